Source: an optimization exercise on an open RTL-to-GDS flow (aim: small area, a short achievable clock period and few clock cycles per item). Production flows keep margins and buffers that such runs may drop. Function was checked by simulation only, so behaviour that the tests miss may differ from the original. Runs are listed by start time; runs that overlapped did not see each other's results, and the first one shown may already differ from the original design. Not every run is shown, and edits may drop behaviour that the tests do not exercise.

==> flow/design.v <==
`timescale 1ns / 1ps
module epoch_seconds_to_date (
    input  logic        i_clk,
    input  logic        i_rst_n,
    input  logic        start,
    output logic        busy,
    input  logic [31:0] i_epoch_seconds,
    output logic        o_done,
    output logic [11:0] o_year,
    output logic [3:0]  o_month,
    output logic [4:0]  o_day,
    output logic [4:0]  o_hour,
    output logic [5:0]  o_minute,
    output logic [5:0]  o_second
);
    localparam logic [22:0] DAY_RECIP     = 23'd6362914;   
    localparam logic [16:0] SECS_PER_DAY  = 17'd86400;
    localparam logic [17:0] YEAR_RECIP    = 18'd183734;    
    localparam logic [10:0] HOUR_RECIP    = 11'd1165;      
    localparam logic [11:0] SECS_PER_HOUR = 12'd3600;
    localparam logic [10:0] MIN_RECIP     = 11'd1092;      
    localparam logic [5:0]  SECS_PER_MIN  = 6'd60;
    localparam logic [11:0] FIRST_YEAR    = 12'd1970;
    localparam logic [7:0]  CENTURY_SKIP  = 8'd130;        
    localparam logic [7:0]  AFTER_SKIP    = 8'd131;
    localparam logic [3:0]  LAST_MONTH    = 4'd11;
    localparam logic [3:0]  FEBRUARY      = 4'd1;
    function automatic logic is_leap_idx(input logic [7:0] idx);
        is_leap_idx = (idx[1:0] == 2'd2) && (idx != CENTURY_SKIP);
    endfunction
    function automatic logic [15:0] year_start(input logic [7:0] idx);
        logic [16:0] acc;
        logic [8:0]  plus1;
        plus1 = 9'(idx) + 9'd1;
        acc = 17'(idx) * 17'd365 + 17'(plus1 >> 2) - 17'(idx >= AFTER_SKIP);
        year_start = acc[15:0];
    endfunction
    function automatic logic [8:0] month_start(input logic [3:0] mon, input logic leap);
        logic [8:0]  base;
        case (mon)
            4'd0:    base = 9'd0;
            4'd1:    base = 9'd31;
            4'd2:    base = 9'd59;
            4'd3:    base = 9'd90;
            4'd4:    base = 9'd120;
            4'd5:    base = 9'd151;
            4'd6:    base = 9'd181;
            4'd7:    base = 9'd212;
            4'd8:    base = 9'd243;
            4'd9:    base = 9'd273;
            4'd10:   base = 9'd304;
            4'd11:   base = 9'd334;
            default: base = '0;
        endcase
        month_start = base + 9'(leap && (mon > FEBRUARY));
    endfunction
    logic [9:0]  r_vld;
    logic [31:0] r1_secs;
    logic [47:0] n2_prod;
    logic [15:0] r2_q0;
    logic [31:0] r2_secs;
    logic [32:0] n3_prod;
    logic [32:0] n3_rem;
    logic [17:0] r3_rem;
    logic [15:0] r3_q0;
    logic [15:0] n4_days;
    logic [16:0] n4_tod;
    logic [15:0] r4_days;
    logic [16:0] r4_tod;
    logic [34:0] n5_yprod;
    logic [27:0] n5_hprod;
    logic [7:0]  r5_est;
    logic [15:0] r5_days;
    logic [4:0]  r5_h0;
    logic [16:0] r5_tod;
    logic [16:0] n6_hrem;
    logic [15:0] r6_ystart;
    logic [7:0]  r6_est;
    logic [15:0] r6_days;
    logic [4:0]  r6_h0;
    logic [12:0] r6_hrem;
    logic [17:0] n7_diff;
    logic [17:0] n7_wrap;
    logic [7:0]  n7_idx;
    logic        n7_leap;
    logic [8:0]  n7_doy;
    logic [4:0]  n7_hour;
    logic [11:0] n7_msec;
    logic [7:0]  r7_idx;
    logic        r7_leap;
    logic [8:0]  r7_doy;
    logic [4:0]  r7_hour;
    logic [11:0] r7_msec;
    logic [3:0]  n8_mon;
    logic [22:0] n8_mprod;
    logic [3:0]  r8_mon;
    logic [7:0]  r8_idx;
    logic        r8_leap;
    logic [8:0]  r8_doy;
    logic [4:0]  r8_hour;
    logic [11:0] r8_msec;
    logic [5:0]  r8_m0;
    logic [8:0]  n9_dom;
    logic [11:0] n9_srem;
    logic [3:0]  r9_mon;
    logic [7:0]  r9_idx;
    logic [4:0]  r9_day;
    logic [4:0]  r9_hour;
    logic [5:0]  r9_m0;
    logic [6:0]  r9_srem;
    logic [11:0] r10_year;
    logic [3:0]  r10_month;
    logic [4:0]  r10_day;
    logic [4:0]  r10_hour;
    logic [5:0]  r10_minute;
    logic [5:0]  r10_second;
    assign busy = 1'b0;
    always_ff @(posedge i_clk) begin
        if (!i_rst_n) begin
            r_vld <= '0;
        end else begin
            r_vld <= {r_vld[8:0], start};
        end
    end
    always_comb begin
        n2_prod = 48'(r1_secs[31:7]) * 48'(DAY_RECIP);
        n3_prod = 33'(r2_q0) * 33'(SECS_PER_DAY);
        n3_rem  = 33'(r2_secs) - n3_prod;
        if (r3_rem >= 18'(SECS_PER_DAY)) begin
            n4_days = r3_q0 + 16'd1;
            n4_tod  = 17'(r3_rem - 18'(SECS_PER_DAY));
        end else begin
            n4_days = r3_q0;
            n4_tod  = r3_rem[16:0];
        end
        n5_yprod = 35'(17'(r4_days) + 17'd2) * 35'(YEAR_RECIP);
        n5_hprod = 28'(r4_tod) * 28'(HOUR_RECIP);
        n6_hrem = r5_tod - 17'(r5_h0) * 17'(SECS_PER_HOUR);
        n7_diff = 18'(r6_days) - 18'(r6_ystart);
        if (n7_diff[17]) begin
            n7_idx  = r6_est - 8'd1;
            n7_leap = is_leap_idx(n7_idx);
            n7_wrap = n7_diff + 18'd365 + 18'(n7_leap);
            n7_doy  = n7_wrap[8:0];
        end else begin
            n7_idx  = r6_est;
            n7_leap = is_leap_idx(r6_est);
            n7_wrap = n7_diff;
            n7_doy  = n7_diff[8:0];
        end
        if (r6_hrem >= 13'(SECS_PER_HOUR)) begin
            n7_hour = r6_h0 + 5'd1;
            n7_msec = 12'(r6_hrem - 13'(SECS_PER_HOUR));
        end else begin
            n7_hour = r6_h0;
            n7_msec = r6_hrem[11:0];
        end
        n8_mon = '0;
        for (int m = 1; m < 12; m++) begin
            n8_mon = n8_mon + 4'(r7_doy >= month_start(4'(m), r7_leap));
        end
        n8_mprod = 23'(r7_msec) * 23'(MIN_RECIP);
        n9_dom  = r8_doy - month_start(r8_mon, r8_leap) + 9'd1;
        n9_srem = r8_msec - 12'(r8_m0) * 12'(SECS_PER_MIN);
    end
    always_ff @(posedge i_clk) begin
        r1_secs <= i_epoch_seconds;
        r2_q0   <= n2_prod[47:32];
        r2_secs <= r1_secs;
        r3_rem <= n3_rem[17:0];
        r3_q0  <= r2_q0;
        r4_days <= n4_days;
        r4_tod  <= n4_tod;
        r5_est  <= n5_yprod[33:26];
        r5_days <= r4_days;
        r5_h0   <= n5_hprod[26:22];
        r5_tod  <= r4_tod;
        r6_ystart <= year_start(r5_est);
        r6_est    <= r5_est;
        r6_days   <= r5_days;
        r6_h0     <= r5_h0;
        r6_hrem   <= n6_hrem[12:0];
        r7_idx  <= n7_idx;
        r7_leap <= n7_leap;
        r7_doy  <= n7_doy;
        r7_hour <= n7_hour;
        r7_msec <= n7_msec;
        r8_mon  <= n8_mon;
        r8_idx  <= r7_idx;
        r8_leap <= r7_leap;
        r8_doy  <= r7_doy;
        r8_hour <= r7_hour;
        r8_msec <= r7_msec;
        r8_m0   <= n8_mprod[21:16];
        r9_mon  <= r8_mon;
        r9_idx  <= r8_idx;
        r9_day  <= n9_dom[4:0];
        r9_hour <= r8_hour;
        r9_m0   <= r8_m0;
        r9_srem <= n9_srem[6:0];
        r10_year  <= FIRST_YEAR + 12'(r9_idx);
        r10_month <= r9_mon + 4'd1;
        r10_day   <= r9_day;
        r10_hour  <= r9_hour;
        if (r9_srem >= 7'(SECS_PER_MIN)) begin
            r10_minute <= r9_m0 + 6'd1;
            r10_second <= 6'(r9_srem - 7'(SECS_PER_MIN));
        end else begin
            r10_minute <= r9_m0;
            r10_second <= r9_srem[5:0];
        end
    end
    assign o_done   = r_vld[9];
    assign o_year   = r10_year;
    assign o_month  = r10_month;
    assign o_day    = r10_day;
    assign o_hour   = r10_hour;
    assign o_minute = r10_minute;
    assign o_second = r10_second;
endmodule
==> flow/run.sh <==
#!/bin/bash
# synth_recipe.tcl (not shown) runs the flow's synth.tcl, then flattens the netlist and writes it again
# the make line also repeats each setting of config.mk as NAME=value (left out here)
make -C /OpenROAD-flow-scripts/flow DESIGN_CONFIG=/design/flow/config.mk WORK_HOME=/design/flow/orfs CLKGATE_MAP_FILE= SYNTH_SCRIPT=/design/flow/synth_recipe.tcl finish
==> flow/config.mk <==
export PLATFORM = sky130hd
export DESIGN_NAME = epoch_seconds_to_date
export DESIGN_NICKNAME = epoch_seconds_to_date
export VERILOG_FILES = /design/flow/design.v
export SDC_FILE = /design/flow/constraint.sdc
export NUM_CORES = 4
export LEC_CHECK = 0
export CAP_MARGIN = 20
export CORE_MARGIN = 2
export CORE_UTILIZATION = 40
export SLEW_MARGIN = 20
==> flow/constraint.sdc <==
create_clock -name core_clock -period 20.0 [get_ports {i_clk}]
set_input_delay 4.0000 -clock core_clock [delete_from_list [all_inputs] [get_ports {i_clk}]]
set_output_delay 4.0000 -clock core_clock [all_outputs]
set_load 0.01 [all_outputs]
==> results of run 1 <==
-- placed cells by master, fill, tap and decap left out, drive strengths merged, types with 11 or more instances in the layout --
cell type and n:
and3 14, clkinv 14, clkdlybuf4s50 73, a21oi 99
nor2 62, o21a 12, dfxtp 392, nand2b 13
and2 19, o21ai 42, nand3 30, nand4 19
clkbuf 57, xor2 74, nor3 32, nor2b 14
nand2 79, inv 593, o21bai 12, ha 724
a21o 53, fa 317, xnor2 161, a211oi 11
-- registers in the layout, summed over array words and instances, names as in the netlist, 13 cells and up, named ones only --
name	count
r2_secs	18
r6_ystart	16
r6_hrem	13
r5_tod	13
r1_secs	32
r6_days	16
r5_days	16
r3_rem	18
r3_q0	16
r2_q0	16
r4_tod	17
r4_days	16
-- critical path, stage by stage (launching register included) --
cell	delay [ns]
dfxtp_1	0.43
nand3_1	0.16
nor3_1	0.33
nand3_1	0.22
nor2_1	0.18
xnor2_1	0.34
inv_1	0.30
ha_1	0.36
xor2_1	0.17
ha_1	0.28
inv_1	0.05
fa_1	0.50
inv_1	0.05
fa_1	0.46
fa_1	0.54
inv_1	0.05
fa_1	0.52
inv_1	0.04
ha_1	0.29
nand4_1	0.10
or3_1	0.41
a2111oi_1	0.57
o2111ai_1	0.26
a31oi_1	0.27
a21o_1	0.19
a21oi_1	0.08
xnor2_1	0.12
-- final timing paths --
check	to	startpoint	depth (start not counted)	slack, ns
worst max-delay path	r5_est[7]	r4_days[3]	26	12.62
worst min register to register	r6_days[15]	r5_days[15]	0	0.32
worst max register to register	r5_est[7]	r4_days[3]	26	12.62
worst min-delay path	r6_days[15]	r5_days[15]	0	0.32
-- metal layers --
| layer | up-vias | wire length (um) | track usage (%) |
|---|---|---|---|
| li1 | 9670 | - | - |
| met1 | 8876 | 26050 | 19.02 |
| met2 | 213 | 27790 | 26.32 |
| met3 | 83 | 1743 | 1.820 |
| met4 | 0 | 1403 | 4.484 |
| met5 | - | 0 | 0 |
-- cell families after synthesis --
group                      synth area share (%)
buffers and inverters                     7.213
muxes                                    0.3047
DFF                                       25.15
xor gates and xnor gates                  6.596
other                                   0.01202
adders and majority gates                 49.37
and+or+nand+nor                           5.112
AOI/OAI and AO/OA                         6.247
-- per-stage QoR --
step | setup WS [ns] | instances | hold WS (ns)
floorplan | 13.40 | 2889 | 0.3096
global placement | 12.81 | 3999 | 0.3100
detailed placement | 12.63 | 3999 | 0.3121
CTS | 12.62 | 4084 | 0.3111
global route | 12.12 | 4084 | 0.3290
finish | 12.62 | 4084 | 0.3215
-- Yosys cell counts (9+ instances only) --
| cell | number | area share [%] |
|---|---|---|
| ha_1 | 724 | 29 |
| inv_1 | 587 | 7.1 |
| dfxtp_1 | 392 | 25 |
| fa_1 | 317 | 20 |
| xnor2_1 | 161 | 4.5 |
| a21oi_1 | 97 | 1.6 |
| nand2_1 | 79 | 0.95 |
| xor2_1 | 74 | 2.1 |
| nor2_1 | 62 | 0.75 |
| a21o_1 | 52 | 1.3 |
| o21ai_0 | 42 | 0.67 |
| nor3_1 | 32 | 0.51 |
| nand3_1 | 30 | 0.48 |
| nand4_1 | 19 | 0.38 |
| and2_1 | 18 | 0.36 |
| and3_1 | 14 | 0.28 |
| nor2b_1 | 14 | 0.28 |
| nand2b_1 | 13 | 0.26 |
| o21a_1 | 12 | 0.29 |
| o21bai_1 | 12 | 0.29 |
| a211oi_1 | 10 | 0.24 |
| o211ai_1 | 9 | 0.22 |
-- final cells by class --
cell class	instances	area share, %
clock buffers	57	3.652
clock inverters	28	0.9408
inverters	588	6.334
multi-input cells	1899	60.57
flip-flops and latches	392	22.52
well taps	1040	3.734
repair buffers	80	2.248
==> impl_metrics.py, run 1 <==
metrics = {
    "die": {
        "die_w_um": 283.3,
        "design.die.area_um2": 80260,
        "start_util_pct": 40.35,
        "die_y_um": 283.3,
        "core_um2": 77340,
        "ioPinCount": 75,
        "num_rows": 102,
    },
    "cts": {
        "clk_pin_slew_ns": 0.05,
        "clockBufferDepth": 3,
        "cts_resized": 0,
        "insertion_delay_ns": 0.58,
        "clockRootBuffer": "clkbuf_16",
        "cts_tree": "done",
        "post_cts_buffers": 0,
        "h-tree-depth": 2,
        "clock_sinks": 392,
        "cts_buffers": 46,
        "cts_hold_buf": 0,
    },
    "yosys": {
        "syn_inst": 2889,
        "synth_area_per_cell_um2": 10.80,
        "yosys_warnings": 1,
        "syn_area_um2": 31200,
        "synth_edf_count": 0,
        "synth_cell_types": 72,
        "synth_flop_cell": "dfxtp_1",
        "ys_seq_area_share_pct": 25.15,
        "async_reset_ff_share_pct": 0,
        "synth_fp_nets": 3965,
        "synth-seq-cells": 392,
    },
    "place": {
        "portBuffers": 73,
        "dpl-instance-area_um2": 33250,
        "gp_congestion": 0.8731,
        "dp_hpwl_mm": 47.48,
    },
    "critical_path": {
        "worstSetupPathType": "flop to flop",
        "worstPathArrival_ns": 7.84,
        "endpoint_kind": "flop",
        "critPathMaxFanout": 6,
        "crit_required_ns": 20.45,
        "startpoint_type": "flop",
    },
    "cells_and_area": {
        "antenna_cells": 0,
        "area_growth_pct": 11.67,
        "fin_util_pct": 45.06,
        "multi_input_area_um2": 21110,
        "layout.nets": 4083,
        "regArea_um2": 7848,
        "drive_gt1_share_pct": 3.909,
        "postLayoutCellArea_um2": 34850,
        "fillers": 7326,
    },
    "sta": {
        "fmax_ghz": 0.1354,
        "maxSlewViolCount": 0,
        "setup_tns_ns": 0,
        "fin_crit_ns": 7.383,
        "rsz0062_at_grt": "false",
        "skew_ns": 0.01990,
        "finalHoldViolCount": 0,
        "slew_headroom_pct": 39.40,
        "post-route-period-util_pct": 36.92,
        "finalSetupViolations": 0,
        "worstMarginPinSlew_ns": 0.9024,
    },
    "route": {
        "drc": 0,
        "drt_wl_total_mm": 56.98,
        "drtIter0Drc": 600,
        "firstDrtPassIters": 5,
        "ant_nets": 0,
        "wl_per_cell_um": 13.95,
        "vias_per_cell": 4.614,
        "num_vias": 18840,
    },
    "status": {
        "status": "finished clean",
    },
    "global_routing": {
        "antenna_found_initial": 4,
        "grt_max_degree": 17,
        "grt_pass1_wl_mm": 97.49,
        "overflow": 0,
        "grt_pass1_vias": 19810,
        "track_usage_pct": 14.92,
    },
    "run": {
        "drv_cap": 0,
    },
    "hold_path": {
        "holdCritPathClass": "flop to flop",
    },
}
Testbench counts, summed over its fixed seeds: cycles 32,008, items 3,200.
Power of run 1 is not shown: default switching activity piles up to over one toggle a cycle in this logic, so the estimate is an artifact.
==> run 2, diff against run 1 <==
==> flow/design.v (replaced) <==
`timescale 1ns / 1ps
module epoch_seconds_to_date (
    input  logic        i_clk,
    input  logic        i_rst_n,
    input  logic        start,
    output logic        busy,
    input  logic [31:0] i_epoch_seconds,
    output logic        o_done,
    output logic [11:0] o_year,
    output logic [3:0]  o_month,
    output logic [4:0]  o_day,
    output logic [4:0]  o_hour,
    output logic [5:0]  o_minute,
    output logic [5:0]  o_second
);
    localparam logic [26:0] DAY_RECIP = 27'd50903317;   
    localparam logic [31:0] SKIP_2100 = 32'd4107542400;
    logic        r_vld;
    logic [15:0] r_days;
    logic        r_skip;
    logic [9:0]  r_qlo;
    logic [6:0]  r_s7;
    logic [51:0] n_dprod;
    always_comb begin
        n_dprod = 52'(i_epoch_seconds[31:7]) * 52'(DAY_RECIP);
    end
    always_ff @(posedge i_clk) begin
        if (!i_rst_n) r_vld <= 1'b0;
        else          r_vld <= start;
    end
    always_ff @(posedge i_clk) begin
        r_days <= n_dprod[50:35];
        r_skip <= i_epoch_seconds >= SKIP_2100;
        r_qlo  <= i_epoch_seconds[16:7];
        r_s7   <= i_epoch_seconds[6:0];
    end
    logic [15:0] dd;
    logic [7:0]  yidx;        
    logic [32:0] yprod;
    logic [8:0]  doy;         
    logic [3:0]  mp;          
    logic [8:0]  mstart;
    logic [9:0]  rem;         
    logic [12:0] u;
    logic [14:0] x;
    logic [23:0] hprod;
    logic [30:0] mprod;
    logic [4:0]  hour;
    logic [10:0] mt;          
    always_comb begin
        dd    = r_days + 16'd671 + 16'(r_skip);
        yprod = 33'(dd) * 33'd91867 + 33'd70284;    
        yidx  = yprod[25 +: 8] ;
        doy   = 9'(dd) - 9'(yidx) * 9'd365 - 9'(yidx >> 2);
        mp = 4'd0;
        if (doy >= 9'd31)  mp = 4'd1;
        if (doy >= 9'd61)  mp = 4'd2;
        if (doy >= 9'd92)  mp = 4'd3;
        if (doy >= 9'd122) mp = 4'd4;
        if (doy >= 9'd153) mp = 4'd5;
        if (doy >= 9'd184) mp = 4'd6;
        if (doy >= 9'd214) mp = 4'd7;
        if (doy >= 9'd245) mp = 4'd8;
        if (doy >= 9'd275) mp = 4'd9;
        if (doy >= 9'd306) mp = 4'd10;
        if (doy >= 9'd337) mp = 4'd11;
        case (mp)
            4'd0:    mstart = 9'd0;
            4'd1:    mstart = 9'd31;
            4'd2:    mstart = 9'd61;
            4'd3:    mstart = 9'd92;
            4'd4:    mstart = 9'd122;
            4'd5:    mstart = 9'd153;
            4'd6:    mstart = 9'd184;
            4'd7:    mstart = 9'd214;
            4'd8:    mstart = 9'd245;
            4'd9:    mstart = 9'd275;
            4'd10:   mstart = 9'd306;
            default: mstart = 9'd337;
        endcase
        rem   = r_qlo - 10'(r_days) * 10'd675;
        u     = {rem, r_s7[6:4]};                       
        x     = {rem, r_s7[6:2]};                       
        hprod = 24'(u) * 24'd1165 + 24'd437;            
        mprod = 31'(x) * 31'd4369 + 31'd1439;           
        hour  = hprod[18 +: 5];
        mt    = mprod[16 +: 11];
    end
    assign busy     = 1'b0;
    assign o_done   = r_vld;
    assign o_year   = 12'd1968 + 12'(yidx) + 12'(mp >= 4'd10);
    assign o_month  = (mp >= 4'd10) ? mp - 4'd9 : mp + 4'd3;
    assign o_day    = 5'(doy) - 5'(mstart) + 5'd1;
    assign o_hour   = hour;
    assign o_minute = 6'(mt) + {hour[3:0], 2'b00};
    assign o_second = {4'(x) + 4'(mt), r_s7[1:0]};
endmodule
==> run 2 against run 1 <==
  * Still clean
  * Worst hold slack improved by 3.8 ns
  * Core utilization decreased by 1.3 points
  * Area after synthesis decreased by 29%
  * Flip-flop and latch count decreased by 357
  * Critical path type is now flop to output pin
==> impl_metrics.py, run 2 <==
metrics = {
    "status": {
        "status": "finished clean",
    },
    "cells_and_area": {
        "drive_gt1_share_pct": 2.417,
        "largest_reg_flops": 16,
        "final_common_cell": "ha_1",
        "area_growth_pct": 8.473,
        "largest-register": "r_days",
        "stdcell_count": 3021,
        "fillers": 5233,
        "antenna_cells": 0,
        "layout.nets": 3357,
        "final_cell_mix": "643 x ha_1, 623 x inv_1, 363 x fa_1, 73 x clkdlybuf4s50_1, 66 x xnor2_1",
        "reg_top3": "r_days x16, r_qlo x10, r_s7 x7",
    },
    "sta": {
        "fin_hold_ws_ns": 4.124,
        "fin_crit_ns": 19.07,
        "maxSlewViolCount": 0,
        "worstMarginPinSlew_ns": 1.045,
        "post-route-period-util_pct": 95.34,
        "finalSetupViolations": 0,
        "setup_tns_ns": 0,
        "fmax_ghz": 0.05244,
        "rsz0062_at_grt": "false",
        "slew_headroom_pct": 30.12,
        "finalHoldViolCount": 0,
    },
    "place": {
        "dp_hpwl_mm": 43.20,
        "gp_congestion": 0.8854,
        "portBuffers": 73,
        "placedCellCount": 3013,
    },
    "cts": {
        "clockBufferDepth": 2,
        "clockRootBuffer": "clkbuf_16",
        "cts_buffers": 5,
        "clock_sinks": 35,
        "clk_pin_slew_ns": 0.08,
        "cts_hold_buf": 0,
        "cts_tree": "done",
        "h-tree-depth": 2,
    },
    "route": {
        "wl_per_cell_um": 16.02,
        "drtIter0Drc": 503,
        "drc": 0,
        "drt_wl_total_mm": 48.39,
        "vias_per_cell": 4.869,
        "num_vias": 14710,
        "firstDrtPassIters": 4,
        "ant_nets": 0,
    },
    "yosys": {
        "syn_area_um2": 22120,
        "synth_flop_cell": "dfxtp_1",
        "async_reset_ff_share_pct": 0,
        "yosys_warnings": 1,
        "synth_area_per_cell_um2": 9.919,
        "yosysTopAreaCell": "ha_1",
        "synth_commonest_cells": "643 x ha_1, 623 x inv_1, 363 x fa_1",
        "syn_inst": 2230,
        "ys_seq_area_share_pct": 3.168,
        "synth_cell_types": 75,
        "synth_most_common_cell": "ha_1",
        "synth_edf_count": 0,
        "synth_fp_nets": 3271,
        "synth.area.top_cells": "ha_1 36%, fa_1 33%, inv_1 11%",
        "synth_top_cell_area_share_pct": 36.37,
        "synth-seq-cells": 35,
    },
    "critical_path": {
        "critPathMaxStageDelay_ns": 0.55,
        "endpoint_kind": "output pin",
        "startpoint_type": "flop",
        "worstPathArrival_ns": 15.07,
        "crit_path_frequent_cell": "inv_1",
        "crit_required_ns": 16.00,
        "critPathMaxFanout": 8,
        "worstSetupPathType": "flop to output pin",
        "worst_path_max_delay_cell": "fa_1",
    },
    "die": {
        "num_rows": 86,
        "die_w_um": 239.2,
        "die_y_um": 239.2,
        "design.die.area_um2": 57200,
        "ioPinCount": 75,
        "start_util_pct": 40.31,
        "core_um2": 54880,
    },
    "run": {
        "drv_cap": 0,
    },
    "global_routing": {
        "grt_max_degree": 14,
        "track_usage_pct": 17.87,
        "antenna_found_initial": 0,
        "grt_pass1_wl_mm": 80.93,
        "overflow": 0,
        "grt_pass1_vias": 16090,
    },
    "hold_path": {
        "holdCritPathClass": "input pin to flop",
    },
}
==> run 2: changes by cell type after synthesis, sizes merged, moves of 7 or more <==
| cell | delta |
|---|---|
| a21o | -18 |
| dfxtp | -357 |
| and2 | -11 |
| nand3 | -11 |
| ha | -81 |
| a21oi | -38 |
| xnor2 | -91 |
| xor2 | -36 |
| nand4 | -7 |
| nand2 | -39 |
| fa | +46 |
| a21boi | -7 |
| inv | +37 |
| nor3 | -23 |
==> run 2: area by class of cell <==
cell class / count / area (um2) / share of cell area [%]
clock inverters: 3 / 43.79 / 0.1825
repair buffers: 87 / 835.8 / 3.483
flip-flops and latches: 35 / 700.7 / 2.920
multi-input cells: 1563 / 19070 / 79.46
inverters: 624 / 2342 / 9.762
clock buffers: 5 / 125.1 / 0.5215
well taps: 704 / 880.8 / 3.671
==> run 2: metal layers <==
metal | wire length [um] | share of wire (%) | global-route usage, %
met5 | 0 | 0 | 0
met4 | 611 | 1.3 | 3.106
met3 | 1145 | 2.4 | 1.236
met2 | 24170 | 50 | 32.41
met1 | 22460 | 46 | 23.53
==> run 2: through the flow <==
| stage | setup WS [ns] | instance area (um2) | util (%) |
|---|---|---|---|
| finish | 0.9323 | 23990 | 43.72 |
| global route | 0.008283 | 23990 | 43.72 |
| CTS | 0.3053 | 23950 | 43.64 |
| detailed placement | 0.7179 | 23780 | 43.33 |
| global placement | 1.092 | 23780 | 43.33 |
| floorplan | 2.415 | 22120 | - |
==> run 2: path summary, 6_finish.rpt <==
kind                  endpoint  slack (ns)  cells past startpoint               start
worst max-delay path  o_day[4]        0.93                     61           r_days[0]
worst min-delay path   r_s7[2]        4.12                      1  i_epoch_seconds[2]
==> run 2: critical path, delay by kind of cell (launching register included) <==
kind                     cells  cell delay [ns]
adder cells (fa/ha/maj)     18             6.65
AND/OR/NAND/NOR              2             0.43
flip-flops                   1             0.37
buffers and inverters       14             1.50
multiplexers                 3             0.56
AO/OA/AOI/OAI               17             3.75
XOR/XNOR                     7             1.49
==> run 2: logic make-up after synthesis <==
family / share of synthesized area (%)
AOI/OAI and AO/OA: 6.709
xor gates and xnor gates: 4.565
adders and majority gates: 69.22
buffers and inverters: 10.85
DFF: 3.168
muxes: 0.4638
other: 0.01695
and+or+nand+nor: 5.006
==> run 2: what timing repair did <==
| item | in CTS | in global routing |
|---|---|---|
| setup buffers | 0 | 0 |
| gates resized for setup | 0 | 8 |
| setup endpoints to repair | 0 | 3 |
Testbench counts for the RTL of run 2, summed over its fixed seeds: cycles 3,208, items 3,200.
Power of run 2 is left out for the same reason.
==> run 3, diff against run 2 <==
==> flow/design.v (replaced) <==
`timescale 1ns / 1ps
module epoch_seconds_to_date (
    input  logic        i_clk,
    input  logic        i_rst_n,
    input  logic        start,
    output logic        busy,
    input  logic [31:0] i_epoch_seconds,
    output logic        o_done,
    output logic [11:0] o_year,
    output logic [3:0]  o_month,
    output logic [4:0]  o_day,
    output logic [4:0]  o_hour,
    output logic [5:0]  o_minute,
    output logic [5:0]  o_second
);
    localparam logic [31:0] SKIP_2100 = 32'd4107542400;
    logic        r_vld;
    logic [15:0] r_days;      
    logic [0:0]  r_skip;      
    logic [9:0]  r_qlo;       
    logic [6:0]  r_s7;        
    logic [24:0] q;
    assign q = i_epoch_seconds[31:7];
    logic a1;
    logic a2;
    logic a3;
    logic a4;
    logic a5;
    logic a6;
    logic a7;
    logic a8;
    logic a9;
    logic a10;
    logic a11;
    logic a12;
    logic a13;
    logic a14;
    logic a15;
    logic a16;
    logic a17;
    logic a18;
    logic a19;
    logic a20;
    logic a21;
    logic a22;
    logic a23;
    logic a24;
    logic a25;
    logic a26;
    logic a27;
    logic a28;
    logic a29;
    logic a30;
    logic a31;
    logic a32;
    logic a33;
    logic a34;
    logic a35;
    logic a36;
    logic a37;
    logic a38;
    logic a39;
    logic a40;
    logic a41;
    logic a42;
    logic a43;
    logic a44;
    logic a45;
    logic a46;
    logic a47;
    logic a48;
    logic a49;
    logic a50;
    logic a51;
    logic a52;
    logic a53;
    logic a54;
    logic a55;
    logic a56;
    logic a57;
    logic a58;
    logic a59;
    logic a60;
    logic a61;
    logic a62;
    logic a63;
    logic a64;
    logic a65;
    logic a66;
    logic a67;
    logic a68;
    logic a69;
    logic a70;
    logic a71;
    logic a72;
    logic a73;
    logic a74;
    logic a75;
    logic a76;
    logic a77;
    logic a78;
    logic a79;
    logic a80;
    logic a81;
    logic a82;
    logic a83;
    logic a84;
    logic a85;
    logic a86;
    logic a87;
    logic a88;
    logic a89;
    logic a90;
    logic a91;
    logic a92;
    logic a93;
    logic a94;
    logic a95;
    logic a96;
    logic a97;
    logic a98;
    logic a99;
    logic a100;
    logic a101;
    logic a102;
    logic a103;
    logic a104;
    logic a105;
    logic a106;
    logic a107;
    logic a108;
    logic a109;
    logic a110;
    logic a111;
    logic a112;
    logic a113;
    logic a114;
    logic a115;
    logic a116;
    logic a117;
    logic a118;
    logic a119;
    logic a120;
    logic a121;
    logic a122;
    logic a123;
    logic a124;
    logic a125;
    logic a126;
    logic a127;
    logic a128;
    logic a129;
    logic a130;
    logic a131;
    logic a132;
    logic a133;
    logic a134;
    logic a135;
    logic a136;
    logic a137;
    logic a138;
    logic a139;
    logic a140;
    logic a141;
    logic a142;
    logic a143;
    logic a144;
    logic a145;
    logic a146;
    logic a147;
    logic a148;
    logic a149;
    logic a150;
    logic a151;
    logic a152;
    logic a153;
    logic a154;
    logic a155;
    logic a156;
    logic a157;
    logic a158;
    logic a159;
    logic a160;
    logic a161;
    logic a162;
    logic a163;
    logic a164;
    logic a165;
    logic a166;
    logic a167;
    logic a168;
    logic a169;
    logic a170;
    logic a171;
    logic a172;
    logic a173;
    logic a174;
    logic a175;
    logic a176;
    logic a177;
    logic a178;
    logic a179;
    logic a180;
    logic a181;
    logic a182;
    logic a183;
    logic a184;
    logic a185;
    logic a186;
    logic a187;
    logic a188;
    logic a189;
    logic a190;
    logic a191;
    logic a192;
    logic a193;
    logic a194;
    logic a195;
    logic a196;
    logic a197;
    logic a198;
    logic a199;
    logic a200;
    logic a201;
    logic a202;
    logic a203;
    logic a204;
    logic a205;
    logic a206;
    logic a207;
    logic a208;
    logic a209;
    logic a210;
    logic a211;
    logic a212;
    logic a213;
    logic a214;
    logic a215;
    logic a216;
    logic a217;
    logic a218;
    logic a219;
    logic a220;
    logic a221;
    logic a222;
    logic a223;
    logic a224;
    logic a225;
    logic a226;
    logic a227;
    logic a228;
    logic a229;
    logic a230;
    logic a231;
    logic a232;
    logic a233;
    logic a234;
    logic a235;
    logic a236;
    logic a237;
    logic a238;
    logic a239;
    logic a240;
    logic a241;
    logic a242;
    logic a243;
    logic a244;
    logic a245;
    logic a246;
    logic a247;
    logic a248;
    logic a249;
    logic a250;
    logic a251;
    logic a252;
    logic a253;
    logic a254;
    logic a255;
    logic a256;
    logic a257;
    logic a258;
    logic a259;
    logic a260;
    logic a261;
    logic a262;
    logic a263;
    logic a264;
    logic a265;
    logic a266;
    logic a267;
    logic a268;
    logic a269;
    logic a270;
    logic a271;
    logic a272;
    logic a273;
    logic a274;
    logic a275;
    logic a276;
    logic a277;
    logic a278;
    logic a279;
    logic a280;
    logic a281;
    logic a282;
    logic a283;
    logic a284;
    logic a285;
    logic a286;
    logic a287;
    logic a288;
    logic a289;
    logic a290;
    logic a291;
    logic a292;
    logic a293;
    logic a294;
    logic a295;
    logic a296;
    logic a297;
    logic a298;
    logic a299;
    logic a300;
    logic a301;
    logic a302;
    logic a303;
    logic a304;
    logic a305;
    logic a306;
    logic a307;
    logic a308;
    logic a309;
    logic a310;
    logic a311;
    logic a312;
    logic a313;
    logic a314;
    logic a315;
    logic a316;
    logic a317;
    logic a318;
    logic a319;
    logic a320;
    logic a321;
    logic a322;
    logic a323;
    logic a324;
    logic [27:0] n_days_a, n_days_b, n_days_s;
    logic [15:0] n_days;
    esd_ha u_a1 (.a(q[24]), .b(q[22]), .s(a1), .co(a2));
    esd_ha u_a3 (.a(q[21]), .b(q[19]), .s(a3), .co(a4));
    esd_fa u_a5 (.a(q[22]), .b(q[20]), .c(q[16]), .s(a5), .co(a6));
    esd_ha u_a7 (.a(q[8]), .b(q[5]), .s(a7), .co(a8));
    esd_fa u_a9 (.a(q[23]), .b(q[21]), .c(q[17]), .s(a9), .co(a10));
    esd_fa u_a11 (.a(q[14]), .b(q[11]), .c(q[1]), .s(a11), .co(a12));
    esd_fa u_a13 (.a(a1), .b(q[18]), .c(q[10]), .s(a13), .co(a14));
    esd_ha u_a15 (.a(q[15]), .b(q[12]), .s(a15), .co(a16));
    esd_ha u_a17 (.a(q[7]), .b(q[0]), .s(a17), .co(a18));
    esd_fa u_a19 (.a(q[23]), .b(q[19]), .c(q[11]), .s(a19), .co(a20));
    esd_fa u_a21 (.a(q[16]), .b(q[13]), .c(q[3]), .s(a21), .co(a22));
    esd_fa u_a23 (.a(q[8]), .b(q[1]), .c(a2), .s(a23), .co(a24));
    esd_fa u_a25 (.a(q[24]), .b(q[20]), .c(q[12]), .s(a25), .co(a26));
    esd_fa u_a27 (.a(q[17]), .b(q[14]), .c(q[4]), .s(a27), .co(a28));
    esd_ha u_a29 (.a(q[9]), .b(q[2]), .s(a29), .co(a30));
    esd_fa u_a31 (.a(q[21]), .b(q[13]), .c(q[10]), .s(a31), .co(a32));
    esd_fa u_a33 (.a(q[18]), .b(q[15]), .c(q[5]), .s(a33), .co(a34));
    esd_fa u_a35 (.a(q[22]), .b(q[14]), .c(q[11]), .s(a35), .co(a36));
    assign a37 = q[19] ^ q[16];
    assign a38 = q[19] | q[16];
    esd_fa u_a39 (.a(q[23]), .b(q[15]), .c(q[12]), .s(a39), .co(a40));
    assign a41 = q[20] ^ q[17];
    assign a42 = q[20] | q[17];
    esd_fa u_a43 (.a(q[24]), .b(q[16]), .c(q[13]), .s(a43), .co(a44));
    assign a45 = q[21] ^ q[18];
    assign a46 = q[21] | q[18];
    esd_fa u_a47 (.a(q[22]), .b(q[19]), .c(q[9]), .s(a47), .co(a48));
    esd_ha u_a49 (.a(q[18]), .b(q[15]), .s(a49), .co(a50));
    esd_ha u_a51 (.a(q[19]), .b(q[16]), .s(a51), .co(a52));
    esd_ha u_a53 (.a(q[20]), .b(q[17]), .s(a53), .co(a54));
    esd_ha u_a55 (.a(q[21]), .b(q[18]), .s(a55), .co(a56));
    esd_ha u_a57 (.a(q[22]), .b(q[19]), .s(a57), .co(a58));
    esd_fa u_a59 (.a(a3), .b(q[15]), .c(q[7]), .s(a59), .co(a60));
    esd_fa u_a61 (.a(q[13]), .b(q[10]), .c(q[0]), .s(a61), .co(a62));
    esd_ha u_a63 (.a(a5), .b(a7), .s(a63), .co(a64));
    esd_fa u_a65 (.a(a9), .b(q[9]), .c(q[6]), .s(a65), .co(a66));
    assign a67 = ~a11;
    esd_fa u_a68 (.a(a6), .b(a8), .c(a67), .s(a68), .co(a69));
    esd_fa u_a70 (.a(a15), .b(q[2]), .c(a12), .s(a70), .co(a71));
    esd_fa u_a72 (.a(a13), .b(a17), .c(a10), .s(a72), .co(a73));
    esd_fa u_a74 (.a(a19), .b(a23), .c(a14), .s(a74), .co(a75));
    assign a76 = ~a18;
    esd_fa u_a77 (.a(a21), .b(a16), .c(a76), .s(a77), .co(a78));
    esd_fa u_a79 (.a(a25), .b(a29), .c(a20), .s(a79), .co(a80));
    assign a81 = ~a24;
    esd_fa u_a82 (.a(a27), .b(a22), .c(a81), .s(a82), .co(a83));
    esd_fa u_a84 (.a(a31), .b(q[3]), .c(a26), .s(a84), .co(a85));
    assign a86 = ~a30;
    esd_fa u_a87 (.a(a33), .b(a28), .c(a86), .s(a87), .co(a88));
    esd_fa u_a89 (.a(a35), .b(a37), .c(q[4]), .s(a89), .co(a90));
    assign a91 = ~a32;
    esd_fa u_a92 (.a(q[6]), .b(a34), .c(a91), .s(a92), .co(a93));
    esd_fa u_a94 (.a(a39), .b(a41), .c(q[5]), .s(a94), .co(a95));
    assign a96 = ~a36;
    esd_fa u_a97 (.a(q[7]), .b(a38), .c(a96), .s(a97), .co(a98));
    esd_fa u_a99 (.a(a43), .b(a45), .c(q[6]), .s(a99), .co(a100));
    assign a101 = ~a40;
    esd_fa u_a102 (.a(q[8]), .b(a42), .c(a101), .s(a102), .co(a103));
    esd_fa u_a104 (.a(q[17]), .b(q[14]), .c(q[7]), .s(a104), .co(a105));
    assign a106 = ~a44;
    esd_fa u_a107 (.a(a47), .b(a46), .c(a106), .s(a107), .co(a108));
    esd_fa u_a109 (.a(q[23]), .b(q[20]), .c(q[10]), .s(a109), .co(a110));
    assign a111 = ~a48;
    esd_fa u_a112 (.a(a49), .b(q[8]), .c(a111), .s(a112), .co(a113));
    esd_fa u_a114 (.a(q[24]), .b(q[21]), .c(q[11]), .s(a114), .co(a115));
    esd_fa u_a116 (.a(a51), .b(q[9]), .c(a50), .s(a116), .co(a117));
    esd_ha u_a118 (.a(q[22]), .b(q[12]), .s(a118), .co(a119));
    esd_fa u_a120 (.a(a53), .b(q[10]), .c(a52), .s(a120), .co(a121));
    esd_ha u_a122 (.a(q[23]), .b(q[13]), .s(a122), .co(a123));
    esd_fa u_a124 (.a(a55), .b(q[11]), .c(a54), .s(a124), .co(a125));
    esd_ha u_a126 (.a(q[24]), .b(q[14]), .s(a126), .co(a127));
    esd_fa u_a128 (.a(a57), .b(q[12]), .c(a56), .s(a128), .co(a129));
    esd_fa u_a130 (.a(q[23]), .b(q[20]), .c(q[13]), .s(a130), .co(a131));
    assign a132 = a58 ^ q[15];
    assign a133 = a58 & ~q[15];
    esd_fa u_a134 (.a(q[24]), .b(q[21]), .c(q[14]), .s(a134), .co(a135));
    assign a136 = ~q[17];
    esd_fa u_a137 (.a(q[22]), .b(q[15]), .c(a136), .s(a137), .co(a138));
    esd_ha u_a139 (.a(q[23]), .b(q[16]), .s(a139), .co(a140));
    esd_ha u_a141 (.a(q[24]), .b(q[17]), .s(a141), .co(a142));
    esd_ha u_a143 (.a(a59), .b(q[4]), .s(a143), .co(a144));
    esd_fa u_a145 (.a(a63), .b(a4), .c(a60), .s(a145), .co(a146));
    esd_fa u_a147 (.a(a65), .b(a68), .c(a64), .s(a147), .co(a148));
    esd_fa u_a149 (.a(a72), .b(a66), .c(a69), .s(a149), .co(a150));
    assign a151 = ~a77;
    esd_fa u_a152 (.a(a74), .b(a73), .c(a151), .s(a152), .co(a153));
    assign a154 = ~a82;
    esd_fa u_a155 (.a(a79), .b(a75), .c(a154), .s(a155), .co(a156));
    assign a157 = ~a87;
    esd_fa u_a158 (.a(a84), .b(a80), .c(a157), .s(a158), .co(a159));
    assign a160 = ~a92;
    esd_fa u_a161 (.a(a89), .b(a85), .c(a160), .s(a161), .co(a162));
    assign a163 = ~a97;
    esd_fa u_a164 (.a(a94), .b(a90), .c(a163), .s(a164), .co(a165));
    assign a166 = ~a102;
    esd_fa u_a167 (.a(a99), .b(a95), .c(a166), .s(a167), .co(a168));
    assign a169 = ~a107;
    esd_fa u_a170 (.a(a104), .b(a100), .c(a169), .s(a170), .co(a171));
    assign a172 = ~a109;
    esd_fa u_a173 (.a(a112), .b(a105), .c(a172), .s(a173), .co(a174));
    assign a175 = ~a114;
    esd_fa u_a176 (.a(a116), .b(a113), .c(a175), .s(a176), .co(a177));
    assign a178 = ~a118;
    esd_fa u_a179 (.a(a120), .b(a117), .c(a178), .s(a179), .co(a180));
    assign a181 = ~a122;
    esd_fa u_a182 (.a(a124), .b(a121), .c(a181), .s(a182), .co(a183));
    assign a184 = ~a126;
    esd_fa u_a185 (.a(a128), .b(a125), .c(a184), .s(a185), .co(a186));
    assign a187 = ~a132;
    esd_fa u_a188 (.a(a130), .b(a129), .c(a187), .s(a188), .co(a189));
    esd_fa u_a190 (.a(a134), .b(q[16]), .c(a131), .s(a190), .co(a191));
    esd_ha u_a192 (.a(a137), .b(a135), .s(a192), .co(a193));
    assign a194 = ~q[18];
    esd_fa u_a195 (.a(a139), .b(a138), .c(a194), .s(a195), .co(a196));
    assign a197 = ~q[19];
    esd_fa u_a198 (.a(a141), .b(a140), .c(a197), .s(a198), .co(a199));
    assign a200 = ~q[20];
    esd_fa u_a201 (.a(q[18]), .b(a142), .c(a200), .s(a201), .co(a202));
    assign a203 = q[12] ^ q[9];
    assign a204 = q[12] | q[9];
    assign a205 = ~a61;
    esd_fa u_a206 (.a(a145), .b(a144), .c(a205), .s(a206), .co(a207));
    assign a208 = ~a62;
    esd_fa u_a209 (.a(a147), .b(a146), .c(a208), .s(a209), .co(a210));
    assign a211 = ~a70;
    esd_fa u_a212 (.a(a149), .b(a148), .c(a211), .s(a212), .co(a213));
    assign a214 = ~a71;
    esd_fa u_a215 (.a(a152), .b(a150), .c(a214), .s(a215), .co(a216));
    assign a217 = ~a78;
    esd_fa u_a218 (.a(a155), .b(a153), .c(a217), .s(a218), .co(a219));
    assign a220 = ~a83;
    esd_fa u_a221 (.a(a158), .b(a156), .c(a220), .s(a221), .co(a222));
    assign a223 = ~a88;
    esd_fa u_a224 (.a(a161), .b(a159), .c(a223), .s(a224), .co(a225));
    assign a226 = ~a93;
    esd_fa u_a227 (.a(a164), .b(a162), .c(a226), .s(a227), .co(a228));
    assign a229 = ~a98;
    esd_fa u_a230 (.a(a167), .b(a165), .c(a229), .s(a230), .co(a231));
    assign a232 = ~a103;
    esd_fa u_a233 (.a(a170), .b(a168), .c(a232), .s(a233), .co(a234));
    assign a235 = ~a108;
    esd_fa u_a236 (.a(a173), .b(a171), .c(a235), .s(a236), .co(a237));
    assign a238 = ~a110;
    esd_fa u_a239 (.a(a176), .b(a174), .c(a238), .s(a239), .co(a240));
    assign a241 = ~a115;
    esd_fa u_a242 (.a(a179), .b(a177), .c(a241), .s(a242), .co(a243));
    assign a244 = ~a119;
    esd_fa u_a245 (.a(a182), .b(a180), .c(a244), .s(a245), .co(a246));
    assign a247 = ~a123;
    esd_fa u_a248 (.a(a185), .b(a183), .c(a247), .s(a248), .co(a249));
    assign a250 = ~a127;
    esd_fa u_a251 (.a(a188), .b(a186), .c(a250), .s(a251), .co(a252));
    esd_fa u_a253 (.a(a190), .b(a133), .c(a189), .s(a253), .co(a254));
    esd_fa u_a255 (.a(a192), .b(q[16]), .c(a191), .s(a255), .co(a256));
    esd_ha u_a257 (.a(a195), .b(a193), .s(a257), .co(a258));
    esd_ha u_a259 (.a(a198), .b(a196), .s(a259), .co(a260));
    esd_ha u_a261 (.a(a201), .b(a199), .s(a261), .co(a262));
    esd_fa u_a263 (.a(q[21]), .b(q[19]), .c(a202), .s(a263), .co(a264));
    assign a265 = ~q[21];
    esd_fa u_a266 (.a(q[22]), .b(q[20]), .c(a265), .s(a266), .co(a267));
    assign a268 = ~q[22];
    esd_fa u_a269 (.a(q[23]), .b(q[21]), .c(a268), .s(a269), .co(a270));
    assign a271 = ~q[23];
    esd_fa u_a272 (.a(q[24]), .b(q[22]), .c(a271), .s(a272), .co(a273));
    assign a274 = q[23] ^ q[24];
    assign a275 = q[23] & ~q[24];
    esd_ha u_a276 (.a(a257), .b(q[16]), .s(a276), .co(a277));
    esd_ha u_a278 (.a(a259), .b(a258), .s(a278), .co(a279));
    esd_ha u_a280 (.a(a261), .b(a260), .s(a280), .co(a281));
    esd_ha u_a282 (.a(a263), .b(a262), .s(a282), .co(a283));
    esd_ha u_a284 (.a(a266), .b(a264), .s(a284), .co(a285));
    esd_ha u_a286 (.a(a269), .b(a267), .s(a286), .co(a287));
    esd_ha u_a288 (.a(a272), .b(a270), .s(a288), .co(a289));
    assign a290 = a273 ^ a274;
    assign a291 = a273 & ~a274;
    assign a292 = a275 ^ q[24];
    assign a293 = a275 & ~q[24];
    esd_ha u_a294 (.a(a278), .b(q[16]), .s(a294), .co(a295));
    esd_ha u_a296 (.a(a280), .b(a279), .s(a296), .co(a297));
    esd_ha u_a298 (.a(a282), .b(a281), .s(a298), .co(a299));
    esd_ha u_a300 (.a(a284), .b(a283), .s(a300), .co(a301));
    esd_ha u_a302 (.a(a286), .b(a285), .s(a302), .co(a303));
    esd_ha u_a304 (.a(a288), .b(a287), .s(a304), .co(a305));
    assign a306 = a289 ^ a290;
    assign a307 = a289 & ~a290;
    assign a308 = a291 ^ a292;
    assign a309 = a291 & ~a292;
    esd_ha u_a310 (.a(a296), .b(q[16]), .s(a310), .co(a311));
    assign a312 = ~q[16];
    esd_fa u_a313 (.a(a298), .b(a297), .c(a312), .s(a313), .co(a314));
    esd_ha u_a315 (.a(a300), .b(a299), .s(a315), .co(a316));
    esd_ha u_a317 (.a(a302), .b(a301), .s(a317), .co(a318));
    esd_ha u_a319 (.a(a304), .b(a303), .s(a319), .co(a320));
    assign a321 = a305 ^ a306;
    assign a322 = a305 & ~a306;
    assign a323 = a307 ^ a308;
    assign a324 = a307 & ~a308;
    assign n_days_a = {~a323, ~a321, a319, a317, a315, a313, a310, a294, a276, a255, a253, a251, a248, a245, a242, a239, a236, a233, a230, a227, a224, a221, a218, a215, a212, a209, a206, a203};
    assign n_days_b = {a322, a320, a318, a316, a314, a311, a295, a277, a256, a254, a252, a249, a246, a243, a240, a237, a234, a231, a228, a225, a222, a219, a216, a213, a210, a207, ~a204, a143};
    assign n_days_s = n_days_a + n_days_b;
    assign n_days = n_days_s[27:12];
    always_ff @(posedge i_clk) begin
        if (!i_rst_n) r_vld <= 1'b0;
        else          r_vld <= start;
    end
    always_ff @(posedge i_clk) begin
        r_days <= n_days;
        r_skip <= i_epoch_seconds >= SKIP_2100;
        r_qlo  <= i_epoch_seconds[16:7];
        r_s7   <= i_epoch_seconds[6:0];
    end
    logic [5:0]  yidx_q;
    logic [12:0] u;           
    logic [14:0] x;           
    logic [3:0]  mp;          
    logic [8:0]  mstart;
    logic w1;
    logic w2;
    logic w3;
    logic w4;
    logic w5;
    logic w6;
    logic w7;
    logic w8;
    logic w9;
    logic w10;
    logic w11;
    logic w12;
    logic w13;
    logic w14;
    logic w15;
    logic w16;
    logic w17;
    logic w18;
    logic w19;
    logic w20;
    logic w21;
    logic w22;
    logic w23;
    logic w24;
    logic w25;
    logic w26;
    logic w27;
    logic w28;
    logic w29;
    logic w30;
    logic w31;
    logic w32;
    logic w33;
    logic w34;
    logic w35;
    logic w36;
    logic w37;
    logic w38;
    logic w39;
    logic w40;
    logic w41;
    logic w42;
    logic w43;
    logic w44;
    logic w45;
    logic w46;
    logic w47;
    logic w48;
    logic w49;
    logic w50;
    logic w51;
    logic w52;
    logic w53;
    logic w54;
    logic w55;
    logic w56;
    logic w57;
    logic w58;
    logic w59;
    logic w60;
    logic w61;
    logic w62;
    logic w63;
    logic w64;
    logic w65;
    logic w66;
    logic w67;
    logic w68;
    logic w69;
    logic w70;
    logic w71;
    logic w72;
    logic w73;
    logic w74;
    logic w75;
    logic w76;
    logic w77;
    logic w78;
    logic w79;
    logic w80;
    logic w81;
    logic w82;
    logic w83;
    logic w84;
    logic w85;
    logic w86;
    logic w87;
    logic w88;
    logic w89;
    logic w90;
    logic w91;
    logic w92;
    logic w93;
    logic w94;
    logic w95;
    logic w96;
    logic w97;
    logic w98;
    logic w99;
    logic w100;
    logic w101;
    logic w102;
    logic w103;
    logic w104;
    logic w105;
    logic w106;
    logic w107;
    logic w108;
    logic w109;
    logic w110;
    logic w111;
    logic w112;
    logic w113;
    logic w114;
    logic w115;
    logic w116;
    logic w117;
    logic w118;
    logic w119;
    logic w120;
    logic w121;
    logic w122;
    logic w123;
    logic w124;
    logic w125;
    logic w126;
    logic w127;
    logic w128;
    logic w129;
    logic w130;
    logic w131;
    logic w132;
    logic w133;
    logic w134;
    logic w135;
    logic w136;
    logic w137;
    logic w138;
    logic w139;
    logic w140;
    logic w141;
    logic w142;
    logic w143;
    logic w144;
    logic w145;
    logic w146;
    logic w147;
    logic w148;
    logic w149;
    logic w150;
    logic w151;
    logic w152;
    logic w153;
    logic w154;
    logic w155;
    logic w156;
    logic w157;
    logic w158;
    logic w159;
    logic w160;
    logic w161;
    logic w162;
    logic w163;
    logic w164;
    logic w165;
    logic w166;
    logic w167;
    logic w168;
    logic w169;
    logic w170;
    logic w171;
    logic w172;
    logic w173;
    logic w174;
    logic w175;
    logic w176;
    logic [20:0] yidx_a, yidx_b, yidx_s;
    logic [7:0] yidx;
    logic w177;
    logic w178;
    logic w179;
    logic w180;
    logic w181;
    logic w182;
    logic w183;
    logic w184;
    logic w185;
    logic w186;
    logic w187;
    logic w188;
    logic w189;
    logic w190;
    logic w191;
    logic w192;
    logic w193;
    logic w194;
    logic w195;
    logic w196;
    logic w197;
    logic w198;
    logic w199;
    logic w200;
    logic w201;
    logic w202;
    logic w203;
    logic w204;
    logic w205;
    logic w206;
    logic w207;
    logic w208;
    logic w209;
    logic w210;
    logic w211;
    logic w212;
    logic w213;
    logic w214;
    logic w215;
    logic w216;
    logic w217;
    logic w218;
    logic w219;
    logic w220;
    logic w221;
    logic w222;
    logic w223;
    logic w224;
    logic w225;
    logic w226;
    logic w227;
    logic w228;
    logic w229;
    logic w230;
    logic w231;
    logic w232;
    logic w233;
    logic w234;
    logic w235;
    logic w236;
    logic w237;
    logic w238;
    logic w239;
    logic w240;
    logic w241;
    logic [8:0] doy_a, doy_b, doy_s;
    logic [8:0] doy;
    logic w242;
    logic w243;
    logic w244;
    logic w245;
    logic w246;
    logic w247;
    logic w248;
    logic w249;
    logic w250;
    logic w251;
    logic w252;
    logic w253;
    logic w254;
    logic w255;
    logic w256;
    logic w257;
    logic w258;
    logic w259;
    logic w260;
    logic w261;
    logic w262;
    logic w263;
    logic w264;
    logic w265;
    logic w266;
    logic w267;
    logic w268;
    logic w269;
    logic w270;
    logic w271;
    logic w272;
    logic w273;
    logic w274;
    logic w275;
    logic w276;
    logic w277;
    logic w278;
    logic w279;
    logic w280;
    logic w281;
    logic w282;
    logic w283;
    logic w284;
    logic w285;
    logic w286;
    logic w287;
    logic w288;
    logic w289;
    logic w290;
    logic w291;
    logic w292;
    logic w293;
    logic w294;
    logic w295;
    logic w296;
    logic w297;
    logic w298;
    logic w299;
    logic w300;
    logic w301;
    logic w302;
    logic w303;
    logic w304;
    logic w305;
    logic w306;
    logic w307;
    logic w308;
    logic w309;
    logic w310;
    logic w311;
    logic w312;
    logic w313;
    logic w314;
    logic w315;
    logic w316;
    logic w317;
    logic w318;
    logic w319;
    logic w320;
    logic w321;
    logic w322;
    logic w323;
    logic w324;
    logic [9:0] rem_a, rem_b, rem_s;
    logic [9:0] rem;
    logic w325;
    logic w326;
    logic w327;
    logic w328;
    logic w329;
    logic w330;
    logic w331;
    logic w332;
    logic w333;
    logic w334;
    logic w335;
    logic w336;
    logic w337;
    logic w338;
    logic w339;
    logic w340;
    logic w341;
    logic w342;
    logic w343;
    logic w344;
    logic w345;
    logic w346;
    logic w347;
    logic w348;
    logic w349;
    logic w350;
    logic w351;
    logic w352;
    logic w353;
    logic w354;
    logic w355;
    logic w356;
    logic w357;
    logic w358;
    logic w359;
    logic w360;
    logic w361;
    logic w362;
    logic w363;
    logic w364;
    logic w365;
    logic w366;
    logic w367;
    logic w368;
    logic w369;
    logic w370;
    logic w371;
    logic w372;
    logic w373;
    logic w374;
    logic w375;
    logic w376;
    logic w377;
    logic w378;
    logic w379;
    logic w380;
    logic w381;
    logic w382;
    logic w383;
    logic w384;
    logic w385;
    logic w386;
    logic w387;
    logic w388;
    logic w389;
    logic w390;
    logic w391;
    logic w392;
    logic w393;
    logic w394;
    logic w395;
    logic w396;
    logic w397;
    logic w398;
    logic w399;
    logic w400;
    logic [13:0] hour_a, hour_b, hour_s;
    logic [4:0] hour;
    logic w401;
    logic w402;
    logic w403;
    logic w404;
    logic w405;
    logic w406;
    logic w407;
    logic w408;
    logic w409;
    logic w410;
    logic w411;
    logic w412;
    logic w413;
    logic w414;
    logic w415;
    logic w416;
    logic w417;
    logic w418;
    logic w419;
    logic w420;
    logic w421;
    logic w422;
    logic w423;
    logic w424;
    logic w425;
    logic w426;
    logic w427;
    logic w428;
    logic w429;
    logic w430;
    logic w431;
    logic w432;
    logic w433;
    logic w434;
    logic w435;
    logic w436;
    logic w437;
    logic w438;
    logic w439;
    logic w440;
    logic w441;
    logic w442;
    logic w443;
    logic w444;
    logic w445;
    logic w446;
    logic w447;
    logic w448;
    logic w449;
    logic w450;
    logic w451;
    logic w452;
    logic w453;
    logic w454;
    logic w455;
    logic w456;
    logic w457;
    logic w458;
    logic w459;
    logic w460;
    logic w461;
    logic w462;
    logic w463;
    logic w464;
    logic [11:0] mt_a, mt_b, mt_s;
    logic [5:0] mt;
    assign yidx_q = yidx[7:2];
    assign u = {rem, r_s7[6:4]};
    assign x = {rem, r_s7[6:2]};
    esd_ha u_w1 (.a(r_days[13]), .b(r_days[11]), .s(w1), .co(w2));
    esd_ha u_w3 (.a(r_days[14]), .b(r_days[12]), .s(w3), .co(w4));
    esd_ha u_w5 (.a(r_days[15]), .b(r_days[13]), .s(w5), .co(w6));
    esd_fa u_w7 (.a(r_days[10]), .b(r_days[7]), .c(r_days[2]), .s(w7), .co(w8));
    esd_fa u_w9 (.a(r_days[14]), .b(r_days[11]), .c(r_days[8]), .s(w9), .co(w10));
    esd_fa u_w11 (.a(r_days[15]), .b(r_days[12]), .c(r_days[9]), .s(w11), .co(w12));
    esd_ha u_w13 (.a(r_days[6]), .b(r_days[0]), .s(w13), .co(w14));
    esd_fa u_w15 (.a(r_days[13]), .b(r_days[10]), .c(r_days[5]), .s(w15), .co(w16));
    esd_ha u_w17 (.a(r_days[14]), .b(r_days[11]), .s(w17), .co(w18));
    esd_ha u_w19 (.a(r_days[9]), .b(r_days[3]), .s(w19), .co(w20));
    esd_ha u_w21 (.a(r_days[12]), .b(r_days[10]), .s(w21), .co(w22));
    esd_fa u_w23 (.a(w1), .b(r_days[8]), .c(r_days[5]), .s(w23), .co(w24));
    assign w25 = r_days[0] ^ r_skip[0];
    assign w26 = r_days[0] | r_skip[0];
    esd_fa u_w27 (.a(w3), .b(r_days[9]), .c(r_days[6]), .s(w27), .co(w28));
    assign w29 = ~r_days[3];
    esd_fa u_w30 (.a(r_days[1]), .b(w2), .c(w29), .s(w30), .co(w31));
    esd_fa u_w32 (.a(w5), .b(w7), .c(r_days[0]), .s(w32), .co(w33));
    assign w34 = ~r_days[4];
    esd_fa u_w35 (.a(r_skip[0]), .b(w4), .c(w34), .s(w35), .co(w36));
    esd_fa u_w37 (.a(w9), .b(r_days[3]), .c(r_days[1]), .s(w37), .co(w38));
    assign w39 = ~r_days[5];
    esd_fa u_w40 (.a(w6), .b(w8), .c(w39), .s(w40), .co(w41));
    esd_fa u_w42 (.a(w11), .b(r_days[4]), .c(r_days[2]), .s(w42), .co(w43));
    assign w44 = ~w10;
    esd_fa u_w45 (.a(w13), .b(r_skip[0]), .c(w44), .s(w45), .co(w46));
    esd_fa u_w47 (.a(w15), .b(r_days[3]), .c(w12), .s(w47), .co(w48));
    esd_fa u_w49 (.a(r_days[7]), .b(r_days[1]), .c(w14), .s(w49), .co(w50));
    esd_fa u_w51 (.a(w17), .b(r_days[6]), .c(r_days[4]), .s(w51), .co(w52));
    assign w53 = ~w16;
    esd_fa u_w54 (.a(r_days[8]), .b(r_days[2]), .c(w53), .s(w54), .co(w55));
    esd_fa u_w56 (.a(r_days[15]), .b(r_days[12]), .c(r_days[7]), .s(w56), .co(w57));
    assign w58 = ~w19;
    esd_fa u_w59 (.a(r_days[5]), .b(w18), .c(w58), .s(w59), .co(w60));
    esd_fa u_w61 (.a(r_days[13]), .b(r_days[8]), .c(r_days[6]), .s(w61), .co(w62));
    esd_fa u_w63 (.a(r_days[10]), .b(r_days[4]), .c(w20), .s(w63), .co(w64));
    esd_fa u_w65 (.a(r_days[14]), .b(r_days[9]), .c(r_days[7]), .s(w65), .co(w66));
    esd_ha u_w67 (.a(r_days[11]), .b(r_days[5]), .s(w67), .co(w68));
    esd_ha u_w69 (.a(r_days[15]), .b(r_days[10]), .s(w69), .co(w70));
    assign w71 = ~r_days[8];
    esd_fa u_w72 (.a(r_days[12]), .b(r_days[6]), .c(w71), .s(w72), .co(w73));
    assign w74 = ~r_days[11];
    esd_fa u_w75 (.a(r_days[13]), .b(r_days[7]), .c(w74), .s(w75), .co(w76));
    esd_ha u_w77 (.a(r_days[12]), .b(r_days[10]), .s(w77), .co(w78));
    esd_ha u_w79 (.a(r_days[15]), .b(r_days[9]), .s(w79), .co(w80));
    assign w81 = w21 ^ r_days[7];
    assign w82 = w21 | r_days[7];
    assign w83 = ~w23;
    esd_fa u_w84 (.a(w25), .b(r_days[2]), .c(w83), .s(w84), .co(w85));
    esd_fa u_w86 (.a(w27), .b(w30), .c(w24), .s(w86), .co(w87));
    esd_fa u_w88 (.a(w32), .b(w35), .c(w28), .s(w88), .co(w89));
    esd_fa u_w90 (.a(w37), .b(w40), .c(w33), .s(w90), .co(w91));
    esd_fa u_w92 (.a(w42), .b(w38), .c(w41), .s(w92), .co(w93));
    assign w94 = ~w47;
    esd_fa u_w95 (.a(w49), .b(w46), .c(w94), .s(w95), .co(w96));
    assign w97 = ~w51;
    esd_fa u_w98 (.a(w54), .b(w50), .c(w97), .s(w98), .co(w99));
    esd_fa u_w100 (.a(w56), .b(w59), .c(w52), .s(w100), .co(w101));
    esd_fa u_w102 (.a(w61), .b(w57), .c(w60), .s(w102), .co(w103));
    assign w104 = ~w65;
    esd_fa u_w105 (.a(w67), .b(w64), .c(w104), .s(w105), .co(w106));
    assign w107 = ~w69;
    esd_fa u_w108 (.a(w72), .b(w68), .c(w107), .s(w108), .co(w109));
    assign w110 = ~r_days[9];
    esd_fa u_w111 (.a(w75), .b(w73), .c(w110), .s(w111), .co(w112));
    esd_fa u_w113 (.a(r_days[14]), .b(r_days[8]), .c(w76), .s(w113), .co(w114));
    esd_fa u_w115 (.a(r_days[13]), .b(r_days[11]), .c(w78), .s(w115), .co(w116));
    assign w117 = ~r_days[14];
    esd_fa u_w118 (.a(r_days[10]), .b(w80), .c(w117), .s(w118), .co(w119));
    assign w120 = r_days[15] ^ r_days[13];
    assign w121 = r_days[15] | r_days[13];
    esd_ha u_w122 (.a(w81), .b(r_days[1]), .s(w122), .co(w123));
    assign w124 = ~w84;
    esd_fa u_w125 (.a(w22), .b(w82), .c(w124), .s(w125), .co(w126));
    assign w127 = ~w85;
    esd_fa u_w128 (.a(w86), .b(w26), .c(w127), .s(w128), .co(w129));
    esd_fa u_w130 (.a(w88), .b(w31), .c(w87), .s(w130), .co(w131));
    esd_fa u_w132 (.a(w90), .b(w36), .c(w89), .s(w132), .co(w133));
    assign w134 = ~w45;
    esd_fa u_w135 (.a(w92), .b(w91), .c(w134), .s(w135), .co(w136));
    assign w137 = ~w95;
    esd_fa u_w138 (.a(w43), .b(w93), .c(w137), .s(w138), .co(w139));
    assign w140 = ~w48;
    esd_fa u_w141 (.a(w98), .b(w96), .c(w140), .s(w141), .co(w142));
    assign w143 = ~w100;
    esd_fa u_w144 (.a(w55), .b(w99), .c(w143), .s(w144), .co(w145));
    assign w146 = ~w63;
    esd_fa u_w147 (.a(w102), .b(w101), .c(w146), .s(w147), .co(w148));
    assign w149 = ~w105;
    esd_fa u_w150 (.a(w62), .b(w103), .c(w149), .s(w150), .co(w151));
    assign w152 = ~w66;
    esd_fa u_w153 (.a(w108), .b(w106), .c(w152), .s(w153), .co(w154));
    assign w155 = ~w70;
    esd_fa u_w156 (.a(w111), .b(w109), .c(w155), .s(w156), .co(w157));
    assign w158 = ~w77;
    esd_fa u_w159 (.a(w113), .b(w112), .c(w158), .s(w159), .co(w160));
    assign w161 = ~w115;
    esd_fa u_w162 (.a(w79), .b(w114), .c(w161), .s(w162), .co(w163));
    assign w164 = ~w118;
    esd_fa u_w165 (.a(r_days[12]), .b(w116), .c(w164), .s(w165), .co(w166));
    esd_fa u_w167 (.a(w120), .b(r_days[11]), .c(w119), .s(w167), .co(w168));
    assign w169 = ~w121;
    esd_fa u_w170 (.a(r_days[14]), .b(r_days[12]), .c(w169), .s(w170), .co(w171));
    assign w172 = ~r_days[14];
    esd_fa u_w173 (.a(r_days[15]), .b(r_days[13]), .c(w172), .s(w173), .co(w174));
    assign w175 = r_days[14] ^ r_days[15];
    assign w176 = r_days[14] & ~r_days[15];
    assign yidx_a = {~r_days[15], ~w175, w173, w170, w167, ~w165, w162, w159, w156, w153, ~w150, ~w147, w144, w141, ~w138, ~w135, ~w132, ~w130, ~w128, ~w125, w122};
    assign yidx_b = {w176, w174, w171, w168, ~w166, w163, w160, w157, w154, ~w151, ~w148, w145, w142, ~w139, ~w136, ~w133, ~w131, ~w129, ~w126, w123, ~r_days[4]};
    assign yidx_s = yidx_a + yidx_b;
    assign yidx = yidx_s[20:13];
    esd_ha u_w177 (.a(r_days[0]), .b(r_skip[0]), .s(w177), .co(w178));
    esd_ha u_w179 (.a(r_days[4]), .b(yidx[2]), .s(w179), .co(w180));
    esd_ha u_w181 (.a(yidx[5]), .b(yidx_q[5]), .s(w181), .co(w182));
    esd_ha u_w183 (.a(r_days[5]), .b(yidx[3]), .s(w183), .co(w184));
    esd_fa u_w185 (.a(r_days[6]), .b(yidx[4]), .c(yidx[2]), .s(w185), .co(w186));
    esd_fa u_w187 (.a(r_days[7]), .b(yidx[5]), .c(yidx[3]), .s(w187), .co(w188));
    assign w189 = yidx[0] ^ yidx[7];
    assign w190 = yidx[0] & ~yidx[7];
    esd_fa u_w191 (.a(r_days[8]), .b(yidx[6]), .c(yidx[4]), .s(w191), .co(w192));
    assign w193 = yidx[0] ^ yidx_q[0];
    assign w194 = yidx[0] | yidx_q[0];
    assign w195 = ~yidx[1];
    esd_fa u_w196 (.a(r_days[1]), .b(w178), .c(w195), .s(w196), .co(w197));
    assign w198 = ~yidx[2];
    esd_fa u_w199 (.a(r_days[2]), .b(yidx[0]), .c(w198), .s(w199), .co(w200));
    assign w201 = ~yidx[3];
    esd_fa u_w202 (.a(r_days[3]), .b(yidx[1]), .c(w201), .s(w202), .co(w203));
    assign w204 = ~yidx[4];
    esd_fa u_w205 (.a(w179), .b(yidx[0]), .c(w204), .s(w205), .co(w206));
    esd_fa u_w207 (.a(w183), .b(yidx[1]), .c(w180), .s(w207), .co(w208));
    esd_fa u_w209 (.a(w185), .b(yidx[6]), .c(w184), .s(w209), .co(w210));
    assign w211 = ~w189;
    esd_fa u_w212 (.a(w187), .b(w186), .c(w211), .s(w212), .co(w213));
    esd_fa u_w214 (.a(w191), .b(w188), .c(w190), .s(w214), .co(w215));
    esd_ha u_w216 (.a(w193), .b(w177), .s(w216), .co(w217));
    assign w218 = ~w196;
    esd_fa u_w219 (.a(yidx_q[1]), .b(w194), .c(w218), .s(w219), .co(w220));
    assign w221 = ~yidx_q[2];
    esd_fa u_w222 (.a(w199), .b(w197), .c(w221), .s(w222), .co(w223));
    assign w224 = ~yidx_q[3];
    esd_fa u_w225 (.a(w202), .b(w200), .c(w224), .s(w225), .co(w226));
    assign w227 = ~yidx_q[4];
    esd_fa u_w228 (.a(w205), .b(w203), .c(w227), .s(w228), .co(w229));
    assign w230 = ~w181;
    esd_fa u_w231 (.a(w207), .b(w206), .c(w230), .s(w231), .co(w232));
    assign w233 = ~w182;
    esd_fa u_w234 (.a(w209), .b(w208), .c(w233), .s(w234), .co(w235));
    assign w236 = ~yidx[6];
    esd_fa u_w237 (.a(w212), .b(w210), .c(w236), .s(w237), .co(w238));
    assign w239 = ~yidx[1];
    esd_fa u_w240 (.a(w214), .b(w213), .c(w239), .s(w240), .co(w241));
    assign doy_a = {w240, w237, w234, w231, w228, w225, w222, ~w219, w216};
    assign doy_b = {w238, w235, w232, w229, w226, w223, ~w220, w217, 1'b1};
    assign doy_s = doy_a + doy_b;
    assign doy = doy_s[8:0];
    assign w242 = r_days[9] ^ r_days[8];
    assign w243 = r_days[9] | r_days[8];
    assign w244 = r_days[5] ^ r_days[4];
    assign w245 = r_days[5] | r_days[4];
    assign w246 = r_days[6] ^ r_days[5];
    assign w247 = r_days[6] | r_days[5];
    esd_ha u_w248 (.a(r_days[7]), .b(r_days[6]), .s(w248), .co(w249));
    assign w250 = r_days[2] ^ r_days[0];
    assign w251 = r_days[2] | r_days[0];
    esd_fa u_w252 (.a(r_days[8]), .b(r_days[7]), .c(r_days[3]), .s(w252), .co(w253));
    assign w254 = r_qlo[8] ^ r_days[1];
    assign w255 = r_qlo[8] & ~r_days[1];
    esd_ha u_w256 (.a(r_days[4]), .b(r_days[2]), .s(w256), .co(w257));
    assign w258 = ~r_days[0];
    esd_fa u_w259 (.a(w242), .b(r_qlo[9]), .c(w258), .s(w259), .co(w260));
    assign w261 = r_days[1] ^ r_days[0];
    assign w262 = r_days[1] | r_days[0];
    assign w263 = r_days[2] ^ r_days[1];
    assign w264 = r_days[2] | r_days[1];
    assign w265 = r_days[3] ^ r_days[2];
    assign w266 = r_days[3] | r_days[2];
    assign w267 = r_days[4] ^ r_days[3];
    assign w268 = r_days[4] | r_days[3];
    assign w269 = ~r_days[0];
    esd_fa u_w270 (.a(w244), .b(r_qlo[5]), .c(w269), .s(w270), .co(w271));
    assign w272 = ~r_days[1];
    esd_fa u_w273 (.a(w246), .b(r_qlo[6]), .c(w272), .s(w273), .co(w274));
    assign w275 = ~w248;
    esd_fa u_w276 (.a(w250), .b(r_qlo[7]), .c(w275), .s(w276), .co(w277));
    esd_fa u_w278 (.a(w252), .b(w254), .c(w249), .s(w278), .co(w279));
    assign w280 = ~w256;
    esd_fa u_w281 (.a(w259), .b(w255), .c(w280), .s(w281), .co(w282));
    esd_ha u_w283 (.a(w261), .b(r_qlo[1]), .s(w283), .co(w284));
    assign w285 = ~w262;
    esd_fa u_w286 (.a(w263), .b(r_qlo[2]), .c(w285), .s(w286), .co(w287));
    assign w288 = ~w264;
    esd_fa u_w289 (.a(w265), .b(r_qlo[3]), .c(w288), .s(w289), .co(w290));
    assign w291 = ~w266;
    esd_fa u_w292 (.a(w267), .b(r_qlo[4]), .c(w291), .s(w292), .co(w293));
    assign w294 = ~w270;
    esd_ha u_w295 (.a(w268), .b(w294), .s(w295), .co(w296));
    assign w297 = ~w245;
    esd_fa u_w298 (.a(w273), .b(w271), .c(w297), .s(w298), .co(w299));
    assign w300 = ~w247;
    esd_fa u_w301 (.a(w276), .b(w274), .c(w300), .s(w301), .co(w302));
    assign w303 = ~w277;
    esd_fa u_w304 (.a(w278), .b(w251), .c(w303), .s(w304), .co(w305));
    assign w306 = ~w281;
    esd_fa u_w307 (.a(w253), .b(w279), .c(w306), .s(w307), .co(w308));
    esd_ha u_w309 (.a(w286), .b(w284), .s(w309), .co(w310));
    esd_ha u_w311 (.a(w289), .b(w287), .s(w311), .co(w312));
    esd_ha u_w313 (.a(w292), .b(w290), .s(w313), .co(w314));
    assign w315 = w293 ^ w295;
    assign w316 = w293 & ~w295;
    assign w317 = w298 ^ w296;
    assign w318 = w298 & ~w296;
    esd_ha u_w319 (.a(w301), .b(w299), .s(w319), .co(w320));
    assign w321 = w302 ^ w304;
    assign w322 = w302 & ~w304;
    assign w323 = w307 ^ w305;
    assign w324 = w307 | w305;
    assign rem_a = {w323, ~w321, w319, ~w317, ~w315, w313, w311, w309, r_days[0], r_days[0]};
    assign rem_b = {w322, w320, w318, w316, w314, w312, w310, ~r_days[0], w283, r_qlo[0]};
    assign rem_s = rem_a + rem_b;
    assign rem = rem_s[9:0];
    esd_ha u_w325 (.a(u[9]), .b(u[7]), .s(w325), .co(w326));
    esd_fa u_w327 (.a(u[10]), .b(u[8]), .c(u[7]), .s(w327), .co(w328));
    esd_ha u_w329 (.a(u[3]), .b(u[0]), .s(w329), .co(w330));
    esd_fa u_w331 (.a(u[11]), .b(u[9]), .c(u[8]), .s(w331), .co(w332));
    esd_ha u_w333 (.a(u[4]), .b(u[1]), .s(w333), .co(w334));
    esd_fa u_w335 (.a(u[12]), .b(u[10]), .c(u[9]), .s(w335), .co(w336));
    esd_ha u_w337 (.a(u[5]), .b(u[2]), .s(w337), .co(w338));
    esd_fa u_w339 (.a(u[11]), .b(u[10]), .c(u[6]), .s(w339), .co(w340));
    esd_ha u_w341 (.a(u[12]), .b(u[11]), .s(w341), .co(w342));
    esd_ha u_w343 (.a(w325), .b(u[6]), .s(w343), .co(w344));
    esd_fa u_w345 (.a(w327), .b(w329), .c(w326), .s(w345), .co(w346));
    esd_fa u_w347 (.a(w331), .b(w333), .c(w328), .s(w347), .co(w348));
    esd_fa u_w349 (.a(w335), .b(w337), .c(w332), .s(w349), .co(w350));
    esd_fa u_w351 (.a(w339), .b(u[3]), .c(w336), .s(w351), .co(w352));
    esd_fa u_w353 (.a(w341), .b(u[7]), .c(u[4]), .s(w353), .co(w354));
    esd_fa u_w355 (.a(u[12]), .b(u[8]), .c(u[5]), .s(w355), .co(w356));
    esd_ha u_w357 (.a(w343), .b(u[2]), .s(w357), .co(w358));
    esd_ha u_w359 (.a(w345), .b(w344), .s(w359), .co(w360));
    esd_fa u_w361 (.a(w347), .b(w330), .c(w346), .s(w361), .co(w362));
    esd_fa u_w363 (.a(w349), .b(w334), .c(w348), .s(w363), .co(w364));
    esd_fa u_w365 (.a(w351), .b(w338), .c(w350), .s(w365), .co(w366));
    esd_fa u_w367 (.a(w353), .b(w340), .c(w352), .s(w367), .co(w368));
    esd_fa u_w369 (.a(w355), .b(w342), .c(w354), .s(w369), .co(w370));
    esd_fa u_w371 (.a(u[9]), .b(u[6]), .c(w356), .s(w371), .co(w372));
    esd_ha u_w373 (.a(u[10]), .b(u[7]), .s(w373), .co(w374));
    esd_ha u_w375 (.a(u[11]), .b(u[8]), .s(w375), .co(w376));
    esd_ha u_w377 (.a(u[12]), .b(u[9]), .s(w377), .co(w378));
    esd_ha u_w379 (.a(w359), .b(w358), .s(w379), .co(w380));
    esd_ha u_w381 (.a(w361), .b(w360), .s(w381), .co(w382));
    esd_ha u_w383 (.a(w363), .b(w362), .s(w383), .co(w384));
    esd_ha u_w385 (.a(w365), .b(w364), .s(w385), .co(w386));
    esd_ha u_w387 (.a(w367), .b(w366), .s(w387), .co(w388));
    esd_ha u_w389 (.a(w369), .b(w368), .s(w389), .co(w390));
    esd_ha u_w391 (.a(w371), .b(w370), .s(w391), .co(w392));
    esd_ha u_w393 (.a(w373), .b(w372), .s(w393), .co(w394));
    esd_ha u_w395 (.a(w375), .b(w374), .s(w395), .co(w396));
    esd_ha u_w397 (.a(w377), .b(w376), .s(w397), .co(w398));
    esd_ha u_w399 (.a(u[10]), .b(w378), .s(w399), .co(w400));
    assign hour_a = {u[12], u[11], w399, w397, w395, w393, w391, w389, w387, w385, w383, w381, w379, w357};
    assign hour_b = {1'b0, w400, w398, w396, w394, w392, w390, w388, w386, w384, w382, w380, 1'b1, 1'b1};
    assign hour_s = hour_a + hour_b;
    assign hour = hour_s[13:9];
    esd_ha u_w401 (.a(x[12]), .b(x[8]), .s(w401), .co(w402));
    esd_ha u_w403 (.a(x[13]), .b(x[9]), .s(w403), .co(w404));
    esd_ha u_w405 (.a(x[14]), .b(x[10]), .s(w405), .co(w406));
    esd_ha u_w407 (.a(w401), .b(x[4]), .s(w407), .co(w408));
    esd_fa u_w409 (.a(w403), .b(x[5]), .c(x[1]), .s(w409), .co(w410));
    esd_fa u_w411 (.a(w405), .b(x[6]), .c(x[2]), .s(w411), .co(w412));
    esd_fa u_w413 (.a(x[11]), .b(x[7]), .c(x[3]), .s(w413), .co(w414));
    esd_ha u_w415 (.a(x[12]), .b(x[8]), .s(w415), .co(w416));
    esd_ha u_w417 (.a(x[13]), .b(x[9]), .s(w417), .co(w418));
    esd_ha u_w419 (.a(x[14]), .b(x[10]), .s(w419), .co(w420));
    esd_ha u_w421 (.a(x[10]), .b(x[6]), .s(w421), .co(w422));
    esd_fa u_w423 (.a(x[11]), .b(x[7]), .c(x[3]), .s(w423), .co(w424));
    esd_ha u_w425 (.a(w407), .b(x[0]), .s(w425), .co(w426));
    esd_fa u_w427 (.a(w409), .b(w402), .c(w408), .s(w427), .co(w428));
    esd_fa u_w429 (.a(w411), .b(w404), .c(w410), .s(w429), .co(w430));
    esd_fa u_w431 (.a(w413), .b(w406), .c(w412), .s(w431), .co(w432));
    esd_fa u_w433 (.a(w415), .b(x[4]), .c(w414), .s(w433), .co(w434));
    esd_fa u_w435 (.a(w417), .b(x[5]), .c(w416), .s(w435), .co(w436));
    esd_fa u_w437 (.a(w419), .b(x[6]), .c(w418), .s(w437), .co(w438));
    esd_fa u_w439 (.a(x[11]), .b(x[7]), .c(w420), .s(w439), .co(w440));
    esd_ha u_w441 (.a(x[12]), .b(x[8]), .s(w441), .co(w442));
    esd_ha u_w443 (.a(x[13]), .b(x[9]), .s(w443), .co(w444));
    esd_ha u_w445 (.a(w425), .b(w424), .s(w445), .co(w446));
    esd_ha u_w447 (.a(w427), .b(w426), .s(w447), .co(w448));
    esd_ha u_w449 (.a(w429), .b(w428), .s(w449), .co(w450));
    esd_ha u_w451 (.a(w431), .b(w430), .s(w451), .co(w452));
    esd_ha u_w453 (.a(w433), .b(w432), .s(w453), .co(w454));
    esd_ha u_w455 (.a(w435), .b(w434), .s(w455), .co(w456));
    esd_ha u_w457 (.a(w437), .b(w436), .s(w457), .co(w458));
    esd_ha u_w459 (.a(w439), .b(w438), .s(w459), .co(w460));
    esd_ha u_w461 (.a(w441), .b(w440), .s(w461), .co(w462));
    esd_ha u_w463 (.a(w443), .b(w442), .s(w463), .co(w464));
    assign mt_a = {w463, w461, w459, w457, w455, w453, w451, w449, w447, w445, w423, w421};
    assign mt_b = {w462, w460, w458, w456, w454, w452, w450, w448, w446, 1'b1, w422, x[2]};
    assign mt_s = mt_a + mt_b;
    assign mt = mt_s[11:6];
    always_comb begin
        mp = 4'd0;
        if (doy >= 9'd31)  mp = 4'd1;
        if (doy >= 9'd61)  mp = 4'd2;
        if (doy >= 9'd92)  mp = 4'd3;
        if (doy >= 9'd122) mp = 4'd4;
        if (doy >= 9'd153) mp = 4'd5;
        if (doy >= 9'd184) mp = 4'd6;
        if (doy >= 9'd214) mp = 4'd7;
        if (doy >= 9'd245) mp = 4'd8;
        if (doy >= 9'd275) mp = 4'd9;
        if (doy >= 9'd306) mp = 4'd10;
        if (doy >= 9'd337) mp = 4'd11;
        case (mp)
            4'd0:    mstart = 9'd0;
            4'd1:    mstart = 9'd31;
            4'd2:    mstart = 9'd61;
            4'd3:    mstart = 9'd92;
            4'd4:    mstart = 9'd122;
            4'd5:    mstart = 9'd153;
            4'd6:    mstart = 9'd184;
            4'd7:    mstart = 9'd214;
            4'd8:    mstart = 9'd245;
            4'd9:    mstart = 9'd275;
            4'd10:   mstart = 9'd306;
            default: mstart = 9'd337;
        endcase
    end
    assign busy     = 1'b0;
    assign o_done   = r_vld;
    assign o_year   = 12'd1968 + 12'(yidx) + 12'(mp >= 4'd10);
    assign o_month  = (mp >= 4'd10) ? mp - 4'd9 : mp + 4'd3;
    assign o_day    = 5'(doy) - 5'(mstart) + 5'd1;
    assign o_hour   = hour;
    assign o_minute = mt + {hour[3:0], 2'b00};
    assign o_second = {x[3:0] + mt[3:0], r_s7[1:0]};
endmodule
module esd_fa (
    input  logic a,
    input  logic b,
    input  logic c,
    output logic s,
    output logic co
);
    assign s  = a ^ b ^ c;
    assign co = (a & b) | (a & c) | (b & c);
endmodule
module esd_ha (
    input  logic a,
    input  logic b,
    output logic s,
    output logic co
);
    assign s  = a ^ b;
    assign co = a & b;
endmodule
--- a/flow/config.mk
+++ b/flow/config.mk
@@ -9,3 +9,4 @@
 export CORE_MARGIN = 2
 export CORE_UTILIZATION = 40
 export SLEW_MARGIN = 20
+export SYNTH_HIERARCHICAL = 1
==> run 3 against run 2 <==
  * Sequential share of layout area grew 2.8 points
  * Fmax grew 23%
  * Global-route usage shrank 0.98 points
  * Wire length shrank 54%
  * Critical endpoint unchanged
  * First-iteration DRC count shrank 50%
  * Final cell count shrank 52%
  * Non-clock buffer count shrank 9
  * Clock-buffer cell count is the same
  * Design area shrank 49%
  * Synthesized cell count shrank 54%
==> impl_metrics.py, run 3 <==
metrics = {
    "status": {
        "status": "finished clean",
    },
    "route": {
        "ant_nets": 0,
        "drt_wl_total_mm": 22.05,
        "drtIter0Drc": 252,
        "drc": 0,
        "wl_per_cell_um": 15.32,
        "vias_per_cell": 5.068,
        "firstDrtPassIters": 6,
        "num_vias": 7293,
    },
    "hold_path": {
        "hold_depth": 1,
        "holdCritPathClass": "input pin to flop",
    },
    "global_routing": {
        "grt_max_degree": 14,
        "overflow": 0,
        "antenna_found_initial": 0,
        "track_usage_pct": 16.88,
        "grt_pass1_wl_mm": 38.83,
        "grt_pass1_vias": 7943,
    },
    "sta": {
        "rsz0062_at_grt": "false",
        "maxSlewViolCount": 0,
        "slew_headroom_pct": 31.77,
        "fmax_ghz": 0.06466,
        "fin_crit_ns": 15.47,
        "post-route-period-util_pct": 77.33,
        "setup_tns_ns": 0,
        "finalSetupViolations": 0,
        "worstMarginPinSlew_ns": 1.020,
        "finalHoldViolCount": 0,
    },
    "die": {
        "die_y_um": 169.6,
        "die_w_um": 169.6,
        "core_um2": 26950,
        "start_util_pct": 40.68,
        "ioPinCount": 75,
        "design.die.area_um2": 28750,
        "num_rows": 60,
    },
    "yosys": {
        "async_reset_ff_share_pct": 0,
        "synth_top_cell_area_share_pct": 38.35,
        "synth_flop_cell": "dfxtp_1",
        "synth_cell_types": 67,
        "syn_inst": 1018,
        "synth_most_common_cell": "ha_1",
        "synth-seq-cells": 35,
        "synth.area.top_cells": "fa_1 38%, ha_1 27%, dfxtp_1 6.4%",
        "synth_area_per_cell_um2": 10.77,
        "synth_fp_nets": 1502,
        "syn_area_um2": 10960,
        "ys_seq_area_share_pct": 6.391,
        "yosys_warnings": 7,
        "yosysTopAreaCell": "fa_1",
        "synth_edf_count": 0,
        "synth_commonest_cells": "239 x ha_1, 210 x fa_1, 165 x inv_1",
    },
    "critical_path": {
        "endpoint_kind": "output pin",
        "crit_required_ns": 16.00,
        "worst_path_max_delay_cell": "dfxtp_1",
        "worstSetupPathType": "flop to output pin",
        "critPathMaxStageDelay_ns": 0.73,
        "critPathMaxFanout": 12,
        "startpoint_type": "flop",
        "worstPathArrival_ns": 11.47,
    },
    "cts": {
        "clockRootBuffer": "clkbuf_16",
        "cts_buffers": 5,
        "cts_tree": "done",
        "clock_sinks": 35,
        "h-tree-depth": 2,
        "clk_pin_slew_ns": 0.06,
        "post_cts_buffers": 0,
        "cts_resized": 0,
        "clockBufferDepth": 2,
        "cts_hold_buf": 0,
    },
    "cells_and_area": {
        "antenna_cells": 0,
        "final_common_cell": "ha_1",
        "final_cell_mix": "239 x ha_1, 210 x fa_1, 165 x inv_1, 73 x clkdlybuf4s50_1, 50 x a21oi_1",
        "largest-register": "r_days",
        "area_growth_pct": 12.14,
        "fillers": 2569,
        "drive_gt1_share_pct": 2.823,
        "reg_top3": "r_days x16, r_qlo x10, r_s7 x7",
        "largest_reg_flops": 16,
        "layout.nets": 1581,
    },
    "place": {
        "gp_congestion": 0.8086,
        "dp_hpwl_mm": 19.19,
        "portBuffers": 73,
    },
    "run": {
        "drv_cap": 0,
    },
}
==> run 3: cell count changes in the layout (fill, tap and decap cells not counted), moves of 10 or more <==
cell,before,now
nor3_1,9,21
nor2b_1,15,4
nand4_1,12,2
nor2_1,61,37
nand2_1,40,27
ha_1,643,239
xnor2_1,66,47
inv_1,623,165
fa_1,363,210
o21ai_0,38,16
nand3_1,19,8
==> run 3: cell type report <==
| class | instances | area [um2] | area share, % |
|---|---|---|---|
| clock buffers | 5 | 125.1 | 1.018 |
| clock inverters | 3 | 46.29 | 0.3766 |
| inverters | 165 | 619.3 | 5.038 |
| multi-input cells | 812 | 9608 | 78.15 |
| flip-flops and latches | 35 | 700.7 | 5.699 |
| well taps | 341 | 426.7 | 3.470 |
| repair buffers | 78 | 768.2 | 6.249 |
==> run 3: stage by stage <==
| step | hold WS [ns] | cells | setup slack (ns) | util, % | cell area [um2] |
|---|---|---|---|---|---|
| 2_1_floorplan | 4.028 | 1018 | 6.327 | - | 10960 |
| 3_3_place_gp | 4.450 | 1431 | 5.034 | 44.98 | 12120 |
| 3_5_place_dp | 4.452 | 1431 | 4.786 | 44.98 | 12120 |
| 4_1_cts | 4.142 | 1439 | 4.456 | 45.62 | 12290 |
| 5_1_grt | 4.150 | 1439 | 3.675 | 45.62 | 12290 |
| 6_report | 4.150 | 1439 | 4.534 | 45.62 | 12290 |
==> run 3: worst paths after layout <==
kind / from / to / slack (ns)
worst min-delay path: i_epoch_seconds[1] / r_s7[1] / 4.15
worst max-delay path: r_days[8] / o_day[4] / 4.53
==> run 3: logic make-up (layout without fill, tap and decap cells) <==
kind of cell	after synthesis	count (layout)	share of synthesized area, %
buffers and inverters	171	251	5.969
adder cells (fa/ha/maj)	449	449	65.62
flip-flops	35	35	6.391
AND/OR/NAND/NOR	133	133	6.072
AO/OA/AOI/OAI	151	151	9.633
multiplexers	3	3	0.2853
other	1	1	0.03421
XOR/XNOR	75	75	5.992
==> run 3: routing by layer <==
| layer | global-route usage [%] | vias to the layer above | part of all wire, % |
|---|---|---|---|
| met5 | 0 | - | 0 |
| met4 | 1.821 | 0 | 0.46 |
| met3 | 2.169 | 7 | 3.0 |
| met2 | 29.80 | 83 | 49 |
| met1 | 22.96 | 3648 | 48 |
| li1 | - | 3555 | - |
==> run 3: critical path: cells and delay by family, from the launching register on <==
kind	cells	cell delay [ns]
adders and majority gates	12	4.99
AOI/OAI and AO/OA	12	3.06
xor gates and xnor gates	4	0.75
DFF	1	0.73
and+or+nand+nor	3	0.68
buffers and inverters	3	0.65
muxes	1	0.34
==> run 3: per-module statistics from Yosys (local to each module, per instance) <==
module | cell area, um2 | copies in the design | flops+latches
esd_ha | 12.51 | 107 | 0
esd_fa | 20.02 | 205 | 0
epoch_seconds_to_date | 5520 | 1 | 35
Testbench counts for the RTL of run 3, summed over its fixed seeds: cycles 3,208, items 3,200.
Power of run 3 is left out for the same reason.
## Run 4: large edit since run 3, in outline
flow/design.v: 1397 -> 1241 lines; modules unchanged: 2
  epoch_seconds_to_date: edited, 1377 -> 1221 lines, shown in part
==> module epoch_seconds_to_date, changes in run 4, first 46 of 796 lines <==
@@ -16,6 +16,7 @@
     logic        r_vld;
     logic [15:0] r_days;      
     logic [0:0]  r_skip;      
+    logic [7:0]  r_yq;        
     logic [9:0]  r_qlo;       
     logic [6:0]  r_s7;        
     logic [24:0] q;
@@ -346,6 +347,22 @@
     logic a324;
     logic [27:0] n_days_a, n_days_b, n_days_s;
     logic [15:0] n_days;
+    logic a325;
+    logic a326;
+    logic a327;
+    logic a328;
+    logic a329;
+    logic a330;
+    logic a331;
+    logic a332;
+    logic a333;
+    logic a334;
+    logic a335;
+    logic a336;
+    logic a337;
+    logic a338;
+    logic [8:0] n_yq_a, n_yq_b, n_yq_s;
+    logic [7:0] n_yq;
     esd_ha u_a1 (.a(q[24]), .b(q[22]), .s(a1), .co(a2));
     esd_ha u_a3 (.a(q[21]), .b(q[19]), .s(a3), .co(a4));
     esd_fa u_a5 (.a(q[22]), .b(q[20]), .c(q[16]), .s(a5), .co(a6));
@@ -547,6 +564,17 @@
     assign n_days_b = {a322, a320, a318, a316, a314, a311, a295, a277, a256, a254, a252, a249, a246, a243, a240, a237, a234, a231, a228, a225, a222, a219, a216, a213, a210, a207, ~a204, a143};
     assign n_days_s = n_days_a + n_days_b;
     assign n_days = n_days_s[27:12];
+    esd_ha u_a325 (.a(q[21]), .b(q[17]), .s(a325), .co(a326));
+    esd_ha u_a327 (.a(q[22]), .b(q[18]), .s(a327), .co(a328));
+    esd_ha u_a329 (.a(q[23]), .b(q[19]), .s(a329), .co(a330));
+    esd_ha u_a331 (.a(q[24]), .b(q[20]), .s(a331), .co(a332));
+    esd_ha u_a333 (.a(a329), .b(a328), .s(a333), .co(a334));
+    esd_ha u_a335 (.a(a331), .b(a330), .s(a335), .co(a336));
+    esd_ha u_a337 (.a(q[21]), .b(a332), .s(a337), .co(a338));
+    assign n_yq_a = {1'b0, q[24], q[23], q[22], a337, a335, a333, a327, a325};
+    assign n_yq_b = {1'b0, 1'b0, 1'b0, a338, a336, a334, 1'b1, a326, 1'b1};
+    assign n_yq_s = n_yq_a + n_yq_b;
+    assign n_yq = n_yq_s[8:1];
==> run 4 against run 3 <==
  * Critical path depth down 4
  * Synthesized cell count down 7.9%
  * Area after synthesis down 11%
  * Via count down 6.5%
  * Sequential share of layout area up 1.0 points
  * Global-route usage down 0.14 points
  * Non-clock buffer count down 4
  * Flip-flop and latch count up 2
  * First-iteration DRC count down 14%
  * Final cell count down 7.2%
  * Clock-buffer cell count unchanged
  * Die area down 11%
  * Critical path type unchanged
  * Highest routed layer unchanged
==> impl_metrics.py, run 4 <==
metrics = {
    "route": {
        "drtIter0Drc": 216,
        "drc": 0,
        "wl_per_cell_um": 15.36,
        "ant_nets": 0,
        "drt_wl_total_mm": 20.51,
        "num_vias": 6821,
        "firstDrtPassIters": 4,
        "vias_per_cell": 5.109,
    },
    "yosys": {
        "synth_flop_cell": "dfxtp_1",
        "synth.area.top_cells": "fa_1 32%, ha_1 28%, dfxtp_1 7.6%",
        "ys_seq_area_share_pct": 7.593,
        "synth_top_cell_area_share_pct": 31.81,
        "syn_inst": 938,
        "synth_edf_count": 0,
        "yosys_warnings": 7,
        "synth-seq-cells": 37,
        "synth_area_per_cell_um2": 10.40,
        "synth_commonest_cells": "222 x ha_1, 155 x fa_1, 116 x inv_1",
        "synth_cell_types": 67,
        "synth_most_common_cell": "ha_1",
        "synth_fp_nets": 1350,
        "yosysTopAreaCell": "fa_1",
        "syn_area_um2": 9756,
        "async_reset_ff_share_pct": 0,
    },
    "sta": {
        "fin_hold_ws_ns": 4.161,
        "post-route-period-util_pct": 64.31,
        "setup_tns_ns": 0,
        "fmax_ghz": 0.07775,
        "slew_headroom_pct": 26.10,
        "fin_crit_ns": 12.86,
        "worstMarginPinSlew_ns": 1.101,
        "rsz0062_at_grt": "false",
        "maxSlewViolCount": 0,
        "finalSetupViolations": 0,
        "finalHoldViolCount": 0,
    },
    "cts": {
        "clk_pin_slew_ns": 0.05,
        "post_cts_buffers": 0,
        "cts_buffers": 5,
        "clockBufferDepth": 2,
        "cts_hold_buf": 0,
        "clock_sinks": 37,
        "cts_tree": "done",
        "cts_resized": 0,
        "clockRootBuffer": "clkbuf_16",
        "h-tree-depth": 2,
    },
    "hold_path": {
        "hp-start": "i_epoch_seconds[2]",
        "hold_depth": 1,
        "holdCritPathClass": "input pin to flop",
    },
    "cells_and_area": {
        "drive_gt1_share_pct": 2.374,
        "layout.nets": 1422,
        "final_cell_mix": "222 x ha_1, 155 x fa_1, 116 x inv_1, 73 x clkdlybuf4s50_1, 45 x a21oi_1",
        "area_growth_pct": 12.94,
        "fin_util_pct": 45.71,
        "postLayoutCellArea_um2": 11020,
        "final_common_cell": "ha_1",
        "antenna_cells": 0,
        "reg_top3": "r_days x10, r_qlo x10, r_yq x8",
    },
    "global_routing": {
        "overflow": 0,
        "grt_pass1_vias": 7293,
        "globalRouteMet2Util_pct": 29.42,
        "met1_usage_pct": 22.76,
        "gr-max-usage-layer": "met2",
        "grt_pass1_wl_mm": 35.37,
        "track_usage_pct": 16.74,
        "use_met3_pct": 0.8831,
        "grt_max_degree": 29,
        "antenna_found_initial": 0,
    },
    "critical_path": {
        "startpoint_type": "flop",
        "worst_path_max_delay_cell": "xnor2_1",
        "critPathMaxStageDelay_ns": 0.77,
        "crit_path_frequent_cell": "ha_1",
        "crit_required_ns": 16.00,
        "worstPathArrival_ns": 8.86,
        "critPathMaxFanout": 8,
        "crit_path_start": "r_days[2]",
        "endpoint_kind": "output pin",
        "worstSetupPathType": "flop to output pin",
    },
    "run": {
        "drv_cap": 0,
    },
    "die": {
        "ioPinCount": 75,
        "start_util_pct": 40.47,
        "num_rows": 57,
        "die_y_um": 160.2,
        "die_w_um": 160.2,
        "design.die.area_um2": 25650,
        "core_um2": 24110,
    },
    "place": {
        "gp_congestion": 0.8679,
        "dp_hpwl_mm": 17.64,
        "dpl-instance-area_um2": 10850,
        "portBuffers": 73,
    },
    "status": {
        "status": "finished clean",
    },
}
-- run 4: cell types whose count changed after synthesis, moves of 8 or more --
cell and delta:
fa_1 -55, ha_1 -17, nor3_1 -8, inv_1 -49, xor2_1 -8, a21o_1 -10
nand2_1 +8, o21ai_0 +20
-- run 4: final timing paths --
kind                           to  slack, ns
worst max-delay path  o_minute[5]       7.14
worst min-delay path      r_s7[2]       4.16
-- run 4: critical path: cells and delay by family, from the launching register on --
kind	cells	cell delay, ns
AO/OA/AOI/OAI	14	2.26
buffers and inverters	2	0.66
XOR/XNOR	5	1.43
flip-flops	1	0.39
adder cells (fa/ha/maj)	10	3.86
-- run 4: per-module statistics from Yosys (local to each module, per instance) --
module	cells	cell area [um2]
esd_fa	1	20.02
esd_ha	1	12.51
epoch_seconds_to_date	678	5399
-- run 4: final cells by class --
cell class / instances / area, um2
clock buffers: 5 / 125.1
clock inverters: 3 / 46.29
fillers: 2336 / 13090
inverters: 116 / 435.4
multi-input cells: 776 / 8527
flip-flops and latches: 37 / 740.7
well taps: 324 / 405.4
repair buffers: 74 / 738.2
-- run 4: metal layers --
layer  wire [um]  part of all wire (%)  up-vias
li1            -                     -     3375
met1        9728                    47     3301
met2        9981                    49      122
met3         535                   2.6       23
met4         264                   1.3        0
met5           0                     0        -
-- run 4: kinds of logic after synthesis --
group           after synthesis  share of synthesized area, %
fa+ha+maj                   377                         60.28
compound gates              170                         11.86
simple gates                149                         7.606
buf+inv                     125                         5.002
xor+xnor                     66                         6.195
flops                        37                         7.593
mux                          13                         1.424
other cells                   1                       0.03844
-- run 4: stage by stage --
step / setup slack (ns) / instances
final: 7.139 / 1335
after floorplan: 8.379 / 938
after global routing: 6.490 / 1335
after CTS: 7.065 / 1335
after detailed placement: 7.376 / 1327
after global placement: 7.512 / 1327
Testbench counts for the RTL of run 4, summed over its fixed seeds: cycles 3,208, items 3,200.
Power of run 4 is left out for the same reason.
--- run 5: outline of the changes from run 4 ---
flow/design.v: 1241 -> 1229 lines; modules unchanged: 2
  epoch_seconds_to_date: edited, 1221 -> 1209 lines, shown in part
==> module epoch_seconds_to_date, changes in run 5, first 66 of 1278 lines <==
@@ -13,14 +13,11 @@
     output logic [5:0]  o_second
 );
     localparam logic [31:0] SKIP_2100 = 32'd4107542400;
-    logic        r_vld;
-    logic [15:0] r_days;      
-    logic [0:0]  r_skip;      
-    logic [7:0]  r_yq;        
-    logic [9:0]  r_qlo;       
-    logic [6:0]  r_s7;        
     logic [24:0] q;
-    assign q = i_epoch_seconds[31:7];
+    logic [0:0]  skip;
+    logic        lz_a;
+    assign q    = i_epoch_seconds[31:7];
+    assign skip = i_epoch_seconds >= SKIP_2100;
     logic a1;
     logic a2;
     logic a3;
@@ -205,6 +202,8 @@
     logic a182;
     logic a183;
     logic a184;
+    logic [18:0] dq_a, dq_b, dq_s;
+    logic [15:0] dq;
     logic a185;
     logic a186;
     logic a187;
@@ -219,6 +218,8 @@
     logic a196;
     logic a197;
     logic a198;
+    logic [8:0] n_yq_a, n_yq_b, n_yq_s;
+    logic [7:0] n_yq;
     logic a199;
     logic a200;
     logic a201;
@@ -317,6 +318,8 @@
     logic a294;
     logic a295;
     logic a296;
+    logic [10:0] n_rem0_a, n_rem0_b, n_rem0_s;
+    logic [10:0] n_rem0;
     logic a297;
     logic a298;
     logic a299;
@@ -345,8 +348,6 @@
     logic a322;
     logic a323;
     logic a324;
-    logic [27:0] n_days_a, n_days_b, n_days_s;
-    logic [15:0] n_days;
     logic a325;
     logic a326;
     logic a327;
@@ -361,241 +362,439 @@
     logic a336;
     logic a337;
     logic a338;
-    logic [8:0] n_yq_a, n_yq_b, n_yq_s;
-    logic [7:0] n_yq;
-    esd_ha u_a1 (.a(q[24]), .b(q[22]), .s(a1), .co(a2));
-    esd_ha u_a3 (.a(q[21]), .b(q[19]), .s(a3), .co(a4));
-    esd_fa u_a5 (.a(q[22]), .b(q[20]), .c(q[16]), .s(a5), .co(a6));
-    esd_ha u_a7 (.a(q[8]), .b(q[5]), .s(a7), .co(a8));
-    esd_fa u_a9 (.a(q[23]), .b(q[21]), .c(q[17]), .s(a9), .co(a10));
==> run 5 against run 4 <==
  * Worst setup slack gained 1.1 ns
  * Final cell count down 3.3%
  * Flip-flop and latch count rose by 9
  * Via count down 5.8%
  * Non-clock buffer count up 1
  * Wire length shrank 10%
  * Critical path type is now input pin to flop
  * Highest routed layer unchanged
==> impl_metrics.py, run 5 <==
metrics = {
    "yosys": {
        "async_reset_ff_share_pct": 0,
        "synth_comb_area_leader": "adder cells",
        "synth-seq-cells": 46,
        "synth_most_common_cell": "ha_1",
        "syn_area_um2": 9464,
        "synth_area_per_cell_um2": 10.52,
        "synth_compound_area_share_pct": 10.25,
        "synth-simple-area-share_pct": 8.488,
        "synth_xor_area_share_pct": 8.051,
        "synth_fp_nets": 1299,
        "synth_commonest_cells": "247 x ha_1, 117 x fa_1, 100 x inv_1",
        "yosysTopAreaCell": "ha_1",
        "yosys_warnings": 7,
        "muxShareOfSynthArea_pct": 1.296,
        "synth.area.top_cells": "ha_1 33%, fa_1 25%, dfxtp_1 9.7%",
        "synth_edf_count": 0,
        "synth_flop_cell": "dfxtp_1",
        "ys_seq_area_share_pct": 9.730,
        "synth_top_cell_area_share_pct": 32.65,
        "synth_cell_types": 73,
        "synth-adder-area-share_pct": 57.40,
        "syn_inst": 900,
    },
    "die": {
        "core_um2": 23330,
        "die_y_um": 157.8,
        "num_rows": 56,
        "start_util_pct": 40.56,
        "design.die.area_um2": 24910,
        "ioPinCount": 75,
        "die_w_um": 157.8,
    },
    "critical_path": {
        "endpoint_kind": "flop",
        "critical_path.top_delay_family": "adder cells",
        "worstPathArrival_ns": 12.03,
        "startpoint_type": "input pin",
        "crit_required_ns": 20.22,
        "crit_buf_inv": 2,
        "critPathMaxFanout": 9,
        "worst_path_max_delay_cell": "clkdlybuf4s50_1",
        "worstSetupPathType": "input pin to flop",
        "crit_path_frequent_cell": "ha_1",
        "critPathMaxStageDelay_ns": 0.74,
    },
    "sta": {
        "fmax_ghz": 0.08472,
        "rsz0062_at_grt": "false",
        "setup_tns_ns": 0,
        "post-route-period-util_pct": 59.02,
        "slew_headroom_pct": 40.24,
        "maxSlewViolCount": 0,
        "fin_crit_ns": 11.80,
        "worstMarginPinSlew_ns": 0.8952,
        "finalSetupViolations": 0,
        "finalHoldViolCount": 0,
    },
    "cells_and_area": {
        "area_growth_pct": 13.21,
        "fillers": 2185,
        "largest-register": "r_rem0",
        "largest_reg_flops": 11,
        "antenna_cells": 0,
        "final_common_cell": "ha_1",
        "reg_top3": "r_rem0 x11, r_doy0 x10, r_doyb x9",
        "final_cell_mix": "247 x ha_1, 117 x fa_1, 100 x inv_1, 73 x clkdlybuf4s50_1, 55 x xnor2_1",
        "postLayoutCellArea_um2": 10710,
        "drive_gt1_share_pct": 3.189,
        "layout.nets": 1370,
    },
    "place": {
        "portBuffers": 73,
        "gp_congestion": 0.8305,
        "dp_hpwl_mm": 15.92,
        "dpl-instance-area_um2": 10530,
    },
    "global_routing": {
        "grt_pass1_vias": 6675,
        "grt_pass1_wl_mm": 31.77,
        "grt_max_degree": 27,
        "antenna_found_initial": 0,
        "overflow": 0,
        "track_usage_pct": 15.75,
    },
    "run": {
        "drv_cap": 0,
    },
    "cts": {
        "clock_sinks": 46,
        "clockBufferDepth": 2,
        "cts_buffers": 5,
        "post_cts_buffers": 0,
        "cts_hold_buf": 0,
        "clk_pin_slew_ns": 0.07,
        "cts_tree": "done",
        "h-tree-depth": 2,
        "cts_resized": 0,
        "clockRootBuffer": "clkbuf_16",
    },
    "route": {
        "wl_per_cell_um": 14.25,
        "drtIter0Drc": 177,
        "drt_wl_total_mm": 18.39,
        "drc": 0,
        "firstDrtPassIters": 4,
        "ant_nets": 0,
        "vias_per_cell": 4.978,
        "num_vias": 6426,
    },
    "hold_path": {
        "holdCritPathClass": "input pin to flop",
    },
    "status": {
        "status": "finished clean",
    },
}
==> run 5: changes by cell type after synthesis, moves of 10 or more <==
cell,change
fa_1,-38
ha_1,+25
nand2_1,-18
o21ai_0,-18
inv_1,-16
xnor2_1,+11
o21bai_1,+10
==> run 5: kinds of logic after synthesis <==
group / after synthesis
flip-flops: 46
AO/OA/AOI/OAI: 141
buffers and inverters: 112
XOR/XNOR: 84
adder cells (fa/ha/maj): 364
other: 1
AND/OR/NAND/NOR: 140
multiplexers: 12
==> run 5: final timing paths <==
path  cells after the start  slack (ns)         to                start
max                      25        8.20  r_doyb[8]  i_epoch_seconds[30]
min                       1        4.13    r_s7[6]   i_epoch_seconds[6]
==> run 5: cell type report <==
| cell class | instances | area [um2] | area share, % |
|---|---|---|---|
| Clock inverter | 3 | 48.80 | 0.4554 |
| Timing Repair Buffer | 75 | 743.2 | 6.937 |
| Inverter | 101 | 381.6 | 3.562 |
| Tap cell | 319 | 399.1 | 3.725 |
| Multi-Input combinational cell | 742 | 8095 | 75.56 |
| Clock buffer | 5 | 125.1 | 1.168 |
| Sequential cell | 46 | 920.9 | 8.595 |
==> run 5: per-module statistics from Yosys, one instance, submodules excluded <==
module                 cells  cell area, um2
epoch_seconds_to_date    646            5468
esd_fa                     1           20.02
esd_ha                     1           12.51
==> run 5: metal layers <==
| layer | part of all wire (%) | GRT usage (%) |
|---|---|---|
| met2 | 47 | 27.33 |
| met3 | 1.9 | 1.314 |
| met5 | 0 | 0 |
| met1 | 50 | 21.63 |
| met4 | 0.70 | 2.771 |
==> run 5: stage by stage <==
| stage | instances | utilization (%) | hold WS [ns] | setup WS (ns) |
|---|---|---|---|---|
| finish | 1291 | 45.92 | 4.134 | 8.197 |
| global route | 1291 | 45.92 | 4.131 | 7.778 |
| CTS | 1290 | 45.89 | 4.120 | 8.142 |
| detailed placement | 1282 | 45.15 | 4.452 | 7.858 |
| global placement | 1282 | 45.15 | 4.451 | 7.997 |
| floorplan | 900 | - | 4.028 | 9.124 |
Testbench counts for the RTL of run 5, summed over its fixed seeds: cycles 3,208, items 3,200.
Power of run 5 is left out for the same reason.
==> run 6, diff against run 5 <==
--- a/flow/design.v
+++ b/flow/design.v
@@ -396,8 +396,6 @@
     logic a369;
     logic a370;
     logic a371;
-    logic [9:0] n_doy0_a, n_doy0_b, n_doy0_s;
-    logic [9:0] n_doy0;
     logic a372;
     logic a373;
     logic a374;
@@ -437,6 +435,8 @@
     logic a408;
     logic a409;
     logic a410;
+    logic [12:0] n_doy0_a, n_doy0_b, n_doy0_s;
+    logic [9:0] n_doy0;
     logic a411;
     logic a412;
     logic a413;
@@ -444,7 +444,57 @@
     logic a415;
     logic a416;
     logic a417;
-    logic [8:0] n_doyb_a, n_doyb_b, n_doyb_s;
+    logic a418;
+    logic a419;
+    logic a420;
+    logic a421;
+    logic a422;
+    logic a423;
+    logic a424;
+    logic a425;
+    logic a426;
+    logic a427;
+    logic a428;
+    logic a429;
+    logic a430;
+    logic a431;
+    logic a432;
+    logic a433;
+    logic a434;
+    logic a435;
+    logic a436;
+    logic a437;
+    logic a438;
+    logic a439;
+    logic a440;
+    logic a441;
+    logic a442;
+    logic a443;
+    logic a444;
+    logic a445;
+    logic a446;
+    logic a447;
+    logic a448;
+    logic a449;
+    logic a450;
+    logic a451;
+    logic a452;
+    logic a453;
+    logic a454;
+    logic a455;
+    logic a456;
+    logic a457;
+    logic a458;
+    logic a459;
+    logic a460;
+    logic a461;
+    logic a462;
+    logic a463;
+    logic a464;
+    logic a465;
+    logic a466;
+    logic a467;
+    logic [11:0] n_doyb_a, n_doyb_b, n_doyb_s;
     logic [8:0] n_doyb;
     assign lz_a = n_yq[1:0] == 2'd0;
     esd_ha u_a1 (.a(q[16]), .b(q[13]), .s(a1), .co(a2));
@@ -651,85 +701,114 @@
     assign n_rem0_b = {~a294, a292, a290, a288, a286, a284, a282, a280, ~dq[0], a250, q[0]};
     assign n_rem0_s = n_rem0_a + n_rem0_b;
     assign n_rem0 = n_rem0_s[10:0];
-    esd_ha u_a297 (.a(dq[0]), .b(skip[0]), .s(a297), .co(a298));
-    esd_ha u_a299 (.a(dq[4]), .b(n_yq[2]), .s(a299), .co(a300));
-    esd_ha u_a301 (.a(n_yq[5]), .b(n_yq[7]), .s(a301), .co(a302));
-    esd_ha u_a303 (.a(dq[5]), .b(n_yq[3]), .s(a303), .co(a304));
-    esd_fa u_a305 (.a(dq[6]), .b(n_yq[4]), .c(n_yq[2]), .s(a305), .co(a306));
-    esd_fa u_a307 (.a(dq[7]), .b(n_yq[5]), .c(n_yq[3]), .s(a307), .co(a308));
-    assign a309 = n_yq[0] ^ n_yq[7];
-    assign a310 = n_yq[0] & ~n_yq[7];
-    esd_fa u_a311 (.a(dq[8]), .b(n_yq[6]), .c(n_yq[4]), .s(a311), .co(a312));
-    esd_fa u_a313 (.a(dq[9]), .b(n_yq[7]), .c(n_yq[5]), .s(a313), .co(a314));
-    assign a315 = ~n_yq[2];
-    esd_ha u_a316 (.a(n_yq[0]), .b(a315), .s(a316), .co(a317));
-    assign a318 = n_yq[0] ^ n_yq[2];
-    assign a319 = n_yq[0] | n_yq[2];
-    assign a320 = ~n_yq[1];
-    esd_fa u_a321 (.a(dq[1]), .b(a298), .c(a320), .s(a321), .co(a322));
-    assign a323 = ~n_yq[2];
-    esd_fa u_a324 (.a(dq[2]), .b(n_yq[0]), .c(a323), .s(a324), .co(a325));
-    assign a326 = ~n_yq[3];
-    esd_fa u_a327 (.a(dq[3]), .b(n_yq[1]), .c(a326), .s(a327), .co(a328));
-    assign a329 = ~n_yq[4];
-    esd_fa u_a330 (.a(a299), .b(n_yq[0]), .c(a329), .s(a330), .co(a331));
-    esd_fa u_a332 (.a(a303), .b(n_yq[1]), .c(a300), .s(a332), .co(a333));
-    esd_fa u_a334 (.a(a305), .b(n_yq[6]), .c(a304), .s(a334), .co(a335));
-    assign a336 = ~a309;
-    esd_fa u_a337 (.a(a307), .b(a306), .c(a336), .s(a337), .co(a338));
-    esd_fa u_a339 (.a(a311), .b(a308), .c(a310), .s(a339), .co(a340));
-    esd_fa u_a341 (.a(a313), .b(a312), .c(n_yq[1]), .s(a341), .co(a342));
-    esd_ha u_a343 (.a(a318), .b(a297), .s(a343), .co(a344));
-    assign a345 = ~a321;
-    esd_fa u_a346 (.a(n_yq[3]), .b(a319), .c(a345), .s(a346), .co(a347));
-    assign a348 = ~n_yq[4];
-    esd_fa u_a349 (.a(a324), .b(a322), .c(a348), .s(a349), .co(a350));
-    assign a351 = ~n_yq[5];
-    esd_fa u_a352 (.a(a327), .b(a325), .c(a351), .s(a352), .co(a353));
-    assign a354 = ~n_yq[6];
-    esd_fa u_a355 (.a(a330), .b(a328), .c(a354), .s(a355), .co(a356));
-    assign a357 = ~a301;
-    esd_fa u_a358 (.a(a332), .b(a331), .c(a357), .s(a358), .co(a359));
-    assign a360 = ~a302;
-    esd_fa u_a361 (.a(a334), .b(a333), .c(a360), .s(a361), .co(a362));
-    assign a363 = ~n_yq[6];
-    esd_fa u_a364 (.a(a337), .b(a335), .c(a363), .s(a364), .co(a365));
-    assign a366 = ~n_yq[1];
-    esd_fa u_a367 (.a(a339), .b(a338), .c(a366), .s(a367), .co(a368));
-    assign a369 = ~a316;
-    esd_fa u_a370 (.a(a341), .b(a340), .c(a369), .s(a370), .co(a371));
-    assign n_doy0_a = {a370, a367, a364, a361, a358, a355, a352, a349, ~a346, a343};
-    assign n_doy0_b = {a368, a365, a362, a359, a356, a353, a350, ~a347, a344, 1'b1};
+    esd_ha u_a297 (.a(n_yq[3]), .b(n_yq[1]), .s(a297), .co(a298));
+    esd_ha u_a299 (.a(n_yq[4]), .b(n_yq[2]), .s(a299), .co(a300));
+    esd_ha u_a301 (.a(n_yq[5]), .b(n_yq[3]), .s(a301), .co(a302));
+    esd_ha u_a303 (.a(n_yq[6]), .b(n_yq[4]), .s(a303), .co(a304));
+    esd_fa u_a305 (.a(n_yq[7]), .b(n_yq[5]), .c(n_yq[2]), .s(a305), .co(a306));
+    assign a307 = n_yq[0] ^ n_yq[2];
+    assign a308 = n_yq[0] | n_yq[2];
+    esd_ha u_a309 (.a(n_yq[2]), .b(n_yq[0]), .s(a309), .co(a310));
+    esd_ha u_a311 (.a(n_yq[5]), .b(n_yq[7]), .s(a311), .co(a312));
+    assign a313 = ~n_yq[6];
+    esd_fa u_a314 (.a(a299), .b(a298), .c(a313), .s(a314), .co(a315));
+    esd_fa u_a316 (.a(a301), .b(n_yq[0]), .c(a300), .s(a316), .co(a317));
+    esd_fa u_a318 (.a(a303), .b(n_yq[1]), .c(a302), .s(a318), .co(a319));
+    assign a320 = ~n_yq[0];
+    esd_fa u_a321 (.a(a305), .b(a304), .c(a320), .s(a321), .co(a322));
+    esd_ha u_a323 (.a(a307), .b(skip[0]), .s(a323), .co(a324));
+    esd_fa u_a325 (.a(n_yq[1]), .b(n_yq[3]), .c(a308), .s(a325), .co(a326));
+    assign a327 = ~n_yq[0];
+    esd_fa u_a328 (.a(n_yq[2]), .b(n_yq[4]), .c(a327), .s(a328), .co(a329));
+    assign a330 = ~n_yq[1];
+    esd_fa u_a331 (.a(n_yq[3]), .b(n_yq[5]), .c(a330), .s(a331), .co(a332));
+    assign a333 = ~a309;
+    esd_fa u_a334 (.a(n_yq[4]), .b(n_yq[6]), .c(a333), .s(a334), .co(a335));
+    assign a336 = ~a311;
+    esd_fa u_a337 (.a(a297), .b(a310), .c(a336), .s(a337), .co(a338));
+    assign a339 = ~a314;
+    esd_ha u_a340 (.a(a312), .b(a339), .s(a340), .co(a341));
+    assign a342 = ~n_yq[7];
+    esd_fa u_a343 (.a(a316), .b(a315), .c(a342), .s(a343), .co(a344));
+    esd_ha u_a345 (.a(a318), .b(a317), .s(a345), .co(a346));
+    esd_ha u_a347 (.a(a321), .b(a319), .s(a347), .co(a348));
+    esd_ha u_a349 (.a(a345), .b(a344), .s(a349), .co(a350));
+    esd_ha u_a351 (.a(a347), .b(a346), .s(a351), .co(a352));
+    esd_ha u_a353 (.a(a351), .b(a350), .s(a353), .co(a354));
+    esd_ha u_a355 (.a(a99), .b(a97), .s(a355), .co(a356));
+    esd_fa u_a357 (.a(a102), .b(a100), .c(a324), .s(a357), .co(a358));
+    assign a359 = ~a328;
+    esd_fa u_a360 (.a(a105), .b(a103), .c(a359), .s(a360), .co(a361));
+    assign a362 = ~a331;
+    esd_fa u_a363 (.a(a108), .b(a106), .c(a362), .s(a363), .co(a364));
+    assign a365 = ~a334;
+    esd_fa u_a366 (.a(a111), .b(a109), .c(a365), .s(a366), .co(a367));
+    esd_fa u_a368 (.a(a113), .b(a112), .c(a337), .s(a368), .co(a369));
+    esd_fa u_a370 (.a(a115), .b(a114), .c(a338), .s(a370), .co(a371));
+    esd_fa u_a372 (.a(a136), .b(a116), .c(a343), .s(a372), .co(a373));
+    esd_fa u_a374 (.a(a154), .b(a137), .c(a349), .s(a374), .co(a375));
+    esd_fa u_a376 (.a(a170), .b(a155), .c(a353), .s(a376), .co(a377));
+    esd_ha u_a378 (.a(a355), .b(a323), .s(a378), .co(a379));
+    assign a380 = ~a325;
+    esd_fa u_a381 (.a(a357), .b(a356), .c(a380), .s(a381), .co(a382));
+    assign a383 = ~a326;
+    esd_fa u_a384 (.a(a360), .b(a358), .c(a383), .s(a384), .co(a385));
+    assign a386 = ~a329;
+    esd_fa u_a387 (.a(a363), .b(a361), .c(a386), .s(a387), .co(a388));
+    assign a389 = ~a332;
+    esd_fa u_a390 (.a(a366), .b(a364), .c(a389), .s(a390), .co(a391));
+    assign a392 = ~a335;
+    esd_fa u_a393 (.a(a368), .b(a367), .c(a392), .s(a393), .co(a394));
+    assign a395 = ~a340;
+    esd_fa u_a396 (.a(a370), .b(a369), .c(a395), .s(a396), .co(a397));
+    assign a398 = ~a341;
+    esd_fa u_a399 (.a(a372), .b(a371), .c(a398), .s(a399), .co(a400));
+    esd_ha u_a401 (.a(a374), .b(a373), .s(a401), .co(a402));
+    esd_ha u_a403 (.a(a376), .b(a375), .s(a403), .co(a404));
+    esd_ha u_a405 (.a(a401), .b(a400), .s(a405), .co(a406));
+    esd_ha u_a407 (.a(a403), .b(a402), .s(a407), .co(a408));
+    esd_ha u_a409 (.a(a407), .b(a406), .s(a409), .co(a410));
+    assign n_doy0_a = {a409, a405, a399, a396, a393, a390, a387, a384, a381, a378, a96, a93, a90};
+    assign n_doy0_b = {1'b1, 1'b1, a397, a394, a391, a388, a385, a382, a379, 1'b1, a94, ~a91, a55};
     assign n_doy0_s = n_doy0_a + n_doy0_b;
-    assign n_doy0 = n_doy0_s[9:0];
-    esd_ha u_a372 (.a(a343), .b(lz_a), .s(a372), .co(a373));
-    assign a374 = ~a346;
-    esd_fa u_a375 (.a(a344), .b(a373), .c(a374), .s(a375), .co(a376));
-    assign a377 = ~a349;
-    esd_ha u_a378 (.a(a347), .b(a377), .s(a378), .co(a379));
-    esd_ha u_a380 (.a(a352), .b(a350), .s(a380), .co(a381));
-    esd_ha u_a382 (.a(a355), .b(a353), .s(a382), .co(a383));
-    esd_ha u_a384 (.a(a358), .b(a356), .s(a384), .co(a385));
-    esd_ha u_a386 (.a(a361), .b(a359), .s(a386), .co(a387));
-    esd_ha u_a388 (.a(a364), .b(a362), .s(a388), .co(a389));
-    esd_ha u_a390 (.a(a367), .b(a365), .s(a390), .co(a391));
-    esd_ha u_a392 (.a(a382), .b(a381), .s(a392), .co(a393));
-    esd_ha u_a394 (.a(a384), .b(a383), .s(a394), .co(a395));
-    esd_ha u_a396 (.a(a386), .b(a385), .s(a396), .co(a397));
-    esd_ha u_a398 (.a(a388), .b(a387), .s(a398), .co(a399));
-    esd_ha u_a400 (.a(a390), .b(a389), .s(a400), .co(a401));
-    esd_ha u_a402 (.a(a394), .b(a393), .s(a402), .co(a403));
-    esd_ha u_a404 (.a(a396), .b(a395), .s(a404), .co(a405));
-    esd_ha u_a406 (.a(a398), .b(a397), .s(a406), .co(a407));
-    esd_ha u_a408 (.a(a400), .b(a399), .s(a408), .co(a409));
-    esd_ha u_a410 (.a(a404), .b(a403), .s(a410), .co(a411));
-    esd_ha u_a412 (.a(a406), .b(a405), .s(a412), .co(a413));
-    esd_ha u_a414 (.a(a408), .b(a407), .s(a414), .co(a415));
-    esd_ha u_a416 (.a(a414), .b(a413), .s(a416), .co(a417));
-    assign n_doyb_a = {a416, a412, a410, a402, a392, a379, ~a378, a375, 1'b0};
-    assign n_doyb_b = {1'b1, a411, 1'b1, 1'b1, ~a379, a380, a376, 1'b1, a372};
+    assign n_doy0 = n_doy0_s[12:3];
+    esd_ha u_a411 (.a(a378), .b(lz_a), .s(a411), .co(a412));
+    esd_fa u_a413 (.a(a381), .b(a379), .c(a412), .s(a413), .co(a414));
+    esd_ha u_a415 (.a(a384), .b(a382), .s(a415), .co(a416));
+    esd_ha u_a417 (.a(a387), .b(a385), .s(a417), .co(a418));
+    esd_ha u_a419 (.a(a390), .b(a388), .s(a419), .co(a420));
+    esd_ha u_a421 (.a(a393), .b(a391), .s(a421), .co(a422));
+    esd_ha u_a423 (.a(a396), .b(a394), .s(a423), .co(a424));
+    esd_ha u_a425 (.a(a399), .b(a397), .s(a425), .co(a426));
+    assign a427 = ~a405;
+    esd_ha u_a428 (.a(a415), .b(a414), .s(a428), .co(a429));
+    esd_ha u_a430 (.a(a417), .b(a416), .s(a430), .co(a431));
+    esd_ha u_a432 (.a(a419), .b(a418), .s(a432), .co(a433));
+    esd_ha u_a434 (.a(a421), .b(a420), .s(a434), .co(a435));
+    esd_ha u_a436 (.a(a423), .b(a422), .s(a436), .co(a437));
+    esd_ha u_a438 (.a(a425), .b(a424), .s(a438), .co(a439));
+    assign a440 = a426 ^ a427;
+    assign a441 = a426 & ~a427;
+    esd_ha u_a442 (.a(a430), .b(a429), .s(a442), .co(a443));
+    esd_ha u_a444 (.a(a432), .b(a431), .s(a444), .co(a445));
+    esd_ha u_a446 (.a(a434), .b(a433), .s(a446), .co(a447));
+    esd_ha u_a448 (.a(a436), .b(a435), .s(a448), .co(a449));
+    esd_ha u_a450 (.a(a438), .b(a437), .s(a450), .co(a451));
+    assign a452 = a439 ^ a440;
+    assign a453 = a439 & ~a440;
+    esd_ha u_a454 (.a(a446), .b(a445), .s(a454), .co(a455));
+    esd_ha u_a456 (.a(a448), .b(a447), .s(a456), .co(a457));
+    esd_ha u_a458 (.a(a450), .b(a449), .s(a458), .co(a459));
+    assign a460 = a451 ^ a452;
+    assign a461 = a451 & ~a452;
+    esd_ha u_a462 (.a(a456), .b(a455), .s(a462), .co(a463));
+    esd_ha u_a464 (.a(a458), .b(a457), .s(a464), .co(a465));
+    assign a466 = a459 ^ a460;
+    assign a467 = a459 & ~a460;
+    assign n_doyb_a = {~a466, a464, a462, a454, a444, a442, a428, a413, 1'b0, a96, a93, a90};
+    assign n_doyb_b = {a465, a463, 1'b1, 1'b1, a443, 1'b1, 1'b1, 1'b1, a411, a94, ~a91, a55};
     assign n_doyb_s = n_doyb_a + n_doyb_b;
-    assign n_doyb = n_doyb_s[8:0];
+    assign n_doyb = n_doyb_s[11:3];
     logic        r_vld;
     logic [10:0] r_rem0;
     logic [9:0]  r_doy0;
==> run 6 against run 5 <==
  * Global-route usage fell by 0.14 points
  * Fmax increased by 7.4%
  * Highest routed layer unchanged
  * Non-clock buffer count stayed put
==> impl_metrics.py, run 6 <==
metrics = {
    "run": {
        "drv_cap": 0,
    },
    "route": {
        "drtIter0Drc": 223,
        "wl_per_cell_um": 14.53,
        "num_vias": 6613,
        "drc": 0,
        "ant_nets": 0,
        "vias_per_cell": 5.040,
        "firstDrtPassIters": 4,
        "drt_wl_total_mm": 19.07,
    },
    "die": {
        "ioPinCount": 75,
        "core_um2": 23540,
        "die_w_um": 159.0,
        "design.die.area_um2": 25290,
        "num_rows": 56,
        "start_util_pct": 40.83,
        "die_y_um": 159.0,
    },
    "critical_path": {
        "worstPathArrival_ns": 6.99,
        "endpoint_kind": "output pin",
        "critical_path.top_delay_family": "compound AO/OA/AOI/OAI gates",
        "startpoint_type": "flop",
        "crit_buf_inv": 3,
        "worst_path_max_delay_cell": "dfxtp_1",
        "critPathMaxStageDelay_ns": 0.84,
        "worstSetupPathType": "flop to output pin",
        "critPathMaxFanout": 20,
        "cp.depth": 25,
        "crit_path_frequent_cell": "ha_1",
        "crit_required_ns": 16.00,
    },
    "global_routing": {
        "track_usage_pct": 15.61,
        "grt_pass1_wl_mm": 32.95,
        "overflow": 0,
        "grt_max_degree": 21,
        "antenna_found_initial": 0,
        "grt_pass1_vias": 6821,
    },
    "cells_and_area": {
        "largest_reg_flops": 11,
        "area_growth_pct": 13.04,
        "largest-register": "r_rem0",
        "fin_util_pct": 46.16,
        "antenna_cells": 0,
        "drive_gt1_share_pct": 2.820,
        "reg_top3": "r_rem0 x11, r_doy0 x10, r_doyb x9",
        "final_cell_mix": "259 x ha_1, 120 x fa_1, 98 x inv_1, 73 x clkdlybuf4s50_1, 63 x xnor2_1",
        "layout.nets": 1406,
        "final_common_cell": "ha_1",
    },
    "cts": {
        "clockBufferDepth": 2,
        "clock_sinks": 46,
        "clk_pin_slew_ns": 0.07,
        "cts_resized": 0,
        "h-tree-depth": 2,
        "clockRootBuffer": "clkbuf_16",
        "cts_hold_buf": 0,
        "post_cts_buffers": 0,
        "cts_buffers": 5,
        "cts_tree": "done",
    },
    "yosys": {
        "async_reset_ff_share_pct": 0,
        "synth_edf_count": 0,
        "ys_seq_area_share_pct": 9.580,
        "synth_top_cell_area_share_pct": 33.71,
        "syn_inst": 918,
        "yosysTopAreaCell": "ha_1",
        "yosys_warnings": 7,
        "synth_flop_cell": "dfxtp_1",
        "synth_fp_nets": 1332,
        "synth-seq-cells": 46,
        "synth.area.top_cells": "ha_1 34%, fa_1 25%, dfxtp_1 9.6%",
        "synth_cell_types": 67,
        "syn_area_um2": 9613,
        "synth_area_per_cell_um2": 10.47,
        "synth_commonest_cells": "259 x ha_1, 120 x fa_1, 98 x inv_1",
        "synth_most_common_cell": "ha_1",
    },
    "sta": {
        "setup_tns_ns": 0,
        "fin_crit_ns": 10.99,
        "post-route-period-util_pct": 54.94,
        "finalHoldViolCount": 0,
        "fmax_ghz": 0.09100,
        "slew_headroom_pct": 30.31,
        "worstMarginPinSlew_ns": 1.032,
        "rsz0062_at_grt": "false",
        "finalSetupViolations": 0,
        "maxSlewViolCount": 0,
    },
    "hold_path": {
        "hold_depth": 1,
        "holdCritPathClass": "input pin to flop",
    },
    "place": {
        "gp_congestion": 0.8794,
        "portBuffers": 73,
        "dp_hpwl_mm": 16.87,
    },
    "status": {
        "status": "finished clean",
    },
}
## run 6: kinds of logic after synthesis
family	after synthesis	synth area share [%]
AOI/OAI and AO/OA	133	9.424
xor gates and xnor gates	84	7.653
adders and majority gates	379	58.70
buffers and inverters	106	4.451
DFF	46	9.580
muxes	17	1.822
other	1	0.03901
and+or+nand+nor	152	8.330
## run 6: layout make-up
class                      count  area [um2]
clock inverter                 3       43.79
clock buffer                   5       125.1
inverter                      98       367.9
fill                        2297       12680
multi-input combinational    766        8264
tap                          319       399.1
timing repair buffer          75       745.7
sequential                    46       920.9
## run 6: per-module statistics from Yosys (local to each module, per instance)
module / times used / cells / flip-flops and latches
esd_ha: 161 / 1 / 0
esd_fa: 114 / 1 / 0
epoch_seconds_to_date: 1 / 643 / 46
## run 6: routing by layer
layer	wire length [um]	vias up	part of all wire (%)	track usage [%]
li1	-	3330	-	-
met1	9075	3183	48	20.66
met2	9206	88	48	27.51
met3	468	12	2.5	1.433
met4	314	0	1.6	3.802
met5	0	-	0	0
## run 6: worst paths after layout
kind | slack (ns) | end | startpoint
worst max-delay path | 9.01 | o_day[4] | r_doy0[9]
worst min-delay path | 4.14 | r_s7[5] | i_epoch_seconds[5]
## run 6: stage by stage
stage / area (um2) / worst slack, ns / std cells / hold WS, ns
after floorplan: 9613 / 9.804 / 918 / 4.028
after global placement: 10700 / 8.765 / 1304 / 4.452
after detailed placement: 10700 / 8.682 / 1304 / 4.453
after CTS: 10870 / 8.959 / 1312 / 4.125
after global routing: 10870 / 8.457 / 1312 / 4.131
final: 10870 / 9.011 / 1312 / 4.135
Testbench counts for the RTL of run 6, summed over its fixed seeds: cycles 3,208, items 3,200.
Power of run 6 is left out for the same reason.
## Run 7: large edit since run 6, in outline
flow/design.v: 1308 -> 964 lines; modules unchanged: 2
  epoch_seconds_to_date: edited, 1288 -> 944 lines, shown in part
==> module epoch_seconds_to_date, changes in run 7, first 90 of 1056 lines <==
@@ -149,6 +149,8 @@
     logic a129;
     logic a130;
     logic a131;
+    logic [18:0] dq_a, dq_b, dq_s;
+    logic [15:0] dq;
     logic a132;
     logic a133;
     logic a134;
@@ -157,6 +159,8 @@
     logic a137;
     logic a138;
     logic a139;
+    logic [8:0] n_yq_a, n_yq_b, n_yq_s;
+    logic [7:0] n_yq;
     logic a140;
     logic a141;
     logic a142;
@@ -202,8 +206,6 @@
     logic a182;
     logic a183;
     logic a184;
-    logic [18:0] dq_a, dq_b, dq_s;
-    logic [15:0] dq;
     logic a185;
     logic a186;
     logic a187;
@@ -218,8 +220,6 @@
     logic a196;
     logic a197;
     logic a198;
-    logic [8:0] n_yq_a, n_yq_b, n_yq_s;
-    logic [7:0] n_yq;
     logic a199;
     logic a200;
     logic a201;
@@ -241,6 +241,8 @@
     logic a217;
     logic a218;
     logic a219;
+    logic [10:0] n_rem0_a, n_rem0_b, n_rem0_s;
+    logic [10:0] n_rem0;
     logic a220;
     logic a221;
     logic a222;
@@ -318,8 +320,6 @@
     logic a294;
     logic a295;
     logic a296;
-    logic [10:0] n_rem0_a, n_rem0_b, n_rem0_s;
-    logic [10:0] n_rem0;
     logic a297;
     logic a298;
     logic a299;
@@ -350,6 +350,8 @@
     logic a324;
     logic a325;
     logic a326;
+    logic [12:0] n_doy0_a, n_doy0_b, n_doy0_s;
+    logic [9:0] n_doy0;
     logic a327;
     logic a328;
     logic a329;
@@ -369,443 +371,256 @@
     logic a343;
     logic a344;
     logic a345;
-    logic a346;
-    logic a347;
-    logic a348;
-    logic a349;
-    logic a350;
-    logic a351;
-    logic a352;
-    logic a353;
-    logic a354;
-    logic a355;
-    logic a356;
-    logic a357;
-    logic a358;
-    logic a359;
-    logic a360;
-    logic a361;
-    logic a362;
-    logic a363;
-    logic a364;
-    logic a365;
-    logic a366;
-    logic a367;
-    logic a368;
==> run 7 against run 6 <==
  * Non-clock buffer count down 1
  * Clock-buffer cell count unchanged
  * Wire length down 3.0%
  * Sequential share of layout area up 0.50 points
  * Final cell count about the same
  * Area after synthesis down 5.8%
  * First-iteration DRC count down 33%
  * Global-route usage up 0.78 points
  * Design area down 5.6%
  * Via count down 1.7%
  * Die area down 5.7%
==> impl_metrics.py, run 7 <==
metrics = {
    "critical_path": {
        "crit_path_start": "i_epoch_seconds[29]",
        "critPathMaxFanout": 10,
        "worstPathArrival_ns": 11.79,
        "endpoint_kind": "flop",
        "worstSetupPathType": "input pin to flop",
        "startpoint_type": "input pin",
        "crit_required_ns": 20.16,
    },
    "yosys": {
        "async_reset_ff_share_pct": 0,
        "synth_fp_nets": 1283,
        "synth-seq-cells": 46,
        "synth_most_common_cell": "inv_1",
        "ys_seq_area_share_pct": 10.17,
        "synth_commonest_cells": "185 x inv_1, 176 x ha_1, 120 x fa_1",
        "synth_edf_count": 0,
        "synth_top_cell_area_share_pct": 26.54,
        "syn_area_um2": 9052,
        "synth.area.top_cells": "fa_1 27%, ha_1 24%, dfxtp_1 10%",
        "synth_area_per_cell_um2": 9.509,
        "synth_flop_cell": "dfxtp_1",
        "yosys_warnings": 7,
        "syn_inst": 952,
        "yosysTopAreaCell": "fa_1",
        "synth_cell_types": 73,
    },
    "cells_and_area": {
        "postLayoutCellArea_um2": 10260,
        "final_cell_mix": "185 x inv_1, 176 x ha_1, 120 x fa_1, 73 x clkdlybuf4s50_1, 56 x nor2_1",
        "final_common_cell": "inv_1",
        "largest-register": "r_rem0",
        "layout.nets": 1358,
        "reg_top3": "r_rem0 x11, r_doy0 x10, r_doyb x9",
        "area_growth_pct": 13.30,
        "largest_reg_flops": 11,
        "antenna_cells": 0,
        "drive_gt1_share_pct": 2.724,
    },
    "die": {
        "die_w_um": 154.4,
        "num_rows": 55,
        "core_um2": 22430,
        "die_y_um": 154.4,
        "design.die.area_um2": 23850,
        "ioPinCount": 75,
        "start_util_pct": 40.35,
    },
    "cts": {
        "clockRootBuffer": "clkbuf_16",
        "cts_buffers": 5,
        "clk_pin_slew_ns": 0.07,
        "cts_resized": 0,
        "cts_hold_buf": 0,
        "clock_sinks": 46,
        "h-tree-depth": 2,
        "post_cts_buffers": 0,
        "cts_tree": "done",
        "clockBufferDepth": 2,
    },
    "sta": {
        "rsz0062_at_grt": "false",
        "fin_crit_ns": 11.62,
        "fmax_ghz": 0.08602,
        "slew_headroom_pct": 37.88,
        "setup_tns_ns": 0,
        "finalHoldViolCount": 0,
        "finalSetupViolations": 0,
        "setup_ws_ns": 8.375,
        "worstMarginPinSlew_ns": 0.9286,
        "fin_hold_ws_ns": 4.144,
        "maxSlewViolCount": 0,
        "post-route-period-util_pct": 58.12,
    },
    "run": {
        "drv_cap": 0,
    },
    "place": {
        "dp_slack_ns": 8.065,
        "portBuffers": 73,
        "dp_hpwl_mm": 16.09,
        "gp_congestion": 0.8688,
        "dpl-instance-area_um2": 10100,
    },
    "route": {
        "drc": 0,
        "vias_per_cell": 4.952,
        "ant_nets": 0,
        "drt_wl_total_mm": 18.50,
        "wl_per_cell_um": 14.09,
        "firstDrtPassIters": 4,
        "drtIter0Drc": 150,
        "num_vias": 6502,
    },
    "status": {
        "status": "finished clean",
    },
    "global_routing": {
        "grt_pass1_vias": 6659,
        "overflow": 0,
        "track_usage_pct": 16.38,
        "grt_pass1_wl_mm": 32.27,
        "grt_max_degree": 25,
        "antenna_found_initial": 0,
    },
    "hold_path": {
        "min_to": "r_s7[3]",
        "hold_depth": 1,
        "holdCritPathClass": "input pin to flop",
        "hp-start": "i_epoch_seconds[3]",
    },
}
## run 7: cell types whose count changed in the layout (fill, tap and decap cells not counted), moves of 4 or more
| cell | delta |
|---|---|
| and3_1 | +5 |
| ha_1 | -83 |
| inv_1 | +87 |
| nand2_1 | +6 |
| nand2b_1 | -7 |
| nand4b_1 | +4 |
| nor2_1 | +15 |
| nor2b_1 | -7 |
| o21a_1 | +4 |
| or3_1 | +4 |
| xnor2_1 | -12 |
## run 7: routing by layer
metal	part of all wire (%)	routed length (um)	track usage, %
met1	49	9060	22.45
met3	2.1	395	0.8686
met5	0	0	0
met4	1.5	274	3.616
met2	47	8772	28.70
## run 7: how the worst max path moves through the flow
stage                       to  cells after the start
global placement    r_rem0[10]                     24
global route        r_rem0[10]                     24
CTS                 r_rem0[10]                     24
finish              r_rem0[10]                     24
detailed placement  r_rem0[10]                     24
floorplan           r_rem0[10]                     22
## run 7: cell families (layout without fill, tap and decap cells)
| family | count (synthesis) | in the layout | synth area share [%] |
|---|---|---|---|
| AO/OA/AOI/OAI | 149 | 149 | 11.32 |
| XOR/XNOR | 71 | 71 | 7.229 |
| adder cells (fa/ha/maj) | 296 | 296 | 50.86 |
| buffers and inverters | 192 | 268 | 8.224 |
| flip-flops | 46 | 46 | 10.17 |
| multiplexers | 16 | 16 | 1.811 |
| other | 1 | 1 | 0.04143 |
| AND/OR/NAND/NOR | 181 | 181 | 10.34 |
## run 7: Yosys stat by module, one instance, submodules excluded
module / area (um2) / times used / flip-flops and latches / cells
esd_ha: 12.51 / 54 / 0 / 1
esd_fa: 20.02 / 114 / 0 / 1
epoch_seconds_to_date: 6095 / 1 / 46 / 784
## run 7: through the flow
stage	util, %	cells
2_1_floorplan	-	952
3_3_place_gp	45.04	1305
3_5_place_dp	45.04	1305
4_1_cts	45.72	1313
5_1_grt	45.72	1313
6_report	45.72	1313
## run 7: worst max-delay path: stages
cell	delay, ns
clkdlybuf4s50_1	0.68
fa_1	0.64
inv_1	0.05
fa_1	0.46
fa_1	0.43
ha_1	0.32
a21oi_1	0.37
a21boi_0	0.26
o31a_1	0.32
o41ai_1	0.50
o21ai_0	0.34
nor2_1	0.19
xnor2_1	0.19
inv_1	0.08
ha_1	0.30
fa_1	0.51
fa_1	0.55
inv_1	0.05
fa_1	0.47
inv_1	0.04
ha_1	0.33
and3_1	0.16
a2111oi_0	0.38
o211ai_1	0.16
## run 7: final cells by class
class,count,area [um2]
clock inverter,3,27.53
tap,285,356.6
inverter,186,700.7
timing repair buffer,74,738.2
multi-input combinational,714,7387
sequential,46,920.9
fill,2210,12180
clock buffer,5,125.1
Testbench counts for the RTL of run 7, summed over its fixed seeds: cycles 3,208, items 3,200.
Power of run 7 is left out for the same reason.
==> run 8, diff against run 7 <==
==> flow/flow/run.sh (new file) <==
#!/bin/bash
# Standard layout, with the ports buffered by buf_2 cells instead of the
# cell buffer_ports picks by default.
set -e
cp standard.sh standard.sh.log
export BUFFER_PORTS_ARGS="-buffer_cell sky130_fd_sc_hd__buf_2"
bash standard.sh > standard_run.log 2>&1
==> flow/standard.sh (new file) <==
#!/bin/bash
# synth_recipe.tcl (not shown) runs the flow's synth.tcl, then flattens the netlist and writes it again
# the make line also repeats each setting of config.mk as NAME=value (left out here)
make -C /OpenROAD-flow-scripts/flow DESIGN_CONFIG=/design/flow/config.mk WORK_HOME=/design/flow/orfs CLKGATE_MAP_FILE= SYNTH_SCRIPT=/design/flow/synth_recipe.tcl "${@:-finish}"
removed: flow/run.sh
==> run 8 against run 7 <==
  * Final cell count hardly changed
  * Global-route usage is 0.32 points lower
  * Design area is 3.6% lower
  * Clock-buffer cell count stayed put
  * Die area stayed put
==> impl_metrics.py, run 8 <==
metrics = {
    "route": {
        "drt_wl_total_mm": 18.46,
        "wl_met1_mm": 9.106,
        "wl_met2_mm": 8.764,
        "drc": 0,
        "firstDrtPassIters": 4,
        "num_vias": 6467,
        "drtIter0Drc": 161,
        "ant_nets": 0,
        "vias_per_cell": 4.929,
        "dr_wl_met3_um": 365,
        "top_layer": "met4",
        "wl_per_cell_um": 14.07,
    },
    "cts": {
        "clk_pin_slew_ns": 0.07,
        "cts_resized": 0,
        "clockRootBuffer": "clkbuf_16",
        "clockBufferDepth": 2,
        "post_cts_buffers": 0,
        "cts_hold_buf": 0,
        "cts_buffers": 5,
        "cts_tree": "done",
        "h-tree-depth": 2,
        "clock_sinks": 46,
    },
    "yosys": {
        "async_reset_ff_share_pct": 0,
        "ys_seq_area_share_pct": 10.17,
        "synth_fp_nets": 1283,
        "syn_inst": 952,
        "synth_most_common_cell": "inv_1",
        "synth.area.top_cells": "fa_1 27%, ha_1 24%, dfxtp_1 10%",
        "synth-seq-cells": 46,
        "synth_area_per_cell_um2": 9.509,
        "synth_flop_cell": "dfxtp_1",
        "synth_cell_types": 73,
        "synth_edf_count": 0,
        "yosysTopAreaCell": "fa_1",
        "syn_area_um2": 9052,
        "synth_top_cell_area_share_pct": 26.54,
        "yosys_warnings": 7,
        "synth_commonest_cells": "185 x inv_1, 176 x ha_1, 120 x fa_1",
    },
    "cells_and_area": {
        "layout.nets": 1357,
        "final_cell_mix": "185 x inv_1, 176 x ha_1, 120 x fa_1, 73 x buf_2, 56 x nor2_1",
        "final_common_cell": "inv_1",
        "drive_gt1_share_pct": 9.737,
        "reg_top3": "r_rem0 x11, r_doy0 x10, r_doyb x9",
        "stdcell_count": 1312,
        "fillers": 2226,
        "area_growth_pct": 9.178,
        "antenna_cells": 0,
        "largest_reg_flops": 11,
        "largest-register": "r_rem0",
    },
    "sta": {
        "rsz0062_at_grt": "false",
        "finalHoldViolCount": 0,
        "maxSlewViolCount": 0,
        "fin_crit_ns": 11.18,
        "worstMarginPinSlew_ns": 0.8619,
        "fmax_ghz": 0.08946,
        "post-route-period-util_pct": 55.89,
        "finalSetupViolations": 0,
        "setup_tns_ns": 0,
        "slew_headroom_pct": 42.35,
    },
    "critical_path": {
        "startpoint_type": "input pin",
        "crit_required_ns": 20.16,
        "worstSetupPathType": "input pin to flop",
        "endpoint_kind": "flop",
        "worstPathArrival_ns": 11.34,
        "critPathMaxFanout": 9,
    },
    "global_routing": {
        "grt_max_degree": 25,
        "overflow": 0,
        "grt_pass1_vias": 6571,
        "antenna_found_initial": 0,
        "grt_pass1_wl_mm": 31.56,
        "track_usage_pct": 16.06,
    },
    "die": {
        "start_util_pct": 40.35,
        "ioPinCount": 75,
        "core_um2": 22430,
        "design.die.area_um2": 23850,
        "die_w_um": 154.4,
        "num_rows": 55,
        "die_y_um": 154.4,
    },
    "hold_path": {
        "holdCritPathClass": "input pin to flop",
    },
    "place": {
        "placedCellCount": 1304,
        "portBuffers": 73,
        "dp_hpwl_mm": 16.15,
        "gp_congestion": 0.8630,
    },
    "run": {
        "drv_cap": 0,
    },
    "status": {
        "status": "finished clean",
    },
}
==> run 8: changes by cell type in the layout (fill, tap and decap cells not counted), sizes merged <==
| cell | change |
|---|---|
| clkdlybuf4s50 | -73 |
| buf | +72 |
==> run 8: cells by family (layout without fill, tap and decap cells) <==
logic type / Yosys count / in the layout / share of synthesized area, %
other cells: 1 / 1 / 0.04143
fa+ha+maj: 296 / 296 / 50.86
simple gates: 181 / 181 / 10.34
mux: 16 / 16 / 1.811
flops: 46 / 46 / 10.17
compound gates: 149 / 149 / 11.32
xor+xnor: 71 / 71 / 7.229
buf+inv: 192 / 267 / 8.224
==> run 8: per-module statistics from Yosys, one instance, submodules excluded <==
module,cells,times used,flip-flops and latches
esd_fa,1,114,0
epoch_seconds_to_date,784,1,46
esd_ha,1,54,0
==> run 8: per-layer routing <==
metal	up-vias	GRT usage, %
li1	3338	-
met2	88	28.02
met1	3028	22.07
met3	13	0.9526
met4	0	3.439
met5	-	0
==> run 8: critical path: stages <==
cell	delay, ns
buf_2	0.18
fa_1	0.56
inv_1	0.05
fa_1	0.46
fa_1	0.49
ha_1	0.30
a21oi_1	0.41
a21boi_0	0.28
o31a_1	0.32
o41ai_1	0.52
o21ai_0	0.33
o21ai_0	0.24
nand2b_1	0.09
xnor2_1	0.14
ha_1	0.33
fa_1	0.51
fa_1	0.55
inv_1	0.05
fa_1	0.47
inv_1	0.04
ha_1	0.32
and3_1	0.16
a2111oi_0	0.38
o211ai_1	0.15
==> run 8: through the flow <==
step                      setup slack (ns)  util [%]  cell area [um2]  hold WS [ns]
after global placement               8.791     43.37             9731         4.106
after detailed placement             8.610     43.37             9731         4.107
final                                8.822     44.05             9883         3.805
after floorplan                      9.396         -             9052         4.028
after CTS                            8.876     44.05             9883         3.794
after global routing                 8.335     44.05             9883         3.793
==> run 8: layout make-up <==
cell class | count | area [um2] | area share, %
clock buffer | 5 | 125.1 | 1.266
clock inverter | 3 | 27.53 | 0.2785
inverter | 186 | 700.7 | 7.090
multi-input combinational | 714 | 7387 | 74.74
sequential | 46 | 920.9 | 9.318
tap | 285 | 356.6 | 3.608
timing repair buffer | 73 | 365.4 | 3.697
==> run 8: final timing paths <==
path | from | to | slack [ns] | cells after the start
setup / recovery | i_epoch_seconds[30] | r_rem0[10] | 8.82 | 24
hold / removal | i_epoch_seconds[2] | r_s7[2] | 3.81 | 1
Power of run 8 is left out for the same reason.
==> run 9, diff against run 8 <==
==> flow/flow/run.sh (replaced) <==
#!/bin/bash
# Standard layout, with the ports buffered by buf_2 cells and timing repair
# aiming for a larger setup slack.
set -e
cp standard.sh standard.sh.log
export BUFFER_PORTS_ARGS="-buffer_cell sky130_fd_sc_hd__buf_2"
export SETUP_SLACK_MARGIN=9.3
bash standard.sh > standard_run.log 2>&1
==> run 9 against run 8 <==
  * First-iteration DRC count increased by 1.9%
  * Area after synthesis unchanged
  * Synthesized cell count stayed put
  * Sequential share of layout area down 0.085 points
  * Worst hold slack worse by 0.00051 ns
  * Still clean
==> impl_metrics.py, run 9 <==
metrics = {
    "status": {
        "status": "finished clean",
    },
    "cells_and_area": {
        "reg_top3": "r_rem0 x11, r_doy0 x10, r_doyb x9",
        "drive_gt1_share_pct": 11.35,
        "regArea_um2": 924.6,
        "antenna_cells": 0,
        "postLayoutCellArea_um2": 10010,
        "final_cell_mix": "185 x inv_1, 175 x ha_1, 120 x fa_1, 72 x buf_2, 55 x nor2_1",
        "largest_reg_flops": 11,
        "largest-register": "r_rem0",
        "fin_util_pct": 44.64,
        "fillers": 2218,
        "final_common_cell": "inv_1",
        "layout.nets": 1361,
        "multi_input_area_um2": 7482,
        "area_growth_pct": 10.63,
    },
    "route": {
        "vias_per_cell": 4.929,
        "wl_per_cell_um": 14.14,
        "ant_nets": 0,
        "firstDrtPassIters": 4,
        "drtIter0Drc": 164,
        "drt_wl_total_mm": 18.61,
        "num_vias": 6486,
        "drc": 0,
    },
    "die": {
        "die_w_um": 154.4,
        "start_util_pct": 40.35,
        "core_um2": 22430,
        "num_rows": 55,
        "design.die.area_um2": 23850,
        "die_y_um": 154.4,
        "ioPinCount": 75,
    },
    "cts": {
        "clock_sinks": 46,
        "clockRootBuffer": "clkbuf_16",
        "clk_pin_slew_ns": 0.07,
        "h-tree-depth": 2,
        "cts_buffers": 5,
        "clockBufferDepth": 2,
        "cts_tree": "done",
    },
    "place": {
        "dpl-instance-area_um2": 9731,
        "gp_congestion": 0.8630,
        "dp_hpwl_mm": 16.15,
        "portBuffers": 73,
        "dp_slack_ns": 8.610,
    },
    "yosys": {
        "synth_cell_types": 73,
        "synth_fp_nets": 1283,
        "syn_area_um2": 9052,
        "synth-seq-cells": 46,
        "synth.area.top_cells": "fa_1 27%, ha_1 24%, dfxtp_1 10%",
        "synth_commonest_cells": "185 x inv_1, 176 x ha_1, 120 x fa_1",
        "synth_flop_cell": "dfxtp_1",
        "synth_top_cell_area_share_pct": 26.54,
        "yosys_warnings": 7,
        "ys_seq_area_share_pct": 10.17,
        "async_reset_ff_share_pct": 0,
        "synth_edf_count": 0,
        "synth_area_per_cell_um2": 9.509,
        "synth_most_common_cell": "inv_1",
        "syn_inst": 952,
        "yosysTopAreaCell": "fa_1",
    },
    "sta": {
        "finalSetupViolations": 0,
        "setup_tns_ns": 0,
        "post-route-period-util_pct": 51.99,
        "worstMarginPinSlew_ns": 0.8692,
        "rsz0062_at_grt": "false",
        "setup_ws_ns": 9.603,
        "maxSlewViolCount": 0,
        "finalHoldViolCount": 0,
        "fin_crit_ns": 10.40,
        "fmax_ghz": 0.09618,
        "slew_headroom_pct": 41.86,
    },
    "critical_path": {
        "crit_required_ns": 20.16,
        "crit_path_frequent_cell": "fa_1",
        "worstSetupPathType": "input pin to flop",
        "startpoint_type": "input pin",
        "critPathMaxStageDelay_ns": 0.58,
        "critical_path.top_delay_family": "adder cells",
        "worstPathArrival_ns": 10.56,
        "endpoint_kind": "flop",
        "worst_path_max_delay_cell": "fa_1",
        "critPathMaxFanout": 6,
        "crit_buf_inv": 3,
        "crit_chain": "buf_2, ha_4, fa_1, fa_1, fa_1, ha_1, a21boi_1, o31a_1, o41ai_4, o21ai_2, o21ai_1, nand2b_1, xnor2_1, ha_1, fa_1, fa_1, inv_1, fa_1, inv_1, ha_1, and3_1, a2111oi_2, o211ai_1",
    },
    "run": {
        "drv_cap": 0,
    },
    "hold_path": {
        "holdCritPathClass": "input pin to flop",
    },
    "global_routing": {
        "grt_pass1_wl_mm": 31.63,
        "track_usage_pct": 16.09,
        "grt_max_degree": 25,
        "overflow": 0,
        "grt_pass1_vias": 6591,
        "antenna_found_initial": 0,
    },
}
==> run 9: what timing repair did <==
item / 4_1_cts / 5_1_grt
pin swaps: 0 / 5
hold buffers: 0 / 0
setup buffers: 0 / 4
gates resized for setup: 6 / 16
setup endpoints to repair: 3 / 3
==> run 9: routing by layer <==
layer  wire length (um)  track usage [%]  share of wire [%]  vias to the layer above
met4                227            3.439                1.2                        0
met1               9131            22.09                 49                     3046
met3                325           0.9526                1.7                       13
met5                  0                0                  0                        -
met2               8926            28.10                 48                       84
li1                   -                -                  -                     3343
==> run 9: worst paths after layout <==
kind / start / endpoint / depth (start not counted) / slack, ns
setup / recovery: i_epoch_seconds[23] / r_rem0[10] / 23 / 9.60
hold / removal: i_epoch_seconds[2] / r_s7[2] / 1 / 3.80
==> run 9: through the flow <==
| step | std cells | hold WS (ns) |
|---|---|---|
| final | 1316 | 3.805 |
| after global placement | 1304 | 4.106 |
| after detailed placement | 1304 | 4.107 |
| after floorplan | 952 | 4.028 |
| after CTS | 1312 | 3.794 |
| after global routing | 1316 | 3.793 |
==> run 9: modules after synthesis (local to each module, per instance) <==
module | times used | cells
epoch_seconds_to_date | 1 | 784
esd_fa | 114 | 1
esd_ha | 54 | 1
==> run 9: final cells by class <==
class                           count  area share, %
Timing Repair Buffer               77          3.973
Inverter                          186          6.997
Multi-Input combinational cell    714          74.71
Sequential cell                    46          9.233
Tap cell                          285          3.561
Clock buffer                        5          1.249
Clock inverter                      3         0.2749
==> run 9: cell families after synthesis <==
| family | synth area share [%] |
|---|---|
| buffers and inverters | 8.224 |
| multiplexers | 1.811 |
| other | 0.04143 |
| adder cells (fa/ha/maj) | 50.86 |
| flip-flops | 10.17 |
| XOR/XNOR | 7.229 |
| AND/OR/NAND/NOR | 10.34 |
| AO/OA/AOI/OAI | 11.32 |
Power of run 9 is left out for the same reason.
==> run 10, diff against run 9 <==
--- a/flow/flow/run.sh
+++ b/flow/flow/run.sh
@@ -4,5 +4,5 @@
 set -e
 cp standard.sh standard.sh.log
 export BUFFER_PORTS_ARGS="-buffer_cell sky130_fd_sc_hd__buf_2"
-export SETUP_SLACK_MARGIN=9.3
+export SETUP_SLACK_MARGIN=10.0
 bash standard.sh > standard_run.log 2>&1
==> run 10 against run 9 <==
  * Synthesized cell count did not move
  * Final cell count rose by 1.4%
  * Via count rose by 2.5%
  * First-iteration DRC count rose by 29%
  * Clock-buffer cell count did not move
  * Wire length rose by 3.2%
  * Design area rose by 4.1%
  * Worst hold slack improved by 0.0031 ns
  * Core utilization rose by 1.8 points
  * Area after synthesis did not move
  * Global-route usage rose by 0.36 points
==> impl_metrics.py, run 10 <==
metrics = {
    "cells_and_area": {
        "drive_gt1_share_pct": 15.14,
        "final_cell_mix": "182 x inv_1, 164 x ha_1, 119 x fa_1, 65 x buf_2, 54 x nor2_1",
        "layout.nets": 1380,
        "largest-register": "r_rem0",
        "antenna_cells": 0,
        "area_growth_pct": 15.19,
        "regArea_um2": 924.6,
        "largest_reg_flops": 11,
        "reg_top3": "r_rem0 x11, r_doy0 x10, r_doyb x9",
        "fillers": 2183,
        "multi_input_area_um2": 7707,
        "final_common_cell": "inv_1",
    },
    "cts": {
        "cts_hold_buf": 0,
        "cts_buffers": 5,
        "clockBufferDepth": 2,
        "clk_pin_slew_ns": 0.07,
        "cts_tree": "done",
        "clock_sinks": 46,
        "clockRootBuffer": "clkbuf_16",
        "h-tree-depth": 2,
    },
    "sta": {
        "rsz0062_at_grt": "true",
        "post-route-period-util_pct": 50.06,
        "fin_crit_ns": 10.01,
        "worstMarginPinSlew_ns": 0.8922,
        "slew_headroom_pct": 40.32,
        "maxSlewViolCount": 0,
        "fmax_ghz": 0.09988,
        "setup_tns_ns": 0,
        "finalHoldViolCount": 0,
        "finalSetupViolations": 0,
    },
    "yosys": {
        "yosysTopAreaCell": "fa_1",
        "synth-seq-cells": 46,
        "yosys_warnings": 7,
        "syn_area_um2": 9052,
        "synth_flop_cell": "dfxtp_1",
        "synth_top_cell_area_share_pct": 26.54,
        "syn_inst": 952,
        "synth_edf_count": 0,
        "synth_area_per_cell_um2": 9.509,
        "async_reset_ff_share_pct": 0,
        "synth_cell_types": 73,
        "synth_fp_nets": 1283,
        "synth_commonest_cells": "185 x inv_1, 176 x ha_1, 120 x fa_1",
        "ys_seq_area_share_pct": 10.17,
        "synth_most_common_cell": "inv_1",
        "synth.area.top_cells": "fa_1 27%, ha_1 24%, dfxtp_1 10%",
    },
    "die": {
        "start_util_pct": 40.35,
        "core_um2": 22430,
        "die_w_um": 154.4,
        "ioPinCount": 75,
        "num_rows": 55,
        "die_y_um": 154.4,
        "design.die.area_um2": 23850,
    },
    "route": {
        "num_vias": 6651,
        "firstDrtPassIters": 4,
        "wl_per_cell_um": 14.39,
        "drtIter0Drc": 212,
        "ant_nets": 0,
        "vias_per_cell": 4.982,
        "drt_wl_total_mm": 19.21,
        "drc": 0,
    },
    "critical_path": {
        "endpoint": "r_rem0[10]",
        "endpoint_kind": "flop",
        "startpoint_type": "input pin",
        "crit_path_start": "i_epoch_seconds[26]",
        "crit_required_ns": 20.16,
        "critPathMaxFanout": 6,
        "worstPathArrival_ns": 10.18,
        "worstSetupPathType": "input pin to flop",
    },
    "place": {
        "dp_hpwl_mm": 16.14,
        "portBuffers": 73,
        "gp_congestion": 0.8407,
    },
    "global_routing": {
        "overflow": 0,
        "grt_max_degree": 19,
        "antenna_found_initial": 0,
        "track_usage_pct": 16.45,
        "grt_pass1_vias": 6735,
        "grt_pass1_wl_mm": 32.43,
    },
    "status": {
        "status": "finished clean",
    },
    "hold_path": {
        "holdCritPathClass": "input pin to flop",
    },
    "run": {
        "drv_cap": 0,
    },
}
-- run 10: worst min path at each step --
stage,startpoint,to,slack [ns],cells after the start
final,i_epoch_seconds[1],r_s7[1],3.81,1
after global routing,i_epoch_seconds[0],r_s7[0],3.80,1
after CTS,i_epoch_seconds[1],r_s7[1],3.80,1
after detailed placement,i_epoch_seconds[4],r_s7[4],4.10,1
after global placement,i_epoch_seconds[4],r_s7[4],4.10,1
after floorplan,i_epoch_seconds[0],r_s7[0],4.03,0
-- run 10: metal layers --
layer	share of wire, %	wire [um]	up-vias	global-route usage, %
met3	1.9	362	16	0.7565
met5	0	0	-	0
li1	-	-	3383	-
met2	48	9294	88	28.55
met1	49	9353	3164	22.78
met4	1.0	201	0	3.792
-- run 10: modules after synthesis, one instance, submodules excluded --
module | flops+latches | times used
epoch_seconds_to_date | 46 | 1
esd_fa | 0 | 114
esd_ha | 0 | 54
-- run 10: layout make-up --
class                           count  area share [%]
Multi-Input combinational cell    714           73.91
Sequential cell                    46           8.867
Inverter                          186           6.719
Timing Repair Buffer               96           5.616
Tap cell                          285           3.420
Clock buffer                        5           1.200
Clock inverter                      3          0.2640
-- run 10: cells by family (layout without fill, tap and decap cells) --
| logic type | count (synthesis) | in the layout | synth area share (%) |
|---|---|---|---|
| and+or+nand+nor | 181 | 181 | 10.34 |
| other | 1 | 1 | 0.04143 |
| adders and majority gates | 296 | 296 | 50.86 |
| xor gates and xnor gates | 71 | 71 | 7.229 |
| DFF | 46 | 46 | 10.17 |
| muxes | 16 | 16 | 1.811 |
| AOI/OAI and AO/OA | 149 | 149 | 11.32 |
| buffers and inverters | 192 | 290 | 8.224 |
-- run 10: worst max-delay path: stages --
cell and delay, ns:
buf_8 0.12, ha_4 0.23, fa_1 0.46, fa_1 0.51, fa_1 0.62, ha_4 0.22, a21boi_4 0.14, o31a_1 0.29
o41ai_4 0.39, o21ai_4 0.14, o21ai_2 0.13, nand2b_1 0.10, xnor2_2 0.21, ha_4 0.23, fa_1 0.49, fa_1 0.49
inv_1 0.04, fa_1 0.49, inv_2 0.05, ha_4 0.22, and3_4 0.15, a2111oi_4 0.31, o211ai_1 0.13
-- run 10: repair_timing --
item | 4_1_cts | 5_1_grt
hold endpoints to repair | 0 | 0
pin swaps | 6 | 22
cloned | 0 | 0
setup endpoints to repair | 5 | 5
setup buffers | 6 | 17
gates resized for setup | 10 | 48
-- run 10: stage by stage --
stage	std cells	util [%]	setup slack (ns)	hold WS (ns)	area, um2
floorplan	952	-	10.01	4.028	9156
detailed placement	1304	43.84	9.308	4.105	9834
global placement	1304	43.84	9.342	4.104	9834
global route	1335	46.48	9.753	3.799	10430
finish	1335	46.48	9.988	3.808	10430
CTS	1318	44.95	10.01	3.802	10080
Power of run 10 is left out for the same reason.
==> run 11: too many edits to list; what changed since run 10 <==
flow/design.v: 964 -> 890 lines; modules unchanged: 2
  epoch_seconds_to_date: edited, 944 -> 870 lines, shown in part
==> module epoch_seconds_to_date, changes in run 11, first 88 of 563 lines <==
@@ -115,6 +115,8 @@
     logic a95;
     logic a96;
     logic a97;
+    logic [18:0] dq_a, dq_b, dq_s;
+    logic [15:0] dq;
     logic a98;
     logic a99;
     logic a100;
@@ -123,6 +125,8 @@
     logic a103;
     logic a104;
     logic a105;
+    logic [8:0] n_yq_a, n_yq_b, n_yq_s;
+    logic [7:0] n_yq;
     logic a106;
     logic a107;
     logic a108;
@@ -149,8 +153,6 @@
     logic a129;
     logic a130;
     logic a131;
-    logic [18:0] dq_a, dq_b, dq_s;
-    logic [15:0] dq;
     logic a132;
     logic a133;
     logic a134;
@@ -159,8 +161,6 @@
     logic a137;
     logic a138;
     logic a139;
-    logic [8:0] n_yq_a, n_yq_b, n_yq_s;
-    logic [7:0] n_yq;
     logic a140;
     logic a141;
     logic a142;
@@ -207,6 +207,8 @@
     logic a183;
     logic a184;
     logic a185;
+    logic [10:0] n_rem0_a, n_rem0_b, n_rem0_s;
+    logic [10:0] n_rem0;
     logic a186;
     logic a187;
     logic a188;
@@ -241,8 +243,6 @@
     logic a217;
     logic a218;
     logic a219;
-    logic [10:0] n_rem0_a, n_rem0_b, n_rem0_s;
-    logic [10:0] n_rem0;
     logic a220;
     logic a221;
     logic a222;
@@ -313,6 +313,8 @@
     logic a287;
     logic a288;
     logic a289;
+    logic [12:0] n_doy0_a, n_doy0_b, n_doy0_s;
+    logic [9:0] n_doy0;
     logic a290;
     logic a291;
     logic a292;
@@ -331,296 +333,220 @@
     logic a305;
     logic a306;
     logic a307;
-    logic a308;
-    logic a309;
-    logic a310;
-    logic a311;
-    logic a312;
-    logic a313;
-    logic a314;
-    logic a315;
-    logic a316;
-    logic a317;
-    logic a318;
-    logic a319;
-    logic a320;
-    logic a321;
-    logic a322;
-    logic a323;
-    logic a324;
-    logic a325;
-    logic a326;
-    logic [12:0] n_doy0_a, n_doy0_b, n_doy0_s;
-    logic [9:0] n_doy0;
==> flow/flow/run.sh (replaced) <==
#!/bin/bash
# Standard layout (bash standard.sh, its synthesis unchanged), with the ports
# buffered by buf_2 cells and timing repair aiming for a larger setup slack.
set -e
cp standard.sh standard.sh.log
export BUFFER_PORTS_ARGS="-buffer_cell sky130_fd_sc_hd__buf_2"
export SETUP_SLACK_MARGIN=10.0
bash standard.sh > standard_run.log 2>&1
==> run 11 against run 10 <==
  * Non-clock buffer count fell by 14
  * Synthesized cell count fell by 6.1%
  * Via count fell by 7.1%
  * Highest routed layer unchanged
==> impl_metrics.py, run 11 <==
metrics = {
    "yosys": {
        "synth.area.top_cells": "fa_1 28%, ha_1 24%, dfxtp_1 10%",
        "synth_flop_cell": "dfxtp_1",
        "synth_commonest_cells": "169 x ha_1, 150 x inv_1, 122 x fa_1",
        "synth_most_common_cell": "ha_1",
        "syn_inst": 894,
        "syn_area_um2": 8801,
        "synth_top_cell_area_share_pct": 27.75,
        "async_reset_ff_share_pct": 0,
        "synth_fp_nets": 1220,
        "synth-seq-cells": 46,
        "yosys_warnings": 7,
        "yosysTopAreaCell": "fa_1",
        "synth_cell_types": 66,
        "synth_area_per_cell_um2": 9.844,
        "synth_edf_count": 0,
        "ys_seq_area_share_pct": 10.46,
    },
    "cts": {
        "cts_buffers": 5,
        "clockRootBuffer": "clkbuf_16",
        "cts_tree": "done",
        "h-tree-depth": 2,
        "clockBufferDepth": 2,
        "clk_pin_slew_ns": 0.07,
        "clock_sinks": 46,
    },
    "global_routing": {
        "grt_pass1_vias": 6494,
        "gr-max-usage-layer": "met2",
        "overflow": 0,
        "use_met3_pct": 0.8532,
        "grt_pass1_wl_mm": 31.34,
        "track_usage_pct": 16.12,
        "grt_max_degree": 26,
        "antenna_found_initial": 0,
        "met1_usage_pct": 22.00,
        "globalRouteMet2Util_pct": 28.72,
    },
    "cells_and_area": {
        "largest-register": "r_rem0",
        "fillers": 2043,
        "final_cell_mix": "165 x ha_1, 148 x inv_1, 116 x fa_1, 68 x buf_2, 54 x xnor2_1",
        "largest_reg_flops": 11,
        "final_common_cell": "ha_1",
        "reg_top3": "r_rem0 x11, r_doy0 x10, r_doyb x9",
        "antenna_cells": 0,
        "area_growth_pct": 12.38,
        "drive_gt1_share_pct": 14.48,
        "layout.nets": 1299,
    },
    "die": {
        "die_y_um": 152.3,
        "ioPinCount": 75,
        "die_w_um": 152.3,
        "start_util_pct": 40.58,
        "num_rows": 54,
        "core_um2": 21690,
        "design.die.area_um2": 23200,
    },
    "sta": {
        "setup_tns_ns": 0,
        "finalSetupViolations": 0,
        "worstMarginPinSlew_ns": 0.8882,
        "post-route-period-util_pct": 50.27,
        "fin_crit_ns": 10.05,
        "finalHoldViolCount": 0,
        "maxSlewViolCount": 0,
        "fmax_ghz": 0.09946,
        "rsz0062_at_grt": "true",
        "slew_headroom_pct": 40.36,
    },
    "place": {
        "portBuffers": 73,
        "gp_congestion": 0.8015,
        "dp_hpwl_mm": 15.63,
    },
    "hold_path": {
        "holdCritPathClass": "input pin to flop",
    },
    "critical_path": {
        "crit_buf_inv": 4,
        "cp.depth": 25,
        "worst_path_max_delay_cell": "fa_1",
        "critPathMaxStageDelay_ns": 0.54,
        "startpoint_type": "input pin",
        "crit_path_frequent_cell": "fa_1",
        "worstSetupPathType": "input pin to flop",
        "crit_path_start": "i_epoch_seconds[27]",
        "endpoint": "r_rem0[9]",
        "critical_path.top_delay_family": "adder cells",
        "critPathMaxFanout": 4,
        "endpoint_kind": "flop",
        "worstPathArrival_ns": 10.22,
        "crit_required_ns": 20.17,
    },
    "route": {
        "firstDrtPassIters": 4,
        "drt_wl_total_mm": 18.11,
        "num_vias": 6180,
        "ant_nets": 0,
        "drtIter0Drc": 166,
        "wl_per_cell_um": 14.44,
        "vias_per_cell": 4.928,
        "drc": 0,
    },
    "run": {
        "drv_cap": 0,
    },
    "status": {
        "status": "finished clean",
    },
}
[run 11: cell types whose count changed in the layout (fill, tap and decap cells not counted), moves of 5 or more]
cell	delta
o21a_1	-9
nor2_1	-13
nor2b_1	+7
buf_4	-17
ha_4	-6
a21oi_2	+5
fa_2	+5
a21oi_1	+6
inv_1	-34
xnor2_1	+6
[run 11: metrics by stage]
stage	setup WS (ns)	cell area, um2	cells	util (%)	hold slack (ns)
after floorplan	9.870	8833	894	-	4.028
after global placement	9.458	9477	1237	43.69	4.107
after detailed placement	9.322	9477	1237	43.69	4.105
after CTS	9.931	9858	1254	45.45	3.795
after global routing	9.709	9891	1254	45.60	3.791
final	9.946	9891	1254	45.60	3.804
[run 11: metal layers]
layer	share of wire (%)	vias up
li1	-	3141
met1	48	2959
met2	49	70
met3	1.9	10
met4	0.98	0
met5	0	-
[run 11: Yosys stat by module (local to each module, per instance)]
| module | flops+latches | cells | copies in the design |
|---|---|---|---|
| esd_fa | 0 | 1 | 116 |
| epoch_seconds_to_date | 46 | 728 | 1 |
| esd_ha | 0 | 1 | 50 |
[run 11: logic make-up (layout without fill, tap and decap cells)]
logic type,after synthesis,in the layout,synth area share (%)
DFF,46,46,10.46
buffers and inverters,160,240,7.222
AOI/OAI and AO/OA,147,147,11.23
and+or+nand+nor,152,152,9.127
muxes,15,15,1.720
adders and majority gates,291,291,51.78
xor gates and xnor gates,82,82,8.416
other,1,1,0.04261
[run 11: final cells by class]
type,count,area [um2],area share (%)
Clock inverter,3,43.79,0.4428
Timing Repair Buffer,82,481.7,4.870
Inverter,150,565.5,5.718
Sequential cell,46,924.6,9.349
Tap cell,280,350.3,3.542
Clock buffer,5,125.1,1.265
Multi-Input combinational cell,688,7400,74.81
[run 11: worst min path at each step]
stage,slack (ns),to,depth (start not counted),startpoint
after floorplan,4.03,r_s7[0],0,i_epoch_seconds[0]
after global placement,4.11,r_s7[1],1,i_epoch_seconds[1]
after detailed placement,4.11,r_s7[2],1,i_epoch_seconds[2]
after CTS,3.79,r_s7[1],1,i_epoch_seconds[1]
after global routing,3.79,r_s7[1],1,i_epoch_seconds[1]
final,3.80,r_s7[1],1,i_epoch_seconds[1]
[run 11: what timing repair did]
item / CTS / global route
hold buffers: 0 / 0
setup buffers: 9 / 0
setup endpoints to repair: 6 / 6
gates resized for setup: 34 / 12
pin swaps: 18 / 5
Testbench counts for the RTL of run 11, summed over its fixed seeds: cycles 3,208, items 3,200.
Power of run 11 is left out for the same reason.
==> run 12, diff against run 11 <==
--- a/flow/design.v
+++ b/flow/design.v
@@ -116,8 +116,6 @@
     logic a95;
     logic a96;
     logic a97;
-    logic [18:0] dq_a, dq_b, dq_s;
-    logic [15:0] dq;
     logic a98;
     logic a99;
     logic a100;
@@ -126,8 +124,6 @@
     logic a103;
     logic a104;
     logic a105;
-    logic [8:0] n_yq_a, n_yq_b, n_yq_s;
-    logic [7:0] n_yq;
     logic a106;
     logic a107;
     logic a108;
@@ -154,6 +150,8 @@
     logic a129;
     logic a130;
     logic a131;
+    logic [18:0] dq_a, dq_b, dq_s;
+    logic [15:0] dq;
     logic a132;
     logic a133;
     logic a134;
@@ -162,6 +160,8 @@
     logic a137;
     logic a138;
     logic a139;
+    logic [8:0] n_yq_a, n_yq_b, n_yq_s;
+    logic [7:0] n_yq;
     logic a140;
     logic a141;
     logic a142;
@@ -208,8 +208,6 @@
     logic a183;
     logic a184;
     logic a185;
-    logic [10:0] n_rem0_a, n_rem0_b, n_rem0_s;
-    logic [10:0] n_rem0;
     logic a186;
     logic a187;
     logic a188;
@@ -217,6 +215,9 @@
     logic a190;
     logic a191;
     logic a192;
+    logic [10:0] n_rem0_n_a, n_rem0_n_b, n_rem0_n_s;
+    logic [10:0] n_rem0_n;
+    logic [10:0] n_rem0;
     logic a193;
     logic a194;
     logic a195;
@@ -314,8 +315,6 @@
     logic a287;
     logic a288;
     logic a289;
-    logic [12:0] n_doy0_a, n_doy0_b, n_doy0_s;
-    logic [9:0] n_doy0;
     logic a290;
     logic a291;
     logic a292;
@@ -326,6 +325,8 @@
     logic a297;
     logic a298;
     logic a299;
+    logic [12:0] n_doy0_a, n_doy0_b, n_doy0_s;
+    logic [9:0] n_doy0;
     logic a300;
     logic a301;
     logic a302;
@@ -334,220 +335,240 @@
     logic a305;
     logic a306;
     logic a307;
+    logic a308;
+    logic a309;
+    logic a310;
+    logic a311;
+    logic a312;
+    logic a313;
+    logic a314;
+    logic a315;
+    logic a316;
+    logic a317;
+    logic a318;
     logic [11:0] n_doyb_a, n_doyb_b, n_doyb_s;
     logic [8:0] n_doyb;
     assign lz_a = n_yq[1:0] == 2'd0;
-    esd_ha u_a1 (.a(q[21]), .b(q[20]), .s(a1), .co(a2));
-    esd_fa u_a3 (.a(q[22]), .b(q[21]), .c(q[20]), .s(a3), .co(a4));
-    esd_fa u_a5 (.a(q[23]), .b(q[22]), .c(q[21]), .s(a5), .co(a6));
-    esd_fa u_a7 (.a(q[24]), .b(q[23]), .c(q[22]), .s(a7), .co(a8));
-    esd_ha u_a9 (.a(q[20]), .b(q[16]), .s(a9), .co(a10));
-    esd_fa u_a11 (.a(q[24]), .b(q[23]), .c(q[21]), .s(a11), .co(a12));
-    esd_fa u_a13 (.a(a1), .b(q[19]), .c(q[17]), .s(a13), .co(a14));
-    esd_fa u_a15 (.a(a3), .b(q[18]), .c(q[14]), .s(a15), .co(a16));
-    esd_ha u_a17 (.a(q[9]), .b(q[8]), .s(a17), .co(a18));
-    esd_fa u_a19 (.a(a5), .b(q[19]), .c(q[15]), .s(a19), .co(a20));
-    esd_fa u_a21 (.a(q[10]), .b(q[9]), .c(a4), .s(a21), .co(a22));
-    esd_fa u_a23 (.a(a7), .b(a9), .c(q[11]), .s(a23), .co(a24));
-    assign a25 = q[10] ^ a6;
-    assign a26 = q[10] | a6;
-    esd_fa u_a27 (.a(a11), .b(q[17]), .c(q[12]), .s(a27), .co(a28));
-    esd_fa u_a29 (.a(q[11]), .b(a8), .c(a10), .s(a29), .co(a30));
-    esd_fa u_a31 (.a(q[24]), .b(q[22]), .c(q[18]), .s(a31), .co(a32));
-    esd_fa u_a33 (.a(q[13]), .b(q[12]), .c(a12), .s(a33), .co(a34));
-    esd_fa u_a35 (.a(q[23]), .b(q[19]), .c(q[14]), .s(a35), .co(a36));
-    esd_ha u_a37 (.a(q[24]), .b(q[20]), .s(a37), .co(a38));
-    esd_ha u_a39 (.a(a13), .b(q[13]), .s(a39), .co(a40));
-    esd_fa u_a41 (.a(a15), .b(a17), .c(a2), .s(a41), .co(a42));
-    esd_fa u_a43 (.a(a19), .b(a21), .c(a16), .s(a43), .co(a44));
-    esd_fa u_a45 (.a(a23), .b(a20), .c(a22), .s(a45), .co(a46));
-    esd_fa u_a47 (.a(a27), .b(a29), .c(a24), .s(a47), .co(a48));
-    esd_fa u_a49 (.a(a31), .b(a33), .c(a28), .s(a49), .co(a50));
-    esd_fa u_a51 (.a(a35), .b(q[13]), .c(a32), .s(a51), .co(a52));
-    esd_fa u_a53 (.a(a37), .b(q[15]), .c(q[14]), .s(a53), .co(a54));
-    esd_fa u_a55 (.a(q[21]), .b(q[16]), .c(q[15]), .s(a55), .co(a56));
-    esd_ha u_a57 (.a(q[22]), .b(q[17]), .s(a57), .co(a58));
-    esd_ha u_a59 (.a(q[23]), .b(q[18]), .s(a59), .co(a60));
-    esd_ha u_a61 (.a(q[24]), .b(q[19]), .s(a61), .co(a62));
-    esd_ha u_a63 (.a(a39), .b(q[8]), .s(a63), .co(a64));
-    esd_fa u_a65 (.a(a41), .b(a14), .c(a40), .s(a65), .co(a66));
-    esd_fa u_a67 (.a(a43), .b(a18), .c(a42), .s(a67), .co(a68));
-    assign a69 = ~a25;
-    esd_fa u_a70 (.a(a45), .b(a44), .c(a69), .s(a70), .co(a71));
-    esd_fa u_a72 (.a(a47), .b(a26), .c(a46), .s(a72), .co(a73));
-    esd_fa u_a74 (.a(a49), .b(a30), .c(a48), .s(a74), .co(a75));
-    esd_fa u_a76 (.a(a51), .b(a34), .c(a50), .s(a76), .co(a77));
-    esd_fa u_a78 (.a(a53), .b(a36), .c(a52), .s(a78), .co(a79));
-    esd_fa u_a80 (.a(a55), .b(a38), .c(a54), .s(a80), .co(a81));
-    esd_fa u_a82 (.a(a57), .b(q[16]), .c(a56), .s(a82), .co(a83));
-    esd_fa u_a84 (.a(a59), .b(q[17]), .c(a58), .s(a84), .co(a85));
-    esd_fa u_a86 (.a(a61), .b(q[18]), .c(a60), .s(a86), .co(a87));
-    esd_fa u_a88 (.a(q[20]), .b(q[19]), .c(a62), .s(a88), .co(a89));
-    esd_ha u_a90 (.a(q[21]), .b(q[20]), .s(a90), .co(a91));
-    esd_ha u_a92 (.a(q[22]), .b(q[21]), .s(a92), .co(a93));
-    esd_ha u_a94 (.a(q[23]), .b(q[22]), .s(a94), .co(a95));
-    esd_ha u_a96 (.a(q[24]), .b(q[23]), .s(a96), .co(a97));
-    assign dq_a = {1'b0, q[24], a96, a94, a92, a90, a88, a86, a84, a82, a80, a78, a76, a74, a72, a70, a67, a65, a63};
-    assign dq_b = {1'b0, a97, a95, a93, a91, a89, a87, a85, a83, a81, a79, a77, a75, a73, a71, a68, a66, a64, q[7]};
+    esd_ha u_a1 (.a(q[19]), .b(q[16]), .s(a1), .co(a2));
+    esd_ha u_a3 (.a(q[20]), .b(q[17]), .s(a3), .co(a4));
+    esd_ha u_a5 (.a(q[21]), .b(q[18]), .s(a5), .co(a6));
+    esd_ha u_a7 (.a(q[22]), .b(q[19]), .s(a7), .co(a8));
+    esd_fa u_a9 (.a(q[21]), .b(q[18]), .c(q[8]), .s(a9), .co(a10));
+    esd_fa u_a11 (.a(q[22]), .b(q[19]), .c(q[9]), .s(a11), .co(a12));
+    esd_ha u_a13 (.a(q[17]), .b(q[14]), .s(a13), .co(a14));
+    esd_fa u_a15 (.a(q[23]), .b(q[20]), .c(q[10]), .s(a15), .co(a16));
+    esd_fa u_a17 (.a(q[18]), .b(q[15]), .c(q[8]), .s(a17), .co(a18));
+    esd_ha u_a19 (.a(q[24]), .b(q[21]), .s(a19), .co(a20));
+    assign a21 = ~q[11];
+    esd_fa u_a22 (.a(a1), .b(q[9]), .c(a21), .s(a22), .co(a23));
+    esd_ha u_a24 (.a(q[22]), .b(q[12]), .s(a24), .co(a25));
+    esd_fa u_a26 (.a(a3), .b(q[10]), .c(a2), .s(a26), .co(a27));
+    esd_ha u_a28 (.a(q[23]), .b(q[13]), .s(a28), .co(a29));
+    esd_fa u_a30 (.a(a5), .b(q[11]), .c(a4), .s(a30), .co(a31));
+    esd_ha u_a32 (.a(q[24]), .b(q[14]), .s(a32), .co(a33));
+    esd_fa u_a34 (.a(a7), .b(q[12]), .c(a6), .s(a34), .co(a35));
+    esd_fa u_a36 (.a(q[23]), .b(q[20]), .c(q[13]), .s(a36), .co(a37));
+    assign a38 = a8 ^ q[15];
+    assign a39 = a8 & ~q[15];
+    esd_fa u_a40 (.a(q[24]), .b(q[21]), .c(q[14]), .s(a40), .co(a41));
+    assign a42 = ~q[17];
+    esd_fa u_a43 (.a(q[22]), .b(q[15]), .c(a42), .s(a43), .co(a44));
+    esd_ha u_a45 (.a(q[23]), .b(q[16]), .s(a45), .co(a46));
+    esd_ha u_a47 (.a(q[24]), .b(q[17]), .s(a47), .co(a48));
+    esd_ha u_a49 (.a(q[16]), .b(q[13]), .s(a49), .co(a50));
+    assign a51 = ~a11;
+    esd_fa u_a52 (.a(a13), .b(q[7]), .c(a51), .s(a52), .co(a53));
+    assign a54 = ~a15;
+    esd_fa u_a55 (.a(a17), .b(a14), .c(a54), .s(a55), .co(a56));
+    assign a57 = ~a19;
+    esd_fa u_a58 (.a(a22), .b(a18), .c(a57), .s(a58), .co(a59));
+    assign a60 = ~a24;
+    esd_fa u_a61 (.a(a26), .b(a23), .c(a60), .s(a61), .co(a62));
+    assign a63 = ~a28;
+    esd_fa u_a64 (.a(a30), .b(a27), .c(a63), .s(a64), .co(a65));
+    assign a66 = ~a32;
+    esd_fa u_a67 (.a(a34), .b(a31), .c(a66), .s(a67), .co(a68));
+    assign a69 = ~a38;
+    esd_fa u_a70 (.a(a36), .b(a35), .c(a69), .s(a70), .co(a71));
+    esd_fa u_a72 (.a(a40), .b(q[16]), .c(a37), .s(a72), .co(a73));
+    assign a74 = a43 ^ a41;
+    assign a75 = a43 | a41;
+    assign a76 = ~q[18];
+    esd_fa u_a77 (.a(a45), .b(a44), .c(a76), .s(a77), .co(a78));
+    assign a79 = ~q[19];
+    esd_fa u_a80 (.a(a47), .b(a46), .c(a79), .s(a80), .co(a81));
+    assign a82 = ~q[20];
+    esd_fa u_a83 (.a(q[18]), .b(a48), .c(a82), .s(a83), .co(a84));
+    esd_ha u_a85 (.a(a49), .b(q[6]), .s(a85), .co(a86));
+    assign a87 = ~a10;
+    esd_fa u_a88 (.a(a52), .b(a50), .c(a87), .s(a88), .co(a89));
+    assign a90 = ~a12;
+    esd_fa u_a91 (.a(a55), .b(a53), .c(a90), .s(a91), .co(a92));
+    assign a93 = ~a16;
+    esd_fa u_a94 (.a(a58), .b(a56), .c(a93), .s(a94), .co(a95));
+    assign a96 = ~a20;
+    esd_fa u_a97 (.a(a61), .b(a59), .c(a96), .s(a97), .co(a98));
+    assign a99 = ~a25;
+    esd_fa u_a100 (.a(a64), .b(a62), .c(a99), .s(a100), .co(a101));
+    assign a102 = ~a29;
+    esd_fa u_a103 (.a(a67), .b(a65), .c(a102), .s(a103), .co(a104));
+    assign a105 = ~a33;
+    esd_fa u_a106 (.a(a70), .b(a68), .c(a105), .s(a106), .co(a107));
+    esd_fa u_a108 (.a(a72), .b(a39), .c(a71), .s(a108), .co(a109));
+    assign a110 = ~a73;
+    esd_fa u_a111 (.a(a74), .b(q[16]), .c(a110), .s(a111), .co(a112));
+    assign a113 = a77 ^ a75;
+    assign a114 = a77 | a75;
+    assign a115 = a80 ^ a78;
+    assign a116 = a80 | a78;
+    assign a117 = a83 ^ a81;
+    assign a118 = a83 | a81;
+    esd_fa u_a119 (.a(q[21]), .b(q[19]), .c(a84), .s(a119), .co(a120));
+    assign a121 = ~q[21];
+    esd_fa u_a122 (.a(q[22]), .b(q[20]), .c(a121), .s(a122), .co(a123));
+    assign a124 = ~q[22];
+    esd_fa u_a125 (.a(q[23]), .b(q[21]), .c(a124), .s(a125), .co(a126));
+    assign a127 = ~q[23];
+    esd_fa u_a128 (.a(q[24]), .b(q[22]), .c(a127), .s(a128), .co(a129));
+    assign a130 = q[23] ^ q[24];
+    assign a131 = q[23] & ~q[24];
+    assign dq_a = {~q[24], ~a130, a128, a125, a122, a119, ~a117, ~a115, ~a113, ~a111, a108, a106, a103, a100, a97, a94, a91, a88, a85};
+    assign dq_b = {a131, a129, a126, a123, a120, a118, a116, a114, ~a112, a109, a107, a104, a101, a98, a95, a92, a89, a86, ~a9};
     assign dq_s = dq_a + dq_b;
     assign dq = dq_s[18:3];
-    esd_ha u_a98 (.a(q[21]), .b(q[17]), .s(a98), .co(a99));
-    esd_ha u_a100 (.a(q[22]), .b(q[18]), .s(a100), .co(a101));
-    assign a102 = q[23] ^ q[19];
-    assign a103 = q[23] | q[19];
-    esd_ha u_a104 (.a(q[24]), .b(q[20]), .s(a104), .co(a105));
-    assign n_yq_a = {1'b0, q[24], q[23], q[22], q[21], a104, ~a102, a100, a98};
-    assign n_yq_b = {1'b0, 1'b0, 1'b0, 1'b0, a105, a103, a101, a99, 1'b1};
+    esd_ha u_a132 (.a(q[21]), .b(q[17]), .s(a132), .co(a133));
+    esd_ha u_a134 (.a(q[22]), .b(q[18]), .s(a134), .co(a135));
+    assign a136 = q[23] ^ q[19];
+    assign a137 = q[23] | q[19];
+    esd_ha u_a138 (.a(q[24]), .b(q[20]), .s(a138), .co(a139));
+    assign n_yq_a = {1'b0, q[24], q[23], q[22], q[21], a138, ~a136, a134, a132};
+    assign n_yq_b = {1'b0, 1'b0, 1'b0, 1'b0, a139, a137, a135, a133, 1'b1};
     assign n_yq_s = n_yq_a + n_yq_b;
     assign n_yq = n_yq_s[8:1];
-    assign a106 = dq[9] ^ dq[8];
-    assign a107 = dq[9] | dq[8];
-    assign a108 = dq[10] ^ dq[9];
-    assign a109 = dq[10] | dq[9];
-    assign a110 = dq[5] ^ dq[4];
-    assign a111 = dq[5] | dq[4];
-    assign a112 = dq[6] ^ dq[5];
-    assign a113 = dq[6] | dq[5];
-    esd_ha u_a114 (.a(dq[7]), .b(dq[6]), .s(a114), .co(a115));
-    assign a116 = dq[2] ^ dq[0];
-    assign a117 = dq[2] | dq[0];
-    esd_fa u_a118 (.a(dq[8]), .b(dq[7]), .c(dq[3]), .s(a118), .co(a119));
-    assign a120 = q[8] ^ dq[1];
-    assign a121 = q[8] & ~dq[1];
-    esd_ha u_a122 (.a(dq[4]), .b(dq[2]), .s(a122), .co(a123));
-    assign a124 = ~dq[0];
-    esd_fa u_a125 (.a(a106), .b(q[9]), .c(a124), .s(a125), .co(a126));
-    esd_fa u_a127 (.a(dq[5]), .b(dq[3]), .c(dq[1]), .s(a127), .co(a128));
-    assign a129 = ~a107;
-    esd_fa u_a130 (.a(a108), .b(q[10]), .c(a129), .s(a130), .co(a131));
-    assign a132 = dq[1] ^ dq[0];
-    assign a133 = dq[1] | dq[0];
-    assign a134 = dq[2] ^ dq[1];
-    assign a135 = dq[2] | dq[1];
-    assign a136 = dq[3] ^ dq[2];
-    assign a137 = dq[3] | dq[2];
-    assign a138 = dq[4] ^ dq[3];
-    assign a139 = dq[4] | dq[3];
-    assign a140 = ~dq[0];
-    esd_fa u_a141 (.a(a110), .b(q[5]), .c(a140), .s(a141), .co(a142));
-    assign a143 = ~dq[1];
-    esd_fa u_a144 (.a(a112), .b(q[6]), .c(a143), .s(a144), .co(a145));
-    assign a146 = ~a114;
-    esd_fa u_a147 (.a(a116), .b(q[7]), .c(a146), .s(a147), .co(a148));
-    esd_fa u_a149 (.a(a118), .b(a120), .c(a115), .s(a149), .co(a150));
-    assign a151 = ~a122;
-    esd_fa u_a152 (.a(a125), .b(a121), .c(a151), .s(a152), .co(a153));
-    assign a154 = ~a127;
-    esd_fa u_a155 (.a(a130), .b(a126), .c(a154), .s(a155), .co(a156));
-    assign a157 = a132 ^ q[1];
-    assign a158 = a132 | q[1];
-    assign a159 = ~a133;
-    esd_fa u_a160 (.a(a134), .b(q[2]), .c(a159), .s(a160), .co(a161));
-    assign a162 = ~a135;
-    esd_fa u_a163 (.a(a136), .b(q[3]), .c(a162), .s(a163), .co(a164));
-    assign a165 = ~a137;
-    esd_fa u_a166 (.a(a138), .b(q[4]), .c(a165), .s(a166), .co(a167));
-    assign a168 = ~a141;
-    esd_ha u_a169 (.a(a139), .b(a168), .s(a169), .co(a170));
-    assign a171 = ~a111;
-    esd_fa u_a172 (.a(a144), .b(a142), .c(a171), .s(a172), .co(a173));
-    assign a174 = ~a113;
-    esd_fa u_a175 (.a(a147), .b(a145), .c(a174), .s(a175), .co(a176));
-    assign a177 = ~a148;
-    esd_fa u_a178 (.a(a149), .b(a117), .c(a177), .s(a178), .co(a179));
-    assign a180 = ~a152;
-    esd_fa u_a181 (.a(a119), .b(a150), .c(a180), .s(a181), .co(a182));
-    assign a183 = ~a123;
-    esd_fa u_a184 (.a(a155), .b(a153), .c(a183), .s(a184), .co(a185));
-    assign n_rem0_a = {a184, ~a181, ~a178, a175, a172, ~a169, a166, a163, a160, ~a157, dq[0]};
-    assign n_rem0_b = {~a182, ~a179, a176, a173, ~a170, a167, a164, a161, a158, ~dq[0], q[0]};
-    assign n_rem0_s = n_rem0_a + n_rem0_b;
-    assign n_rem0 = n_rem0_s[10:0];
-    esd_ha u_a186 (.a(n_yq[3]), .b(n_yq[1]), .s(a186), .co(a187));
-    esd_ha u_a188 (.a(n_yq[4]), .b(n_yq[2]), .s(a188), .co(a189));
-    esd_ha u_a190 (.a(n_yq[5]), .b(n_yq[3]), .s(a190), .co(a191));
-    esd_ha u_a192 (.a(n_yq[6]), .b(n_yq[4]), .s(a192), .co(a193));
-    esd_fa u_a194 (.a(n_yq[7]), .b(n_yq[5]), .c(n_yq[2]), .s(a194), .co(a195));
-    assign a196 = n_yq[0] ^ n_yq[2];
-    assign a197 = n_yq[0] | n_yq[2];
-    esd_ha u_a198 (.a(n_yq[2]), .b(n_yq[0]), .s(a198), .co(a199));
-    esd_ha u_a200 (.a(n_yq[5]), .b(n_yq[7]), .s(a200), .co(a201));
-    assign a202 = ~n_yq[6];
-    esd_fa u_a203 (.a(a188), .b(a187), .c(a202), .s(a203), .co(a204));
-    esd_fa u_a205 (.a(a190), .b(n_yq[0]), .c(a189), .s(a205), .co(a206));
-    esd_fa u_a207 (.a(a192), .b(n_yq[1]), .c(a191), .s(a207), .co(a208));
-    assign a209 = ~n_yq[0];
-    esd_fa u_a210 (.a(a194), .b(a193), .c(a209), .s(a210), .co(a211));
-    esd_ha u_a212 (.a(a196), .b(skip[0]), .s(a212), .co(a213));
-    esd_fa u_a214 (.a(n_yq[1]), .b(n_yq[3]), .c(a197), .s(a214), .co(a215));
+    esd_ha u_a140 (.a(dq[7]), .b(dq[6]), .s(a140), .co(a141));
+    esd_fa u_a142 (.a(dq[8]), .b(dq[7]), .c(dq[3]), .s(a142), .co(a143));
+    esd_fa u_a144 (.a(dq[9]), .b(dq[8]), .c(dq[4]), .s(a144), .co(a145));
+    esd_ha u_a146 (.a(dq[2]), .b(dq[0]), .s(a146), .co(a147));
+    esd_fa u_a148 (.a(dq[10]), .b(dq[9]), .c(dq[5]), .s(a148), .co(a149));
+    assign a150 = ~q[10];
+    esd_fa u_a151 (.a(dq[3]), .b(dq[1]), .c(a150), .s(a151), .co(a152));
+    esd_ha u_a153 (.a(dq[5]), .b(dq[4]), .s(a153), .co(a154));
+    esd_fa u_a155 (.a(dq[6]), .b(dq[5]), .c(dq[1]), .s(a155), .co(a156));
+    esd_fa u_a157 (.a(a140), .b(dq[2]), .c(dq[0]), .s(a157), .co(a158));
+    esd_fa u_a159 (.a(a142), .b(dq[1]), .c(a141), .s(a159), .co(a160));
+    esd_fa u_a161 (.a(a144), .b(a146), .c(a143), .s(a161), .co(a162));
+    esd_fa u_a163 (.a(a148), .b(a151), .c(a145), .s(a163), .co(a164));
+    esd_ha u_a165 (.a(dq[1]), .b(dq[0]), .s(a165), .co(a166));
+    assign a167 = ~q[2];
+    esd_fa u_a168 (.a(dq[2]), .b(dq[1]), .c(a167), .s(a168), .co(a169));
+    assign a170 = ~q[3];
+    esd_fa u_a171 (.a(dq[3]), .b(dq[2]), .c(a170), .s(a171), .co(a172));
+    assign a173 = ~q[4];
+    esd_fa u_a174 (.a(dq[4]), .b(dq[3]), .c(a173), .s(a174), .co(a175));
+    assign a176 = ~q[5];
+    esd_fa u_a177 (.a(a153), .b(dq[0]), .c(a176), .s(a177), .co(a178));
+    assign a179 = ~q[6];
+    esd_fa u_a180 (.a(a155), .b(a154), .c(a179), .s(a180), .co(a181));
+    assign a182 = ~q[7];
+    esd_fa u_a183 (.a(a157), .b(a156), .c(a182), .s(a183), .co(a184));
+    assign a185 = ~q[8];
+    esd_fa u_a186 (.a(a159), .b(a158), .c(a185), .s(a186), .co(a187));
+    assign a188 = ~q[9];
+    esd_fa u_a189 (.a(a161), .b(a160), .c(a188), .s(a189), .co(a190));
+    esd_fa u_a191 (.a(a163), .b(a147), .c(a162), .s(a191), .co(a192));
+    assign n_rem0_n_a = {a191, a189, a186, a183, a180, a177, a174, a171, a168, a165, ~q[0]};
+    assign n_rem0_n_b = {a190, a187, a184, a181, a178, a175, a172, a169, a166, ~q[1], dq[0]};
+    assign n_rem0_n_s = n_rem0_n_a + n_rem0_n_b;
+    assign n_rem0_n = n_rem0_n_s[10:0];
+    assign n_rem0 = ~n_rem0_n;
+    esd_ha u_a193 (.a(n_yq[3]), .b(n_yq[1]), .s(a193), .co(a194));
+    esd_ha u_a195 (.a(n_yq[4]), .b(n_yq[2]), .s(a195), .co(a196));
+    esd_ha u_a197 (.a(n_yq[5]), .b(n_yq[3]), .s(a197), .co(a198));
+    esd_ha u_a199 (.a(n_yq[6]), .b(n_yq[4]), .s(a199), .co(a200));
+    esd_fa u_a201 (.a(n_yq[7]), .b(n_yq[5]), .c(n_yq[2]), .s(a201), .co(a202));
+    assign a203 = n_yq[0] ^ n_yq[2];
+    assign a204 = n_yq[0] | n_yq[2];
+    esd_ha u_a205 (.a(n_yq[2]), .b(n_yq[0]), .s(a205), .co(a206));
+    esd_ha u_a207 (.a(n_yq[5]), .b(n_yq[7]), .s(a207), .co(a208));
+    assign a209 = ~n_yq[6];
+    esd_fa u_a210 (.a(a195), .b(a194), .c(a209), .s(a210), .co(a211));
+    esd_fa u_a212 (.a(a197), .b(n_yq[0]), .c(a196), .s(a212), .co(a213));
+    esd_fa u_a214 (.a(a199), .b(n_yq[1]), .c(a198), .s(a214), .co(a215));
     assign a216 = ~n_yq[0];
-    esd_fa u_a217 (.a(n_yq[2]), .b(n_yq[4]), .c(a216), .s(a217), .co(a218));
-    assign a219 = ~n_yq[1];
-    esd_fa u_a220 (.a(n_yq[3]), .b(n_yq[5]), .c(a219), .s(a220), .co(a221));
-    assign a222 = ~a198;
-    esd_fa u_a223 (.a(n_yq[4]), .b(n_yq[6]), .c(a222), .s(a223), .co(a224));
-    assign a225 = ~a200;
-    esd_fa u_a226 (.a(a186), .b(a199), .c(a225), .s(a226), .co(a227));
-    assign a228 = ~a203;
-    esd_ha u_a229 (.a(a201), .b(a228), .s(a229), .co(a230));
-    assign a231 = ~n_yq[7];
-    esd_fa u_a232 (.a(a205), .b(a204), .c(a231), .s(a232), .co(a233));
-    assign a234 = a207 ^ a206;
-    assign a235 = a207 | a206;
-    assign a236 = a210 ^ a208;
-    assign a237 = a210 | a208;
-    esd_ha u_a238 (.a(a70), .b(a68), .s(a238), .co(a239));
-    esd_fa u_a240 (.a(a72), .b(a71), .c(a213), .s(a240), .co(a241));
-    assign a242 = ~a217;
-    esd_fa u_a243 (.a(a74), .b(a73), .c(a242), .s(a243), .co(a244));
-    assign a245 = ~a220;
-    esd_fa u_a246 (.a(a76), .b(a75), .c(a245), .s(a246), .co(a247));
-    assign a248 = ~a223;
-    esd_fa u_a249 (.a(a78), .b(a77), .c(a248), .s(a249), .co(a250));
-    esd_fa u_a251 (.a(a80), .b(a79), .c(a226), .s(a251), .co(a252));
-    esd_fa u_a253 (.a(a82), .b(a81), .c(a227), .s(a253), .co(a254));
-    esd_fa u_a255 (.a(a84), .b(a83), .c(a232), .s(a255), .co(a256));
-    esd_fa u_a257 (.a(a86), .b(a85), .c(a233), .s(a257), .co(a258));
-    esd_fa u_a259 (.a(a88), .b(a87), .c(a235), .s(a259), .co(a260));
-    esd_ha u_a261 (.a(a238), .b(a212), .s(a261), .co(a262));
-    assign a263 = ~a214;
-    esd_fa u_a264 (.a(a240), .b(a239), .c(a263), .s(a264), .co(a265));
-    assign a266 = ~a215;
-    esd_fa u_a267 (.a(a243), .b(a241), .c(a266), .s(a267), .co(a268));
-    assign a269 = ~a218;
-    esd_fa u_a270 (.a(a246), .b(a244), .c(a269), .s(a270), .co(a271));
-    assign a272 = ~a221;
-    esd_fa u_a273 (.a(a249), .b(a247), .c(a272), .s(a273), .co(a274));
-    assign a275 = ~a224;
-    esd_fa u_a276 (.a(a251), .b(a250), .c(a275), .s(a276), .co(a277));
-    assign a278 = ~a229;
-    esd_fa u_a279 (.a(a253), .b(a252), .c(a278), .s(a279), .co(a280));
-    assign a281 = ~a230;
-    esd_fa u_a282 (.a(a255), .b(a254), .c(a281), .s(a282), .co(a283));
-    assign a284 = ~a234;
-    esd_fa u_a285 (.a(a257), .b(a256), .c(a284), .s(a285), .co(a286));
-    assign a287 = ~a236;
-    esd_fa u_a288 (.a(a259), .b(a258), .c(a287), .s(a288), .co(a289));
-    assign n_doy0_a = {a288, a285, a282, a279, a276, a273, a270, a267, a264, a261, a67, a65, a63};
-    assign n_doy0_b = {a286, a283, a280, a277, a274, a271, a268, a265, a262, 1'b1, a66, a64, q[7]};
+    esd_fa u_a217 (.a(a201), .b(a200), .c(a216), .s(a217), .co(a218));
+    esd_ha u_a219 (.a(a203), .b(skip[0]), .s(a219), .co(a220));
+    esd_fa u_a221 (.a(n_yq[1]), .b(n_yq[3]), .c(a204), .s(a221), .co(a222));
+    assign a223 = ~n_yq[0];
+    esd_fa u_a224 (.a(n_yq[2]), .b(n_yq[4]), .c(a223), .s(a224), .co(a225));
+    assign a226 = ~n_yq[1];
+    esd_fa u_a227 (.a(n_yq[3]), .b(n_yq[5]), .c(a226), .s(a227), .co(a228));
+    assign a229 = ~a205;
+    esd_fa u_a230 (.a(n_yq[4]), .b(n_yq[6]), .c(a229), .s(a230), .co(a231));
+    assign a232 = ~a207;
+    esd_fa u_a233 (.a(a193), .b(a206), .c(a232), .s(a233), .co(a234));
+    assign a235 = ~a210;
+    esd_ha u_a236 (.a(a208), .b(a235), .s(a236), .co(a237));
+    assign a238 = ~n_yq[7];
+    esd_fa u_a239 (.a(a212), .b(a211), .c(a238), .s(a239), .co(a240));
+    assign a241 = a214 ^ a213;
+    assign a242 = a214 | a213;
+    assign a243 = a217 ^ a215;
+    assign a244 = a217 | a215;
+    esd_ha u_a245 (.a(a94), .b(a92), .s(a245), .co(a246));
+    esd_fa u_a247 (.a(a97), .b(a95), .c(a220), .s(a247), .co(a248));
+    assign a249 = ~a224;
+    esd_fa u_a250 (.a(a100), .b(a98), .c(a249), .s(a250), .co(a251));
+    assign a252 = ~a227;
+    esd_fa u_a253 (.a(a103), .b(a101), .c(a252), .s(a253), .co(a254));
+    assign a255 = ~a230;
+    esd_fa u_a256 (.a(a106), .b(a104), .c(a255), .s(a256), .co(a257));
+    esd_fa u_a258 (.a(a108), .b(a107), .c(a233), .s(a258), .co(a259));
+    assign a260 = ~a111;
+    esd_fa u_a261 (.a(a109), .b(a234), .c(a260), .s(a261), .co(a262));
+    esd_fa u_a263 (.a(a113), .b(a112), .c(a237), .s(a263), .co(a264));
+    assign a265 = ~a115;
+    esd_fa u_a266 (.a(a114), .b(a240), .c(a265), .s(a266), .co(a267));
+    assign a268 = ~a117;
+    esd_fa u_a269 (.a(a116), .b(a242), .c(a268), .s(a269), .co(a270));
+    esd_ha u_a271 (.a(a245), .b(a219), .s(a271), .co(a272));
+    assign a273 = ~a221;
+    esd_fa u_a274 (.a(a247), .b(a246), .c(a273), .s(a274), .co(a275));
+    assign a276 = ~a222;
+    esd_fa u_a277 (.a(a250), .b(a248), .c(a276), .s(a277), .co(a278));
+    assign a279 = ~a225;
+    esd_fa u_a280 (.a(a253), .b(a251), .c(a279), .s(a280), .co(a281));
+    assign a282 = ~a228;
+    esd_fa u_a283 (.a(a256), .b(a254), .c(a282), .s(a283), .co(a284));
+    assign a285 = ~a231;
+    esd_fa u_a286 (.a(a258), .b(a257), .c(a285), .s(a286), .co(a287));
+    assign a288 = ~a236;
+    esd_fa u_a289 (.a(a261), .b(a259), .c(a288), .s(a289), .co(a290));
+    assign a291 = ~a263;
+    esd_fa u_a292 (.a(a239), .b(a262), .c(a291), .s(a292), .co(a293));
+    assign a294 = ~a266;
+    esd_fa u_a295 (.a(a241), .b(a264), .c(a294), .s(a295), .co(a296));
+    assign a297 = ~a243;
+    esd_fa u_a298 (.a(a269), .b(a267), .c(a297), .s(a298), .co(a299));
+    assign n_doy0_a = {a298, ~a295, a292, a289, a286, a283, a280, a277, a274, a271, a91, a88, a85};
+    assign n_doy0_b = {~a296, a293, a290, a287, a284, a281, a278, a275, a272, 1'b1, a89, a86, ~a9};
     assign n_doy0_s = n_doy0_a + n_doy0_b;
     assign n_doy0 = n_doy0_s[12:3];
-    esd_ha u_a290 (.a(a261), .b(lz_a), .s(a290), .co(a291));
-    esd_fa u_a292 (.a(a264), .b(a262), .c(a291), .s(a292), .co(a293));
-    assign a294 = a267 ^ a265;
-    assign a295 = a267 | a265;
-    assign a296 = a270 ^ a268;
-    assign a297 = a270 | a268;
-    esd_ha u_a298 (.a(a273), .b(a271), .s(a298), .co(a299));
-    assign a300 = a276 ^ a274;
-    assign a301 = a276 | a274;
-    assign a302 = a279 ^ a277;
-    assign a303 = a279 | a277;
-    esd_ha u_a304 (.a(a282), .b(a280), .s(a304), .co(a305));
-    assign a306 = a285 ^ a283;
-    assign a307 = a285 | a283;
-    assign n_doyb_a = {~a306, a304, ~a302, ~a300, a298, ~a296, ~a294, a292, 1'b0, a67, a65, a63};
-    assign n_doyb_b = {a305, a303, a301, a299, a297, a295, a293, 1'b1, a290, a66, a64, q[7]};
+    esd_ha u_a300 (.a(a271), .b(lz_a), .s(a300), .co(a301));
+    esd_fa u_a302 (.a(a274), .b(a272), .c(a301), .s(a302), .co(a303));
+    assign a304 = a277 ^ a275;
+    assign a305 = a277 | a275;
+    assign a306 = a280 ^ a278;
+    assign a307 = a280 | a278;
+    esd_ha u_a308 (.a(a283), .b(a281), .s(a308), .co(a309));
+    assign a310 = a286 ^ a284;
+    assign a311 = a286 | a284;
+    assign a312 = a289 ^ a287;
+    assign a313 = a289 | a287;
+    esd_ha u_a314 (.a(a292), .b(a290), .s(a314), .co(a315));
+    assign a316 = ~a293;
+    esd_ha u_a317 (.a(a295), .b(a316), .s(a317), .co(a318));
+    assign n_doyb_a = {~a317, a314, ~a312, ~a310, a308, ~a306, ~a304, a302, 1'b0, a91, a88, a85};
+    assign n_doyb_b = {a315, a313, a311, a309, a307, a305, a303, 1'b1, a300, a89, a86, ~a9};
     assign n_doyb_s = n_doyb_a + n_doyb_b;
     assign n_doyb = n_doyb_s[11:3];
     logic        r_vld;
==> run 12 against run 11 <==
  * Synthesized cell count grew 2.5%
  * Non-clock buffer count shrank 2
  * Die area grew 1.4%
  * Area after synthesis grew 1.4%
  * Worst setup slack gained 0.31 ns
  * Sequential share of layout area shrank 0.13 points
  * Critical endpoint is now r_rem0[10]
  * Largest cell class unchanged
  * Highest routed layer unchanged
==> impl_metrics.py, run 12 <==
metrics = {
    "status": {
        "status": "finished clean",
    },
    "route": {
        "wl_met1_mm": 8.855,
        "top_layer": "met4",
        "num_vias": 6278,
        "vias_per_cell": 4.920,
        "dr_wl_met3_um": 340,
        "firstDrtPassIters": 4,
        "ant_nets": 0,
        "wl_per_cell_um": 14.18,
        "drc": 0,
        "drtIter0Drc": 201,
        "wl_met2_mm": 8.662,
        "drt_wl_total_mm": 18.10,
    },
    "hold_path": {
        "holdCritPathClass": "input pin to flop",
    },
    "yosys": {
        "synth_fp_nets": 1239,
        "synth-seq-cells": 46,
        "synth_most_common_cell": "inv_1",
        "yosysTopAreaCell": "fa_1",
        "ys_seq_area_share_pct": 10.32,
        "synth_edf_count": 0,
        "synth_top_cell_area_share_pct": 26.92,
        "synth_commonest_cells": "173 x inv_1, 168 x ha_1, 120 x fa_1",
        "yosys_warnings": 7,
        "synth_area_per_cell_um2": 9.743,
        "synth_flop_cell": "dfxtp_1",
        "async_reset_ff_share_pct": 0,
        "syn_area_um2": 8925,
        "syn_inst": 916,
        "synth.area.top_cells": "fa_1 27%, ha_1 24%, dfxtp_1 10%",
        "synth_cell_types": 79,
    },
    "place": {
        "dpl-instance-area_um2": 9588,
        "gp_congestion": 0.8821,
        "dp_hpwl_mm": 15.77,
        "portBuffers": 73,
    },
    "die": {
        "num_rows": 54,
        "die_w_um": 153.4,
        "design.die.area_um2": 23520,
        "core_um2": 21890,
        "ioPinCount": 75,
        "start_util_pct": 40.77,
        "die_y_um": 153.4,
    },
    "global_routing": {
        "grt_pass1_wl_mm": 31.37,
        "grt_max_degree": 25,
        "grt_pass1_vias": 6613,
        "track_usage_pct": 15.91,
        "antenna_found_initial": 0,
        "overflow": 0,
    },
    "critical_path": {
        "worstPathArrival_ns": 9.97,
        "worstSetupPathType": "input pin to flop",
        "endpoint_kind": "flop",
        "startpoint_type": "input pin",
        "crit_required_ns": 20.22,
        "critPathMaxFanout": 6,
    },
    "cells_and_area": {
        "reg_top3": "r_rem0 x11, r_doy0 x10, r_doyb x9",
        "fillers": 2129,
        "postLayoutCellArea_um2": 9995,
        "final_common_cell": "inv_1",
        "layout.nets": 1318,
        "largest-register": "r_rem0",
        "largest_reg_flops": 11,
        "drive_gt1_share_pct": 13.96,
        "antenna_cells": 0,
        "final_cell_mix": "173 x inv_1, 165 x ha_1, 120 x fa_1, 71 x buf_2, 52 x nor2_1",
        "area_growth_pct": 11.99,
    },
    "sta": {
        "slew_headroom_pct": 41.41,
        "finalSetupViolations": 0,
        "worstMarginPinSlew_ns": 0.8759,
        "maxSlewViolCount": 0,
        "post-route-period-util_pct": 48.71,
        "finalHoldViolCount": 0,
        "setup_tns_ns": 0,
        "rsz0062_at_grt": "false",
        "fin_crit_ns": 9.742,
        "fmax_ghz": 0.1026,
    },
    "cts": {
        "cts_buffers": 5,
        "clock_sinks": 46,
        "h-tree-depth": 2,
        "clockRootBuffer": "clkbuf_16",
        "cts_hold_buf": 0,
        "cts_tree": "done",
        "clockBufferDepth": 2,
        "clk_pin_slew_ns": 0.07,
    },
    "run": {
        "drv_cap": 0,
    },
}
-- run 12: cell types whose count changed after synthesis, sizes merged, moves of 4 or more --
cell    change
a21oi      -10
nor3b       -5
nand2       -5
o21a        +6
nor4b       +5
nor4        +6
xnor2       -8
nand2b      +5
xor2        -8
mux2        +4
a21o        -5
inv        +23
nor2       +14
-- run 12: critical path: stages --
cell      delay [ns]
buf_2           0.16
ha_1            0.33
fa_1            0.51
fa_1            0.52
fa_1            0.52
ha_1            0.31
a21boi_4        0.21
o211ai_1        0.13
a31o_2          0.30
o21ai_4         0.17
o21a_1          0.22
nor2_1          0.09
xnor2_2         0.24
fa_1            0.48
fa_1            0.48
fa_1            0.49
ha_1            0.22
or4_1           0.52
nand3_1         0.09
-- run 12: cell families (layout without fill, tap and decap cells) --
family	count (synthesis)	count (layout)	share of synthesized area (%)
AOI/OAI and AO/OA	141	141	11.30
DFF	46	46	10.32
buffers and inverters	181	261	8.033
adders and majority gates	288	288	50.47
muxes	17	17	2.117
xor gates and xnor gates	67	67	6.813
other	1	1	0.04202
and+or+nand+nor	175	175	10.91
-- run 12: timing repair --
item                                    in CTS  in global routing
endpoints found under the setup margin       4                  4
setup buffers                                0                  5
pin swaps                                    0                 13
gates resized for setup                      8                 31
-- run 12: cell type report --
cell class / count / area [um2] / share of cell area [%]
multi-input cells: 689 / 7457 / 74.61
inverters: 173 / 649.4 / 6.497
flip-flops and latches: 46 / 920.9 / 9.214
well taps: 280 / 350.3 / 3.505
clock inverters: 3 / 43.79 / 0.4382
clock buffers: 5 / 125.1 / 1.252
repair buffers: 80 / 447.9 / 4.482
-- run 12: routing by layer --
metal  global-route usage, %  vias to the layer above
met2                   28.25                       73
met5                       0                        -
li1                        -                     3209
met4                   3.014                        0
met3                  0.9356                       14
met1                   21.62                     2982
-- run 12: Yosys stat by module (local to each module, per instance) --
module	cells inside	area (um2)	flip-flops and latches	times used
epoch_seconds_to_date	747	5954	46	1
esd_fa	1	20.02	0	114
esd_ha	1	12.51	0	55
-- run 12: path summary, 6_finish.rpt --
check                            from          to  depth (start not counted)
hold / removal     i_epoch_seconds[3]     r_s7[3]                          1
setup / recovery  i_epoch_seconds[26]  r_rem0[10]                         19
-- run 12: metrics by stage --
step | instances | hold WS [ns] | setup WS [ns] | utilization [%]
final | 1276 | 3.806 | 10.26 | 45.66
after global routing | 1276 | 3.793 | 9.999 | 45.66
after CTS | 1271 | 3.796 | 10.03 | 44.70
after detailed placement | 1263 | 4.104 | 9.300 | 43.80
after global placement | 1263 | 4.102 | 9.530 | 43.80
after floorplan | 916 | 4.028 | 10.07 | -
Testbench counts for the RTL of run 12, summed over its fixed seeds: cycles 3,208, items 3,200.
Power of run 12 is left out for the same reason.
==> run 13, diff against run 12 <==
--- a/flow/design.v
+++ b/flow/design.v
@@ -16,7 +16,6 @@
     localparam logic [31:0] SKIP_2100 = 32'd4107542400;
     logic [24:0] q;
     logic [0:0]  skip;
-    logic        lz_a;
     assign q    = i_epoch_seconds[31:7];
     assign skip = i_epoch_seconds >= SKIP_2100;
     logic a1;
@@ -327,28 +326,6 @@
     logic a299;
     logic [12:0] n_doy0_a, n_doy0_b, n_doy0_s;
     logic [9:0] n_doy0;
-    logic a300;
-    logic a301;
-    logic a302;
-    logic a303;
-    logic a304;
-    logic a305;
-    logic a306;
-    logic a307;
-    logic a308;
-    logic a309;
-    logic a310;
-    logic a311;
-    logic a312;
-    logic a313;
-    logic a314;
-    logic a315;
-    logic a316;
-    logic a317;
-    logic a318;
-    logic [11:0] n_doyb_a, n_doyb_b, n_doyb_s;
-    logic [8:0] n_doyb;
-    assign lz_a = n_yq[1:0] == 2'd0;
     esd_ha u_a1 (.a(q[19]), .b(q[16]), .s(a1), .co(a2));
     esd_ha u_a3 (.a(q[20]), .b(q[17]), .s(a3), .co(a4));
     esd_ha u_a5 (.a(q[21]), .b(q[18]), .s(a5), .co(a6));
@@ -553,28 +530,9 @@
     assign n_doy0_b = {~a296, a293, a290, a287, a284, a281, a278, a275, a272, 1'b1, a89, a86, ~a9};
     assign n_doy0_s = n_doy0_a + n_doy0_b;
     assign n_doy0 = n_doy0_s[12:3];
-    esd_ha u_a300 (.a(a271), .b(lz_a), .s(a300), .co(a301));
-    esd_fa u_a302 (.a(a274), .b(a272), .c(a301), .s(a302), .co(a303));
-    assign a304 = a277 ^ a275;
-    assign a305 = a277 | a275;
-    assign a306 = a280 ^ a278;
-    assign a307 = a280 | a278;
-    esd_ha u_a308 (.a(a283), .b(a281), .s(a308), .co(a309));
-    assign a310 = a286 ^ a284;
-    assign a311 = a286 | a284;
-    assign a312 = a289 ^ a287;
-    assign a313 = a289 | a287;
-    esd_ha u_a314 (.a(a292), .b(a290), .s(a314), .co(a315));
-    assign a316 = ~a293;
-    esd_ha u_a317 (.a(a295), .b(a316), .s(a317), .co(a318));
-    assign n_doyb_a = {~a317, a314, ~a312, ~a310, a308, ~a306, ~a304, a302, 1'b0, a91, a88, a85};
-    assign n_doyb_b = {a315, a313, a311, a309, a307, a305, a303, 1'b1, a300, a89, a86, ~a9};
-    assign n_doyb_s = n_doyb_a + n_doyb_b;
-    assign n_doyb = n_doyb_s[11:3];
     logic        r_vld;
     logic [10:0] r_rem0;
     logic [9:0]  r_doy0;
-    logic [8:0]  r_doyb;
     logic [7:0]  r_yq;
     logic [6:0]  r_s7;        
     always_ff @(posedge i_clk) begin
@@ -584,7 +542,6 @@
     always_ff @(posedge i_clk) begin
         r_rem0 <= n_rem0;
         r_doy0 <= n_doy0;
-        r_doyb <= n_doyb;
         r_yq   <= n_yq;
         r_s7   <= i_epoch_seconds[6:0];
     end
@@ -592,6 +549,7 @@
     logic        negy;
     logic        lz;
     logic        wrap;
+    logic [8:0]  doyb;
     logic [8:0]  base;
     logic [8:0]  doy;         
     logic [3:0]  mp;          
@@ -601,7 +559,8 @@
     assign negr = r_rem0[10];
     assign negy = r_doy0[9];
     assign lz   = r_yq[1:0] == 2'd0;
-    assign base = negy ? r_doyb : r_doy0[8:0];
+    assign doyb = r_doy0[8:0] + 9'd365 + 9'(lz);
+    assign base = negy ? doyb : r_doy0[8:0];
     assign wrap = negr && (base == 9'd0);
     assign doy  = wrap ? 9'd364 + 9'(lz) : base - 9'(negr);
     assign year_m1 = 12'd1967 + 12'(r_yq);
==> run 13 against run 12 <==
  * Still clean
  * First-iteration DRC count up 28%
  * Die area shrank 5.3%
  * Flip-flop and latch count fell by 9
  * Area after synthesis is 5.5% lower
  * Clock-buffer cell count increased by 1
  * Via count down 1.7%
  * Worst setup slack lost 0.045 ns
  * Worst hold slack better by 0.0067 ns
  * Critical path type unchanged
  * Non-clock buffer count up 26
  * Sequential share of layout area decreased by 1.7 points
==> impl_metrics.py, run 13 <==
metrics = {
    "cells_and_area": {
        "area_growth_pct": 17.71,
        "antenna_cells": 0,
        "largest_reg_flops": 11,
        "drive_gt1_share_pct": 19.45,
        "final_common_cell": "inv_1",
        "layout.nets": 1292,
        "final_cell_mix": "158 x inv_1, 149 x ha_1, 119 x fa_1, 70 x buf_2, 45 x xnor2_1",
        "largest-register": "r_rem0",
        "reg_top3": "r_rem0 x11, r_doy0 x10, r_yq x8",
        "fillers": 2000,
    },
    "yosys": {
        "yosysTopAreaCell": "fa_1",
        "synth_cell_types": 81,
        "synth.area.top_cells": "fa_1 28%, ha_1 23%, dfxtp_1 8.8%",
        "synth-adder-area-share_pct": 51.53,
        "synth_flop_cell": "dfxtp_1",
        "yosys_warnings": 7,
        "synth_most_common_cell": "inv_1",
        "syn_inst": 879,
        "synth_comb_area_leader": "adder cells",
        "synth_area_per_cell_um2": 9.597,
        "synth_fp_nets": 1190,
        "synth_edf_count": 0,
        "syn_area_um2": 8436,
        "synth-seq-cells": 37,
        "muxShareOfSynthArea_pct": 1.216,
        "synth_compound_area_share_pct": 12.59,
        "async_reset_ff_share_pct": 0,
        "synth_commonest_cells": "161 x inv_1, 157 x ha_1, 119 x fa_1",
        "synth-simple-area-share_pct": 10.06,
        "synth_top_cell_area_share_pct": 28.24,
        "synth_xor_area_share_pct": 7.654,
        "ys_seq_area_share_pct": 8.781,
    },
    "cts": {
        "cts_tree": "done",
        "clockRootBuffer": "clkbuf_16",
        "clock_sinks": 37,
        "clockBufferDepth": 2,
        "h-tree-depth": 2,
        "clk_pin_slew_ns": 0.06,
        "cts_buffers": 5,
        "cts_hold_buf": 0,
    },
    "global_routing": {
        "antenna_found_initial": 0,
        "overflow": 0,
        "grt_pass1_wl_mm": 29.55,
        "grt_pass1_vias": 6249,
        "grt_max_degree": 24,
        "track_usage_pct": 16.28,
    },
    "sta": {
        "rsz0062_at_grt": "true",
        "slew_headroom_pct": 49.35,
        "setup_tns_ns": 0,
        "fin_crit_ns": 9.787,
        "worstMarginPinSlew_ns": 0.7572,
        "post-route-period-util_pct": 48.93,
        "finalSetupViolations": 0,
        "finalHoldViolCount": 0,
        "fmax_ghz": 0.1022,
        "maxSlewViolCount": 0,
    },
    "place": {
        "dp_hpwl_mm": 14.64,
        "gp_congestion": 0.8838,
        "portBuffers": 73,
    },
    "critical_path": {
        "crit_path_frequent_cell": "fa_1",
        "startpoint_type": "input pin",
        "worstPathArrival_ns": 9.96,
        "crit_required_ns": 20.17,
        "worst_path_max_delay_cell": "fa_1",
        "critPathMaxFanout": 4,
        "crit_chain": "buf_12, fa_1, inv_2, fa_1, fa_1, ha_1, and3b_1, o21ai_2, a21boi_2, o21a_1, o21a_1, o41a_1, a41o_1, o21ai_1, nand2b_1, xor2_2, fa_1, fa_1, fa_1, ha_4, a21oi_2, xnor2_1",
        "critPathMaxStageDelay_ns": 0.54,
        "crit_path_start": "i_epoch_seconds[26]",
        "endpoint_kind": "flop",
        "worstSetupPathType": "input pin to flop",
    },
    "hold_path": {
        "hp-start": "i_epoch_seconds[2]",
        "holdCritPathClass": "input pin to flop",
    },
    "route": {
        "ant_nets": 0,
        "wl_met2_mm": 8.697,
        "top_layer": "met4",
        "drc": 0,
        "dr_wl_met3_um": 442,
        "wl_per_cell_um": 14.23,
        "drtIter0Drc": 258,
        "firstDrtPassIters": 4,
        "wl_met1_mm": 8.534,
        "drt_wl_total_mm": 17.89,
        "vias_per_cell": 4.908,
        "num_vias": 6169,
    },
    "die": {
        "ioPinCount": 75,
        "die_y_um": 149.2,
        "die_w_um": 149.2,
        "num_rows": 53,
        "start_util_pct": 40.38,
        "design.die.area_um2": 22270,
        "core_um2": 20890,
    },
    "run": {
        "drv_cap": 0,
    },
    "status": {
        "status": "finished clean",
    },
}
run 13: cell count changes in the layout (fill, tap and decap cells not counted), sizes merged, moves of 6 or more:
| cell | before | now |
|---|---|---|
| ha | 168 | 157 |
| nor4b | 6 | 0 |
| nor2 | 55 | 44 |
| xor2 | 15 | 23 |
| dfxtp | 46 | 37 |
| buf | 78 | 105 |
| inv | 174 | 162 |
| nand2b | 7 | 15 |
| nor3 | 21 | 15 |
run 13: cells by family (layout without fill, tap and decap cells):
kind of cell,Yosys count,count (layout)
compound gates,148,148
flops,37,37
mux,10,10
other cells,1,1
buf+inv,173,276
xor+xnor,72,72
fa+ha+maj,276,276
simple gates,162,162
run 13: cell type report:
cell class	instances	area (um2)	share of cell area, %
timing repair buffer	106	649.4	6.540
multi-input combinational	669	7410	74.62
clock buffer	6	138.9	1.399
tap	275	344.1	3.465
inverter	162	608.1	6.124
clock inverter	2	37.54	0.3780
sequential	37	742.0	7.472
run 13: critical path: cells and delay by family:
family | cells | cell delay, ns
compound gates | 8 | 1.73
fa+ha+maj | 8 | 3.46
buf+inv | 2 | 0.15
simple gates | 2 | 0.28
xor+xnor | 2 | 0.30
run 13: metal layers:
metal | GRT usage (%) | vias to the layer above
met5 | 0 | -
met1 | 22.67 | 2934
met3 | 1.529 | 15
met4 | 3.048 | 0
met2 | 27.81 | 93
li1 | - | 3127
run 13: path summary, 6_finish.rpt:
| path | depth (start not counted) | to | slack, ns |
|---|---|---|---|
| hold / removal | 1 | r_s7[2] | 3.81 |
| setup / recovery | 22 | r_rem0[10] | 10.21 |
run 13: per-module statistics from Yosys (local to each module, per instance):
module / area [um2] / flip-flops and latches
epoch_seconds_to_date: 5535 / 37
esd_fa: 20.02 / 0
esd_ha: 12.51 / 0
run 13: per-stage QoR:
| step | instance area [um2] | instances | utilization, % | setup slack (ns) | hold WS [ns] |
|---|---|---|---|---|---|
| 6_report | 9930 | 1257 | 47.54 | 10.21 | 3.813 |
| 5_1_grt | 9930 | 1257 | 47.54 | 9.915 | 3.807 |
| 4_1_cts | 9374 | 1230 | 44.88 | 10.01 | 3.808 |
| 3_5_place_dp | 9075 | 1217 | 43.44 | 9.563 | 4.105 |
| 3_3_place_gp | 9075 | 1217 | 43.44 | 9.652 | 4.102 |
| 2_1_floorplan | 8436 | 879 | - | 10.07 | 4.028 |
run 13: repair_timing:
item,CTS,global route
gates resized for setup,16,68
pin swaps,2,50
setup endpoints to repair,5,6
setup buffers,5,27
Testbench counts for the RTL of run 13, summed over its fixed seeds: cycles 3,208, items 3,200.
Power of run 13 is left out for the same reason.
==> run 14, diff against run 13 <==
--- a/flow/flow/run.sh
+++ b/flow/flow/run.sh
@@ -4,5 +4,5 @@
 set -e
 cp standard.sh standard.sh.log
 export BUFFER_PORTS_ARGS="-buffer_cell sky130_fd_sc_hd__buf_2"
-export SETUP_SLACK_MARGIN=10.0
+export SETUP_SLACK_MARGIN=10.7
 bash standard.sh > standard_run.log 2>&1
==> run 14 against run 13 <==
  * Area after synthesis unchanged
  * Clock-buffer cell count did not move
  * Final cell count increased by 3.3%
  * Flip-flop and latch count unchanged
  * Non-clock buffer count is 41 higher
  * Critical path depth decreased by 2
==> impl_metrics.py, run 14 <==
metrics = {
    "global_routing": {
        "overflow": 0,
        "grt_pass1_vias": 6626,
        "grt_pass1_wl_mm": 32.06,
        "track_usage_pct": 17.73,
        "grt_max_degree": 24,
        "antenna_found_initial": 0,
    },
    "yosys": {
        "synth_top_cell_area_share_pct": 28.24,
        "ys_seq_area_share_pct": 8.781,
        "synth-seq-cells": 37,
        "syn_area_um2": 8436,
        "yosysTopAreaCell": "fa_1",
        "yosys_warnings": 7,
        "synth.area.top_cells": "fa_1 28%, ha_1 23%, dfxtp_1 8.8%",
        "synth_fp_nets": 1190,
        "synth_edf_count": 0,
        "syn_inst": 879,
        "synth_commonest_cells": "161 x inv_1, 157 x ha_1, 119 x fa_1",
        "synth_cell_types": 81,
        "async_reset_ff_share_pct": 0,
        "synth_flop_cell": "dfxtp_1",
        "synth_most_common_cell": "inv_1",
        "synth_area_per_cell_um2": 9.597,
    },
    "cts": {
        "clockBufferDepth": 2,
        "cts_tree": "done",
        "cts_buffers": 5,
        "clk_pin_slew_ns": 0.06,
        "h-tree-depth": 2,
        "clock_sinks": 37,
        "clockRootBuffer": "clkbuf_16",
    },
    "critical_path": {
        "worstSetupPathType": "input pin to flop",
        "crit_chain": "buf_4, ha_1, fa_1, fa_1, fa_1, ha_1, a21boi_2, o21a_1, o21a_1, o41a_1, a21o_1, a211oi_2, nor2_2, fa_1, fa_1, fa_1, ha_4, a21o_1, a21oi_2, xnor2_1",
        "critPathMaxFanout": 6,
        "critical_path.top_delay_family": "adder cells",
        "crit_buf_inv": 1,
        "crit_required_ns": 20.21,
        "startpoint_type": "input pin",
        "worstPathArrival_ns": 9.81,
        "critPathMaxStageDelay_ns": 0.55,
        "endpoint_kind": "flop",
        "worst_path_max_delay_cell": "fa_1",
        "crit_path_frequent_cell": "fa_1",
    },
    "route": {
        "wl_per_cell_um": 15.03,
        "num_vias": 6484,
        "drtIter0Drc": 259,
        "drc": 0,
        "firstDrtPassIters": 5,
        "vias_per_cell": 4.995,
        "ant_nets": 0,
        "drt_wl_total_mm": 19.51,
    },
    "sta": {
        "finalSetupViolations": 0,
        "maxSlewViolCount": 0,
        "fmax_ghz": 0.1042,
        "rsz0062_at_grt": "true",
        "finalHoldViolCount": 0,
        "fin_crit_ns": 9.597,
        "worstMarginPinSlew_ns": 0.7979,
        "setup_tns_ns": 0,
        "slew_headroom_pct": 46.42,
        "post-route-period-util_pct": 47.99,
    },
    "die": {
        "num_rows": 53,
        "ioPinCount": 75,
        "die_y_um": 149.2,
        "design.die.area_um2": 22270,
        "core_um2": 20890,
        "start_util_pct": 40.38,
        "die_w_um": 149.2,
    },
    "cells_and_area": {
        "area_growth_pct": 25.38,
        "final_cell_mix": "153 x inv_1, 148 x ha_1, 118 x fa_1, 68 x buf_2, 62 x buf_4",
        "largest_reg_flops": 11,
        "layout.nets": 1333,
        "drive_gt1_share_pct": 27.17,
        "antenna_cells": 0,
        "reg_top3": "r_rem0 x11, r_doy0 x10, r_yq x8",
        "fillers": 1915,
        "largest-register": "r_rem0",
        "final_common_cell": "inv_1",
    },
    "place": {
        "gp_congestion": 0.8801,
        "portBuffers": 73,
        "dp_hpwl_mm": 14.84,
    },
    "status": {
        "status": "finished clean",
    },
    "hold_path": {
        "holdCritPathClass": "input pin to flop",
    },
    "run": {
        "drv_cap": 0,
    },
}
-- run 14: cell count changes in the layout (fill, tap and decap cells not counted), moves of 6 or more --
cell	change
buf_4	+30
buf_6	+14
dfxtp_1	-12
dfxtp_2	+9
a21oi_1	-6
a21oi_2	+6
xnor2_1	-6
-- run 14: stage by stage --
step | cell area [um2] | hold WS, ns | worst slack, ns | utilization, % | cells
6_report | 10580 | 3.810 | 10.40 | 50.63 | 1298
5_1_grt | 10580 | 3.803 | 10.14 | 50.63 | 1298
4_1_cts | 10100 | 3.802 | 10.44 | 48.37 | 1273
3_5_place_dp | 9141 | 4.104 | 9.855 | 43.76 | 1216
3_3_place_gp | 9141 | 4.102 | 9.969 | 43.76 | 1216
2_1_floorplan | 8509 | 4.028 | 10.34 | - | 879
-- run 14: Yosys stat by module (local to each module, per instance) --
module,times used,flops+latches
epoch_seconds_to_date,1,37
esd_fa,113,0
esd_ha,51,0
-- run 14: worst paths after layout --
kind                  slack (ns)  cells past startpoint    endpoint                start
worst max-delay path       10.40                     20  r_rem0[10]  i_epoch_seconds[23]
worst min-delay path        3.81                      1     r_s7[3]   i_epoch_seconds[3]
-- run 14: area by class of cell --
cell class / instances / area [um2] / share of cell area, %
Clock buffer: 6 / 128.9 / 1.219
Clock inverter: 2 / 38.79 / 0.3667
Inverter: 162 / 614.3 / 5.809
Multi-Input combinational cell: 669 / 7684 / 72.65
Sequential cell: 37 / 764.5 / 7.228
Tap cell: 275 / 344.1 / 3.253
Timing Repair Buffer: 147 / 1002 / 9.476
-- run 14: kinds of logic (layout without fill, tap and decap cells) --
family / count (synthesis) / count (layout) / synth area share (%)
adder cells (fa/ha/maj): 276 / 276 / 51.53
multiplexers: 10 / 10 / 1.216
flip-flops: 37 / 37 / 8.781
XOR/XNOR: 72 / 72 / 7.654
buffers and inverters: 173 / 317 / 8.128
AO/OA/AOI/OAI: 148 / 148 / 12.59
AND/OR/NAND/NOR: 162 / 162 / 10.06
other: 1 / 1 / 0.04445
-- run 14: routing by layer --
| metal | global-route usage, % | routed length (um) |
|---|---|---|
| met2 | 31.61 | 9705 |
| met5 | 0 | 0 |
| met1 | 23.19 | 8798 |
| met3 | 1.498 | 627 |
| met4 | 4.524 | 381 |
-- run 14: timing repair --
| item | CTS | global route |
|---|---|---|
| gates cloned | 0 | 0 |
| gates resized for setup | 89 | 67 |
| endpoints found under the setup margin | 11 | 15 |
| pin swaps | 39 | 39 |
| setup buffers | 49 | 25 |
| hold buffers | 0 | 0 |
Power of run 14 is left out for the same reason.
==> run 15, diff against run 14 <==
--- a/flow/flow/run.sh
+++ b/flow/flow/run.sh
@@ -4,5 +4,5 @@
 set -e
 cp standard.sh standard.sh.log
 export BUFFER_PORTS_ARGS="-buffer_cell sky130_fd_sc_hd__buf_2"
-export SETUP_SLACK_MARGIN=10.7
+export SETUP_SLACK_MARGIN=9.6
 bash standard.sh > standard_run.log 2>&1
==> run 15 against run 14 <==
  * Non-clock buffer count fell by 61
  * Critical path type is now flop to output pin
  * Synthesized cell count did not move
  * Global-route usage decreased by 1.1 points
==> impl_metrics.py, run 15 <==
metrics = {
    "die": {
        "start_util_pct": 40.38,
        "core_um2": 20890,
        "num_rows": 53,
        "ioPinCount": 75,
        "die_w_um": 149.2,
        "design.die.area_um2": 22270,
        "die_y_um": 149.2,
    },
    "cts": {
        "cts_buffers": 5,
        "clock_sinks": 37,
        "clockBufferDepth": 2,
        "h-tree-depth": 2,
        "cts_tree": "done",
        "clockRootBuffer": "clkbuf_16",
        "clk_pin_slew_ns": 0.07,
    },
    "route": {
        "drtIter0Drc": 203,
        "ant_nets": 0,
        "firstDrtPassIters": 4,
        "wl_per_cell_um": 14.23,
        "drt_wl_total_mm": 17.61,
        "num_vias": 6161,
        "drc": 0,
        "vias_per_cell": 4.981,
    },
    "hold_path": {
        "hp-start": "i_epoch_seconds[2]",
        "holdCritPathClass": "input pin to flop",
    },
    "place": {
        "dp_hpwl_mm": 14.86,
        "portBuffers": 73,
        "placedCellCount": 1217,
        "dpl-instance-area_um2": 9075,
        "gp_congestion": 0.8906,
    },
    "global_routing": {
        "grt_max_degree": 24,
        "grt_pass1_vias": 6419,
        "grt_pass1_wl_mm": 30.19,
        "antenna_found_initial": 0,
        "overflow": 0,
        "track_usage_pct": 16.64,
    },
    "yosys": {
        "synth-seq-cells": 37,
        "synth.area.top_cells": "fa_1 28%, ha_1 23%, dfxtp_1 8.8%",
        "synth_commonest_cells": "161 x inv_1, 157 x ha_1, 119 x fa_1",
        "synth_most_common_cell": "inv_1",
        "synth_top_cell_area_share_pct": 28.24,
        "synth_xor_area_share_pct": 7.654,
        "async_reset_ff_share_pct": 0,
        "synth_compound_area_share_pct": 12.59,
        "synth_cell_types": 81,
        "synth-simple-area-share_pct": 10.06,
        "synth_flop_cell": "dfxtp_1",
        "ys_seq_area_share_pct": 8.781,
        "yosys_warnings": 7,
        "synth_area_per_cell_um2": 9.597,
        "syn_inst": 879,
        "synth_fp_nets": 1190,
        "syn_area_um2": 8436,
        "synth_comb_area_leader": "adder cells",
        "synth-adder-area-share_pct": 51.53,
        "synth_edf_count": 0,
        "muxShareOfSynthArea_pct": 1.216,
        "yosysTopAreaCell": "fa_1",
    },
    "critical_path": {
        "critPathMaxFanout": 10,
        "worst_path_max_delay_cell": "a22oi_2",
        "startpoint_type": "flop",
        "crit_path_frequent_cell": "ha_1",
        "crit_required_ns": 16.00,
        "critPathMaxStageDelay_ns": 0.45,
        "worstPathArrival_ns": 6.15,
        "endpoint_kind": "output pin",
        "crit_path_start": "r_yq[0]",
        "worstSetupPathType": "flop to output pin",
    },
    "cells_and_area": {
        "reg_top3": "r_rem0 x11, r_doy0 x10, r_yq x8",
        "area_growth_pct": 12.41,
        "fillers": 2037,
        "antenna_cells": 0,
        "final_cell_mix": "161 x inv_1, 156 x ha_1, 119 x fa_1, 73 x buf_2, 46 x xnor2_1",
        "layout.nets": 1272,
        "postLayoutCellArea_um2": 9483,
        "final_common_cell": "inv_1",
        "largest_reg_flops": 11,
        "largest-register": "r_rem0",
        "stdcell_count": 1237,
        "drive_gt1_share_pct": 14.24,
    },
    "run": {
        "drv_cap": 0,
    },
    "status": {
        "status": "finished clean",
    },
    "sta": {
        "slew_headroom_pct": 49.93,
        "finalSetupViolations": 0,
        "worstMarginPinSlew_ns": 0.7457,
        "finalHoldViolCount": 0,
        "rsz0062_at_grt": "true",
        "post-route-period-util_pct": 50.77,
        "maxSlewViolCount": 0,
        "fmax_ghz": 0.09848,
        "fin_crit_ns": 10.15,
        "setup_tns_ns": 0,
    },
}
run 15: worst max-delay path: cells and delay by family, from the launching register on:
kind / cells / cell delay (ns)
buf+inv: 6 / 0.75
fa+ha+maj: 5 / 1.29
simple gates: 4 / 0.47
mux: 1 / 0.10
xor+xnor: 3 / 0.45
compound gates: 10 / 2.51
flops: 1 / 0.30
run 15: final timing paths:
path	to	slack, ns	cells past startpoint
setup / recovery	o_day[4]	9.85	29
hold / removal	r_s7[2]	3.81	1
run 15: kinds of logic after synthesis:
| logic type | Yosys count |
|---|---|
| fa+ha+maj | 276 |
| buf+inv | 173 |
| simple gates | 162 |
| compound gates | 148 |
| xor+xnor | 72 |
| flops | 37 |
| mux | 10 |
| other cells | 1 |
run 15: final cells by class:
class / instances / area (um2) / share of cell area (%)
Multi-Input combinational cell: 669 / 7158 / 75.48
Tap cell: 275 / 344.1 / 3.628
Timing Repair Buffer: 86 / 462.9 / 4.882
Sequential cell: 37 / 742.0 / 7.824
Clock inverter: 2 / 38.79 / 0.4090
Clock buffer: 6 / 128.9 / 1.359
Inverter: 162 / 608.1 / 6.412
run 15: routing by layer:
metal  vias up  track usage, %  part of all wire (%)
li1       3087               -                     -
met4         0           3.524                   1.6
met5         -               0                     0
met3        19           1.468                   2.4
met1      2947           22.76                    48
met2       108           28.78                    48
run 15: modules after synthesis (local to each module, per instance):
module	cell area, um2	cells
esd_fa	20.02	1
esd_ha	12.51	1
epoch_seconds_to_date	5535	715
run 15: through the flow:
| stage | setup WS, ns | hold slack (ns) | util [%] |
|---|---|---|---|
| global route | 9.476 | 3.801 | 45.40 |
| detailed placement | 9.438 | 4.104 | 43.44 |
| global placement | 9.520 | 4.102 | 43.44 |
| finish | 9.846 | 3.805 | 45.40 |
| floorplan | 9.970 | 4.028 | - |
| CTS | 9.602 | 3.799 | 44.38 |
run 15: repair_timing:
item                       CTS  global route
setup buffers                0            12
hold buffers                 0             0
pin swaps                    0             5
gates resized for setup      4            24
setup endpoints to repair    1             5
Power of run 15 is left out for the same reason.
==> run 16, diff against run 15 <==
==> flow/flow/run.sh (replaced) <==
#!/bin/bash
# Standard layout (bash standard.sh, its synthesis unchanged), with the ports
# buffered by buf_1 cells and timing repair aiming for a larger setup slack.
set -e
cp standard.sh standard.sh.log
export BUFFER_PORTS_ARGS="-buffer_cell sky130_fd_sc_hd__buf_1"
export SETUP_SLACK_MARGIN=10.0
bash standard.sh > standard_run.log 2>&1
==> run 16 against run 15 <==
  * First-iteration DRC count is 7.9% lower
  * Worst setup slack better by 0.30 ns
  * Flip-flop and latch count stayed put
  * Final cell count increased by 2.3%
  * Via count rose by 1.1%
  * Fmax is 3.0% higher
==> impl_metrics.py, run 16 <==
metrics = {
    "status": {
        "status": "finished clean",
    },
    "cells_and_area": {
        "fillers": 1992,
        "layout.nets": 1301,
        "largest-register": "r_rem0",
        "fin_util_pct": 47.43,
        "reg_top3": "r_rem0 x11, r_doy0 x10, r_yq x8",
        "largest_reg_flops": 11,
        "antenna_cells": 0,
        "area_growth_pct": 17.46,
        "drive_gt1_share_pct": 14.03,
        "final_common_cell": "inv_1",
        "final_cell_mix": "159 x inv_1, 150 x ha_1, 119 x fa_1, 66 x buf_1, 44 x xnor2_1",
    },
    "place": {
        "portBuffers": 73,
        "dp_hpwl_mm": 14.69,
        "gp_congestion": 0.8651,
    },
    "yosys": {
        "yosys_warnings": 7,
        "synth_comb_area_leader": "adder cells",
        "muxShareOfSynthArea_pct": 1.216,
        "synth_most_common_cell": "inv_1",
        "synth.area.top_cells": "fa_1 28%, ha_1 23%, dfxtp_1 8.8%",
        "synth_fp_nets": 1190,
        "synth-simple-area-share_pct": 10.06,
        "synth_xor_area_share_pct": 7.654,
        "synth-adder-area-share_pct": 51.53,
        "syn_inst": 879,
        "synth_flop_cell": "dfxtp_1",
        "async_reset_ff_share_pct": 0,
        "synth_compound_area_share_pct": 12.59,
        "synth_cell_types": 81,
        "synth-seq-cells": 37,
        "yosysTopAreaCell": "fa_1",
        "synth_edf_count": 0,
        "synth_commonest_cells": "161 x inv_1, 157 x ha_1, 119 x fa_1",
        "ys_seq_area_share_pct": 8.781,
        "synth_top_cell_area_share_pct": 28.24,
        "synth_area_per_cell_um2": 9.597,
        "syn_area_um2": 8436,
    },
    "cts": {
        "clock_sinks": 37,
        "clk_pin_slew_ns": 0.07,
        "cts_hold_buf": 0,
        "clockRootBuffer": "clkbuf_16",
        "h-tree-depth": 2,
        "cts_tree": "done",
        "clockBufferDepth": 2,
        "cts_buffers": 5,
    },
    "sta": {
        "fin_crit_ns": 9.858,
        "worstMarginPinSlew_ns": 0.7751,
        "fin_hold_ws_ns": 3.790,
        "finalHoldViolCount": 0,
        "maxSlewViolCount": 0,
        "rsz0062_at_grt": "false",
        "setup_tns_ns": 0,
        "fmax_ghz": 0.1014,
        "post-route-period-util_pct": 49.29,
        "slew_headroom_pct": 47.95,
        "finalSetupViolations": 0,
    },
    "global_routing": {
        "overflow": 0,
        "grt_max_degree": 24,
        "grt_pass1_vias": 6244,
        "grt_pass1_wl_mm": 29.90,
        "antenna_found_initial": 0,
        "track_usage_pct": 16.51,
    },
    "critical_path": {
        "startpoint_type": "input pin",
        "crit_required_ns": 20.22,
        "worstSetupPathType": "input pin to flop",
        "endpoint_kind": "flop",
        "critPathMaxFanout": 10,
        "crit_path_start": "i_epoch_seconds[29]",
        "worstPathArrival_ns": 10.07,
    },
    "die": {
        "design.die.area_um2": 22270,
        "ioPinCount": 75,
        "die_w_um": 149.2,
        "die_y_um": 149.2,
        "start_util_pct": 40.38,
        "num_rows": 53,
        "core_um2": 20890,
    },
    "route": {
        "wl_per_cell_um": 14.41,
        "drc": 0,
        "ant_nets": 0,
        "drt_wl_total_mm": 18.24,
        "vias_per_cell": 4.920,
        "firstDrtPassIters": 4,
        "num_vias": 6229,
        "drtIter0Drc": 187,
    },
    "hold_path": {
        "holdCritPathClass": "input pin to flop",
        "hp-start": "i_epoch_seconds[0]",
    },
    "run": {
        "drv_cap": 0,
    },
}
[run 16: area by class of cell]
cell class | count | area, um2 | area share, %
clock buffers | 6 | 138.9 | 1.402
inverters | 162 | 608.1 | 6.137
repair buffers | 115 | 614.3 | 6.200
flip-flops and latches | 37 | 743.2 | 7.501
clock inverters | 2 | 37.54 | 0.3788
well taps | 275 | 344.1 | 3.473
multi-input cells | 669 | 7422 | 74.91
[run 16: path summary, 6_finish.rpt]
kind,slack [ns],endpoint,depth (start not counted)
max,10.14,r_rem0[10],22
min,3.79,r_s7[0],1
[run 16: through the flow]
step | instance area, um2 | worst slack [ns] | instances
6_report | 9908 | 10.14 | 1266
5_1_grt | 9908 | 9.874 | 1266
4_1_cts | 9392 | 9.984 | 1237
3_5_place_dp | 8984 | 9.326 | 1217
3_3_place_gp | 8984 | 9.466 | 1217
2_1_floorplan | 8436 | 10.07 | 879
[run 16: per-module statistics from Yosys, one instance, submodules excluded]
| module | area (um2) | cells inside | times used |
|---|---|---|---|
| esd_ha | 12.51 | 1 | 51 |
| epoch_seconds_to_date | 5535 | 715 | 1 |
| esd_fa | 20.02 | 1 | 113 |
[run 16: logic make-up (layout without fill, tap and decap cells)]
group                    count (synthesis)  count (layout)
AO/OA/AOI/OAI                          148             148
XOR/XNOR                                72              72
adder cells (fa/ha/maj)                276             276
buffers and inverters                  173             285
flip-flops                              37              37
multiplexers                            10              10
other                                    1               1
AND/OR/NAND/NOR                        162             162
[run 16: layer usage]
metal	vias to the layer above	routed length [um]	GRT usage (%)
met4	0	243	3.143
met2	119	9032	28.46
met5	-	0	0
met1	2937	8422	22.70
met3	21	546	1.651
li1	3152	-	-
[run 16: critical path, cell delays in order]
cell and delay [ns]:
buf_6 0.13, fa_1 0.53, inv_1 0.06, fa_1 0.57, fa_1 0.43, ha_1 0.27, and3b_1 0.19, o21ai_2 0.22
a21boi_2 0.10, o21a_1 0.21, o21a_1 0.22, o41a_1 0.42, a41o_1 0.28, nor2_2 0.18, xnor2_2 0.11, fa_1 0.56
fa_1 0.43, fa_1 0.54, ha_4 0.22, a21o_1 0.16, a21oi_2 0.13, xnor2_1 0.12
[run 16: what timing repair did]
| action | CTS | global route |
|---|---|---|
| setup endpoints to repair | 6 | 5 |
| gates cloned | 0 | 0 |
| pin swaps | 7 | 46 |
| setup buffers | 12 | 29 |
| gates resized for setup | 28 | 66 |
Power of run 16 is left out for the same reason.
==> run 17, diff against run 16 <==
==> flow/flow/run.sh (replaced) <==
#!/bin/bash
# Standard layout (bash standard.sh, its synthesis unchanged), with the ports
# buffered by buf_2 cells and timing repair aiming for a larger setup slack.
set -e
cp standard.sh standard.sh.log
export BUFFER_PORTS_ARGS="-buffer_cell sky130_fd_sc_hd__buf_2"
export SETUP_SLACK_MARGIN=9.0
bash standard.sh > standard_run.log 2>&1
==> run 17 against run 16 <==
  * Synthesized cell count unchanged
  * Fmax shrank 5.1%
  * Global-route usage grew 0.12 points
==> impl_metrics.py, run 17 <==
metrics = {
    "route": {
        "drtIter0Drc": 255,
        "wl_per_cell_um": 13.95,
        "vias_per_cell": 4.961,
        "ant_nets": 0,
        "drc": 0,
        "drt_wl_total_mm": 17.09,
        "num_vias": 6077,
        "firstDrtPassIters": 4,
    },
    "yosys": {
        "syn_inst": 879,
        "synth_flop_cell": "dfxtp_1",
        "yosys_warnings": 7,
        "synth_most_common_cell": "inv_1",
        "synth_fp_nets": 1190,
        "synth_cell_types": 81,
        "synth-seq-cells": 37,
        "synth_edf_count": 0,
        "async_reset_ff_share_pct": 0,
        "synth_area_per_cell_um2": 9.597,
        "synth.area.top_cells": "fa_1 28%, ha_1 23%, dfxtp_1 8.8%",
        "synth_top_cell_area_share_pct": 28.24,
        "ys_seq_area_share_pct": 8.781,
        "yosysTopAreaCell": "fa_1",
        "synth_commonest_cells": "161 x inv_1, 157 x ha_1, 119 x fa_1",
        "syn_area_um2": 8436,
    },
    "die": {
        "ioPinCount": 75,
        "start_util_pct": 40.38,
        "num_rows": 53,
        "die_y_um": 149.2,
        "die_w_um": 149.2,
        "design.die.area_um2": 22270,
        "core_um2": 20890,
    },
    "critical_path": {
        "startpoint_type": "flop",
        "crit_required_ns": 16.00,
        "critPathMaxFanout": 10,
        "worstSetupPathType": "flop to output pin",
        "endpoint_kind": "output pin",
        "worstPathArrival_ns": 6.38,
    },
    "sta": {
        "fin_crit_ns": 10.38,
        "slew_headroom_pct": 49.92,
        "finalHoldViolCount": 0,
        "maxSlewViolCount": 0,
        "post-route-period-util_pct": 51.92,
        "rsz0062_at_grt": "false",
        "finalSetupViolations": 0,
        "worstMarginPinSlew_ns": 0.7458,
        "setup_tns_ns": 0,
        "fmax_ghz": 0.09630,
    },
    "cells_and_area": {
        "area_growth_pct": 9.686,
        "layout.nets": 1260,
        "reg_top3": "r_rem0 x11, r_doy0 x10, r_yq x8",
        "drive_gt1_share_pct": 11.37,
        "final_cell_mix": "161 x inv_1, 157 x ha_1, 119 x fa_1, 73 x buf_2, 48 x xnor2_1",
        "largest-register": "r_rem0",
        "final_common_cell": "inv_1",
        "stdcell_count": 1225,
        "antenna_cells": 0,
        "fillers": 2049,
        "fin_util_pct": 44.29,
        "postLayoutCellArea_um2": 9253,
        "largest_reg_flops": 11,
    },
    "place": {
        "dp_hpwl_mm": 14.86,
        "dpl-instance-area_um2": 9075,
        "gp_congestion": 0.8906,
        "portBuffers": 73,
        "placedCellCount": 1217,
    },
    "hold_path": {
        "holdCritPathClass": "input pin to flop",
    },
    "global_routing": {
        "grt_pass1_vias": 6409,
        "track_usage_pct": 16.64,
        "grt_pass1_wl_mm": 30.19,
        "grt_max_degree": 24,
        "antenna_found_initial": 0,
        "overflow": 0,
    },
    "cts": {
        "post_cts_buffers": 0,
        "cts_hold_buf": 0,
        "cts_resized": 0,
        "clock_sinks": 37,
        "clockBufferDepth": 2,
        "cts_buffers": 5,
        "clk_pin_slew_ns": 0.07,
        "h-tree-depth": 2,
        "clockRootBuffer": "clkbuf_16",
        "cts_tree": "done",
    },
    "run": {
        "drv_cap": 0,
    },
    "status": {
        "status": "finished clean",
    },
}
## run 17: Yosys stat by module, one instance, submodules excluded
module                 cell area (um2)  cells inside  flip-flops and latches
esd_fa                           20.02             1                       0
epoch_seconds_to_date             5535           715                      37
esd_ha                           12.51             1                       0
## run 17: kinds of logic (layout without fill, tap and decap cells)
logic type / after synthesis / after routing / share of synthesized area, %
adder cells (fa/ha/maj): 276 / 276 / 51.53
buffers and inverters: 173 / 244 / 8.128
XOR/XNOR: 72 / 72 / 7.654
flip-flops: 37 / 37 / 8.781
AO/OA/AOI/OAI: 148 / 148 / 12.59
other: 1 / 1 / 0.04445
AND/OR/NAND/NOR: 162 / 162 / 10.06
multiplexers: 10 / 10 / 1.216
## run 17: critical path, stage by stage, from the launching register on
cell	delay (ns)
dfxtp_1	0.30
inv_1	0.15
nand2_1	0.14
ha_1	0.20
inv_1	0.05
ha_1	0.35
nor4bb_1	0.12
o31ai_2	0.40
and4bb_2	0.30
xnor2_1	0.53
nand2_1	0.25
a311oi_2	0.46
a211oi_1	0.10
o22ai_1	0.28
o22a_1	0.27
ha_1	0.20
inv_1	0.05
nor2_1	0.20
a21oi_1	0.06
mux2i_1	0.17
ha_1	0.27
ha_1	0.30
a21o_1	0.18
a21oi_1	0.18
xnor2_1	0.15
xnor2_1	0.16
xnor2_1	0.14
buf_2	0.15
## run 17: layout make-up
class	instances	area, um2	share of cell area, %
Timing Repair Buffer	74	372.9	4.030
Multi-Input combinational cell	669	7019	75.86
Clock inverter	2	38.79	0.4192
Clock buffer	6	128.9	1.393
Inverter	162	608.1	6.572
Tap cell	275	344.1	3.719
Sequential cell	37	740.7	8.005
## run 17: routing by layer
layer	track usage [%]	up-vias	part of all wire [%]
li1	-	3065	-
met1	22.81	2898	48
met2	28.59	94	48
met3	1.468	20	2.2
met4	3.762	0	1.7
met5	0	-	0
## run 17: final timing paths
path / from / slack (ns) / depth (start not counted) / endpoint
worst max-delay path: r_yq[0] / 9.62 / 27 / o_day[4]
worst min-delay path: i_epoch_seconds[2] / 3.81 / 1 / r_s7[2]
## run 17: per-stage QoR
step / setup WS, ns / hold WS (ns)
floorplan: 9.970 / 4.028
global placement: 9.520 / 4.102
detailed placement: 9.438 / 4.104
CTS: 9.449 / 3.799
global route: 9.027 / 3.801
finish: 9.616 / 3.806
Power of run 17 is left out for the same reason.
==> run 18, diff against run 17 <==
--- a/flow/design.v
+++ b/flow/design.v
@@ -138,6 +138,8 @@
     logic a118;
     logic a119;
     logic a120;
+    logic [13:0] dq_a, dq_b, dq_s;
+    logic [10:0] dq;
     logic a121;
     logic a122;
     logic a123;
@@ -146,11 +148,11 @@
     logic a126;
     logic a127;
     logic a128;
+    logic [8:0] n_yq_a, n_yq_b, n_yq_s;
+    logic [7:0] n_yq;
     logic a129;
     logic a130;
     logic a131;
-    logic [18:0] dq_a, dq_b, dq_s;
-    logic [15:0] dq;
     logic a132;
     logic a133;
     logic a134;
@@ -159,8 +161,6 @@
     logic a137;
     logic a138;
     logic a139;
-    logic [8:0] n_yq_a, n_yq_b, n_yq_s;
-    logic [7:0] n_yq;
     logic a140;
     logic a141;
     logic a142;
@@ -203,6 +203,9 @@
     logic a179;
     logic a180;
     logic a181;
+    logic [10:0] n_rem0_n_a, n_rem0_n_b, n_rem0_n_s;
+    logic [10:0] n_rem0_n;
+    logic [10:0] n_rem0;
     logic a182;
     logic a183;
     logic a184;
@@ -214,9 +217,6 @@
     logic a190;
     logic a191;
     logic a192;
-    logic [10:0] n_rem0_n_a, n_rem0_n_b, n_rem0_n_s;
-    logic [10:0] n_rem0_n;
-    logic [10:0] n_rem0;
     logic a193;
     logic a194;
     logic a195;
@@ -313,17 +313,6 @@
     logic a286;
     logic a287;
     logic a288;
-    logic a289;
-    logic a290;
-    logic a291;
-    logic a292;
-    logic a293;
-    logic a294;
-    logic a295;
-    logic a296;
-    logic a297;
-    logic a298;
-    logic a299;
     logic [12:0] n_doy0_a, n_doy0_b, n_doy0_s;
     logic [9:0] n_doy0;
     esd_ha u_a1 (.a(q[19]), .b(q[16]), .s(a1), .co(a2));
@@ -401,133 +390,125 @@
     assign a117 = a83 ^ a81;
     assign a118 = a83 | a81;
     esd_fa u_a119 (.a(q[21]), .b(q[19]), .c(a84), .s(a119), .co(a120));
-    assign a121 = ~q[21];
-    esd_fa u_a122 (.a(q[22]), .b(q[20]), .c(a121), .s(a122), .co(a123));
-    assign a124 = ~q[22];
-    esd_fa u_a125 (.a(q[23]), .b(q[21]), .c(a124), .s(a125), .co(a126));
-    assign a127 = ~q[23];
-    esd_fa u_a128 (.a(q[24]), .b(q[22]), .c(a127), .s(a128), .co(a129));
-    assign a130 = q[23] ^ q[24];
-    assign a131 = q[23] & ~q[24];
-    assign dq_a = {~q[24], ~a130, a128, a125, a122, a119, ~a117, ~a115, ~a113, ~a111, a108, a106, a103, a100, a97, a94, a91, a88, a85};
-    assign dq_b = {a131, a129, a126, a123, a120, a118, a116, a114, ~a112, a109, a107, a104, a101, a98, a95, a92, a89, a86, ~a9};
-    assign dq_s = dq_a + dq_b;
-    assign dq = dq_s[18:3];
-    esd_ha u_a132 (.a(q[21]), .b(q[17]), .s(a132), .co(a133));
-    esd_ha u_a134 (.a(q[22]), .b(q[18]), .s(a134), .co(a135));
-    assign a136 = q[23] ^ q[19];
-    assign a137 = q[23] | q[19];
-    esd_ha u_a138 (.a(q[24]), .b(q[20]), .s(a138), .co(a139));
-    assign n_yq_a = {1'b0, q[24], q[23], q[22], q[21], a138, ~a136, a134, a132};
-    assign n_yq_b = {1'b0, 1'b0, 1'b0, 1'b0, a139, a137, a135, a133, 1'b1};
+    assign dq_a = {a119, a117, a115, a113, a111, a108, a106, a103, a100, a97, a94, a91, a88, a85};
+    assign dq_b = {a118, a116, a114, a112, a109, a107, a104, a101, a98, a95, a92, a89, a86, a9};
+    esd_add #(.W(14), .IA(14'd7680), .IB(14'd1025), .MA(14'd0), .MB(14'd0), .KA(14'd0), .KB(14'd0)) u_dq (.a(dq_a), .b(dq_b), .s(dq_s));
+    assign dq = dq_s[13:3];
+    esd_ha u_a121 (.a(q[21]), .b(q[17]), .s(a121), .co(a122));
+    esd_ha u_a123 (.a(q[22]), .b(q[18]), .s(a123), .co(a124));
+    assign a125 = q[23] ^ q[19];
+    assign a126 = q[23] | q[19];
+    esd_ha u_a127 (.a(q[24]), .b(q[20]), .s(a127), .co(a128));
+    assign n_yq_a = {1'b0, q[24], q[23], q[22], q[21], a127, ~a125, a123, a121};
+    assign n_yq_b = {1'b0, 1'b0, 1'b0, 1'b0, a128, a126, a124, a122, 1'b1};
     assign n_yq_s = n_yq_a + n_yq_b;
     assign n_yq = n_yq_s[8:1];
-    esd_ha u_a140 (.a(dq[7]), .b(dq[6]), .s(a140), .co(a141));
-    esd_fa u_a142 (.a(dq[8]), .b(dq[7]), .c(dq[3]), .s(a142), .co(a143));
-    esd_fa u_a144 (.a(dq[9]), .b(dq[8]), .c(dq[4]), .s(a144), .co(a145));
-    esd_ha u_a146 (.a(dq[2]), .b(dq[0]), .s(a146), .co(a147));
-    esd_fa u_a148 (.a(dq[10]), .b(dq[9]), .c(dq[5]), .s(a148), .co(a149));
-    assign a150 = ~q[10];
-    esd_fa u_a151 (.a(dq[3]), .b(dq[1]), .c(a150), .s(a151), .co(a152));
-    esd_ha u_a153 (.a(dq[5]), .b(dq[4]), .s(a153), .co(a154));
-    esd_fa u_a155 (.a(dq[6]), .b(dq[5]), .c(dq[1]), .s(a155), .co(a156));
-    esd_fa u_a157 (.a(a140), .b(dq[2]), .c(dq[0]), .s(a157), .co(a158));
-    esd_fa u_a159 (.a(a142), .b(dq[1]), .c(a141), .s(a159), .co(a160));
-    esd_fa u_a161 (.a(a144), .b(a146), .c(a143), .s(a161), .co(a162));
-    esd_fa u_a163 (.a(a148), .b(a151), .c(a145), .s(a163), .co(a164));
-    esd_ha u_a165 (.a(dq[1]), .b(dq[0]), .s(a165), .co(a166));
-    assign a167 = ~q[2];
-    esd_fa u_a168 (.a(dq[2]), .b(dq[1]), .c(a167), .s(a168), .co(a169));
-    assign a170 = ~q[3];
-    esd_fa u_a171 (.a(dq[3]), .b(dq[2]), .c(a170), .s(a171), .co(a172));
-    assign a173 = ~q[4];
-    esd_fa u_a174 (.a(dq[4]), .b(dq[3]), .c(a173), .s(a174), .co(a175));
-    assign a176 = ~q[5];
-    esd_fa u_a177 (.a(a153), .b(dq[0]), .c(a176), .s(a177), .co(a178));
-    assign a179 = ~q[6];
-    esd_fa u_a180 (.a(a155), .b(a154), .c(a179), .s(a180), .co(a181));
-    assign a182 = ~q[7];
-    esd_fa u_a183 (.a(a157), .b(a156), .c(a182), .s(a183), .co(a184));
-    assign a185 = ~q[8];
-    esd_fa u_a186 (.a(a159), .b(a158), .c(a185), .s(a186), .co(a187));
-    assign a188 = ~q[9];
-    esd_fa u_a189 (.a(a161), .b(a160), .c(a188), .s(a189), .co(a190));
-    esd_fa u_a191 (.a(a163), .b(a147), .c(a162), .s(a191), .co(a192));
-    assign n_rem0_n_a = {a191, a189, a186, a183, a180, a177, a174, a171, a168, a165, ~q[0]};
-    assign n_rem0_n_b = {a190, a187, a184, a181, a178, a175, a172, a169, a166, ~q[1], dq[0]};
+    esd_ha u_a129 (.a(dq[7]), .b(dq[6]), .s(a129), .co(a130));
+    esd_fa u_a131 (.a(dq[8]), .b(dq[7]), .c(dq[3]), .s(a131), .co(a132));
+    esd_fa u_a133 (.a(dq[9]), .b(dq[8]), .c(dq[4]), .s(a133), .co(a134));
+    esd_ha u_a135 (.a(dq[2]), .b(dq[0]), .s(a135), .co(a136));
+    esd_fa u_a137 (.a(dq[10]), .b(dq[9]), .c(dq[5]), .s(a137), .co(a138));
+    assign a139 = ~q[10];
+    esd_fa u_a140 (.a(dq[3]), .b(dq[1]), .c(a139), .s(a140), .co(a141));
+    esd_ha u_a142 (.a(dq[5]), .b(dq[4]), .s(a142), .co(a143));
+    esd_fa u_a144 (.a(dq[6]), .b(dq[5]), .c(dq[1]), .s(a144), .co(a145));
+    esd_fa u_a146 (.a(a129), .b(dq[2]), .c(dq[0]), .s(a146), .co(a147));
+    esd_fa u_a148 (.a(a131), .b(dq[1]), .c(a130), .s(a148), .co(a149));
+    esd_fa u_a150 (.a(a133), .b(a135), .c(a132), .s(a150), .co(a151));
+    esd_fa u_a152 (.a(a137), .b(a140), .c(a134), .s(a152), .co(a153));
+    esd_ha u_a154 (.a(dq[1]), .b(dq[0]), .s(a154), .co(a155));
+    assign a156 = ~q[2];
+    esd_fa u_a157 (.a(dq[2]), .b(dq[1]), .c(a156), .s(a157), .co(a158));
+    assign a159 = ~q[3];
+    esd_fa u_a160 (.a(dq[3]), .b(dq[2]), .c(a159), .s(a160), .co(a161));
+    assign a162 = ~q[4];
+    esd_fa u_a163 (.a(dq[4]), .b(dq[3]), .c(a162), .s(a163), .co(a164));
+    assign a165 = ~q[5];
+    esd_fa u_a166 (.a(a142), .b(dq[0]), .c(a165), .s(a166), .co(a167));
+    assign a168 = ~q[6];
+    esd_fa u_a169 (.a(a144), .b(a143), .c(a168), .s(a169), .co(a170));
+    assign a171 = ~q[7];
+    esd_fa u_a172 (.a(a146), .b(a145), .c(a171), .s(a172), .co(a173));
+    assign a174 = ~q[8];
+    esd_fa u_a175 (.a(a148), .b(a147), .c(a174), .s(a175), .co(a176));
+    assign a177 = ~q[9];
+    esd_fa u_a178 (.a(a150), .b(a149), .c(a177), .s(a178), .co(a179));
+    esd_fa u_a180 (.a(a152), .b(a136), .c(a151), .s(a180), .co(a181));
+    assign n_rem0_n_a = {a180, a178, a175, a172, a169, a166, a163, a160, a157, a154, ~q[0]};
+    assign n_rem0_n_b = {a179, a176, a173, a170, a167, a164, a161, a158, a155, ~q[1], dq[0]};
     assign n_rem0_n_s = n_rem0_n_a + n_rem0_n_b;
     assign n_rem0_n = n_rem0_n_s[10:0];
     assign n_rem0 = ~n_rem0_n;
-    esd_ha u_a193 (.a(n_yq[3]), .b(n_yq[1]), .s(a193), .co(a194));
-    esd_ha u_a195 (.a(n_yq[4]), .b(n_yq[2]), .s(a195), .co(a196));
-    esd_ha u_a197 (.a(n_yq[5]), .b(n_yq[3]), .s(a197), .co(a198));
-    esd_ha u_a199 (.a(n_yq[6]), .b(n_yq[4]), .s(a199), .co(a200));
-    esd_fa u_a201 (.a(n_yq[7]), .b(n_yq[5]), .c(n_yq[2]), .s(a201), .co(a202));
-    assign a203 = n_yq[0] ^ n_yq[2];
-    assign a204 = n_yq[0] | n_yq[2];
-    esd_ha u_a205 (.a(n_yq[2]), .b(n_yq[0]), .s(a205), .co(a206));
-    esd_ha u_a207 (.a(n_yq[5]), .b(n_yq[7]), .s(a207), .co(a208));
-    assign a209 = ~n_yq[6];
-    esd_fa u_a210 (.a(a195), .b(a194), .c(a209), .s(a210), .co(a211));
-    esd_fa u_a212 (.a(a197), .b(n_yq[0]), .c(a196), .s(a212), .co(a213));
-    esd_fa u_a214 (.a(a199), .b(n_yq[1]), .c(a198), .s(a214), .co(a215));
-    assign a216 = ~n_yq[0];
-    esd_fa u_a217 (.a(a201), .b(a200), .c(a216), .s(a217), .co(a218));
-    esd_ha u_a219 (.a(a203), .b(skip[0]), .s(a219), .co(a220));
-    esd_fa u_a221 (.a(n_yq[1]), .b(n_yq[3]), .c(a204), .s(a221), .co(a222));
-    assign a223 = ~n_yq[0];
-    esd_fa u_a224 (.a(n_yq[2]), .b(n_yq[4]), .c(a223), .s(a224), .co(a225));
-    assign a226 = ~n_yq[1];
-    esd_fa u_a227 (.a(n_yq[3]), .b(n_yq[5]), .c(a226), .s(a227), .co(a228));
-    assign a229 = ~a205;
-    esd_fa u_a230 (.a(n_yq[4]), .b(n_yq[6]), .c(a229), .s(a230), .co(a231));
-    assign a232 = ~a207;
-    esd_fa u_a233 (.a(a193), .b(a206), .c(a232), .s(a233), .co(a234));
-    assign a235 = ~a210;
-    esd_ha u_a236 (.a(a208), .b(a235), .s(a236), .co(a237));
-    assign a238 = ~n_yq[7];
-    esd_fa u_a239 (.a(a212), .b(a211), .c(a238), .s(a239), .co(a240));
-    assign a241 = a214 ^ a213;
-    assign a242 = a214 | a213;
-    assign a243 = a217 ^ a215;
-    assign a244 = a217 | a215;
-    esd_ha u_a245 (.a(a94), .b(a92), .s(a245), .co(a246));
-    esd_fa u_a247 (.a(a97), .b(a95), .c(a220), .s(a247), .co(a248));
-    assign a249 = ~a224;
-    esd_fa u_a250 (.a(a100), .b(a98), .c(a249), .s(a250), .co(a251));
-    assign a252 = ~a227;
-    esd_fa u_a253 (.a(a103), .b(a101), .c(a252), .s(a253), .co(a254));
-    assign a255 = ~a230;
-    esd_fa u_a256 (.a(a106), .b(a104), .c(a255), .s(a256), .co(a257));
-    esd_fa u_a258 (.a(a108), .b(a107), .c(a233), .s(a258), .co(a259));
-    assign a260 = ~a111;
-    esd_fa u_a261 (.a(a109), .b(a234), .c(a260), .s(a261), .co(a262));
-    esd_fa u_a263 (.a(a113), .b(a112), .c(a237), .s(a263), .co(a264));
-    assign a265 = ~a115;
-    esd_fa u_a266 (.a(a114), .b(a240), .c(a265), .s(a266), .co(a267));
-    assign a268 = ~a117;
-    esd_fa u_a269 (.a(a116), .b(a242), .c(a268), .s(a269), .co(a270));
-    esd_ha u_a271 (.a(a245), .b(a219), .s(a271), .co(a272));
-    assign a273 = ~a221;
-    esd_fa u_a274 (.a(a247), .b(a246), .c(a273), .s(a274), .co(a275));
-    assign a276 = ~a222;
-    esd_fa u_a277 (.a(a250), .b(a248), .c(a276), .s(a277), .co(a278));
-    assign a279 = ~a225;
-    esd_fa u_a280 (.a(a253), .b(a251), .c(a279), .s(a280), .co(a281));
-    assign a282 = ~a228;
-    esd_fa u_a283 (.a(a256), .b(a254), .c(a282), .s(a283), .co(a284));
-    assign a285 = ~a231;
-    esd_fa u_a286 (.a(a258), .b(a257), .c(a285), .s(a286), .co(a287));
-    assign a288 = ~a236;
-    esd_fa u_a289 (.a(a261), .b(a259), .c(a288), .s(a289), .co(a290));
-    assign a291 = ~a263;
-    esd_fa u_a292 (.a(a239), .b(a262), .c(a291), .s(a292), .co(a293));
-    assign a294 = ~a266;
-    esd_fa u_a295 (.a(a241), .b(a264), .c(a294), .s(a295), .co(a296));
-    assign a297 = ~a243;
-    esd_fa u_a298 (.a(a269), .b(a267), .c(a297), .s(a298), .co(a299));
-    assign n_doy0_a = {a298, ~a295, a292, a289, a286, a283, a280, a277, a274, a271, a91, a88, a85};
-    assign n_doy0_b = {~a296, a293, a290, a287, a284, a281, a278, a275, a272, 1'b1, a89, a86, ~a9};
+    esd_ha u_a182 (.a(n_yq[3]), .b(n_yq[1]), .s(a182), .co(a183));
+    esd_ha u_a184 (.a(n_yq[4]), .b(n_yq[2]), .s(a184), .co(a185));
+    esd_ha u_a186 (.a(n_yq[5]), .b(n_yq[3]), .s(a186), .co(a187));
+    esd_ha u_a188 (.a(n_yq[6]), .b(n_yq[4]), .s(a188), .co(a189));
+    esd_fa u_a190 (.a(n_yq[7]), .b(n_yq[5]), .c(n_yq[2]), .s(a190), .co(a191));
+    assign a192 = n_yq[0] ^ n_yq[2];
+    assign a193 = n_yq[0] | n_yq[2];
+    esd_ha u_a194 (.a(n_yq[2]), .b(n_yq[0]), .s(a194), .co(a195));
+    esd_ha u_a196 (.a(n_yq[5]), .b(n_yq[7]), .s(a196), .co(a197));
+    assign a198 = ~n_yq[6];
+    esd_fa u_a199 (.a(a184), .b(a183), .c(a198), .s(a199), .co(a200));
+    esd_fa u_a201 (.a(a186), .b(n_yq[0]), .c(a185), .s(a201), .co(a202));
+    esd_fa u_a203 (.a(a188), .b(n_yq[1]), .c(a187), .s(a203), .co(a204));
+    assign a205 = ~n_yq[0];
+    esd_fa u_a206 (.a(a190), .b(a189), .c(a205), .s(a206), .co(a207));
+    esd_ha u_a208 (.a(a192), .b(skip[0]), .s(a208), .co(a209));
+    esd_fa u_a210 (.a(n_yq[1]), .b(n_yq[3]), .c(a193), .s(a210), .co(a211));
+    assign a212 = ~n_yq[0];
+    esd_fa u_a213 (.a(n_yq[2]), .b(n_yq[4]), .c(a212), .s(a213), .co(a214));
+    assign a215 = ~n_yq[1];
+    esd_fa u_a216 (.a(n_yq[3]), .b(n_yq[5]), .c(a215), .s(a216), .co(a217));
+    assign a218 = ~a194;
+    esd_fa u_a219 (.a(n_yq[4]), .b(n_yq[6]), .c(a218), .s(a219), .co(a220));
+    assign a221 = ~a196;
+    esd_fa u_a222 (.a(a182), .b(a195), .c(a221), .s(a222), .co(a223));
+    assign a224 = ~a199;
+    esd_ha u_a225 (.a(a197), .b(a224), .s(a225), .co(a226));
+    assign a227 = ~n_yq[7];
+    esd_fa u_a228 (.a(a201), .b(a200), .c(a227), .s(a228), .co(a229));
+    assign a230 = a203 ^ a202;
+    assign a231 = a203 | a202;
+    assign a232 = a206 ^ a204;
+    assign a233 = a206 | a204;
+    esd_ha u_a234 (.a(a94), .b(a92), .s(a234), .co(a235));
+    esd_fa u_a236 (.a(a97), .b(a95), .c(a209), .s(a236), .co(a237));
+    assign a238 = ~a213;
+    esd_fa u_a239 (.a(a100), .b(a98), .c(a238), .s(a239), .co(a240));
+    assign a241 = ~a216;
+    esd_fa u_a242 (.a(a103), .b(a101), .c(a241), .s(a242), .co(a243));
+    assign a244 = ~a219;
+    esd_fa u_a245 (.a(a106), .b(a104), .c(a244), .s(a245), .co(a246));
+    esd_fa u_a247 (.a(a108), .b(a107), .c(a222), .s(a247), .co(a248));
+    assign a249 = ~a111;
+    esd_fa u_a250 (.a(a109), .b(a223), .c(a249), .s(a250), .co(a251));
+    esd_fa u_a252 (.a(a113), .b(a112), .c(a226), .s(a252), .co(a253));
+    assign a254 = ~a115;
+    esd_fa u_a255 (.a(a114), .b(a229), .c(a254), .s(a255), .co(a256));
+    assign a257 = ~a117;
+    esd_fa u_a258 (.a(a116), .b(a231), .c(a257), .s(a258), .co(a259));
+    esd_ha u_a260 (.a(a234), .b(a208), .s(a260), .co(a261));
+    assign a262 = ~a210;
+    esd_fa u_a263 (.a(a236), .b(a235), .c(a262), .s(a263), .co(a264));
+    assign a265 = ~a211;
+    esd_fa u_a266 (.a(a239), .b(a237), .c(a265), .s(a266), .co(a267));
+    assign a268 = ~a214;
+    esd_fa u_a269 (.a(a242), .b(a240), .c(a268), .s(a269), .co(a270));
+    assign a271 = ~a217;
+    esd_fa u_a272 (.a(a245), .b(a243), .c(a271), .s(a272), .co(a273));
+    assign a274 = ~a220;
+    esd_fa u_a275 (.a(a247), .b(a246), .c(a274), .s(a275), .co(a276));
+    assign a277 = ~a225;
+    esd_fa u_a278 (.a(a250), .b(a248), .c(a277), .s(a278), .co(a279));
+    assign a280 = ~a252;
+    esd_fa u_a281 (.a(a228), .b(a251), .c(a280), .s(a281), .co(a282));
+    assign a283 = ~a255;
+    esd_fa u_a284 (.a(a230), .b(a253), .c(a283), .s(a284), .co(a285));
+    assign a286 = ~a232;
+    esd_fa u_a287 (.a(a258), .b(a256), .c(a286), .s(a287), .co(a288));
+    assign n_doy0_a = {a287, ~a284, a281, a278, a275, a272, a269, a266, a263, a260, a91, a88, a85};
+    assign n_doy0_b = {~a285, a282, a279, a276, a273, a270, a267, a264, a261, 1'b1, a89, a86, ~a9};
     assign n_doy0_s = n_doy0_a + n_doy0_b;
     assign n_doy0 = n_doy0_s[12:3];
     logic        r_vld;
@@ -868,3 +849,21 @@
     assign s  = a ^ b;
     assign co = a & b;
 endmodule
+module esd_add #(
+    parameter int W = 8,
+    parameter logic [W-1:0] IA = '0,
+    parameter logic [W-1:0] IB = '0,
+    parameter logic [W-1:0] MA = '0,
+    parameter logic [W-1:0] MB = '0,
+    parameter logic [W-1:0] KA = '0,
+    parameter logic [W-1:0] KB = '0
+) (
+    input  logic [W-1:0] a,
+    input  logic [W-1:0] b,
+    output logic [W-1:0] s
+);
+    logic [W-1:0] ea, eb;
+    assign ea = ((a ^ IA) & ~MA) | (KA & MA);
+    assign eb = ((b ^ IB) & ~MB) | (KB & MB);
+    assign s  = ea + eb;
+endmodule
--- a/flow/flow/run.sh
+++ b/flow/flow/run.sh
@@ -4,5 +4,5 @@
 set -e
 cp standard.sh standard.sh.log
 export BUFFER_PORTS_ARGS="-buffer_cell sky130_fd_sc_hd__buf_2"
-export SETUP_SLACK_MARGIN=9.0
+export SETUP_SLACK_MARGIN=9.3
 bash standard.sh > standard_run.log 2>&1
==> run 18 against run 17 <==
  * Die area up 3.7%
  * Flip-flop and latch count unchanged
  * Final cell count up 5.6%
  * Core utilization up 0.081 points
  * Still clean
  * Fmax up 2.3%
  * Non-clock buffer count up 4
  * Critical path depth down 1
  * Area after synthesis up 3.8%
  * Worst hold slack better by 0.0029 ns
  * Design area up 4.0%
  * Via count up 6.7%
==> impl_metrics.py, run 18 <==
metrics = {
    "cells_and_area": {
        "stdcell_count": 1293,
        "final_common_cell": "inv_1",
        "layout.nets": 1327,
        "antenna_cells": 0,
        "final_cell_mix": "164 x inv_1, 160 x ha_1, 120 x fa_1, 73 x buf_2, 64 x nor2_1",
        "largest-register": "r_rem0",
        "largest_reg_flops": 11,
        "area_growth_pct": 9.901,
        "reg_top3": "r_rem0 x11, r_doy0 x10, r_yq x8",
        "drive_gt1_share_pct": 11.15,
        "fillers": 2115,
    },
    "place": {
        "gp_congestion": 0.8366,
        "dp_hpwl_mm": 16.12,
        "placedCellCount": 1280,
        "portBuffers": 73,
    },
    "critical_path": {
        "worstSetupPathType": "flop to output pin",
        "worstPathArrival_ns": 6.15,
        "startpoint_type": "flop",
        "endpoint_kind": "output pin",
        "crit_required_ns": 16.00,
        "critPathMaxFanout": 10,
        "crit_path_start": "r_yq[0]",
    },
    "hold_path": {
        "holdCritPathClass": "input pin to flop",
        "hp-start": "i_epoch_seconds[0]",
    },
    "global_routing": {
        "use_met3_pct": 1.740,
        "met1_usage_pct": 22.24,
        "grt_max_degree": 22,
        "antenna_found_initial": 0,
        "grt_pass1_wl_mm": 32.09,
        "track_usage_pct": 16.77,
        "grt_pass1_vias": 6665,
        "overflow": 0,
        "gr-max-usage-layer": "met2",
        "globalRouteMet2Util_pct": 29.34,
    },
    "cts": {
        "clockRootBuffer": "clkbuf_16",
        "cts_buffers": 5,
        "h-tree-depth": 2,
        "clk_pin_slew_ns": 0.06,
        "cts_tree": "done",
        "clockBufferDepth": 2,
        "clock_sinks": 37,
    },
    "route": {
        "drt_wl_total_mm": 18.70,
        "vias_per_cell": 5.016,
        "drtIter0Drc": 378,
        "ant_nets": 0,
        "drc": 0,
        "firstDrtPassIters": 4,
        "num_vias": 6486,
        "wl_per_cell_um": 14.46,
    },
    "yosys": {
        "syn_area_um2": 8757,
        "synth_fp_nets": 1261,
        "synth_area_per_cell_um2": 9.257,
        "yosys_warnings": 7,
        "syn_inst": 946,
    },
    "sta": {
        "fin_hold_ws_ns": 3.809,
        "finalHoldViolCount": 0,
        "fmax_ghz": 0.09849,
        "post-route-period-util_pct": 50.77,
        "rsz0062_at_grt": "false",
        "setup_tns_ns": 0,
        "slew_headroom_pct": 45.19,
        "finalSetupViolations": 0,
        "worstMarginPinSlew_ns": 0.8163,
        "fin_crit_ns": 10.15,
        "maxSlewViolCount": 0,
    },
    "die": {
        "start_util_pct": 40.38,
        "die_w_um": 152.0,
        "die_y_um": 152.0,
        "num_rows": 54,
        "design.die.area_um2": 23090,
        "ioPinCount": 75,
        "core_um2": 21690,
    },
    "status": {
        "status": "finished clean",
    },
    "run": {
        "drv_cap": 0,
    },
}
## run 18: changes by cell type in the layout (fill, tap and decap cells not counted), sizes merged, moves of 4 or more
cell,change
o31a,+4
o211ai,-4
nor2,+21
nor2b,+6
xnor2,-5
nand4,+4
mux2i,-4
nand2,+6
buf,+4
a21o,+4
a21oi,+11
o21ai,+11
or3,-5
## run 18: final cells by class
class / count / area [um2] / share of cell area, %
clock inverter: 3 / 68.82 / 0.7150
clock buffer: 5 / 125.1 / 1.300
timing repair buffer: 78 / 402.9 / 4.186
inverter: 164 / 615.6 / 6.396
tap: 280 / 350.3 / 3.640
multi-input combinational: 726 / 7321 / 76.07
sequential: 37 / 740.7 / 7.696
## run 18: critical path, stage by stage (launching register included)
cell and delay [ns]:
dfxtp_1 0.33, inv_1 0.09, nand2_1 0.13, ha_1 0.16
inv_1 0.04, ha_1 0.30, o31a_1 0.35, nor3_2 0.16
a32oi_1 0.23, or3_1 0.53, o31ai_4 0.41, nand2_1 0.17
o21bai_2 0.28, o21ai_1 0.30, o311ai_2 0.16, ha_1 0.27
or2_0 0.22, a21oi_1 0.13, a21oi_1 0.05, ha_1 0.30
ha_1 0.30, a21o_1 0.18, a21oi_1 0.16, xor2_1 0.18
xnor2_1 0.15, xnor2_1 0.13, buf_2 0.14
## run 18: worst paths after layout
kind	endpoint	slack (ns)	cells after the start
hold / removal	r_s7[0]	3.81	1
setup / recovery	o_day[4]	9.85	26
## run 18: metal layers
layer	up-vias	routed length, um
met3	13	392
met5	-	0
met1	3112	8875
li1	3271	-
met2	90	9160
met4	0	272
## run 18: metrics by stage
step	utilization (%)	setup WS [ns]	instance area (um2)
6_report	44.38	9.846	9624
5_1_grt	44.38	9.358	9624
4_1_cts	44.10	9.330	9564
3_5_place_dp	43.15	9.405	9359
3_3_place_gp	43.15	9.660	9359
2_1_floorplan	-	10.47	8757
## run 18: timing repair
| item | in CTS | in global routing |
|---|---|---|
| hold buffers | 0 | 0 |
| setup buffers | 0 | 5 |
| pin swaps | 0 | 2 |
| setup endpoints to repair | 1 | 3 |
| resized for setup | 1 | 4 |
Testbench counts for the RTL of run 18, summed over its fixed seeds: cycles 3,208, items 3,200.
Power of run 18 is left out for the same reason.
==> run 19, diff against run 18 <==
==> flow/design.v: back to that of run 13 <==
==> run 19 against run 18 <==
  * Still clean on timing, DRC and antenna
  * Global-route usage down 0.13 points
  * Non-clock buffer count down 3
  * Die area down 3.6%
  * Area after synthesis down 3.7%
  * Final cell count down 5.2%
  * Critical path type unchanged
  * Largest cell class unchanged
==> impl_metrics.py, run 19 <==
metrics = {
    "status": {
        "status": "finished clean",
    },
    "yosys": {
        "synth.area.top_cells": "fa_1 28%, ha_1 23%, dfxtp_1 8.8%",
        "syn_inst": 879,
        "yosys_warnings": 7,
        "synth_most_common_cell": "inv_1",
        "synth_area_per_cell_um2": 9.597,
        "yosysTopAreaCell": "fa_1",
        "async_reset_ff_share_pct": 0,
        "syn_area_um2": 8436,
        "synth_flop_cell": "dfxtp_1",
        "synth-seq-cells": 37,
        "ys_seq_area_share_pct": 8.781,
        "synth_edf_count": 0,
        "synth_top_cell_area_share_pct": 28.24,
        "synth_fp_nets": 1190,
        "synth_commonest_cells": "161 x inv_1, 157 x ha_1, 119 x fa_1",
        "synth_cell_types": 81,
    },
    "global_routing": {
        "track_usage_pct": 16.64,
        "overflow": 0,
        "grt_pass1_vias": 6409,
        "antenna_found_initial": 0,
        "grt_max_degree": 24,
        "grt_pass1_wl_mm": 30.19,
    },
    "sta": {
        "finalSetupViolations": 0,
        "setup_tns_ns": 0,
        "fin_crit_ns": 10.24,
        "setup_ws_ns": 9.756,
        "rsz0062_at_grt": "true",
        "worstMarginPinSlew_ns": 0.7854,
        "post-route-period-util_pct": 51.22,
        "finalHoldViolCount": 0,
        "maxSlewViolCount": 0,
        "slew_headroom_pct": 47.57,
        "fmax_ghz": 0.09762,
    },
    "cells_and_area": {
        "largest-register": "r_rem0",
        "multi_input_area_um2": 7056,
        "regArea_um2": 740.7,
        "final_common_cell": "inv_1",
        "reg_top3": "r_rem0 x11, r_doy0 x10, r_yq x8",
        "drive_gt1_share_pct": 11.88,
        "antenna_cells": 0,
        "largest_reg_flops": 11,
        "fillers": 2050,
        "layout.nets": 1261,
        "final_cell_mix": "161 x inv_1, 156 x ha_1, 119 x fa_1, 73 x buf_2, 47 x xnor2_1",
        "area_growth_pct": 10.20,
    },
    "die": {
        "design.die.area_um2": 22270,
        "num_rows": 53,
        "die_w_um": 149.2,
        "die_y_um": 149.2,
        "core_um2": 20890,
        "start_util_pct": 40.38,
        "ioPinCount": 75,
    },
    "hold_path": {
        "holdCritPathClass": "input pin to flop",
    },
    "route": {
        "drtIter0Drc": 228,
        "ant_nets": 0,
        "wl_met2_mm": 8.191,
        "firstDrtPassIters": 4,
        "top_layer": "met4",
        "wl_per_cell_um": 13.98,
        "vias_per_cell": 4.971,
        "drt_wl_total_mm": 17.14,
        "wl_met1_mm": 8.215,
        "dr_wl_met3_um": 426,
        "num_vias": 6094,
        "drc": 0,
    },
    "critical_path": {
        "worstPathArrival_ns": 6.24,
        "critPathMaxFanout": 10,
        "startpoint_type": "flop",
        "worstSetupPathType": "flop to output pin",
        "endpoint_kind": "output pin",
        "worst_path_max_delay_cell": "o41ai_2",
        "crit_required_ns": 16.00,
        "critPathMaxStageDelay_ns": 0.47,
    },
    "place": {
        "gp_congestion": 0.8906,
        "dp_hpwl_mm": 14.86,
        "portBuffers": 73,
        "dp_slack_ns": 9.438,
    },
    "cts": {
        "clockRootBuffer": "clkbuf_16",
        "cts_buffers": 5,
        "cts_hold_buf": 0,
        "clockBufferDepth": 2,
        "h-tree-depth": 2,
        "clock_sinks": 37,
        "cts_tree": "done",
        "clk_pin_slew_ns": 0.07,
    },
    "run": {
        "drv_cap": 0,
    },
}
run 19: changes by cell type in the layout (fill, tap and decap cells not counted), sizes merged, moves of 5 or more:
cell / change
nor2: -21
a21oi: -11
o21ai: -11
nand2: -6
nor2b: -6
or3: +5
xnor2: +5
run 19: worst paths after layout:
path | cells past startpoint | startpoint | end
worst max-delay path | 28 | r_yq[0] | o_day[4]
worst min-delay path | 1 | i_epoch_seconds[2] | r_s7[2]
run 19: worst max-delay path, delay by kind of cell, from the launching register on:
family          cells  cell delay [ns]
fa+ha+maj           5             1.25
xor+xnor            4             0.62
mux                 1             0.17
flops               1             0.30
compound gates      9             2.15
simple gates        4             0.97
buf+inv             5             0.52
run 19: Yosys stat by module, one instance, submodules excluded:
| module | cells inside | flops+latches |
|---|---|---|
| esd_ha | 1 | 0 |
| epoch_seconds_to_date | 715 | 37 |
| esd_fa | 1 | 0 |
run 19: cell type report:
class	count	area share, %
clock buffer	6	1.386
clock inverter	2	0.4172
inverter	162	6.541
multi-input combinational	669	75.90
sequential	37	7.968
tap	275	3.701
timing repair buffer	75	4.092
run 19: layer usage:
| layer | global-route usage, % | vias to the layer above |
|---|---|---|
| met5 | 0 | - |
| met3 | 1.468 | 22 |
| li1 | - | 3066 |
| met1 | 22.81 | 2910 |
| met2 | 28.59 | 96 |
| met4 | 3.762 | 0 |
run 19: through the flow:
step	std cells	area (um2)	utilization [%]	hold slack (ns)
2_1_floorplan	879	8436	-	4.028
3_3_place_gp	1217	9075	43.44	4.102
6_report	1226	9296	44.50	3.806
5_1_grt	1226	9296	44.50	3.801
3_5_place_dp	1217	9075	43.44	4.104
4_1_cts	1225	9243	44.25	3.799
run 19: what timing repair did:
item | in CTS | in global routing
endpoints found under the setup margin | 0 | 4
gates resized for setup | 0 | 9
setup buffers | 0 | 1
run 19: logic make-up after synthesis:
| logic type | after synthesis | synth area share, % |
|---|---|---|
| and+or+nand+nor | 162 | 10.06 |
| adders and majority gates | 276 | 51.53 |
| muxes | 10 | 1.216 |
| buffers and inverters | 173 | 8.128 |
| other | 1 | 0.04445 |
| xor gates and xnor gates | 72 | 7.654 |
| AOI/OAI and AO/OA | 148 | 12.59 |
| DFF | 37 | 8.781 |
Testbench counts for the RTL of run 19, summed over its fixed seeds: cycles 3,208, items 3,200.
Power of run 19 is left out for the same reason.
==> run 20, diff against run 19 <==
--- a/flow/config.mk
+++ b/flow/config.mk
@@ -7,6 +7,7 @@
 export LEC_CHECK = 0
 export CAP_MARGIN = 20
 export CORE_MARGIN = 2
-export CORE_UTILIZATION = 40
+export CORE_UTILIZATION = 65
+export PLACE_DENSITY = 0.8
 export SLEW_MARGIN = 20
 export SYNTH_HIERARCHICAL = 1
==> run 20 against run 19 <==
  * Die area down 38%
  * Critical path depth down 6
  * Clock-buffer cell count down 1
  * Wire length down 0.75%
  * Synthesized cell count unchanged
  * Sequential share of layout area up 0.083 points
  * First-iteration DRC count down 0.44%
  * Worst setup slack worse by 0.12 ns
  * Critical path type is now input pin to flop
==> impl_metrics.py, run 20 <==
metrics = {
    "status": {
        "status": "finished clean",
    },
    "cts": {
        "clk_pin_slew_ns": 0.06,
        "clock_sinks": 37,
        "cts_hold_buf": 0,
        "cts_tree": "done",
        "clockBufferDepth": 2,
        "h-tree-depth": 2,
        "clockRootBuffer": "clkbuf_16",
        "cts_buffers": 5,
    },
    "yosys": {
        "synth-seq-cells": 37,
        "synth_cell_types": 81,
        "synth-adder-area-share_pct": 51.53,
        "synth_commonest_cells": "161 x inv_1, 157 x ha_1, 119 x fa_1",
        "syn_inst": 879,
        "synth-simple-area-share_pct": 10.06,
        "async_reset_ff_share_pct": 0,
        "syn_area_um2": 8436,
        "synth_flop_cell": "dfxtp_1",
        "muxShareOfSynthArea_pct": 1.216,
        "synth_edf_count": 0,
        "synth_fp_nets": 1190,
        "synth_top_cell_area_share_pct": 28.24,
        "synth_compound_area_share_pct": 12.59,
        "yosys_warnings": 7,
        "synth_xor_area_share_pct": 7.654,
        "synth.area.top_cells": "fa_1 28%, ha_1 23%, dfxtp_1 8.8%",
        "synth_most_common_cell": "inv_1",
        "ys_seq_area_share_pct": 8.781,
        "synth_comb_area_leader": "adder cells",
        "synth_area_per_cell_um2": 9.597,
        "yosysTopAreaCell": "fa_1",
    },
    "route": {
        "wl_met2_mm": 8.447,
        "ant_nets": 0,
        "num_vias": 6259,
        "vias_per_cell": 5.578,
        "dr_wl_met3_um": 605,
        "drtIter0Drc": 227,
        "drt_wl_total_mm": 17.01,
        "top_layer": "met4",
        "drc": 0,
        "firstDrtPassIters": 5,
        "wl_met1_mm": 7.551,
        "wl_per_cell_um": 15.16,
    },
    "die": {
        "die_y_um": 117.9,
        "design.die.area_um2": 13910,
        "ioPinCount": 75,
        "core_um2": 12670,
        "num_rows": 41,
        "start_util_pct": 66.57,
        "die_w_um": 117.9,
    },
    "sta": {
        "slew_headroom_pct": 47.31,
        "finalHoldViolCount": 0,
        "setup_tns_ns": 0,
        "fin_crit_ns": 10.37,
        "finalSetupViolations": 0,
        "fmax_ghz": 0.09645,
        "maxSlewViolCount": 0,
        "worstMarginPinSlew_ns": 0.7877,
        "post-route-period-util_pct": 51.84,
        "rsz0062_at_grt": "false",
        "setup_ws_ns": 9.631,
    },
    "global_routing": {
        "grt_max_degree": 24,
        "overflow": 0,
        "grt_pass1_vias": 6325,
        "grt_pass1_wl_mm": 29.12,
        "antenna_found_initial": 0,
        "track_usage_pct": 25.42,
    },
    "place": {
        "dp_slack_ns": 9.294,
        "dp_hpwl_mm": 14.34,
        "portBuffers": 73,
        "gp_congestion": 0.9252,
    },
    "cells_and_area": {
        "drive_gt1_share_pct": 12.00,
        "largest-register": "r_rem0",
        "area_growth_pct": 9.063,
        "layout.nets": 1260,
        "final_cell_mix": "161 x inv_1, 156 x ha_1, 119 x fa_1, 73 x buf_2, 47 x xnor2_1",
        "largest_reg_flops": 11,
        "antenna_cells": 0,
        "final_common_cell": "inv_1",
        "reg_top3": "r_rem0 x11, r_doy0 x10, r_yq x8",
    },
    "critical_path": {
        "critPathMaxStageDelay_ns": 0.55,
        "crit_chain": "buf_2, fa_1, inv_1, fa_1, fa_1, ha_1, and3b_1, o21ai_0, a21boi_0, o21a_1, o21a_1, o41a_1, a41o_1, o21ai_0, nand2b_1, xor2_1, fa_1, fa_1, fa_1, ha_1, a21oi_1, xnor2_1",
        "worstSetupPathType": "input pin to flop",
        "worstPathArrival_ns": 10.58,
        "crit_required_ns": 20.21,
        "worst_path_max_delay_cell": "fa_1",
        "startpoint_type": "input pin",
        "critPathMaxFanout": 10,
        "crit_path_frequent_cell": "fa_1",
        "endpoint_kind": "flop",
    },
    "hold_path": {
        "holdCritPathClass": "input pin to flop",
    },
    "run": {
        "drv_cap": 0,
    },
}
==> run 20: repair_timing <==
| item | 4_1_cts | 5_1_grt |
|---|---|---|
| setup buffers | 0 | 1 |
| gates resized for setup | 0 | 10 |
| setup endpoints to repair | 0 | 3 |
==> run 20: worst paths after layout <==
path | from | end | slack, ns | depth (start not counted)
worst max-delay path | i_epoch_seconds[29] | r_rem0[10] | 9.63 | 22
worst min-delay path | i_epoch_seconds[2] | r_s7[2] | 3.82 | 1
==> run 20: layout make-up <==
type,instances,area (um2)
inverter,162,608.1
sequential,37,740.7
clock inverter,3,65.06
clock buffer,5,125.1
multi-input combinational,669,7073
fill,956,3471
timing repair buffer,74,372.9
tap,172,215.2
==> run 20: layer usage <==
metal,GRT usage [%],vias up
met5,0,-
met4,7.681,0
met3,2.955,30
met2,44.59,158
met1,32.98,3002
li1,-,3069
==> run 20: logic make-up after synthesis <==
logic type | count (synthesis)
multiplexers | 10
AO/OA/AOI/OAI | 148
XOR/XNOR | 72
adder cells (fa/ha/maj) | 276
AND/OR/NAND/NOR | 162
other | 1
flip-flops | 37
buffers and inverters | 173
==> run 20: per-stage QoR <==
stage / util, % / hold slack (ns) / area, um2 / std cells
2_1_floorplan: - / 4.028 / 8436 / 879
3_3_place_gp: 70.54 / 4.102 / 8939 / 1113
3_5_place_dp: 70.54 / 4.105 / 8939 / 1113
4_1_cts: 72.05 / 3.812 / 9129 / 1121
5_1_grt: 72.61 / 3.805 / 9200 / 1122
6_report: 72.61 / 3.815 / 9200 / 1122
==> run 20: critical path: cells and delay by family <==
kind                       cells  cell delay [ns]
xor gates and xnor gates       2             0.42
buffers and inverters          2             0.23
AOI/OAI and AO/OA              8             2.04
adders and majority gates      8             3.61
and+or+nand+nor                2             0.27
==> run 20: modules after synthesis, one instance, submodules excluded <==
module / cells / copies in the design
epoch_seconds_to_date: 715 / 1
esd_fa: 1 / 113
esd_ha: 1 / 51
Power of run 20 is left out for the same reason.
==> run 21, diff against run 20 <==
--- a/flow/design.v
+++ b/flow/design.v
@@ -551,7 +551,6 @@
     logic        wrap;
     logic [8:0]  doyb;
     logic [8:0]  base;
-    logic [8:0]  doy;         
     logic [3:0]  mp;          
     logic [8:0]  mstart;
     logic        jf;          
@@ -559,26 +558,26 @@
     assign negr = r_rem0[10];
     assign negy = r_doy0[9];
     assign lz   = r_yq[1:0] == 2'd0;
-    assign doyb = r_doy0[8:0] + 9'd365 + 9'(lz);
+    assign doyb = lz ? r_doy0[8:0] + 9'd366 : r_doy0[8:0] + 9'd365;
     assign base = negy ? doyb : r_doy0[8:0];
     assign wrap = negr && (base == 9'd0);
-    assign doy  = wrap ? 9'd364 + 9'(lz) : base - 9'(negr);
     assign year_m1 = 12'd1967 + 12'(r_yq);
     assign year_0  = 12'd1968 + 12'(r_yq);
     assign year_p1 = 12'd1969 + 12'(r_yq);
     always_comb begin
         mp = 4'd0;
-        if (doy >= 9'd31)  mp = 4'd1;
-        if (doy >= 9'd61)  mp = 4'd2;
-        if (doy >= 9'd92)  mp = 4'd3;
-        if (doy >= 9'd122) mp = 4'd4;
-        if (doy >= 9'd153) mp = 4'd5;
-        if (doy >= 9'd184) mp = 4'd6;
-        if (doy >= 9'd214) mp = 4'd7;
-        if (doy >= 9'd245) mp = 4'd8;
-        if (doy >= 9'd275) mp = 4'd9;
-        if (doy >= 9'd306) mp = 4'd10;
-        if (doy >= 9'd337) mp = 4'd11;
+        if (negr ? base >= 9'd32 : base >= 9'd31) mp = 4'd1;
+        if (negr ? base >= 9'd62 : base >= 9'd61) mp = 4'd2;
+        if (negr ? base >= 9'd93 : base >= 9'd92) mp = 4'd3;
+        if (negr ? base >= 9'd123 : base >= 9'd122) mp = 4'd4;
+        if (negr ? base >= 9'd154 : base >= 9'd153) mp = 4'd5;
+        if (negr ? base >= 9'd185 : base >= 9'd184) mp = 4'd6;
+        if (negr ? base >= 9'd215 : base >= 9'd214) mp = 4'd7;
+        if (negr ? base >= 9'd246 : base >= 9'd245) mp = 4'd8;
+        if (negr ? base >= 9'd276 : base >= 9'd275) mp = 4'd9;
+        if (negr ? base >= 9'd307 : base >= 9'd306) mp = 4'd10;
+        if (negr ? base >= 9'd338 : base >= 9'd337) mp = 4'd11;
+        if (wrap) mp = 4'd11;
         case (mp)
             4'd0:    mstart = 9'd0;
             4'd1:    mstart = 9'd31;
@@ -841,10 +840,10 @@
     assign mt0 = mt0_s[11:6];
     assign busy     = 1'b0;
     assign o_done   = r_vld;
-    assign jf       = doy >= 9'd306;
+    assign jf       = mp >= 4'd10;
     assign o_year   = (jf == (negy || wrap)) ? year_0 : (jf ? year_p1 : year_m1);
     assign o_month  = jf ? mp - 4'd9 : mp + 4'd3;
-    assign o_day    = 5'(doy) - 5'(mstart) + 5'd1;
+    assign o_day    = wrap ? 5'd28 + 5'(lz) : 5'(base) - 5'(mstart) + 5'(!negr);
     assign o_hour   = h0 + (negr ? 5'd24 : 5'd0);
     assign o_minute = mt0 + {h0[3:0], 2'b00};
     assign o_second = {x[3:0] + mt0[3:0], r_s7[1:0]};
--- a/flow/config.mk
+++ b/flow/config.mk
@@ -7,7 +7,6 @@
 export LEC_CHECK = 0
 export CAP_MARGIN = 20
 export CORE_MARGIN = 2
-export CORE_UTILIZATION = 65
-export PLACE_DENSITY = 0.8
+export CORE_UTILIZATION = 40
 export SLEW_MARGIN = 20
 export SYNTH_HIERARCHICAL = 1
==> run 21 against run 20 <==
  * Still clean on timing, DRC and antenna
  * First-iteration DRC count grew 48%
  * Non-clock buffer count decreased by 1
  * Critical path depth is 1 lower
  * Clock-buffer cell count unchanged
  * Synthesized cell count down 0.11%
==> impl_metrics.py, run 21 <==
metrics = {
    "yosys": {
        "syn_inst": 878,
        "async_reset_ff_share_pct": 0,
        "synth_top_cell_area_share_pct": 28.22,
        "synth-seq-cells": 37,
        "synth_cell_types": 78,
        "synth_flop_cell": "dfxtp_1",
        "synth_commonest_cells": "159 x inv_1, 157 x ha_1, 119 x fa_1",
        "synth_fp_nets": 1189,
        "synth_edf_count": 0,
        "synth.area.top_cells": "fa_1 28%, ha_1 23%, dfxtp_1 8.8%",
        "syn_area_um2": 8443,
        "yosysTopAreaCell": "fa_1",
        "yosys_warnings": 7,
        "synth_area_per_cell_um2": 9.616,
        "ys_seq_area_share_pct": 8.773,
        "synth_most_common_cell": "inv_1",
    },
    "hold_path": {
        "holdCritPathClass": "input pin to flop",
    },
    "route": {
        "drtIter0Drc": 337,
        "drt_wl_total_mm": 17.79,
        "firstDrtPassIters": 5,
        "num_vias": 6183,
        "drc": 0,
        "vias_per_cell": 5.060,
        "ant_nets": 0,
        "wl_per_cell_um": 14.56,
    },
    "sta": {
        "worstMarginPinSlew_ns": 0.8460,
        "finalHoldViolCount": 0,
        "fmax_ghz": 0.09750,
        "post-route-period-util_pct": 51.28,
        "slew_headroom_pct": 43.20,
        "finalSetupViolations": 0,
        "rsz0062_at_grt": "true",
        "setup_tns_ns": 0,
        "maxSlewViolCount": 0,
        "fin_crit_ns": 10.26,
    },
    "die": {
        "design.die.area_um2": 22290,
        "num_rows": 53,
        "start_util_pct": 40.42,
        "ioPinCount": 75,
        "die_y_um": 149.3,
        "die_w_um": 149.3,
        "core_um2": 20890,
    },
    "cells_and_area": {
        "largest_reg_flops": 11,
        "final_cell_mix": "159 x inv_1, 157 x ha_1, 119 x fa_1, 73 x buf_2, 45 x xnor2_1",
        "final_common_cell": "inv_1",
        "reg_top3": "r_rem0 x11, r_doy0 x10, r_yq x8",
        "layout.nets": 1257,
        "largest-register": "r_rem0",
        "regArea_um2": 742.0,
        "postLayoutCellArea_um2": 9253,
        "multi_input_area_um2": 7029,
        "drive_gt1_share_pct": 11.62,
        "antenna_cells": 0,
        "fillers": 2080,
        "area_growth_pct": 9.588,
    },
    "place": {
        "portBuffers": 73,
        "dpl-instance-area_um2": 9067,
        "gp_congestion": 0.8481,
        "dp_hpwl_mm": 15.36,
    },
    "global_routing": {
        "overflow": 0,
        "antenna_found_initial": 0,
        "grt_pass1_vias": 6250,
        "grt_pass1_wl_mm": 30.28,
        "met1_usage_pct": 23.18,
        "gr-max-usage-layer": "met2",
        "grt_max_degree": 21,
        "track_usage_pct": 16.78,
        "globalRouteMet2Util_pct": 28.87,
        "use_met3_pct": 1.162,
    },
    "cts": {
        "clockBufferDepth": 2,
        "cts_tree": "done",
        "post_cts_buffers": 0,
        "cts_hold_buf": 0,
        "clock_sinks": 37,
        "cts_buffers": 5,
        "cts_resized": 0,
        "h-tree-depth": 2,
        "clk_pin_slew_ns": 0.06,
        "clockRootBuffer": "clkbuf_16",
    },
    "critical_path": {
        "worstPathArrival_ns": 10.49,
        "crit_path_frequent_cell": "fa_1",
        "crit_buf_inv": 2,
        "crit_chain": "buf_2, fa_1, inv_1, fa_1, fa_1, ha_1, and3b_1, o21a_1, or2_2, a21oi_1, o21ai_1, o211ai_1, nand3b_1, xor2_1, fa_1, fa_1, fa_1, ha_1, a21boi_0, or4_1, nand3_1",
        "critPathMaxStageDelay_ns": 0.55,
        "worst_path_max_delay_cell": "fa_1",
        "endpoint_kind": "flop",
        "critPathMaxFanout": 10,
        "crit_required_ns": 20.23,
        "startpoint_type": "input pin",
        "critical_path.top_delay_family": "adder cells",
        "worstSetupPathType": "input pin to flop",
    },
    "status": {
        "status": "finished clean",
    },
    "run": {
        "drv_cap": 0,
    },
}
-- run 21: cell count changes in the layout (fill, tap and decap cells not counted), sizes merged, moves of 5 or more --
cell / change
nor2b: +7
nand2: -8
o31ai: +5
and3: +5
nand2b: -9
or2: +5
-- run 21: layout make-up --
type / instances / area share (%)
Tap cell: 275 / 3.719
Clock buffer: 5 / 1.352
Multi-Input combinational cell: 669 / 75.97
Clock inverter: 3 / 0.5003
Inverter: 160 / 6.491
Sequential cell: 37 / 8.019
Timing Repair Buffer: 73 / 3.949
-- run 21: per-stage QoR --
| step | cells | hold slack [ns] | setup WS [ns] | util, % |
|---|---|---|---|---|
| 2_1_floorplan | 878 | 4.028 | 9.861 | - |
| 3_3_place_gp | 1214 | 4.104 | 9.433 | 43.41 |
| 3_5_place_dp | 1214 | 4.104 | 9.278 | 43.41 |
| 4_1_cts | 1222 | 3.799 | 9.578 | 44.23 |
| 5_1_grt | 1222 | 3.798 | 9.296 | 44.29 |
| 6_report | 1222 | 3.809 | 9.743 | 44.29 |
-- run 21: path summary, 6_finish.rpt --
path / start / end / slack (ns) / depth (start not counted)
setup / recovery: i_epoch_seconds[29] / r_rem0[10] / 9.74 / 21
hold / removal: i_epoch_seconds[1] / r_s7[1] / 3.81 / 1
-- run 21: kinds of logic (layout without fill, tap and decap cells) --
group	Yosys count	after routing	synth area share (%)
other	1	1	0.04441
muxes	10	10	1.245
xor gates and xnor gates	69	69	7.410
DFF	37	37	8.773
adders and majority gates	276	276	51.48
AOI/OAI and AO/OA	155	155	12.95
and+or+nand+nor	158	158	9.973
buffers and inverters	172	241	8.121
-- run 21: per-layer routing --
layer / share of wire [%] / up-vias
met5: 0 / -
met3: 3.1 / 17
met4: 1.3 / 0
li1: - / 3079
met2: 48 / 115
met1: 48 / 2972
-- run 21: Yosys stat by module, one instance, submodules excluded --
| module | flops+latches | copies in the design | area [um2] |
|---|---|---|---|
| esd_ha | 0 | 51 | 12.51 |
| epoch_seconds_to_date | 37 | 1 | 5543 |
| esd_fa | 0 | 113 | 20.02 |
Testbench counts for the RTL of run 21, summed over its fixed seeds: cycles 3,208, items 3,200.
Power of run 21 is left out for the same reason.
==> run 22, diff against run 21 <==
--- a/flow/design.v
+++ b/flow/design.v
@@ -214,11 +214,11 @@
     logic a190;
     logic a191;
     logic a192;
+    logic a193;
+    logic a194;
     logic [10:0] n_rem0_n_a, n_rem0_n_b, n_rem0_n_s;
     logic [10:0] n_rem0_n;
     logic [10:0] n_rem0;
-    logic a193;
-    logic a194;
     logic a195;
     logic a196;
     logic a197;
@@ -324,6 +324,8 @@
     logic a297;
     logic a298;
     logic a299;
+    logic a300;
+    logic a301;
     logic [12:0] n_doy0_a, n_doy0_b, n_doy0_s;
     logic [9:0] n_doy0;
     esd_ha u_a1 (.a(q[19]), .b(q[16]), .s(a1), .co(a2));
@@ -422,112 +424,114 @@
     assign n_yq_b = {1'b0, 1'b0, 1'b0, 1'b0, a139, a137, a135, a133, 1'b1};
     assign n_yq_s = n_yq_a + n_yq_b;
     assign n_yq = n_yq_s[8:1];
-    esd_ha u_a140 (.a(dq[7]), .b(dq[6]), .s(a140), .co(a141));
-    esd_fa u_a142 (.a(dq[8]), .b(dq[7]), .c(dq[3]), .s(a142), .co(a143));
-    esd_fa u_a144 (.a(dq[9]), .b(dq[8]), .c(dq[4]), .s(a144), .co(a145));
-    esd_ha u_a146 (.a(dq[2]), .b(dq[0]), .s(a146), .co(a147));
-    esd_fa u_a148 (.a(dq[10]), .b(dq[9]), .c(dq[5]), .s(a148), .co(a149));
-    assign a150 = ~q[10];
-    esd_fa u_a151 (.a(dq[3]), .b(dq[1]), .c(a150), .s(a151), .co(a152));
-    esd_ha u_a153 (.a(dq[5]), .b(dq[4]), .s(a153), .co(a154));
-    esd_fa u_a155 (.a(dq[6]), .b(dq[5]), .c(dq[1]), .s(a155), .co(a156));
-    esd_fa u_a157 (.a(a140), .b(dq[2]), .c(dq[0]), .s(a157), .co(a158));
-    esd_fa u_a159 (.a(a142), .b(dq[1]), .c(a141), .s(a159), .co(a160));
-    esd_fa u_a161 (.a(a144), .b(a146), .c(a143), .s(a161), .co(a162));
-    esd_fa u_a163 (.a(a148), .b(a151), .c(a145), .s(a163), .co(a164));
-    esd_ha u_a165 (.a(dq[1]), .b(dq[0]), .s(a165), .co(a166));
-    assign a167 = ~q[2];
-    esd_fa u_a168 (.a(dq[2]), .b(dq[1]), .c(a167), .s(a168), .co(a169));
-    assign a170 = ~q[3];
-    esd_fa u_a171 (.a(dq[3]), .b(dq[2]), .c(a170), .s(a171), .co(a172));
-    assign a173 = ~q[4];
-    esd_fa u_a174 (.a(dq[4]), .b(dq[3]), .c(a173), .s(a174), .co(a175));
-    assign a176 = ~q[5];
-    esd_fa u_a177 (.a(a153), .b(dq[0]), .c(a176), .s(a177), .co(a178));
-    assign a179 = ~q[6];
-    esd_fa u_a180 (.a(a155), .b(a154), .c(a179), .s(a180), .co(a181));
-    assign a182 = ~q[7];
-    esd_fa u_a183 (.a(a157), .b(a156), .c(a182), .s(a183), .co(a184));
-    assign a185 = ~q[8];
-    esd_fa u_a186 (.a(a159), .b(a158), .c(a185), .s(a186), .co(a187));
-    assign a188 = ~q[9];
-    esd_fa u_a189 (.a(a161), .b(a160), .c(a188), .s(a189), .co(a190));
-    esd_fa u_a191 (.a(a163), .b(a147), .c(a162), .s(a191), .co(a192));
-    assign n_rem0_n_a = {a191, a189, a186, a183, a180, a177, a174, a171, a168, a165, ~q[0]};
-    assign n_rem0_n_b = {a190, a187, a184, a181, a178, a175, a172, a169, a166, ~q[1], dq[0]};
+    assign a140 = ~q[0];
+    assign a141 = ~q[1];
+    esd_fa u_a142 (.a(a141), .b(dq[0]), .c(dq[1]), .s(a142), .co(a143));
+    assign a144 = ~q[2];
+    esd_fa u_a145 (.a(a144), .b(dq[1]), .c(dq[2]), .s(a145), .co(a146));
+    assign a147 = ~q[3];
+    esd_fa u_a148 (.a(a147), .b(dq[2]), .c(dq[3]), .s(a148), .co(a149));
+    assign a150 = ~q[4];
+    esd_fa u_a151 (.a(a150), .b(dq[3]), .c(dq[4]), .s(a151), .co(a152));
+    assign a153 = ~q[5];
+    esd_fa u_a154 (.a(a153), .b(dq[0]), .c(dq[4]), .s(a154), .co(a155));
+    esd_fa u_a156 (.a(dq[5]), .b(a152), .c(a154), .s(a156), .co(a157));
+    assign a158 = ~q[6];
+    esd_fa u_a159 (.a(a158), .b(dq[1]), .c(dq[5]), .s(a159), .co(a160));
+    esd_fa u_a161 (.a(dq[6]), .b(a155), .c(a159), .s(a161), .co(a162));
+    assign a163 = ~q[7];
+    esd_fa u_a164 (.a(a163), .b(dq[0]), .c(dq[2]), .s(a164), .co(a165));
+    esd_fa u_a166 (.a(dq[6]), .b(a164), .c(dq[7]), .s(a166), .co(a167));
+    esd_fa u_a168 (.a(a160), .b(a166), .c(a162), .s(a168), .co(a169));
+    assign a170 = ~q[8];
+    esd_fa u_a171 (.a(a170), .b(dq[1]), .c(dq[3]), .s(a171), .co(a172));
+    esd_fa u_a173 (.a(a165), .b(dq[7]), .c(a171), .s(a173), .co(a174));
+    esd_fa u_a175 (.a(dq[8]), .b(a167), .c(a173), .s(a175), .co(a176));
+    assign a177 = ~q[9];
+    esd_fa u_a178 (.a(a177), .b(dq[0]), .c(dq[2]), .s(a178), .co(a179));
+    esd_fa u_a180 (.a(dq[4]), .b(a178), .c(a172), .s(a180), .co(a181));
+    esd_fa u_a182 (.a(dq[8]), .b(dq[9]), .c(a180), .s(a182), .co(a183));
+    esd_fa u_a184 (.a(a174), .b(a182), .c(a176), .s(a184), .co(a185));
+    assign a186 = ~q[10];
+    esd_fa u_a187 (.a(a186), .b(dq[1]), .c(dq[3]), .s(a187), .co(a188));
+    esd_fa u_a189 (.a(dq[5]), .b(a179), .c(a187), .s(a189), .co(a190));
+    esd_fa u_a191 (.a(dq[9]), .b(dq[10]), .c(a181), .s(a191), .co(a192));
+    esd_fa u_a193 (.a(a189), .b(a183), .c(a191), .s(a193), .co(a194));
+    assign n_rem0_n_a = {a185, a184, a169, a168, a157, a156, a149, a146, a143, a142, a140};
+    assign n_rem0_n_b = {a193, 1'b0, a175, 1'b0, a161, 1'b0, a151, a148, a145, 1'b0, dq[0]};
     assign n_rem0_n_s = n_rem0_n_a + n_rem0_n_b;
     assign n_rem0_n = n_rem0_n_s[10:0];
     assign n_rem0 = ~n_rem0_n;
-    esd_ha u_a193 (.a(n_yq[3]), .b(n_yq[1]), .s(a193), .co(a194));
-    esd_ha u_a195 (.a(n_yq[4]), .b(n_yq[2]), .s(a195), .co(a196));
-    esd_ha u_a197 (.a(n_yq[5]), .b(n_yq[3]), .s(a197), .co(a198));
-    esd_ha u_a199 (.a(n_yq[6]), .b(n_yq[4]), .s(a199), .co(a200));
-    esd_fa u_a201 (.a(n_yq[7]), .b(n_yq[5]), .c(n_yq[2]), .s(a201), .co(a202));
-    assign a203 = n_yq[0] ^ n_yq[2];
-    assign a204 = n_yq[0] | n_yq[2];
-    esd_ha u_a205 (.a(n_yq[2]), .b(n_yq[0]), .s(a205), .co(a206));
-    esd_ha u_a207 (.a(n_yq[5]), .b(n_yq[7]), .s(a207), .co(a208));
-    assign a209 = ~n_yq[6];
-    esd_fa u_a210 (.a(a195), .b(a194), .c(a209), .s(a210), .co(a211));
-    esd_fa u_a212 (.a(a197), .b(n_yq[0]), .c(a196), .s(a212), .co(a213));
-    esd_fa u_a214 (.a(a199), .b(n_yq[1]), .c(a198), .s(a214), .co(a215));
-    assign a216 = ~n_yq[0];
-    esd_fa u_a217 (.a(a201), .b(a200), .c(a216), .s(a217), .co(a218));
-    esd_ha u_a219 (.a(a203), .b(skip[0]), .s(a219), .co(a220));
-    esd_fa u_a221 (.a(n_yq[1]), .b(n_yq[3]), .c(a204), .s(a221), .co(a222));
-    assign a223 = ~n_yq[0];
-    esd_fa u_a224 (.a(n_yq[2]), .b(n_yq[4]), .c(a223), .s(a224), .co(a225));
-    assign a226 = ~n_yq[1];
-    esd_fa u_a227 (.a(n_yq[3]), .b(n_yq[5]), .c(a226), .s(a227), .co(a228));
-    assign a229 = ~a205;
-    esd_fa u_a230 (.a(n_yq[4]), .b(n_yq[6]), .c(a229), .s(a230), .co(a231));
-    assign a232 = ~a207;
-    esd_fa u_a233 (.a(a193), .b(a206), .c(a232), .s(a233), .co(a234));
-    assign a235 = ~a210;
-    esd_ha u_a236 (.a(a208), .b(a235), .s(a236), .co(a237));
-    assign a238 = ~n_yq[7];
-    esd_fa u_a239 (.a(a212), .b(a211), .c(a238), .s(a239), .co(a240));
-    assign a241 = a214 ^ a213;
-    assign a242 = a214 | a213;
-    assign a243 = a217 ^ a215;
-    assign a244 = a217 | a215;
-    esd_ha u_a245 (.a(a94), .b(a92), .s(a245), .co(a246));
-    esd_fa u_a247 (.a(a97), .b(a95), .c(a220), .s(a247), .co(a248));
-    assign a249 = ~a224;
-    esd_fa u_a250 (.a(a100), .b(a98), .c(a249), .s(a250), .co(a251));
-    assign a252 = ~a227;
-    esd_fa u_a253 (.a(a103), .b(a101), .c(a252), .s(a253), .co(a254));
-    assign a255 = ~a230;
-    esd_fa u_a256 (.a(a106), .b(a104), .c(a255), .s(a256), .co(a257));
-    esd_fa u_a258 (.a(a108), .b(a107), .c(a233), .s(a258), .co(a259));
-    assign a260 = ~a111;
-    esd_fa u_a261 (.a(a109), .b(a234), .c(a260), .s(a261), .co(a262));
-    esd_fa u_a263 (.a(a113), .b(a112), .c(a237), .s(a263), .co(a264));
-    assign a265 = ~a115;
-    esd_fa u_a266 (.a(a114), .b(a240), .c(a265), .s(a266), .co(a267));
-    assign a268 = ~a117;
-    esd_fa u_a269 (.a(a116), .b(a242), .c(a268), .s(a269), .co(a270));
-    esd_ha u_a271 (.a(a245), .b(a219), .s(a271), .co(a272));
-    assign a273 = ~a221;
-    esd_fa u_a274 (.a(a247), .b(a246), .c(a273), .s(a274), .co(a275));
-    assign a276 = ~a222;
-    esd_fa u_a277 (.a(a250), .b(a248), .c(a276), .s(a277), .co(a278));
-    assign a279 = ~a225;
-    esd_fa u_a280 (.a(a253), .b(a251), .c(a279), .s(a280), .co(a281));
-    assign a282 = ~a228;
-    esd_fa u_a283 (.a(a256), .b(a254), .c(a282), .s(a283), .co(a284));
-    assign a285 = ~a231;
-    esd_fa u_a286 (.a(a258), .b(a257), .c(a285), .s(a286), .co(a287));
-    assign a288 = ~a236;
-    esd_fa u_a289 (.a(a261), .b(a259), .c(a288), .s(a289), .co(a290));
-    assign a291 = ~a263;
-    esd_fa u_a292 (.a(a239), .b(a262), .c(a291), .s(a292), .co(a293));
-    assign a294 = ~a266;
-    esd_fa u_a295 (.a(a241), .b(a264), .c(a294), .s(a295), .co(a296));
-    assign a297 = ~a243;
-    esd_fa u_a298 (.a(a269), .b(a267), .c(a297), .s(a298), .co(a299));
-    assign n_doy0_a = {a298, ~a295, a292, a289, a286, a283, a280, a277, a274, a271, a91, a88, a85};
-    assign n_doy0_b = {~a296, a293, a290, a287, a284, a281, a278, a275, a272, 1'b1, a89, a86, ~a9};
+    esd_ha u_a195 (.a(n_yq[3]), .b(n_yq[1]), .s(a195), .co(a196));
+    esd_ha u_a197 (.a(n_yq[4]), .b(n_yq[2]), .s(a197), .co(a198));
+    esd_ha u_a199 (.a(n_yq[5]), .b(n_yq[3]), .s(a199), .co(a200));
+    esd_ha u_a201 (.a(n_yq[6]), .b(n_yq[4]), .s(a201), .co(a202));
+    esd_fa u_a203 (.a(n_yq[7]), .b(n_yq[5]), .c(n_yq[2]), .s(a203), .co(a204));
+    assign a205 = n_yq[0] ^ n_yq[2];
+    assign a206 = n_yq[0] | n_yq[2];
+    esd_ha u_a207 (.a(n_yq[2]), .b(n_yq[0]), .s(a207), .co(a208));
+    esd_ha u_a209 (.a(n_yq[5]), .b(n_yq[7]), .s(a209), .co(a210));
+    assign a211 = ~n_yq[6];
+    esd_fa u_a212 (.a(a197), .b(a196), .c(a211), .s(a212), .co(a213));
+    esd_fa u_a214 (.a(a199), .b(n_yq[0]), .c(a198), .s(a214), .co(a215));
+    esd_fa u_a216 (.a(a201), .b(n_yq[1]), .c(a200), .s(a216), .co(a217));
+    assign a218 = ~n_yq[0];
+    esd_fa u_a219 (.a(a203), .b(a202), .c(a218), .s(a219), .co(a220));
+    esd_ha u_a221 (.a(a205), .b(skip[0]), .s(a221), .co(a222));
+    esd_fa u_a223 (.a(n_yq[1]), .b(n_yq[3]), .c(a206), .s(a223), .co(a224));
+    assign a225 = ~n_yq[0];
+    esd_fa u_a226 (.a(n_yq[2]), .b(n_yq[4]), .c(a225), .s(a226), .co(a227));
+    assign a228 = ~n_yq[1];
+    esd_fa u_a229 (.a(n_yq[3]), .b(n_yq[5]), .c(a228), .s(a229), .co(a230));
+    assign a231 = ~a207;
+    esd_fa u_a232 (.a(n_yq[4]), .b(n_yq[6]), .c(a231), .s(a232), .co(a233));
+    assign a234 = ~a209;
+    esd_fa u_a235 (.a(a195), .b(a208), .c(a234), .s(a235), .co(a236));
+    assign a237 = ~a212;
+    esd_ha u_a238 (.a(a210), .b(a237), .s(a238), .co(a239));
+    assign a240 = ~n_yq[7];
+    esd_fa u_a241 (.a(a214), .b(a213), .c(a240), .s(a241), .co(a242));
+    assign a243 = a216 ^ a215;
+    assign a244 = a216 | a215;
+    assign a245 = a219 ^ a217;
+    assign a246 = a219 | a217;
+    esd_ha u_a247 (.a(a94), .b(a92), .s(a247), .co(a248));
+    esd_fa u_a249 (.a(a97), .b(a95), .c(a222), .s(a249), .co(a250));
+    assign a251 = ~a226;
+    esd_fa u_a252 (.a(a100), .b(a98), .c(a251), .s(a252), .co(a253));
+    assign a254 = ~a229;
+    esd_fa u_a255 (.a(a103), .b(a101), .c(a254), .s(a255), .co(a256));
+    assign a257 = ~a232;
+    esd_fa u_a258 (.a(a106), .b(a104), .c(a257), .s(a258), .co(a259));
+    esd_fa u_a260 (.a(a108), .b(a107), .c(a235), .s(a260), .co(a261));
+    assign a262 = ~a111;
+    esd_fa u_a263 (.a(a109), .b(a236), .c(a262), .s(a263), .co(a264));
+    esd_fa u_a265 (.a(a113), .b(a112), .c(a239), .s(a265), .co(a266));
+    assign a267 = ~a115;
+    esd_fa u_a268 (.a(a114), .b(a242), .c(a267), .s(a268), .co(a269));
+    assign a270 = ~a117;
+    esd_fa u_a271 (.a(a116), .b(a244), .c(a270), .s(a271), .co(a272));
+    esd_ha u_a273 (.a(a247), .b(a221), .s(a273), .co(a274));
+    assign a275 = ~a223;
+    esd_fa u_a276 (.a(a249), .b(a248), .c(a275), .s(a276), .co(a277));
+    assign a278 = ~a224;
+    esd_fa u_a279 (.a(a252), .b(a250), .c(a278), .s(a279), .co(a280));
+    assign a281 = ~a227;
+    esd_fa u_a282 (.a(a255), .b(a253), .c(a281), .s(a282), .co(a283));
+    assign a284 = ~a230;
+    esd_fa u_a285 (.a(a258), .b(a256), .c(a284), .s(a285), .co(a286));
+    assign a287 = ~a233;
+    esd_fa u_a288 (.a(a260), .b(a259), .c(a287), .s(a288), .co(a289));
+    assign a290 = ~a238;
+    esd_fa u_a291 (.a(a263), .b(a261), .c(a290), .s(a291), .co(a292));
+    assign a293 = ~a265;
+    esd_fa u_a294 (.a(a241), .b(a264), .c(a293), .s(a294), .co(a295));
+    assign a296 = ~a268;
+    esd_fa u_a297 (.a(a243), .b(a266), .c(a296), .s(a297), .co(a298));
+    assign a299 = ~a245;
+    esd_fa u_a300 (.a(a271), .b(a269), .c(a299), .s(a300), .co(a301));
+    assign n_doy0_a = {a300, ~a297, a294, a291, a288, a285, a282, a279, a276, a273, a91, a88, a85};
+    assign n_doy0_b = {~a298, a295, a292, a289, a286, a283, a280, a277, a274, 1'b1, a89, a86, ~a9};
     assign n_doy0_s = n_doy0_a + n_doy0_b;
     assign n_doy0 = n_doy0_s[12:3];
     logic        r_vld;
--- a/flow/flow/run.sh
+++ b/flow/flow/run.sh
@@ -4,5 +4,5 @@
 set -e
 cp standard.sh standard.sh.log
 export BUFFER_PORTS_ARGS="-buffer_cell sky130_fd_sc_hd__buf_2"
-export SETUP_SLACK_MARGIN=9.3
+export SETUP_SLACK_MARGIN=9.6
 bash standard.sh > standard_run.log 2>&1
==> run 22 against run 21 <==
  * Still clean on timing, DRC and antenna
  * Wire length shrank 4.5%
  * Final cell count down 1.1%
  * Via count decreased by 2.1%
  * Synthesized cell count down 1.4%
  * Worst setup slack improved by 0.45 ns
  * Critical endpoint is now o_day[4]
  * Largest cell class unchanged
  * Highest routed layer unchanged
==> impl_metrics.py, run 22 <==
metrics = {
    "die": {
        "die_w_um": 149.1,
        "design.die.area_um2": 22220,
        "start_util_pct": 40.43,
        "num_rows": 53,
        "die_y_um": 149.1,
        "ioPinCount": 75,
        "core_um2": 20820,
    },
    "route": {
        "ant_nets": 0,
        "firstDrtPassIters": 5,
        "drt_wl_total_mm": 16.98,
        "num_vias": 6055,
        "drc": 0,
        "wl_per_cell_um": 14.06,
        "vias_per_cell": 5.012,
        "drtIter0Drc": 224,
    },
    "cells_and_area": {
        "final_cell_mix": "149 x inv_1, 148 x ha_1, 122 x fa_1, 73 x buf_2",
        "multi_input_area_um2": 7029,
        "area_growth_pct": 9.199,
        "layout.nets": 1237,
        "largest-register": "r_rem0",
        "final_common_cell": "inv_1",
        "regArea_um2": 742.0,
        "drive_gt1_share_pct": 12.43,
        "fillers": 2043,
        "fin_util_pct": 44.15,
        "reg_top3": "r_rem0 x11, r_doy0 x10, r_yq x8",
        "antenna_cells": 0,
        "largest_reg_flops": 11,
    },
    "sta": {
        "fmax_ghz": 0.1019,
        "maxSlewViolCount": 0,
        "slew_headroom_pct": 48.31,
        "setup_tns_ns": 0,
        "worstMarginPinSlew_ns": 0.7698,
        "fin_crit_ns": 9.811,
        "finalSetupViolations": 0,
        "post-route-period-util_pct": 49.06,
        "finalHoldViolCount": 0,
        "rsz0062_at_grt": "false",
    },
    "cts": {
        "cts_resized": 0,
        "clockRootBuffer": "clkbuf_16",
        "post_cts_buffers": 0,
        "cts_tree": "done",
        "h-tree-depth": 2,
        "clockBufferDepth": 2,
        "clk_pin_slew_ns": 0.05,
        "cts_buffers": 5,
        "cts_hold_buf": 0,
        "clock_sinks": 37,
    },
    "yosys": {
        "ys_seq_area_share_pct": 8.798,
        "synth_fp_nets": 1171,
        "synth_top_cell_area_share_pct": 29.01,
        "synth_cell_types": 79,
        "synth_area_per_cell_um2": 9.722,
        "synth_flop_cell": "dfxtp_1",
        "syn_area_um2": 8419,
        "synth_most_common_cell": "inv_1",
        "async_reset_ff_share_pct": 0,
        "syn_inst": 866,
        "synth_commonest_cells": "149 x inv_1, 148 x ha_1, 122 x fa_1",
        "synth.area.top_cells": "fa_1 29%, ha_1 22%, dfxtp_1 8.8%",
        "synth-seq-cells": 37,
        "synth_edf_count": 0,
        "yosys_warnings": 7,
        "yosysTopAreaCell": "fa_1",
    },
    "place": {
        "gp_congestion": 0.8533,
        "dp_hpwl_mm": 14.76,
        "portBuffers": 73,
    },
    "critical_path": {
        "endpoint_kind": "output pin",
        "worstSetupPathType": "flop to output pin",
        "worst_path_max_delay_cell": "dfxtp_1",
        "critPathMaxFanout": 13,
        "crit_required_ns": 16.00,
        "worstPathArrival_ns": 5.81,
        "critPathMaxStageDelay_ns": 0.54,
        "startpoint_type": "flop",
    },
    "global_routing": {
        "antenna_found_initial": 0,
        "grt_max_degree": 22,
        "grt_pass1_vias": 6217,
        "overflow": 0,
        "track_usage_pct": 16.33,
        "grt_pass1_wl_mm": 29.75,
    },
    "status": {
        "status": "finished clean",
    },
    "run": {
        "drv_cap": 0,
    },
    "hold_path": {
        "holdCritPathClass": "input pin to flop",
    },
}
-- run 22: stage by stage --
stage               instances  hold slack (ns)  area, um2  worst slack (ns)
floorplan                 866            4.028       8419             10.63
global placement         1200            4.102       9045             10.14
detailed placement       1200            4.104       9045             10.04
CTS                      1208            3.809       9184             10.01
global route             1208            3.808       9194             9.634
finish                   1208            3.817       9194             10.19
-- run 22: cell families (layout without fill, tap and decap cells) --
| group | after synthesis | count (layout) | share of synthesized area (%) |
|---|---|---|---|
| adders and majority gates | 270 | 270 | 51.00 |
| buffers and inverters | 166 | 233 | 7.817 |
| and+or+nand+nor | 159 | 159 | 9.823 |
| AOI/OAI and AO/OA | 152 | 152 | 13.41 |
| xor gates and xnor gates | 71 | 71 | 7.728 |
| DFF | 37 | 37 | 8.798 |
| muxes | 10 | 10 | 1.382 |
| other | 1 | 1 | 0.04454 |
-- run 22: final cells by class --
cell class	count	share of cell area (%)
multi-input combinational	663	76.46
sequential	37	8.070
inverter	151	6.165
timing repair buffer	74	4.056
tap	275	3.743
clock buffer	6	1.402
clock inverter	2	0.1089
-- run 22: layer usage --
metal	GRT usage (%)	up-vias	part of all wire [%]
li1	-	3027	-
met1	23.22	2931	49
met2	28.11	90	49
met3	0.5505	7	1.9
met4	3.000	0	0.82
met5	0	-	0
-- run 22: worst paths after layout --
kind	start	end	cells past startpoint
worst min-delay path	i_epoch_seconds[4]	r_s7[4]	1
worst max-delay path	r_doy0[1]	o_day[4]	28
-- run 22: Yosys stat by module (local to each module, per instance) --
module | cell area, um2 | copies in the design | cells inside | flops+latches
epoch_seconds_to_date | 5489 | 1 | 702 | 37
esd_fa | 20.02 | 117 | 1 | 0
esd_ha | 12.51 | 47 | 1 | 0
-- run 22: critical path: cells and delay by family (launching register included) --
family	cells	cell delay, ns
AOI/OAI and AO/OA	8	1.55
adders and majority gates	5	1.37
xor gates and xnor gates	4	0.82
and+or+nand+nor	5	0.65
DFF	1	0.54
buffers and inverters	5	0.41
muxes	1	0.17
Testbench counts for the RTL of run 22, summed over its fixed seeds: cycles 3,208, items 3,200.
Power of run 22 is left out for the same reason.
==> run 23, diff against run 22 <==
--- a/flow/flow/run.sh
+++ b/flow/flow/run.sh
@@ -4,5 +4,5 @@
 set -e
 cp standard.sh standard.sh.log
 export BUFFER_PORTS_ARGS="-buffer_cell sky130_fd_sc_hd__buf_2"
-export SETUP_SLACK_MARGIN=9.6
+export SETUP_SLACK_MARGIN=10.1
 bash standard.sh > standard_run.log 2>&1
==> run 23 against run 22 <==
  * Still clean on timing, DRC and antenna
  * Fmax grew 3.4%
  * Critical path depth shrank 10
  * Wire length grew 0.68%
  * Via count grew 0.66%
  * Clock-buffer cell count is the same
  * Worst setup slack gained 0.32 ns
  * Critical path type is now input pin to flop
  * Critical endpoint is now r_rem0[10]
==> impl_metrics.py, run 23 <==
metrics = {
    "status": {
        "status": "finished clean",
    },
    "die": {
        "num_rows": 53,
        "ioPinCount": 75,
        "design.die.area_um2": 22220,
        "start_util_pct": 40.43,
        "die_w_um": 149.1,
        "die_y_um": 149.1,
        "core_um2": 20820,
    },
    "sta": {
        "slew_headroom_pct": 46.15,
        "finalSetupViolations": 0,
        "setup_tns_ns": 0,
        "maxSlewViolCount": 0,
        "finalHoldViolCount": 0,
        "fmax_ghz": 0.1054,
        "worstMarginPinSlew_ns": 0.8020,
        "fin_crit_ns": 9.489,
        "post-route-period-util_pct": 47.44,
        "rsz0062_at_grt": "true",
    },
    "critical_path": {
        "endpoint": "r_rem0[10]",
        "crit_path_frequent_cell": "fa_1",
        "critical_path.top_delay_family": "adder cells",
        "crit_chain": "buf_2, ha_1, fa_1, fa_1, fa_1, ha_1, a21boi_0, o211ai_1, a31o_2, xnor2_1, fa_1, fa_1, fa_1, ha_1, inv_1, nor2_1, o21ai_0, xnor2_1",
        "crit_buf_inv": 2,
        "crit_required_ns": 20.21,
        "critPathMaxFanout": 6,
        "crit_path_start": "i_epoch_seconds[26]",
        "worstPathArrival_ns": 9.70,
        "critPathMaxStageDelay_ns": 0.53,
        "worstSetupPathType": "input pin to flop",
        "worst_path_max_delay_cell": "fa_1",
        "cp.depth": 18,
        "endpoint_kind": "flop",
        "startpoint_type": "input pin",
    },
    "route": {
        "wl_per_cell_um": 14.12,
        "drt_wl_total_mm": 17.09,
        "num_vias": 6095,
        "ant_nets": 0,
        "drc": 0,
        "vias_per_cell": 5.033,
        "drtIter0Drc": 279,
        "firstDrtPassIters": 5,
    },
    "place": {
        "dp_hpwl_mm": 14.76,
        "gp_congestion": 0.8533,
        "portBuffers": 73,
    },
    "yosys": {
        "synth_commonest_cells": "149 x inv_1, 148 x ha_1, 122 x fa_1",
        "ys_seq_area_share_pct": 8.798,
        "async_reset_ff_share_pct": 0,
        "synth_fp_nets": 1171,
        "synth_edf_count": 0,
        "synth_flop_cell": "dfxtp_1",
        "synth_area_per_cell_um2": 9.722,
        "yosys_warnings": 7,
        "syn_inst": 866,
        "syn_area_um2": 8419,
        "synth.area.top_cells": "fa_1 29%, ha_1 22%, dfxtp_1 8.8%",
        "synth_top_cell_area_share_pct": 29.01,
        "synth-seq-cells": 37,
        "synth_cell_types": 79,
        "synth_most_common_cell": "inv_1",
        "yosysTopAreaCell": "fa_1",
    },
    "cts": {
        "cts_hold_buf": 0,
        "h-tree-depth": 2,
        "clockRootBuffer": "clkbuf_16",
        "cts_buffers": 5,
        "clock_sinks": 37,
        "cts_tree": "done",
        "clk_pin_slew_ns": 0.05,
        "clockBufferDepth": 2,
    },
    "cells_and_area": {
        "area_growth_pct": 10.37,
        "reg_top3": "r_rem0 x11, r_doy0 x10, r_yq x8",
        "layout.nets": 1240,
        "final_common_cell": "inv_1",
        "regArea_um2": 748.2,
        "final_cell_mix": "149 x inv_1, 148 x ha_1, 122 x fa_1, 73 x buf_2, 46 x nor2_1",
        "drive_gt1_share_pct": 14.32,
        "largest-register": "r_rem0",
        "largest_reg_flops": 11,
        "antenna_cells": 0,
        "fillers": 2047,
        "multi_input_area_um2": 7099,
    },
    "global_routing": {
        "grt_pass1_wl_mm": 29.74,
        "gr-max-usage-layer": "met2",
        "overflow": 0,
        "met1_usage_pct": 23.16,
        "antenna_found_initial": 0,
        "grt_pass1_vias": 6230,
        "track_usage_pct": 16.33,
        "use_met3_pct": 0.5810,
        "grt_max_degree": 22,
        "globalRouteMet2Util_pct": 28.09,
    },
    "hold_path": {
        "holdCritPathClass": "input pin to flop",
    },
    "run": {
        "drv_cap": 0,
    },
}
run 23: layout make-up:
cell class	count	share of cell area, %
Clock buffer	6	1.387
Multi-Input combinational cell	663	76.40
Clock inverter	2	0.1077
Inverter	151	6.099
Sequential cell	37	8.052
Timing Repair Buffer	77	4.255
Tap cell	275	3.703
run 23: kinds of logic (layout without fill, tap and decap cells):
family | after synthesis | after routing | synth area share, %
fa+ha+maj | 270 | 270 | 51.00
buf+inv | 166 | 236 | 7.817
simple gates | 159 | 159 | 9.823
compound gates | 152 | 152 | 13.41
xor+xnor | 71 | 71 | 7.728
flops | 37 | 37 | 8.798
mux | 10 | 10 | 1.382
other cells | 1 | 1 | 0.04454
run 23: routing by layer:
layer | share of wire (%) | up-vias
met4 | 0.92 | 0
li1 | - | 3038
met1 | 48 | 2943
met3 | 2.2 | 9
met5 | 0 | -
met2 | 49 | 105
run 23: worst min-delay path by stage:
stage | to | start | cells after the start | slack [ns]
CTS | r_s7[4] | i_epoch_seconds[4] | 1 | 3.81
detailed placement | r_s7[4] | i_epoch_seconds[4] | 1 | 4.10
global placement | r_s7[0] | i_epoch_seconds[0] | 1 | 4.10
global route | r_s7[4] | i_epoch_seconds[4] | 1 | 3.81
floorplan | r_s7[0] | i_epoch_seconds[0] | 0 | 4.03
finish | r_s7[4] | i_epoch_seconds[4] | 1 | 3.82
run 23: what timing repair did:
item | CTS | global route
gates cloned | 0 | 0
pin swaps | 0 | 3
setup buffers | 0 | 3
setup endpoints to repair | 2 | 8
gates resized for setup | 3 | 20
run 23: through the flow:
stage / area (um2) / cells / util (%) / hold WS, ns / worst slack, ns
global placement: 9045 / 1200 / 43.44 / 4.102 / 10.14
finish: 9293 / 1211 / 44.63 / 3.817 / 10.51
CTS: 9194 / 1208 / 44.15 / 3.809 / 10.15
global route: 9293 / 1211 / 44.63 / 3.808 / 10.05
detailed placement: 9045 / 1200 / 43.44 / 4.104 / 10.04
floorplan: 8419 / 866 / - / 4.028 / 10.63
run 23: modules after synthesis (local to each module, per instance):
module,cell area (um2),cells
esd_ha,12.51,1
epoch_seconds_to_date,5489,702
esd_fa,20.02,1
Power of run 23 is left out for the same reason.
==> run 24, diff against run 23 <==
--- a/flow/flow/run.sh
+++ b/flow/flow/run.sh
@@ -4,5 +4,5 @@
 set -e
 cp standard.sh standard.sh.log
 export BUFFER_PORTS_ARGS="-buffer_cell sky130_fd_sc_hd__buf_2"
-export SETUP_SLACK_MARGIN=10.1
+export SETUP_SLACK_MARGIN=10.5
 bash standard.sh > standard_run.log 2>&1
==> run 24 against run 23 <==
  * First-iteration DRC count down 12%
  * Clock-buffer cell count unchanged
  * Sequential share of layout area down 0.13 points
  * Flip-flop and latch count unchanged
  * Wire length up 1.7%
  * Fmax up 2.7%
  * Highest routed layer unchanged
==> impl_metrics.py, run 24 <==
metrics = {
    "status": {
        "status": "finished clean",
    },
    "run": {
        "drv_cap": 0,
    },
    "hold_path": {
        "hold_depth": 1,
        "hp-start": "i_epoch_seconds[4]",
        "min_to": "r_s7[4]",
        "holdCritPathClass": "input pin to flop",
    },
    "yosys": {
        "synth_area_per_cell_um2": 9.722,
        "synth_flop_cell": "dfxtp_1",
        "yosysTopAreaCell": "fa_1",
        "synth_fp_nets": 1171,
        "synth.area.top_cells": "fa_1 29%, ha_1 22%, dfxtp_1 8.8%",
        "synth-seq-cells": 37,
        "synth_cell_types": 79,
        "yosys_warnings": 7,
        "synth_most_common_cell": "inv_1",
        "syn_inst": 866,
        "synth_edf_count": 0,
        "synth_commonest_cells": "149 x inv_1, 148 x ha_1, 122 x fa_1",
        "syn_area_um2": 8419,
        "synth_top_cell_area_share_pct": 29.01,
        "ys_seq_area_share_pct": 8.798,
        "async_reset_ff_share_pct": 0,
    },
    "sta": {
        "setup_tns_ns": 0,
        "post-route-period-util_pct": 46.20,
        "finalSetupViolations": 0,
        "finalHoldViolCount": 0,
        "maxSlewViolCount": 0,
        "rsz0062_at_grt": "true",
        "fin_crit_ns": 9.240,
        "slew_headroom_pct": 48.31,
        "worstMarginPinSlew_ns": 0.7698,
        "fmax_ghz": 0.1082,
    },
    "critical_path": {
        "critPathMaxStageDelay_ns": 0.59,
        "startpoint_type": "input pin",
        "crit_required_ns": 20.20,
        "worstPathArrival_ns": 9.44,
        "endpoint_kind": "flop",
        "critPathMaxFanout": 6,
        "worstSetupPathType": "input pin to flop",
        "crit_path_frequent_cell": "fa_1",
        "worst_path_max_delay_cell": "fa_1",
        "crit_chain": "buf_2, ha_1, fa_1, fa_1, fa_1, ha_1, a21boi_2, o211ai_1, nand2_2, nor2_4, nor2b_1, nor2_1, xnor2_2, fa_2, fa_1, fa_1, ha_1, inv_1, nor2_1, o21ai_1, xnor2_1",
    },
    "die": {
        "die_y_um": 149.1,
        "core_um2": 20820,
        "die_w_um": 149.1,
        "num_rows": 53,
        "design.die.area_um2": 22220,
        "start_util_pct": 40.43,
        "ioPinCount": 75,
    },
    "route": {
        "num_vias": 6124,
        "wl_met2_mm": 8.607,
        "drc": 0,
        "vias_per_cell": 5.016,
        "wl_per_cell_um": 14.24,
        "drt_wl_total_mm": 17.39,
        "ant_nets": 0,
        "drtIter0Drc": 246,
        "top_layer": "met4",
        "firstDrtPassIters": 5,
        "wl_met1_mm": 8.326,
        "dr_wl_met3_um": 314,
    },
    "cts": {
        "clockRootBuffer": "clkbuf_16",
        "h-tree-depth": 2,
        "cts_buffers": 5,
        "clockBufferDepth": 2,
        "clk_pin_slew_ns": 0.05,
        "clock_sinks": 37,
        "cts_tree": "done",
        "cts_hold_buf": 0,
    },
    "place": {
        "portBuffers": 73,
        "gp_congestion": 0.8533,
        "dp_hpwl_mm": 14.76,
    },
    "cells_and_area": {
        "final_common_cell": "inv_1",
        "layout.nets": 1250,
        "largest_reg_flops": 11,
        "drive_gt1_share_pct": 18.29,
        "largest-register": "r_rem0",
        "antenna_cells": 0,
        "area_growth_pct": 14.04,
        "final_cell_mix": "146 x inv_1, 145 x ha_1, 120 x fa_1, 73 x buf_2, 43 x nor2_1",
        "fillers": 2022,
        "reg_top3": "r_rem0 x11, r_doy0 x10, r_yq x8",
    },
    "global_routing": {
        "grt_pass1_vias": 6277,
        "antenna_found_initial": 0,
        "grt_max_degree": 22,
        "overflow": 0,
        "grt_pass1_wl_mm": 30.01,
        "track_usage_pct": 16.48,
    },
}
[run 24: area by class of cell]
cell class	count	area, um2	share of cell area, %
timing repair buffer	87	483.0	5.030
tap	275	344.1	3.584
sequential	37	760.7	7.923
multi-input combinational	663	7302	76.05
inverter	151	573.1	5.968
clock inverter	2	10.01	0.1042
clock buffer	6	128.9	1.342
[run 24: kinds of logic after synthesis]
family	count (synthesis)	synth area share, %
adders and majority gates	270	51.00
buffers and inverters	166	7.817
and+or+nand+nor	159	9.823
AOI/OAI and AO/OA	152	13.41
xor gates and xnor gates	71	7.728
DFF	37	8.798
muxes	10	1.382
other	1	0.04454
[run 24: per-module statistics from Yosys (local to each module, per instance)]
module | times used | cell area [um2] | cells inside
epoch_seconds_to_date | 1 | 5489 | 702
esd_fa | 117 | 20.02 | 1
esd_ha | 47 | 12.51 | 1
[run 24: critical path, delay by kind of cell]
kind / cells / cell delay [ns]
and+or+nand+nor: 5 / 0.60
buffers and inverters: 2 / 0.24
xor gates and xnor gates: 2 / 0.29
adders and majority gates: 9 / 3.72
AOI/OAI and AO/OA: 3 / 0.58
[run 24: per-layer routing]
layer / track usage (%) / up-vias
li1: - / 3061
met1: 23.19 / 2976
met2: 28.69 / 80
met3: 0.5505 / 7
met4: 3.000 / 0
met5: 0 / -
[run 24: timing repair]
item	in CTS	in global routing
gates resized for setup	22	49
hold endpoints to repair	0	0
pin swaps	4	26
setup buffers	4	9
endpoints found under the setup margin	11	12
[run 24: metrics by stage]
step	cells	setup WS, ns	hold slack, ns	utilization [%]	instance area (um2)
after floorplan	866	10.63	4.028	-	8419
after global placement	1200	10.14	4.102	43.44	9045
after detailed placement	1200	10.04	4.104	43.44	9045
after CTS	1212	10.50	3.809	44.67	9301
after global routing	1221	10.46	3.808	46.11	9602
final	1221	10.76	3.818	46.11	9602
[run 24: worst max-delay path by stage]
stage / startpoint / to
final: i_epoch_seconds[26] / r_rem0[10]
after global routing: r_doy0[1] / o_day[4]
after CTS: r_doy0[1] / o_day[4]
after detailed placement: i_epoch_seconds[29] / r_rem0[10]
after global placement: i_epoch_seconds[29] / r_rem0[10]
after floorplan: i_epoch_seconds[29] / r_rem0[10]
Power of run 24 is left out for the same reason.
==> run 25, diff against run 24 <==
--- a/flow/flow/run.sh
+++ b/flow/flow/run.sh
@@ -4,5 +4,5 @@
 set -e
 cp standard.sh standard.sh.log
 export BUFFER_PORTS_ARGS="-buffer_cell sky130_fd_sc_hd__buf_2"
-export SETUP_SLACK_MARGIN=10.5
+export SETUP_SLACK_MARGIN=10.9
 bash standard.sh > standard_run.log 2>&1
==> run 25 against run 24 <==
  * Still clean on timing, DRC and antenna
  * Synthesized cell count is the same
  * Design area grew 6.9%
  * Flip-flop and latch count did not move
  * Core utilization increased by 3.2 points
  * Fmax is 1.1% higher
  * Area after synthesis stayed put
  * Via count up 3.5%
==> impl_metrics.py, run 25 <==
metrics = {
    "cells_and_area": {
        "antenna_cells": 0,
        "drive_gt1_share_pct": 26.40,
        "reg_top3": "r_rem0 x11, r_doy0 x10, r_yq x8",
        "largest_reg_flops": 11,
        "fillers": 1960,
        "largest-register": "r_rem0",
        "final_cell_mix": "141 x inv_1, 137 x ha_1, 117 x fa_1, 69 x buf_2, 44 x buf_4",
        "final_common_cell": "inv_1",
        "area_growth_pct": 21.93,
        "layout.nets": 1285,
    },
    "sta": {
        "fmax_ghz": 0.1094,
        "finalSetupViolations": 0,
        "post-route-period-util_pct": 45.69,
        "slew_headroom_pct": 46.72,
        "fin_crit_ns": 9.138,
        "maxSlewViolCount": 0,
        "worstMarginPinSlew_ns": 0.7964,
        "rsz0062_at_grt": "true",
        "finalHoldViolCount": 0,
        "setup_tns_ns": 0,
    },
    "critical_path": {
        "critPathMaxStageDelay_ns": 0.47,
        "startpoint_type": "flop",
        "critPathMaxFanout": 5,
        "worst_path_max_delay_cell": "or4b_4",
        "worstSetupPathType": "flop to output pin",
        "crit_required_ns": 16.00,
        "worstPathArrival_ns": 5.14,
        "endpoint_kind": "output pin",
    },
    "die": {
        "die_w_um": 149.1,
        "die_y_um": 149.1,
        "core_um2": 20820,
        "ioPinCount": 75,
        "design.die.area_um2": 22220,
        "start_util_pct": 40.43,
        "num_rows": 53,
    },
    "route": {
        "drtIter0Drc": 268,
        "vias_per_cell": 5.045,
        "ant_nets": 0,
        "drt_wl_total_mm": 18.55,
        "num_vias": 6336,
        "drc": 0,
        "firstDrtPassIters": 5,
        "wl_per_cell_um": 14.77,
    },
    "global_routing": {
        "grt_max_degree": 22,
        "grt_pass1_wl_mm": 31.48,
        "antenna_found_initial": 0,
        "overflow": 0,
        "track_usage_pct": 17.26,
        "grt_pass1_vias": 6560,
    },
    "cts": {
        "h-tree-depth": 2,
        "cts_hold_buf": 0,
        "cts_buffers": 5,
        "clk_pin_slew_ns": 0.05,
        "clock_sinks": 37,
        "clockRootBuffer": "clkbuf_16",
        "cts_tree": "done",
        "clockBufferDepth": 2,
    },
    "yosys": {
        "synth.area.top_cells": "fa_1 29%, ha_1 22%, dfxtp_1 8.8%",
        "synth_most_common_cell": "inv_1",
        "syn_inst": 866,
        "async_reset_ff_share_pct": 0,
        "synth_commonest_cells": "149 x inv_1, 148 x ha_1, 122 x fa_1",
        "synth_area_per_cell_um2": 9.722,
        "synth_top_cell_area_share_pct": 29.01,
        "yosys_warnings": 7,
        "synth-seq-cells": 37,
        "synth_edf_count": 0,
        "syn_area_um2": 8419,
        "synth_fp_nets": 1171,
        "ys_seq_area_share_pct": 8.798,
        "yosysTopAreaCell": "fa_1",
        "synth_cell_types": 79,
        "synth_flop_cell": "dfxtp_1",
    },
    "status": {
        "status": "finished clean",
    },
    "place": {
        "portBuffers": 73,
        "gp_congestion": 0.8454,
        "dp_hpwl_mm": 15.00,
    },
    "run": {
        "drv_cap": 0,
    },
    "hold_path": {
        "holdCritPathClass": "input pin to flop",
    },
}
-- run 25: cell counts after synthesis --
No cell type changed its count.
-- run 25: critical path: cells and delay by family, from the launching register on --
family	cells	cell delay [ns]
AOI/OAI and AO/OA	8	1.70
adders and majority gates	4	0.81
xor gates and xnor gates	4	0.53
buffers and inverters	8	0.87
DFF	1	0.36
and+or+nand+nor	3	0.58
-- run 25: path summary, 6_finish.rpt --
path,startpoint,end,slack (ns),depth (start not counted)
max,r_doy0[1],o_day[4],10.86,27
min,i_epoch_seconds[3],r_s7[3],3.82,1
-- run 25: metrics by stage --
| stage | std cells | utilization [%] | hold WS [ns] | instance area [um2] | setup WS, ns |
|---|---|---|---|---|---|
| after global placement | 1200 | 43.61 | 4.102 | 9081 | 10.48 |
| final | 1256 | 49.30 | 3.822 | 10270 | 10.86 |
| after global routing | 1256 | 49.30 | 3.816 | 10270 | 10.62 |
| after detailed placement | 1200 | 43.61 | 4.104 | 9081 | 10.33 |
| after floorplan | 866 | - | 4.028 | 8456 | 10.87 |
| after CTS | 1238 | 47.33 | 3.813 | 9856 | 10.83 |
-- run 25: what timing repair did --
item / 4_1_cts / 5_1_grt
gates resized for setup: 94 / 62
gates cloned: 0 / 0
setup buffers: 30 / 18
endpoints found under the setup margin: 16 / 15
pin swaps: 41 / 51
-- run 25: cell families (layout without fill, tap and decap cells) --
group                    Yosys count  in the layout  share of synthesized area, %
other                              1              1                       0.04454
AND/OR/NAND/NOR                  159            159                         9.823
flip-flops                        37             37                         8.798
buffers and inverters            166            281                         7.817
adder cells (fa/ha/maj)          270            270                         51.00
XOR/XNOR                          71             71                         7.728
AO/OA/AOI/OAI                    152            152                         13.41
multiplexers                      10             10                         1.382
-- run 25: per-layer routing --
layer	vias up	global-route usage (%)	wire, um
met3	21	0.9174	340
met1	3096	23.37	8576
li1	3131	-	-
met5	-	0	0
met4	0	4.429	307
met2	88	30.25	9326
-- run 25: modules after synthesis, one instance, submodules excluded --
module / cell area, um2 / cells inside / flops+latches
epoch_seconds_to_date: 5489 / 702 / 37
esd_fa: 20.02 / 1 / 0
esd_ha: 12.51 / 1 / 0
-- run 25: area by class of cell --
type	count	area [um2]	share of cell area, %
multi-input cells	663	7615	74.17
repair buffers	122	798.3	7.776
clock inverters	2	10.01	0.09750
flip-flops and latches	37	784.5	7.642
inverters	151	585.6	5.704
well taps	275	344.1	3.352
clock buffers	6	128.9	1.255
Power of run 25 is left out for the same reason.
==> run 26, diff against run 25 <==
--- a/flow/design.v
+++ b/flow/design.v
@@ -149,20 +149,20 @@
     logic a129;
     logic a130;
     logic a131;
-    logic [18:0] dq_a, dq_b, dq_s;
-    logic [15:0] dq;
     logic a132;
     logic a133;
+    logic [18:0] dq_a, dq_b, dq_s;
+    logic [15:0] dq;
     logic a134;
     logic a135;
     logic a136;
     logic a137;
     logic a138;
     logic a139;
-    logic [8:0] n_yq_a, n_yq_b, n_yq_s;
-    logic [7:0] n_yq;
     logic a140;
     logic a141;
+    logic [8:0] n_yq_a, n_yq_b, n_yq_s;
+    logic [7:0] n_yq;
     logic a142;
     logic a143;
     logic a144;
@@ -216,11 +216,11 @@
     logic a192;
     logic a193;
     logic a194;
+    logic a195;
+    logic a196;
     logic [10:0] n_rem0_n_a, n_rem0_n_b, n_rem0_n_s;
     logic [10:0] n_rem0_n;
     logic [10:0] n_rem0;
-    logic a195;
-    logic a196;
     logic a197;
     logic a198;
     logic a199;
@@ -310,228 +310,205 @@
     logic a283;
     logic a284;
     logic a285;
-    logic a286;
-    logic a287;
-    logic a288;
-    logic a289;
-    logic a290;
-    logic a291;
-    logic a292;
-    logic a293;
-    logic a294;
-    logic a295;
-    logic a296;
-    logic a297;
-    logic a298;
-    logic a299;
-    logic a300;
-    logic a301;
     logic [12:0] n_doy0_a, n_doy0_b, n_doy0_s;
     logic [9:0] n_doy0;
-    esd_ha u_a1 (.a(q[19]), .b(q[16]), .s(a1), .co(a2));
-    esd_ha u_a3 (.a(q[20]), .b(q[17]), .s(a3), .co(a4));
-    esd_ha u_a5 (.a(q[21]), .b(q[18]), .s(a5), .co(a6));
-    esd_ha u_a7 (.a(q[22]), .b(q[19]), .s(a7), .co(a8));
-    esd_fa u_a9 (.a(q[21]), .b(q[18]), .c(q[8]), .s(a9), .co(a10));
-    esd_fa u_a11 (.a(q[22]), .b(q[19]), .c(q[9]), .s(a11), .co(a12));
-    esd_ha u_a13 (.a(q[17]), .b(q[14]), .s(a13), .co(a14));
-    esd_fa u_a15 (.a(q[23]), .b(q[20]), .c(q[10]), .s(a15), .co(a16));
-    esd_fa u_a17 (.a(q[18]), .b(q[15]), .c(q[8]), .s(a17), .co(a18));
-    esd_ha u_a19 (.a(q[24]), .b(q[21]), .s(a19), .co(a20));
-    assign a21 = ~q[11];
-    esd_fa u_a22 (.a(a1), .b(q[9]), .c(a21), .s(a22), .co(a23));
-    esd_ha u_a24 (.a(q[22]), .b(q[12]), .s(a24), .co(a25));
-    esd_fa u_a26 (.a(a3), .b(q[10]), .c(a2), .s(a26), .co(a27));
-    esd_ha u_a28 (.a(q[23]), .b(q[13]), .s(a28), .co(a29));
-    esd_fa u_a30 (.a(a5), .b(q[11]), .c(a4), .s(a30), .co(a31));
-    esd_ha u_a32 (.a(q[24]), .b(q[14]), .s(a32), .co(a33));
-    esd_fa u_a34 (.a(a7), .b(q[12]), .c(a6), .s(a34), .co(a35));
-    esd_fa u_a36 (.a(q[23]), .b(q[20]), .c(q[13]), .s(a36), .co(a37));
-    assign a38 = a8 ^ q[15];
-    assign a39 = a8 & ~q[15];
-    esd_fa u_a40 (.a(q[24]), .b(q[21]), .c(q[14]), .s(a40), .co(a41));
-    assign a42 = ~q[17];
-    esd_fa u_a43 (.a(q[22]), .b(q[15]), .c(a42), .s(a43), .co(a44));
-    esd_ha u_a45 (.a(q[23]), .b(q[16]), .s(a45), .co(a46));
-    esd_ha u_a47 (.a(q[24]), .b(q[17]), .s(a47), .co(a48));
-    esd_ha u_a49 (.a(q[16]), .b(q[13]), .s(a49), .co(a50));
-    assign a51 = ~a11;
-    esd_fa u_a52 (.a(a13), .b(q[7]), .c(a51), .s(a52), .co(a53));
-    assign a54 = ~a15;
-    esd_fa u_a55 (.a(a17), .b(a14), .c(a54), .s(a55), .co(a56));
-    assign a57 = ~a19;
-    esd_fa u_a58 (.a(a22), .b(a18), .c(a57), .s(a58), .co(a59));
-    assign a60 = ~a24;
-    esd_fa u_a61 (.a(a26), .b(a23), .c(a60), .s(a61), .co(a62));
-    assign a63 = ~a28;
-    esd_fa u_a64 (.a(a30), .b(a27), .c(a63), .s(a64), .co(a65));
-    assign a66 = ~a32;
-    esd_fa u_a67 (.a(a34), .b(a31), .c(a66), .s(a67), .co(a68));
-    assign a69 = ~a38;
-    esd_fa u_a70 (.a(a36), .b(a35), .c(a69), .s(a70), .co(a71));
-    esd_fa u_a72 (.a(a40), .b(q[16]), .c(a37), .s(a72), .co(a73));
-    assign a74 = a43 ^ a41;
-    assign a75 = a43 | a41;
-    assign a76 = ~q[18];
-    esd_fa u_a77 (.a(a45), .b(a44), .c(a76), .s(a77), .co(a78));
-    assign a79 = ~q[19];
-    esd_fa u_a80 (.a(a47), .b(a46), .c(a79), .s(a80), .co(a81));
-    assign a82 = ~q[20];
-    esd_fa u_a83 (.a(q[18]), .b(a48), .c(a82), .s(a83), .co(a84));
-    esd_ha u_a85 (.a(a49), .b(q[6]), .s(a85), .co(a86));
-    assign a87 = ~a10;
-    esd_fa u_a88 (.a(a52), .b(a50), .c(a87), .s(a88), .co(a89));
-    assign a90 = ~a12;
-    esd_fa u_a91 (.a(a55), .b(a53), .c(a90), .s(a91), .co(a92));
-    assign a93 = ~a16;
-    esd_fa u_a94 (.a(a58), .b(a56), .c(a93), .s(a94), .co(a95));
-    assign a96 = ~a20;
-    esd_fa u_a97 (.a(a61), .b(a59), .c(a96), .s(a97), .co(a98));
-    assign a99 = ~a25;
-    esd_fa u_a100 (.a(a64), .b(a62), .c(a99), .s(a100), .co(a101));
-    assign a102 = ~a29;
-    esd_fa u_a103 (.a(a67), .b(a65), .c(a102), .s(a103), .co(a104));
-    assign a105 = ~a33;
-    esd_fa u_a106 (.a(a70), .b(a68), .c(a105), .s(a106), .co(a107));
-    esd_fa u_a108 (.a(a72), .b(a39), .c(a71), .s(a108), .co(a109));
-    assign a110 = ~a73;
-    esd_fa u_a111 (.a(a74), .b(q[16]), .c(a110), .s(a111), .co(a112));
-    assign a113 = a77 ^ a75;
-    assign a114 = a77 | a75;
-    assign a115 = a80 ^ a78;
-    assign a116 = a80 | a78;
-    assign a117 = a83 ^ a81;
-    assign a118 = a83 | a81;
-    esd_fa u_a119 (.a(q[21]), .b(q[19]), .c(a84), .s(a119), .co(a120));
-    assign a121 = ~q[21];
-    esd_fa u_a122 (.a(q[22]), .b(q[20]), .c(a121), .s(a122), .co(a123));
-    assign a124 = ~q[22];
-    esd_fa u_a125 (.a(q[23]), .b(q[21]), .c(a124), .s(a125), .co(a126));
-    assign a127 = ~q[23];
-    esd_fa u_a128 (.a(q[24]), .b(q[22]), .c(a127), .s(a128), .co(a129));
-    assign a130 = q[23] ^ q[24];
-    assign a131 = q[23] & ~q[24];
-    assign dq_a = {~q[24], ~a130, a128, a125, a122, a119, ~a117, ~a115, ~a113, ~a111, a108, a106, a103, a100, a97, a94, a91, a88, a85};
-    assign dq_b = {a131, a129, a126, a123, a120, a118, a116, a114, ~a112, a109, a107, a104, a101, a98, a95, a92, a89, a86, ~a9};
+    assign a1 = ~q[21];
+    assign a2 = ~q[18];
+    assign a3 = ~q[8];
+    esd_fa u_a4 (.a(a1), .b(a2), .c(q[16]), .s(a4), .co(a5));
+    esd_fa u_a6 (.a(q[13]), .b(a3), .c(q[6]), .s(a6), .co(a7));
+    assign a8 = ~q[22];
+    assign a9 = ~q[19];
+    assign a10 = ~q[9];
+    esd_fa u_a11 (.a(a8), .b(a9), .c(q[17]), .s(a11), .co(a12));
+    esd_fa u_a13 (.a(q[14]), .b(a10), .c(q[7]), .s(a13), .co(a14));
+    esd_fa u_a15 (.a(a5), .b(a7), .c(a11), .s(a15), .co(a16));
+    assign a17 = ~q[23];
+    assign a18 = ~q[20];
+    assign a19 = ~q[10];
+    esd_fa u_a20 (.a(a17), .b(a18), .c(q[18]), .s(a20), .co(a21));
+    esd_fa u_a22 (.a(q[15]), .b(a19), .c(q[8]), .s(a22), .co(a23));
+    esd_fa u_a24 (.a(a12), .b(a14), .c(a20), .s(a24), .co(a25));
+    esd_fa u_a26 (.a(a22), .b(a16), .c(a24), .s(a26), .co(a27));
+    assign a28 = ~q[24];
+    assign a29 = ~q[11];
+    esd_fa u_a30 (.a(a28), .b(a1), .c(q[19]), .s(a30), .co(a31));
+    esd_fa u_a32 (.a(q[16]), .b(a29), .c(q[9]), .s(a32), .co(a33));
+    esd_fa u_a34 (.a(a21), .b(a23), .c(a30), .s(a34), .co(a35));
+    esd_fa u_a36 (.a(a32), .b(a25), .c(a34), .s(a36), .co(a37));
+    assign a38 = ~(a27 ^ a36);
+    assign a39 = a27 | a36;
+    assign a40 = ~q[12];
+    esd_fa u_a41 (.a(a8), .b(q[20]), .c(q[17]), .s(a41), .co(a42));
+    esd_fa u_a43 (.a(a40), .b(q[10]), .c(a31), .s(a43), .co(a44));
+    esd_fa u_a45 (.a(a33), .b(a41), .c(a35), .s(a45), .co(a46));
+    esd_fa u_a47 (.a(a43), .b(a37), .c(a45), .s(a47), .co(a48));
+    assign a49 = ~(a39 ^ a47);
+    assign a50 = a39 | a47;
+    assign a51 = ~q[13];
+    esd_fa u_a52 (.a(a17), .b(q[21]), .c(q[18]), .s(a52), .co(a53));
+    esd_fa u_a54 (.a(a51), .b(q[11]), .c(a42), .s(a54), .co(a55));
+    esd_fa u_a56 (.a(a52), .b(a44), .c(a54), .s(a56), .co(a57));
+    esd_fa u_a58 (.a(a46), .b(a56), .c(a48), .s(a58), .co(a59));
+    assign a60 = ~(a50 ^ a58);
+    assign a61 = a50 | a58;
+    assign a62 = ~q[14];
+    esd_fa u_a63 (.a(a28), .b(q[22]), .c(q[19]), .s(a63), .co(a64));
+    esd_fa u_a65 (.a(a62), .b(q[12]), .c(a53), .s(a65), .co(a66));
+    esd_fa u_a67 (.a(a63), .b(a55), .c(a65), .s(a67), .co(a68));
+    esd_fa u_a69 (.a(a57), .b(a67), .c(a59), .s(a69), .co(a70));
+    assign a71 = ~(a61 ^ a69);
+    assign a72 = a61 | a69;
+    assign a73 = ~q[15];
+    esd_fa u_a74 (.a(q[23]), .b(q[20]), .c(a73), .s(a74), .co(a75));
+    esd_fa u_a76 (.a(q[13]), .b(a64), .c(a74), .s(a76), .co(a77));
+    esd_fa u_a78 (.a(a66), .b(a76), .c(a68), .s(a78), .co(a79));
+    esd_fa u_a80 (.a(a78), .b(a70), .c(a72), .s(a80), .co(a81));
+    assign a82 = ~q[16];
+    esd_fa u_a83 (.a(q[24]), .b(q[21]), .c(a82), .s(a83), .co(a84));
+    esd_fa u_a85 (.a(q[14]), .b(a75), .c(a83), .s(a85), .co(a86));
+    esd_fa u_a87 (.a(a77), .b(a85), .c(a79), .s(a87), .co(a88));
+    assign a89 = ~(a87 ^ a81);
+    assign a90 = a87 | a81;
+    assign a91 = ~q[17];
+    esd_fa u_a92 (.a(q[22]), .b(a91), .c(q[15]), .s(a92), .co(a93));
+    esd_fa u_a94 (.a(a84), .b(a92), .c(a86), .s(a94), .co(a95));
+    esd_fa u_a96 (.a(a94), .b(a88), .c(a90), .s(a96), .co(a97));
+    esd_fa u_a98 (.a(q[23]), .b(a2), .c(q[16]), .s(a98), .co(a99));
+    esd_fa u_a100 (.a(a93), .b(a98), .c(a95), .s(a100), .co(a101));
+    assign a102 = ~(a100 ^ a97);
+    assign a103 = a100 | a97;
+    esd_fa u_a104 (.a(q[24]), .b(a9), .c(q[17]), .s(a104), .co(a105));
+    esd_fa u_a106 (.a(a99), .b(a104), .c(a101), .s(a106), .co(a107));
+    assign a108 = ~(a106 ^ a103);
+    assign a109 = a106 | a103;
+    esd_fa u_a110 (.a(a18), .b(q[18]), .c(a105), .s(a110), .co(a111));
+    esd_fa u_a112 (.a(a110), .b(a107), .c(a109), .s(a112), .co(a113));
+    esd_fa u_a114 (.a(a1), .b(q[19]), .c(a111), .s(a114), .co(a115));
+    assign a116 = ~(a114 ^ a113);
+    assign a117 = a114 | a113;
+    esd_fa u_a118 (.a(a8), .b(q[20]), .c(a115), .s(a118), .co(a119));
+    assign a120 = ~(a118 ^ a117);
+    assign a121 = a118 | a117;
+    esd_fa u_a122 (.a(a17), .b(q[21]), .c(a119), .s(a122), .co(a123));
+    assign a124 = ~(a122 ^ a121);
+    assign a125 = a122 | a121;
+    esd_fa u_a126 (.a(a28), .b(q[22]), .c(a123), .s(a126), .co(a127));
+    assign a128 = ~(a126 ^ a125);
+    assign a129 = a126 | a125;
+    esd_fa u_a130 (.a(q[23]), .b(a127), .c(a129), .s(a130), .co(a131));
+    assign a132 = ~(q[24] ^ a131);
+    assign a133 = q[24] | a131;
+    assign dq_a = {a132, a130, a128, a124, a120, a116, a112, a108, a102, a96, a89, a80, a71, a60, a49, a38, a26, a13, a4};
+    assign dq_b = {1'b0, 1'b0, 1'b0, 1'b0, 1'b0, 1'b0, 1'b1, 1'b0, 1'b0, 1'b1, 1'b0, 1'b0, 1'b0, 1'b0, 1'b0, 1'b0, 1'b0, a15, a6};
     assign dq_s = dq_a + dq_b;
     assign dq = dq_s[18:3];
-    esd_ha u_a132 (.a(q[21]), .b(q[17]), .s(a132), .co(a133));
-    esd_ha u_a134 (.a(q[22]), .b(q[18]), .s(a134), .co(a135));
-    assign a136 = q[23] ^ q[19];
-    assign a137 = q[23] | q[19];
-    esd_ha u_a138 (.a(q[24]), .b(q[20]), .s(a138), .co(a139));
-    assign n_yq_a = {1'b0, q[24], q[23], q[22], q[21], a138, ~a136, a134, a132};
-    assign n_yq_b = {1'b0, 1'b0, 1'b0, 1'b0, a139, a137, a135, a133, 1'b1};
+    esd_ha u_a134 (.a(q[21]), .b(q[17]), .s(a134), .co(a135));
+    esd_ha u_a136 (.a(q[22]), .b(q[18]), .s(a136), .co(a137));
+    assign a138 = q[23] ^ q[19];
+    assign a139 = q[23] | q[19];
+    esd_ha u_a140 (.a(q[24]), .b(q[20]), .s(a140), .co(a141));
+    assign n_yq_a = {1'b0, q[24], q[23], q[22], q[21], a140, ~a138, a136, a134};
+    assign n_yq_b = {1'b0, 1'b0, 1'b0, 1'b0, a141, a139, a137, a135, 1'b1};
     assign n_yq_s = n_yq_a + n_yq_b;
     assign n_yq = n_yq_s[8:1];
-    assign a140 = ~q[0];
-    assign a141 = ~q[1];
-    esd_fa u_a142 (.a(a141), .b(dq[0]), .c(dq[1]), .s(a142), .co(a143));
-    assign a144 = ~q[2];
-    esd_fa u_a145 (.a(a144), .b(dq[1]), .c(dq[2]), .s(a145), .co(a146));
-    assign a147 = ~q[3];
-    esd_fa u_a148 (.a(a147), .b(dq[2]), .c(dq[3]), .s(a148), .co(a149));
-    assign a150 = ~q[4];
-    esd_fa u_a151 (.a(a150), .b(dq[3]), .c(dq[4]), .s(a151), .co(a152));
-    assign a153 = ~q[5];
-    esd_fa u_a154 (.a(a153), .b(dq[0]), .c(dq[4]), .s(a154), .co(a155));
-    esd_fa u_a156 (.a(dq[5]), .b(a152), .c(a154), .s(a156), .co(a157));
-    assign a158 = ~q[6];
-    esd_fa u_a159 (.a(a158), .b(dq[1]), .c(dq[5]), .s(a159), .co(a160));
-    esd_fa u_a161 (.a(dq[6]), .b(a155), .c(a159), .s(a161), .co(a162));
-    assign a163 = ~q[7];
-    esd_fa u_a164 (.a(a163), .b(dq[0]), .c(dq[2]), .s(a164), .co(a165));
-    esd_fa u_a166 (.a(dq[6]), .b(a164), .c(dq[7]), .s(a166), .co(a167));
-    esd_fa u_a168 (.a(a160), .b(a166), .c(a162), .s(a168), .co(a169));
-    assign a170 = ~q[8];
-    esd_fa u_a171 (.a(a170), .b(dq[1]), .c(dq[3]), .s(a171), .co(a172));
-    esd_fa u_a173 (.a(a165), .b(dq[7]), .c(a171), .s(a173), .co(a174));
-    esd_fa u_a175 (.a(dq[8]), .b(a167), .c(a173), .s(a175), .co(a176));
-    assign a177 = ~q[9];
-    esd_fa u_a178 (.a(a177), .b(dq[0]), .c(dq[2]), .s(a178), .co(a179));
-    esd_fa u_a180 (.a(dq[4]), .b(a178), .c(a172), .s(a180), .co(a181));
-    esd_fa u_a182 (.a(dq[8]), .b(dq[9]), .c(a180), .s(a182), .co(a183));
-    esd_fa u_a184 (.a(a174), .b(a182), .c(a176), .s(a184), .co(a185));
-    assign a186 = ~q[10];
-    esd_fa u_a187 (.a(a186), .b(dq[1]), .c(dq[3]), .s(a187), .co(a188));
-    esd_fa u_a189 (.a(dq[5]), .b(a179), .c(a187), .s(a189), .co(a190));
-    esd_fa u_a191 (.a(dq[9]), .b(dq[10]), .c(a181), .s(a191), .co(a192));
-    esd_fa u_a193 (.a(a189), .b(a183), .c(a191), .s(a193), .co(a194));
-    assign n_rem0_n_a = {a185, a184, a169, a168, a157, a156, a149, a146, a143, a142, a140};
-    assign n_rem0_n_b = {a193, 1'b0, a175, 1'b0, a161, 1'b0, a151, a148, a145, 1'b0, dq[0]};
+    assign a142 = ~q[0];
+    assign a143 = ~q[1];
+    esd_fa u_a144 (.a(a143), .b(dq[0]), .c(dq[1]), .s(a144), .co(a145));
+    assign a146 = ~q[2];
+    esd_fa u_a147 (.a(a146), .b(dq[1]), .c(dq[2]), .s(a147), .co(a148));
+    assign a149 = ~q[3];
+    esd_fa u_a150 (.a(a149), .b(dq[2]), .c(dq[3]), .s(a150), .co(a151));
+    assign a152 = ~q[4];
+    esd_fa u_a153 (.a(a152), .b(dq[3]), .c(dq[4]), .s(a153), .co(a154));
+    assign a155 = ~q[5];
+    esd_fa u_a156 (.a(a155), .b(dq[0]), .c(dq[4]), .s(a156), .co(a157));
+    esd_fa u_a158 (.a(dq[5]), .b(a154), .c(a156), .s(a158), .co(a159));
+    assign a160 = ~q[6];
+    esd_fa u_a161 (.a(a160), .b(dq[1]), .c(dq[5]), .s(a161), .co(a162));
+    esd_fa u_a163 (.a(dq[6]), .b(a157), .c(a161), .s(a163), .co(a164));
+    assign a165 = ~q[7];
+    esd_fa u_a166 (.a(a165), .b(dq[0]), .c(dq[2]), .s(a166), .co(a167));
+    esd_fa u_a168 (.a(dq[6]), .b(a166), .c(dq[7]), .s(a168), .co(a169));
+    esd_fa u_a170 (.a(a162), .b(a168), .c(a164), .s(a170), .co(a171));
+    assign a172 = ~q[8];
+    esd_fa u_a173 (.a(a172), .b(dq[1]), .c(dq[3]), .s(a173), .co(a174));
+    esd_fa u_a175 (.a(a167), .b(dq[7]), .c(a173), .s(a175), .co(a176));
+    esd_fa u_a177 (.a(dq[8]), .b(a169), .c(a175), .s(a177), .co(a178));
+    assign a179 = ~q[9];
+    esd_fa u_a180 (.a(a179), .b(dq[0]), .c(dq[2]), .s(a180), .co(a181));
+    esd_fa u_a182 (.a(dq[4]), .b(a180), .c(a174), .s(a182), .co(a183));
+    esd_fa u_a184 (.a(dq[8]), .b(dq[9]), .c(a182), .s(a184), .co(a185));
+    esd_fa u_a186 (.a(a176), .b(a184), .c(a178), .s(a186), .co(a187));
+    assign a188 = ~q[10];
+    esd_fa u_a189 (.a(a188), .b(dq[1]), .c(dq[3]), .s(a189), .co(a190));
+    esd_fa u_a191 (.a(dq[5]), .b(a181), .c(a189), .s(a191), .co(a192));
+    esd_fa u_a193 (.a(dq[9]), .b(dq[10]), .c(a183), .s(a193), .co(a194));
+    esd_fa u_a195 (.a(a191), .b(a185), .c(a193), .s(a195), .co(a196));
+    assign n_rem0_n_a = {a187, a186, a171, a170, a159, a158, a151, a148, a145, a144, a142};
+    assign n_rem0_n_b = {a195, 1'b0, a177, 1'b0, a163, 1'b0, a153, a150, a147, 1'b0, dq[0]};
     assign n_rem0_n_s = n_rem0_n_a + n_rem0_n_b;
     assign n_rem0_n = n_rem0_n_s[10:0];
     assign n_rem0 = ~n_rem0_n;
-    esd_ha u_a195 (.a(n_yq[3]), .b(n_yq[1]), .s(a195), .co(a196));
-    esd_ha u_a197 (.a(n_yq[4]), .b(n_yq[2]), .s(a197), .co(a198));
-    esd_ha u_a199 (.a(n_yq[5]), .b(n_yq[3]), .s(a199), .co(a200));
-    esd_ha u_a201 (.a(n_yq[6]), .b(n_yq[4]), .s(a201), .co(a202));
-    esd_fa u_a203 (.a(n_yq[7]), .b(n_yq[5]), .c(n_yq[2]), .s(a203), .co(a204));
-    assign a205 = n_yq[0] ^ n_yq[2];
-    assign a206 = n_yq[0] | n_yq[2];
-    esd_ha u_a207 (.a(n_yq[2]), .b(n_yq[0]), .s(a207), .co(a208));
-    esd_ha u_a209 (.a(n_yq[5]), .b(n_yq[7]), .s(a209), .co(a210));
-    assign a211 = ~n_yq[6];
-    esd_fa u_a212 (.a(a197), .b(a196), .c(a211), .s(a212), .co(a213));
-    esd_fa u_a214 (.a(a199), .b(n_yq[0]), .c(a198), .s(a214), .co(a215));
-    esd_fa u_a216 (.a(a201), .b(n_yq[1]), .c(a200), .s(a216), .co(a217));
-    assign a218 = ~n_yq[0];
-    esd_fa u_a219 (.a(a203), .b(a202), .c(a218), .s(a219), .co(a220));
-    esd_ha u_a221 (.a(a205), .b(skip[0]), .s(a221), .co(a222));
-    esd_fa u_a223 (.a(n_yq[1]), .b(n_yq[3]), .c(a206), .s(a223), .co(a224));
-    assign a225 = ~n_yq[0];
-    esd_fa u_a226 (.a(n_yq[2]), .b(n_yq[4]), .c(a225), .s(a226), .co(a227));
-    assign a228 = ~n_yq[1];
-    esd_fa u_a229 (.a(n_yq[3]), .b(n_yq[5]), .c(a228), .s(a229), .co(a230));
-    assign a231 = ~a207;
-    esd_fa u_a232 (.a(n_yq[4]), .b(n_yq[6]), .c(a231), .s(a232), .co(a233));
-    assign a234 = ~a209;
-    esd_fa u_a235 (.a(a195), .b(a208), .c(a234), .s(a235), .co(a236));
-    assign a237 = ~a212;
-    esd_ha u_a238 (.a(a210), .b(a237), .s(a238), .co(a239));
-    assign a240 = ~n_yq[7];
-    esd_fa u_a241 (.a(a214), .b(a213), .c(a240), .s(a241), .co(a242));
-    assign a243 = a216 ^ a215;
-    assign a244 = a216 | a215;
-    assign a245 = a219 ^ a217;
-    assign a246 = a219 | a217;
-    esd_ha u_a247 (.a(a94), .b(a92), .s(a247), .co(a248));
-    esd_fa u_a249 (.a(a97), .b(a95), .c(a222), .s(a249), .co(a250));
-    assign a251 = ~a226;
-    esd_fa u_a252 (.a(a100), .b(a98), .c(a251), .s(a252), .co(a253));
-    assign a254 = ~a229;
-    esd_fa u_a255 (.a(a103), .b(a101), .c(a254), .s(a255), .co(a256));
-    assign a257 = ~a232;
-    esd_fa u_a258 (.a(a106), .b(a104), .c(a257), .s(a258), .co(a259));
-    esd_fa u_a260 (.a(a108), .b(a107), .c(a235), .s(a260), .co(a261));
-    assign a262 = ~a111;
-    esd_fa u_a263 (.a(a109), .b(a236), .c(a262), .s(a263), .co(a264));
-    esd_fa u_a265 (.a(a113), .b(a112), .c(a239), .s(a265), .co(a266));
-    assign a267 = ~a115;
-    esd_fa u_a268 (.a(a114), .b(a242), .c(a267), .s(a268), .co(a269));
-    assign a270 = ~a117;
-    esd_fa u_a271 (.a(a116), .b(a244), .c(a270), .s(a271), .co(a272));
-    esd_ha u_a273 (.a(a247), .b(a221), .s(a273), .co(a274));
-    assign a275 = ~a223;
-    esd_fa u_a276 (.a(a249), .b(a248), .c(a275), .s(a276), .co(a277));
-    assign a278 = ~a224;
-    esd_fa u_a279 (.a(a252), .b(a250), .c(a278), .s(a279), .co(a280));
-    assign a281 = ~a227;
-    esd_fa u_a282 (.a(a255), .b(a253), .c(a281), .s(a282), .co(a283));
-    assign a284 = ~a230;
-    esd_fa u_a285 (.a(a258), .b(a256), .c(a284), .s(a285), .co(a286));
-    assign a287 = ~a233;
-    esd_fa u_a288 (.a(a260), .b(a259), .c(a287), .s(a288), .co(a289));
-    assign a290 = ~a238;
-    esd_fa u_a291 (.a(a263), .b(a261), .c(a290), .s(a291), .co(a292));
-    assign a293 = ~a265;
-    esd_fa u_a294 (.a(a241), .b(a264), .c(a293), .s(a294), .co(a295));
-    assign a296 = ~a268;
-    esd_fa u_a297 (.a(a243), .b(a266), .c(a296), .s(a297), .co(a298));
-    assign a299 = ~a245;
-    esd_fa u_a300 (.a(a271), .b(a269), .c(a299), .s(a300), .co(a301));
-    assign n_doy0_a = {a300, ~a297, a294, a291, a288, a285, a282, a279, a276, a273, a91, a88, a85};
-    assign n_doy0_b = {~a298, a295, a292, a289, a286, a283, a280, a277, a274, 1'b1, a89, a86, ~a9};
+    esd_ha u_a197 (.a(n_yq[3]), .b(n_yq[1]), .s(a197), .co(a198));
+    esd_ha u_a199 (.a(n_yq[4]), .b(n_yq[2]), .s(a199), .co(a200));
+    esd_ha u_a201 (.a(n_yq[5]), .b(n_yq[3]), .s(a201), .co(a202));
+    esd_ha u_a203 (.a(n_yq[6]), .b(n_yq[4]), .s(a203), .co(a204));
+    esd_fa u_a205 (.a(n_yq[7]), .b(n_yq[5]), .c(n_yq[2]), .s(a205), .co(a206));
+    assign a207 = n_yq[0] ^ n_yq[2];
+    assign a208 = n_yq[0] | n_yq[2];
+    esd_ha u_a209 (.a(n_yq[2]), .b(n_yq[0]), .s(a209), .co(a210));
+    esd_ha u_a211 (.a(n_yq[5]), .b(n_yq[7]), .s(a211), .co(a212));
+    assign a213 = ~n_yq[6];
+    esd_fa u_a214 (.a(a199), .b(a198), .c(a213), .s(a214), .co(a215));
+    esd_fa u_a216 (.a(a201), .b(n_yq[0]), .c(a200), .s(a216), .co(a217));
+    esd_fa u_a218 (.a(a203), .b(n_yq[1]), .c(a202), .s(a218), .co(a219));
+    assign a220 = ~n_yq[0];
+    esd_fa u_a221 (.a(a205), .b(a204), .c(a220), .s(a221), .co(a222));
+    esd_ha u_a223 (.a(a207), .b(skip[0]), .s(a223), .co(a224));
+    esd_fa u_a225 (.a(n_yq[1]), .b(n_yq[3]), .c(a208), .s(a225), .co(a226));
+    assign a227 = ~n_yq[0];
+    esd_fa u_a228 (.a(n_yq[2]), .b(n_yq[4]), .c(a227), .s(a228), .co(a229));
+    assign a230 = ~n_yq[1];
+    esd_fa u_a231 (.a(n_yq[3]), .b(n_yq[5]), .c(a230), .s(a231), .co(a232));
+    assign a233 = ~a209;
+    esd_fa u_a234 (.a(n_yq[4]), .b(n_yq[6]), .c(a233), .s(a234), .co(a235));
+    assign a236 = ~a211;
+    esd_fa u_a237 (.a(a197), .b(a210), .c(a236), .s(a237), .co(a238));
+    assign a239 = ~a214;
+    esd_ha u_a240 (.a(a212), .b(a239), .s(a240), .co(a241));
+    assign a242 = ~n_yq[7];
+    esd_fa u_a243 (.a(a216), .b(a215), .c(a242), .s(a243), .co(a244));
+    assign a245 = a218 ^ a217;
+    assign a246 = a218 | a217;
+    assign a247 = a221 ^ a219;
+    assign a248 = a221 | a219;
+    esd_ha u_a249 (.a(a96), .b(a238), .s(a249), .co(a250));
+    esd_ha u_a251 (.a(a102), .b(a243), .s(a251), .co(a252));
+    esd_ha u_a253 (.a(a108), .b(a244), .s(a253), .co(a254));
+    assign a255 = a112 ^ a246;
+    assign a256 = a112 | a246;
+    esd_ha u_a257 (.a(a38), .b(a223), .s(a257), .co(a258));
+    assign a259 = ~a225;
+    esd_fa u_a260 (.a(a49), .b(a224), .c(a259), .s(a260), .co(a261));
+    assign a262 = ~a60;
+    esd_fa u_a263 (.a(a228), .b(a226), .c(a262), .s(a263), .co(a264));
+    assign a265 = ~a71;
+    esd_fa u_a266 (.a(a231), .b(a229), .c(a265), .s(a266), .co(a267));
+    assign a268 = ~a80;
+    esd_fa u_a269 (.a(a234), .b(a232), .c(a268), .s(a269), .co(a270));
+    assign a271 = ~a235;
+    esd_fa u_a272 (.a(a89), .b(a237), .c(a271), .s(a272), .co(a273));
+    assign a274 = ~a249;
+    esd_ha u_a275 (.a(a240), .b(a274), .s(a275), .co(a276));
+    assign a277 = ~a241;
+    esd_fa u_a278 (.a(a251), .b(a250), .c(a277), .s(a278), .co(a279));
+    assign a280 = ~a245;
+    esd_fa u_a281 (.a(a253), .b(a252), .c(a280), .s(a281), .co(a282));
+    assign a283 = ~a254;
+    esd_fa u_a284 (.a(a255), .b(a247), .c(a283), .s(a284), .co(a285));
+    assign n_doy0_a = {~a284, a281, a278, ~a275, a272, ~a269, ~a266, ~a263, a260, a257, a26, a13, a4};
+    assign n_doy0_b = {a282, a279, ~a276, a273, ~a270, ~a267, ~a264, a261, a258, 1'b1, 1'b0, a15, a6};
     assign n_doy0_s = n_doy0_a + n_doy0_b;
     assign n_doy0 = n_doy0_s[12:3];
     logic        r_vld;
--- a/flow/flow/run.sh
+++ b/flow/flow/run.sh
@@ -4,5 +4,5 @@
 set -e
 cp standard.sh standard.sh.log
 export BUFFER_PORTS_ARGS="-buffer_cell sky130_fd_sc_hd__buf_2"
-export SETUP_SLACK_MARGIN=10.9
+export SETUP_SLACK_MARGIN=10.1
 bash standard.sh > standard_run.log 2>&1
==> run 26 against run 25 <==
  * Still clean
  * First-iteration DRC count decreased by 27%
  * Final cell count decreased by 8.6%
  * Sequential share of layout area increased by 0.64 points
  * Worst hold slack got worse by 0.00062 ns
  * Die area decreased by 5.3%
  * Synthesized cell count decreased by 6.8%
  * Area after synthesis decreased by 5.4%
  * Core utilization decreased by 3.2 points
  * Fmax decreased by 9.1%
  * Via count decreased by 12%
  * Global-route usage decreased by 1.7 points
  * Critical path type is now input pin to flop
  * Highest routed layer unchanged
==> impl_metrics.py, run 26 <==
metrics = {
    "die": {
        "design.die.area_um2": 21050,
        "ioPinCount": 75,
        "die_w_um": 145.1,
        "start_util_pct": 40.77,
        "core_um2": 19530,
        "num_rows": 51,
        "die_y_um": 145.1,
    },
    "yosys": {
        "yosysTopAreaCell": "fa_1",
        "ys_seq_area_share_pct": 9.304,
        "synth-seq-cells": 37,
        "synth_fp_nets": 1095,
        "synth_edf_count": 0,
        "synth_flop_cell": "dfxtp_1",
        "async_reset_ff_share_pct": 0,
        "synth_area_per_cell_um2": 9.865,
        "synth.area.top_cells": "fa_1 31%, ha_1 21%, dfxtp_1 9.3%",
        "synth_commonest_cells": "147 x inv_1, 131 x ha_1, 122 x fa_1",
        "synth_top_cell_area_share_pct": 30.68,
        "syn_inst": 807,
        "synth_cell_types": 76,
        "synth_most_common_cell": "inv_1",
        "yosys_warnings": 7,
        "syn_area_um2": 7961,
    },
    "status": {
        "status": "finished clean",
    },
    "cells_and_area": {
        "final_cell_mix": "137 x inv_1, 127 x ha_1, 113 x fa_1, 69 x buf_2, 48 x xnor2_1",
        "postLayoutCellArea_um2": 9005,
        "fillers": 1901,
        "reg_top3": "r_rem0 x11, r_doy0 x10, r_yq x8",
        "area_growth_pct": 13.11,
        "largest-register": "r_rem0",
        "layout.nets": 1171,
        "largest_reg_flops": 11,
        "final_common_cell": "inv_1",
        "antenna_cells": 0,
        "drive_gt1_share_pct": 17.44,
    },
    "critical_path": {
        "worstSetupPathType": "input pin to flop",
        "critPathMaxFanout": 5,
        "crit_path_start": "i_epoch_seconds[27]",
        "startpoint_type": "input pin",
        "endpoint_kind": "flop",
        "worstPathArrival_ns": 10.22,
        "crit_required_ns": 20.17,
    },
    "sta": {
        "slew_headroom_pct": 45.65,
        "finalSetupViolations": 0,
        "post-route-period-util_pct": 50.28,
        "finalHoldViolCount": 0,
        "fin_crit_ns": 10.06,
        "fmax_ghz": 0.09945,
        "maxSlewViolCount": 0,
        "setup_tns_ns": 0,
        "worstMarginPinSlew_ns": 0.7994,
        "rsz0062_at_grt": "true",
    },
    "route": {
        "vias_per_cell": 4.851,
        "ant_nets": 0,
        "drc": 0,
        "drt_wl_total_mm": 15.85,
        "wl_per_cell_um": 13.81,
        "firstDrtPassIters": 4,
        "drtIter0Drc": 196,
        "num_vias": 5569,
    },
    "cts": {
        "cts_tree": "done",
        "h-tree-depth": 2,
        "clk_pin_slew_ns": 0.05,
        "clockRootBuffer": "clkbuf_16",
        "clock_sinks": 37,
        "cts_buffers": 5,
        "cts_hold_buf": 0,
        "clockBufferDepth": 2,
    },
    "global_routing": {
        "antenna_found_initial": 0,
        "grt_max_degree": 19,
        "grt_pass1_wl_mm": 27.46,
        "overflow": 0,
        "track_usage_pct": 15.57,
        "grt_pass1_vias": 5769,
    },
    "hold_path": {
        "holdCritPathClass": "input pin to flop",
        "hp-start": "i_epoch_seconds[2]",
        "hold_depth": 1,
        "min_to": "r_s7[2]",
    },
    "place": {
        "gp_congestion": 0.8313,
        "dpl-instance-area_um2": 8618,
        "portBuffers": 73,
        "dp_hpwl_mm": 13.80,
    },
    "run": {
        "drv_cap": 0,
    },
}
run 26: cell count changes after synthesis, moves of 4 or more:
cell      delta
xnor2_1      +4
and2_1       +4
o211ai_1     -5
ha_1        -17
o21a_1       -7
nor2_1      -14
a21o_1       +4
o21ai_0      -4
nand2_1      -6
run 26: modules after synthesis (local to each module, per instance):
module | cell area (um2) | cells inside
epoch_seconds_to_date | 5156 | 653
esd_fa | 20.02 | 1
esd_ha | 12.51 | 1
run 26: metrics by stage:
stage | setup slack, ns | util, % | instances | hold slack (ns)
2_1_floorplan | 9.894 | - | 807 | 4.028
3_3_place_gp | 9.519 | 44.14 | 1130 | 4.103
3_5_place_dp | 9.444 | 44.14 | 1130 | 4.104
4_1_cts | 9.917 | 45.12 | 1138 | 3.814
5_1_grt | 9.727 | 46.12 | 1148 | 3.814
6_report | 9.945 | 46.12 | 1148 | 3.821
run 26: worst max-delay path: stages:
cell and delay [ns]:
buf_2 0.16, inv_1 0.11, fa_2 0.37, fa_1 0.44, fa_1 0.46, fa_2 0.36, fa_2 0.35, fa_1 0.43
inv_1 0.07, ha_2 0.17, inv_2 0.03, fa_2 0.32, inv_2 0.08, ha_4 0.12, inv_2 0.03, fa_2 0.32
inv_2 0.07, ha_4 0.14, ha_4 0.12, inv_2 0.03, fa_2 0.57, buf_12 0.11, xnor2_4 0.12, fa_1 0.45
fa_1 0.52, o21ai_0 0.11, xnor2_1 0.13
run 26: cell type report:
type	instances	area, um2	share of cell area (%)
clock inverters	1	7.507	0.08337
flip-flops and latches	37	745.7	8.281
clock buffers	6	138.9	1.542
multi-input cells	606	6734	74.78
repair buffers	84	481.7	5.349
inverters	149	565.5	6.280
well taps	265	331.6	3.682
run 26: metal layers:
layer	track usage [%]	vias to the layer above	wire (um)	share of wire [%]
met1	22.02	2686	7841	49
met4	3.235	0	174	1.1
met2	26.67	57	7602	48
met3	0.6918	12	231	1.5
li1	-	2814	-	-
met5	0	-	0	0
run 26: how the worst max path moves through the flow:
| stage | slack, ns | end | cells after the start |
|---|---|---|---|
| 2_1_floorplan | 9.89 | r_rem0[10] | 26 |
| 3_3_place_gp | 9.52 | r_rem0[10] | 27 |
| 3_5_place_dp | 9.44 | r_rem0[10] | 27 |
| 4_1_cts | 9.92 | r_rem0[10] | 27 |
| 5_1_grt | 9.73 | r_rem0[10] | 27 |
| 6_report | 9.94 | r_rem0[10] | 27 |
run 26: timing repair:
action,4_1_cts,5_1_grt
endpoints found under the hold margin,0,0
pin swaps,1,3
endpoints found under the setup margin,7,9
setup buffers,1,10
gates resized for setup,11,32
run 26: cell families (layout without fill, tap and decap cells):
logic type               after synthesis  count (layout)  share of synthesized area [%]
flip-flops                            37              37                          9.304
adder cells (fa/ha/maj)              253             253                          51.27
multiplexers                           9               9                          1.210
AND/OR/NAND/NOR                      134             134                          8.675
buffers and inverters                164             240                          8.267
other                                  1               1                        0.04710
XOR/XNOR                              77              77                          8.974
AO/OA/AOI/OAI                        132             132                          12.26
Testbench counts for the RTL of run 26, summed over its fixed seeds: cycles 3,208, items 3,200.
Power of run 26 is left out for the same reason.
==> run 27, diff against run 26 <==
==> flow/design.v: back to that of run 22 <==
--- a/flow/config.mk
+++ b/flow/config.mk
@@ -8,5 +8,6 @@
 export CAP_MARGIN = 20
 export CORE_MARGIN = 2
 export CORE_UTILIZATION = 40
+export CTS_BUF_LIST = sky130_fd_sc_hd__clkbuf_8
 export SLEW_MARGIN = 20
 export SYNTH_HIERARCHICAL = 1
==> run 27 against run 26 <==
  * Still clean on timing, DRC and antenna
  * First-iteration DRC count up 38%
  * Critical endpoint is now o_day[4]
  * Clock-buffer cell count decreased by 1
  * Final cell count is 5.5% higher
  * Die area rose by 5.6%
  * Highest routed layer unchanged
  * Non-clock buffer count decreased by 7
  * Sequential share of layout area fell by 0.18 points
  * Worst hold slack worse by 0.016 ns
  * Wire length is 7.9% higher
  * Worst setup slack improved by 0.54 ns
==> impl_metrics.py, run 27 <==
metrics = {
    "status": {
        "status": "finished clean",
    },
    "sta": {
        "finalHoldViolCount": 0,
        "maxSlewViolCount": 0,
        "finalSetupViolations": 0,
        "post-route-period-util_pct": 47.55,
        "slew_headroom_pct": 47.45,
        "setup_tns_ns": 0,
        "worstMarginPinSlew_ns": 0.7826,
        "rsz0062_at_grt": "true",
        "fin_crit_ns": 9.510,
        "setup_ws_ns": 10.49,
        "fmax_ghz": 0.1051,
    },
    "global_routing": {
        "antenna_found_initial": 0,
        "grt_pass1_wl_mm": 29.70,
        "grt_max_degree": 22,
        "track_usage_pct": 16.28,
        "grt_pass1_vias": 6227,
        "overflow": 0,
    },
    "yosys": {
        "synth_area_per_cell_um2": 9.722,
        "synth_cell_types": 79,
        "yosys_warnings": 7,
        "syn_area_um2": 8419,
        "ys_seq_area_share_pct": 8.798,
        "synth_flop_cell": "dfxtp_1",
        "synth_commonest_cells": "149 x inv_1, 148 x ha_1, 122 x fa_1",
        "async_reset_ff_share_pct": 0,
        "synth-seq-cells": 37,
        "synth_most_common_cell": "inv_1",
        "synth_top_cell_area_share_pct": 29.01,
        "synth_fp_nets": 1171,
        "synth_edf_count": 0,
        "yosysTopAreaCell": "fa_1",
        "synth.area.top_cells": "fa_1 29%, ha_1 22%, dfxtp_1 8.8%",
        "syn_inst": 866,
    },
    "route": {
        "drtIter0Drc": 270,
        "ant_nets": 0,
        "vias_per_cell": 5.026,
        "drt_wl_total_mm": 17.09,
        "firstDrtPassIters": 4,
        "num_vias": 6086,
        "wl_per_cell_um": 14.12,
        "drc": 0,
    },
    "die": {
        "design.die.area_um2": 22220,
        "core_um2": 20820,
        "start_util_pct": 40.43,
        "num_rows": 53,
        "die_w_um": 149.1,
        "die_y_um": 149.1,
        "ioPinCount": 75,
    },
    "critical_path": {
        "crit_buf_inv": 6,
        "critPathMaxStageDelay_ns": 0.45,
        "critPathMaxFanout": 13,
        "critical_path.top_delay_family": "adder cells",
        "worst_path_max_delay_cell": "dfxtp_2",
        "startpoint_type": "flop",
        "endpoint_kind": "output pin",
        "worstPathArrival_ns": 5.51,
        "worstSetupPathType": "flop to output pin",
        "crit_required_ns": 16.00,
    },
    "cts": {
        "clk_pin_slew_ns": 0.07,
        "clockBufferDepth": 2,
        "cts_buffers": 5,
        "cts_hold_buf": 0,
        "cts_tree": "done",
        "clockRootBuffer": "clkbuf_8",
        "h-tree-depth": 2,
        "clock_sinks": 37,
    },
    "place": {
        "portBuffers": 73,
        "dp_slack_ns": 10.04,
        "gp_congestion": 0.8533,
        "dp_hpwl_mm": 14.76,
    },
    "run": {
        "drv_cap": 0,
    },
    "cells_and_area": {
        "fin_util_pct": 44.36,
        "largest-register": "r_rem0",
        "final_common_cell": "inv_1",
        "antenna_cells": 0,
        "largest_reg_flops": 11,
        "layout.nets": 1240,
        "final_cell_mix": "150 x inv_1, 148 x ha_1, 122 x fa_1, 73 x buf_2, 46 x nor2_1",
        "reg_top3": "r_rem0 x11, r_doy0 x10, r_yq x8",
        "drive_gt1_share_pct": 14.32,
        "area_growth_pct": 9.704,
    },
    "hold_path": {
        "holdCritPathClass": "input pin to flop",
    },
}
[run 27: cell types whose count changed after synthesis, sizes merged, moves of 4 or more]
cell / previous run / this run
ha: 131 / 148
nor2: 35 / 49
o21a: 3 / 10
nand2: 26 / 32
o21ai: 21 / 26
o22ai: 0 / 5
xnor2: 53 / 48
a21o: 17 / 13
o211ai: 3 / 7
[run 27: routing by layer]
metal  wire, um  track usage [%]  vias up
met5          0                0        -
met4        158            3.000        0
met3        387           0.5810       12
met2       8296            28.02      100
met1       8252            23.14     2939
li1           -                -     3035
[run 27: stage by stage]
stage	hold WS, ns	area [um2]	instances
after CTS	3.794	9138	1208
final	3.805	9236	1211
after global routing	3.790	9236	1211
after detailed placement	4.104	9045	1200
after global placement	4.102	9045	1200
after floorplan	4.028	8419	866
[run 27: cell families after synthesis]
| logic type | Yosys count | share of synthesized area, % |
|---|---|---|
| compound gates | 152 | 13.41 |
| xor+xnor | 71 | 7.728 |
| fa+ha+maj | 270 | 51.00 |
| buf+inv | 166 | 7.817 |
| flops | 37 | 8.798 |
| mux | 10 | 1.382 |
| other cells | 1 | 0.04454 |
| simple gates | 159 | 9.823 |
[run 27: timing repair]
| action | in CTS | in global routing |
|---|---|---|
| resized for setup | 3 | 20 |
| setup buffers | 0 | 3 |
| setup endpoints to repair | 2 | 8 |
| pin swaps | 0 | 3 |
[run 27: worst paths after layout]
kind,startpoint,to,slack (ns),cells after the start
min,i_epoch_seconds[4],r_s7[4],3.81,1
max,r_doy0[1],o_day[4],10.49,27
[run 27: Yosys stat by module, one instance, submodules excluded]
module / cell area, um2 / cells inside / copies in the design / flops+latches
epoch_seconds_to_date: 5489 / 702 / 1 / 37
esd_fa: 20.02 / 1 / 117 / 0
esd_ha: 12.51 / 1 / 47 / 0
[run 27: area by class of cell]
type / instances / area [um2]
timing repair buffer: 77 / 395.4
fill: 2057 / 11590
tap: 275 / 344.1
clock inverter: 3 / 13.76
multi-input combinational: 663 / 7099
sequential: 37 / 748.2
inverter: 151 / 566.8
clock buffer: 5 / 68.82
Testbench counts for the RTL of run 27, summed over its fixed seeds: cycles 3,208, items 3,200.
Power of run 27 is left out for the same reason.
==> run 28, diff against run 27 <==
--- a/flow/design.v
+++ b/flow/design.v
@@ -666,6 +666,8 @@
     logic w65;
     logic w66;
     logic w67;
+    logic [13:0] h0_a, h0_b, h0_s;
+    logic [4:0] h0;
     logic w68;
     logic w69;
     logic w70;
@@ -674,8 +676,6 @@
     logic w73;
     logic w74;
     logic w75;
-    logic [13:0] h0_a, h0_b, h0_s;
-    logic [4:0] h0;
     logic w76;
     logic w77;
     logic w78;
@@ -723,123 +723,91 @@
     logic w120;
     logic w121;
     logic w122;
-    logic w123;
-    logic w124;
-    logic w125;
-    logic w126;
-    logic w127;
-    logic w128;
-    logic w129;
-    logic w130;
-    logic w131;
-    logic w132;
-    logic w133;
-    logic w134;
-    logic w135;
-    logic w136;
-    logic w137;
-    logic w138;
-    logic w139;
-    logic w140;
-    logic w141;
-    logic w142;
     logic [11:0] mt0_a, mt0_b, mt0_s;
     logic [5:0] mt0;
     assign u = {r_rem0, r_s7[6:4]};
     assign x = {r_rem0, r_s7[6:2]};
-    esd_ha u_w1 (.a(u[9]), .b(u[7]), .s(w1), .co(w2));
-    esd_fa u_w3 (.a(u[10]), .b(u[8]), .c(u[7]), .s(w3), .co(w4));
-    esd_ha u_w5 (.a(u[3]), .b(u[0]), .s(w5), .co(w6));
-    esd_fa u_w7 (.a(u[11]), .b(u[9]), .c(u[8]), .s(w7), .co(w8));
-    esd_ha u_w9 (.a(u[4]), .b(u[1]), .s(w9), .co(w10));
-    esd_fa u_w11 (.a(u[12]), .b(u[10]), .c(u[9]), .s(w11), .co(w12));
-    esd_ha u_w13 (.a(u[5]), .b(u[2]), .s(w13), .co(w14));
-    esd_fa u_w15 (.a(u[11]), .b(u[10]), .c(u[6]), .s(w15), .co(w16));
-    assign w17 = ~u[3];
-    esd_ha u_w18 (.a(u[13]), .b(w17), .s(w18), .co(w19));
-    esd_fa u_w20 (.a(u[12]), .b(u[11]), .c(u[7]), .s(w20), .co(w21));
-    esd_fa u_w22 (.a(u[12]), .b(u[8]), .c(u[5]), .s(w22), .co(w23));
-    esd_ha u_w24 (.a(w1), .b(u[6]), .s(w24), .co(w25));
-    esd_fa u_w26 (.a(w3), .b(w5), .c(w2), .s(w26), .co(w27));
-    esd_fa u_w28 (.a(w7), .b(w9), .c(w4), .s(w28), .co(w29));
-    esd_fa u_w30 (.a(w11), .b(w13), .c(w8), .s(w30), .co(w31));
-    esd_fa u_w32 (.a(w15), .b(w12), .c(w14), .s(w32), .co(w33));
-    assign w34 = ~u[4];
-    esd_fa u_w35 (.a(w20), .b(w16), .c(w34), .s(w35), .co(w36));
-    esd_fa u_w37 (.a(w22), .b(w21), .c(u[4]), .s(w37), .co(w38));
-    esd_fa u_w39 (.a(u[9]), .b(u[6]), .c(w23), .s(w39), .co(w40));
-    esd_ha u_w41 (.a(u[10]), .b(u[7]), .s(w41), .co(w42));
-    esd_ha u_w43 (.a(u[11]), .b(u[8]), .s(w43), .co(w44));
-    esd_ha u_w45 (.a(u[12]), .b(u[9]), .s(w45), .co(w46));
-    esd_ha u_w47 (.a(w24), .b(u[2]), .s(w47), .co(w48));
-    assign w49 = w26 ^ w25;
-    assign w50 = w26 | w25;
-    esd_fa u_w51 (.a(w28), .b(w6), .c(w27), .s(w51), .co(w52));
-    esd_fa u_w53 (.a(w30), .b(w10), .c(w29), .s(w53), .co(w54));
-    assign w55 = ~w18;
-    esd_fa u_w56 (.a(w32), .b(w31), .c(w55), .s(w56), .co(w57));
-    assign w58 = ~w19;
-    esd_fa u_w59 (.a(w35), .b(w33), .c(w58), .s(w59), .co(w60));
-    assign w61 = ~u[13];
-    esd_fa u_w62 (.a(w37), .b(w36), .c(w61), .s(w62), .co(w63));
-    assign w64 = ~u[13];
-    esd_fa u_w65 (.a(w39), .b(w38), .c(w64), .s(w65), .co(w66));
-    assign w67 = w41 ^ w40;
-    assign w68 = w41 | w40;
-    assign w69 = w43 ^ w42;
-    assign w70 = w43 | w42;
-    assign w71 = w45 ^ w44;
-    assign w72 = w45 | w44;
-    assign w73 = ~u[13];
-    esd_fa u_w74 (.a(u[10]), .b(w46), .c(w73), .s(w74), .co(w75));
-    assign h0_a = {~u[12], ~u[11], w74, ~w71, ~w69, ~w67, w65, w62, w59, w56, w53, w51, ~w49, w47};
-    assign h0_b = {u[11], w75, w72, w70, w68, w66, w63, w60, w57, w54, w52, w50, w48, ~u[13]};
+    assign w1 = ~u[13];
+    esd_fa u_w2 (.a(w1), .b(u[9]), .c(u[7]), .s(w2), .co(w3));
+    esd_fa u_w4 (.a(u[6]), .b(u[2]), .c(w2), .s(w4), .co(w5));
+    esd_fa u_w6 (.a(u[10]), .b(u[8]), .c(u[7]), .s(w6), .co(w7));
+    esd_fa u_w8 (.a(u[3]), .b(u[0]), .c(w3), .s(w8), .co(w9));
+    esd_fa u_w10 (.a(w6), .b(w5), .c(w8), .s(w10), .co(w11));
+    esd_fa u_w12 (.a(u[11]), .b(u[9]), .c(u[8]), .s(w12), .co(w13));
+    esd_fa u_w14 (.a(u[4]), .b(u[1]), .c(w7), .s(w14), .co(w15));
+    esd_fa u_w16 (.a(w12), .b(w9), .c(w14), .s(w16), .co(w17));
+    esd_fa u_w18 (.a(u[12]), .b(u[10]), .c(u[9]), .s(w18), .co(w19));
+    esd_fa u_w20 (.a(u[5]), .b(u[2]), .c(w13), .s(w20), .co(w21));
+    esd_fa u_w22 (.a(w18), .b(w15), .c(w20), .s(w22), .co(w23));
+    esd_fa u_w24 (.a(w1), .b(u[11]), .c(u[10]), .s(w24), .co(w25));
+    esd_fa u_w26 (.a(u[6]), .b(u[3]), .c(w19), .s(w26), .co(w27));
+    esd_fa u_w28 (.a(w24), .b(w21), .c(w26), .s(w28), .co(w29));
+    assign w30 = ~(w23 ^ w28);
+    assign w31 = w23 | w28;
+    esd_fa u_w32 (.a(u[12]), .b(u[11]), .c(u[7]), .s(w32), .co(w33));
+    esd_fa u_w34 (.a(u[4]), .b(w25), .c(w32), .s(w34), .co(w35));
+    esd_fa u_w36 (.a(w27), .b(w34), .c(w29), .s(w36), .co(w37));
+    assign w38 = ~(w31 ^ w36);
+    assign w39 = w31 | w36;
+    esd_fa u_w40 (.a(w1), .b(u[12]), .c(u[8]), .s(w40), .co(w41));
+    esd_fa u_w42 (.a(u[5]), .b(w33), .c(w40), .s(w42), .co(w43));
+    esd_fa u_w44 (.a(w35), .b(w42), .c(w37), .s(w44), .co(w45));
+    esd_fa u_w46 (.a(w1), .b(u[9]), .c(u[6]), .s(w46), .co(w47));
+    esd_fa u_w48 (.a(w41), .b(w46), .c(w43), .s(w48), .co(w49));
+    esd_fa u_w50 (.a(u[10]), .b(u[7]), .c(w47), .s(w50), .co(w51));
+    assign w52 = ~(w50 ^ w49);
+    assign w53 = w50 | w49;
+    esd_fa u_w54 (.a(u[11]), .b(u[8]), .c(w51), .s(w54), .co(w55));
+    assign w56 = ~(w54 ^ w53);
+    assign w57 = w54 | w53;
+    esd_fa u_w58 (.a(u[12]), .b(u[9]), .c(w55), .s(w58), .co(w59));
+    assign w60 = ~(w58 ^ w57);
+    assign w61 = w58 | w57;
+    esd_fa u_w62 (.a(w1), .b(u[10]), .c(w59), .s(w62), .co(w63));
+    assign w64 = ~(u[11] ^ w63);
+    assign w65 = u[11] | w63;
+    assign w66 = ~(u[12] ^ w65);
+    assign w67 = u[12] | w65;
+    assign h0_a = {w66, w64, w61, w60, w56, w52, w45, w39, w38, w30, w17, w11, w10, w4};
+    assign h0_b = {1'b0, 1'b0, w62, 1'b0, 1'b0, 1'b0, w48, w44, 1'b0, 1'b0, w22, w16, 1'b1, 1'b0};
     assign h0_s = h0_a + h0_b;
     assign h0 = h0_s[13:9];
-    esd_ha u_w76 (.a(x[11]), .b(x[7]), .s(w76), .co(w77));
-    esd_ha u_w78 (.a(x[12]), .b(x[8]), .s(w78), .co(w79));
-    esd_ha u_w80 (.a(x[13]), .b(x[9]), .s(w80), .co(w81));
-    esd_ha u_w82 (.a(x[14]), .b(x[10]), .s(w82), .co(w83));
-    esd_fa u_w84 (.a(x[11]), .b(x[7]), .c(x[3]), .s(w84), .co(w85));
-    esd_ha u_w86 (.a(x[12]), .b(x[8]), .s(w86), .co(w87));
-    esd_ha u_w88 (.a(x[13]), .b(x[9]), .s(w88), .co(w89));
-    esd_ha u_w90 (.a(x[14]), .b(x[10]), .s(w90), .co(w91));
-    esd_ha u_w92 (.a(x[14]), .b(x[10]), .s(w92), .co(w93));
-    assign w94 = ~x[15];
-    esd_fa u_w95 (.a(w76), .b(x[3]), .c(w94), .s(w95), .co(w96));
-    esd_fa u_w97 (.a(w78), .b(x[4]), .c(x[0]), .s(w97), .co(w98));
-    esd_fa u_w99 (.a(w80), .b(x[5]), .c(x[1]), .s(w99), .co(w100));
-    esd_fa u_w101 (.a(w82), .b(x[6]), .c(x[2]), .s(w101), .co(w102));
-    assign w103 = ~x[15];
-    esd_fa u_w104 (.a(w84), .b(w83), .c(w103), .s(w104), .co(w105));
-    esd_fa u_w106 (.a(w86), .b(x[4]), .c(w85), .s(w106), .co(w107));
-    esd_fa u_w108 (.a(w88), .b(x[5]), .c(w87), .s(w108), .co(w109));
-    esd_fa u_w110 (.a(w90), .b(x[6]), .c(w89), .s(w110), .co(w111));
-    esd_fa u_w112 (.a(x[11]), .b(x[7]), .c(w91), .s(w112), .co(w113));
-    esd_ha u_w114 (.a(x[12]), .b(x[8]), .s(w114), .co(w115));
-    esd_ha u_w116 (.a(x[13]), .b(x[9]), .s(w116), .co(w117));
-    esd_ha u_w118 (.a(w92), .b(x[6]), .s(w118), .co(w119));
-    assign w120 = w95 ^ w93;
-    assign w121 = w95 | w93;
-    esd_fa u_w122 (.a(w97), .b(w77), .c(w96), .s(w122), .co(w123));
-    esd_fa u_w124 (.a(w99), .b(w79), .c(w98), .s(w124), .co(w125));
-    esd_fa u_w126 (.a(w101), .b(w81), .c(w100), .s(w126), .co(w127));
-    assign w128 = w104 ^ w102;
-    assign w129 = w104 | w102;
-    assign w130 = w106 ^ w105;
-    assign w131 = w106 | w105;
-    assign w132 = w108 ^ w107;
-    assign w133 = w108 | w107;
-    assign w134 = w110 ^ w109;
-    assign w135 = w110 | w109;
-    assign w136 = ~x[15];
-    esd_fa u_w137 (.a(w112), .b(w111), .c(w136), .s(w137), .co(w138));
-    assign w139 = w114 ^ w113;
-    assign w140 = w114 | w113;
-    assign w141 = w116 ^ w115;
-    assign w142 = w116 | w115;
-    assign mt0_a = {~w141, ~w139, w137, ~w134, ~w132, ~w130, ~w128, w126, w124, w122, ~w120, w118};
-    assign mt0_b = {w140, w138, w135, w133, w131, w129, w127, w125, w123, w121, w119, x[2]};
+    esd_fa u_w68 (.a(x[14]), .b(x[10]), .c(x[6]), .s(w68), .co(w69));
+    assign w70 = ~x[15];
+    esd_fa u_w71 (.a(w70), .b(x[11]), .c(x[7]), .s(w71), .co(w72));
+    esd_fa u_w73 (.a(x[3]), .b(w69), .c(w71), .s(w73), .co(w74));
+    esd_fa u_w75 (.a(x[12]), .b(x[8]), .c(x[4]), .s(w75), .co(w76));
+    esd_fa u_w77 (.a(x[0]), .b(w72), .c(w75), .s(w77), .co(w78));
+    esd_fa u_w79 (.a(x[13]), .b(x[9]), .c(x[5]), .s(w79), .co(w80));
+    esd_fa u_w81 (.a(x[1]), .b(w76), .c(w79), .s(w81), .co(w82));
+    esd_fa u_w83 (.a(x[14]), .b(x[10]), .c(x[6]), .s(w83), .co(w84));
+    esd_fa u_w85 (.a(x[2]), .b(w80), .c(w83), .s(w85), .co(w86));
+    esd_fa u_w87 (.a(w70), .b(x[11]), .c(x[7]), .s(w87), .co(w88));
+    esd_fa u_w89 (.a(x[3]), .b(w84), .c(w87), .s(w89), .co(w90));
+    assign w91 = ~(w86 ^ w89);
+    assign w92 = w86 | w89;
+    esd_fa u_w93 (.a(x[12]), .b(x[8]), .c(x[4]), .s(w93), .co(w94));
+    esd_fa u_w95 (.a(w88), .b(w93), .c(w90), .s(w95), .co(w96));
+    assign w97 = ~(w92 ^ w95);
+    assign w98 = w92 | w95;
+    esd_fa u_w99 (.a(x[13]), .b(x[9]), .c(x[5]), .s(w99), .co(w100));
+    esd_fa u_w101 (.a(w94), .b(w99), .c(w96), .s(w101), .co(w102));
+    assign w103 = ~(w98 ^ w101);
+    assign w104 = w98 | w101;
+    esd_fa u_w105 (.a(x[14]), .b(x[10]), .c(x[6]), .s(w105), .co(w106));
+    esd_fa u_w107 (.a(w100), .b(w105), .c(w102), .s(w107), .co(w108));
+    assign w109 = ~(w104 ^ w107);
+    assign w110 = w104 | w107;
+    esd_fa u_w111 (.a(w70), .b(x[11]), .c(x[7]), .s(w111), .co(w112));
+    esd_fa u_w113 (.a(w106), .b(w111), .c(w108), .s(w113), .co(w114));
+    esd_fa u_w115 (.a(x[12]), .b(x[8]), .c(w112), .s(w115), .co(w116));
+    assign w117 = ~(w115 ^ w114);
+    assign w118 = w115 | w114;
+    esd_fa u_w119 (.a(x[13]), .b(x[9]), .c(w116), .s(w119), .co(w120));
+    assign w121 = ~(w119 ^ w118);
+    assign w122 = w119 | w118;
+    assign mt0_a = {w121, w117, w110, w109, w103, w97, w91, w82, w78, w74, w73, x[2]};
+    assign mt0_b = {1'b0, 1'b0, w113, 1'b0, 1'b0, 1'b0, 1'b0, w85, w81, w77, 1'b1, w68};
     assign mt0_s = mt0_a + mt0_b;
     assign mt0 = mt0_s[11:6];
     assign busy     = 1'b0;
==> run 28 against run 27 <==
  * Still clean
  * Flip-flop and latch count stayed put
  * Worst hold slack worse by 0.024 ns
  * First-iteration DRC count is 5.2% higher
  * Via count is 6.9% lower
  * Synthesized cell count is 7.2% lower
  * Core utilization is 1.3 points higher
  * Critical path type unchanged
==> impl_metrics.py, run 28 <==
metrics = {
    "sta": {
        "post-route-period-util_pct": 48.20,
        "maxSlewViolCount": 0,
        "setup_ws_ns": 10.36,
        "rsz0062_at_grt": "true",
        "fin_crit_ns": 9.640,
        "slew_headroom_pct": 43.94,
        "finalSetupViolations": 0,
        "fmax_ghz": 0.1037,
        "finalHoldViolCount": 0,
        "setup_tns_ns": 0,
        "worstMarginPinSlew_ns": 0.8349,
    },
    "yosys": {
        "yosysTopAreaCell": "fa_1",
        "ys_seq_area_share_pct": 9.164,
        "synth_cell_types": 85,
        "synth_edf_count": 0,
        "synth_flop_cell": "dfxtp_1",
        "synth_most_common_cell": "fa_1",
        "yosys_warnings": 7,
        "syn_inst": 804,
        "synth_fp_nets": 1089,
        "synth_commonest_cells": "135 x fa_1, 124 x inv_1, 115 x ha_1",
        "synth_area_per_cell_um2": 10.05,
        "async_reset_ff_share_pct": 0,
        "synth_top_cell_area_share_pct": 33.44,
        "syn_area_um2": 8083,
        "synth.area.top_cells": "fa_1 33%, ha_1 18%, dfxtp_1 9.2%",
        "synth-seq-cells": 37,
    },
    "cts": {
        "cts_hold_buf": 0,
        "clockBufferDepth": 2,
        "cts_tree": "done",
        "clock_sinks": 37,
        "clk_pin_slew_ns": 0.10,
        "h-tree-depth": 2,
        "clockRootBuffer": "clkbuf_8",
        "cts_buffers": 5,
    },
    "critical_path": {
        "crit_required_ns": 16.00,
        "worstSetupPathType": "flop to output pin",
        "critPathMaxFanout": 14,
        "startpoint_type": "flop",
        "worstPathArrival_ns": 5.64,
        "endpoint_kind": "output pin",
    },
    "route": {
        "drc": 0,
        "ant_nets": 0,
        "num_vias": 5668,
        "vias_per_cell": 4.955,
        "wl_per_cell_um": 14.19,
        "wl_met1_mm": 8.026,
        "firstDrtPassIters": 4,
        "drtIter0Drc": 284,
        "dr_wl_met3_um": 458,
        "drt_wl_total_mm": 16.23,
        "wl_met2_mm": 7.601,
        "top_layer": "met4",
    },
    "place": {
        "dp_slack_ns": 10.04,
        "portBuffers": 73,
        "dp_hpwl_mm": 14.12,
        "gp_congestion": 0.8077,
    },
    "cells_and_area": {
        "drive_gt1_share_pct": 16.38,
        "layout.nets": 1163,
        "largest_reg_flops": 11,
        "area_growth_pct": 10.96,
        "final_cell_mix": "135 x fa_1, 123 x inv_1, 115 x ha_1, 73 x buf_2, 44 x nor2_1",
        "largest-register": "r_rem0",
        "antenna_cells": 0,
        "fillers": 1934,
        "reg_top3": "r_rem0 x11, r_doy0 x10, r_yq x8",
        "final_common_cell": "fa_1",
    },
    "global_routing": {
        "overflow": 0,
        "grt_pass1_vias": 5848,
        "antenna_found_initial": 0,
        "track_usage_pct": 15.88,
        "grt_max_degree": 24,
        "grt_pass1_wl_mm": 28.14,
    },
    "die": {
        "die_w_um": 146.2,
        "core_um2": 19650,
        "start_util_pct": 41.13,
        "design.die.area_um2": 21360,
        "num_rows": 51,
        "die_y_um": 146.2,
        "ioPinCount": 75,
    },
    "run": {
        "drv_cap": 0,
    },
    "status": {
        "status": "finished clean",
    },
    "hold_path": {
        "holdCritPathClass": "input pin to flop",
    },
}
==> run 28: cell count changes after synthesis, sizes merged, moves of 4 or more <==
cell | before | now
ha | 148 | 115
inv | 151 | 124
fa | 122 | 135
a21oi | 33 | 40
nor2b | 12 | 7
mux2i | 7 | 3
nor2 | 49 | 45
==> run 28: metal layers <==
layer,up-vias,track usage (%)
li1,2840,-
met5,-,0
met4,0,3.010
met1,2731,22.66
met3,10,1.656
met2,87,26.46
==> run 28: layout make-up <==
cell class | instances | area, um2 | share of cell area, %
Sequential cell | 37 | 757.0 | 8.440
Tap cell | 265 | 331.6 | 3.697
Clock buffer | 5 | 68.82 | 0.7673
Multi-Input combinational cell | 627 | 6855 | 76.44
Clock inverter | 3 | 46.29 | 0.5162
Inverter | 124 | 469.2 | 5.232
Timing Repair Buffer | 83 | 440.4 | 4.911
==> run 28: Yosys stat by module, one instance, submodules excluded <==
module	cells inside	flip-flops and latches	area [um2]
esd_ha	1	0	12.51
esd_fa	1	0	20.02
epoch_seconds_to_date	648	37	5155
==> run 28: cell families (layout without fill, tap and decap cells) <==
| group | count (synthesis) | in the layout | share of synthesized area, % |
|---|---|---|---|
| simple gates | 148 | 148 | 9.520 |
| mux | 4 | 4 | 0.5572 |
| other cells | 1 | 1 | 0.04640 |
| buf+inv | 140 | 215 | 6.966 |
| fa+ha+maj | 250 | 250 | 51.24 |
| flops | 37 | 37 | 9.164 |
| compound gates | 152 | 152 | 14.20 |
| xor+xnor | 72 | 72 | 8.313 |
==> run 28: metrics by stage <==
step / std cells / utilization (%) / area, um2 / hold slack [ns]
CTS: 1137 / 44.96 / 8837 / 3.762
global placement: 1127 / 44.21 / 8690 / 4.102
floorplan: 804 / - / 8083 / 4.028
detailed placement: 1127 / 44.21 / 8690 / 4.104
global route: 1144 / 45.63 / 8969 / 3.765
finish: 1144 / 45.63 / 8969 / 3.781
==> run 28: worst paths after layout <==
kind	from	to	slack, ns	cells after the start
setup / recovery	r_doy0[0]	o_day[4]	10.36	27
hold / removal	i_epoch_seconds[4]	r_s7[4]	3.78	1
==> run 28: timing repair <==
item / in CTS / in global routing
setup buffers: 2 / 7
pin swaps: 0 / 5
setup endpoints to repair: 5 / 13
resized for setup: 6 / 24
==> run 28: critical path, stage by stage, from the launching register on <==
cell	delay [ns]
dfxtp_2	0.39
ha_1	0.26
o21a_1	0.16
o31a_2	0.34
xnor2_1	0.21
a2111oi_2	0.39
o21ai_1	0.13
a221oi_2	0.32
o221ai_2	0.14
a221oi_2	0.32
o32a_1	0.25
ha_1	0.29
a21oi_1	0.15
nor2_1	0.07
a21oi_2	0.15
ha_1	0.25
inv_1	0.05
ha_1	0.15
inv_1	0.05
fa_1	0.39
inv_1	0.07
a21o_1	0.10
a21oi_1	0.07
xnor2_1	0.17
xnor2_1	0.16
xnor2_1	0.13
nand2_1	0.06
buf_2	0.13
Testbench counts for the RTL of run 28, summed over its fixed seeds: cycles 3,208, items 3,200.
Power of run 28 is left out for the same reason.
==> run 29, diff against run 28 <==
--- a/flow/flow/run.sh
+++ b/flow/flow/run.sh
@@ -4,5 +4,5 @@
 set -e
 cp standard.sh standard.sh.log
 export BUFFER_PORTS_ARGS="-buffer_cell sky130_fd_sc_hd__buf_2"
-export SETUP_SLACK_MARGIN=10.1
+export SETUP_SLACK_MARGIN=10.4
 bash standard.sh > standard_run.log 2>&1
==> run 29 against run 28 <==
  * Worst hold slack lost 0.0017 ns
  * Worst setup slack better by 0.12 ns
  * Via count rose by 1.9%
  * Critical path type unchanged
  * Final cell count up 1.2%
  * Area after synthesis unchanged
  * Largest cell class unchanged
  * Die area unchanged
  * Highest routed layer unchanged
  * Wire length grew 1.8%
  * Sequential share of layout area shrank 0.12 points
  * Global-route usage up 0.14 points
==> impl_metrics.py, run 29 <==
metrics = {
    "sta": {
        "fin_crit_ns": 9.524,
        "finalSetupViolations": 0,
        "fin_hold_ws_ns": 3.780,
        "fmax_ghz": 0.1050,
        "post-route-period-util_pct": 47.62,
        "maxSlewViolCount": 0,
        "setup_tns_ns": 0,
        "slew_headroom_pct": 42.62,
        "worstMarginPinSlew_ns": 0.8545,
        "rsz0062_at_grt": "true",
        "finalHoldViolCount": 0,
    },
    "cells_and_area": {
        "reg_top3": "r_rem0 x11, r_doy0 x10, r_yq x8",
        "postLayoutCellArea_um2": 9220,
        "fillers": 1921,
        "regArea_um2": 767.0,
        "drive_gt1_share_pct": 20.04,
        "multi_input_area_um2": 6992,
        "final_common_cell": "fa_1",
        "largest-register": "r_rem0",
        "area_growth_pct": 14.07,
        "final_cell_mix": "134 x fa_1, 123 x inv_1, 111 x ha_1, 73 x buf_2, 41 x nor2_1",
        "largest_reg_flops": 11,
        "layout.nets": 1177,
        "antenna_cells": 0,
    },
    "global_routing": {
        "overflow": 0,
        "track_usage_pct": 16.02,
        "grt_pass1_wl_mm": 28.42,
        "antenna_found_initial": 0,
        "grt_pass1_vias": 5915,
        "grt_max_degree": 24,
    },
    "die": {
        "die_y_um": 146.2,
        "num_rows": 51,
        "core_um2": 19650,
        "design.die.area_um2": 21360,
        "start_util_pct": 41.13,
        "ioPinCount": 75,
        "die_w_um": 146.2,
    },
    "yosys": {
        "synth_area_per_cell_um2": 10.05,
        "synth_most_common_cell": "fa_1",
        "synth_flop_cell": "dfxtp_1",
        "ys_seq_area_share_pct": 9.164,
        "async_reset_ff_share_pct": 0,
        "synth_top_cell_area_share_pct": 33.44,
        "synth.area.top_cells": "fa_1 33%, ha_1 18%, dfxtp_1 9.2%",
        "yosys_warnings": 7,
        "syn_inst": 804,
        "synth_edf_count": 0,
        "syn_area_um2": 8083,
        "synth-seq-cells": 37,
        "yosysTopAreaCell": "fa_1",
        "synth_fp_nets": 1089,
        "synth_cell_types": 85,
        "synth_commonest_cells": "135 x fa_1, 124 x inv_1, 115 x ha_1",
    },
    "cts": {
        "clock_sinks": 37,
        "cts_buffers": 5,
        "cts_tree": "done",
        "clk_pin_slew_ns": 0.10,
        "cts_hold_buf": 0,
        "h-tree-depth": 2,
        "clockRootBuffer": "clkbuf_8",
        "clockBufferDepth": 2,
    },
    "route": {
        "firstDrtPassIters": 4,
        "drtIter0Drc": 237,
        "wl_per_cell_um": 14.26,
        "drc": 0,
        "num_vias": 5773,
        "vias_per_cell": 4.985,
        "ant_nets": 0,
        "drt_wl_total_mm": 16.52,
    },
    "hold_path": {
        "holdCritPathClass": "input pin to flop",
        "hold_depth": 1,
    },
    "critical_path": {
        "startpoint_type": "flop",
        "worstPathArrival_ns": 5.52,
        "worstSetupPathType": "flop to output pin",
        "endpoint_kind": "output pin",
        "crit_required_ns": 16.00,
        "critPathMaxFanout": 14,
    },
    "place": {
        "portBuffers": 73,
        "dpl-instance-area_um2": 8690,
        "gp_congestion": 0.8077,
        "dp_hpwl_mm": 14.12,
    },
    "status": {
        "status": "finished clean",
    },
    "run": {
        "drv_cap": 0,
    },
}
[run 29: per-stage QoR]
stage	setup WS [ns]	utilization (%)	cells
floorplan	10.69	-	804
global placement	10.19	44.21	1127
detailed placement	10.04	44.21	1127
CTS	10.32	45.40	1143
global route	10.15	46.91	1158
finish	10.48	46.91	1158
[run 29: Yosys stat by module (local to each module, per instance)]
| module | flip-flops and latches | cells inside | copies in the design |
|---|---|---|---|
| esd_ha | 0 | 1 | 26 |
| esd_fa | 0 | 1 | 130 |
| epoch_seconds_to_date | 37 | 648 | 1 |
[run 29: logic make-up (layout without fill, tap and decap cells)]
logic type                 Yosys count  after routing  share of synthesized area [%]
DFF                                 37             37                          9.164
buffers and inverters              140            229                          6.966
muxes                                4              4                         0.5572
adders and majority gates          250            250                          51.24
xor gates and xnor gates            72             72                          8.313
AOI/OAI and AO/OA                  152            152                          14.20
and+or+nand+nor                    148            148                          9.520
other                                1              1                        0.04640
[run 29: layer usage]
layer	global-route usage (%)	wire length, um
met1	22.92	8138
met2	26.77	7822
met3	1.563	424
met4	2.913	130
met5	0	0
[run 29: cell type report]
| type | count | share of cell area (%) |
|---|---|---|
| tap | 265 | 3.596 |
| timing repair buffer | 97 | 5.917 |
| multi-input combinational | 627 | 75.83 |
| clock inverter | 3 | 0.5021 |
| sequential | 37 | 8.319 |
| clock buffer | 5 | 0.7464 |
| inverter | 124 | 5.089 |
[run 29: timing repair]
| action | CTS | global route |
|---|---|---|
| resized for setup | 23 | 39 |
| setup endpoints to repair | 12 | 15 |
| pin swaps | 3 | 19 |
| setup buffers | 8 | 15 |
[run 29: path summary, 6_finish.rpt]
path / start / end / slack (ns)
min: i_epoch_seconds[4] / r_s7[4] / 3.78
max: r_doy0[0] / o_day[4] / 10.48
[run 29: worst max-delay path: stages (launching register included)]
cell and delay (ns):
dfxtp_4 0.40, ha_1 0.25, o21a_1 0.17, o31a_2 0.36
xnor2_4 0.17, and3b_4 0.22, a211o_1 0.29, a221oi_2 0.30
o221ai_2 0.15, a221oi_2 0.34, o32a_1 0.28, ha_4 0.23
a21oi_2 0.13, nor2_1 0.06, a21oi_2 0.14, ha_1 0.24
inv_1 0.05, ha_1 0.15, inv_1 0.05, fa_2 0.34
inv_1 0.06, a21o_1 0.10, a21oi_1 0.07, xnor2_1 0.19
xnor2_1 0.16, xnor2_1 0.13, nand2_1 0.06, buf_2 0.13
Power of run 29 is left out for the same reason.
==> run 30, diff against run 29 <==
--- a/flow/design.v
+++ b/flow/design.v
@@ -326,6 +326,7 @@
     logic a299;
     logic a300;
     logic a301;
+    logic a302;
     logic [12:0] n_doy0_a, n_doy0_b, n_doy0_s;
     logic [9:0] n_doy0;
     esd_ha u_a1 (.a(q[19]), .b(q[16]), .s(a1), .co(a2));
@@ -495,43 +496,45 @@
     assign a244 = a216 | a215;
     assign a245 = a219 ^ a217;
     assign a246 = a219 | a217;
-    esd_ha u_a247 (.a(a94), .b(a92), .s(a247), .co(a248));
-    esd_fa u_a249 (.a(a97), .b(a95), .c(a222), .s(a249), .co(a250));
-    assign a251 = ~a226;
-    esd_fa u_a252 (.a(a100), .b(a98), .c(a251), .s(a252), .co(a253));
-    assign a254 = ~a229;
-    esd_fa u_a255 (.a(a103), .b(a101), .c(a254), .s(a255), .co(a256));
-    assign a257 = ~a232;
-    esd_fa u_a258 (.a(a106), .b(a104), .c(a257), .s(a258), .co(a259));
-    esd_fa u_a260 (.a(a108), .b(a107), .c(a235), .s(a260), .co(a261));
-    assign a262 = ~a111;
-    esd_fa u_a263 (.a(a109), .b(a236), .c(a262), .s(a263), .co(a264));
-    esd_fa u_a265 (.a(a113), .b(a112), .c(a239), .s(a265), .co(a266));
-    assign a267 = ~a115;
-    esd_fa u_a268 (.a(a114), .b(a242), .c(a267), .s(a268), .co(a269));
-    assign a270 = ~a117;
-    esd_fa u_a271 (.a(a116), .b(a244), .c(a270), .s(a271), .co(a272));
-    esd_ha u_a273 (.a(a247), .b(a221), .s(a273), .co(a274));
-    assign a275 = ~a223;
-    esd_fa u_a276 (.a(a249), .b(a248), .c(a275), .s(a276), .co(a277));
-    assign a278 = ~a224;
-    esd_fa u_a279 (.a(a252), .b(a250), .c(a278), .s(a279), .co(a280));
-    assign a281 = ~a227;
-    esd_fa u_a282 (.a(a255), .b(a253), .c(a281), .s(a282), .co(a283));
-    assign a284 = ~a230;
-    esd_fa u_a285 (.a(a258), .b(a256), .c(a284), .s(a285), .co(a286));
-    assign a287 = ~a233;
-    esd_fa u_a288 (.a(a260), .b(a259), .c(a287), .s(a288), .co(a289));
-    assign a290 = ~a238;
-    esd_fa u_a291 (.a(a263), .b(a261), .c(a290), .s(a291), .co(a292));
-    assign a293 = ~a265;
-    esd_fa u_a294 (.a(a241), .b(a264), .c(a293), .s(a294), .co(a295));
-    assign a296 = ~a268;
-    esd_fa u_a297 (.a(a243), .b(a266), .c(a296), .s(a297), .co(a298));
-    assign a299 = ~a245;
-    esd_fa u_a300 (.a(a271), .b(a269), .c(a299), .s(a300), .co(a301));
-    assign n_doy0_a = {a300, ~a297, a294, a291, a288, a285, a282, a279, a276, a273, a91, a88, a85};
-    assign n_doy0_b = {~a298, a295, a292, a289, a286, a283, a280, a277, a274, 1'b1, a89, a86, ~a9};
+    assign a247 = ~a9;
+    esd_fa u_a248 (.a(a94), .b(a92), .c(a221), .s(a248), .co(a249));
+    assign a250 = ~a223;
+    esd_fa u_a251 (.a(a97), .b(a95), .c(a250), .s(a251), .co(a252));
+    esd_fa u_a253 (.a(a222), .b(a249), .c(a251), .s(a253), .co(a254));
+    assign a255 = ~a226;
+    assign a256 = ~a224;
+    esd_fa u_a257 (.a(a100), .b(a98), .c(a255), .s(a257), .co(a258));
+    esd_fa u_a259 (.a(a256), .b(a252), .c(a257), .s(a259), .co(a260));
+    assign a261 = ~a229;
+    assign a262 = ~a227;
+    esd_fa u_a263 (.a(a103), .b(a101), .c(a261), .s(a263), .co(a264));
+    esd_fa u_a265 (.a(a262), .b(a258), .c(a263), .s(a265), .co(a266));
+    assign a267 = ~a232;
+    assign a268 = ~a230;
+    esd_fa u_a269 (.a(a106), .b(a104), .c(a267), .s(a269), .co(a270));
+    esd_fa u_a271 (.a(a268), .b(a264), .c(a269), .s(a271), .co(a272));
+    assign a273 = ~a233;
+    esd_fa u_a274 (.a(a108), .b(a107), .c(a235), .s(a274), .co(a275));
+    esd_fa u_a276 (.a(a273), .b(a270), .c(a274), .s(a276), .co(a277));
+    assign a278 = ~a111;
+    assign a279 = ~a238;
+    esd_fa u_a280 (.a(a278), .b(a109), .c(a279), .s(a280), .co(a281));
+    esd_fa u_a282 (.a(a236), .b(a275), .c(a280), .s(a282), .co(a283));
+    assign a284 = ~a113;
+    assign a285 = ~a112;
+    assign a286 = ~a239;
+    esd_fa u_a287 (.a(a284), .b(a285), .c(a241), .s(a287), .co(a288));
+    esd_fa u_a289 (.a(a286), .b(a281), .c(a287), .s(a289), .co(a290));
+    assign a291 = ~a115;
+    assign a292 = ~a243;
+    esd_fa u_a293 (.a(a291), .b(a114), .c(a292), .s(a293), .co(a294));
+    esd_fa u_a295 (.a(a242), .b(a288), .c(a293), .s(a295), .co(a296));
+    assign a297 = ~a117;
+    assign a298 = ~a245;
+    esd_fa u_a299 (.a(a297), .b(a116), .c(a298), .s(a299), .co(a300));
+    esd_fa u_a301 (.a(a244), .b(a294), .c(a299), .s(a301), .co(a302));
+    assign n_doy0_a = {a296, a290, a283, a277, a272, a266, a260, a254, a253, a248, a91, a88, a85};
+    assign n_doy0_b = {a301, a295, a289, a282, a276, a271, a265, a259, 1'b0, 1'b1, a89, a86, a247};
     assign n_doy0_s = n_doy0_a + n_doy0_b;
     assign n_doy0 = n_doy0_s[12:3];
     logic        r_vld;
--- a/flow/flow/run.sh
+++ b/flow/flow/run.sh
@@ -4,5 +4,5 @@
 set -e
 cp standard.sh standard.sh.log
 export BUFFER_PORTS_ARGS="-buffer_cell sky130_fd_sc_hd__buf_2"
-export SETUP_SLACK_MARGIN=10.4
+export SETUP_SLACK_MARGIN=10.2
 bash standard.sh > standard_run.log 2>&1
==> run 30 against run 29 <==
  * Still clean on timing, DRC and antenna
  * Clock-buffer cell count increased by 1
  * Final cell count decreased by 2.0%
  * Area after synthesis decreased by 1.7%
  * Die area decreased by 1.7%
  * Critical path depth decreased by 10
  * Flip-flop and latch count unchanged
  * Design area decreased by 3.5%
  * Core utilization decreased by 1.2 points
  * Synthesized cell count decreased by 1.6%
  * Wire length decreased by 1.8%
  * Worst hold slack improved by 0.0081 ns
  * Sequential share of layout area increased by 0.14 points
  * Critical path type unchanged
==> impl_metrics.py, run 30 <==
metrics = {
    "status": {
        "status": "finished clean",
    },
    "critical_path": {
        "worstSetupPathType": "flop to output pin",
        "worst_path_max_delay_cell": "fa_1",
        "worstPathArrival_ns": 5.43,
        "startpoint_type": "flop",
        "crit_chain": "clkinvlp_4, fa_1, fa_1, fa_1, fa_1, fa_1, fa_1, ha_1, xor2_1, inv_1, ha_1, a21o_1, a21oi_1, xnor2_1, xnor2_1, xnor2_1, buf_2",
        "critPathMaxFanout": 7,
        "crit_path_start": "r_rem0[10]",
        "endpoint": "o_minute[5]",
        "critPathMaxStageDelay_ns": 0.50,
        "endpoint_kind": "output pin",
        "crit_path_frequent_cell": "fa_1",
        "crit_required_ns": 16.00,
    },
    "yosys": {
        "yosysTopAreaCell": "fa_1",
        "synth_top_cell_area_share_pct": 34.27,
        "synth_flop_cell": "dfxtp_1",
        "synth_area_per_cell_um2": 10.04,
        "synth.area.top_cells": "fa_1 34%, ha_1 18%, dfxtp_1 9.3%",
        "synth_fp_nets": 1075,
        "synth-seq-cells": 37,
        "synth_most_common_cell": "fa_1",
        "async_reset_ff_share_pct": 0,
        "synth_commonest_cells": "136 x fa_1, 122 x inv_1, 113 x ha_1",
        "syn_area_um2": 7945,
        "synth_cell_types": 77,
        "syn_inst": 791,
        "ys_seq_area_share_pct": 9.323,
        "synth_edf_count": 0,
        "yosys_warnings": 7,
    },
    "sta": {
        "slew_headroom_pct": 45.36,
        "finalSetupViolations": 0,
        "fin_hold_ws_ns": 3.788,
        "maxSlewViolCount": 0,
        "finalHoldViolCount": 0,
        "setup_tns_ns": 0,
        "rsz0062_at_grt": "false",
        "fin_crit_ns": 9.426,
        "setup_ws_ns": 10.57,
        "post-route-period-util_pct": 47.13,
        "fmax_ghz": 0.1061,
        "worstMarginPinSlew_ns": 0.8137,
    },
    "cells_and_area": {
        "final_common_cell": "fa_1",
        "multi_input_area_um2": 6793,
        "area_growth_pct": 12.02,
        "fillers": 1887,
        "regArea_um2": 753.2,
        "largest_reg_flops": 11,
        "antenna_cells": 0,
        "reg_top3": "r_rem0 x11, r_doy0 x10, r_yq x8",
        "largest-register": "r_rem0",
        "final_cell_mix": "136 x fa_1, 121 x inv_1, 113 x ha_1, 73 x buf_2, 47 x xnor2_1",
        "layout.nets": 1153,
        "drive_gt1_share_pct": 16.78,
        "stdcell_count": 1135,
    },
    "die": {
        "num_rows": 51,
        "core_um2": 19460,
        "design.die.area_um2": 21010,
        "ioPinCount": 75,
        "die_y_um": 144.9,
        "start_util_pct": 40.82,
        "die_w_um": 144.9,
    },
    "global_routing": {
        "grt_max_degree": 18,
        "antenna_found_initial": 0,
        "grt_pass1_wl_mm": 28.15,
        "track_usage_pct": 16.19,
        "grt_pass1_vias": 5876,
        "overflow": 0,
    },
    "route": {
        "vias_per_cell": 4.942,
        "drc": 0,
        "wl_per_cell_um": 14.29,
        "drtIter0Drc": 245,
        "drt_wl_total_mm": 16.22,
        "ant_nets": 0,
        "num_vias": 5609,
        "firstDrtPassIters": 4,
    },
    "place": {
        "portBuffers": 73,
        "dp_hpwl_mm": 14.07,
        "gp_congestion": 0.8241,
        "placedCellCount": 1117,
        "dp_slack_ns": 10.24,
    },
    "hold_path": {
        "holdCritPathClass": "input pin to flop",
        "hp-start": "i_epoch_seconds[4]",
    },
    "cts": {
        "cts_hold_buf": 0,
        "clk_pin_slew_ns": 0.09,
        "clockRootBuffer": "clkbuf_8",
        "cts_tree": "done",
        "h-tree-depth": 2,
        "clockBufferDepth": 2,
        "clock_sinks": 37,
        "cts_buffers": 5,
    },
    "run": {
        "drv_cap": 0,
    },
}
run 30: layout make-up:
type | count | area share (%)
Multi-Input combinational cell | 620 | 76.32
Sequential cell | 37 | 8.463
Inverter | 122 | 5.188
Timing Repair Buffer | 83 | 4.949
Tap cell | 265 | 3.726
Clock buffer | 6 | 0.9279
Clock inverter | 2 | 0.4218
run 30: worst min-delay path by stage:
stage | to | slack, ns | cells past startpoint
final | r_s7[4] | 3.79 | 1
after global routing | r_s7[3] | 3.77 | 1
after CTS | r_s7[3] | 3.77 | 1
after detailed placement | r_s7[3] | 4.10 | 1
after global placement | r_s7[4] | 4.10 | 1
after floorplan | r_s7[0] | 4.03 | 0
run 30: metal layers:
metal / global-route usage (%) / share of wire (%)
met1: 23.07 / 49
met2: 26.98 / 47
met5: 0 / 0
met4: 3.614 / 1.4
met3: 1.321 / 2.3
run 30: per-module statistics from Yosys, one instance, submodules excluded:
module	flops+latches	cell area, um2	copies in the design	cells inside
epoch_seconds_to_date	37	5022	1	636
esd_fa	0	20.02	131	1
esd_ha	0	12.51	24	1
run 30: stage by stage:
| step | utilization, % | cell area, um2 |
|---|---|---|
| floorplan | - | 7945 |
| global placement | 44.03 | 8569 |
| detailed placement | 44.03 | 8569 |
| CTS | 44.87 | 8732 |
| global route | 45.73 | 8900 |
| finish | 45.73 | 8900 |
run 30: critical path: cells and delay by family, from the launching register on:
| family | cells | cell delay, ns |
|---|---|---|
| AOI/OAI and AO/OA | 2 | 0.33 |
| xor gates and xnor gates | 4 | 0.79 |
| adders and majority gates | 8 | 3.14 |
| buffers and inverters | 3 | 0.41 |
| DFF | 1 | 0.45 |
run 30: cell families (layout without fill, tap and decap cells):
logic type | after synthesis | in the layout | synth area share, %
AO/OA/AOI/OAI | 143 | 143 | 12.93
XOR/XNOR | 72 | 72 | 8.031
adder cells (fa/ha/maj) | 249 | 249 | 52.06
buffers and inverters | 134 | 213 | 6.677
flip-flops | 37 | 37 | 9.323
multiplexers | 10 | 10 | 1.354
other | 1 | 1 | 0.04720
AND/OR/NAND/NOR | 145 | 145 | 9.575
run 30: what timing repair did:
action / CTS / global route
gates resized for setup: 8 / 26
endpoints found under the setup margin: 5 / 7
pin swaps: 0 / 6
setup buffers: 2 / 8
Testbench counts for the RTL of run 30, summed over its fixed seeds: cycles 3,208, items 3,200.
Power of run 30 is left out for the same reason.
==> run 31, diff against run 30 <==
--- a/flow/design.v
+++ b/flow/design.v
@@ -311,22 +311,6 @@
     logic a284;
     logic a285;
     logic a286;
-    logic a287;
-    logic a288;
-    logic a289;
-    logic a290;
-    logic a291;
-    logic a292;
-    logic a293;
-    logic a294;
-    logic a295;
-    logic a296;
-    logic a297;
-    logic a298;
-    logic a299;
-    logic a300;
-    logic a301;
-    logic a302;
     logic [12:0] n_doy0_a, n_doy0_b, n_doy0_s;
     logic [9:0] n_doy0;
     esd_ha u_a1 (.a(q[19]), .b(q[16]), .s(a1), .co(a2));
@@ -463,78 +447,64 @@
     assign n_rem0_n_s = n_rem0_n_a + n_rem0_n_b;
     assign n_rem0_n = n_rem0_n_s[10:0];
     assign n_rem0 = ~n_rem0_n;
-    esd_ha u_a195 (.a(n_yq[3]), .b(n_yq[1]), .s(a195), .co(a196));
-    esd_ha u_a197 (.a(n_yq[4]), .b(n_yq[2]), .s(a197), .co(a198));
-    esd_ha u_a199 (.a(n_yq[5]), .b(n_yq[3]), .s(a199), .co(a200));
-    esd_ha u_a201 (.a(n_yq[6]), .b(n_yq[4]), .s(a201), .co(a202));
-    esd_fa u_a203 (.a(n_yq[7]), .b(n_yq[5]), .c(n_yq[2]), .s(a203), .co(a204));
-    assign a205 = n_yq[0] ^ n_yq[2];
-    assign a206 = n_yq[0] | n_yq[2];
-    esd_ha u_a207 (.a(n_yq[2]), .b(n_yq[0]), .s(a207), .co(a208));
-    esd_ha u_a209 (.a(n_yq[5]), .b(n_yq[7]), .s(a209), .co(a210));
-    assign a211 = ~n_yq[6];
-    esd_fa u_a212 (.a(a197), .b(a196), .c(a211), .s(a212), .co(a213));
-    esd_fa u_a214 (.a(a199), .b(n_yq[0]), .c(a198), .s(a214), .co(a215));
-    esd_fa u_a216 (.a(a201), .b(n_yq[1]), .c(a200), .s(a216), .co(a217));
-    assign a218 = ~n_yq[0];
-    esd_fa u_a219 (.a(a203), .b(a202), .c(a218), .s(a219), .co(a220));
-    esd_ha u_a221 (.a(a205), .b(skip[0]), .s(a221), .co(a222));
-    esd_fa u_a223 (.a(n_yq[1]), .b(n_yq[3]), .c(a206), .s(a223), .co(a224));
-    assign a225 = ~n_yq[0];
-    esd_fa u_a226 (.a(n_yq[2]), .b(n_yq[4]), .c(a225), .s(a226), .co(a227));
-    assign a228 = ~n_yq[1];
-    esd_fa u_a229 (.a(n_yq[3]), .b(n_yq[5]), .c(a228), .s(a229), .co(a230));
-    assign a231 = ~a207;
-    esd_fa u_a232 (.a(n_yq[4]), .b(n_yq[6]), .c(a231), .s(a232), .co(a233));
-    assign a234 = ~a209;
-    esd_fa u_a235 (.a(a195), .b(a208), .c(a234), .s(a235), .co(a236));
-    assign a237 = ~a212;
-    esd_ha u_a238 (.a(a210), .b(a237), .s(a238), .co(a239));
-    assign a240 = ~n_yq[7];
-    esd_fa u_a241 (.a(a214), .b(a213), .c(a240), .s(a241), .co(a242));
-    assign a243 = a216 ^ a215;
-    assign a244 = a216 | a215;
-    assign a245 = a219 ^ a217;
-    assign a246 = a219 | a217;
-    assign a247 = ~a9;
-    esd_fa u_a248 (.a(a94), .b(a92), .c(a221), .s(a248), .co(a249));
-    assign a250 = ~a223;
-    esd_fa u_a251 (.a(a97), .b(a95), .c(a250), .s(a251), .co(a252));
-    esd_fa u_a253 (.a(a222), .b(a249), .c(a251), .s(a253), .co(a254));
-    assign a255 = ~a226;
-    assign a256 = ~a224;
-    esd_fa u_a257 (.a(a100), .b(a98), .c(a255), .s(a257), .co(a258));
-    esd_fa u_a259 (.a(a256), .b(a252), .c(a257), .s(a259), .co(a260));
-    assign a261 = ~a229;
-    assign a262 = ~a227;
-    esd_fa u_a263 (.a(a103), .b(a101), .c(a261), .s(a263), .co(a264));
-    esd_fa u_a265 (.a(a262), .b(a258), .c(a263), .s(a265), .co(a266));
-    assign a267 = ~a232;
-    assign a268 = ~a230;
-    esd_fa u_a269 (.a(a106), .b(a104), .c(a267), .s(a269), .co(a270));
-    esd_fa u_a271 (.a(a268), .b(a264), .c(a269), .s(a271), .co(a272));
-    assign a273 = ~a233;
-    esd_fa u_a274 (.a(a108), .b(a107), .c(a235), .s(a274), .co(a275));
-    esd_fa u_a276 (.a(a273), .b(a270), .c(a274), .s(a276), .co(a277));
-    assign a278 = ~a111;
-    assign a279 = ~a238;
-    esd_fa u_a280 (.a(a278), .b(a109), .c(a279), .s(a280), .co(a281));
-    esd_fa u_a282 (.a(a236), .b(a275), .c(a280), .s(a282), .co(a283));
-    assign a284 = ~a113;
-    assign a285 = ~a112;
-    assign a286 = ~a239;
-    esd_fa u_a287 (.a(a284), .b(a285), .c(a241), .s(a287), .co(a288));
-    esd_fa u_a289 (.a(a286), .b(a281), .c(a287), .s(a289), .co(a290));
-    assign a291 = ~a115;
-    assign a292 = ~a243;
-    esd_fa u_a293 (.a(a291), .b(a114), .c(a292), .s(a293), .co(a294));
-    esd_fa u_a295 (.a(a242), .b(a288), .c(a293), .s(a295), .co(a296));
-    assign a297 = ~a117;
-    assign a298 = ~a245;
-    esd_fa u_a299 (.a(a297), .b(a116), .c(a298), .s(a299), .co(a300));
-    esd_fa u_a301 (.a(a244), .b(a294), .c(a299), .s(a301), .co(a302));
-    assign n_doy0_a = {a296, a290, a283, a277, a272, a266, a260, a254, a253, a248, a91, a88, a85};
-    assign n_doy0_b = {a301, a295, a289, a282, a276, a271, a265, a259, 1'b0, 1'b1, a89, a86, a247};
+    assign a195 = ~n_yq[0];
+    assign a196 = ~n_yq[2];
+    esd_fa u_a197 (.a(skip[0]), .b(a195), .c(a196), .s(a197), .co(a198));
+    assign a199 = ~n_yq[1];
+    assign a200 = ~n_yq[3];
+    esd_fa u_a201 (.a(a199), .b(a200), .c(a198), .s(a201), .co(a202));
+    assign a203 = ~n_yq[4];
+    esd_fa u_a204 (.a(a196), .b(n_yq[0]), .c(a203), .s(a204), .co(a205));
+    assign a206 = ~n_yq[5];
+    esd_fa u_a207 (.a(a200), .b(n_yq[1]), .c(a206), .s(a207), .co(a208));
+    assign a209 = ~n_yq[6];
+    esd_fa u_a210 (.a(a203), .b(n_yq[2]), .c(n_yq[0]), .s(a210), .co(a211));
+    esd_fa u_a212 (.a(a209), .b(a208), .c(a210), .s(a212), .co(a213));
+    assign a214 = ~n_yq[7];
+    esd_fa u_a215 (.a(a206), .b(n_yq[3]), .c(n_yq[1]), .s(a215), .co(a216));
+    esd_fa u_a217 (.a(a214), .b(a211), .c(a215), .s(a217), .co(a218));
+    assign a219 = ~(a213 ^ a217);
+    assign a220 = a213 | a217;
+    esd_fa u_a221 (.a(a209), .b(n_yq[4]), .c(n_yq[2]), .s(a221), .co(a222));
+    esd_fa u_a223 (.a(a216), .b(a221), .c(a218), .s(a223), .co(a224));
+    assign a225 = ~(a220 ^ a223);
+    assign a226 = a220 | a223;
+    esd_fa u_a227 (.a(a214), .b(n_yq[5]), .c(n_yq[3]), .s(a227), .co(a228));
+    esd_fa u_a229 (.a(n_yq[0]), .b(a222), .c(a227), .s(a229), .co(a230));
+    esd_fa u_a231 (.a(a229), .b(a224), .c(a226), .s(a231), .co(a232));
+    esd_fa u_a233 (.a(n_yq[6]), .b(n_yq[4]), .c(n_yq[1]), .s(a233), .co(a234));
+    esd_fa u_a235 (.a(a228), .b(a233), .c(a230), .s(a235), .co(a236));
+    assign a237 = ~(a235 ^ a232);
+    assign a238 = a235 | a232;
+    esd_fa u_a239 (.a(n_yq[7]), .b(n_yq[5]), .c(n_yq[2]), .s(a239), .co(a240));
+    esd_fa u_a241 (.a(a195), .b(a234), .c(a239), .s(a241), .co(a242));
+    esd_fa u_a243 (.a(a241), .b(a236), .c(a238), .s(a243), .co(a244));
+    assign a245 = ~a9;
+    esd_fa u_a246 (.a(a94), .b(a92), .c(a197), .s(a246), .co(a247));
+    esd_fa u_a248 (.a(a97), .b(a95), .c(a201), .s(a248), .co(a249));
+    esd_fa u_a250 (.a(a100), .b(a98), .c(a202), .s(a250), .co(a251));
+    esd_fa u_a252 (.a(a204), .b(a249), .c(a250), .s(a252), .co(a253));
+    esd_fa u_a254 (.a(a103), .b(a101), .c(a205), .s(a254), .co(a255));
+    esd_fa u_a256 (.a(a207), .b(a251), .c(a254), .s(a256), .co(a257));
+    esd_fa u_a258 (.a(a106), .b(a104), .c(a212), .s(a258), .co(a259));
+    esd_fa u_a260 (.a(a255), .b(a258), .c(a257), .s(a260), .co(a261));
+    esd_fa u_a262 (.a(a108), .b(a107), .c(a219), .s(a262), .co(a263));
+    esd_fa u_a264 (.a(a259), .b(a262), .c(a261), .s(a264), .co(a265));
+    assign a266 = ~a111;
+    esd_fa u_a267 (.a(a266), .b(a109), .c(a225), .s(a267), .co(a268));
+    esd_fa u_a269 (.a(a263), .b(a267), .c(a265), .s(a269), .co(a270));
+    assign a271 = ~a113;
+    assign a272 = ~a112;
+    esd_fa u_a273 (.a(a271), .b(a272), .c(a231), .s(a273), .co(a274));
+    esd_fa u_a275 (.a(a268), .b(a273), .c(a270), .s(a275), .co(a276));
+    assign a277 = ~a115;
+    esd_fa u_a278 (.a(a277), .b(a114), .c(a237), .s(a278), .co(a279));
+    esd_fa u_a280 (.a(a274), .b(a278), .c(a276), .s(a280), .co(a281));
+    assign a282 = ~a117;
+    esd_fa u_a283 (.a(a282), .b(a116), .c(a243), .s(a283), .co(a284));
+    esd_fa u_a285 (.a(a279), .b(a283), .c(a281), .s(a285), .co(a286));
+    assign n_doy0_a = {a285, a280, a275, a269, a264, a260, a253, a252, a247, a246, a91, a88, a85};
+    assign n_doy0_b = {1'b1, 1'b0, 1'b0, 1'b0, 1'b0, 1'b0, a256, 1'b0, a248, 1'b1, a89, a86, a245};
     assign n_doy0_s = n_doy0_a + n_doy0_b;
     assign n_doy0 = n_doy0_s[12:3];
     logic        r_vld;
==> run 31 against run 30 <==
  * Via count is 4.3% lower
  * Critical path depth increased by 5
  * Sequential share of layout area about the same
  * Fmax is 2.3% lower
  * Synthesized cell count down 5.2%
  * Highest routed layer unchanged
==> impl_metrics.py, run 31 <==
metrics = {
    "yosys": {
        "synth.area.top_cells": "fa_1 37%, ha_1 16%, dfxtp_1 9.6%",
        "synth_flop_cell": "dfxtp_1",
        "yosys_warnings": 7,
        "synth_most_common_cell": "fa_1",
        "synth_commonest_cells": "142 x fa_1, 120 x inv_1, 102 x ha_1",
        "async_reset_ff_share_pct": 0,
        "synth_fp_nets": 1029,
        "synth_top_cell_area_share_pct": 36.70,
        "synth_cell_types": 77,
        "synth_edf_count": 0,
        "synth-seq-cells": 37,
        "ys_seq_area_share_pct": 9.564,
        "synth_area_per_cell_um2": 10.33,
        "syn_area_um2": 7745,
        "syn_inst": 750,
        "yosysTopAreaCell": "fa_1",
    },
    "global_routing": {
        "grt_pass1_vias": 5488,
        "antenna_found_initial": 0,
        "grt_pass1_wl_mm": 26.41,
        "track_usage_pct": 15.97,
        "grt_max_degree": 14,
        "overflow": 0,
    },
    "cts": {
        "clk_pin_slew_ns": 0.09,
        "cts_hold_buf": 0,
        "clock_sinks": 37,
        "clockRootBuffer": "clkbuf_8",
        "h-tree-depth": 2,
        "cts_tree": "done",
        "clockBufferDepth": 2,
        "cts_buffers": 5,
    },
    "die": {
        "ioPinCount": 75,
        "start_util_pct": 41.13,
        "num_rows": 50,
        "core_um2": 18830,
        "design.die.area_um2": 20490,
        "die_w_um": 143.2,
        "die_y_um": 143.2,
    },
    "sta": {
        "maxSlewViolCount": 0,
        "post-route-period-util_pct": 48.23,
        "rsz0062_at_grt": "true",
        "finalHoldViolCount": 0,
        "setup_tns_ns": 0,
        "setup_ws_ns": 10.35,
        "finalSetupViolations": 0,
        "fmax_ghz": 0.1037,
        "slew_headroom_pct": 55.55,
        "fin_crit_ns": 9.645,
        "worstMarginPinSlew_ns": 0.6642,
    },
    "cells_and_area": {
        "fillers": 1769,
        "stdcell_count": 1097,
        "area_growth_pct": 14.35,
        "layout.nets": 1115,
        "drive_gt1_share_pct": 19.47,
        "fin_util_pct": 47.03,
        "final_cell_mix": "141 x fa_1, 116 x inv_1, 101 x ha_1, 70 x buf_2, 37 x xnor2_1",
        "largest-register": "r_rem0",
        "final_common_cell": "fa_1",
        "largest_reg_flops": 11,
        "antenna_cells": 0,
        "reg_top3": "r_rem0 x11, r_doy0 x10, r_yq x8",
    },
    "critical_path": {
        "worst_path_max_delay_cell": "fa_1",
        "startpoint_type": "input pin",
        "critical_path.top_delay_family": "adder cells",
        "crit_buf_inv": 4,
        "crit_required_ns": 20.17,
        "worstPathArrival_ns": 9.82,
        "crit_path_frequent_cell": "fa_1",
        "critPathMaxFanout": 6,
        "critPathMaxStageDelay_ns": 0.56,
        "endpoint_kind": "flop",
        "worstSetupPathType": "input pin to flop",
        "crit_chain": "buf_2, inv_1, ha_1, inv_1, ha_1, a21oi_1, nor2_1, nor2_2, nor2b_1, o21ai_2, xnor2_4, inv_2, fa_1, fa_1, fa_1, fa_1, fa_1, fa_1, fa_1, fa_1, fa_1, xnor2_1",
    },
    "place": {
        "dp_slack_ns": 9.718,
        "gp_congestion": 0.8150,
        "portBuffers": 73,
        "dp_hpwl_mm": 13.50,
        "placedCellCount": 1069,
    },
    "route": {
        "ant_nets": 0,
        "vias_per_cell": 4.892,
        "drt_wl_total_mm": 15.69,
        "drc": 0,
        "drtIter0Drc": 138,
        "wl_per_cell_um": 14.30,
        "firstDrtPassIters": 4,
        "num_vias": 5366,
    },
    "run": {
        "drv_cap": 0,
    },
    "status": {
        "status": "finished clean",
    },
    "hold_path": {
        "holdCritPathClass": "input pin to flop",
    },
}
-- run 31: cell count changes after synthesis, moves of 5 or more --
cell | before | now
a21oi_1 | 39 | 28
ha_1 | 113 | 102
fa_1 | 136 | 142
nor2_1 | 41 | 36
-- run 31: cells by family after synthesis --
| kind of cell | after synthesis | synth area share, % |
|---|---|---|
| compound gates | 134 | 12.84 |
| simple gates | 124 | 8.368 |
| other cells | 1 | 0.04842 |
| flops | 37 | 9.564 |
| buf+inv | 134 | 7.060 |
| mux | 9 | 1.357 |
| fa+ha+maj | 244 | 53.18 |
| xor+xnor | 67 | 7.577 |
-- run 31: worst paths after layout --
check,depth (start not counted),from,slack [ns],to
max,22,i_epoch_seconds[26],10.35,r_doy0[9]
min,1,i_epoch_seconds[2],3.80,r_s7[2]
-- run 31: modules after synthesis, one instance, submodules excluded --
module | times used | cell area [um2] | flip-flops and latches | cells inside
esd_fa | 137 | 20.02 | 0 | 1
epoch_seconds_to_date | 1 | 4802 | 37 | 597
esd_ha | 16 | 12.51 | 0 | 1
-- run 31: timing repair --
item | 4_1_cts | 5_1_grt
hold endpoints to repair | 0 | 0
endpoints found under the setup margin | 13 | 12
setup buffers | 1 | 19
pin swaps | 0 | 9
resized for setup | 15 | 36
-- run 31: area by class of cell --
cell class / count / area [um2] / share of cell area, %
Timing Repair Buffer: 93 / 523.0 / 5.906
Tap cell: 260 / 325.3 / 3.673
Multi-Input combinational cell: 579 / 6686 / 75.50
Sequential cell: 37 / 747.0 / 8.435
Inverter: 120 / 454.2 / 5.129
Clock buffer: 6 / 82.58 / 0.9325
Clock inverter: 2 / 37.54 / 0.4238
-- run 31: through the flow --
step / instance area, um2 / hold WS (ns)
floorplan: 7745 / 4.028
global route: 8856 / 3.781
finish: 8856 / 3.797
CTS: 8548 / 3.783
global placement: 8339 / 4.102
detailed placement: 8339 / 4.104
-- run 31: routing by layer --
layer	vias up	global-route usage, %	share of wire [%]
met5	-	0	0
met4	0	2.553	0.94
met3	9	1.107	2.1
met2	69	27.45	49
met1	2634	22.56	48
li1	2654	-	-
Testbench counts for the RTL of run 31, summed over its fixed seeds: cycles 3,208, items 3,200.
Power of run 31 is left out for the same reason.

==> re-timing with driven ports <==
Ports are ideal in the flow. The routed layouts listed here were re-timed in OpenROAD.
Step 1: set_driving_cell puts a clkbuf_16 on i_clk and a buf_2 on each other input, an assumption about the parent block.
Step 2 moves the port delays by t, midway between the first and last clock arrival at a register: inputs arrive t later, outputs are due t later. That takes back most of the time a late clock gives input paths.
Slacks: ideal / step 1 / step 2; pairs: ideal / step 1.
run | shift t [ns] | slack for setup (ns) | hold WS [ns] | clock arrival spread, ns
run 1 | 0.633 | 12.617 / 12.617 / 12.617 | 0.322 / 0.322 / 0.322 | 0.021 / 0.021
run 2 | 0.352 | 0.932 / 0.888 / 1.239 | 4.124 / 4.105 / 4.457 | 0.023 / 0.023
run 3 | 0.329 | 4.534 / 4.490 / 4.819 | 4.150 / 4.126 / 4.455 | 0.006 / 0.006
run 4 | 0.314 | 7.139 / 7.104 / 7.418 | 4.161 / 4.149 / 4.463 | 0.006 / 0.006
run 5 | 0.336 | 8.197 / 8.214 / 7.878 | 4.134 / 4.117 / 4.453 | 0.011 / 0.011
run 6 | 0.336 | 9.011 / 8.970 / 8.697 | 4.135 / 4.117 / 4.452 | 0.013 / 0.013
run 7 | 0.329 | 8.375 / 8.390 / 8.061 | 4.144 / 4.134 / 4.463 | 0.008 / 0.008
run 8 | 0.332 | 8.822 / 8.843 / 8.511 | 3.805 / 3.788 / 4.119 | 0.004 / 0.003
run 9 | 0.332 | 9.603 / 9.620 / 9.288 | 3.805 / 3.787 / 4.119 | 0.004 / 0.004
run 10 | 0.322 | 9.988 / 9.983 / 9.661 | 3.808 / 3.796 / 4.117 | 0.003 / 0.003
run 11 | 0.326 | 9.946 / 9.937 / 9.612 | 3.804 / 3.790 / 4.115 | 0.009 / 0.009
run 12 | 0.321 | 10.258 / 10.277 / 9.956 | 3.806 / 3.788 / 4.109 | 0.010 / 0.010
run 13 | 0.321 | 10.213 / 10.206 / 9.885 | 3.813 / 3.793 / 4.114 | 0.005 / 0.004
run 14 | 0.321 | 10.403 / 10.379 / 10.081 | 3.810 / 3.792 / 4.112 | 0.007 / 0.007
run 15 | 0.324 | 9.846 / 9.808 / 9.677 | 3.805 / 3.787 / 4.111 | 0.011 / 0.011
run 16 | 0.326 | 10.142 / 10.137 / 9.823 | 3.790 / 3.775 / 4.101 | 0.012 / 0.013
run 17 | 0.322 | 9.616 / 9.578 / 9.431 | 3.806 / 3.788 / 4.110 | 0.012 / 0.012
run 18 | 0.332 | 9.846 / 9.803 / 10.001 | 3.809 / 3.787 / 4.119 | 0.003 / 0.004
run 19 | 0.322 | 9.756 / 9.718 / 9.558 | 3.806 / 3.787 / 4.109 | 0.012 / 0.012
run 20 | 0.318 | 9.631 / 9.648 / 9.331 | 3.815 / 3.800 / 4.118 | 0.005 / 0.005
run 21 | 0.323 | 9.743 / 9.758 / 9.435 | 3.809 / 3.800 / 4.123 | 0.003 / 0.004
run 22 | 0.312 | 10.189 / 10.154 / 10.012 | 3.817 / 3.803 / 4.116 | 0.005 / 0.005
run 23 | 0.312 | 10.511 / 10.477 / 10.214 | 3.817 / 3.803 / 4.116 | 0.005 / 0.005
run 24 | 0.312 | 10.760 / 10.732 / 10.463 | 3.818 / 3.804 / 4.116 | 0.005 / 0.004
run 25 | 0.310 | 10.862 / 10.826 / 10.660 | 3.822 / 3.806 / 4.116 | 0.002 / 0.002
run 26 | 0.307 | 9.945 / 9.930 / 9.623 | 3.821 / 3.807 / 4.114 | 0.006 / 0.006
run 27 | 0.318 | 10.490 / 10.459 / 10.218 | 3.805 / 3.796 / 4.114 | 0.008 / 0.008
run 28 | 0.335 | 10.360 / 10.326 / 10.153 | 3.781 / 3.769 / 4.104 | 0.018 / 0.018
run 29 | 0.336 | 10.476 / 10.442 / 10.398 | 3.780 / 3.767 / 4.103 | 0.018 / 0.018
run 30 | 0.334 | 10.574 / 10.539 / 10.279 | 3.788 / 3.773 / 4.107 | 0.012 / 0.011
run 31 | 0.318 | 10.355 / 10.364 / 10.046 | 3.797 / 3.787 / 4.105 | 0.016 / 0.016
After both steps every run listed still meets setup and hold. The setup slack of run 11, which loses most, moves by -0.009 ns with the drivers and by -0.334 ns with both steps.
